From an optimization exercise on the open Yosys and OpenROAD flow, aimed at small area, a short achievable clock period and few clock cycles per item; shortcuts taken in it are not production practice. RTL that was checked went through simulation tests only; none was proved equivalent to the original. Order is by start time. A run may have started before the one above it ended, and the first run may already hold edits. The series may have gaps, and a smaller design here may also do less where the tests do not look. Only the layout flow was run in runs 2 to 6, 8 to 15, 20, 21, 23 and 32; the RTL was not checked for function there. Power is estimated from default activity; no workload was simulated.

### flow/config.mk
export PLATFORM = sky130hd
export DESIGN_NAME = adc_calibrate_deadzone_detect
export DESIGN_NICKNAME = adc_calibrate_deadzone_detect
export VERILOG_FILES = /design/flow/design.v
export SDC_FILE = /design/flow/constraint.sdc
export NUM_CORES = 4
export LEC_CHECK = 0
export CAP_MARGIN = 20
export CORE_MARGIN = 2
export CORE_UTILIZATION = 40
export SLEW_MARGIN = 20
### flow/run.sh
#!/bin/bash
# synth_recipe.tcl (not shown) runs the flow's synth.tcl, then flattens the netlist and writes it again
# the make line also repeats each setting of config.mk as NAME=value (left out here)
make -C /OpenROAD-flow-scripts/flow DESIGN_CONFIG=/design/flow/config.mk WORK_HOME=/design/flow/orfs CLKGATE_MAP_FILE= SYNTH_SCRIPT=/design/flow/synth_recipe.tcl finish
### flow/constraint.sdc
create_clock -name core_clock -period 6.0 [get_ports {clk_i}]
set_input_delay 1.2000 -clock core_clock [delete_from_list [all_inputs] [get_ports {clk_i}]]
set_output_delay 1.2000 -clock core_clock [all_outputs]
set_load 0.01 [all_outputs]
### flow/design.v
`timescale 1ns / 1ps
package adcd_pkg;
  localparam int CHANNELS    = 4;
  localparam int SAMPLE_BITS = 12;
  localparam int CFG_IDX_W = 3;
  localparam logic [CFG_IDX_W-1:0] REG_MIN_BASE = 3'd0;
  localparam logic [CFG_IDX_W-1:0] REG_MAX      = 3'd4;
  localparam logic [CFG_IDX_W-1:0] REG_CENTER   = 3'd5;
  localparam logic [CFG_IDX_W-1:0] REG_DEAD     = 3'd6;
  localparam int MAX_RESET    = 3000;
  localparam int CENTER_RESET = 2048;
  localparam int DEAD_RESET   = 200;
  function automatic int min_reset(input int ch);
    case (ch)
      0, 1:    min_reset = 8;
      2, 3:    min_reset = 7;
      default: min_reset = 0;
    endcase
  endfunction
  typedef enum logic [1:0] {
    ST_IDLE,
    ST_DIV,
    ST_DONE
  } ctrl_state_e;
  typedef struct packed {
    logic load;
    logic step;
  } lane_ctrl_t;
endpackage
`timescale 1ns / 1ps
module adcd_lane #(
  parameter int SAMPLE_BITS = adcd_pkg::SAMPLE_BITS
) (
  input  logic                    clk_i,
  input  adcd_pkg::lane_ctrl_t    ctrl_i,
  input  logic [SAMPLE_BITS-1:0]  raw_i,
  input  logic [SAMPLE_BITS-1:0]  lo_i,
  input  logic [SAMPLE_BITS-1:0]  hi_i,
  input  logic [SAMPLE_BITS-1:0]  center_i,
  input  logic [SAMPLE_BITS-1:0]  dead_i,
  output logic [SAMPLE_BITS-1:0]  scaled_o,
  output logic                    over_o
);
  localparam int SB = SAMPLE_BITS;
  localparam logic [SB-1:0] FULL_SCALE = {SB{1'b1}};
  logic [SB-1:0]   diff;
  logic [2*SB-1:0] num;
  logic [SB-1:0]   rem_q, rem_d;
  logic [SB-1:0]   quo_q, quo_d;
  logic [SB-1:0]   div_q;
  logic            zero_q, full_q;
  logic [SB:0]     trial, trial_sub;
  logic            ge;
  logic [SB-1:0]   dev;
  assign diff = raw_i - lo_i;
  assign num  = {diff, {SB{1'b0}}} - {{SB{1'b0}}, diff};
  assign trial     = {rem_q, quo_q[SB-1]};
  assign trial_sub = trial - {1'b0, div_q};
  assign ge        = (trial >= {1'b0, div_q});
  always_comb begin
    rem_d = ge ? trial_sub[SB-1:0] : trial[SB-1:0];
    quo_d = {quo_q[SB-2:0], ge};
  end
  always_ff @(posedge clk_i) begin
    if (ctrl_i.load) begin
      rem_q  <= num[2*SB-1:SB];
      quo_q  <= num[SB-1:0];
      div_q  <= hi_i - lo_i;
      zero_q <= (hi_i <= lo_i) || (raw_i <= lo_i);
      full_q <= (raw_i >= hi_i);
    end else if (ctrl_i.step) begin
      rem_q <= rem_d;
      quo_q <= quo_d;
    end
  end
  always_comb begin
    if (zero_q) begin
      scaled_o = '0;
    end else if (full_q) begin
      scaled_o = FULL_SCALE;
    end else begin
      scaled_o = quo_q;
    end
    dev    = (scaled_o >= center_i) ? (scaled_o - center_i) : (center_i - scaled_o);
    over_o = (dev > dead_i);
  end
endmodule
`timescale 1ns / 1ps
module adcd_merge #(
  parameter int SAMPLE_BITS = adcd_pkg::SAMPLE_BITS
) (
  input  logic                                           clk_i,
  input  logic                                           rst_ni,
  input  logic                                           load_i,
  input  logic [adcd_pkg::CHANNELS-1:0][SAMPLE_BITS-1:0] scaled_i,
  input  logic [adcd_pkg::CHANNELS-1:0]                  over_i,
  input  logic                                           out_stall_i,
  output logic                                           free_o,
  output logic                                           out_valid_o,
  output logic [adcd_pkg::CHANNELS-1:0][SAMPLE_BITS-1:0] scaled_o,
  output logic                                           active_o,
  output logic                                           neutral_event_o
);
  logic out_valid_q, out_valid_d;
  logic idle_seen_q, idle_seen_d;
  logic act;
  logic evt;
  logic [adcd_pkg::CHANNELS-1:0][SAMPLE_BITS-1:0] scaled_q;
  logic active_q, event_q;
  assign act    = |over_i;
  assign evt    = !act && !idle_seen_q;
  assign free_o = !out_valid_q || !out_stall_i;
  always_comb begin
    out_valid_d = out_valid_q;
    idle_seen_d = idle_seen_q;
    if (free_o) begin
      out_valid_d = 1'b0;
    end
    if (load_i) begin
      out_valid_d = 1'b1;
      idle_seen_d = !act;
    end
  end
  always_ff @(posedge clk_i or negedge rst_ni) begin
    if (!rst_ni) begin
      out_valid_q <= 1'b0;
      idle_seen_q <= 1'b0;
    end else begin
      out_valid_q <= out_valid_d;
      idle_seen_q <= idle_seen_d;
    end
  end
  always_ff @(posedge clk_i) begin
    if (load_i) begin
      scaled_q <= scaled_i;
      active_q <= act;
      event_q  <= evt;
    end
  end
  assign out_valid_o     = out_valid_q;
  assign scaled_o        = scaled_q;
  assign active_o        = active_q;
  assign neutral_event_o = event_q;
endmodule
`timescale 1ns / 1ps
module adc_calibrate_deadzone_detect #(
  parameter int SAMPLE_BITS = adcd_pkg::SAMPLE_BITS
) (
  input  logic                           clk_i,
  input  logic                           rst_ni,
  input  logic                           cfg_we_i,
  input  logic [adcd_pkg::CFG_IDX_W-1:0] cfg_idx_i,
  input  logic [SAMPLE_BITS-1:0]         cfg_data_i,
  input  logic                           in_valid_i,
  output logic                           in_stall_o,
  input  logic [SAMPLE_BITS-1:0]         sample_ch0_i,
  input  logic [SAMPLE_BITS-1:0]         sample_ch1_i,
  input  logic [SAMPLE_BITS-1:0]         sample_ch2_i,
  input  logic [SAMPLE_BITS-1:0]         sample_ch3_i,
  output logic                           out_valid_o,
  input  logic                           out_stall_i,
  output logic [SAMPLE_BITS-1:0]         scaled_ch0_o,
  output logic [SAMPLE_BITS-1:0]         scaled_ch1_o,
  output logic [SAMPLE_BITS-1:0]         scaled_ch2_o,
  output logic [SAMPLE_BITS-1:0]         scaled_ch3_o,
  output logic                           active_o,
  output logic                           neutral_event_o
);
  localparam int CH    = adcd_pkg::CHANNELS;
  localparam int CNT_W = $clog2(SAMPLE_BITS + 1);
  localparam logic [CNT_W-1:0] CNT_LAST = CNT_W'(SAMPLE_BITS - 1);
  logic [CH-1:0][SAMPLE_BITS-1:0] min_q;
  logic [SAMPLE_BITS-1:0]         max_q;
  logic [SAMPLE_BITS-1:0]         center_q;
  logic [SAMPLE_BITS-1:0]         dead_q;
  for (genvar ch = 0; ch < CH; ch++) begin : g_min
    always_ff @(posedge clk_i or negedge rst_ni) begin
      if (!rst_ni) begin
        min_q[ch] <= SAMPLE_BITS'(adcd_pkg::min_reset(ch));
      end else if (cfg_we_i &&
                   cfg_idx_i == adcd_pkg::REG_MIN_BASE + adcd_pkg::CFG_IDX_W'(ch)) begin
        min_q[ch] <= cfg_data_i;
      end
    end
  end
  always_ff @(posedge clk_i or negedge rst_ni) begin
    if (!rst_ni) begin
      max_q    <= SAMPLE_BITS'(adcd_pkg::MAX_RESET);
      center_q <= SAMPLE_BITS'(adcd_pkg::CENTER_RESET);
      dead_q   <= SAMPLE_BITS'(adcd_pkg::DEAD_RESET);
    end else if (cfg_we_i) begin
      case (cfg_idx_i)
        adcd_pkg::REG_MAX:    max_q    <= cfg_data_i;
        adcd_pkg::REG_CENTER: center_q <= cfg_data_i;
        adcd_pkg::REG_DEAD:   dead_q   <= cfg_data_i;
        default: ;
      endcase
    end
  end
  adcd_pkg::ctrl_state_e state_q, state_d;
  logic [CNT_W-1:0]      cnt_q, cnt_d;
  adcd_pkg::lane_ctrl_t  lane_ctrl;
  logic                  in_accept;
  logic                  in_done;
  logic                  merge_free;
  logic                  merge_load;
  assign in_stall_o = (state_q != adcd_pkg::ST_IDLE);
  assign in_accept  = in_valid_i && !in_stall_o;
  assign in_done    = (state_q == adcd_pkg::ST_DONE);
  always_comb begin
    state_d        = state_q;
    cnt_d          = cnt_q;
    lane_ctrl.load = 1'b0;
    lane_ctrl.step = 1'b0;
    merge_load     = 1'b0;
    case (state_q)
      adcd_pkg::ST_IDLE: begin
        if (in_valid_i) begin
          lane_ctrl.load = 1'b1;
          cnt_d          = '0;
          state_d        = adcd_pkg::ST_DIV;
        end
      end
      adcd_pkg::ST_DIV: begin
        lane_ctrl.step = 1'b1;
        cnt_d          = cnt_q + 1'b1;
        if (cnt_q == CNT_LAST) begin
          state_d = adcd_pkg::ST_DONE;
        end
      end
      adcd_pkg::ST_DONE: begin
        if (merge_free) begin
          merge_load = 1'b1;
          state_d    = adcd_pkg::ST_IDLE;
        end
      end
      default: begin
        state_d = adcd_pkg::ST_IDLE;
      end
    endcase
  end
  always_ff @(posedge clk_i or negedge rst_ni) begin
    if (!rst_ni) begin
      state_q <= adcd_pkg::ST_IDLE;
      cnt_q   <= '0;
    end else begin
      state_q <= state_d;
      cnt_q   <= cnt_d;
    end
  end
  logic [CH-1:0][SAMPLE_BITS-1:0] raw;
  logic [CH-1:0][SAMPLE_BITS-1:0] lane_scaled;
  logic [CH-1:0]                  lane_over;
  logic [CH-1:0][SAMPLE_BITS-1:0] out_scaled;
  assign raw[0] = sample_ch0_i;
  assign raw[1] = sample_ch1_i;
  assign raw[2] = sample_ch2_i;
  assign raw[3] = sample_ch3_i;
  for (genvar ch = 0; ch < CH; ch++) begin : g_lane
    adcd_lane #(
      .SAMPLE_BITS(SAMPLE_BITS)
    ) u_lane (
      .clk_i   (clk_i),
      .ctrl_i  (lane_ctrl),
      .raw_i   (raw[ch]),
      .lo_i    (min_q[ch]),
      .hi_i    (max_q),
      .center_i(center_q),
      .dead_i  (dead_q),
      .scaled_o(lane_scaled[ch]),
      .over_o  (lane_over[ch])
    );
  end
  adcd_merge #(
    .SAMPLE_BITS(SAMPLE_BITS)
  ) u_merge (
    .clk_i          (clk_i),
    .rst_ni         (rst_ni),
    .load_i         (merge_load),
    .scaled_i       (lane_scaled),
    .over_i         (lane_over),
    .out_stall_i    (out_stall_i),
    .free_o         (merge_free),
    .out_valid_o    (out_valid_o),
    .scaled_o       (out_scaled),
    .active_o       (active_o),
    .neutral_event_o(neutral_event_o)
  );
  assign scaled_ch0_o = out_scaled[0];
  assign scaled_ch1_o = out_scaled[1];
  assign scaled_ch2_o = out_scaled[2];
  assign scaled_ch3_o = out_scaled[3];
endmodule
==> run notes, run 1 <==
Fin Setup TNS=0 ns; post-route cell area=between 20000 and 30000 um2; Yosys reg bits=a little under 300; Cell Rows=between 90 and 100; Clock power frac=14.7%; PostCTS Resize Cnt=0; CTS max path bufs=3; GR peak layer=met2; cts hold-fix bufs=0; R2R Path End=u_merge.active_q$_DFFE_PP_; cell mode on critical path=a21oi_1; n_diodes=0; RSZ-0062 raised after global routing=false; total track usage=approximately a quarter; worst reg2reg startpoint=g_lane[1].u_lane.full_q$_DFFE_PP_; met1 Usage GRT=between 30% and 40%; fin crit share=approximately nine tenths; core area=~64000 um2; switching component of the power=6.90 mW; drt total wl=83.1 mm; GRT met2 Usage=between 30% and 40%; largest net degree at the start of global routing=95; count leader, synth=ha_1; post-place setup slack=slightly above 0.7 ns; Arr. time, crit path=~5.6 ns; slowest stage delay, CP=a little under 0.6 ns; Via-to-Cell Ratio=5.80; Setup Skew=between 0.02 and 0.03 ns; M3 GR Usage=under 10%; Crit. path cell count=19; number of nets in the layout=3379; Port-buffer cells=approximately 120; worst slew pin tran=1.11 ns; full die area=66700 um2; Hold Crit Class=flop to flop; R2R depth=19; fraction of layout cells with a size suffix above 1=8.25%; syn nets=between 3000 and 4000; min setup slack post-route=0.633 ns; GR Overflow Total=0; Residual DRC=0; CTS tree=built; Yosys top cell by area=edfxtp_1; Vias=between 20000 and 25000; Mapped Area=25900 um2; chip width=around 260 um; Critical Path Sink Type=flop; LEAKAGE=between 10 and 15 nW; CTS Root Cell=clkbuf_16; worst skew pair latency=slightly below 0.6 ns; sequential area share after synthesis=32.5%; peak supply drop=between 0.2 and 0.25 mV; async set-reset flop share out of synthesis=a little under a third; area grow syn2layout=13.1%; Yosys top cell area share=between 20% and 30%; Sw Ratio=45.7%; top_reg_cell synth=edfxtp_1; CP startpoint kind=flop; minimum clock period=5.37 ns; H-tree levels=2; Hold Fails Final Rpt=0; Post-Place Cell Area=around 28000 um2; EDFF count, synth=between 200 and 250; Final Setup Violations=0; wire per inst=about 22 um; cts bufs inserted=37; Comb pwr share=between 60 and 70%; synth top area cells=edfxtp_1 23%, ha_1 16%, dfrtp_1 7.1%; critical path class=flop to flop; Slew Viols, Final=0; Worst Setup SP=g_lane[1].u_lane.full_q$_DFFE_PP_; initial antenna violation count=0; HPWL after DPL=about 65 mm; postcts setup bufs=0; number of global-route vias before repair=about 22000; sequential power share=roughly a quarter; status=no timing/DRC/antenna violations; Yosys Warn Count=3; slew margin rel.=a little under a quarter; first-pass GRT wire length=approximately 130 mm; Gate Count Post-Synth=about 2900; CP bufs+invs=2; I/O Pins=120; CTS Sinks=between 200 and 300; worst reg-to-reg setup slack=around 0.63 ns; CP cell instances=nor2_1 -> or2_2 -> inv_1 -> ha_1 -> a21oi_1 -> o2bb2ai_1 -> o41ai_1 -> a21oi_1 -> buf_4 -> nor2_1 -> a31oi_1 -> xnor2_1 -> ha_1 -> a21o_1 -> a21o_1 -> a21oi_1 -> o21ai_0 -> a221oi_1 -> o221ai_1; syn_area_per_cell=~9.1 um2; CP top delay family=compound AO/OA/AOI/OAI gates; final core utilization=a little under half; worst setup path endpoint=u_merge.active_q$_DFFE_PP_; cell area power density=517 nW/um2; Iter 0 DRT Violations=between 1500 and 2000; clk slew on worst S/H paths=0.06 ns; Die Span Y=258 um; max_cap viols=0; first drt pass iteration count=8; Synth cell types=84; CP max stage cell=o41ai_1; CP Data Required Time=between 6 and 7 ns; Pint=around 8 mW; Synth top cells by count=337 x ha_1, 271 x inv_1, 212 x a21oi_1, 212 x nand2_1, 202 x edfxtp_1; Initial Util=between 40% and 50%; Routability Congestion=between 0.9 and 1; Crit Path Max Fanout=13; Fmax achieved=around 190 MHz; ANT nets after route=0
[worst register-to-register path, delay by kind of cell (launching register included)]
family	cells	cell delay, ns
fa+ha+maj	2	0.61
flops	1	0.55
buf+inv	2	0.39
simple gates	3	0.55
compound gates	11	2.79
xor+xnor	1	0.17
[stage by stage]
stage,cells,hold WS (ns),power [mW]
after floorplan,2856,0.457,10.2
after global placement,3770,0.481,12.6
after detailed placement,3770,0.481,12.8
after CTS,3836,0.488,15.1
after global routing,3836,0.518,16.3
final,3836,0.488,15.1
[how the worst min path moves through the flow]
stage,endpoint,cells past startpoint,from,slack [ns]
4_1_cts,cnt_q[3]$_DFFE_PN0P_,1,cnt_q[3]$_DFFE_PN0P_,0.49
5_1_grt,min_q[42]$_DFFE_PN0P_,1,min_q[42]$_DFFE_PN0P_,0.52
3_5_place_dp,cnt_q[3]$_DFFE_PN0P_,1,cnt_q[3]$_DFFE_PN0P_,0.48
6_report,cnt_q[3]$_DFFE_PN0P_,1,cnt_q[3]$_DFFE_PN0P_,0.49
3_3_place_gp,cnt_q[3]$_DFFE_PN0P_,1,cnt_q[3]$_DFFE_PN0P_,0.48
2_1_floorplan,cnt_q[3]$_DFFE_PN0P_,1,cnt_q[3]$_DFFE_PN0P_,0.46
[routing by layer]
| metal | up-vias | wire length [um] |
|---|---|---|
| met4 | 0 | 2640 |
| met2 | 741 | 37700 |
| met5 | - | 0 |
| li1 | 10639 | - |
| met1 | 10712 | 37900 |
| met3 | 139 | 4950 |
[final cells by class]
class	count	area (um2)
Fill cell	6167	35000
Multi-Input combinational cell	2200	16200
Sequential cell	294	8390
Timing Repair Buffer	150	1430
Tap cell	855	1070
Clock buffer	50	1070
Inverter	271	1020
Clock inverter	16	124
[flip-flops by register name, indices dropped and copies added, names as in the netlist]
| register | flops |
|---|---|
| state_q | 2 |
| g_lane.u_lane.rem_q | 48 |
| max_q | 12 |
| min_q | 48 |
| center_q | 12 |
| u_merge.idle_seen_q | 1 |
| g_lane.u_lane.full_q | 4 |
| cnt_q | 4 |
| g_lane.u_lane.zero_q | 4 |
| u_merge.out_valid_q | 1 |
| u_merge.active_q | 1 |
| u_merge.scaled_q | 48 |
| g_lane.u_lane.div_q | 48 |
| u_merge.event_q | 1 |
| g_lane.u_lane.quo_q | 48 |
| dead_q | 12 |
[power by group through the flow]
stage / sequential, mW / clock [mW] / combinational [mW]
after floorplan: 3.48 / 0 / 6.71
after global placement: 3.70 / 0 / 8.91
after detailed placement: 3.71 / 0 / 9.07
after CTS: 3.67 / 2.26 / 9.13
after global routing: 3.74 / 2.34 / 10.2
final: 3.69 / 2.22 / 9.20
[placed cells by master, fill, tap and decap left out, drive strengths merged, types with 21 or more instances in the layout]
cell type,Yosys,routed
o21ai,195,195
o21bai,27,27
nand2b,42,42
clkdlybuf4s50,0,118
nor2,174,174
dfrtp,73,73
nor3,61,61
mux2,51,51
nor2b,43,43
o31ai,21,21
buf,12,32
inv,271,273
nand2,212,212
a21o,89,89
a211oi,55,55
edfxtp,202,202
or2,51,51
mux2i,47,47
o21a,40,40
ha,337,337
xnor2,95,95
xor2,41,41
nand3,43,43
nand4,53,53
clkbuf,79,50
a21oi,212,212
a31oi,28,28
and3,22,22
[kinds of logic (layout without fill, tap and decap cells)]
kind of cell	after synthesis	in the layout	synth area share (%)
fa+ha+maj	357	357	17.9
compound gates	821	821	20.5
buf+inv	362	487	5.31
mux	98	98	4.04
simple gates	788	788	15.2
xor+xnor	136	136	4.61
flops	294	294	32.5
Testbench counts, summed over its fixed seeds: cycles 57,856, items 4,096.
==> inputs of run 2 (changes only) <==
==> flow/design.v (replaced) <==
`timescale 1ns / 1ps
package adcd_pkg;
  localparam int CHANNELS    = 4;
  localparam int SAMPLE_BITS = 12;
  localparam int CFG_IDX_W = 3;
  localparam logic [CFG_IDX_W-1:0] REG_MIN_BASE = 3'd0;
  localparam logic [CFG_IDX_W-1:0] REG_MAX      = 3'd4;
  localparam logic [CFG_IDX_W-1:0] REG_CENTER   = 3'd5;
  localparam logic [CFG_IDX_W-1:0] REG_DEAD     = 3'd6;
  localparam int MAX_RESET    = 3000;
  localparam int CENTER_RESET = 2048;
  localparam int DEAD_RESET   = 200;
  function automatic int min_reset(input int ch);
    case (ch)
      0, 1:    min_reset = 8;
      2, 3:    min_reset = 7;
      default: min_reset = 0;
    endcase
  endfunction
  localparam logic [12:0] DIV_REGS = 13'b0_1010_1010_1010;
  function automatic int num_regs(input logic [12:0] m);
    num_regs = 0;
    for (int i = 0; i < 13; i++) num_regs = num_regs + int'(m[i]);
  endfunction
  localparam int DIV_STAGES = num_regs(DIV_REGS);
endpackage
`timescale 1ns / 1ps
module adcd_lane #(
  parameter int SAMPLE_BITS = adcd_pkg::SAMPLE_BITS
) (
  input  logic                    clk_i,
  input  logic                    en_i,
  input  logic [SAMPLE_BITS-1:0]  raw_i,    
  input  logic [SAMPLE_BITS-1:0]  lo_i,
  input  logic [SAMPLE_BITS-1:0]  hi_i,
  output logic [SAMPLE_BITS-1:0]  quo_o     
);
  localparam int SB = SAMPLE_BITS;
  localparam logic [12:0] REGS = adcd_pkg::DIV_REGS;
  logic [SB-1:0] dm1_q;
  logic          span_q;
  always_ff @(posedge clk_i) begin
    {span_q, dm1_q} <= {1'b0, hi_i} + {1'b0, ~lo_i};
  end
  logic [SB-1:0] d1;
  logic          raw_gt_lo;
  logic          raw_ge_hi;
  logic          zero;
  logic [SB-1:0] rem0, low0;
  assign {raw_gt_lo, d1} = {1'b0, raw_i} + {1'b0, ~lo_i};
  assign raw_ge_hi       = (raw_i >= hi_i);
  assign zero            = !raw_gt_lo || !span_q;
  always_comb begin
    if (zero) begin
      rem0 = '0;
      low0 = '0;
    end else if (raw_ge_hi) begin
      rem0 = dm1_q;
      low0 = ~dm1_q;
    end else begin
      rem0 = d1;
      low0 = ~d1;
    end
  end
  logic [12:0][SB-1:0] rem_c, nq_c;    
  logic [12:0][SB-1:0] rem_p, nq_p;    
  assign rem_c[0] = rem0;
  assign nq_c[0]  = low0;
  for (genvar j = 0; j < 13; j++) begin : g_pos
    if (REGS[j]) begin : g_reg
      logic [SB-1:0] rem_r, nq_r;
      always_ff @(posedge clk_i) begin
        if (en_i) begin
          rem_r <= rem_c[j];
          nq_r  <= nq_c[j];
        end
      end
      assign rem_p[j] = rem_r;
      assign nq_p[j]  = nq_r;
    end else begin : g_wire
      assign rem_p[j] = rem_c[j];
      assign nq_p[j]  = nq_c[j];
    end
    if (j < 12) begin : g_step
      logic [SB:0] trial;
      logic [SB:0] sum;
      logic        ge;
      assign trial     = {rem_p[j], nq_p[j][SB-1]};
      assign {ge, sum} = {1'b0, trial} + {2'b01, ~dm1_q};
      assign rem_c[j+1] = ge ? sum[SB-1:0] : trial[SB-1:0];
      assign nq_c[j+1]  = {nq_p[j][SB-2:0], ge};
    end
  end
  assign quo_o = nq_p[12];
endmodule
`timescale 1ns / 1ps
module adcd_merge #(
  parameter int SAMPLE_BITS = adcd_pkg::SAMPLE_BITS
) (
  input  logic                                           clk_i,
  input  logic                                           rst_ni,
  input  logic [SAMPLE_BITS-1:0]                         center_i,
  input  logic [SAMPLE_BITS-1:0]                         dead_i,
  input  logic                                           valid_i,    
  input  logic [adcd_pkg::CHANNELS-1:0][SAMPLE_BITS-1:0] scaled_i,
  input  logic                                           out_stall_i,
  output logic                                           run_o,
  output logic                                           out_valid_o,
  output logic [adcd_pkg::CHANNELS-1:0][SAMPLE_BITS-1:0] scaled_o,
  output logic                                           active_o,
  output logic                                           neutral_event_o
);
  localparam int SB = SAMPLE_BITS;
  localparam int CH = adcd_pkg::CHANNELS;
  localparam int W  = CH * SB + 2;
  logic [SB:0]   upper_q;
  logic [SB-1:0] lower_q;
  logic          lower_ok_q;
  always_ff @(posedge clk_i) begin
    upper_q    <= {1'b0, center_i} + {1'b0, dead_i};
    lower_q    <= center_i - dead_i;
    lower_ok_q <= (center_i > dead_i);
  end
  logic [CH-1:0] over;
  for (genvar ch = 0; ch < CH; ch++) begin : g_over
    assign over[ch] = ({1'b0, scaled_i[ch]} > upper_q) ||
                      (lower_ok_q && (scaled_i[ch] < lower_q));
  end
  logic run_q, ov_q, sv_q, idle_seen_q;
  logic act, evt, inc, pop;
  logic [W-1:0] res, o_q, s_q;
  assign act = |over;
  assign evt = !act && !idle_seen_q;
  assign res = {scaled_i, act, evt};
  assign inc = run_q && valid_i;
  assign pop = ov_q && !out_stall_i;
  always_ff @(posedge clk_i or negedge rst_ni) begin
    if (!rst_ni) begin
      run_q       <= 1'b1;
      ov_q        <= 1'b0;
      sv_q        <= 1'b0;
      idle_seen_q <= 1'b0;
    end else begin
      if (!ov_q) begin
        ov_q <= inc;
        sv_q <= 1'b0;
        run_q <= 1'b1;
      end else if (pop) begin
        ov_q  <= sv_q || inc;
        sv_q  <= sv_q && inc;
        run_q <= !(sv_q && inc);
      end else begin
        sv_q  <= sv_q || inc;
        run_q <= !(sv_q || inc);
      end
      if (inc) idle_seen_q <= !act;
    end
  end
  always_ff @(posedge clk_i) begin
    if (!ov_q || pop) o_q <= (sv_q ? s_q : res);
    if (ov_q && (pop ? sv_q : !sv_q)) s_q <= res;
  end
  assign run_o           = run_q;
  assign out_valid_o     = ov_q;
  assign active_o        = o_q[1];
  assign neutral_event_o = o_q[0];
  for (genvar ch = 0; ch < CH; ch++) begin : g_out
    assign scaled_o[ch] = o_q[2 + ch*SB +: SB];
  end
endmodule
`timescale 1ns / 1ps
module adc_calibrate_deadzone_detect #(
  parameter int SAMPLE_BITS = adcd_pkg::SAMPLE_BITS
) (
  input  logic                           clk_i,
  input  logic                           rst_ni,
  input  logic                           cfg_we_i,
  input  logic [adcd_pkg::CFG_IDX_W-1:0] cfg_idx_i,
  input  logic [SAMPLE_BITS-1:0]         cfg_data_i,
  input  logic                           in_valid_i,
  output logic                           in_stall_o,
  input  logic [SAMPLE_BITS-1:0]         sample_ch0_i,
  input  logic [SAMPLE_BITS-1:0]         sample_ch1_i,
  input  logic [SAMPLE_BITS-1:0]         sample_ch2_i,
  input  logic [SAMPLE_BITS-1:0]         sample_ch3_i,
  output logic                           out_valid_o,
  input  logic                           out_stall_i,
  output logic [SAMPLE_BITS-1:0]         scaled_ch0_o,
  output logic [SAMPLE_BITS-1:0]         scaled_ch1_o,
  output logic [SAMPLE_BITS-1:0]         scaled_ch2_o,
  output logic [SAMPLE_BITS-1:0]         scaled_ch3_o,
  output logic                           active_o,
  output logic                           neutral_event_o
);
  localparam int CH = adcd_pkg::CHANNELS;
  localparam int NS = adcd_pkg::DIV_STAGES;
  logic [CH-1:0][SAMPLE_BITS-1:0] min_q;
  logic [SAMPLE_BITS-1:0]         max_q;
  logic [SAMPLE_BITS-1:0]         center_q;
  logic [SAMPLE_BITS-1:0]         dead_q;
  for (genvar ch = 0; ch < CH; ch++) begin : g_min
    always_ff @(posedge clk_i or negedge rst_ni) begin
      if (!rst_ni) begin
        min_q[ch] <= SAMPLE_BITS'(adcd_pkg::min_reset(ch));
      end else if (cfg_we_i &&
                   cfg_idx_i == adcd_pkg::REG_MIN_BASE + adcd_pkg::CFG_IDX_W'(ch)) begin
        min_q[ch] <= cfg_data_i;
      end
    end
  end
  always_ff @(posedge clk_i or negedge rst_ni) begin
    if (!rst_ni) begin
      max_q    <= SAMPLE_BITS'(adcd_pkg::MAX_RESET);
      center_q <= SAMPLE_BITS'(adcd_pkg::CENTER_RESET);
      dead_q   <= SAMPLE_BITS'(adcd_pkg::DEAD_RESET);
    end else if (cfg_we_i) begin
      case (cfg_idx_i)
        adcd_pkg::REG_MAX:    max_q    <= cfg_data_i;
        adcd_pkg::REG_CENTER: center_q <= cfg_data_i;
        adcd_pkg::REG_DEAD:   dead_q   <= cfg_data_i;
        default: ;
      endcase
    end
  end
  logic                           run;
  logic [CH-1:0][SAMPLE_BITS-1:0] raw_q;
  logic [NS:0]                    valid_q;
  assign in_stall_o = !run;
  always_ff @(posedge clk_i) begin
    if (run) begin
      raw_q[0] <= sample_ch0_i;
      raw_q[1] <= sample_ch1_i;
      raw_q[2] <= sample_ch2_i;
      raw_q[3] <= sample_ch3_i;
    end
  end
  always_ff @(posedge clk_i or negedge rst_ni) begin
    if (!rst_ni) begin
      valid_q <= '0;
    end else if (run) begin
      valid_q <= {valid_q[NS-1:0], in_valid_i};
    end
  end
  logic [CH-1:0][SAMPLE_BITS-1:0] lane_scaled;
  for (genvar ch = 0; ch < CH; ch++) begin : g_lane
    adcd_lane #(
      .SAMPLE_BITS(SAMPLE_BITS)
    ) u_lane (
      .clk_i (clk_i),
      .en_i  (run),
      .raw_i (raw_q[ch]),
      .lo_i  (min_q[ch]),
      .hi_i  (max_q),
      .quo_o (lane_scaled[ch])
    );
  end
  logic [CH-1:0][SAMPLE_BITS-1:0] out_scaled;
  adcd_merge #(
    .SAMPLE_BITS(SAMPLE_BITS)
  ) u_merge (
    .clk_i          (clk_i),
    .rst_ni         (rst_ni),
    .center_i       (center_q),
    .dead_i         (dead_q),
    .valid_i        (valid_q[NS]),
    .scaled_i       (lane_scaled),
    .out_stall_i    (out_stall_i),
    .run_o          (run),
    .out_valid_o    (out_valid_o),
    .scaled_o       (out_scaled),
    .active_o       (active_o),
    .neutral_event_o(neutral_event_o)
  );
  assign scaled_ch0_o = out_scaled[0];
  assign scaled_ch1_o = out_scaled[1];
  assign scaled_ch2_o = out_scaled[2];
  assign scaled_ch3_o = out_scaled[3];
endmodule
==> run notes, run 2 <==
CTS Root Cell=clkbuf_16; max_cap viols=0 (unchanged); Top Registers=g_lane.u_lane.g_pos.g_reg.nq_r x288, g_lane.u_lane.g_pos.g_reg.rem_r x288; Hold Crit Class=flop to flop; Critical Path Sink Type=flop; Vias=46231 (+110%); critical path class=flop to flop; Hold WS=0.412 ns (-0.0759 ns); initial antenna violation count=2 (+2); wire per inst=19.1 um (-12%); Yosys top cell by area=edfxtp_1; Slew Viols, Final=0 (unchanged); Residual DRC=0 (unchanged); Yosys Warn Count=3 (unchanged); Initial Util=40.2% (-0.11 points); Routability Congestion=0.914 (-1.4%); first drt pass iteration count=5 (-3); cts hold-fix bufs=0 (unchanged); first-pass GRT wire length=253 mm (+100%); Fin Setup TNS=0 ns (unchanged); ANT nets after route=0 (unchanged); count leader, synth=ha_1; Hold Fails Final Rpt=0 (unchanged); Crit Path Max Fanout=12 (-1); largest net degree at the start of global routing=175 (+84%); multi-input logic area=36900 um2 (+130%); drt total wl=162 mm (+95%); fraction of layout cells with a size suffix above 1=13.2% (+5.0 points); complex-gate fraction of the synthesized area=15.6% (-4.9 points); Die Span Y=405 um (+57%); full die area=164000 um2 (+150%); Yosys reg bits=896 (+200%); main combinational cell family by area after synthesis=adder cells; worst skew pair latency=0.72 ns (+0.14 ns); async set-reset flop share out of synthesis=10.6% (-21 points); core area=160000 um2 (+150%); total track usage=19.5% (-4.9 points); CP startpoint kind=flop; Synth top cells by count=832 x ha_1, 724 x edfxtp_1, 432 x a21oi_1, 389 x nor2_1, 366 x mux2_2; Yosys top cell area share=33.8% (+10 points); GR Overflow Total=0 (unchanged); commonest non-fill, non-tap cell in the layout=ha_1; number of global-route vias before repair=44957 (+110%); mux contribution to synthesized area=7.95% (+3.9 points); post-synthesis adder-cell area fraction=17.9% (+0.026 points); # fillers=14743 (+140%); syn nets=6919 (+110%); slew margin rel.=29.9% (+6.2 points); worst slew pin tran=1.05 ns (-0.0639 ns); H-tree levels=3 (+1); Final Setup Violations=0 (unchanged); xor-xnor portion of the synthesized cell area=5.86% (+1.2 points); Gate Count Post-Synth=5965 (+110%); most frequent cells in the layout=832 x ha_1, 724 x edfxtp_1, 432 x a21oi_1, 389 x nor2_1, 366 x mux2_2; status=no timing/DRC/antenna violations; Via-to-Cell Ratio=5.45 (-6.0%); I/O Pins=120 (unchanged); syn_area_per_cell=10.8 um2 (+19%); CTS Sinks=896 (+200%); Iter 0 DRT Violations=3089 (+79%); clk slew on worst S/H paths=0.06 ns (about the same); CTS tree=built; number of nets in the layout=7185 (+110%); Mapped Area=64300 um2 (+150%); area grow syn2layout=12.6%; HPWL after DPL=124 mm (+90%); minimum clock period=5.68 ns (+0.312 ns); CTS max path bufs=3 (unchanged); Simple-Gate Fraction of Synth Area=9.84% (-5.4 points); top_reg_cell synth=edfxtp_1; synth top area cells=edfxtp_1 34%, ha_1 16%, mux2_2 6.4%; Cell Rows=147 (+58%); fin crit share=94.6% (+5.2 points); EDFF count, synth=724 (+260%); RSZ-0062 raised after global routing=false; Port-buffer cells=119 (unchanged); Setup Skew=0.0289 ns (+0.00360 ns); Fmax achieved=176 MHz (-5.5%); register area=25700 um2 (+210%); CP Data Required Time=6.45 ns (+0.19 ns); chip width=405 um (+57%); cts bufs inserted=104 (+180%); sequential area share after synthesis=39.9% (+7.5 points); Synth cell types=106 (+26%); n_diodes=0 (unchanged); Arr. time, crit path=6.13 ns (+0.50 ns)
## run 2: cell type report
cell class / count / area share, %
Multi-Input combinational cell: 4604 / 50.9
Sequential cell: 896 / 35.5
Clock buffer: 145 / 4.18
Tap cell: 2160 / 3.73
Timing Repair Buffer: 254 / 3.11
Inverter: 371 / 1.95
Clock inverter: 52 / 0.673
## run 2: per-layer routing
metal / wire, um / track usage [%]
met3: 7030 / 2.71
met2: 72400 / 31.1
met1: 78700 / 27.7
met5: 0 / 0
met4: 4230 / 5.24
## run 2: cells by family (layout without fill, tap and decap cells)
family                     after synthesis  after routing
AOI/OAI and AO/OA                     1534           1535
and+or+nand+nor                       1292           1292
DFF                                    896            896
adders and majority gates              887            887
buffers and inverters                  466            822
muxes                                  460            460
xor gates and xnor gates               430            430
## run 2: final timing paths
check                                                                           to  slack [ns]                                         startpoint  depth (start not counted)
worst max register to register  g_lane[3].u_lane.g_pos[3].g_reg.rem_r[9]$_DFFE_PP_        0.32                  g_lane[3].u_lane.dm1_q[2]$_DFF_P_                         19
max in group asynchronous                                     max_q[2]$_DFFE_PN0P_        4.27                                             rst_ni                          2
worst min-delay path            g_lane[2].u_lane.g_pos[11].g_reg.nq_r[4]$_DFFE_PP_        0.41  g_lane[2].u_lane.g_pos[9].g_reg.nq_r[2]$_DFFE_PP_                          0
worst min register to register  g_lane[2].u_lane.g_pos[11].g_reg.nq_r[4]$_DFFE_PP_        0.41  g_lane[2].u_lane.g_pos[9].g_reg.nq_r[2]$_DFFE_PP_                          0
worst max-delay path            g_lane[3].u_lane.g_pos[3].g_reg.rem_r[9]$_DFFE_PP_        0.32                  g_lane[3].u_lane.dm1_q[2]$_DFF_P_                         19
min in group asynchronous                                   u_merge.ov_q$_DFF_PN0_        0.47                                             rst_ni                          1
## run 2: critical path: stages, from the launching register on
cell        delay, ns
dfxtp_1          0.36
clkinvlp_4       0.26
buf_4            0.25
ha_1             0.34
o21ai_0          0.35
o21ai_1          0.16
a41oi_2          0.24
o21ai_0          0.17
a211o_1          0.40
mux2i_1          0.33
inv_1            0.08
ha_1             0.30
a211oi_1         0.29
o21bai_1         0.16
a221oi_1         0.39
o21ai_0          0.24
o41ai_2          0.30
nor2b_1          0.11
nand2b_2         0.34
mux2_2           0.34
## run 2: stage by stage
stage	std cells	utilization (%)	cell area, um2	setup WS (ns)
after detailed placement	8276	42.9	68800	0.178
after CTS	8473	45.1	72300	0.120
after floorplan	5965	-	64300	0.107
after global routing	8482	45.2	72500	0.0237
final	8482	45.2	72500	0.321
after global placement	8276	42.9	68800	0.218
## run 2: repair_timing
item,in CTS,in global routing
endpoints found under the setup margin,0,78
setup buffers,0,8
endpoints found under the hold margin,0,0
resized for setup,0,15
Power of run 2 is left out: the tool's default activity adds up to more than one toggle a clock period on the data nets, which glitch-free logic cannot reach.
==> inputs of run 3 (changes only) <==
--- a/flow/design.v
+++ b/flow/design.v
@@ -19,3 +19,4 @@
   endfunction
-  localparam logic [12:0] DIV_REGS = 13'b0_1010_1010_1010;
+  localparam logic [12:0] DIV_REGS = 13'b1_1111_1111_1111;
+  localparam bit IN_REG = 1'b1;
   function automatic int num_regs(input logic [12:0] m);
@@ -25,2 +26,3 @@
   localparam int DIV_STAGES = num_regs(DIV_REGS);
+  localparam int PIPE_STAGES = DIV_STAGES + int'(IN_REG);
 endpackage
@@ -195,3 +197,3 @@
   localparam int CH = adcd_pkg::CHANNELS;
-  localparam int NS = adcd_pkg::DIV_STAGES;
+  localparam int NS = adcd_pkg::PIPE_STAGES;
   logic [CH-1:0][SAMPLE_BITS-1:0] min_q;
@@ -226,11 +228,18 @@
   logic [CH-1:0][SAMPLE_BITS-1:0] raw_q;
-  logic [NS:0]                    valid_q;
+  logic [NS-1:0]                  valid_q;
   assign in_stall_o = !run;
-  always_ff @(posedge clk_i) begin
-    if (run) begin
-      raw_q[0] <= sample_ch0_i;
-      raw_q[1] <= sample_ch1_i;
-      raw_q[2] <= sample_ch2_i;
-      raw_q[3] <= sample_ch3_i;
-    end
+  if (adcd_pkg::IN_REG) begin : g_in_reg
+    always_ff @(posedge clk_i) begin
+      if (run) begin
+        raw_q[0] <= sample_ch0_i;
+        raw_q[1] <= sample_ch1_i;
+        raw_q[2] <= sample_ch2_i;
+        raw_q[3] <= sample_ch3_i;
+      end
+    end
+  end else begin : g_in_wire
+    assign raw_q[0] = sample_ch0_i;
+    assign raw_q[1] = sample_ch1_i;
+    assign raw_q[2] = sample_ch2_i;
+    assign raw_q[3] = sample_ch3_i;
   end
@@ -240,3 +249,3 @@
     end else if (run) begin
-      valid_q <= {valid_q[NS-1:0], in_valid_i};
+      valid_q <= NS'({valid_q, in_valid_i});
     end
@@ -264,3 +273,3 @@
     .dead_i         (dead_q),
-    .valid_i        (valid_q[NS]),
+    .valid_i        (valid_q[NS-1]),
     .scaled_i       (lane_scaled),
==> run notes, run 3 <==
worst skew pair latency=0.80 ns (+0.08 ns); PostCTS Resize Cnt=0 (unchanged); EDFF count, synth=1348 (+86%); Hold Fails Final Rpt=0 (unchanged); top_reg_cell synth=edfxtp_1; Synth cell types=74 (-30%); Via-to-Cell Ratio=5.31 (-2.6%); total track usage=16.8% (-2.7 points); number of nets in the layout=7669 (+6.7%); max_cap viols=0 (unchanged); number of global-route vias before repair=51359 (+14%); slew margin rel.=23.1% (-6.8 points); most frequent cells in the layout=1348 x edfxtp_1, 832 x ha_1, 363 x inv_1, 304 x mux2_2, 297 x a21oi_1; postcts setup bufs=0 (unchanged); CP startpoint kind=flop; cts hold-fix bufs=0 (unchanged); first-pass GRT wire length=288 mm (+14%); # fillers=18741 (+27%); core area=212000 um2 (+32%); Yosys top cell by area=edfxtp_1; max FFs per register=approximately 620; Top Registers=g_lane.u_lane.g_pos.g_reg.nq_r x624, g_lane.u_lane.g_pos.g_reg.rem_r x576; Slew Viols, Final=0 (unchanged); critical path class=flop to flop; Fin Setup TNS=0 ns (unchanged); area grow syn2layout=12.2%; CTS max path bufs=3 (unchanged); CTS Root Cell=clkbuf_16; first drt pass iteration count=7 (+2); slowest stage delay, CP=0.64 ns (+0.24 ns); largest register by flop count=g_lane.u_lane.g_pos.g_reg.nq_r; H-tree levels=4 (+1); wire per inst=19.1 um (about the same); multi-input logic area=38800 um2 (+5.1%); sequential area share after synthesis=52.3% (+12 points); Gate Count Post-Synth=6475 (+8.5%); Port-buffer cells=119 (unchanged); CTS Sinks=1527 (+70%); count leader, synth=edfxtp_1; post-place setup slack=2.41 ns (+2.23 ns); syn_area_per_cell=13.2 um2 (+22%); Setup Skew=0.0287 ns (-0.000197 ns); Synth top cells by count=1348 x edfxtp_1, 832 x ha_1, 364 x inv_1, 304 x mux2_2, 297 x a21oi_1; ANT nets after route=0 (unchanged); Inst Count DP=9365 (+13%); chip width=466 um (+15%); min setup slack post-route=2.41 ns (+2.09 ns); CP cell instances=inv_1 -> ha_1 -> a21o_1 -> a21oi_1 -> and2b_1 -> o21ai_1 -> a311o_1 -> a311o_1 -> mux2_4; cts bufs inserted=169 (+63%); commonest non-fill, non-tap cell in the layout=edfxtp_1; Routability Congestion=0.864 (-5.5%); I/O Pins=120 (unchanged); clk slew on worst S/H paths=0.07 ns (about the same); async set-reset flop share out of synthesis=6.68% (-3.9 points); Residual DRC=0 (unchanged); fin crit share=59.8% (-35 points); Hold WS=0.392 ns (-0.0196 ns); Arr. time, crit path=4.13 ns (-2.00 ns); CP Data Required Time=6.54 ns (+0.09 ns); status=no timing/DRC/antenna violations; Mapped Area=85200 um2 (+33%); CTS tree=built; initial antenna violation count=20 (+18); Fmax achieved=279 MHz (+58%); syn nets=7429 (+7.4%); CP max stage cell=a311o_1; full die area=217000 um2 (+32%); Iter 0 DRT Violations=3017 (-2.3%); cell mode on critical path=a311o_1; minimum clock period=3.59 ns (-2.09 ns); Initial Util=40.2% (+0.083 points); worst slew pin tran=1.15 ns (+0.103 ns); Yosys Warn Count=3 (unchanged); Die Span Y=466 um (+15%); register area=44600 um2 (+74%); HPWL after DPL=132 mm (+7.2%); Final Setup Violations=0 (unchanged); Hold Crit Class=flop to flop; Yosys reg bits=1527 (+70%); GR Overflow Total=0 (unchanged); synth top area cells=edfxtp_1 47%, ha_1 12%, mux2_4 4.6%; fraction of layout cells with a size suffix above 1=16.3% (+3.1 points); RSZ-0062 raised after global routing=false; Yosys top cell area share=47.5% (+14 points); Vias=51468 (+11%); largest net degree at the start of global routing=174 (-0.57%); Cell Rows=169 (+15%); drt total wl=185 mm (+14%); Critical Path Sink Type=flop; final cell count without fillers=9692 (+14%); Crit Path Max Fanout=12 (unchanged)
[run 3: cells by family after synthesis]
kind of cell | Yosys count | synth area share, %
DFF | 1527 | 52.3
and+or+nand+nor | 1157 | 6.84
xor gates and xnor gates | 451 | 4.63
buffers and inverters | 458 | 2.30
adders and majority gates | 887 | 13.5
AOI/OAI and AO/OA | 1362 | 11.0
muxes | 633 | 9.41
[run 3: through the flow]
step	util, %	cell area (um2)
after floorplan	-	85300
after global placement	42.4	89800
after detailed placement	42.4	89900
after CTS	45.1	95600
after global routing	45.1	95700
final	45.1	95700
[run 3: path summary, 6_finish.rpt]
check / from / end / slack (ns) / cells past startpoint
max in group asynchronous: rst_ni / min_q[1]$_DFFE_PN0P_ / 4.29 / 2
hold reg to reg: g_lane[1].u_lane.g_pos[11].g_reg.nq_r[1]$_DFFE_PP_ / g_lane[1].u_lane.g_pos[12].g_reg.nq_r[2]$_DFFE_PP_ / 0.39 / 0
setup reg to reg: g_lane[3].u_lane.dm1_q[6]$_DFF_P_ / g_lane[3].u_lane.g_pos[9].g_reg.rem_r[9]$_DFFE_PP_ / 2.41 / 9
min in group asynchronous: rst_ni / valid_q[13]$_DFFE_PN0P_ / 0.40 / 1
hold / removal: g_lane[1].u_lane.g_pos[11].g_reg.nq_r[1]$_DFFE_PP_ / g_lane[1].u_lane.g_pos[12].g_reg.nq_r[2]$_DFFE_PP_ / 0.39 / 0
setup / recovery: g_lane[3].u_lane.dm1_q[6]$_DFF_P_ / g_lane[3].u_lane.g_pos[9].g_reg.rem_r[9]$_DFFE_PP_ / 2.41 / 9
[run 3: worst max-delay path, delay by kind of cell (launching register included)]
| kind | cells | cell delay, ns |
|---|---|---|
| multiplexers | 1 | 0.40 |
| adder cells (fa/ha/maj) | 1 | 0.43 |
| buffers and inverters | 1 | 0.62 |
| AND/OR/NAND/NOR | 1 | 0.14 |
| AO/OA/AOI/OAI | 5 | 1.41 |
| flip-flops | 1 | 0.32 |
[run 3: area by class of cell]
type	instances	area share, %
Clock buffer	208	4.76
Antenna cell	10	0.0262
Inverter	364	1.43
Multi-Input combinational cell	4490	40.5
Sequential cell	1527	46.6
Tap cell	2821	3.69
Timing Repair Buffer	163	1.67
Clock inverter	109	1.25
[run 3: per-layer routing]
layer / share of wire, % / GRT usage, %
met3: 3.7 / 2.33
met1: 46 / 22.9
met5: 0 / 0
met4: 3.6 / 6.46
met2: 46 / 27.2
Power of run 3 is left out for the same reason.
==> inputs of run 4 (changes only) <==
--- a/flow/config.mk
+++ b/flow/config.mk
@@ -9,3 +9,4 @@
 export CORE_MARGIN = 2
-export CORE_UTILIZATION = 40
+export CORE_UTILIZATION = 50
+export SETUP_SLACK_MARGIN = 3.6
 export SLEW_MARGIN = 20
==> run notes, run 4 <==
status=no timing/DRC/antenna violations; EDFF count, synth=1348 (unchanged); synth top area cells=edfxtp_1 47%, ha_1 12%, mux2_4 4.6%; Synth top cells by count=1348 x edfxtp_1, 832 x ha_1, 364 x inv_1, 304 x mux2_2, 297 x a21oi_1; post-route cell area=106000 um2 (+11%); Mapped Area=85200 um2 (unchanged); final cell count without fillers=9685 (-0.072%); CTS Root Cell=clkbuf_16; CP top delay family=compound AO/OA/AOI/OAI gates; Via-to-Cell Ratio=5.75 (+8.4%); Die Span Y=417 um (-10%); CP bufs+invs=3 (+2); Yosys top cell by area=edfxtp_1; slowest stage delay, CP=0.54 ns (-0.10 ns); Yosys Warn Count=3 (unchanged); Inst Count DP=8759 (-6.5%); R2R depth=11 (+2); Initial Util=50.4% (+10 points); cts bufs inserted=170 (+0.59%); Vias=55733 (+8.3%); Hold Crit Class=input port to async pin; Synth cell types=74 (unchanged); drt total wl=212 mm (+15%); cell mode on critical path=buf_12; fraction of layout cells with a size suffix above 1=32.2% (+16 points); fin crit share=50.4% (-9.4 points); GR Overflow Total=0 (unchanged); full die area=174000 um2 (-20%); top_reg_cell synth=edfxtp_1; first-pass GRT wire length=320 mm (+11%); sequential area share after synthesis=52.3% (unchanged); Arr. time, crit path=3.59 ns (-0.54 ns); initial antenna violation count=19 (-5.0%); clk slew on worst S/H paths=0.06 ns (about the same); core area=169000 um2 (-20%); Residual DRC=0 (unchanged); CTS tree=built; Setup Skew=0.0428 ns (+0.0141 ns); CTS max path bufs=3 (unchanged); minimum clock period=3.02 ns (-0.565 ns); Fmax achieved=331 MHz (+19%); CTS Sinks=1527 (unchanged); syn_area_per_cell=13.2 um2 (unchanged); CP max stage cell=a311o_2; Cell Rows=151 (-11%); ANT nets after route=0 (unchanged); first drt pass iteration count=8 (+1); H-tree levels=4 (unchanged); multi-input logic area=44100 um2 (+14%); number of global-route vias before repair=55826 (+8.7%); Gate Count Post-Synth=6475 (unchanged); commonest non-fill, non-tap cell in the layout=edfxtp_1; Iter 0 DRT Violations=3584 (+19%); critical path class=flop to flop; wire per inst=21.9 um (+15%); count leader, synth=edfxtp_1; slew margin rel.=34.6% (+11 points); worst reg-to-reg setup slack=2.98 ns (+0.57 ns); max_cap viols=0 (unchanged); R2R Path End=g_lane[2].u_lane.g_pos[11].g_reg.rem_r[10]$_DFFE_PP_; worst reg2reg startpoint=g_lane[2].u_lane.dm1_q[6]$_DFF_P_; Top Registers=g_lane.u_lane.g_pos.g_reg.nq_r x624, g_lane.u_lane.g_pos.g_reg.rem_r x576; CP cell instances=clkinvlp_4 -> buf_12 -> buf_12 -> ha_4 -> a21o_1 -> a21oi_2 -> and2b_1 -> o21ai_2 -> a311o_1 -> a311o_2 -> mux2_4; I/O Pins=120 (unchanged); Hold Fails Final Rpt=0 (unchanged); Final Setup Violations=0 (unchanged); Post-Place Cell Area=89100 um2 (-0.89%); Routability Congestion=0.844 (-2.3%); number of nets in the layout=8268 (+7.8%); Crit Path Max Fanout=6 (-6); cts hold-fix bufs=0 (unchanged); Yosys reg bits=1527 (unchanged); HPWL after DPL=131 mm (-1.1%); Slew Viols, Final=0 (unchanged); total track usage=23.8% (+6.9 points); most frequent cells in the layout=1348 x edfxtp_1, 668 x ha_1, 412 x mux2_4, 363 x buf_4, 296 x inv_1; Fin Setup TNS=0 ns (unchanged); CP startpoint kind=flop; Yosys top cell area share=47.5% (unchanged); worst skew pair latency=0.82 ns (+0.02 ns); syn nets=7429 (unchanged); CP Data Required Time=6.56 ns (+0.02 ns); post-place setup slack=2.20 ns (-0.209 ns); worst slew pin tran=0.981 ns (-0.172 ns); chip width=417 um (-10%); largest register by flop count=g_lane.u_lane.g_pos.g_reg.nq_r; # fillers=12635 (-33%); Critical Path Sink Type=flop; RSZ-0062 raised after global routing=true; max FFs per register=624 (unchanged); register area=44700 um2 (+0.16%); largest net degree at the start of global routing=167 (-4.0%); Port-buffer cells=119 (unchanged); async set-reset flop share out of synthesis=6.68% (unchanged); area grow syn2layout=24.6%; min setup slack post-route=2.98 ns (+0.565 ns)
-- run 4: cell count changes in the layout (fill, tap and decap cells not counted), sizes merged, moves of 4 or more --
cell	before	now
clkinvlp	14	65
a311o	58	86
clkdlybuf4s50	118	66
clkbuf	208	218
bufbuf	0	4
clkinv	65	59
inv	374	322
buf	45	651
-- run 4: worst max-delay path by stage --
stage | start | depth (start not counted) | endpoint | slack, ns
6_report | g_lane[2].u_lane.dm1_q[6]$_DFF_P_ | 11 | g_lane[2].u_lane.g_pos[11].g_reg.rem_r[10]$_DFFE_PP_ | 2.98
5_1_grt | g_lane[1].u_lane.dm1_q[0]$_DFF_P_ | 12 | g_lane[1].u_lane.g_pos[2].g_reg.rem_r[2]$_DFFE_PP_ | 2.88
4_1_cts | g_lane[1].u_lane.dm1_q[0]$_DFF_P_ | 10 | g_lane[1].u_lane.g_pos[10].g_reg.rem_r[0]$_DFFE_PP_ | 3.01
3_5_place_dp | g_lane[3].u_lane.dm1_q[1]$_DFF_P_ | 10 | g_lane[3].u_lane.g_pos[9].g_reg.rem_r[7]$_DFFE_PP_ | 2.20
3_3_place_gp | g_lane[3].u_lane.dm1_q[1]$_DFF_P_ | 10 | g_lane[3].u_lane.g_pos[9].g_reg.rem_r[9]$_DFFE_PP_ | 2.23
2_1_floorplan | u_merge.run_q$_DFF_PN1_ | 3 | in_stall_o | -3.61
-- run 4: logic make-up (layout without fill, tap and decap cells) --
group | count (synthesis) | after routing | share of synthesized area [%]
flops | 1527 | 1527 | 52.3
compound gates | 1362 | 1392 | 11.0
simple gates | 1157 | 1164 | 6.84
fa+ha+maj | 887 | 887 | 13.5
mux | 633 | 633 | 9.41
buf+inv | 458 | 1402 | 2.30
xor+xnor | 451 | 451 | 4.63
other cells | 0 | 11 | 0
-- run 4: worst reg2reg max path, delay by kind of cell (launching register included) --
family,cells,cell delay [ns]
multiplexers,1,0.33
adder cells (fa/ha/maj),1,0.22
flip-flops,1,0.35
AND/OR/NAND/NOR,1,0.16
AO/OA/AOI/OAI,5,1.34
buffers and inverters,3,0.39
-- run 4: per-layer routing --
metal	GRT usage, %	up-vias	wire, um
met5	0	-	0
met4	11.1	0	9620
met3	3.08	420	8320
met2	40.8	1207	105000
met1	29.8	27578	89400
li1	-	26528	-
-- run 4: cell type report --
class	count	area share (%)
Clock inverter	99	1.07
Sequential cell	1527	42.1
Inverter	364	1.49
Antenna cell	11	0.0259
Clock buffer	215	4.24
Tap cell	2218	2.61
Multi-Input combinational cell	4527	41.6
Timing Repair Buffer	724	6.94
-- run 4: what timing repair did --
action | in CTS | in global routing
setup endpoints to repair | 1748 | 1339
pin swaps | 420 | 298
setup buffers | 385 | 148
resized for setup | 1233 | 331
cloned | 65 | 3
-- run 4: per-stage QoR --
stage / hold slack [ns] / util [%]
3_5_place_dp: 0.405 / 52.6
4_1_cts: 0.320 / 61.1
3_3_place_gp: 0.401 / 52.6
5_1_grt: 0.369 / 62.7
2_1_floorplan: 0.400 / -
6_report: 0.363 / 62.7
Power of run 4 is left out for the same reason.
==> inputs of run 5 (changes only) <==
--- a/flow/design.v
+++ b/flow/design.v
@@ -19,9 +19,10 @@
   endfunction
-  localparam logic [12:0] DIV_REGS = 13'b1_1111_1111_1111;
+  localparam int DIV_STEPS = 6;
+  localparam logic [DIV_STEPS:0] DIV_REGS = 7'b111_1111;
   localparam bit IN_REG = 1'b1;
-  function automatic int num_regs(input logic [12:0] m);
+  function automatic int num_regs(input logic [DIV_STEPS:0] m);
     num_regs = 0;
-    for (int i = 0; i < 13; i++) num_regs = num_regs + int'(m[i]);
+    for (int i = 0; i <= DIV_STEPS; i++) num_regs = num_regs + int'(m[i]);
   endfunction
-  localparam int DIV_STAGES = num_regs(DIV_REGS);
+  localparam int DIV_STAGES  = num_regs(DIV_REGS);
   localparam int PIPE_STAGES = DIV_STAGES + int'(IN_REG);
@@ -40,7 +41,12 @@
   localparam int SB = SAMPLE_BITS;
-  localparam logic [12:0] REGS = adcd_pkg::DIV_REGS;
-  logic [SB-1:0] dm1_q;
-  logic          span_q;
+  localparam int NSTEP = adcd_pkg::DIV_STEPS;
+  localparam logic [NSTEP:0] REGS = adcd_pkg::DIV_REGS;
+  logic [SB-1:0] dm1;
+  logic          span;
+  assign {span, dm1} = {1'b0, hi_i} + {1'b0, ~lo_i};
+  logic [SB-1:0] k1_q;
+  logic [SB+1:0] k3_q;
   always_ff @(posedge clk_i) begin
-    {span_q, dm1_q} <= {1'b0, hi_i} + {1'b0, ~lo_i};
+    k1_q <= dm1;
+    k3_q <= {2'b00, dm1} + {1'b0, dm1, 1'b0} + (SB+2)'(2);
   end
@@ -53,3 +59,3 @@
   assign raw_ge_hi       = (raw_i >= hi_i);
-  assign zero            = !raw_gt_lo || !span_q;
+  assign zero            = !raw_gt_lo || !span;
   always_comb begin
@@ -59,4 +65,4 @@
     end else if (raw_ge_hi) begin
-      rem0 = dm1_q;
-      low0 = ~dm1_q;
+      rem0 = dm1;
+      low0 = ~dm1;
     end else begin
@@ -66,17 +72,22 @@
   end
-  logic [12:0][SB-1:0] rem_c, nq_c;    
-  logic [12:0][SB-1:0] rem_p, nq_p;    
+  logic [NSTEP:0][SB-1:0] rem_c, nq_c;    
+  logic [NSTEP:0][SB-1:0] rem_p, nq_p;    
   assign rem_c[0] = rem0;
   assign nq_c[0]  = low0;
-  for (genvar j = 0; j < 13; j++) begin : g_pos
+  for (genvar j = 0; j <= NSTEP; j++) begin : g_pos
     if (REGS[j]) begin : g_reg
-      logic [SB-1:0] rem_r, nq_r;
+      logic [SB-1:0] nq_r;
       always_ff @(posedge clk_i) begin
-        if (en_i) begin
-          rem_r <= rem_c[j];
-          nq_r  <= nq_c[j];
+        if (en_i) nq_r <= nq_c[j];
+      end
+      assign nq_p[j] = nq_r;
+      if (j < NSTEP) begin : g_rem
+        logic [SB-1:0] rem_r;
+        always_ff @(posedge clk_i) begin
+          if (en_i) rem_r <= rem_c[j];
         end
-      end
-      assign rem_p[j] = rem_r;
-      assign nq_p[j]  = nq_r;
+        assign rem_p[j] = rem_r;
+      end else begin : g_norem
+        assign rem_p[j] = '0;
+      end
     end else begin : g_wire
@@ -85,13 +96,19 @@
     end
-    if (j < 12) begin : g_step
-      logic [SB:0] trial;
-      logic [SB:0] sum;
-      logic        ge;
-      assign trial     = {rem_p[j], nq_p[j][SB-1]};
-      assign {ge, sum} = {1'b0, trial} + {2'b01, ~dm1_q};
-      assign rem_c[j+1] = ge ? sum[SB-1:0] : trial[SB-1:0];
-      assign nq_c[j+1]  = {nq_p[j][SB-2:0], ge};
-    end
-  end
-  assign quo_o = nq_p[12];
+    if (j < NSTEP) begin : g_step
+      logic [SB+1:0] x, s1, s2, s3;
+      logic          c1, c2, c3;
+      assign x        = {rem_p[j], nq_p[j][SB-1:SB-2]};
+      assign {c1, s1} = {1'b0, x} + {1'b0, ~{2'b00, k1_q}};
+      assign {c2, s2} = {1'b0, x} + {1'b0, ~{1'b0, k1_q, 1'b1}};
+      assign {c3, s3} = {1'b0, x} + {1'b0, ~k3_q};
+      always_comb begin
+        if (c3)      rem_c[j+1] = s3[SB-1:0];
+        else if (c2) rem_c[j+1] = s2[SB-1:0];
+        else if (c1) rem_c[j+1] = s1[SB-1:0];
+        else         rem_c[j+1] = x[SB-1:0];
+      end
+      assign nq_c[j+1] = {nq_p[j][SB-3:0], c2, c3 || (c1 && !c2)};
+    end
+  end
+  assign quo_o = nq_p[NSTEP];
 endmodule
@@ -109,2 +126,3 @@
   output logic                                           run_o,
+  output logic                                           stall_o,
   output logic                                           out_valid_o,
@@ -130,3 +148,4 @@
   end
-  logic run_q, ov_q, sv_q, idle_seen_q;
+  logic run_q, stall_q, ov_q, sv_q, idle_seen_q;
+  logic ov_d, sv_d;
   logic act, evt, inc, pop;
@@ -138,2 +157,14 @@
   assign pop = ov_q && !out_stall_i;
+  always_comb begin
+    if (!ov_q) begin
+      ov_d = inc;
+      sv_d = 1'b0;
+    end else if (pop) begin
+      ov_d = sv_q || inc;
+      sv_d = sv_q && inc;
+    end else begin
+      ov_d = 1'b1;
+      sv_d = sv_q || inc;
+    end
+  end
   always_ff @(posedge clk_i or negedge rst_ni) begin
@@ -141,2 +172,3 @@
       run_q       <= 1'b1;
+      stall_q     <= 1'b0;
       ov_q        <= 1'b0;
@@ -145,14 +177,6 @@
     end else begin
-      if (!ov_q) begin
-        ov_q <= inc;
-        sv_q <= 1'b0;
-        run_q <= 1'b1;
-      end else if (pop) begin
-        ov_q  <= sv_q || inc;
-        sv_q  <= sv_q && inc;
-        run_q <= !(sv_q && inc);
-      end else begin
-        sv_q  <= sv_q || inc;
-        run_q <= !(sv_q || inc);
-      end
+      run_q   <= !sv_d;
+      stall_q <= sv_d;
+      ov_q    <= ov_d;
+      sv_q    <= sv_d;
       if (inc) idle_seen_q <= !act;
@@ -165,2 +189,3 @@
   assign run_o           = run_q;
+  assign stall_o         = stall_q;
   assign out_valid_o     = ov_q;
@@ -229,3 +254,2 @@
   logic [NS-1:0]                  valid_q;
-  assign in_stall_o = !run;
   if (adcd_pkg::IN_REG) begin : g_in_reg
@@ -277,2 +301,3 @@
     .run_o          (run),
+    .stall_o        (in_stall_o),
     .out_valid_o    (out_valid_o),
--- a/flow/config.mk
+++ b/flow/config.mk
@@ -10,3 +10,3 @@
 export CORE_UTILIZATION = 50
-export SETUP_SLACK_MARGIN = 3.6
+export SETUP_SLACK_MARGIN = 3.0
 export SLEW_MARGIN = 20
==> run notes, run 5 <==
area grow syn2layout=30.0%; Fmax achieved=277 MHz (-16%); Slew Viols, Final=0 (unchanged); Gate Count Post-Synth=7897 (+22%); first-pass GRT wire length=374 mm (+17%); R2R depth=16 (+5); max FFs per register=336 (-46%); HPWL after DPL=168 mm (+28%); full die area=163000 um2 (-6.1%); CTS Sinks=993 (-35%); R2R Path End=g_lane[0].u_lane.k3_q[12]$_DFF_P_; Setup Skew=0.0277 ns (-0.0151 ns); CTS tree=built; hold path endpoint=g_lane[0].u_lane.g_pos[2].g_reg.nq_r[9]$_DFFE_PP_; critical path class=flop to flop; worst reg-to-reg setup slack=2.39 ns (-0.58 ns); Synth top cells by count=1225 x ha_1, 772 x edfxtp_1, 599 x nor2_1, 569 x a21oi_1, 440 x o21ai_0; Post-Place Cell Area=84800 um2 (-4.7%); clk slew on worst S/H paths=0.06 ns (about the same); fin crit share=60.1% (+9.7 points); Mapped Area=80000 um2 (-6.1%); Yosys top cell by area=edfxtp_1; hold path start=g_lane[0].u_lane.g_pos[1].g_reg.nq_r[7]$_DFFE_PP_; Critical Path Sink Type=flop; EDFF count, synth=772 (-43%); WHS Path Cells=0; worst skew pair latency=0.76 ns (-0.06 ns); first drt pass iteration count=5 (-3); most frequent cells in the layout=1108 x ha_1, 772 x edfxtp_1, 572 x buf_4, 525 x nor2_1, 429 x a21oi_1; sequential area share after synthesis=35.1% (-17 points); Initial Util=50.4% (+0.057 points); synth top area cells=edfxtp_1 29%, ha_1 19%, xnor2_1 4.0%; Final Setup Violations=0 (unchanged); fraction of layout cells with a size suffix above 1=27.3% (-4.9 points); syn_area_per_cell=10.1 um2 (-23%); number of global-route vias before repair=64047 (+15%); Worst Setup SP=max_q[0]$_DFFE_PN0P_; worst slew pin tran=1.02 ns (+0.0365 ns); status=no timing/DRC/antenna violations; Iter 0 DRT Violations=5041 (+41%); async set-reset flop share out of synthesis=9.67% (+3.0 points); Port-buffer cells=119 (unchanged); largest net degree at the start of global routing=161 (-3.6%); Vias=67566 (+21%); cts bufs inserted=114 (-33%); worst reg2reg startpoint=max_q[0]$_DFFE_PN0P_; chip width=404 um (-3.1%); CTS Root Cell=clkbuf_16; Top Registers=g_lane.u_lane.g_pos.g_reg.nq_r x336, g_lane.u_lane.g_pos.g_reg.g_rem.rem_r x288, g_lane.u_lane.k3_q x52; H-tree levels=3 (-1); # fillers=12137 (-3.9%); Routability Congestion=0.909 (+7.7%); GR Overflow Total=0 (unchanged); I/O Pins=120 (unchanged); total track usage=29.4% (+5.7 points); Via-to-Cell Ratio=6.06 (+5.3%); Hold Fails Final Rpt=0 (unchanged); ANT nets after route=0 (unchanged); largest register by flop count=g_lane.u_lane.g_pos.g_reg.nq_r; Yosys top cell area share=29.0% (-19 points); Yosys reg bits=993 (-35%); number of nets in the layout=10341 (+25%); wire per inst=22.9 um (+4.3%); syn nets=9264 (+25%); initial antenna violation count=12 (-7); Crit Path Max Fanout=5 (-1); minimum clock period=3.61 ns (+0.585 ns); CTS max path bufs=3 (unchanged); Fin Setup TNS=0 ns (unchanged); Yosys Warn Count=3 (unchanged); CP startpoint kind=flop; Hold Crit Class=flop to flop; Cell Rows=146 (-3.3%); RSZ-0062 raised after global routing=true; top_reg_cell synth=edfxtp_1; Arr. time, crit path=4.28 ns (+0.69 ns); core area=159000 um2 (-6.2%); Die Span Y=404 um (-3.1%); Synth cell types=83 (+12%); Residual DRC=0 (unchanged); cts hold-fix bufs=0 (unchanged); slew margin rel.=32.1% (-2.4 points); max_cap viols=0 (unchanged); commonest non-fill, non-tap cell in the layout=ha_1; post-route cell area=104000 um2 (-2.1%); count leader, synth=ha_1; CP Data Required Time=6.67 ns (+0.11 ns); drt total wl=255 mm (+20%)
[run 5: worst max path at each step]
| stage | slack, ns | to |
|---|---|---|
| after detailed placement | 1.75 | g_lane[3].u_lane.g_pos[2].g_reg.g_rem.rem_r[11]$_DFFE_PP_ |
| final | 2.39 | g_lane[0].u_lane.k3_q[12]$_DFF_P_ |
| after global routing | 2.27 | g_lane[0].u_lane.k3_q[13]$_DFF_P_ |
| after CTS | 2.44 | g_lane[0].u_lane.k3_q[12]$_DFF_P_ |
| after global placement | 1.83 | g_lane[3].u_lane.g_pos[1].g_reg.g_rem.rem_r[11]$_DFFE_PP_ |
| after floorplan | 0.61 | u_merge.stall_q$_DFF_PN0_ |
[run 5: logic make-up after synthesis]
family                   Yosys count  share of synthesized area (%)
AO/OA/AOI/OAI                   2336                           19.5
AND/OR/NAND/NOR                 1803                           10.6
adder cells (fa/ha/maj)         1300                           21.0
flip-flops                       993                           35.1
XOR/XNOR                         634                           6.94
buffers and inverters            502                           2.40
multiplexers                     329                           4.40
[run 5: metrics by stage]
stage                     hold WS [ns]  setup slack (ns)  utilization, %  std cells
after floorplan                  0.400             0.613               -       7897
after global placement           0.400              1.83            53.4      10040
after detailed placement         0.405              1.75            53.4      10040
after CTS                        0.400              2.44            61.8      10866
after global routing             0.410              2.27            65.5      11148
final                            0.411              2.39            65.5      11151
[run 5: critical path, stage by stage (launching register included)]
cell,delay [ns]
dfrtp_4,0.52
buf_6,0.15
ha_4,0.15
fa_2,0.38
buf_6,0.14
xor2_4,0.24
ha_4,0.25
ha_4,0.16
fa_2,0.37
a21o_1,0.19
a21oi_2,0.16
o21bai_1,0.10
a21oi_2,0.17
o21ai_2,0.09
a21o_1,0.17
a21oi_2,0.13
xnor2_1,0.12
[run 5: cell type report]
cell class | instances | area, um2 | share of cell area (%)
Antenna cell | 3 | 7.51 | 0.00722
Multi-Input combinational cell | 6422 | 57000 | 54.8
Timing Repair inverter | 5 | 37.5 | 0.0361
Inverter | 381 | 1660 | 1.60
Timing Repair Buffer | 1057 | 10500 | 10.1
Sequential cell | 993 | 28200 | 27.1
Clock inverter | 86 | 1050 | 1.01
Clock buffer | 132 | 2980 | 2.87
Tap cell | 2072 | 2590 | 2.49
[run 5: timing repair]
item,CTS,global route
gates resized for setup,905,791
endpoints found under the setup margin,416,389
pin swaps,395,473
cloned,40,19
setup buffers,568,263
[run 5: routing by layer]
layer  up-vias  wire, um  part of all wire [%]  global-route usage, %
met2      2002    116000                    45                   46.6
met4         6      9480                   3.7                   9.87
li1      32230         -                     -                      -
met1     32818    114000                    45                   41.1
met3       510     15600                   6.1                   4.55
met5         -        37                 0.014                      0
Power of run 5 is left out for the same reason.
==> inputs of run 6 (changes only) <==
--- a/flow/design.v
+++ b/flow/design.v
@@ -22,2 +22,3 @@
   localparam bit IN_REG = 1'b1;
+  localparam int K_SHARE = 6;
   function automatic int num_regs(input logic [DIV_STEPS:0] m);
@@ -43,10 +44,19 @@
   localparam logic [NSTEP:0] REGS = adcd_pkg::DIV_REGS;
+  localparam int NK = (NSTEP + adcd_pkg::K_SHARE - 1) / adcd_pkg::K_SHARE;
   logic [SB-1:0] dm1;
   logic          span;
-  assign {span, dm1} = {1'b0, hi_i} + {1'b0, ~lo_i};
   logic [SB-1:0] k1_q;
-  logic [SB+1:0] k3_q;
+  logic          span_q;
+  logic [SB+1:0] k3;
+  assign {span, dm1} = {1'b0, hi_i} + {1'b0, ~lo_i};
+  assign k3          = {2'b00, k1_q} + {1'b0, k1_q, 1'b0} + (SB+2)'(2);
+  always_ff @(posedge clk_i) begin
+    k1_q   <= dm1;
+    span_q <= span;
+  end
+  logic [NK-1:0][SB-1:0] k1c_q;
+  logic [NK-1:0][SB+1:0] k3c_q;
   always_ff @(posedge clk_i) begin
-    k1_q <= dm1;
-    k3_q <= {2'b00, dm1} + {1'b0, dm1, 1'b0} + (SB+2)'(2);
+    k1c_q <= {k1c_q[NK-2:0], dm1};
+    k3c_q <= {k3c_q[NK-2:0], k3};
   end
@@ -59,3 +69,3 @@
   assign raw_ge_hi       = (raw_i >= hi_i);
-  assign zero            = !raw_gt_lo || !span;
+  assign zero            = !raw_gt_lo || !span_q;
   always_comb begin
@@ -65,4 +75,4 @@
     end else if (raw_ge_hi) begin
-      rem0 = dm1;
-      low0 = ~dm1;
+      rem0 = k1_q;
+      low0 = ~k1_q;
     end else begin
@@ -99,6 +109,10 @@
       logic          c1, c2, c3;
+      logic [SB-1:0] k1;
+      logic [SB+1:0] k3s;
+      assign k1  = k1c_q[j / adcd_pkg::K_SHARE];
+      assign k3s = k3c_q[j / adcd_pkg::K_SHARE];
       assign x        = {rem_p[j], nq_p[j][SB-1:SB-2]};
-      assign {c1, s1} = {1'b0, x} + {1'b0, ~{2'b00, k1_q}};
-      assign {c2, s2} = {1'b0, x} + {1'b0, ~{1'b0, k1_q, 1'b1}};
-      assign {c3, s3} = {1'b0, x} + {1'b0, ~k3_q};
+      assign {c1, s1} = {1'b0, x} + {1'b0, ~{2'b00, k1}};
+      assign {c2, s2} = {1'b0, x} + {1'b0, ~{1'b0, k1, 1'b1}};
+      assign {c3, s3} = {1'b0, x} + {1'b0, ~k3s};
       always_comb begin
--- a/flow/config.mk
+++ b/flow/config.mk
@@ -10,3 +10,3 @@
 export CORE_UTILIZATION = 50
-export SETUP_SLACK_MARGIN = 3.0
+export SETUP_SLACK_MARGIN = 3.3
 export SLEW_MARGIN = 20
==> run notes, run 6 <==
status=no timing/DRC/antenna violations; EDFF count, synth=772 (unchanged); Yosys top cell by area=edfxtp_1; number of global-route vias before repair=69113 (+7.9%); CP bufs+invs=3 (+1); max_cap viols=0 (unchanged); Fin Setup TNS=0 ns (unchanged); syn nets=9703 (+4.7%); Post-Place Cell Area=87300 um2 (+2.9%); HPWL after DPL=174 mm (+3.9%); most frequent cells in the layout=1067 x ha_1, 772 x edfxtp_1, 674 x buf_4, 485 x nand2_1, 445 x nor2_1; I/O Pins=120 (unchanged); count leader, synth=ha_1; Cell Rows=149 (+2.1%); full die area=169000 um2 (+3.4%); cts bufs inserted=115 (+0.88%); Hold WS=0.407 ns (-0.00437 ns); Mapped Area=82800 um2 (+3.5%); wire per inst=23.3 um (+1.9%); Iter 0 DRT Violations=5627 (+12%); fraction of layout cells with a size suffix above 1=31.4% (+4.1 points); H-tree levels=3 (unchanged); CTS Root Cell=clkbuf_16; synth top area cells=edfxtp_1 28%, ha_1 19%, xnor2_1 4.2%; cts hold-fix bufs=0 (unchanged); register area=28400 um2 (+0.91%); CP cell instances=clkinvlp_4 -> buf_12 -> ha_1 -> a21o_1 -> a21oi_1 -> nand2_1 -> a31oi_4 -> o21ai_4 -> buf_12 -> nand2b_4 -> mux2_2 -> mux2_2; Yosys reg bits=1001 (+0.81%); initial antenna violation count=11 (-1); fin crit share=52.0% (-8.1 points); Via-to-Cell Ratio=6.06 (about the same); syn_area_per_cell=9.96 um2 (-1.7%); Yosys top cell area share=28.0% (-0.97 points); Crit Path Max Fanout=7 (+2); core area=165000 um2 (+3.8%); async set-reset flop share out of synthesis=9.59% (-0.077 points); Critical Path Sink Type=flop; Worst Setup SP=g_lane[0].u_lane.k1c_q[8]$_DFF_P_; CTS max path bufs=3 (unchanged); CP max stage cell=dfxtp_2; sequential area share after synthesis=34.1% (-0.99 points); Routability Congestion=0.895 (-1.6%); slowest stage delay, CP=0.41 ns (-0.11 ns); CP Data Required Time=6.55 ns (-0.12 ns); CTS tree=built; worst reg2reg startpoint=g_lane[0].u_lane.k1c_q[8]$_DFF_P_; slew margin rel.=31.9% (-0.20 points); Fmax achieved=320 MHz (+16%); CTS Sinks=1001 (+0.81%); Yosys Warn Count=5 (+2); critical path class=flop to flop; drt total wl=276 mm (+8.1%); Synth top cells by count=1251 x ha_1, 772 x edfxtp_1, 554 x o21ai_0, 540 x nand2_1, 490 x a21oi_1; RSZ-0062 raised after global routing=true; first drt pass iteration count=7 (+2); Vias=71650 (+6.0%); area grow syn2layout=33.0%; number of nets in the layout=10931 (+5.7%); ANT nets after route=0 (unchanged); chip width=411 um (+1.7%); Arr. time, crit path=3.67 ns (-0.61 ns); Port-buffer cells=119 (unchanged); final core utilization=66.8% (+1.3 points); commonest non-fill, non-tap cell in the layout=ha_1; Synth cell types=96 (+16%); Initial Util=50.2% (-0.17 points); GR Overflow Total=0 (unchanged); largest register by flop count=g_lane.u_lane.g_pos.g_reg.nq_r; top_reg_cell synth=edfxtp_1; clk slew on worst S/H paths=0.07 ns (about the same); post-route cell area=110000 um2 (+5.9%); max FFs per register=336 (unchanged); largest net degree at the start of global routing=89 (-45%); Setup Skew=0.0548 ns (+0.0271 ns); Hold Crit Class=flop to flop; total track usage=30.8% (+1.4 points); Die Span Y=411 um (+1.7%); # fillers=12353 (+1.8%); hold path start=g_lane[1].u_lane.k1c_q[0]$_DFF_P_; minimum clock period=3.12 ns (-0.487 ns); Top Registers=g_lane.u_lane.g_pos.g_reg.nq_r x336, g_lane.u_lane.g_pos.g_reg.g_rem.rem_r x288, g_lane.u_lane.k3c_q x56; worst skew pair latency=0.80 ns (+0.04 ns); CP startpoint kind=flop; Slew Viols, Final=0 (unchanged); Hold Fails Final Rpt=0 (unchanged); CP top delay family=compound AO/OA/AOI/OAI gates; Gate Count Post-Synth=8310 (+5.2%); first-pass GRT wire length=404 mm (+8.0%); Final Setup Violations=0 (unchanged); worst slew pin tran=1.02 ns (-0.00237 ns); Residual DRC=0 (unchanged); multi-input logic area=61000 um2 (+7.0%)
==> run 6: changes by cell type after synthesis, sizes merged, moves of 70 or more <==
| cell | previous run | this run |
|---|---|---|
| o21ai | 456 | 600 |
| nand2 | 431 | 540 |
| nor2 | 599 | 494 |
| nor3 | 177 | 282 |
| inv | 379 | 466 |
| nand3 | 94 | 180 |
| o211ai | 144 | 63 |
| or3 | 54 | 124 |
==> run 6: kinds of logic after synthesis <==
family                   Yosys count  synth area share, %
AO/OA/AOI/OAI                   2249                 18.0
AND/OR/NAND/NOR                 2095                 12.2
adder cells (fa/ha/maj)         1326                 20.7
flip-flops                      1001                 34.1
XOR/XNOR                         610                 6.45
buffers and inverters            597                 2.89
multiplexers                     432                 5.56
==> run 6: what timing repair did <==
item / 4_1_cts / 5_1_grt
setup endpoints to repair: 483 / 416
cloned: 78 / 8
resized for setup: 1562 / 810
setup buffers: 740 / 235
pin swaps: 491 / 494
==> run 6: cell type report <==
class | count | share of cell area, %
Antenna cell | 1 | 0.00227
Timing Repair Buffer | 1189 | 10.6
Sequential cell | 1001 | 25.8
Timing Repair inverter | 3 | 0.0273
Tap cell | 2189 | 2.49
Inverter | 467 | 1.91
Multi-Input combinational cell | 6761 | 55.4
Clock inverter | 80 | 1.01
Clock buffer | 138 | 2.81
==> run 6: routing by layer <==
layer	global-route usage, %	share of wire [%]	routed length (um)	up-vias
met5	0	0.045	123	-
met4	13.5	5.1	14000	20
met3	4.94	6.2	17200	642
met2	50.6	47	129000	2250
met1	40.1	42	116000	35007
li1	-	-	-	33731
==> run 6: path summary, 6_finish.rpt <==
kind / depth (start not counted) / end / slack, ns
setup reg to reg: 12 / g_lane[0].u_lane.g_pos[2].g_reg.g_rem.rem_r[0]$_DFFE_PP_ / 2.88
hold / removal: 0 / g_lane[1].u_lane.k3c_q[0]$_DFF_P_ / 0.41
setup / recovery: 12 / g_lane[0].u_lane.g_pos[2].g_reg.g_rem.rem_r[0]$_DFFE_PP_ / 2.88
hold reg to reg: 0 / g_lane[1].u_lane.k3c_q[0]$_DFF_P_ / 0.41
max in group asynchronous: 2 / max_q[1]$_DFFE_PN0P_ / 4.45
min in group asynchronous: 1 / u_merge.idle_seen_q$_DFFE_PN0P_ / 0.52
==> run 6: stage by stage <==
step / worst slack [ns] / cells
floorplan: 0.605 / 8310
finish: 2.88 / 11829
detailed placement: 1.97 / 10549
global placement: 1.79 / 10549
global route: 2.79 / 11828
CTS: 2.88 / 11585
Power of run 6 is left out for the same reason.
==> inputs of run 7 (changes only) <==
--- a/flow/design.v
+++ b/flow/design.v
@@ -19,11 +19,9 @@
   endfunction
-  localparam int DIV_STEPS = 6;
-  localparam logic [DIV_STEPS:0] DIV_REGS = 7'b111_1111;
+  localparam logic [12:0] DIV_REGS = 13'b1_1111_1111_1111;
   localparam bit IN_REG = 1'b1;
-  localparam int K_SHARE = 6;
-  function automatic int num_regs(input logic [DIV_STEPS:0] m);
+  function automatic int num_regs(input logic [12:0] m);
     num_regs = 0;
-    for (int i = 0; i <= DIV_STEPS; i++) num_regs = num_regs + int'(m[i]);
+    for (int i = 0; i < 13; i++) num_regs = num_regs + int'(m[i]);
   endfunction
-  localparam int DIV_STAGES  = num_regs(DIV_REGS);
+  localparam int DIV_STAGES = num_regs(DIV_REGS);
   localparam int PIPE_STAGES = DIV_STAGES + int'(IN_REG);
@@ -42,21 +40,7 @@
   localparam int SB = SAMPLE_BITS;
-  localparam int NSTEP = adcd_pkg::DIV_STEPS;
-  localparam logic [NSTEP:0] REGS = adcd_pkg::DIV_REGS;
-  localparam int NK = (NSTEP + adcd_pkg::K_SHARE - 1) / adcd_pkg::K_SHARE;
-  logic [SB-1:0] dm1;
-  logic          span;
-  logic [SB-1:0] k1_q;
+  localparam logic [12:0] REGS = adcd_pkg::DIV_REGS;
+  logic [SB-1:0] dm1_q;
   logic          span_q;
-  logic [SB+1:0] k3;
-  assign {span, dm1} = {1'b0, hi_i} + {1'b0, ~lo_i};
-  assign k3          = {2'b00, k1_q} + {1'b0, k1_q, 1'b0} + (SB+2)'(2);
   always_ff @(posedge clk_i) begin
-    k1_q   <= dm1;
-    span_q <= span;
-  end
-  logic [NK-1:0][SB-1:0] k1c_q;
-  logic [NK-1:0][SB+1:0] k3c_q;
-  always_ff @(posedge clk_i) begin
-    k1c_q <= {k1c_q[NK-2:0], dm1};
-    k3c_q <= {k3c_q[NK-2:0], k3};
+    {span_q, dm1_q} <= {1'b0, hi_i} + {1'b0, ~lo_i};
   end
@@ -75,4 +59,4 @@
     end else if (raw_ge_hi) begin
-      rem0 = k1_q;
-      low0 = ~k1_q;
+      rem0 = dm1_q;
+      low0 = ~dm1_q;
     end else begin
@@ -82,22 +66,17 @@
   end
-  logic [NSTEP:0][SB-1:0] rem_c, nq_c;    
-  logic [NSTEP:0][SB-1:0] rem_p, nq_p;    
+  logic [12:0][SB-1:0] rem_c, nq_c;    
+  logic [12:0][SB-1:0] rem_p, nq_p;    
   assign rem_c[0] = rem0;
   assign nq_c[0]  = low0;
-  for (genvar j = 0; j <= NSTEP; j++) begin : g_pos
+  for (genvar j = 0; j < 13; j++) begin : g_pos
     if (REGS[j]) begin : g_reg
-      logic [SB-1:0] nq_r;
+      logic [SB-1:0] rem_r, nq_r;
       always_ff @(posedge clk_i) begin
-        if (en_i) nq_r <= nq_c[j];
-      end
-      assign nq_p[j] = nq_r;
-      if (j < NSTEP) begin : g_rem
-        logic [SB-1:0] rem_r;
-        always_ff @(posedge clk_i) begin
-          if (en_i) rem_r <= rem_c[j];
+        if (en_i) begin
+          rem_r <= rem_c[j];
+          nq_r  <= nq_c[j];
         end
-        assign rem_p[j] = rem_r;
-      end else begin : g_norem
-        assign rem_p[j] = '0;
       end
+      assign rem_p[j] = rem_r;
+      assign nq_p[j]  = nq_r;
     end else begin : g_wire
@@ -106,23 +85,13 @@
     end
-    if (j < NSTEP) begin : g_step
-      logic [SB+1:0] x, s1, s2, s3;
-      logic          c1, c2, c3;
-      logic [SB-1:0] k1;
-      logic [SB+1:0] k3s;
-      assign k1  = k1c_q[j / adcd_pkg::K_SHARE];
-      assign k3s = k3c_q[j / adcd_pkg::K_SHARE];
-      assign x        = {rem_p[j], nq_p[j][SB-1:SB-2]};
-      assign {c1, s1} = {1'b0, x} + {1'b0, ~{2'b00, k1}};
-      assign {c2, s2} = {1'b0, x} + {1'b0, ~{1'b0, k1, 1'b1}};
-      assign {c3, s3} = {1'b0, x} + {1'b0, ~k3s};
-      always_comb begin
-        if (c3)      rem_c[j+1] = s3[SB-1:0];
-        else if (c2) rem_c[j+1] = s2[SB-1:0];
-        else if (c1) rem_c[j+1] = s1[SB-1:0];
-        else         rem_c[j+1] = x[SB-1:0];
-      end
-      assign nq_c[j+1] = {nq_p[j][SB-3:0], c2, c3 || (c1 && !c2)};
+    if (j < 12) begin : g_step
+      logic [SB:0] trial;
+      logic [SB:0] sum;
+      logic        ge;
+      assign trial     = {rem_p[j], nq_p[j][SB-1]};
+      assign {ge, sum} = {1'b0, trial} + {2'b01, ~dm1_q};
+      assign rem_c[j+1] = ge ? sum[SB-1:0] : trial[SB-1:0];
+      assign nq_c[j+1]  = {nq_p[j][SB-2:0], ge};
     end
   end
-  assign quo_o = nq_p[NSTEP];
+  assign quo_o = nq_p[12];
 endmodule
--- a/flow/config.mk
+++ b/flow/config.mk
@@ -10,3 +10,3 @@
 export CORE_UTILIZATION = 50
-export SETUP_SLACK_MARGIN = 3.3
+export SETUP_SLACK_MARGIN = 3.0
 export SLEW_MARGIN = 20
==> run notes, run 7 <==
# fillers=13190 (+6.8%); Routability Congestion=0.859 (-3.9%); Crit Path Max Fanout=6 (-1); Yosys top cell by area=edfxtp_1; Setup Skew=0.0359 ns (-0.0189 ns); ANT nets after route=0 (unchanged); clk slew on worst S/H paths=0.06 ns (about the same); Yosys reg bits=1527 (+53%); Yosys top cell area share=47.7% (+20 points); Synth cell types=81 (-16%); CTS tree=built; Hold WS=0.399 ns (-0.00806 ns); GR Overflow Total=0 (unchanged); Yosys Warn Count=3 (-2); worst reg-to-reg setup slack=2.81 ns (-0.06 ns); EDFF count, synth=1348 (+75%); core area=169000 um2 (+2.5%); CP startpoint kind=flop; Arr. time, crit path=3.73 ns (+0.06 ns); Critical Path Sink Type=flop; slowest stage delay, CP=0.53 ns (+0.12 ns); fin crit share=53.1% (+1.1 points); worst slew pin tran=1.13 ns (+0.114 ns); largest register by flop count=g_lane.u_lane.g_pos.g_reg.nq_r; post-synthesis adder-cell area fraction=13.6% (-7.1 points); CTS max path bufs=3 (unchanged); full die area=173000 um2 (+2.4%); H-tree levels=4 (+1); area grow syn2layout=18.3%; first-pass GRT wire length=299 mm (-26%); minimum clock period=3.19 ns (+0.0644 ns); sequential area share after synthesis=52.6% (+18 points); Slew Viols, Final=0 (unchanged); syn nets=7369 (-24%); Fin Setup TNS=0 ns (unchanged); Initial Util=50.2% (about the same); Cell Rows=151 (+1.3%); Top Registers=g_lane.u_lane.g_pos.g_reg.nq_r x624, g_lane.u_lane.g_pos.g_reg.rem_r x576; drt total wl=197 mm (-29%); xor-xnor portion of the synthesized cell area=4.57% (-1.9 points); Final Setup Violations=0 (unchanged); complex-gate fraction of the synthesized area=10.8% (-7.2 points); I/O Pins=120 (unchanged); Via-to-Cell Ratio=5.70 (-5.9%); multi-input logic area=40800 um2 (-33%); Synth top cells by count=1348 x edfxtp_1, 832 x ha_1, 320 x nor2_1, 309 x inv_1, 298 x mux2_2; syn_area_per_cell=13.2 um2 (+33%); Hold Fails Final Rpt=0 (unchanged); R2R Path End=g_lane[2].u_lane.g_pos[11].g_reg.rem_r[7]$_DFFE_PP_; number of global-route vias before repair=53313 (-23%); mux contribution to synthesized area=9.28% (+3.7 points); HPWL after DPL=128 mm (-27%); Gate Count Post-Synth=6415 (-23%); Vias=53446 (-25%); most frequent cells in the layout=1348 x edfxtp_1, 772 x ha_1, 326 x mux2_4, 311 x nor2_1, 280 x xnor2_1; commonest non-fill, non-tap cell in the layout=edfxtp_1; R2R depth=12 (unchanged); Simple-Gate Fraction of Synth Area=7.14% (-5.1 points); Iter 0 DRT Violations=3239 (-42%); max FFs per register=624 (+86%); count leader, synth=edfxtp_1; CP bufs+invs=4 (+1); Fmax achieved=314 MHz (-2.0%); CP max stage cell=a311o_2; CP cell instances=clkinvlp_4 -> buf_12 -> buf_12 -> buf_8 -> ha_4 -> a21o_1 -> a21oi_2 -> o21a_2 -> o21ai_2 -> a311o_1 -> a311o_2 -> mux2_4; critical path class=flop to flop; slew margin rel.=24.6% (-7.3 points); first drt pass iteration count=6 (-1); synth top area cells=edfxtp_1 48%, ha_1 12%, mux2_4 4.8%; CP Data Required Time=6.55 ns (about the same); worst reg2reg startpoint=g_lane[2].u_lane.dm1_q[1]$_DFF_P_; initial antenna violation count=8 (-3); Port-buffer cells=119 (unchanged); largest net degree at the start of global routing=160 (+80%); Residual DRC=0 (unchanged); top_reg_cell synth=edfxtp_1; worst skew pair latency=0.83 ns (+0.03 ns); CP top delay family=compound AO/OA/AOI/OAI gates; RSZ-0062 raised after global routing=true; wire per inst=21.0 um (-10%); main combinational cell family by area after synthesis=adder cells; WHS Path Cells=0 (unchanged); register area=44600 um2 (+57%); number of nets in the layout=7968 (-27%); status=no timing/DRC/antenna violations; total track usage=22.1% (-8.7 points); Die Span Y=416 um (+1.2%); chip width=416 um (+1.2%); async set-reset flop share out of synthesis=6.68% (-2.9 points); cts bufs inserted=170 (+48%); Mapped Area=84800 um2 (+2.5%); Hold Crit Class=flop to flop; hold path endpoint=g_lane[2].u_lane.g_pos[8].g_reg.nq_r[4]$_DFFE_PP_; CTS Sinks=1527 (+53%); cell mode on critical path=buf_12; hold path start=g_lane[2].u_lane.g_pos[7].g_reg.nq_r[3]$_DFFE_PP_; CTS Root Cell=clkbuf_16; max_cap viols=0 (unchanged); fraction of layout cells with a size suffix above 1=24.6% (-6.8 points)
-- run 7: cell types whose count changed after synthesis, moves of 163 or more --
cell	change
edfxtp_1	+576
ha_1	-419
o21ai_0	-310
nand2_1	-304
mux2_4	+270
a21oi_1	-206
mux2i_1	-175
nor2_1	-163
-- run 7: worst reg2reg max path, stage by stage, from the launching register on --
cell        delay [ns]
dfxtp_2           0.35
clkinvlp_4        0.13
buf_12            0.16
buf_12            0.14
buf_8             0.12
ha_4              0.20
a21o_1            0.16
a21oi_2           0.20
o21a_2            0.18
o21ai_2           0.07
a311o_1           0.37
a311o_2           0.53
mux2_4            0.33
-- run 7: worst max path at each step --
stage                                                               end  depth (start not counted)                              start  slack (ns)
finish              g_lane[2].u_lane.g_pos[11].g_reg.rem_r[7]$_DFFE_PP_                         12  g_lane[2].u_lane.dm1_q[1]$_DFF_P_        2.81
global route        g_lane[2].u_lane.g_pos[11].g_reg.rem_r[6]$_DFFE_PP_                         12  g_lane[2].u_lane.dm1_q[1]$_DFF_P_        2.72
CTS                 g_lane[2].u_lane.g_pos[10].g_reg.rem_r[8]$_DFFE_PP_                         11  g_lane[2].u_lane.dm1_q[1]$_DFF_P_        2.80
detailed placement   g_lane[1].u_lane.g_pos[2].g_reg.rem_r[0]$_DFFE_PP_                         10  g_lane[1].u_lane.dm1_q[1]$_DFF_P_        2.00
global placement     g_lane[1].u_lane.g_pos[2].g_reg.rem_r[0]$_DFFE_PP_                         10  g_lane[1].u_lane.dm1_q[1]$_DFF_P_        1.97
floorplan                                       valid_q[10]$_DFFE_PN0P_                          3            u_merge.run_q$_DFF_PN1_       -2.77
-- run 7: logic make-up after synthesis --
kind of cell / Yosys count
compound gates: 1324
simple gates: 1220
buf+inv: 401
xor+xnor: 443
flops: 1527
mux: 613
fa+ha+maj: 887
-- run 7: per-stage QoR --
stage | util, % | instance area, um2 | setup WS, ns | instances
6_report | 59.4 | 100000 | 2.81 | 9378
4_1_cts | 58.0 | 98000 | 2.80 | 9243
3_5_place_dp | 52.5 | 88700 | 2.00 | 8704
5_1_grt | 59.4 | 100000 | 2.72 | 9378
2_1_floorplan | - | 84900 | -2.77 | 6415
3_3_place_gp | 52.5 | 88600 | 1.97 | 8702
-- run 7: cell type report --
class                           count  area share (%)
Inverter                          310            1.32
Sequential cell                  1527            44.5
Clock buffer                      212            4.54
Tap cell                         2218            2.77
Antenna cell                        1         0.00249
Multi-Input combinational cell   4523            40.7
Clock inverter                    105            1.32
Timing Repair Buffer              482            4.89
-- run 7: metal layers --
metal,wire length [um],up-vias,share of wire (%),track usage (%)
met2,98700,933,50,38.7
met3,6900,348,3.5,3.14
met1,83400,26271,42,27.5
met4,7770,4,3.9,8.84
met5,23,-,0.012,0
li1,-,25890,-,-
-- run 7: timing repair --
item / CTS / global route
resized for setup: 293 / 256
pin swaps: 168 / 200
setup buffers: 190 / 119
hold buffers: 0 / 0
cloned: 32 / 15
endpoints found under the setup margin: 652 / 587
Testbench counts for the RTL of run 7, summed over its fixed seeds: cycles 5,504, items 4,096.
Power of run 7 is left out for the same reason.
==> inputs of run 8 (changes only) <==
--- a/flow/design.v
+++ b/flow/design.v
@@ -19,9 +19,11 @@
   endfunction
-  localparam logic [12:0] DIV_REGS = 13'b1_1111_1111_1111;
+  localparam int DIV_STEPS = 6;
+  localparam logic [DIV_STEPS:0] DIV_REGS = 7'b111_1111;
   localparam bit IN_REG = 1'b1;
-  function automatic int num_regs(input logic [12:0] m);
+  localparam int K_SHARE = 3;
+  function automatic int num_regs(input logic [DIV_STEPS:0] m);
     num_regs = 0;
-    for (int i = 0; i < 13; i++) num_regs = num_regs + int'(m[i]);
+    for (int i = 0; i <= DIV_STEPS; i++) num_regs = num_regs + int'(m[i]);
   endfunction
-  localparam int DIV_STAGES = num_regs(DIV_REGS);
+  localparam int DIV_STAGES  = num_regs(DIV_REGS);
   localparam int PIPE_STAGES = DIV_STAGES + int'(IN_REG);
@@ -40,7 +42,27 @@
   localparam int SB = SAMPLE_BITS;
-  localparam logic [12:0] REGS = adcd_pkg::DIV_REGS;
-  logic [SB-1:0] dm1_q;
+  localparam int NSTEP = adcd_pkg::DIV_STEPS;
+  localparam logic [NSTEP:0] REGS = adcd_pkg::DIV_REGS;
+  localparam int NK = (NSTEP + adcd_pkg::K_SHARE - 1) / adcd_pkg::K_SHARE;
+  logic [SB-1:0] dm1;
+  logic          span;
+  logic [SB-1:0] k1_q;
   logic          span_q;
+  logic [SB+1:0] k3;
+  assign {span, dm1} = {1'b0, hi_i} + {1'b0, ~lo_i};
+  assign k3          = {2'b00, k1_q} + {1'b0, k1_q, 1'b0} + (SB+2)'(2);
   always_ff @(posedge clk_i) begin
-    {span_q, dm1_q} <= {1'b0, hi_i} + {1'b0, ~lo_i};
+    k1_q   <= dm1;
+    span_q <= span;
+  end
+  logic [NK-1:0][SB-1:0] nk1_q;
+  logic [NK-1:0][SB+1:0] nk3_q;
+  always_ff @(posedge clk_i) begin
+    nk1_q[0] <= ~dm1;
+    nk3_q[0] <= ~k3;
+  end
+  for (genvar i = 1; i < NK; i++) begin : g_kc
+    always_ff @(posedge clk_i) begin
+      nk1_q[i] <= nk1_q[i-1];
+      nk3_q[i] <= nk3_q[i-1];
+    end
   end
@@ -59,4 +81,4 @@
     end else if (raw_ge_hi) begin
-      rem0 = dm1_q;
-      low0 = ~dm1_q;
+      rem0 = k1_q;
+      low0 = nk1_q[0];
     end else begin
@@ -66,17 +88,22 @@
   end
-  logic [12:0][SB-1:0] rem_c, nq_c;    
-  logic [12:0][SB-1:0] rem_p, nq_p;    
+  logic [NSTEP:0][SB-1:0] rem_c, nq_c;    
+  logic [NSTEP:0][SB-1:0] rem_p, nq_p;    
   assign rem_c[0] = rem0;
   assign nq_c[0]  = low0;
-  for (genvar j = 0; j < 13; j++) begin : g_pos
+  for (genvar j = 0; j <= NSTEP; j++) begin : g_pos
     if (REGS[j]) begin : g_reg
-      logic [SB-1:0] rem_r, nq_r;
+      logic [SB-1:0] nq_r;
       always_ff @(posedge clk_i) begin
-        if (en_i) begin
-          rem_r <= rem_c[j];
-          nq_r  <= nq_c[j];
+        if (en_i) nq_r <= nq_c[j];
+      end
+      assign nq_p[j] = nq_r;
+      if (j < NSTEP) begin : g_rem
+        logic [SB-1:0] rem_r;
+        always_ff @(posedge clk_i) begin
+          if (en_i) rem_r <= rem_c[j];
         end
+        assign rem_p[j] = rem_r;
+      end else begin : g_norem
+        assign rem_p[j] = '0;
       end
-      assign rem_p[j] = rem_r;
-      assign nq_p[j]  = nq_r;
     end else begin : g_wire
@@ -85,13 +112,24 @@
     end
-    if (j < 12) begin : g_step
-      logic [SB:0] trial;
-      logic [SB:0] sum;
-      logic        ge;
-      assign trial     = {rem_p[j], nq_p[j][SB-1]};
-      assign {ge, sum} = {1'b0, trial} + {2'b01, ~dm1_q};
-      assign rem_c[j+1] = ge ? sum[SB-1:0] : trial[SB-1:0];
-      assign nq_c[j+1]  = {nq_p[j][SB-2:0], ge};
+    if (j < NSTEP) begin : g_step
+      logic [SB+1:0] x, s1, s2, s3;
+      logic          c1, c2, c3;
+      logic [SB-1:0] nk1;
+      logic [SB+1:0] nk3;
+      logic          h0, h1, h2, h3;
+      assign nk1      = nk1_q[j / adcd_pkg::K_SHARE];
+      assign nk3      = nk3_q[j / adcd_pkg::K_SHARE];
+      assign x        = {rem_p[j], nq_p[j][SB-1:SB-2]};
+      assign {c1, s1} = {1'b0, x} + {3'b011, nk1};
+      assign {c2, s2} = {1'b0, x} + {2'b01, nk1, 1'b0};
+      assign {c3, s3} = {1'b0, x} + {1'b0, nk3};
+      assign h3 = c3;
+      assign h2 = c2 && !c3;
+      assign h1 = c1 && !c2;
+      assign h0 = !c1;
+      assign rem_c[j+1] = ({SB{h3}} & s3[SB-1:0]) | ({SB{h2}} & s2[SB-1:0]) |
+                          ({SB{h1}} & s1[SB-1:0]) | ({SB{h0}} & x[SB-1:0]);
+      assign nq_c[j+1] = {nq_p[j][SB-3:0], c2, c3 || (c1 && !c2)};
     end
   end
-  assign quo_o = nq_p[12];
+  assign quo_o = nq_p[NSTEP];
 endmodule
--- a/flow/config.mk
+++ b/flow/config.mk
@@ -10,3 +10,3 @@
 export CORE_UTILIZATION = 50
-export SETUP_SLACK_MARGIN = 3.0
+export SETUP_SLACK_MARGIN = 3.3
 export SLEW_MARGIN = 20
==> run notes, run 8 <==
worst reg2reg startpoint=g_lane[0].u_lane.g_pos[4].g_reg.nq_r[10]$_DFFE_PP_; number of nets in the layout=10408 (+31%); initial antenna violation count=20 (+12); syn_area_per_cell=10.2 um2 (-23%); R2R Path End=g_lane[0].u_lane.g_pos[5].g_reg.g_rem.rem_r[8]$_DFFE_PP_; CTS max path bufs=3 (unchanged); top_reg_cell synth=edfxtp_1; full die area=167000 um2 (-3.2%); Arr. time, crit path=3.72 ns (about the same); Routability Congestion=0.945 (+9.9%); M3 GR Usage=3.92% (+0.78 points); Residual DRC=0 (unchanged); worst skew pair latency=0.79 ns (-0.04 ns); worst slew pin tran=1.08 ns (-0.0475 ns); wire per inst=23.1 um (+10%); Inst Count DP=10251 (+18%); post-route cell area=106000 um2 (+5.2%); EDFF count, synth=772 (-43%); Gate Count Post-Synth=8024 (+25%); fraction of layout cells with a size suffix above 1=26.7% (+2.1 points); max FFs per register=336 (-46%); Vias=69420 (+30%); Iter 0 DRT Violations=5956 (+84%); H-tree levels=4 (unchanged); syn nets=9415 (+28%); Hold Crit Class=flop to flop; I/O Pins=120 (unchanged); Crit Path Max Fanout=5 (-1); R2R depth=14 (+2); fin crit share=52.2% (-0.94 points); GR Overflow Total=0 (unchanged); CTS tree=built; synth top area cells=edfxtp_1 28%, ha_1 19%, dfxtp_1 6.9%; HPWL after DPL=181 mm (+42%); Initial Util=50.4% (+0.16 points); ANT nets after route=0 (unchanged); async set-reset flop share out of synthesis=8.33% (+1.6 points); largest register by flop count=g_lane.u_lane.g_pos.g_reg.nq_r; clk slew on worst S/H paths=0.07 ns (about the same); GR peak layer=met2; Hold Fails Final Rpt=0 (unchanged); largest net degree at the start of global routing=156 (-2.5%); most frequent cells in the layout=1097 x ha_1, 772 x edfxtp_1, 562 x buf_4, 472 x nor2_1, 455 x nand2_1; CP startpoint kind=flop; Cell Rows=148 (-2.0%); hold path endpoint=g_lane[2].u_lane.g_pos[2].g_reg.nq_r[11]$_DFFE_PP_; Synth top cells by count=1249 x ha_1, 772 x edfxtp_1, 552 x a21oi_1, 532 x nand2_1, 514 x nor2_1; Top Registers=g_lane.u_lane.g_pos.g_reg.nq_r x336, g_lane.u_lane.g_pos.g_reg.g_rem.rem_r x288, g_lane.u_lane.nk3_q x112; max_cap viols=0 (unchanged); hold path start=g_lane[2].u_lane.g_pos[1].g_reg.nq_r[9]$_DFFE_PP_; Mapped Area=82100 um2 (-3.2%); Fmax achieved=320 MHz (+1.8%); GRT met2 Usage=48.3% (+9.7 points); Synth cell types=86 (+6.2%); Post-Place Cell Area=86400 um2 (-2.5%); Critical Path Sink Type=flop; number of global-route vias before repair=68012 (+28%); area grow syn2layout=28.5%; total track usage=29.6% (+7.4 points); critical path class=flop to flop; Die Span Y=409 um (-1.6%); Yosys top cell by area=edfxtp_1; Port-buffer cells=119 (unchanged); Via-to-Cell Ratio=6.13 (+7.6%); Fin Setup TNS=0 ns (unchanged); CTS Sinks=1153 (-24%); final core utilization=64.8% (+5.4 points); chip width=409 um (-1.6%); core area=163000 um2 (-3.5%); Yosys reg bits=1153 (-24%); Final Setup Violations=0 (unchanged); Yosys top cell area share=28.2% (-19 points); count leader, synth=ha_1; drt total wl=262 mm (+33%); sequential area share after synthesis=38.1% (-14 points); CTS Root Cell=clkbuf_16; met1 Usage GRT=39.2% (+12 points); slew margin rel.=27.9% (+3.2 points); # fillers=12629 (-4.3%); cts bufs inserted=136 (-20%); Setup Skew=0.0269 ns (-0.00901 ns); status=no timing/DRC/antenna violations; worst reg-to-reg setup slack=2.87 ns (+0.06 ns); Slew Viols, Final=0 (unchanged); first drt pass iteration count=9 (+3); Yosys Warn Count=3 (unchanged); final cell count without fillers=11323 (+21%); first-pass GRT wire length=389 mm (+30%); RSZ-0062 raised after global routing=true; WHS Path Cells=0 (unchanged); minimum clock period=3.13 ns (-0.0564 ns); commonest non-fill, non-tap cell in the layout=ha_1; CP Data Required Time=6.59 ns (+0.04 ns)
-- run 8: cell count changes after synthesis, sizes merged, moves of 112 or more --
cell / delta
edfxtp: -576
mux2: -488
ha: +417
nand2: +296
a21oi: +224
dfxtp: +208
nor2: +195
o21ai: +185
xnor2: +154
inv: +147
a22oi: +112
-- run 8: cells by family (layout without fill, tap and decap cells) --
kind of cell	after synthesis	after routing	synth area share, %
buffers and inverters	567	1645	2.63
other	0	15	0
AO/OA/AOI/OAI	2325	2346	19.0
flip-flops	1153	1153	38.1
XOR/XNOR	617	617	6.58
AND/OR/NAND/NOR	1926	1936	11.3
adder cells (fa/ha/maj)	1324	1324	20.8
multiplexers	112	112	1.51
-- run 8: metal layers --
metal,vias to the layer above,share of wire [%]
li1,32537,-
met1,33801,42
met2,2390,47
met3,686,6.1
met4,6,4.8
met5,-,0.014
-- run 8: what timing repair did --
action | CTS | global route
hold buffers | 0 | 0
gates resized for setup | 1236 | 739
cloned | 44 | 11
pin swaps | 481 | 504
endpoints found under the setup margin | 477 | 466
setup buffers | 469 | 279
-- run 8: how the worst max path moves through the flow --
stage               slack [ns]                                              startpoint                                                   endpoint  cells after the start
finish                    2.87      g_lane[0].u_lane.g_pos[4].g_reg.nq_r[10]$_DFFE_PP_   g_lane[0].u_lane.g_pos[5].g_reg.g_rem.rem_r[8]$_DFFE_PP_                     14
global route              2.75      g_lane[0].u_lane.g_pos[4].g_reg.nq_r[10]$_DFFE_PP_  g_lane[0].u_lane.g_pos[5].g_reg.g_rem.rem_r[10]$_DFFE_PP_                     11
CTS                       2.95  g_lane[0].u_lane.g_pos[0].g_reg.nq_r[10]$_SDFFCE_PP0P_  g_lane[0].u_lane.g_pos[1].g_reg.g_rem.rem_r[11]$_DFFE_PP_                     13
detailed placement        2.22      g_lane[2].u_lane.g_pos[4].g_reg.nq_r[11]$_DFFE_PP_  g_lane[2].u_lane.g_pos[5].g_reg.g_rem.rem_r[10]$_DFFE_PP_                     10
global placement          2.04                                    max_q[1]$_DFFE_PN0P_      g_lane[0].u_lane.g_pos[0].g_reg.nq_r[0]$_SDFFCE_PP0P_                      9
floorplan                 0.61                                 u_merge.run_q$_DFF_PN1_                                  u_merge.stall_q$_DFF_PN0_                      6
-- run 8: critical path, stage by stage, from the launching register on --
cell      delay (ns)
edfxtp_1        0.44
ha_2            0.22
inv_2           0.06
fa_2            0.21
nor2b_2         0.05
o31a_1          0.29
o41ai_4         0.44
a21oi_2         0.11
a221o_2         0.39
buf_4           0.16
nor3_4          0.16
buf_6           0.15
buf_12          0.11
nand2_2         0.04
o211ai_1        0.11
-- run 8: area by class of cell --
cell class                 count  area, um2  share of cell area [%]
sequential                  1153      31500                    29.9
timing repair buffer         933       8790                    8.33
antenna                       15       37.5                  0.0356
multi-input combinational   6335      55900                    53.0
inverter                     458       1830                    1.73
tap                         2175       2720                    2.58
clock buffer                 176       3830                    3.63
clock inverter                78        863                   0.818
-- run 8: metrics by stage --
step,worst slack (ns),hold WS (ns)
5_1_grt,2.75,0.413
2_1_floorplan,0.613,0.375
6_report,2.87,0.407
3_3_place_gp,2.04,0.392
4_1_cts,2.95,0.394
3_5_place_dp,2.22,0.396
Power of run 8 is left out for the same reason.
==> inputs of run 9 (changes only) <==
--- a/flow/design.v
+++ b/flow/design.v
@@ -20,4 +20,4 @@
   localparam int DIV_STEPS = 6;
-  localparam logic [DIV_STEPS:0] DIV_REGS = 7'b111_1111;
-  localparam bit IN_REG = 1'b1;
+  localparam logic [DIV_STEPS:0] DIV_REGS = 7'b011_1111;
+  localparam bit IN_REG = 1'b0;
   localparam int K_SHARE = 3;
@@ -51,3 +51,15 @@
   assign {span, dm1} = {1'b0, hi_i} + {1'b0, ~lo_i};
-  assign k3          = {2'b00, k1_q} + {1'b0, k1_q, 1'b0} + (SB+2)'(2);
+  logic [SB-1:0] k1s;
+  logic          spans;
+  logic [SB-1:0] nk1s;
+  if (adcd_pkg::IN_REG) begin : g_ks_reg
+    assign k1s   = k1_q;
+    assign spans = span_q;
+    assign nk1s  = nk1_q[0];
+  end else begin : g_ks_comb
+    assign k1s   = dm1;
+    assign spans = span;
+    assign nk1s  = ~dm1;
+  end
+  assign k3 = {2'b00, k1s} + {1'b0, k1s, 1'b0} + (SB+2)'(2);
   always_ff @(posedge clk_i) begin
@@ -75,3 +87,3 @@
   assign raw_ge_hi       = (raw_i >= hi_i);
-  assign zero            = !raw_gt_lo || !span_q;
+  assign zero            = !raw_gt_lo || !spans;
   always_comb begin
@@ -81,4 +93,4 @@
     end else if (raw_ge_hi) begin
-      rem0 = k1_q;
-      low0 = nk1_q[0];
+      rem0 = k1s;
+      low0 = nk1s;
     end else begin
==> run notes, run 9 <==
status=no timing/DRC/antenna violations; xor-xnor portion of the synthesized cell area=7.40% (+0.81 points); complex-gate fraction of the synthesized area=21.4% (+2.4 points); Initial Util=50.4% (about the same); I/O Pins=120 (unchanged); wire per inst=23.6 um (+2.1%); Vias=66113 (-4.8%); core area=152000 um2 (-6.6%); Final Setup Violations=0 (unchanged); CTS Sinks=995 (-14%); Synth cell types=96 (+12%); fraction of layout cells with a size suffix above 1=31.9% (+5.2 points); first-pass GRT wire length=378 mm (-3.0%); Fmax achieved=255 MHz (-20%); worst skew pair latency=0.75 ns (-0.04 ns); post-synthesis adder-cell area fraction=22.0% (+1.1 points); first drt pass iteration count=6 (-3); CP max stage cell=edfxtp_1; Crit Path Max Fanout=3 (-2); critical path class=flop to flop; CTS max path bufs=3 (unchanged); Arr. time, crit path=4.42 ns (+0.70 ns); H-tree levels=3 (-1); chip width=396 um (-3.3%); synth top area cells=edfxtp_1 26%, ha_1 20%, dfxtp_1 5.9%; Die Span Y=396 um (-3.3%); Via-to-Cell Ratio=6.13 (about the same); CP startpoint kind=flop; # fillers=11203 (-11%); Hold Crit Class=flop to flop; Top Registers=g_lane.u_lane.g_pos.g_reg.g_rem.rem_r x288, g_lane.u_lane.g_pos.g_reg.nq_r x288, g_lane.u_lane.nk3_q x104; Yosys reg bits=995 (-14%); drt total wl=255 mm (-2.7%); minimum clock period=3.92 ns (+0.792 ns); Hold WS=0.410 ns (+0.00372 ns); syn_area_per_cell=10.2 um2 (-0.12%); slew margin rel.=31.5% (+3.6 points); CP Data Required Time=6.50 ns (-0.09 ns); number of nets in the layout=10018 (-3.7%); clk slew on worst S/H paths=0.06 ns (about the same); cell mode on critical path=o21a_1; count leader, synth=ha_1; Port-buffer cells=119 (unchanged); Gate Count Post-Synth=7508 (-6.4%); RSZ-0062 raised after global routing=true; Mapped Area=76700 um2 (-6.5%); Setup Skew=0.0235 ns (-0.00342 ns); Yosys top cell by area=edfxtp_1; Synth top cells by count=1228 x ha_1, 676 x edfxtp_1, 555 x a21oi_1, 438 x nor2_1, 428 x o21ai_0; Yosys Warn Count=3 (unchanged); full die area=157000 um2 (-6.5%); CTS tree=built; largest net degree at the start of global routing=151 (-3.2%); HPWL after DPL=173 mm (-4.6%); worst slew pin tran=1.03 ns (-0.0545 ns); CP top delay family=compound AO/OA/AOI/OAI gates; main combinational cell family by area after synthesis=adder cells; Cell Rows=143 (-3.4%); mux contribution to synthesized area=2.09% (+0.58 points); top_reg_cell synth=edfxtp_1; Hold Fails Final Rpt=0 (unchanged); Slew Viols, Final=0 (unchanged); syn nets=8878 (-5.7%); EDFF count, synth=676 (-12%); CP cell instances=ha_1 -> a31o_2 -> a21o_1 -> a21oi_2 -> o21a_1 -> o21ai_4 -> a21oi_2 -> a211o_1 -> inv_2 -> ha_2 -> nor2b_1 -> o21a_1 -> o21a_1 -> o2111ai_2 -> a211o_1 -> o41ai_2 -> nand2_1 -> mux2_4; async set-reset flop share out of synthesis=9.45% (+1.1 points); Yosys top cell area share=26.5% (-1.8 points); Residual DRC=0 (unchanged); sequential area share after synthesis=35.4% (-2.7 points); most frequent cells in the layout=968 x ha_1, 677 x buf_4, 676 x edfxtp_1, 387 x nand2_1, 373 x xnor2_1; GR Overflow Total=0 (unchanged); area grow syn2layout=34.7%; Critical Path Sink Type=flop; post-place setup slack=1.48 ns (-0.737 ns); Routability Congestion=0.918 (-2.9%); total track usage=30.7% (+1.2 points); ANT nets after route=0 (unchanged); commonest non-fill, non-tap cell in the layout=ha_1; CTS Root Cell=clkbuf_16; final core utilization=67.9% (+3.1 points); cts bufs inserted=117 (-14%); number of global-route vias before repair=65726 (-3.4%); max_cap viols=0 (unchanged); min setup slack post-route=2.08 ns (-0.792 ns); slowest stage delay, CP=0.42 ns (-0.02 ns); CP bufs+invs=1 (-3); fin crit share=65.4% (+13 points); Fin Setup TNS=0 ns (unchanged); initial antenna violation count=15 (-25%); Iter 0 DRT Violations=4909 (-18%); Simple-Gate Fraction of Synth Area=9.19% (-2.1 points)
==> run 9: changes by cell type after synthesis, moves of 60 or more <==
cell,change
nand2_1,-126
edfxtp_1,-96
nand2b_1,-83
nor2_1,-76
xor2_1,+66
inv_1,-65
dfxtp_1,-60
==> run 9: worst reg2reg max path, cell delays in order (launching register included) <==
cell and delay, ns:
edfxtp_1 0.42, ha_1 0.31, a31o_2 0.21, a21o_1 0.19, a21oi_2 0.15, o21a_1 0.19, o21ai_4 0.07, a21oi_2 0.12
a211o_1 0.21, inv_2 0.11, ha_2 0.19, nor2b_1 0.10, o21a_1 0.12, o21a_1 0.14, o2111ai_2 0.13, a211o_1 0.33
o41ai_2 0.20, nand2_1 0.16, mux2_4 0.30
==> run 9: final timing paths <==
check                                                                         startpoint                                           endpoint  slack, ns  cells past startpoint
worst min register to register         g_lane[2].u_lane.g_pos[3].g_reg.nq_r[4]$_DFFE_PP_  g_lane[2].u_lane.g_pos[4].g_reg.nq_r[6]$_DFFE_PP_       0.41                      0
min in group asynchronous                                                         rst_ni                             valid_q[1]$_DFFE_PN0P_       0.43                      1
worst min-delay path                   g_lane[2].u_lane.g_pos[3].g_reg.nq_r[4]$_DFFE_PP_  g_lane[2].u_lane.g_pos[4].g_reg.nq_r[6]$_DFFE_PP_       0.41                      0
worst max register to register  g_lane[2].u_lane.g_pos[5].g_reg.g_rem.rem_r[0]$_DFFE_PP_                           u_merge.o_q[1]$_DFFE_PP_       2.08                     18
max in group asynchronous                                                         rst_ni                               max_q[1]$_DFFE_PN0P_       4.31                      2
worst max-delay path            g_lane[2].u_lane.g_pos[5].g_reg.g_rem.rem_r[0]$_DFFE_PP_                           u_merge.o_q[1]$_DFFE_PP_       2.08                     18
==> run 9: layer usage <==
layer | wire (um) | vias to the layer above | global-route usage, %
li1 | - | 31037 | -
met1 | 106000 | 32303 | 39.4
met2 | 122000 | 2122 | 52.4
met3 | 15200 | 643 | 4.12
met4 | 11700 | 8 | 11.9
met5 | 42 | - | 0
==> run 9: cell type report <==
cell class	count	area (um2)	share of cell area, %
Clock buffer	154	3300	3.19
Multi-Input combinational cell	6036	57500	55.6
Tap cell	2030	2540	2.46
Timing Repair Buffer	1106	10300	10.0
Inverter	392	1550	1.50
Sequential cell	995	27400	26.5
Clock inverter	69	718	0.695
Antenna cell	8	20.0	0.0194
==> run 9: cell families (layout without fill, tap and decap cells) <==
| logic type | after synthesis | in the layout |
|---|---|---|
| multiplexers | 147 | 147 |
| AND/OR/NAND/NOR | 1498 | 1511 |
| flip-flops | 995 | 995 |
| XOR/XNOR | 648 | 648 |
| adder cells (fa/ha/maj) | 1303 | 1303 |
| AO/OA/AOI/OAI | 2414 | 2427 |
| buffers and inverters | 503 | 1721 |
| other | 0 | 8 |
==> run 9: repair_timing <==
item / 4_1_cts / 5_1_grt
hold buffers: 0 / 0
resized for setup: 1540 / 690
pin swaps: 844 / 605
setup endpoints to repair: 479 / 408
setup buffers: 686 / 256
cloned: 30 / 11
==> run 9: through the flow <==
step / cells / instance area, um2
4_1_cts: 10515 / 97600
2_1_floorplan: 7508 / 77700
5_1_grt: 10784 / 103000
6_report: 10790 / 103000
3_5_place_dp: 9576 / 81100
3_3_place_gp: 9576 / 81100
Power of run 9 is left out for the same reason.
==> inputs of run 10 (changes only) <==
--- a/flow/design.v
+++ b/flow/design.v
@@ -20,4 +20,4 @@
   localparam int DIV_STEPS = 6;
-  localparam logic [DIV_STEPS:0] DIV_REGS = 7'b011_1111;
-  localparam bit IN_REG = 1'b0;
+  localparam logic [DIV_STEPS:0] DIV_REGS = 7'b111_1111;
+  localparam bit IN_REG = 1'b1;
   localparam int K_SHARE = 3;
@@ -51,15 +51,3 @@
   assign {span, dm1} = {1'b0, hi_i} + {1'b0, ~lo_i};
-  logic [SB-1:0] k1s;
-  logic          spans;
-  logic [SB-1:0] nk1s;
-  if (adcd_pkg::IN_REG) begin : g_ks_reg
-    assign k1s   = k1_q;
-    assign spans = span_q;
-    assign nk1s  = nk1_q[0];
-  end else begin : g_ks_comb
-    assign k1s   = dm1;
-    assign spans = span;
-    assign nk1s  = ~dm1;
-  end
-  assign k3 = {2'b00, k1s} + {1'b0, k1s, 1'b0} + (SB+2)'(2);
+  assign k3          = {2'b00, k1_q} + {1'b0, k1_q, 1'b0} + (SB+2)'(2);
   always_ff @(posedge clk_i) begin
@@ -87,3 +75,3 @@
   assign raw_ge_hi       = (raw_i >= hi_i);
-  assign zero            = !raw_gt_lo || !spans;
+  assign zero            = !raw_gt_lo || !span_q;
   always_comb begin
@@ -93,4 +81,4 @@
     end else if (raw_ge_hi) begin
-      rem0 = k1s;
-      low0 = nk1s;
+      rem0 = k1_q;
+      low0 = nk1_q[0];
     end else begin
--- a/flow/config.mk
+++ b/flow/config.mk
@@ -12 +12,2 @@
 export SLEW_MARGIN = 20
+export TNS_END_PERCENT = 10
==> run notes, run 10 <==
GR Overflow Total=0 (unchanged); Mapped Area=82100 um2 (+7.0%); Fmax achieved=312 MHz (+22%); Hold Crit Class=flop to flop; most frequent cells in the layout=1175 x ha_1, 772 x edfxtp_1, 523 x nand2_1, 504 x a21oi_1, 489 x nor2_1; Vias=66443 (+0.50%); minimum clock period=3.21 ns (-0.715 ns); syn_area_per_cell=10.2 um2 (+0.12%); number of nets in the layout=10023 (+0.050%); hold path endpoint=g_lane[0].u_lane.nk3_q[14]$_DFF_P_; Arr. time, crit path=3.73 ns (-0.69 ns); area grow syn2layout=19.0%; Routability Congestion=0.940 (+2.4%); core area=163000 um2 (+7.0%); hold path start=g_lane[0].u_lane.nk3_q[0]$_DFF_P_; synth top area cells=edfxtp_1 28%, ha_1 19%, dfxtp_1 6.9%; multi-input logic area=51700 um2 (-10%); Cell Rows=148 (+3.5%); Fin Setup TNS=0 ns (unchanged); # fillers=13542 (+21%); top_reg_cell synth=edfxtp_1; fin crit share=53.4% (-12 points); cts hold-fix bufs=0 (unchanged); WHS Path Cells=0 (unchanged); status=no timing/DRC/antenna violations; R2R depth=11 (-7); Post-Place Cell Area=86100 um2 (+6.1%); Yosys top cell area share=28.2% (+1.8 points); Synth cell types=86 (-10%); Via-to-Cell Ratio=6.08 (-0.75%); Yosys reg bits=1153 (+16%); CTS max path bufs=3 (unchanged); Port-buffer cells=119 (unchanged); Critical Path Sink Type=flop; initial antenna violation count=9 (-6); chip width=409 um (+3.4%); first drt pass iteration count=6 (unchanged); commonest non-fill, non-tap cell in the layout=ha_1; worst reg-to-reg setup slack=2.79 ns (+0.72 ns); cts bufs inserted=137 (+17%); Residual DRC=0 (unchanged); Die Span Y=409 um (+3.4%); Slew Viols, Final=0 (unchanged); R2R Path End=g_lane[3].u_lane.g_pos[4].g_reg.g_rem.rem_r[9]$_DFFE_PP_; full die area=167000 um2 (+6.9%); CP Data Required Time=6.52 ns (+0.02 ns); syn nets=9415 (+6.0%); Top Registers=g_lane.u_lane.g_pos.g_reg.nq_r x336, g_lane.u_lane.g_pos.g_reg.g_rem.rem_r x288, g_lane.u_lane.nk3_q x112; worst skew pair latency=0.79 ns (+0.04 ns); total track usage=28.6% (-2.1 points); wire per inst=22.9 um (-3.1%); critical path class=flop to flop; largest register by flop count=g_lane.u_lane.g_pos.g_reg.nq_r; Synth top cells by count=1249 x ha_1, 772 x edfxtp_1, 552 x a21oi_1, 532 x nand2_1, 514 x nor2_1; Yosys top cell by area=edfxtp_1; I/O Pins=120 (unchanged); EDFF count, synth=772 (+14%); CTS tree=built; Setup Skew=0.0279 ns (+0.00448 ns); number of global-route vias before repair=65130 (-0.91%); CTS Root Cell=clkbuf_16; Final Setup Violations=0 (unchanged); CP startpoint kind=flop; fraction of layout cells with a size suffix above 1=16.1% (-16 points); Iter 0 DRT Violations=4998 (+1.8%); Initial Util=50.4% (about the same); count leader, synth=ha_1; HPWL after DPL=183 mm (+6.0%); drt total wl=250 mm (-1.8%); Crit Path Max Fanout=7 (+4); Gate Count Post-Synth=8024 (+6.9%); async set-reset flop share out of synthesis=8.33% (-1.1 points); register area=31500 um2 (+15%); slew margin rel.=26.8% (-4.7 points); RSZ-0062 raised after global routing=true; max FFs per register=between 300 and 400; post-route cell area=97700 um2 (-5.5%); first-pass GRT wire length=375 mm (-0.70%); sequential area share after synthesis=38.1% (+2.7 points); largest net degree at the start of global routing=150 (-0.66%); CTS Sinks=1153 (+16%); Hold Fails Final Rpt=0 (unchanged); max_cap viols=0 (unchanged); worst slew pin tran=1.09 ns (+0.0609 ns); ANT nets after route=0 (unchanged); worst reg2reg startpoint=g_lane[3].u_lane.g_pos[3].g_reg.nq_r[10]$_DFFE_PP_; Yosys Warn Count=3 (unchanged); H-tree levels=4 (+1); clk slew on worst S/H paths=0.06 ns (about the same)
run 10: logic make-up (layout without fill, tap and decap cells):
family | Yosys count | after routing | synth area share (%)
compound gates | 2325 | 2339 | 19.0
simple gates | 1926 | 1931 | 11.3
fa+ha+maj | 1324 | 1324 | 20.8
flops | 1153 | 1153 | 38.1
xor+xnor | 617 | 617 | 6.58
buf+inv | 567 | 1273 | 2.63
mux | 112 | 112 | 1.51
other cells | 0 | 2 | 0
run 10: layout make-up:
cell class / count / share of cell area, %
clock inverter: 76 / 0.976
multi-input combinational: 6323 / 52.9
clock buffer: 180 / 4.01
timing repair buffer: 559 / 5.32
inverter: 458 / 1.82
antenna: 2 / 0.00512
sequential: 1153 / 32.2
tap: 2175 / 2.79
run 10: timing repair:
item                       4_1_cts  5_1_grt
cloned                          16       16
setup buffers                  186      185
setup endpoints to repair      446      480
gates resized for setup        372      456
pin swaps                       95      177
run 10: stage by stage:
step / setup slack (ns) / hold WS, ns / util (%) / instances
after floorplan: 0.613 / 0.375 / - / 8024
after global placement: 2.25 / 0.399 / 52.8 / 10265
after detailed placement: 2.13 / 0.404 / 52.8 / 10265
after CTS: 2.80 / 0.379 / 57.8 / 10723
after global routing: 2.72 / 0.407 / 59.9 / 10924
final: 2.79 / 0.401 / 59.9 / 10926
run 10: layer usage:
layer | vias to the layer above | part of all wire (%) | wire [um] | track usage, %
met3 | 540 | 5.5 | 13600 | 4.01
met2 | 1986 | 46 | 115000 | 46.1
met5 | - | 0.010 | 25 | 0
met1 | 32192 | 44 | 110000 | 38.4
met4 | 4 | 4.7 | 11700 | 12.0
li1 | 31721 | - | - | -
run 10: worst max-delay path by stage:
stage / from / to / slack (ns) / cells past startpoint
floorplan: u_merge.run_q$_DFF_PN1_ / u_merge.stall_q$_DFF_PN0_ / 0.61 / 6
global placement: g_lane[0].u_lane.nk1_q[1]$_DFF_P_ / g_lane[0].u_lane.g_pos[3].g_reg.g_rem.rem_r[11]$_DFFE_PP_ / 2.25 / 11
detailed placement: g_lane[0].u_lane.nk1_q[1]$_DFF_P_ / g_lane[0].u_lane.g_pos[3].g_reg.g_rem.rem_r[11]$_DFFE_PP_ / 2.13 / 11
CTS: g_lane[3].u_lane.g_pos[3].g_reg.nq_r[10]$_DFFE_PP_ / g_lane[3].u_lane.g_pos[4].g_reg.g_rem.rem_r[9]$_DFFE_PP_ / 2.80 / 11
global route: g_lane[3].u_lane.nk3_q[14]$_DFF_P_ / g_lane[3].u_lane.g_pos[4].g_reg.g_rem.rem_r[4]$_DFFE_PP_ / 2.72 / 11
finish: g_lane[3].u_lane.g_pos[3].g_reg.nq_r[10]$_DFFE_PP_ / g_lane[3].u_lane.g_pos[4].g_reg.g_rem.rem_r[9]$_DFFE_PP_ / 2.79 / 11
run 10: worst max-delay path, cell delays in order, from the launching register on:
cell and delay, ns:
edfxtp_1 0.47, ha_1 0.27, inv_1 0.08, fa_1 0.21, nor2b_1 0.07, o31a_1 0.31
o41ai_4 0.31, a21oi_1 0.17, a221o_2 0.44, buf_2 0.21, a222oi_1 0.30, nand2_1 0.09
Power of run 10 is left out for the same reason.
==> inputs of run 11 (changes only) <==
--- a/flow/config.mk
+++ b/flow/config.mk
@@ -10,4 +10,2 @@
 export CORE_UTILIZATION = 50
-export SETUP_SLACK_MARGIN = 3.3
 export SLEW_MARGIN = 20
-export TNS_END_PERCENT = 10
==> run notes, run 11 <==
Die Span Y=409 um (unchanged); WHS Path Cells=0 (unchanged); R2R depth=10 (-1); Iter 0 DRT Violations=6049 (+21%); max FFs per register=336 (unchanged); CP bufs+invs=1 (-1); syn_area_per_cell=10.2 um2 (unchanged); Simple-Gate Fraction of Synth Area=11.3% (unchanged); Arr. time, crit path=4.55 ns (+0.82 ns); Setup Skew=0.0310 ns (+0.00305 ns); postcts setup bufs=0 (-100%); first drt pass iteration count=6 (unchanged); RSZ-0062 raised after global routing=false; slew margin rel.=28.6% (+1.8 points); PostCTS Resize Cnt=0 (-100%); fin crit share=66.8% (+13 points); Hold WS=0.406 ns (+0.00490 ns); slowest stage delay, CP=0.86 ns (+0.39 ns); EDFF count, synth=772 (unchanged); Crit Path Max Fanout=23 (+16); status=no timing/DRC/antenna violations; CTS max path bufs=3 (unchanged); CP top delay family=compound AO/OA/AOI/OAI gates; Vias=63954 (-3.7%); clk slew on worst S/H paths=0.06 ns (about the same); area grow syn2layout=10.6%; complex-gate fraction of the synthesized area=19.0% (unchanged); synth top area cells=edfxtp_1 28%, ha_1 19%, dfxtp_1 6.9%; Synth top cells by count=1249 x ha_1, 772 x edfxtp_1, 552 x a21oi_1, 532 x nand2_1, 514 x nor2_1; largest net degree at the start of global routing=163 (+8.7%); Routability Congestion=0.953 (+1.4%); CP Data Required Time=6.54 ns (+0.02 ns); Initial Util=50.4% (unchanged); critical path class=flop to flop; sequential area share after synthesis=38.1% (unchanged); mux contribution to synthesized area=1.51% (unchanged); GR Overflow Total=0 (unchanged); Slew Viols, Final=0 (unchanged); Fmax achieved=250 MHz (-20%); # fillers=14189 (+4.8%); CP max stage cell=o31a_1; Hold Fails Final Rpt=0 (unchanged); Yosys top cell area share=28.2% (unchanged); count leader, synth=ha_1; I/O Pins=120 (unchanged); CTS Root Cell=clkbuf_16; drt total wl=236 mm (-5.4%); Port-buffer cells=119 (unchanged); ANT nets after route=0 (unchanged); Synth cell types=86 (unchanged); post-synthesis adder-cell area fraction=20.8% (unchanged); initial antenna violation count=14 (+5); core area=163000 um2 (unchanged); post-place setup slack=2.01 ns (-0.115 ns); CP startpoint kind=flop; total track usage=27.7% (-0.92 points); worst reg-to-reg setup slack=1.99 ns (-0.80 ns); async set-reset flop share out of synthesis=8.33% (unchanged); CTS Sinks=1153 (unchanged); syn nets=9415 (unchanged); worst skew pair latency=0.79 ns (about the same); Top Registers=g_lane.u_lane.g_pos.g_reg.nq_r x336, g_lane.u_lane.g_pos.g_reg.g_rem.rem_r x288, g_lane.u_lane.nk3_q x112; first-pass GRT wire length=363 mm (-3.2%); Via-to-Cell Ratio=6.08 (about the same); number of nets in the layout=9613 (-4.1%); chip width=409 um (unchanged); cts bufs inserted=136 (-0.73%); minimum clock period=4.01 ns (+0.801 ns); Hold Crit Class=flop to flop; main combinational cell family by area after synthesis=adder cells; Yosys Warn Count=3 (unchanged); HPWL after DPL=184 mm (+0.27%); min setup slack post-route=1.99 ns (-0.801 ns); CTS tree=built; top_reg_cell synth=edfxtp_1; cts hold-fix bufs=0 (unchanged); number of global-route vias before repair=62352 (-4.3%); wire per inst=22.5 um (-1.7%); Gate Count Post-Synth=8024 (unchanged); Final Setup Violations=0 (unchanged); largest register by flop count=g_lane.u_lane.g_pos.g_reg.nq_r; full die area=167000 um2 (unchanged); most frequent cells in the layout=1249 x ha_1, 772 x edfxtp_1, 550 x a21oi_1, 531 x nand2_1, 513 x nor2_1; CP cell instances=inv_1 -> ha_1 -> nand2_1 -> o21ai_0 -> a211oi_1 -> o21bai_1 -> a2111oi_0 -> o31a_1 -> nand3_1 -> o211a_1; H-tree levels=4 (unchanged); Mapped Area=82100 um2 (unchanged); commonest non-fill, non-tap cell in the layout=ha_1; Yosys top cell by area=edfxtp_1; Fin Setup TNS=0 ns (unchanged); Post-Place Cell Area=86100 um2 (about the same); xor-xnor portion of the synthesized cell area=6.58% (unchanged); Yosys reg bits=1153 (unchanged); Cell Rows=148 (unchanged); fraction of layout cells with a size suffix above 1=5.91% (-10 points); post-route cell area=90900 um2 (-7.0%); max_cap viols=0 (unchanged); Residual DRC=0 (unchanged); worst slew pin tran=1.07 ns (-0.0169 ns); Crit. path cell count=10 (-1); Critical Path Sink Type=flop
## run 11: layout make-up
class | instances | area [um2] | area share (%)
multi-input combinational | 6304 | 48700 | 53.6
sequential | 1153 | 31300 | 34.5
clock buffer | 169 | 3700 | 4.08
tap | 2175 | 2720 | 3.00
inverter | 458 | 1720 | 1.89
timing repair buffer | 169 | 1630 | 1.79
clock inverter | 84 | 1030 | 1.14
antenna | 2 | 5.00 | 0.00551
## run 11: logic make-up (layout without fill, tap and decap cells)
family | Yosys count | count (layout)
DFF | 1153 | 1153
xor gates and xnor gates | 617 | 617
muxes | 112 | 112
and+or+nand+nor | 1926 | 1926
buffers and inverters | 567 | 880
AOI/OAI and AO/OA | 2325 | 2325
adders and majority gates | 1324 | 1324
other | 0 | 2
## run 11: worst paths after layout
path	startpoint	endpoint
max reg2reg	max_q[1]$_DFFE_PN0P_	g_lane[2].u_lane.g_pos[0].g_reg.nq_r[8]$_SDFFCE_PP0P_
min reg2reg	g_lane[0].u_lane.g_pos[2].g_reg.nq_r[4]$_DFFE_PP_	g_lane[0].u_lane.g_pos[3].g_reg.nq_r[6]$_DFFE_PP_
max in group asynchronous	rst_ni	min_q[28]$_DFFE_PN0P_
min in group asynchronous	rst_ni	valid_q[7]$_DFFE_PN0P_
max	max_q[1]$_DFFE_PN0P_	g_lane[2].u_lane.g_pos[0].g_reg.nq_r[8]$_SDFFCE_PP0P_
min	g_lane[0].u_lane.g_pos[2].g_reg.nq_r[4]$_DFFE_PP_	g_lane[0].u_lane.g_pos[3].g_reg.nq_r[6]$_DFFE_PP_
## run 11: per-layer routing
layer	track usage, %	wire, um
met1	39.2	109000
met3	3.16	13700
met2	44.2	106000
met5	0	0
met4	8.72	7250
## run 11: metrics by stage
step	util, %	instances
after floorplan	-	8024
after global placement	52.8	10258
after detailed placement	52.8	10259
after CTS	55.7	10512
after global routing	55.7	10512
final	55.8	10514
Power of run 11 is left out for the same reason.
==> inputs of run 12 (changes only) <==
--- a/flow/config.mk
+++ b/flow/config.mk
@@ -10,2 +10,4 @@
 export CORE_UTILIZATION = 50
+export SETUP_SLACK_MARGIN = 3.6
 export SLEW_MARGIN = 20
+export TNS_END_PERCENT = 5
==> run notes, run 12 <==
status=no timing/DRC/antenna violations; Cell Rows=148 (unchanged); Vias=66511 (+4.0%); Worst Setup SP=g_lane[3].u_lane.g_pos[3].g_reg.nq_r[10]$_DFFE_PP_; # fillers=13548 (-4.5%); H-tree levels=4 (unchanged); fin crit share=53.3% (-14 points); CP max stage cell=edfxtp_1; CTS Sinks=1153 (unchanged); Hold Fails Final Rpt=0 (unchanged); slowest stage delay, CP=0.47 ns (-0.39 ns); total track usage=28.7% (+1.0 points); worst setup path endpoint=g_lane[3].u_lane.g_pos[4].g_reg.g_rem.rem_r[9]$_DFFE_PP_; syn nets=9415 (unchanged); Port-buffer cells=119 (unchanged); Yosys reg bits=1153 (unchanged); chip width=409 um (unchanged); CTS max path bufs=3 (unchanged); async set-reset flop share out of synthesis=8.33% (unchanged); first drt pass iteration count=8 (+2); worst reg-to-reg setup slack=2.80 ns (+0.81 ns); synth top area cells=edfxtp_1 28%, ha_1 19%, dfxtp_1 6.9%; met1 Usage GRT=38.4% (-0.80 points); GR Overflow Total=0 (unchanged); Top Registers=g_lane.u_lane.g_pos.g_reg.nq_r x336, g_lane.u_lane.g_pos.g_reg.g_rem.rem_r x288, g_lane.u_lane.nk3_q x112; R2R Path End=g_lane[3].u_lane.g_pos[4].g_reg.g_rem.rem_r[9]$_DFFE_PP_; fraction of layout cells with a size suffix above 1=16.3% (+10 points); Routability Congestion=0.940 (-1.4%); minimum clock period=3.20 ns (-0.811 ns); final cell count without fillers=10937 (+4.0%); M3 GR Usage=4.10% (+0.93 points); Synth top cells by count=1249 x ha_1, 772 x edfxtp_1, 552 x a21oi_1, 532 x nand2_1, 514 x nor2_1; top_reg_cell synth=edfxtp_1; post-place setup slack=2.13 ns (+0.115 ns); Slew Viols, Final=0 (unchanged); Mapped Area=82100 um2 (unchanged); CTS Root Cell=clkbuf_16; max FFs per register=336 (unchanged); HPWL after DPL=183 mm (-0.27%); first-pass GRT wire length=376 mm (+3.5%); CP Data Required Time=6.52 ns (-0.02 ns); Via-to-Cell Ratio=6.08 (about the same); Hold Crit Class=flop to flop; clk slew on worst S/H paths=0.06 ns (about the same); Inst Count DP=10265 (+0.058%); count leader, synth=ha_1; most frequent cells in the layout=1179 x ha_1, 772 x edfxtp_1, 522 x nand2_1, 501 x a21oi_1, 490 x nor2_1; cts bufs inserted=137 (+0.74%); Critical Path Sink Type=flop; I/O Pins=120 (unchanged); drt total wl=251 mm (+6.1%); worst skew pair latency=0.79 ns (about the same); Residual DRC=0 (unchanged); slew margin rel.=26.7% (-1.9 points); min setup slack post-route=2.80 ns (+0.811 ns); core area=163000 um2 (unchanged); Fmax achieved=313 MHz (+25%); EDFF count, synth=772 (unchanged); CTS tree=built; GR peak layer=met2; Initial Util=50.4% (unchanged); Die Span Y=409 um (unchanged); worst reg2reg startpoint=g_lane[3].u_lane.g_pos[3].g_reg.nq_r[10]$_DFFE_PP_; critical path class=flop to flop; Final Setup Violations=0 (unchanged); Yosys Warn Count=3 (unchanged); number of nets in the layout=10034 (+4.4%); Arr. time, crit path=3.72 ns (-0.83 ns); initial antenna violation count=9 (-5); area grow syn2layout=19.2%; Synth cell types=86 (unchanged); CP startpoint kind=flop; Crit Path Max Fanout=7 (-70%); largest net degree at the start of global routing=150 (-8.0%); RSZ-0062 raised after global routing=true; CP cell instances=ha_1 -> inv_1 -> fa_1 -> nor2b_1 -> o31a_1 -> o41ai_4 -> a21oi_1 -> a221o_2 -> buf_2 -> a222oi_1 -> nand2_1; Iter 0 DRT Violations=5045 (-17%); Yosys top cell area share=28.2% (unchanged); syn_area_per_cell=10.2 um2 (unchanged); cts hold-fix bufs=0 (unchanged); commonest non-fill, non-tap cell in the layout=ha_1; Fin Setup TNS=0 ns (unchanged); number of global-route vias before repair=65301 (+4.7%); R2R depth=11 (+1); sequential area share after synthesis=38.1% (unchanged); worst slew pin tran=1.09 ns (+0.0177 ns); wire per inst=22.9 um (+2.0%); largest register by flop count=g_lane.u_lane.g_pos.g_reg.nq_r; Gate Count Post-Synth=8024 (unchanged); GRT met2 Usage=46.4% (+2.2 points); Yosys top cell by area=edfxtp_1; Setup Skew=0.0262 ns (-0.00478 ns); max_cap viols=0 (unchanged); ANT nets after route=0 (unchanged); full die area=167000 um2 (unchanged)
run 12: area by class of cell:
class	count	area, um2	area share [%]
Sequential cell	1153	31500	32.1
Antenna cell	2	5.00	0.00511
Inverter	458	1780	1.82
Clock inverter	76	953	0.974
Multi-Input combinational cell	6325	51800	52.9
Tap cell	2175	2720	2.78
Clock buffer	180	3920	4.01
Timing Repair Buffer	568	5280	5.39
run 12: cell families after synthesis:
| group | share of synthesized area [%] |
|---|---|
| AO/OA/AOI/OAI | 19.0 |
| AND/OR/NAND/NOR | 11.3 |
| adder cells (fa/ha/maj) | 20.8 |
| flip-flops | 38.1 |
| XOR/XNOR | 6.58 |
| buffers and inverters | 2.63 |
| multiplexers | 1.51 |
run 12: repair_timing:
action                                  4_1_cts  5_1_grt
resized for setup                           407      448
cloned                                       19       17
setup buffers                               197      181
pin swaps                                   114      175
endpoints found under the setup margin      863      900
run 12: metal layers:
layer | vias to the layer above | part of all wire [%]
met4 | 6 | 4.6
met5 | - | 0.016
met1 | 32214 | 44
met2 | 2039 | 46
met3 | 544 | 5.6
li1 | 31708 | -
run 12: critical path: cells and delay by family, from the launching register on:
family | cells | cell delay, ns
flip-flops | 1 | 0.47
AND/OR/NAND/NOR | 2 | 0.16
adder cells (fa/ha/maj) | 2 | 0.48
AO/OA/AOI/OAI | 5 | 1.53
buffers and inverters | 2 | 0.29
run 12: how the worst min path moves through the flow:
stage / cells after the start / endpoint / slack, ns / from
after floorplan: 0 / g_lane[0].u_lane.nk3_q[14]$_DFF_P_ / 0.37 / g_lane[0].u_lane.nk3_q[0]$_DFF_P_
after global placement: 0 / g_lane[3].u_lane.nk3_q[15]$_DFF_P_ / 0.40 / g_lane[3].u_lane.nk3_q[1]$_DFF_P_
after detailed placement: 1 / g_lane[2].u_lane.nk3_q[0]$_DFF_P_ / 0.40 / g_lane[2].u_lane.k1_q[0]$_DFF_P_
after CTS: 1 / u_merge.ov_q$_DFF_PN0_ / 0.38 / rst_ni
after global routing: 0 / g_lane[3].u_lane.nk3_q[15]$_DFF_P_ / 0.41 / g_lane[3].u_lane.nk3_q[1]$_DFF_P_
final: 0 / g_lane[0].u_lane.nk3_q[14]$_DFF_P_ / 0.40 / g_lane[0].u_lane.nk3_q[0]$_DFF_P_
run 12: stage by stage:
step | cell area (um2) | util (%) | hold WS [ns]
final | 97900 | 60.1 | 0.405
after global routing | 97900 | 60.0 | 0.412
after CTS | 94400 | 57.9 | 0.379
after detailed placement | 86100 | 52.8 | 0.404
after global placement | 86100 | 52.8 | 0.399
after floorplan | 82100 | - | 0.375
Power of run 12 is left out for the same reason.
==> inputs of run 13 (changes only) <==
--- a/flow/design.v
+++ b/flow/design.v
@@ -22,3 +22,3 @@
   localparam bit IN_REG = 1'b1;
-  localparam int K_SHARE = 3;
+  localparam int K_SHARE = 6;
   function automatic int num_regs(input logic [DIV_STEPS:0] m);
@@ -193,3 +193,3 @@
       run_q       <= 1'b1;
-      stall_q     <= 1'b0;
+      stall_q     <= 1'b1;
       ov_q        <= 1'b0;
@@ -199,3 +199,3 @@
       run_q   <= !sv_d;
-      stall_q <= sv_d;
+      stall_q  <= sv_d;
       ov_q    <= ov_d;
@@ -294,3 +294,3 @@
     end else if (run) begin
-      valid_q <= NS'({valid_q, in_valid_i});
+      valid_q <= NS'({valid_q, in_valid_i && !in_stall_o});
     end
--- a/flow/config.mk
+++ b/flow/config.mk
@@ -10,4 +10,4 @@
 export CORE_UTILIZATION = 50
-export SETUP_SLACK_MARGIN = 3.6
+export SETUP_SLACK_MARGIN = 3.3
 export SLEW_MARGIN = 20
-export TNS_END_PERCENT = 5
+export TNS_END_PERCENT = 10
==> run notes, run 13 <==
Arr. time, crit path=3.63 ns (-0.09 ns); # fillers=13557 (+0.066%); top_reg_cell synth=edfxtp_1; first drt pass iteration count=9 (+1); Synth cell types=88 (+2.3%); Yosys top cell by area=edfxtp_1; CTS Sinks=1050 (-8.9%); hold path start=g_lane[0].u_lane.g_pos[4].g_reg.nq_r[2]$_DFFE_PP_; Yosys Warn Count=3 (unchanged); Hold Crit Class=flop to flop; GR Overflow Total=0 (unchanged); sequential area share after synthesis=36.4% (-1.7 points); post-place setup slack=1.50 ns (-0.628 ns); commonest non-fill, non-tap cell in the layout=ha_1; worst skew pair latency=0.76 ns (-0.03 ns); Vias=66182 (-0.49%); Slew Viols, Final=0 (unchanged); slowest stage delay, CP=0.49 ns (+0.02 ns); CTS max path bufs=3 (unchanged); syn nets=9357 (-0.62%); clk slew on worst S/H paths=0.07 ns (about the same); CP Data Required Time=6.48 ns (-0.04 ns); GR peak layer=met2; number of global-route vias before repair=62473 (-4.3%); Routability Congestion=0.925 (-1.6%); drt total wl=250 mm (-0.43%); worst reg-to-reg setup slack=2.86 ns (+0.05 ns); Hold WS=0.406 ns (+0.000962 ns); CTS Root Cell=clkbuf_16; status=no timing/DRC/antenna violations; Initial Util=50.2% (-0.18 points); met1 Usage GRT=41.8% (+3.3 points); cts bufs inserted=119 (-13%); main combinational cell family by area after synthesis=adder cells; EDFF count, synth=772 (unchanged); Mapped Area=80300 um2 (-2.2%); synth top area cells=edfxtp_1 29%, ha_1 19%, xnor2_1 4.7%; xor-xnor portion of the synthesized cell area=6.77% (+0.19 points); CP bufs+invs=1 (-1); Yosys reg bits=1050 (-8.9%); fraction of layout cells with a size suffix above 1=15.7% (-0.58 points); CTS tree=built; worst slew pin tran=1.03 ns (-0.0600 ns); I/O Pins=120 (unchanged); full die area=164000 um2 (-2.1%); Iter 0 DRT Violations=6072 (+20%); largest register by flop count=g_lane.u_lane.g_pos.g_reg.nq_r; CP top delay family=compound AO/OA/AOI/OAI gates; Top Registers=g_lane.u_lane.g_pos.g_reg.nq_r x336, g_lane.u_lane.g_pos.g_reg.g_rem.rem_r x288, g_lane.u_lane.nk3_q x56; syn_area_per_cell=10.1 um2 (-1.4%); complex-gate fraction of the synthesized area=18.9% (-0.16 points); M3 GR Usage=3.56% (-0.54 points); max FFs per register=336 (unchanged); fin crit share=52.4% (-0.91 points); number of nets in the layout=9956 (-0.78%); Fin Setup TNS=0 ns (unchanged); Simple-Gate Fraction of Synth Area=12.2% (+0.91 points); core area=160000 um2 (-1.8%); Cell Rows=147 (-0.68%); mux contribution to synthesized area=1.62% (+0.12 points); CP max stage cell=edfxtp_1; ANT nets after route=0 (unchanged); worst setup path endpoint=g_lane[3].u_lane.g_pos[2].g_reg.g_rem.rem_r[3]$_DFFE_PP_; most frequent cells in the layout=1196 x ha_1, 772 x edfxtp_1, 511 x nand2_1, 489 x a21oi_1, 473 x nor2_1; R2R depth=9 (-2); Port-buffer cells=119 (unchanged); largest net degree at the start of global routing=148 (-1.3%); initial antenna violation count=8 (-1); Crit Path Max Fanout=5 (-2); R2R Path End=g_lane[3].u_lane.g_pos[2].g_reg.g_rem.rem_r[3]$_DFFE_PP_; CP cell instances=ha_1 -> nor2b_1 -> o31a_1 -> o41ai_2 -> a21oi_2 -> a221o_2 -> buf_4 -> a22o_1 -> a221o_1; worst reg2reg startpoint=g_lane[3].u_lane.g_pos[1].g_reg.g_rem.rem_r[0]$_DFFE_PP_; first-pass GRT wire length=373 mm (-0.73%); H-tree levels=3 (-1); slew margin rel.=31.4% (+4.7 points); area grow syn2layout=18.1%; post-synthesis adder-cell area fraction=21.3% (+0.48 points); chip width=405 um (-1.1%); Critical Path Sink Type=flop; min setup slack post-route=2.86 ns (+0.0544 ns); max_cap viols=0 (unchanged); minimum clock period=3.14 ns (-0.0544 ns); HPWL after DPL=178 mm (-3.1%); GRT met2 Usage=46.4% (about the same); RSZ-0062 raised after global routing=true; count leader, synth=ha_1; Crit. path cell count=9 (-2); Final Setup Violations=0 (unchanged); Gate Count Post-Synth=7965 (-0.74%); Fmax achieved=318 MHz (+1.7%); async set-reset flop share out of synthesis=9.24% (+0.91 points); Hold Fails Final Rpt=0 (unchanged); Via-to-Cell Ratio=6.15 (+1.2%); Synth top cells by count=1250 x ha_1, 772 x edfxtp_1, 534 x a21oi_1, 517 x nand2_1, 508 x nor2_1; wire per inst=23.2 um (+1.2%); Residual DRC=0 (unchanged); Setup Skew=0.0350 ns (+0.00876 ns); CP startpoint kind=flop; Die Span Y=405 um (-1.1%); Worst Setup SP=g_lane[3].u_lane.g_pos[1].g_reg.g_rem.rem_r[0]$_DFFE_PP_; critical path class=flop to flop; total track usage=29.4% (+0.76 points); Yosys top cell area share=28.9% (+0.62 points)
## run 13: changes by cell type in the layout (fill, tap and decap cells not counted), sizes merged, moves of 12 or more
cell    change
a21oi      -20
clkbuf     -35
nand3      +23
dfxtp     -104
o211a      -12
o31ai      -12
nand2      -16
and3       +14
a21o       -23
inv        +19
## run 13: final cells by class
class | count | area, um2 | share of cell area (%)
repair buffers | 578 | 5370 | 5.66
diodes | 1 | 2.50 | 0.00264
well taps | 2086 | 2610 | 2.75
inverters | 480 | 1870 | 1.97
clock inverters | 82 | 885 | 0.932
multi-input cells | 6335 | 51400 | 54.2
flip-flops and latches | 1050 | 29400 | 31.0
clock buffers | 145 | 3290 | 3.47
## run 13: logic make-up after synthesis
logic type	Yosys count
flops	1050
fa+ha+maj	1325
mux	119
simple gates	1995
buf+inv	592
compound gates	2263
xor+xnor	621
## run 13: repair_timing
item | in CTS | in global routing
pin swaps | 107 | 138
resized for setup | 437 | 334
endpoints found under the hold margin | 0 | 0
hold buffers | 0 | 0
gates cloned | 6 | 13
setup endpoints to repair | 486 | 544
setup buffers | 226 | 147
## run 13: routing by layer
metal	wire length (um)	part of all wire [%]
met4	8580	3.4
met5	0	0
met3	16100	6.4
met2	111000	45
met1	114000	46
## run 13: how the worst min path moves through the flow
| stage | cells after the start | slack, ns | to |
|---|---|---|---|
| after CTS | 0 | 0.40 | g_lane[0].u_lane.g_pos[5].g_reg.nq_r[4]$_DFFE_PP_ |
| after floorplan | 1 | 0.38 | g_lane[1].u_lane.nk3_q[0]$_DFF_P_ |
| after detailed placement | 0 | 0.40 | g_lane[0].u_lane.g_pos[1].g_reg.nq_r[4]$_DFFE_PP_ |
| final | 0 | 0.41 | g_lane[0].u_lane.g_pos[5].g_reg.nq_r[4]$_DFFE_PP_ |
| after global routing | 0 | 0.41 | g_lane[0].u_lane.g_pos[5].g_reg.nq_r[4]$_DFFE_PP_ |
| after global placement | 0 | 0.40 | g_lane[3].u_lane.g_pos[2].g_reg.nq_r[10]$_DFFE_PP_ |
## run 13: through the flow
stage	cells	util [%]	area (um2)
2_1_floorplan	7965	-	80300
3_3_place_gp	10136	52.7	84400
3_5_place_dp	10137	52.8	84400
4_1_cts	10596	57.6	92200
5_1_grt	10756	59.3	94900
6_report	10757	59.3	94900
Power of run 13 is left out for the same reason.
==> inputs of run 14 (changes only) <==
--- a/flow/design.v
+++ b/flow/design.v
@@ -21,3 +21,3 @@
   localparam logic [DIV_STEPS:0] DIV_REGS = 7'b111_1111;
-  localparam bit IN_REG = 1'b1;
+  localparam bit IN_REG = 1'b0;
   localparam int K_SHARE = 6;
@@ -68,2 +68,14 @@
   end
+  logic [SB-1:0] k1s;
+  logic          spans;
+  logic [SB-1:0] nk1s;
+  if (adcd_pkg::IN_REG) begin : g_ks_reg
+    assign k1s   = k1_q;
+    assign spans = span_q;
+    assign nk1s  = nk1_q[0];
+  end else begin : g_ks_comb
+    assign k1s   = dm1;
+    assign spans = span;
+    assign nk1s  = ~dm1;
+  end
   logic [SB-1:0] d1;
@@ -75,3 +87,3 @@
   assign raw_ge_hi       = (raw_i >= hi_i);
-  assign zero            = !raw_gt_lo || !span_q;
+  assign zero            = !raw_gt_lo || !spans;
   always_comb begin
@@ -81,4 +93,4 @@
     end else if (raw_ge_hi) begin
-      rem0 = k1_q;
-      low0 = nk1_q[0];
+      rem0 = k1s;
+      low0 = nk1s;
     end else begin
@@ -146,2 +158,3 @@
   input  logic                                           out_stall_i,
+  input  logic                                           hold_i,     
   output logic                                           run_o,
@@ -199,3 +212,3 @@
       run_q   <= !sv_d;
-      stall_q  <= sv_d;
+      stall_q  <= sv_d || hold_i;
       ov_q    <= ov_d;
@@ -321,2 +334,3 @@
     .out_stall_i    (out_stall_i),
+    .hold_i         (cfg_we_i && !adcd_pkg::IN_REG),
     .run_o          (run),
==> run notes, run 14 <==
area grow syn2layout=20.5%; cts hold-fix bufs=0 (unchanged); R2R depth=10 (+1); Residual DRC=0 (unchanged); Hold Crit Class=flop to flop; CP Data Required Time=6.50 ns (+0.02 ns); Fmax achieved=325 MHz (+2.2%); async set-reset flop share out of synthesis=9.63% (+0.39 points); worst reg2reg startpoint=g_lane[2].u_lane.nk1_q[3]$_DFF_P_; Gate Count Post-Synth=7708 (-3.2%); synth top area cells=edfxtp_1 28%, ha_1 20%, dfxtp_1 4.6%; CTS Sinks=997 (-5.0%); full die area=159000 um2 (-3.1%); max FFs per register=336 (unchanged); Final Setup Violations=0 (unchanged); Die Span Y=399 um (-1.6%); Routability Congestion=0.929 (+0.51%); Slew Viols, Final=0 (unchanged); hold path start=g_lane[0].u_lane.k1_q[0]$_DFF_P_; slew margin rel.=30.5% (-0.90 points); Arr. time, crit path=3.57 ns (-0.06 ns); Via-to-Cell Ratio=6.13 (-0.45%); Port-buffer cells=119 (unchanged); Vias=64797 (-2.1%); CTS max path bufs=3 (unchanged); fraction of layout cells with a size suffix above 1=18.9% (+3.2 points); drt total wl=246 mm (-1.6%); sequential area share after synthesis=35.6% (-0.81 points); GRT met2 Usage=46.8% (+0.41 points); met1 Usage GRT=41.8% (+0.055 points); ANT nets after route=0 (unchanged); worst slew pin tran=1.04 ns (+0.0135 ns); GR peak layer=met2; critical path class=input port to flop; total track usage=29.8% (+0.38 points); EDFF count, synth=724 (-6.2%); Mapped Area=77800 um2 (-3.1%); Yosys Warn Count=3 (unchanged); number of nets in the layout=9824 (-1.3%); syn nets=9101 (-2.7%); largest register by flop count=g_lane.u_lane.g_pos.g_reg.nq_r; commonest non-fill, non-tap cell in the layout=ha_1; I/O Pins=120 (unchanged); hold path endpoint=g_lane[0].u_lane.nk3_q[0]$_DFF_P_; RSZ-0062 raised after global routing=true; Top Registers=g_lane.u_lane.g_pos.g_reg.nq_r x336, g_lane.u_lane.g_pos.g_reg.g_rem.rem_r x288, g_lane.u_lane.nk3_q x56; HPWL after DPL=175 mm (-1.3%); CTS Root Cell=clkbuf_16; number of global-route vias before repair=62216 (-0.41%); count leader, synth=ha_1; Yosys top cell area share=27.9% (-0.92 points); Synth top cells by count=1251 x ha_1, 724 x edfxtp_1, 512 x a21oi_1, 495 x o21ai_0, 466 x nor2_1; initial antenna violation count=22 (+14); core area=154000 um2 (-3.5%); Inst Count DP=9866 (-2.7%); top_reg_cell synth=edfxtp_1; Critical Path Sink Type=flop; Iter 0 DRT Violations=5863 (-3.4%); Crit Path Max Fanout=4 (-1); max_cap viols=0 (unchanged); first-pass GRT wire length=366 mm (-1.9%); most frequent cells in the layout=1172 x ha_1, 724 x edfxtp_1, 454 x a21oi_1, 438 x buf_4, 435 x nor2_1; final cell count without fillers=10579 (-1.7%); H-tree levels=3 (unchanged); chip width=399 um (-1.6%); Yosys reg bits=997 (-5.0%); clk slew on worst S/H paths=0.06 ns (about the same); worst skew pair latency=0.74 ns (-0.02 ns); fin crit share=51.2% (-1.1 points); Setup Skew=0.0387 ns (+0.00373 ns); M3 GR Usage=4.44% (+0.89 points); CP startpoint kind=input port; CTS tree=built; Initial Util=50.4% (+0.20 points); status=no timing/DRC/antenna violations; minimum clock period=3.07 ns (-0.0681 ns); Cell Rows=144 (-2.0%); cts bufs inserted=112 (-5.9%); Synth cell types=90 (+2.3%); GR Overflow Total=0 (unchanged); largest net degree at the start of global routing=122 (-18%); Yosys top cell by area=edfxtp_1; first drt pass iteration count=9 (unchanged); Hold Fails Final Rpt=0 (unchanged); Fin Setup TNS=0 ns (unchanged); worst reg-to-reg setup slack=2.95 ns (+0.09 ns); R2R Path End=g_lane[2].u_lane.g_pos[1].g_reg.g_rem.rem_r[6]$_DFFE_PP_; wire per inst=23.2 um (about the same); WHS Path Cells=1 (+1); syn_area_per_cell=10.1 um2 (+0.11%)
run 14: changes by cell type after synthesis, sizes merged, moves of 41 or more:
cell and change:
nand2 -75, edfxtp -48, nor2b +86, nor2 -43
o21ai +53, xor2 +41
run 14: kinds of logic after synthesis:
group / after synthesis / share of synthesized area [%]
multiplexers: 136 / 1.92
buffers and inverters: 554 / 2.71
AO/OA/AOI/OAI: 2271 / 19.5
XOR/XNOR: 632 / 7.11
flip-flops: 997 / 35.6
adder cells (fa/ha/maj): 1326 / 22.0
AND/OR/NAND/NOR: 1792 / 11.2
run 14: what timing repair did:
action	in CTS	in global routing
cloned	23	15
setup buffers	241	216
resized for setup	651	443
pin swaps	162	223
endpoints found under the setup margin	537	511
run 14: metal layers:
layer | vias to the layer above | wire length (um)
li1 | 30711 | -
met1 | 31418 | 110000
met2 | 2193 | 109000
met3 | 465 | 17000
met4 | 10 | 9680
met5 | - | 65
run 14: area by class of cell:
class | instances | area (um2)
Timing Repair inverter | 1 | 7.51
Multi-Input combinational cell | 6182 | 51700
Clock buffer | 161 | 3250
Sequential cell | 997 | 27900
Clock inverter | 47 | 404
Fill cell | 12748 | 60600
Inverter | 464 | 1800
Antenna cell | 10 | 25.0
Tap cell | 2044 | 2560
Timing Repair Buffer | 673 | 6130
run 14: worst max-delay path, cell delays in order:
cell             delay, ns
clkdlybuf4s50_1       0.66
ha_4                  0.27
nor2b_2               0.16
o31ai_2               0.28
a21oi_1               0.13
nand4_1               0.10
and4b_1               0.29
xnor2_1               0.17
mux2i_1               0.14
nor2b_1               0.16
run 14: how the worst max path moves through the flow:
| stage | end | startpoint | cells past startpoint | slack [ns] |
|---|---|---|---|---|
| 2_1_floorplan | u_merge.stall_q$_DFF_PN1_ | u_merge.run_q$_DFF_PN1_ | 6 | 0.88 |
| 3_3_place_gp | g_lane[3].u_lane.g_pos[0].g_reg.nq_r[10]$_SDFFCE_PP0P_ | sample_ch3_i[0] | 12 | 1.44 |
| 3_5_place_dp | g_lane[3].u_lane.g_pos[0].g_reg.g_rem.rem_r[0]$_SDFFCE_PP0P_ | sample_ch3_i[0] | 12 | 1.41 |
| 4_1_cts | g_lane[2].u_lane.g_pos[2].g_reg.g_rem.rem_r[1]$_DFFE_PP_ | g_lane[2].u_lane.nk3_q[1]$_DFF_P_ | 11 | 3.04 |
| 5_1_grt | g_lane[1].u_lane.g_pos[5].g_reg.g_rem.rem_r[4]$_DFFE_PP_ | g_lane[1].u_lane.nk1_q[1]$_DFF_P_ | 12 | 2.89 |
| 6_report | g_lane[0].u_lane.g_pos[0].g_reg.nq_r[10]$_SDFFCE_PP0P_ | sample_ch0_i[2] | 10 | 2.93 |
run 14: metrics by stage:
step                      instance area, um2  util (%)  setup WS [ns]  hold WS, ns
after global placement                 81900      53.0           1.44        0.372
after detailed placement               81900      53.0           1.41        0.375
final                                  93800      60.7           2.93        0.383
after global routing                   93700      60.7           2.89        0.389
after floorplan                        77800         -          0.877        0.361
after CTS                              90000      58.3           3.04        0.383
Power of run 14 is left out for the same reason.
==> inputs of run 15 (changes only) <==
--- a/flow/design.v
+++ b/flow/design.v
@@ -22,2 +22,3 @@
   localparam bit IN_REG = 1'b0;
+  localparam bit PREFIX_KS = 1'b0;
   localparam int K_SHARE = 6;
@@ -133,5 +134,5 @@
       assign x        = {rem_p[j], nq_p[j][SB-1:SB-2]};
-      assign {c1, s1} = {1'b0, x} + {3'b011, nk1};
-      assign {c2, s2} = {1'b0, x} + {2'b01, nk1, 1'b0};
-      assign {c3, s3} = {1'b0, x} + {1'b0, nk3};
+      adcd_add #(.W(SB+2)) u_a1 (.a_i(x), .b_i({2'b11, nk1}),       .s_o(s1), .c_o(c1));
+      adcd_add #(.W(SB+2)) u_a2 (.a_i(x), .b_i({1'b1, nk1, 1'b0}), .s_o(s2), .c_o(c2));
+      adcd_add #(.W(SB+2)) u_a3 (.a_i(x), .b_i(nk3),                .s_o(s3), .c_o(c3));
       assign h3 = c3;
@@ -147,2 +148,29 @@
 endmodule
+module adcd_add #(
+  parameter int W = 14
+) (
+  input  logic [W-1:0] a_i,
+  input  logic [W-1:0] b_i,
+  output logic [W-1:0] s_o,
+  output logic         c_o
+);
+  localparam int L = $clog2(W);
+  logic [L:0][W-1:0] g, p;
+  assign g[0] = a_i & b_i;
+  assign p[0] = a_i ^ b_i;
+  for (genvar l = 0; l < L; l++) begin : g_lvl
+    for (genvar i = 0; i < W; i++) begin : g_bit
+      localparam int K = adcd_pkg::PREFIX_KS ? i - (1 << l) : ((i >> l) << l) - 1;
+      if (adcd_pkg::PREFIX_KS ? (i >= (1 << l)) : ((i >> l) & 1)) begin : g_node
+        assign g[l+1][i] = g[l][i] | (p[l][i] & g[l][K]);
+        assign p[l+1][i] = p[l][i] & p[l][K];
+      end else begin : g_pass
+        assign g[l+1][i] = g[l][i];
+        assign p[l+1][i] = p[l][i];
+      end
+    end
+  end
+  assign s_o = p[0] ^ {g[L][W-2:0], 1'b0};
+  assign c_o = g[L][W-1];
+endmodule
 `timescale 1ns / 1ps
==> run notes, run 15 <==
top_reg_cell synth=edfxtp_1; count leader, synth=ha_1; slew margin rel.=32.4% (+1.9 points); Vias=57576 (-11%); Hold Crit Class=flop to flop; hold path start=g_lane[0].u_lane.k1_q[0]$_DFF_P_; first-pass GRT wire length=335 mm (-8.5%); worst slew pin tran=1.01 ns (-0.0286 ns); Initial Util=50.5% (+0.10 points); total track usage=27.7% (-2.1 points); Routability Congestion=0.901 (-3.1%); cts bufs inserted=115 (+2.7%); number of nets in the layout=9077 (-7.6%); Yosys reg bits=997 (unchanged); largest net degree at the start of global routing=166 (+36%); multi-input logic area=48700 um2 (-5.8%); wire per inst=22.8 um (-1.8%); Synth top cells by count=1210 x ha_1, 724 x edfxtp_1, 509 x inv_1, 440 x nor2_1, 407 x o21ai_0; fin crit share=53.0% (+1.7 points); Iter 0 DRT Violations=4347 (-26%); Crit Path Max Fanout=9 (+5); Top Registers=g_lane.u_lane.g_pos.g_reg.nq_r x336, g_lane.u_lane.g_pos.g_reg.g_rem.rem_r x288, g_lane.u_lane.nk3_q x56; area grow syn2layout=18.6%; Cell Rows=142 (-1.4%); Synth cell types=98 (+8.9%); I/O Pins=120 (unchanged); Worst Setup SP=g_lane[0].u_lane.g_pos[4].g_reg.g_rem.rem_r[0]$_DFFE_PP_; final core utilization=59.9% (-0.84 points); H-tree levels=3 (unchanged); Hold WS=0.385 ns (+0.00165 ns); worst skew pair latency=0.76 ns (+0.02 ns); drt total wl=221 mm (-10%); CP Data Required Time=6.46 ns (-0.04 ns); most frequent cells in the layout=1152 x ha_1, 724 x edfxtp_1, 476 x inv_1, 423 x nor2_1, 351 x o21ai_0; CTS max path bufs=3 (unchanged); chip width=393 um (-1.3%); Setup Skew=0.0341 ns (-0.00460 ns); slowest stage delay, CP=0.48 ns (-0.18 ns); CP startpoint kind=flop; status=no timing/DRC/antenna violations; syn nets=8520 (-6.4%); CTS Sinks=997 (unchanged); synth top area cells=edfxtp_1 29%, ha_1 20%, fa_1 6.2%; Yosys top cell area share=28.7% (+0.74 points); Fin Setup TNS=0 ns (unchanged); max_cap viols=0 (unchanged); CTS Root Cell=clkbuf_16; ANT nets after route=0 (unchanged); commonest non-fill, non-tap cell in the layout=ha_1; HPWL after DPL=160 mm (-9.0%); CP max stage cell=edfxtp_1; first drt pass iteration count=8 (-1); # fillers=12383 (-2.9%); critical path class=flop to flop; RSZ-0062 raised after global routing=true; Yosys top cell by area=edfxtp_1; register area=27900 um2 (-0.13%); sequential area share after synthesis=36.5% (+0.94 points); number of global-route vias before repair=56876 (-8.6%); Fmax achieved=315 MHz (-3.3%); Die Span Y=393 um (-1.3%); Slew Viols, Final=0 (unchanged); Final Setup Violations=0 (unchanged); async set-reset flop share out of synthesis=9.63% (unchanged); clk slew on worst S/H paths=0.06 ns (about the same); Hold Fails Final Rpt=0 (unchanged); CTS tree=built; syn_area_per_cell=10.8 um2 (+7.2%); Mapped Area=75800 um2 (-2.6%); Port-buffer cells=119 (unchanged); Via-to-Cell Ratio=5.94 (-2.9%); initial antenna violation count=19 (-14%); Residual DRC=0 (unchanged); core area=150000 um2 (-2.8%); Critical Path Sink Type=flop; largest register by flop count=g_lane.u_lane.g_pos.g_reg.nq_r; minimum clock period=3.18 ns (+0.104 ns); Yosys Warn Count=3 (unchanged); GR Overflow Total=0 (unchanged); CP cell instances=ha_1 -> a211oi_1 -> o21ai_0 -> o21ai_1 -> nor4b_4 -> o31ai_4 -> and2_2 -> a222oi_1 -> o31ai_1; max FFs per register=336 (unchanged); Gate Count Post-Synth=7008 (-9.1%); fraction of layout cells with a size suffix above 1=17.8% (-1.1 points); worst reg2reg startpoint=g_lane[0].u_lane.g_pos[4].g_reg.g_rem.rem_r[0]$_DFFE_PP_; Arr. time, crit path=3.64 ns (+0.07 ns); full die area=155000 um2 (-2.6%); EDFF count, synth=724 (unchanged)
[run 15: cell type report]
class                      count  share of cell area [%]
multi-input combinational   5409                    54.1
sequential                   997                    31.0
timing repair buffer         533                    5.45
tap                         2016                    2.81
antenna                        5                  0.0139
clock buffer                 158                    3.70
clock inverter                58                   0.707
inverter                     509                    2.19
[run 15: final timing paths]
| path | slack [ns] | endpoint | depth (start not counted) |
|---|---|---|---|
| setup reg to reg | 2.82 | g_lane[0].u_lane.g_pos[5].g_reg.g_rem.rem_r[11]$_DFFE_PP_ | 9 |
| hold reg to reg | 0.38 | g_lane[0].u_lane.nk3_q[0]$_DFF_P_ | 1 |
| max in group asynchronous | 4.32 | min_q[13]$_DFFE_PN0P_ | 2 |
| min in group asynchronous | 0.43 | valid_q[0]$_DFFE_PN0P_ | 1 |
| setup / recovery | 2.82 | g_lane[0].u_lane.g_pos[5].g_reg.g_rem.rem_r[11]$_DFFE_PP_ | 9 |
| hold / removal | 0.38 | g_lane[0].u_lane.nk3_q[0]$_DFF_P_ | 1 |
[run 15: layer usage]
layer  vias up  track usage, %  share of wire, %
li1      27377               -                 -
met1     28130            39.6                46
met2      1673            43.2                44
met3       380            4.51               6.4
met4        16            7.88               3.2
met5         -               0             0.046
[run 15: cells by family (layout without fill, tap and decap cells)]
logic type | count (synthesis) | after routing | synth area share (%)
flops | 997 | 997 | 36.5
compound gates | 1866 | 1871 | 16.9
mux | 117 | 117 | 1.70
other cells | 0 | 5 | 0
fa+ha+maj | 1445 | 1445 | 26.2
simple gates | 1450 | 1464 | 9.46
buf+inv | 621 | 1258 | 3.28
xor+xnor | 512 | 512 | 5.91
[run 15: per-stage QoR]
stage               cells  setup WS, ns  instance area (um2)
floorplan            7008         0.877                75800
global placement     9081          1.51                79400
detailed placement   9081          1.44                79400
CTS                  9556          2.91                87500
global route         9681          2.74                89900
finish               9685          2.82                89900
[run 15: worst max-delay path: cells and delay by family, from the launching register on]
kind	cells	cell delay (ns)
AOI/OAI and AO/OA	6	1.42
adders and majority gates	1	0.36
and+or+nand+nor	2	0.64
DFF	1	0.48
[run 15: repair_timing]
action | in CTS | in global routing
hold buffers | 0 | 0
setup endpoints to repair | 529 | 543
cloned | 23 | 9
setup buffers | 236 | 115
pin swaps | 155 | 128
gates resized for setup | 528 | 314
Power of run 15 is left out for the same reason.
==> inputs of run 16 (changes only) <==
--- a/flow/design.v
+++ b/flow/design.v
@@ -52,6 +52,11 @@
   assign {span, dm1} = {1'b0, hi_i} + {1'b0, ~lo_i};
-  assign k3          = {2'b00, k1_q} + {1'b0, k1_q, 1'b0} + (SB+2)'(2);
-  always_ff @(posedge clk_i) begin
-    k1_q   <= dm1;
-    span_q <= span;
+  assign k3          = {2'b00, ~nk1_q[0]} + {1'b0, ~nk1_q[0], 1'b0} + (SB+2)'(2);
+  if (adcd_pkg::IN_REG) begin : g_k1_reg
+    always_ff @(posedge clk_i) begin
+      k1_q   <= dm1;
+      span_q <= span;
+    end
+  end else begin : g_k1_none
+    assign k1_q   = '0;
+    assign span_q = 1'b0;
   end
@@ -106,3 +111,16 @@
   for (genvar j = 0; j <= NSTEP; j++) begin : g_pos
-    if (REGS[j]) begin : g_reg
+    if (REGS[j] && j == 0) begin : g_reg0
+      logic [SB-1:0] rem_r;
+      logic [1:0]    top_r;
+      logic          zero_r;
+      always_ff @(posedge clk_i) begin
+        if (en_i) begin
+          rem_r  <= rem_c[0];
+          top_r  <= nq_c[0][SB-1:SB-2];
+          zero_r <= zero;
+        end
+      end
+      assign rem_p[0] = rem_r;
+      assign nq_p[0]  = {top_r, ~rem_r[SB-3:0] & {(SB-2){!zero_r}}};
+    end else if (REGS[j]) begin : g_reg
       logic [SB-1:0] nq_r;
==> run notes, run 16 <==
Yosys top cell by area=edfxtp_1; min setup slack post-route=2.98 ns (+0.153 ns); Setup Skew=0.0212 ns (-0.0129 ns); full die area=149000 um2 (-3.5%); synth top area cells=edfxtp_1 28%, ha_1 21%, fa_1 6.4%; async set-reset flop share out of synthesis=10.5% (+0.89 points); count leader, synth=ha_1; Top Registers=g_lane.u_lane.g_pos.genblk1.g_reg.nq_r x288, g_lane.u_lane.g_pos.genblk1.g_reg.g_rem.rem_r x240, g_lane.u_lane.nk3_q x56; worst reg-to-reg setup slack=2.98 ns (+0.15 ns); chip width=386 um (-1.8%); Die Span Y=386 um (-1.8%); wire per inst=23.3 um (+2.2%); Gate Count Post-Synth=6812 (-2.8%); Hold Crit Class=input port to async pin; HPWL after DPL=156 mm (-2.0%); Mapped Area=73100 um2 (-3.5%); post-synthesis adder-cell area fraction=27.1% (+0.93 points); CTS tree=built; drt total wl=221 mm (about the same); fin crit share=50.4% (-2.6 points); CP startpoint kind=input port; cts bufs inserted=107 (-7.0%); Port-buffer cells=119 (unchanged); Initial Util=50.3% (-0.20 points); I/O Pins=120 (unchanged); worst reg2reg startpoint=min_q[24]$_DFFE_PN1P_; slew margin rel.=28.6% (-3.7 points); Iter 0 DRT Violations=4464 (+2.7%); CTS Sinks=913 (-8.4%); multi-input logic area=49100 um2 (+0.96%); post-place setup slack=1.58 ns (+0.139 ns); CP Data Required Time=6.48 ns (+0.02 ns); R2R Path End=g_lane[2].u_lane.g_pos[0].g_reg0.rem_r[4]$_SDFFCE_PP0P_; largest net degree at the start of global routing=148 (-11%); sequential area share after synthesis=35.1% (-1.5 points); Hold WS=0.387 ns (+0.00219 ns); max_cap viols=0 (unchanged); Residual DRC=0 (unchanged); Crit Path Max Fanout=8 (-1); Fmax achieved=331 MHz (+5.1%); Vias=57256 (-0.56%); Hold Fails Final Rpt=0 (unchanged); core area=145000 um2 (-3.2%); cts hold-fix bufs=0 (unchanged); syn nets=8322 (-2.3%); # fillers=11812 (-4.6%); Yosys reg bits=913 (-8.4%); Routability Congestion=0.916 (+1.7%); CTS max path bufs=3 (unchanged); fraction of layout cells with a size suffix above 1=20.3% (+2.5 points); main combinational cell family by area after synthesis=adder cells; R2R depth=11 (+2); status=no timing/DRC/antenna violations; top_reg_cell synth=edfxtp_1; clk slew on worst S/H paths=0.06 ns (about the same); H-tree levels=3 (unchanged); Yosys Warn Count=3 (unchanged); Critical Path Sink Type=flop; area grow syn2layout=21.2%; Yosys top cell area share=28.2% (-0.43 points); worst skew pair latency=0.74 ns (-0.02 ns); critical path class=input port to flop; commonest non-fill, non-tap cell in the layout=ha_1; Synth top cells by count=1208 x ha_1, 688 x edfxtp_1, 456 x nor2_1, 416 x inv_1, 412 x a21oi_1; most frequent cells in the layout=1152 x ha_1, 688 x edfxtp_1, 438 x nor2_1, 398 x buf_4, 363 x inv_1; largest register by flop count=g_lane.u_lane.g_pos.genblk1.g_reg.nq_r; register area=25800 um2 (-7.4%); total track usage=28.5% (+0.85 points); ANT nets after route=0 (unchanged); EDFF count, synth=688 (-5.0%); Final Setup Violations=0 (unchanged); Cell Rows=140 (-1.4%); xor-xnor portion of the synthesized cell area=6.42% (+0.50 points); first-pass GRT wire length=333 mm (-0.71%); GR Overflow Total=0 (unchanged); worst slew pin tran=1.06 ns (+0.0480 ns); syn_area_per_cell=10.7 um2 (-0.77%); number of global-route vias before repair=56228 (-1.1%); Slew Viols, Final=0 (unchanged); Simple-Gate Fraction of Synth Area=9.21% (-0.25 points); Synth cell types=96 (-2.0%); number of nets in the layout=8977 (-1.1%); Arr. time, crit path=3.50 ns (-0.14 ns); minimum clock period=3.02 ns (-0.153 ns); RSZ-0062 raised after global routing=true; complex-gate fraction of the synthesized area=17.3% (+0.33 points); Fin Setup TNS=0 ns (unchanged); max FFs per register=288 (-14%); mux contribution to synthesized area=2.07% (+0.37 points); CTS Root Cell=clkbuf_16; first drt pass iteration count=6 (-2); Via-to-Cell Ratio=6.04 (+1.6%); initial antenna violation count=16 (-3)
run 16: timing repair:
item	CTS	global route
endpoints found under the setup margin	486	491
hold endpoints to repair	0	0
setup buffers	256	179
gates cloned	19	8
resized for setup	565	426
pin swaps	181	201
run 16: area by class of cell:
class,instances,share of cell area (%)
Multi-Input combinational cell,5399,55.4
Sequential cell,913,29.1
Timing Repair Buffer,624,6.54
Clock buffer,133,3.27
Tap cell,1917,2.71
Inverter,422,1.92
Clock inverter,69,0.992
Antenna cell,4,0.0113
run 16: metal layers:
layer | track usage [%] | wire [um] | part of all wire, % | up-vias
met5 | 0 | 100 | 0.045 | -
met2 | 44.8 | 98800 | 45 | 1813
met1 | 40.2 | 100000 | 45 | 28024
li1 | - | - | - | 26961
met4 | 9.71 | 7520 | 3.4 | 18
met3 | 4.26 | 14200 | 6.4 | 440
run 16: worst max-delay path by stage:
stage	from	to	slack [ns]
after floorplan	u_merge.run_q$_DFF_PN1_	u_merge.stall_q$_DFF_PN1_	1.09
after global placement	sample_ch1_i[0]	g_lane[1].u_lane.g_pos[0].g_reg0.top_r[1]$_SDFFCE_PP0P_	1.59
after detailed placement	sample_ch0_i[0]	g_lane[0].u_lane.g_pos[0].g_reg0.top_r[1]$_SDFFCE_PP0P_	1.58
after CTS	min_q[36]$_DFFE_PN1P_	g_lane[3].u_lane.g_pos[0].g_reg0.rem_r[2]$_SDFFCE_PP0P_	2.89
after global routing	max_q[1]$_DFFE_PN0P_	g_lane[1].u_lane.g_pos[0].g_reg0.top_r[1]$_SDFFCE_PP0P_	2.88
final	sample_ch2_i[0]	g_lane[2].u_lane.g_pos[0].g_reg0.rem_r[4]$_SDFFCE_PP0P_	2.98
run 16: critical path, cell delays in order:
cell	delay, ns
buf_2	0.12
ha_4	0.17
fa_2	0.40
a211oi_2	0.18
nor2_1	0.09
nor4_1	0.26
nor3_1	0.13
a211o_1	0.30
or3_4	0.38
o211ai_4	0.18
nor2b_1	0.09
run 16: per-stage QoR:
stage	instances	utilization [%]	instance area, um2
final	9481	61.0	88600
after global routing	9479	61.0	88600
after CTS	9290	58.6	85200
after detailed placement	8813	52.8	76800
after global placement	8813	52.8	76800
after floorplan	6812	-	73100
run 16: cells by family (layout without fill, tap and decap cells):
kind of cell / count (synthesis) / after routing
AO/OA/AOI/OAI: 1858 / 1875
adder cells (fa/ha/maj): 1443 / 1443
AND/OR/NAND/NOR: 1405 / 1407
flip-flops: 913 / 913
XOR/XNOR: 536 / 536
buffers and inverters: 519 / 1248
multiplexers: 138 / 138
other: 0 / 4
Testbench counts for the RTL of run 16, summed over its fixed seeds: cycles 5,120, items 4,096.
Power of run 16 is left out for the same reason.
==> inputs of run 17 (changes only) <==
--- a/flow/design.v
+++ b/flow/design.v
@@ -52,11 +52,6 @@
   assign {span, dm1} = {1'b0, hi_i} + {1'b0, ~lo_i};
-  assign k3          = {2'b00, ~nk1_q[0]} + {1'b0, ~nk1_q[0], 1'b0} + (SB+2)'(2);
-  if (adcd_pkg::IN_REG) begin : g_k1_reg
-    always_ff @(posedge clk_i) begin
-      k1_q   <= dm1;
-      span_q <= span;
-    end
-  end else begin : g_k1_none
-    assign k1_q   = '0;
-    assign span_q = 1'b0;
+  assign k3          = {2'b00, k1_q} + {1'b0, k1_q, 1'b0} + (SB+2)'(2);
+  always_ff @(posedge clk_i) begin
+    k1_q   <= dm1;
+    span_q <= span;
   end
==> run notes, run 17 <==
status=no timing/DRC/antenna violations; CP startpoint kind=input port; Port-buffer cells=119 (unchanged); Gate Count Post-Synth=6942 (+1.9%); sequential area share after synthesis=36.0% (+0.89 points); Die Span Y=389 um (+0.58%); fraction of layout cells with a size suffix above 1=17.7% (-2.6 points); drt total wl=218 mm (-1.4%); Fin Setup TNS=0 ns (unchanged); first-pass GRT wire length=329 mm (-1.1%); syn_area_per_cell=10.7 um2 (-0.73%); number of nets in the layout=9017 (+0.45%); ANT nets after route=0 (unchanged); slowest stage delay, CP=0.45 ns (+0.05 ns); Yosys top cell by area=edfxtp_1; register area=26800 um2 (+3.8%); area grow syn2layout=19.3%; most frequent cells in the layout=1157 x ha_1, 688 x edfxtp_1, 520 x nor2_1, 453 x inv_1, 376 x a21oi_1; Yosys top cell area share=27.9% (-0.33 points); cts bufs inserted=109 (+1.9%); core area=147000 um2 (+1.3%); wire per inst=22.9 um (-1.9%); CP Data Required Time=6.49 ns (about the same); CTS Root Cell=clkbuf_16; CTS tree=built; CTS Sinks=961 (+5.3%); worst skew pair latency=0.77 ns (+0.03 ns); largest net degree at the start of global routing=146 (-1.4%); multi-input logic area=48600 um2 (-1.1%); Hold Crit Class=flop to flop; Hold Fails Final Rpt=0 (unchanged); Yosys Warn Count=3 (unchanged); Via-to-Cell Ratio=5.97 (-1.2%); CP top delay family=compound AO/OA/AOI/OAI gates; largest register by flop count=g_lane.u_lane.g_pos.genblk1.g_reg.nq_r; Iter 0 DRT Violations=4238 (-5.1%); count leader, synth=ha_1; number of global-route vias before repair=55680 (-0.97%); Synth cell types=84 (-13%); synth top area cells=edfxtp_1 28%, ha_1 20%, fa_1 6.3%; commonest non-fill, non-tap cell in the layout=ha_1; Post-Place Cell Area=77700 um2 (+1.1%); critical path class=input port to flop; cts hold-fix bufs=0 (unchanged); Top Registers=g_lane.u_lane.g_pos.genblk1.g_reg.nq_r x288, g_lane.u_lane.g_pos.genblk1.g_reg.g_rem.rem_r x240, g_lane.u_lane.nk3_q x56; Routability Congestion=0.885 (-3.4%); post-route cell area=88300 um2 (-0.40%); full die area=151000 um2 (+1.2%); total track usage=28.1% (-0.42 points); CTS max path bufs=3 (unchanged); Vias=56906 (-0.61%); CP cell instances=buf_2 -> ha_4 -> fa_2 -> a21oi_2 -> o211ai_1 -> o41a_1 -> a21o_1 -> a21oi_2 -> o21ai_1 -> o211ai_1 -> buf_4 -> a211oi_1; Setup Skew=0.0369 ns (+0.0157 ns); worst slew pin tran=0.985 ns (-0.0775 ns); syn nets=8456 (+1.6%); Yosys reg bits=961 (+5.3%); minimum clock period=3.06 ns (+0.0392 ns); I/O Pins=120 (unchanged); initial antenna violation count=15 (-1); CP bufs+invs=2 (+1); async set-reset flop share out of synthesis=9.99% (-0.53 points); slew margin rel.=34.3% (+5.6 points); Initial Util=50.2% (-0.077 points); H-tree levels=3 (unchanged); Fmax achieved=326 MHz (-1.3%); top_reg_cell synth=edfxtp_1; Critical Path Sink Type=flop; GR Overflow Total=0 (unchanged); Mapped Area=74000 um2 (+1.2%); Crit Path Max Fanout=5 (-3); clk slew on worst S/H paths=0.06 ns (about the same); fin crit share=51.1% (+0.65 points); RSZ-0062 raised after global routing=true; Final Setup Violations=0 (unchanged); Residual DRC=0 (unchanged); first drt pass iteration count=6 (unchanged); Inst Count DP=8944 (+1.5%); final core utilization=59.9% (-1.0 points); Cell Rows=141 (+0.71%); Synth top cells by count=1212 x ha_1, 688 x edfxtp_1, 554 x nor2_1, 491 x inv_1, 435 x a21oi_1; EDFF count, synth=688 (unchanged); # fillers=12082 (+2.3%); max_cap viols=0 (unchanged); final cell count without fillers=9534 (+0.56%); chip width=389 um (+0.58%); HPWL after DPL=158 mm (+0.73%); max FFs per register=288 (unchanged); Slew Viols, Final=0 (unchanged); Arr. time, crit path=3.56 ns (+0.06 ns); CP max stage cell=o41a_1
run 17: changes by cell type after synthesis, moves of 38 or more:
cell	previous run	this run
nor2_1	456	554
nor2b_1	101	139
o21ai_0	389	296
nand2b_1	167	123
o22ai_1	77	125
a21o_1	181	131
o21ai_1	57	101
xnor2_1	263	201
a211o_1	45	104
dfxtp_1	129	177
inv_1	416	491
run 17: routing by layer:
layer / up-vias / track usage, % / part of all wire [%]
met5: - / 0 / 0.022
met4: 8 / 9.15 / 3.2
met3: 360 / 3.61 / 6.1
met2: 1597 / 44.5 / 45
met1: 27848 / 39.8 / 46
li1: 27093 / - / -
run 17: cells by family after synthesis:
group	share of synthesized area, %
compound gates	16.9
mux	2.03
simple gates	9.27
xor+xnor	6.01
fa+ha+maj	26.8
buf+inv	3.00
flops	36.0
run 17: layout make-up:
cell class | count | share of cell area (%)
clock inverters | 76 | 1.05
multi-input cells | 5410 | 55.0
repair buffers | 530 | 5.39
clock buffers | 129 | 3.25
diodes | 7 | 0.0198
inverters | 491 | 2.17
well taps | 1930 | 2.74
flip-flops and latches | 961 | 30.4
run 17: repair_timing:
item,in CTS,in global routing
endpoints found under the setup margin,454,457
resized for setup,595,297
setup buffers,229,126
pin swaps,185,161
cloned,16,7
run 17: final timing paths:
kind,depth (start not counted),to,slack (ns),start
setup / recovery,12,g_lane[3].u_lane.g_pos[0].g_reg0.rem_r[2]$_SDFFCE_PP0P_,2.94,sample_ch3_i[0]
hold / removal,1,g_lane[1].u_lane.nk3_q[0]$_DFF_P_,0.38,g_lane[1].u_lane.k1_q[0]$_DFF_P_
setup reg to reg,11,flop,2.94,g_lane[1].u_lane.g_pos[0].g_reg0.rem_r[0]$_SDFFCE_PP0P_
hold reg to reg,1,g_lane[1].u_lane.nk3_q[0]$_DFF_P_,0.38,g_lane[1].u_lane.k1_q[0]$_DFF_P_
max in group asynchronous,2,u_merge.sv_q$_DFF_PN0_,4.33,rst_ni
min in group asynchronous,1,min_q[1]$_DFFE_PN0P_,0.52,rst_ni
run 17: worst reg2reg max path: cells and delay by family (launching register included):
kind	cells	cell delay (ns)
AO/OA/AOI/OAI	6	1.48
flip-flops	1	0.50
buffers and inverters	2	0.33
adder cells (fa/ha/maj)	1	0.31
AND/OR/NAND/NOR	2	0.18
run 17: metrics by stage:
| step | setup slack [ns] | hold WS (ns) |
|---|---|---|
| floorplan | 1.08 | 0.361 |
| global placement | 1.38 | 0.377 |
| detailed placement | 1.40 | 0.378 |
| CTS | 2.92 | 0.388 |
| global route | 2.83 | 0.387 |
| finish | 2.94 | 0.384 |
Testbench counts for the RTL of run 17, summed over its fixed seeds: cycles 5,120, items 4,096.
Power of run 17 is left out for the same reason.
==> inputs of run 18 (changes only) <==
--- a/flow/design.v
+++ b/flow/design.v
@@ -52,6 +52,11 @@
   assign {span, dm1} = {1'b0, hi_i} + {1'b0, ~lo_i};
-  assign k3          = {2'b00, k1_q} + {1'b0, k1_q, 1'b0} + (SB+2)'(2);
-  always_ff @(posedge clk_i) begin
-    k1_q   <= dm1;
-    span_q <= span;
+  assign k3          = {2'b00, ~nk1_q[0]} + {1'b0, ~nk1_q[0], 1'b0} + (SB+2)'(2);
+  if (adcd_pkg::IN_REG) begin : g_k1_reg
+    always_ff @(posedge clk_i) begin
+      k1_q   <= dm1;
+      span_q <= span;
+    end
+  end else begin : g_k1_none
+    assign k1_q   = '0;
+    assign span_q = 1'b0;
   end
--- a/flow/config.mk
+++ b/flow/config.mk
@@ -9,3 +9,4 @@
 export CORE_MARGIN = 2
-export CORE_UTILIZATION = 50
+export CORE_UTILIZATION = 60
+export PLACE_DENSITY = 0.72
 export SETUP_SLACK_MARGIN = 3.3
==> run notes, run 18 <==
status=no timing/DRC/antenna violations; Cell Rows=128 (-9.2%); Yosys Warn Count=3 (unchanged); Gate Count Post-Synth=6812 (-1.9%); top_reg_cell synth=edfxtp_1; Vias=58760 (+3.3%); post-route cell area=87600 um2 (-0.75%); Slew Viols, Final=0 (unchanged); Setup Skew=0.0328 ns (-0.00406 ns); ANT nets after route=0 (unchanged); chip width=353 um (-9.1%); CTS max path bufs=3 (unchanged); largest net degree at the start of global routing=175 (+20%); wire per inst=23.7 um (+3.7%); drt total wl=217 mm (-0.30%); Critical Path Sink Type=flop; final core utilization=72.2% (+12 points); worst slew pin tran=1.07 ns (+0.0838 ns); fin crit share=51.4% (+0.38 points); most frequent cells in the layout=1153 x ha_1, 688 x edfxtp_1, 439 x nor2_1, 410 x buf_4, 375 x inv_1; HPWL after DPL=151 mm (-4.0%); largest register by flop count=g_lane.u_lane.g_pos.genblk1.g_reg.nq_r; CTS Sinks=913 (-5.0%); Residual DRC=0 (unchanged); syn_area_per_cell=10.7 um2 (+0.73%); CTS tree=built; Hold Crit Class=flop to flop; Top Registers=g_lane.u_lane.g_pos.genblk1.g_reg.nq_r x288, g_lane.u_lane.g_pos.genblk1.g_reg.g_rem.rem_r x240, g_lane.u_lane.nk3_q x56; clk slew on worst S/H paths=0.06 ns (about the same); number of nets in the layout=8958 (-0.65%); Yosys top cell area share=28.2% (+0.33 points); commonest non-fill, non-tap cell in the layout=ha_1; CTS Root Cell=clkbuf_16; Fin Setup TNS=0 ns (unchanged); fraction of layout cells with a size suffix above 1=19.5% (+1.8 points); Mapped Area=73100 um2 (-1.2%); Routability Congestion=0.927 (+4.8%); Post-Place Cell Area=76400 um2 (-1.7%); initial antenna violation count=19 (+4); Yosys reg bits=913 (-5.0%); GR Overflow Total=0 (unchanged); I/O Pins=120 (unchanged); Crit Path Max Fanout=3 (-2); cts bufs inserted=102 (-6.4%); Fmax achieved=324 MHz (-0.74%); Synth cell types=96 (+14%); sequential area share after synthesis=35.1% (-0.89 points); cts hold-fix bufs=0 (unchanged); Iter 0 DRT Violations=5879 (+39%); number of global-route vias before repair=57338 (+3.0%); core area=121000 um2 (-18%); Arr. time, crit path=3.52 ns (-0.04 ns); Via-to-Cell Ratio=6.41 (+7.4%); area grow syn2layout=19.8%; critical path class=flop to flop; Port-buffer cells=119 (unchanged); H-tree levels=3 (unchanged); EDFF count, synth=688 (unchanged); syn nets=8322 (-1.6%); post-place setup slack=1.61 ns (+0.212 ns); max_cap viols=0 (unchanged); Yosys top cell by area=edfxtp_1; RSZ-0062 raised after global routing=true; min setup slack post-route=2.91 ns (-0.0229 ns); total track usage=33.2% (+5.1 points); synth top area cells=edfxtp_1 28%, ha_1 21%, fa_1 6.4%; first-pass GRT wire length=325 mm (-1.0%); Initial Util=60.3% (+10 points); first drt pass iteration count=6 (unchanged); worst skew pair latency=0.73 ns (-0.04 ns); CP startpoint kind=flop; Die Span Y=353 um (-9.1%); CP Data Required Time=6.44 ns (-0.05 ns); minimum clock period=3.09 ns (+0.0229 ns); full die area=125000 um2 (-17%); max FFs per register=288 (unchanged); slew margin rel.=28.8% (-5.5 points); count leader, synth=ha_1; Hold Fails Final Rpt=0 (unchanged); async set-reset flop share out of synthesis=10.5% (+0.53 points); Synth top cells by count=1208 x ha_1, 688 x edfxtp_1, 456 x nor2_1, 416 x inv_1, 412 x a21oi_1; Final Setup Violations=0 (unchanged)
[run 18: changes by cell type in the layout (fill, tap and decap cells not counted), sizes merged, moves of 41 or more]
cell	before	now
a211o	104	46
a21o	131	181
buf	411	493
dfxtp	177	129
inv	481	401
nand2b	123	167
nor2	557	463
o211ai	55	96
o21ai	399	464
o22ai	125	77
xnor2	201	263
[run 18: cells by family (layout without fill, tap and decap cells)]
logic type	Yosys count	count (layout)	synth area share [%]
adders and majority gates	1443	1443	27.1
buffers and inverters	519	1223	2.85
muxes	138	138	2.07
other	0	8	0
and+or+nand+nor	1405	1405	9.21
AOI/OAI and AO/OA	1858	1877	17.3
xor gates and xnor gates	536	536	6.42
DFF	913	913	35.1
[run 18: per-stage QoR]
step                      hold slack (ns)  std cells
after floorplan                     0.400       6812
after global placement              0.401       8512
after detailed placement            0.405       8513
after CTS                           0.410       8946
after global routing                0.415       9162
final                               0.411       9168
[run 18: layout make-up]
| cell class | instances | area, um2 |
|---|---|---|
| Tap cell | 1625 | 2030 |
| Clock buffer | 139 | 2910 |
| Antenna cell | 8 | 20.0 |
| Fill cell | 8447 | 33800 |
| Multi-Input combinational cell | 5399 | 49100 |
| Timing Repair Buffer | 610 | 5490 |
| Sequential cell | 913 | 25800 |
| Clock inverter | 52 | 612 |
| Inverter | 422 | 1690 |
[run 18: critical path: stages, from the launching register on]
cell and delay, ns:
edfxtp_1 0.47, ha_2 0.23, inv_2 0.04, fa_2 0.41, nand2b_4 0.17, a21oi_4 0.17
o41ai_4 0.10, buf_4 0.17, inv_1 0.07, a21oi_2 0.05, fa_2 0.52, nor2_1 0.05
a21oi_1 0.17, o221ai_1 0.16
[run 18: layer usage]
metal / wire length, um / GRT usage [%]
met1: 90900 / 46.2
met2: 97600 / 52.5
met3: 19200 / 5.18
met4: 9510 / 12.6
met5: 124 / 0
[run 18: worst paths after layout]
kind / cells past startpoint / slack [ns] / end / startpoint
worst max-delay path: 13 / 2.91 / flop / g_lane[1].u_lane.g_pos[0].g_reg0.top_r[0]$_SDFFCE_PP0P_
worst min-delay path: 0 / 0.41 / g_lane[1].u_lane.g_pos[6].genblk1.g_reg.nq_r[5]$_DFFE_PP_ / g_lane[1].u_lane.g_pos[5].genblk1.g_reg.nq_r[3]$_DFFE_PP_
worst max register to register: 13 / 2.91 / flop / g_lane[1].u_lane.g_pos[0].g_reg0.top_r[0]$_SDFFCE_PP0P_
worst min register to register: 0 / 0.41 / g_lane[1].u_lane.g_pos[6].genblk1.g_reg.nq_r[5]$_DFFE_PP_ / g_lane[1].u_lane.g_pos[5].genblk1.g_reg.nq_r[3]$_DFFE_PP_
max in group asynchronous: 2 / 4.33 / u_merge.sv_q$_DFF_PN0_ / rst_ni
min in group asynchronous: 1 / 0.50 / min_q[28]$_DFFE_PN0P_ / rst_ni
[run 18: what timing repair did]
action | CTS | global route
pin swaps | 120 | 215
gates cloned | 11 | 12
gates resized for setup | 448 | 464
endpoints found under the setup margin | 436 | 454
setup buffers | 231 | 202
Testbench counts for the RTL of run 18, summed over its fixed seeds: cycles 5,120, items 4,096.
Power of run 18 is left out for the same reason.
==> inputs of run 19 (changes only) <==
==> flow/flow/run.sh (new file) <==
#!/bin/bash
# The standard layout (standard.sh, every step unchanged), except that
# buffer_ports uses buf_2 for the port buffers instead of the resizer's default
# pick (a delay cell). The make run's full output goes to flow.log here; ORFS
# keeps each step's own log under orfs/logs.
set -euo pipefail
export BUFFER_PORTS_ARGS="-buffer_cell sky130_fd_sc_hd__buf_2"
bash standard.sh > flow.log 2>&1
==> flow/standard.sh (new file) <==
#!/bin/bash
# synth_recipe.tcl (not shown) runs the flow's synth.tcl, then flattens the netlist and writes it again
# the make line also repeats each setting of config.mk as NAME=value (left out here)
make -C /OpenROAD-flow-scripts/flow DESIGN_CONFIG=/design/flow/config.mk WORK_HOME=/design/flow/orfs CLKGATE_MAP_FILE= SYNTH_SCRIPT=/design/flow/synth_recipe.tcl "${@:-finish}"
--- a/flow/config.mk
+++ b/flow/config.mk
@@ -9,4 +9,3 @@
 export CORE_MARGIN = 2
-export CORE_UTILIZATION = 60
-export PLACE_DENSITY = 0.72
+export CORE_UTILIZATION = 50
 export SETUP_SLACK_MARGIN = 3.3
removed: flow/run.sh
==> run notes, run 19 <==
Fmax achieved=319 MHz (-1.7%); max_cap viols=0 (unchanged); GR Overflow Total=0 (unchanged); Mapped Area=73100 um2 (unchanged); Slew Viols, Final=0 (unchanged); Synth top cells by count=1208 x ha_1, 688 x edfxtp_1, 456 x nor2_1, 416 x inv_1, 412 x a21oi_1; clk slew on worst S/H paths=0.06 ns (about the same); CP cell instances=buf_4 -> ha_1 -> inv_2 -> fa_2 -> nand2b_4 -> a21oi_4 -> o41ai_4 -> o21ai_2 -> buf_4 -> a31oi_4 -> o22ai_2 -> a211o_1; Hold Fails Final Rpt=0 (unchanged); commonest non-fill, non-tap cell in the layout=ha_1; Yosys Warn Count=3 (unchanged); Hold WS=0.390 ns (-0.0205 ns); Fin Setup TNS=0 ns (unchanged); core area=145000 um2 (+20%); Yosys top cell by area=edfxtp_1; Critical Path Sink Type=flop; cell mode on critical path=buf_4; syn_area_per_cell=10.7 um2 (unchanged); minimum clock period=3.14 ns (+0.0530 ns); full die area=149000 um2 (+20%); Arr. time, crit path=3.62 ns (+0.10 ns); critical path class=flop to flop; Inst Count DP=8807 (+3.5%); cts hold-fix bufs=0 (unchanged); Die Span Y=386 um (+9.4%); top_reg_cell synth=edfxtp_1; Hold Crit Class=flop to flop; I/O Pins=120 (unchanged); Setup Skew=0.0360 ns (+0.00310 ns); Final Setup Violations=0 (unchanged); chip width=386 um (+9.4%); first drt pass iteration count=6 (unchanged); most frequent cells in the layout=1168 x ha_1, 688 x edfxtp_1, 444 x nor2_1, 394 x buf_4, 372 x inv_1; cts bufs inserted=106 (+3.9%); register area=25800 um2 (about the same); status=no timing/DRC/antenna violations; largest register by flop count=g_lane.u_lane.g_pos.genblk1.g_reg.nq_r; EDFF count, synth=688 (unchanged); Via-to-Cell Ratio=6.04 (-5.7%); Iter 0 DRT Violations=4638 (-21%); multi-input logic area=48500 um2 (-1.1%); Cell Rows=140 (+9.4%); Residual DRC=0 (unchanged); CTS max path bufs=3 (unchanged); CP Data Required Time=6.48 ns (+0.04 ns); largest net degree at the start of global routing=145 (-17%); slew margin rel.=34.3% (+5.5 points); Yosys reg bits=913 (unchanged); count leader, synth=ha_1; Gate Count Post-Synth=6812 (unchanged); Crit Path Max Fanout=7 (+4); fraction of layout cells with a size suffix above 1=20.5% (+1.0 points); wire per inst=23.2 um (-2.1%); HPWL after DPL=159 mm (+4.8%); initial antenna violation count=17 (-2); drt total wl=219 mm (+0.90%); number of global-route vias before repair=55322 (-3.5%); async set-reset flop share out of synthesis=10.5% (unchanged); Yosys top cell area share=28.2% (unchanged); Synth cell types=96 (unchanged); worst skew pair latency=0.76 ns (+0.03 ns); Initial Util=50.3% (-9.9 points); fin crit share=52.3% (+0.88 points); total track usage=28.1% (-5.1 points); RSZ-0062 raised after global routing=true; syn nets=8322 (unchanged); number of nets in the layout=8941 (-0.19%); Top Registers=g_lane.u_lane.g_pos.genblk1.g_reg.nq_r x288, g_lane.u_lane.g_pos.genblk1.g_reg.g_rem.rem_r x240, g_lane.u_lane.nk3_q x56; synth top area cells=edfxtp_1 28%, ha_1 21%, fa_1 6.4%; final cell count without fillers=9449 (+3.1%); CTS Root Cell=clkbuf_16; CP max stage cell=edfxtp_1; slowest stage delay, CP=0.50 ns (-0.02 ns); Routability Congestion=0.915 (-1.3%); worst slew pin tran=0.986 ns (-0.0824 ns); H-tree levels=3 (unchanged); Vias=57108 (-2.8%); sequential area share after synthesis=35.1% (unchanged); # fillers=11997 (+42%); Port-buffer cells=119 (unchanged); CP startpoint kind=flop; first-pass GRT wire length=328 mm (+0.76%); CTS tree=built; area grow syn2layout=18.7%; max FFs per register=288 (unchanged); ANT nets after route=0 (unchanged); CTS Sinks=913 (unchanged)
## run 19: cell count changes in the layout (fill, tap and decap cells not counted), sizes merged, moves of 3 or more
cell	change
buf	+94
clkbuf	+5
clkdlybuf4s50	-95
dlygate4sd2	-3
dlymetal6s2s	-14
inv	+6
## run 19: stage by stage
stage	setup slack, ns	util, %	cell area, um2
final	2.86	59.7	86800
after global placement	1.92	52.4	76200
after CTS	2.90	57.0	82900
after detailed placement	1.81	52.4	76200
after global routing	2.81	59.7	86800
after floorplan	1.09	-	73100
## run 19: area by class of cell
class	count	share of cell area (%)
Clock buffer	144	3.54
Sequential cell	913	29.7
Timing Repair Buffer	591	5.38
Multi-Input combinational cell	5397	55.9
Antenna cell	8	0.0231
Clock inverter	57	0.741
Inverter	422	1.95
Tap cell	1917	2.76
## run 19: critical path, delay by kind of cell (launching register included)
family	cells	cell delay, ns
AOI/OAI and AO/OA	6	1.40
adders and majority gates	2	0.39
DFF	1	0.50
and+or+nand+nor	1	0.14
buffers and inverters	3	0.41
## run 19: cells by family (layout without fill, tap and decap cells)
| kind of cell | count (synthesis) | in the layout | share of synthesized area (%) |
|---|---|---|---|
| AOI/OAI and AO/OA | 1858 | 1874 | 17.3 |
| buffers and inverters | 519 | 1214 | 2.85 |
| adders and majority gates | 1443 | 1443 | 27.1 |
| DFF | 913 | 913 | 35.1 |
| other | 0 | 8 | 0 |
| xor gates and xnor gates | 536 | 536 | 6.42 |
| and+or+nand+nor | 1405 | 1406 | 9.21 |
| muxes | 138 | 138 | 2.07 |
## run 19: per-layer routing
metal	vias to the layer above	GRT usage [%]	part of all wire, %	routed length [um]
met5	-	0	0.037	81
met4	14	10.1	3.7	8200
met3	427	4.32	6.8	14800
met2	1796	43.4	44	97300
met1	27999	40.0	45	98900
li1	26872	-	-	-
## run 19: worst paths after layout
path,from,depth (start not counted),slack (ns),endpoint
setup / recovery,g_lane[0].u_lane.g_pos[0].g_reg0.top_r[0]$_SDFFCE_PP0P_,12,2.86,flop
min in group asynchronous,rst_ni,1,0.53,valid_q[5]$_DFFE_PN0P_
max in group asynchronous,rst_ni,2,4.35,min_q[38]$_DFFE_PN1P_
hold / removal,g_lane[0].u_lane.g_pos[2].genblk1.g_reg.nq_r[1]$_DFFE_PP_,0,0.39,g_lane[0].u_lane.g_pos[3].genblk1.g_reg.nq_r[3]$_DFFE_PP_
setup reg to reg,g_lane[0].u_lane.g_pos[0].g_reg0.top_r[0]$_SDFFCE_PP0P_,12,2.86,flop
hold reg to reg,g_lane[0].u_lane.g_pos[2].genblk1.g_reg.nq_r[1]$_DFFE_PP_,0,0.39,g_lane[0].u_lane.g_pos[3].genblk1.g_reg.nq_r[3]$_DFFE_PP_
## run 19: timing repair
action,4_1_cts,5_1_grt
pin swaps,75,190
setup buffers,183,230
cloned,7,13
endpoints found under the setup margin,381,358
resized for setup,352,427
Power of run 19 is left out for the same reason.
==> inputs of run 20 (changes only) <==
--- a/flow/design.v
+++ b/flow/design.v
@@ -133,3 +133,3 @@
         always_ff @(posedge clk_i) begin
-          if (en_i) rem_r <= rem_c[j];
+          rem_r <= rem_c[j];
         end
@@ -159,4 +159,7 @@
       assign h0 = !c1;
-      assign rem_c[j+1] = ({SB{h3}} & s3[SB-1:0]) | ({SB{h2}} & s2[SB-1:0]) |
-                          ({SB{h1}} & s1[SB-1:0]) | ({SB{h0}} & x[SB-1:0]);
+      logic hold;
+      assign hold = REGS[j+1] && !en_i;
+      assign rem_c[j+1] = ({SB{h3 && !hold}} & s3[SB-1:0]) | ({SB{h2 && !hold}} & s2[SB-1:0]) |
+                          ({SB{h1 && !hold}} & s1[SB-1:0]) | ({SB{h0 && !hold}} & x[SB-1:0]) |
+                          ({SB{hold}} & rem_p[j+1]);
       assign nq_c[j+1] = {nq_p[j][SB-3:0], c2, c3 || (c1 && !c2)};
==> flow/run.sh (new file) <==
#!/bin/bash
# synth_recipe.tcl (not shown) runs the flow's synth.tcl, then flattens the netlist and writes it again
# the make line also repeats each setting of config.mk as NAME=value (left out here)
make -C /OpenROAD-flow-scripts/flow DESIGN_CONFIG=/design/flow/config.mk WORK_HOME=/design/flow/orfs CLKGATE_MAP_FILE= SYNTH_SCRIPT=/design/flow/synth_recipe.tcl finish
--- a/flow/config.mk
+++ b/flow/config.mk
@@ -7,7 +7,8 @@
 export LEC_CHECK = 0
-export CAP_MARGIN = 20
+export CAP_MARGIN = 5
 export CORE_MARGIN = 2
 export CORE_UTILIZATION = 50
+export CTS_BUF_LIST = sky130_fd_sc_hd__clkbuf_8
 export SETUP_SLACK_MARGIN = 3.3
-export SLEW_MARGIN = 20
+export SLEW_MARGIN = 5
 export TNS_END_PERCENT = 10
removed: flow/flow/run.sh
removed: flow/standard.sh
==> run notes, run 20 <==
status=no timing/DRC/antenna violations; largest register by flop count=g_lane.u_lane.g_pos.genblk1.g_reg.nq_r; sequential area share after synthesis=31.9% (-3.2 points); Cell Rows=140 (unchanged); max_cap viols=0 (unchanged); Initial Util=50.2% (-0.092 points); Simple-Gate Fraction of Synth Area=9.34% (+0.13 points); Crit Path Max Fanout=5 (-2); Gate Count Post-Synth=7164 (+5.2%); Via-to-Cell Ratio=6.06 (+0.22%); first drt pass iteration count=6 (unchanged); area grow syn2layout=21.2%; Synth cell types=97 (+1.0%); critical path class=flop to flop; post-place setup slack=1.27 ns (-0.536 ns); Yosys reg bits=913 (unchanged); Mapped Area=72900 um2 (-0.30%); wire per inst=23.1 um (-0.37%); number of global-route vias before repair=59100 (+6.8%); CP cell instances=buf_4 -> ha_1 -> inv_1 -> fa_2 -> nor2b_2 -> o31ai_2 -> a21oi_2 -> a31oi_4 -> or2_4 -> o22ai_1 -> a221oi_1 -> a21oi_1; min setup slack post-route=2.99 ns (+0.131 ns); slowest stage delay, CP=0.44 ns (-0.06 ns); CP max stage cell=edfxtp_1; fin crit share=50.1% (-2.2 points); final core utilization=60.9% (+1.1 points); initial antenna violation count=15 (-2); chip width=386 um (-0.15%); full die area=149000 um2 (-0.30%); worst slew pin tran=1.22 ns (+0.233 ns); Iter 0 DRT Violations=4444 (-4.2%); Routability Congestion=0.914 (-0.12%); Worst Setup SP=g_lane[1].u_lane.g_pos[1].genblk1.g_reg.nq_r[10]$_DFFE_PP_; RSZ-0062 raised after global routing=true; I/O Pins=120 (unchanged); number of nets in the layout=9387 (+5.0%); Arr. time, crit path=3.79 ns (+0.17 ns); Port-buffer cells=119 (unchanged); Fmax achieved=332 MHz (+4.4%); most frequent cells in the layout=1150 x ha_1, 474 x nor2_1, 464 x inv_1, 449 x buf_4, 448 x edfxtp_1; worst skew pair latency=0.93 ns (+0.17 ns); Vias=60245 (+5.5%); CTS tree=built; HPWL after DPL=164 mm (+3.4%); async set-reset flop share out of synthesis=10.5% (unchanged); cts bufs inserted=165 (+56%); commonest non-fill, non-tap cell in the layout=ha_1; Top Registers=g_lane.u_lane.g_pos.genblk1.g_reg.nq_r x288, g_lane.u_lane.g_pos.genblk1.g_reg.g_rem.rem_r x240, g_lane.u_lane.nk3_q x56; syn_area_per_cell=10.2 um2 (-5.2%); Slew Viols, Final=0 (unchanged); Hold Crit Class=input port to async pin; Hold Fails Final Rpt=0 (unchanged); Hold WS=0.289 ns (-0.101 ns); core area=145000 um2 (-0.12%); Synth top cells by count=1208 x ha_1, 492 x nor2_1, 476 x inv_1, 471 x a21oi_1, 448 x edfxtp_1; xor-xnor portion of the synthesized cell area=6.08% (-0.34 points); minimum clock period=3.01 ns (-0.131 ns); H-tree levels=4 (+1); GR Overflow Total=0 (unchanged); mux contribution to synthesized area=2.62% (+0.56 points); worst reg2reg startpoint=g_lane[1].u_lane.g_pos[1].genblk1.g_reg.nq_r[10]$_DFFE_PP_; total track usage=30.1% (+2.0 points); ANT nets after route=0 (unchanged); largest net degree at the start of global routing=145 (unchanged); Setup Skew=0.0512 ns (+0.0153 ns); CTS Sinks=913 (unchanged); worst reg-to-reg setup slack=2.99 ns (+0.13 ns); fraction of layout cells with a size suffix above 1=21.3% (+0.86 points); post-synthesis adder-cell area fraction=27.2% (+0.069 points); slew margin rel.=18.4% (-16 points); R2R depth=12 (unchanged); CP startpoint kind=flop; clk slew on worst S/H paths=0.06 ns (about the same); top_reg_cell synth=edfxtp_1; CP Data Required Time=6.78 ns (+0.30 ns); main combinational cell family by area after synthesis=adder cells; Die Span Y=386 um (-0.15%); Yosys top cell area share=20.7% (-7.5 points); CTS max path bufs=3 (unchanged); CP bufs+invs=2 (-1); EDFF count, synth=448 (-35%); syn nets=8674 (+4.2%); cts hold-fix bufs=0 (unchanged); CP top delay family=compound AO/OA/AOI/OAI gates; count leader, synth=ha_1; Crit. path cell count=12 (unchanged); drt total wl=230 mm (+4.9%); Yosys Warn Count=3 (unchanged); Yosys top cell by area=ha_1; CTS Root Cell=clkbuf_8; synth top area cells=ha_1 21%, edfxtp_1 18%, dfxtp_1 10%; complex-gate fraction of the synthesized area=19.6% (+2.3 points); Critical Path Sink Type=flop; Fin Setup TNS=0 ns (unchanged); Final Setup Violations=0 (unchanged); first-pass GRT wire length=346 mm (+5.6%); Residual DRC=0 (unchanged); max FFs per register=288 (unchanged)
[run 20: cell count changes after synthesis, moves of 39 or more]
cell,delta
a21oi_1,+59
dfxtp_1,+240
o221ai_1,+64
o2bb2ai_1,+43
edfxtp_1,-240
o21a_1,+52
a21o_1,-43
o22ai_1,-39
xor2_1,-39
inv_1,+60
clkbuf_1,+81
nand2b_1,-42
o21ai_1,-48
[run 20: kinds of logic (layout without fill, tap and decap cells)]
logic type / count (synthesis) / count (layout)
AO/OA/AOI/OAI: 2076 / 2082
adder cells (fa/ha/maj): 1442 / 1442
AND/OR/NAND/NOR: 1423 / 1426
flip-flops: 913 / 913
buffers and inverters: 626 / 1471
XOR/XNOR: 506 / 506
multiplexers: 178 / 178
other: 0 / 11
[run 20: per-layer routing]
metal | wire [um] | vias to the layer above | global-route usage (%) | part of all wire, %
met3 | 15300 | 463 | 4.96 | 6.7
met1 | 104000 | 29484 | 41.8 | 45
met4 | 8180 | 2 | 10.8 | 3.6
met2 | 103000 | 1915 | 47.3 | 45
li1 | - | 28381 | - | -
met5 | 10 | - | 0 | 0.0043
[run 20: how the worst min path moves through the flow]
stage | to | slack [ns] | cells past startpoint | start
after global routing | u_merge.idle_seen_q$_DFFE_PN0P_ | 0.29 | 1 | rst_ni
final | u_merge.idle_seen_q$_DFFE_PN0P_ | 0.29 | 1 | rst_ni
after CTS | u_merge.idle_seen_q$_DFFE_PN0P_ | 0.21 | 1 | rst_ni
after floorplan | g_lane[0].u_lane.g_pos[2].genblk1.g_reg.nq_r[10]$_DFFE_PP_ | 0.40 | 0 | g_lane[0].u_lane.g_pos[1].genblk1.g_reg.nq_r[8]$_DFFE_PP_
after global placement | g_lane[2].u_lane.g_pos[5].genblk1.g_reg.nq_r[11]$_DFFE_PP_ | 0.40 | 0 | g_lane[2].u_lane.g_pos[4].genblk1.g_reg.nq_r[9]$_DFFE_PP_
after detailed placement | g_lane[0].u_lane.g_pos[4].genblk1.g_reg.nq_r[10]$_DFFE_PP_ | 0.40 | 0 | g_lane[0].u_lane.g_pos[3].genblk1.g_reg.nq_r[8]$_DFFE_PP_
[run 20: area by class of cell]
cell class | instances | area (um2)
Clock buffer | 181 | 2490
Tap cell | 1917 | 2400
Sequential cell | 913 | 23500
Fill cell | 12107 | 56800
Clock inverter | 127 | 871
Antenna cell | 11 | 27.5
Timing Repair Buffer | 686 | 6160
Inverter | 477 | 1930
Multi-Input combinational cell | 5634 | 51000
[run 20: through the flow]
stage / instances / instance area, um2
2_1_floorplan: 7164 / 73200
3_3_place_gp: 9125 / 76700
3_5_place_dp: 9125 / 76700
4_1_cts: 9739 / 85000
5_1_grt: 9938 / 88300
6_report: 9946 / 88400
[run 20: what timing repair did]
action	in CTS	in global routing
setup endpoints to repair	449	425
setup buffers	297	188
resized for setup	703	388
pin swaps	212	210
gates cloned	9	8
Power of run 20 is left out for the same reason.
==> inputs of run 21 (changes only) <==
--- a/flow/design.v
+++ b/flow/design.v
@@ -48,18 +48,11 @@
   logic          span;
-  logic [SB-1:0] k1_q;
   logic          span_q;
   logic [SB+1:0] k3;
+  logic [NK-1:0][SB-1:0] nk1_q;
+  logic [NK-1:0][SB+1:0] nk3_q;
   assign {span, dm1} = {1'b0, hi_i} + {1'b0, ~lo_i};
   assign k3          = {2'b00, ~nk1_q[0]} + {1'b0, ~nk1_q[0], 1'b0} + (SB+2)'(2);
-  if (adcd_pkg::IN_REG) begin : g_k1_reg
-    always_ff @(posedge clk_i) begin
-      k1_q   <= dm1;
-      span_q <= span;
-    end
-  end else begin : g_k1_none
-    assign k1_q   = '0;
-    assign span_q = 1'b0;
+  always_ff @(posedge clk_i) begin
+    span_q <= span;
   end
-  logic [NK-1:0][SB-1:0] nk1_q;
-  logic [NK-1:0][SB+1:0] nk3_q;
   always_ff @(posedge clk_i) begin
@@ -74,14 +67,2 @@
   end
-  logic [SB-1:0] k1s;
-  logic          spans;
-  logic [SB-1:0] nk1s;
-  if (adcd_pkg::IN_REG) begin : g_ks_reg
-    assign k1s   = k1_q;
-    assign spans = span_q;
-    assign nk1s  = nk1_q[0];
-  end else begin : g_ks_comb
-    assign k1s   = dm1;
-    assign spans = span;
-    assign nk1s  = ~dm1;
-  end
   logic [SB-1:0] d1;
@@ -93,3 +74,3 @@
   assign raw_ge_hi       = (raw_i >= hi_i);
-  assign zero            = !raw_gt_lo || !spans;
+  assign zero            = !raw_gt_lo || !span_q;
   always_comb begin
@@ -99,4 +80,4 @@
     end else if (raw_ge_hi) begin
-      rem0 = k1s;
-      low0 = nk1s;
+      rem0 = ~nk1_q[0];
+      low0 = nk1_q[0];
     end else begin
==> flow/flow/run.sh (new file) <==
#!/bin/bash
# The standard layout (standard.sh, every step unchanged), except that
# buffer_ports uses buf_2 for the port buffers instead of the resizer's default
# pick (a delay cell). The make run's full output goes to flow.log here; ORFS
# keeps each step's own log under orfs/logs.
set -euo pipefail
export BUFFER_PORTS_ARGS="-buffer_cell sky130_fd_sc_hd__buf_2"
bash standard.sh > flow.log 2>&1
==> flow/standard.sh (new file) <==
#!/bin/bash
# synth_recipe.tcl (not shown) runs the flow's synth.tcl, then flattens the netlist and writes it again
# the make line also repeats each setting of config.mk as NAME=value (left out here)
make -C /OpenROAD-flow-scripts/flow DESIGN_CONFIG=/design/flow/config.mk WORK_HOME=/design/flow/orfs CLKGATE_MAP_FILE= SYNTH_SCRIPT=/design/flow/synth_recipe.tcl "${@:-finish}"
removed: flow/run.sh
==> run notes, run 21 <==
async set-reset flop share out of synthesis=10.5% (-0.046 points); max FFs per register=288 (unchanged); ANT nets after route=0 (unchanged); CTS Sinks=917 (+0.44%); Cell Rows=140 (unchanged); EDFF count, synth=448 (unchanged); Hold Crit Class=input port to async pin; Mapped Area=73000 um2 (about the same); Initial Util=50.3% (about the same); area grow syn2layout=18.2%; GR Overflow Total=0 (unchanged); wire per inst=24.0 um (+3.6%); I/O Pins=120 (unchanged); largest net degree at the start of global routing=152 (+4.8%); CTS Root Cell=clkbuf_8; Crit Path Max Fanout=5 (unchanged); max_cap viols=0 (unchanged); worst slew pin tran=1.17 ns (-0.0472 ns); Final Setup Violations=0 (unchanged); cts bufs inserted=173 (+4.8%); number of global-route vias before repair=58978 (-0.21%); chip width=386 um (about the same); Residual DRC=0 (unchanged); count leader, synth=ha_1; Hold Fails Final Rpt=0 (unchanged); Yosys top cell by area=ha_1; top sig layer=met5; HPWL after DPL=172 mm (+4.7%); CP Data Required Time=6.63 ns (-0.15 ns); core area=145000 um2 (unchanged); Yosys top cell area share=20.7% (about the same); CTS max path bufs=3 (unchanged); Slew Viols, Final=0 (unchanged); RSZ-0062 raised after global routing=true; fraction of layout cells with a size suffix above 1=19.3% (-2.1 points); fin crit share=52.1% (+2.0 points); status=no timing/DRC/antenna violations; Synth top cells by count=1208 x ha_1, 473 x inv_1, 457 x a21oi_1, 449 x nor2_1, 448 x edfxtp_1; commonest non-fill, non-tap cell in the layout=ha_1; clk slew on worst S/H paths=0.06 ns (about the same); syn_area_per_cell=10.1 um2 (-0.34%); first-pass GRT wire length=354 mm (+2.3%); Critical Path Sink Type=flop; Vias=60524 (+0.46%); Setup Skew=0.0405 ns (-0.0107 ns); CP startpoint kind=flop; met1 wire length=105 mm (+1.2%); H-tree levels=4 (unchanged); Yosys reg bits=917 (+0.44%); CTS tree=built; most frequent cells in the layout=1176 x ha_1, 487 x inv_1, 448 x edfxtp_1, 436 x nor2_1, 387 x a21oi_1; slew margin rel.=21.5% (+3.1 points); Synth cell types=99 (+2.1%); # fillers=12297 (+1.6%); first drt pass iteration count=6 (unchanged); top_reg_cell synth=edfxtp_1; DR WL met2=106 mm (+3.6%); critical path class=flop to flop; Fmax achieved=320 MHz (-3.8%); Top Registers=g_lane.u_lane.g_pos.genblk1.g_reg.nq_r x288, g_lane.u_lane.g_pos.genblk1.g_reg.g_rem.rem_r x240, g_lane.u_lane.nk3_q x56; Die Span Y=386 um (about the same); number of nets in the layout=9327 (-0.64%); minimum clock period=3.13 ns (+0.118 ns); Port-buffer cells=119 (unchanged); Yosys Warn Count=3 (unchanged); Iter 0 DRT Violations=5048 (+14%); syn nets=8704 (+0.35%); full die area=149000 um2 (about the same); routed length on met3=16.4 mm (+7.3%); Via-to-Cell Ratio=6.12 (+1.0%); initial antenna violation count=16 (+1); Arr. time, crit path=3.75 ns (-0.04 ns); sequential area share after synthesis=32.0% (+0.085 points); Gate Count Post-Synth=7194 (+0.42%); Routability Congestion=0.920 (+0.68%); synth top area cells=ha_1 21%, edfxtp_1 18%, dfxtp_1 10%; largest register by flop count=g_lane.u_lane.g_pos.genblk1.g_reg.nq_r; Fin Setup TNS=0 ns (unchanged); total track usage=31.1% (+1.0 points); drt total wl=237 mm (+3.0%); worst skew pair latency=0.94 ns (about the same)
[run 21: what timing repair did]
item | CTS | global route
hold buffers | 0 | 0
pin swaps | 148 | 140
setup buffers | 236 | 145
gates cloned | 8 | 6
setup endpoints to repair | 436 | 406
resized for setup | 513 | 301
[run 21: cell families after synthesis]
kind of cell | synth area share [%]
multiplexers | 2.09
AND/OR/NAND/NOR | 9.46
XOR/XNOR | 6.26
flip-flops | 32.0
adder cells (fa/ha/maj) | 27.1
buffers and inverters | 3.27
AO/OA/AOI/OAI | 19.8
[run 21: metrics by stage]
stage	utilization (%)	instances	setup WS, ns	area (um2)	hold slack, ns
floorplan	-	7194	1.97	73200	0.400
global placement	52.4	9164	1.56	76100	0.401
detailed placement	52.4	9164	1.48	76100	0.405
CTS	57.6	9731	2.98	83700	0.211
global route	59.4	9888	2.82	86200	0.258
finish	59.4	9891	2.87	86200	0.279
[run 21: cell type report]
class	count	area, um2	share of cell area (%)
Tap cell	1917	2400	2.78
Clock inverter	138	1080	1.25
Inverter	474	1900	2.21
Clock buffer	185	2550	2.95
Timing Repair Buffer	589	4860	5.64
Antenna cell	9	22.5	0.0261
Sequential cell	917	23500	27.2
Multi-Input combinational cell	5662	49900	57.9
[run 21: worst paths after layout]
path                                                                           startpoint                                                        end  slack [ns]  depth (start not counted)
worst min register to register  g_lane[2].u_lane.g_pos[1].genblk1.g_reg.nq_r[3]$_DFFE_PP_  g_lane[2].u_lane.g_pos[2].genblk1.g_reg.nq_r[5]$_DFFE_PP_        0.40                          0
max in group asynchronous                                                          rst_ni                                       max_q[2]$_DFFE_PN0P_        4.46                          2
worst max register to register                          g_lane[3].u_lane.nk1_q[1]$_DFF_P_  g_lane[3].u_lane.g_pos[6].genblk1.g_reg.nq_r[0]$_DFFE_PP_        2.87                          9
worst min-delay path                                                               rst_ni                            u_merge.idle_seen_q$_DFFE_PN0P_        0.28                          1
min in group core_clock         g_lane[2].u_lane.g_pos[1].genblk1.g_reg.nq_r[3]$_DFFE_PP_  g_lane[2].u_lane.g_pos[2].genblk1.g_reg.nq_r[5]$_DFFE_PP_        0.40                          0
worst max-delay path                                    g_lane[3].u_lane.nk1_q[1]$_DFF_P_  g_lane[3].u_lane.g_pos[6].genblk1.g_reg.nq_r[0]$_DFFE_PP_        2.87                          9
[run 21: critical path, stage by stage (launching register included)]
cell and delay (ns):
dfxtp_4 0.37, ha_1 0.28, a31o_2 0.24, a21o_1 0.18, a21oi_1 0.19, nor2_1 0.07, a2111oi_1 0.56, o21ai_1 0.37
o21bai_1 0.27, o211ai_1 0.28
[run 21: metal layers]
layer  vias to the layer above  track usage (%)
met3                       509             5.00
li1                      28261                -
met2                      2198             49.1
met4                         6             11.7
met1                     29550             42.9
met5                         -                0
Power of run 21 is left out for the same reason.
==> inputs of run 22 (changes only) <==
--- a/flow/design.v
+++ b/flow/design.v
@@ -48,11 +48,18 @@
   logic          span;
+  logic [SB-1:0] k1_q;
   logic          span_q;
   logic [SB+1:0] k3;
-  logic [NK-1:0][SB-1:0] nk1_q;
-  logic [NK-1:0][SB+1:0] nk3_q;
   assign {span, dm1} = {1'b0, hi_i} + {1'b0, ~lo_i};
   assign k3          = {2'b00, ~nk1_q[0]} + {1'b0, ~nk1_q[0], 1'b0} + (SB+2)'(2);
-  always_ff @(posedge clk_i) begin
-    span_q <= span;
+  if (adcd_pkg::IN_REG) begin : g_k1_reg
+    always_ff @(posedge clk_i) begin
+      k1_q   <= dm1;
+      span_q <= span;
+    end
+  end else begin : g_k1_none
+    assign k1_q   = '0;
+    assign span_q = 1'b0;
   end
+  logic [NK-1:0][SB-1:0] nk1_q;
+  logic [NK-1:0][SB+1:0] nk3_q;
   always_ff @(posedge clk_i) begin
@@ -67,2 +74,14 @@
   end
+  logic [SB-1:0] k1s;
+  logic          spans;
+  logic [SB-1:0] nk1s;
+  if (adcd_pkg::IN_REG) begin : g_ks_reg
+    assign k1s   = k1_q;
+    assign spans = span_q;
+    assign nk1s  = nk1_q[0];
+  end else begin : g_ks_comb
+    assign k1s   = dm1;
+    assign spans = span;
+    assign nk1s  = ~dm1;
+  end
   logic [SB-1:0] d1;
@@ -74,3 +93,3 @@
   assign raw_ge_hi       = (raw_i >= hi_i);
-  assign zero            = !raw_gt_lo || !span_q;
+  assign zero            = !raw_gt_lo || !spans;
   always_comb begin
@@ -80,4 +99,4 @@
     end else if (raw_ge_hi) begin
-      rem0 = ~nk1_q[0];
-      low0 = nk1_q[0];
+      rem0 = k1s;
+      low0 = nk1s;
     end else begin
@@ -114,3 +133,3 @@
         always_ff @(posedge clk_i) begin
-          rem_r <= rem_c[j];
+          if (en_i) rem_r <= rem_c[j];
         end
@@ -140,7 +159,4 @@
       assign h0 = !c1;
-      logic hold;
-      assign hold = REGS[j+1] && !en_i;
-      assign rem_c[j+1] = ({SB{h3 && !hold}} & s3[SB-1:0]) | ({SB{h2 && !hold}} & s2[SB-1:0]) |
-                          ({SB{h1 && !hold}} & s1[SB-1:0]) | ({SB{h0 && !hold}} & x[SB-1:0]) |
-                          ({SB{hold}} & rem_p[j+1]);
+      assign rem_c[j+1] = ({SB{h3}} & s3[SB-1:0]) | ({SB{h2}} & s2[SB-1:0]) |
+                          ({SB{h1}} & s1[SB-1:0]) | ({SB{h0}} & x[SB-1:0]);
       assign nq_c[j+1] = {nq_p[j][SB-3:0], c2, c3 || (c1 && !c2)};
==> flow/run.sh (new file) <==
#!/bin/bash
# synth_recipe.tcl (not shown) runs the flow's synth.tcl, then flattens the netlist and writes it again
# the make line also repeats each setting of config.mk as NAME=value (left out here)
make -C /OpenROAD-flow-scripts/flow DESIGN_CONFIG=/design/flow/config.mk WORK_HOME=/design/flow/orfs CLKGATE_MAP_FILE= SYNTH_SCRIPT=/design/flow/synth_recipe.tcl finish
removed: flow/flow/run.sh
removed: flow/standard.sh
==> run notes, run 22 <==
cts bufs inserted=168 (-2.9%); H-tree levels=4 (unchanged); core area=145000 um2 (+0.12%); Setup Skew=0.0523 ns (+0.0118 ns); Iter 0 DRT Violations=4512 (-11%); CP Data Required Time=6.61 ns (-0.02 ns); area grow syn2layout=19.8%; fin crit share=50.6% (-1.5 points); CP startpoint kind=flop; Port-buffer cells=119 (unchanged); syn_area_per_cell=10.7 um2 (+5.8%); initial antenna violation count=16 (unchanged); Fin Setup TNS=0 ns (unchanged); Synth cell types=96 (-3.0%); Vias=57445 (-5.1%); Fmax achieved=329 MHz (+2.9%); count leader, synth=ha_1; most frequent cells in the layout=1160 x ha_1, 688 x edfxtp_1, 433 x nor2_1, 419 x inv_1, 391 x buf_4; Arr. time, crit path=3.65 ns (-0.10 ns); max_cap viols=0 (unchanged); Crit. path cell count=10 (+1); clk slew on worst S/H paths=0.06 ns (about the same); chip width=386 um (+0.11%); Top Registers=g_lane.u_lane.g_pos.genblk1.g_reg.nq_r x288, g_lane.u_lane.g_pos.genblk1.g_reg.g_rem.rem_r x240, g_lane.u_lane.nk3_q x56; minimum clock period=3.04 ns (-0.0891 ns); R2R depth=10 (+1); CP cell instances=ha_1 -> nand2b_1 -> a21oi_2 -> o21ai_2 -> o21ai_2 -> a41oi_4 -> buf_4 -> buf_4 -> o22ai_1 -> a211o_1; slew margin rel.=18.1% (-3.4 points); Initial Util=50.3% (+0.052 points); syn nets=8322 (-4.4%); Slew Viols, Final=0 (unchanged); Hold Fails Final Rpt=0 (unchanged); GR Overflow Total=0 (unchanged); EDFF count, synth=688 (+54%); Critical Path Sink Type=flop; full die area=149000 um2 (+0.22%); cts hold-fix bufs=0 (unchanged); Synth top cells by count=1208 x ha_1, 688 x edfxtp_1, 456 x nor2_1, 416 x inv_1, 412 x a21oi_1; async set-reset flop share out of synthesis=10.5% (+0.046 points); status=no timing/DRC/antenna violations; drt total wl=220 mm (-7.3%); first drt pass iteration count=6 (unchanged); Die Span Y=386 um (+0.11%); total track usage=28.5% (-2.6 points); worst skew pair latency=0.92 ns (-0.02 ns); largest net degree at the start of global routing=148 (-2.6%); sequential area share after synthesis=35.1% (+3.1 points); max FFs per register=288 (unchanged); largest register by flop count=g_lane.u_lane.g_pos.genblk1.g_reg.nq_r; ANT nets after route=0 (unchanged); CP max stage cell=dfxtp_1; CTS tree=built; HPWL after DPL=156 mm (-8.9%); number of nets in the layout=9006 (-3.4%); slowest stage delay, CP=0.66 ns (+0.10 ns); wire per inst=23.0 um (-4.1%); worst slew pin tran=1.22 ns (+0.0500 ns); synth top area cells=edfxtp_1 28%, ha_1 21%, fa_1 6.4%; Cell Rows=140 (unchanged); I/O Pins=120 (unchanged); first-pass GRT wire length=332 mm (-6.3%); Yosys top cell by area=edfxtp_1; Routability Congestion=0.916 (-0.51%); Yosys top cell area share=28.2% (+7.5 points); CTS Root Cell=clkbuf_8; CP bufs+invs=2 (+2); number of global-route vias before repair=56752 (-3.8%); Hold Crit Class=input port to async pin; critical path class=flop to flop; Mapped Area=73100 um2 (+0.22%); top_reg_cell synth=edfxtp_1; Crit Path Max Fanout=7 (+2); CTS max path bufs=3 (unchanged); CP top delay family=compound AO/OA/AOI/OAI gates; Via-to-Cell Ratio=6.00 (-1.9%); Yosys Warn Count=3 (unchanged); CTS Sinks=913 (-0.44%); Final Setup Violations=0 (unchanged); RSZ-0062 raised after global routing=true; Gate Count Post-Synth=6812 (-5.3%); Residual DRC=0 (unchanged); Yosys reg bits=913 (-0.44%); fraction of layout cells with a size suffix above 1=20.0% (+0.70 points); commonest non-fill, non-tap cell in the layout=ha_1
-- run 22: timing repair --
| item | CTS | global route |
|---|---|---|
| pin swaps | 152 | 148 |
| setup buffers | 267 | 138 |
| endpoints found under the setup margin | 438 | 434 |
| gates resized for setup | 530 | 353 |
| cloned | 15 | 10 |
-- run 22: cell type report --
| type | count | area (um2) |
|---|---|---|
| Tap cell | 1917 | 2400 |
| Clock inverter | 126 | 1040 |
| Timing Repair Buffer | 593 | 5320 |
| Antenna cell | 9 | 22.5 |
| Fill cell | 12036 | 57800 |
| Sequential cell | 913 | 25800 |
| Inverter | 422 | 1700 |
| Clock buffer | 190 | 2620 |
| Multi-Input combinational cell | 5398 | 48700 |
-- run 22: cells by family after synthesis --
group           count (synthesis)  synth area share, %
flops                         913                 35.1
fa+ha+maj                    1443                 27.1
xor+xnor                      536                 6.42
simple gates                 1405                 9.21
compound gates               1858                 17.3
buf+inv                       519                 2.85
mux                           138                 2.07
-- run 22: worst paths after layout --
kind | startpoint | end | slack [ns]
min in group core_clock | g_lane[1].u_lane.g_pos[3].genblk1.g_reg.nq_r[8]$_DFFE_PP_ | g_lane[1].u_lane.g_pos[4].genblk1.g_reg.nq_r[10]$_DFFE_PP_ | 0.38
worst min register to register | g_lane[1].u_lane.g_pos[3].genblk1.g_reg.nq_r[8]$_DFFE_PP_ | g_lane[1].u_lane.g_pos[4].genblk1.g_reg.nq_r[10]$_DFFE_PP_ | 0.38
worst max register to register | g_lane[2].u_lane.nk3_q[2]$_DFF_P_ | flop | 2.96
worst max-delay path | g_lane[2].u_lane.nk3_q[2]$_DFF_P_ | flop | 2.96
worst min-delay path | rst_ni | valid_q[1]$_DFFE_PN0P_ | 0.20
max in group asynchronous | rst_ni | max_q[0]$_DFFE_PN0P_ | 4.39
-- run 22: per-layer routing --
layer | track usage (%) | share of wire (%) | vias up
met2 | 44.9 | 45 | 1810
li1 | - | - | 27031
met3 | 4.66 | 6.6 | 400
met1 | 39.9 | 45 | 28194
met4 | 9.45 | 3.1 | 10
met5 | 0 | 0.031 | -
-- run 22: per-stage QoR --
step / util, % / std cells / instance area (um2) / hold slack (ns) / setup slack (ns)
global route: 60.2 / 9563 / 87600 / 0.168 / 2.87
detailed placement: 52.8 / 8813 / 76800 / 0.405 / 1.60
finish: 60.3 / 9568 / 87600 / 0.202 / 2.96
global placement: 52.8 / 8813 / 76800 / 0.400 / 1.59
floorplan: - / 6812 / 73100 / 0.400 / 1.09
CTS: 58.3 / 9411 / 84800 / 0.111 / 2.93
Testbench counts for the RTL of run 22, summed over its fixed seeds: cycles 5,120, items 4,096.
Power of run 22 is left out for the same reason.
==> inputs of run 23 (changes only) <==
--- a/flow/design.v
+++ b/flow/design.v
@@ -48,18 +48,11 @@
   logic          span;
-  logic [SB-1:0] k1_q;
   logic          span_q;
   logic [SB+1:0] k3;
+  logic [NK-1:0][SB-1:0] nk1_q;
+  logic [NK-1:0][SB+1:0] nk3_q;
   assign {span, dm1} = {1'b0, hi_i} + {1'b0, ~lo_i};
   assign k3          = {2'b00, ~nk1_q[0]} + {1'b0, ~nk1_q[0], 1'b0} + (SB+2)'(2);
-  if (adcd_pkg::IN_REG) begin : g_k1_reg
-    always_ff @(posedge clk_i) begin
-      k1_q   <= dm1;
-      span_q <= span;
-    end
-  end else begin : g_k1_none
-    assign k1_q   = '0;
-    assign span_q = 1'b0;
+  always_ff @(posedge clk_i) begin
+    span_q <= span;
   end
-  logic [NK-1:0][SB-1:0] nk1_q;
-  logic [NK-1:0][SB+1:0] nk3_q;
   always_ff @(posedge clk_i) begin
@@ -74,14 +67,2 @@
   end
-  logic [SB-1:0] k1s;
-  logic          spans;
-  logic [SB-1:0] nk1s;
-  if (adcd_pkg::IN_REG) begin : g_ks_reg
-    assign k1s   = k1_q;
-    assign spans = span_q;
-    assign nk1s  = nk1_q[0];
-  end else begin : g_ks_comb
-    assign k1s   = dm1;
-    assign spans = span;
-    assign nk1s  = ~dm1;
-  end
   logic [SB-1:0] d1;
@@ -93,3 +74,3 @@
   assign raw_ge_hi       = (raw_i >= hi_i);
-  assign zero            = !raw_gt_lo || !spans;
+  assign zero            = !raw_gt_lo || !span_q;
   always_comb begin
@@ -99,4 +80,4 @@
     end else if (raw_ge_hi) begin
-      rem0 = k1s;
-      low0 = nk1s;
+      rem0 = ~nk1_q[0];
+      low0 = nk1_q[0];
     end else begin
@@ -133,3 +114,3 @@
         always_ff @(posedge clk_i) begin
-          if (en_i) rem_r <= rem_c[j];
+          rem_r <= rem_c[j];
         end
@@ -159,4 +140,7 @@
       assign h0 = !c1;
-      assign rem_c[j+1] = ({SB{h3}} & s3[SB-1:0]) | ({SB{h2}} & s2[SB-1:0]) |
-                          ({SB{h1}} & s1[SB-1:0]) | ({SB{h0}} & x[SB-1:0]);
+      logic hold;
+      assign hold = REGS[j+1] && !en_i;
+      assign rem_c[j+1] = ({SB{h3 && !hold}} & s3[SB-1:0]) | ({SB{h2 && !hold}} & s2[SB-1:0]) |
+                          ({SB{h1 && !hold}} & s1[SB-1:0]) | ({SB{h0 && !hold}} & x[SB-1:0]) |
+                          ({SB{hold}} & rem_p[j+1]);
       assign nq_c[j+1] = {nq_p[j][SB-3:0], c2, c3 || (c1 && !c2)};
==> flow/flow/run.sh (new file) <==
#!/bin/bash
# The standard layout (standard.sh, every step unchanged), except that
# buffer_ports uses buf_2 for the port buffers instead of the resizer's default
# pick (a delay cell). The make run's full output goes to flow.log here; ORFS
# keeps each step's own log under orfs/logs.
set -euo pipefail
export BUFFER_PORTS_ARGS="-buffer_cell sky130_fd_sc_hd__buf_2"
bash standard.sh > flow.log 2>&1
==> flow/standard.sh (new file) <==
#!/bin/bash
# synth_recipe.tcl (not shown) runs the flow's synth.tcl, then flattens the netlist and writes it again
# the make line also repeats each setting of config.mk as NAME=value (left out here)
make -C /OpenROAD-flow-scripts/flow DESIGN_CONFIG=/design/flow/config.mk WORK_HOME=/design/flow/orfs CLKGATE_MAP_FILE= SYNTH_SCRIPT=/design/flow/synth_recipe.tcl "${@:-finish}"
--- a/flow/config.mk
+++ b/flow/config.mk
@@ -11,4 +11,4 @@
 export CTS_BUF_LIST = sky130_fd_sc_hd__clkbuf_8
-export SETUP_SLACK_MARGIN = 3.3
+export SETUP_SLACK_MARGIN = 3.5
 export SLEW_MARGIN = 5
-export TNS_END_PERCENT = 10
+export TNS_END_PERCENT = 20
removed: flow/run.sh
==> run notes, run 23 <==
syn nets=8704 (+4.6%); CTS Sinks=917 (+0.44%); GR Overflow Total=0 (unchanged); Final Setup Violations=0 (unchanged); Synth cell types=99 (+3.1%); synth top area cells=ha_1 21%, edfxtp_1 18%, dfxtp_1 10%; Crit Path Max Fanout=5 (-2); count leader, synth=ha_1; Yosys reg bits=917 (+0.44%); H-tree levels=4 (unchanged); max FFs per register=288 (unchanged); Hold Crit Class=input port to async pin; syn_area_per_cell=10.1 um2 (-5.5%); largest register by flop count=g_lane.u_lane.g_pos.genblk1.g_reg.nq_r; post-route cell area=88300 um2 (+0.74%); first drt pass iteration count=6 (unchanged); Yosys Warn Count=3 (unchanged); total track usage=31.2% (+2.7 points); chip width=386 um (-0.11%); Fin Setup TNS=0 ns (unchanged); Cell Rows=140 (unchanged); Iter 0 DRT Violations=4900 (+8.6%); critical path class=flop to flop; Hold Fails Final Rpt=0 (unchanged); Top Registers=g_lane.u_lane.g_pos.genblk1.g_reg.nq_r x288, g_lane.u_lane.g_pos.genblk1.g_reg.g_rem.rem_r x240, g_lane.u_lane.nk3_q x56; slowest stage delay, CP=0.57 ns (-0.09 ns); worst skew pair latency=0.91 ns (about the same); fraction of layout cells with a size suffix above 1=22.3% (+2.3 points); area grow syn2layout=20.9%; cts hold-fix bufs=0 (unchanged); CP max stage cell=edfxtp_1; slew margin rel.=18.9% (+0.81 points); fin crit share=51.0% (+0.36 points); # fillers=12069 (+0.27%); CP Data Required Time=6.65 ns (+0.04 ns); CP bufs+invs=0 (-2); Residual DRC=0 (unchanged); Vias=60918 (+6.0%); Via-to-Cell Ratio=6.09 (+1.4%); wire per inst=23.8 um (+3.6%); CTS max path bufs=3 (unchanged); ANT nets after route=0 (unchanged); CP cell instances=ha_1 -> a21o_1 -> a21o_1 -> a211o_1 -> a211oi_1 -> o22ai_1 -> a211oi_1 -> nand2_1 -> mux2_2; Port-buffer cells=119 (unchanged); number of nets in the layout=9441 (+4.8%); Yosys top cell by area=ha_1; Gate Count Post-Synth=7194 (+5.6%); RSZ-0062 raised after global routing=true; Fmax achieved=327 MHz (-0.70%); max_cap viols=0 (unchanged); Yosys top cell area share=20.7% (-7.5 points); CP top delay family=compound AO/OA/AOI/OAI gates; first-pass GRT wire length=356 mm (+7.4%); number of global-route vias before repair=59849 (+5.5%); CTS Root Cell=clkbuf_8; Critical Path Sink Type=flop; Routability Congestion=0.905 (-1.2%); Hold WS=0.252 ns (+0.0500 ns); minimum clock period=3.06 ns (+0.0215 ns); Setup Skew=0.0417 ns (-0.0106 ns); HPWL after DPL=170 mm (+8.9%); Synth top cells by count=1208 x ha_1, 473 x inv_1, 457 x a21oi_1, 449 x nor2_1, 448 x edfxtp_1; I/O Pins=120 (unchanged); worst slew pin tran=1.21 ns (-0.0109 ns); Initial Util=50.3% (-0.052 points); initial antenna violation count=26 (+10); Die Span Y=386 um (-0.11%); cts bufs inserted=171 (+1.8%); EDFF count, synth=448 (-35%); Mapped Area=73000 um2 (-0.22%); CP startpoint kind=flop; Slew Viols, Final=0 (unchanged); largest net degree at the start of global routing=128 (-14%); top_reg_cell synth=edfxtp_1; Arr. time, crit path=3.71 ns (+0.06 ns); CTS tree=built; commonest non-fill, non-tap cell in the layout=ha_1; Post-Place Cell Area=76200 um2 (-0.77%); status=no timing/DRC/antenna violations; most frequent cells in the layout=1155 x ha_1, 464 x inv_1, 459 x buf_4, 448 x edfxtp_1, 427 x nor2_1; async set-reset flop share out of synthesis=10.5% (-0.046 points); sequential area share after synthesis=32.0% (-3.1 points); clk slew on worst S/H paths=0.06 ns (about the same); full die area=149000 um2 (-0.22%); drt total wl=238 mm (+8.3%); core area=145000 um2 (-0.12%)
## run 23: changes by cell type after synthesis, sizes merged, moves of 44 or more
cell    previous run  this run
a21oi            414       458
clkbuf            33       114
dfxtp            129       373
edfxtp           688       448
inv              422       474
o221ai            50       102
## run 23: worst reg2reg max path, cell delays in order (launching register included)
cell and delay, ns:
edfxtp_1 0.57, ha_1 0.27, a21o_1 0.18, a21o_1 0.18, a211o_1 0.30, a211oi_1 0.29, o22ai_1 0.20, a211oi_1 0.23
nand2_1 0.24, mux2_2 0.35
## run 23: worst paths after layout
path	startpoint	to	slack, ns	cells past startpoint
worst min-delay path	rst_ni	u_merge.idle_seen_q$_DFFE_PN0P_	0.25	1
worst max-delay path	g_lane[1].u_lane.g_pos[6].genblk1.g_reg.nq_r[1]$_DFFE_PP_	u_merge.o_q[1]$_DFFE_PP_	2.94	9
max in group asynchronous	rst_ni	max_q[0]$_DFFE_PN0P_	4.38	2
min in group core_clock	g_lane[1].u_lane.g_pos[5].genblk1.g_reg.nq_r[8]$_DFFE_PP_	g_lane[1].u_lane.g_pos[6].genblk1.g_reg.nq_r[10]$_DFFE_PP_	0.40	0
worst max register to register	g_lane[1].u_lane.g_pos[6].genblk1.g_reg.nq_r[1]$_DFFE_PP_	u_merge.o_q[1]$_DFFE_PP_	2.94	9
worst min register to register	g_lane[1].u_lane.g_pos[5].genblk1.g_reg.nq_r[8]$_DFFE_PP_	g_lane[1].u_lane.g_pos[6].genblk1.g_reg.nq_r[10]$_DFFE_PP_	0.40	0
## run 23: cells by family (layout without fill, tap and decap cells)
kind of cell | Yosys count | count (layout) | share of synthesized area [%]
buffers and inverters | 624 | 1501 | 3.27
AO/OA/AOI/OAI | 2119 | 2124 | 19.8
other | 0 | 7 | 0
adder cells (fa/ha/maj) | 1442 | 1442 | 27.1
AND/OR/NAND/NOR | 1429 | 1435 | 9.46
flip-flops | 917 | 917 | 32.0
XOR/XNOR | 522 | 522 | 6.26
multiplexers | 141 | 141 | 2.09
## run 23: layout make-up
cell class | instances | area, um2 | share of cell area [%]
well taps | 1917 | 2400 | 2.72
clock inverters | 139 | 1030 | 1.17
repair buffers | 703 | 5900 | 6.69
clock buffers | 185 | 2550 | 2.89
diodes | 7 | 17.5 | 0.0198
multi-input cells | 5664 | 51000 | 57.7
inverters | 474 | 1920 | 2.18
flip-flops and latches | 917 | 23500 | 26.6
## run 23: stage by stage
step	std cells	worst slack, ns	utilization, %
global placement	9167	1.59	52.5
CTS	9811	2.94	58.5
floorplan	7194	1.97	-
global route	10000	2.91	60.8
finish	10006	2.94	60.8
detailed placement	9167	1.57	52.5
## run 23: per-layer routing
layer | vias to the layer above | track usage [%] | wire [um]
met4 | 22 | 12.5 | 9530
met2 | 2151 | 49.0 | 106000
met1 | 29710 | 42.8 | 104000
met3 | 562 | 5.03 | 17600
li1 | 28473 | - | -
met5 | - | 0 | 149
## run 23: timing repair
item / CTS / global route
gates cloned: 12 / 10
setup buffers: 308 / 178
setup endpoints to repair: 456 / 445
pin swaps: 233 / 171
gates resized for setup: 668 / 409
Power of run 23 is left out for the same reason.
==> inputs of run 24 (changes only) <==
--- a/flow/design.v
+++ b/flow/design.v
@@ -212,6 +212,5 @@
   end
-  logic run_q, stall_q, ov_q, sv_q, idle_seen_q;
-  logic ov_d, sv_d;
-  logic act, evt, inc, pop;
-  logic [W-1:0] res, o_q, s_q;
+  logic ov_q, hold_q, idle_seen_q;
+  logic act, evt, run;
+  logic [W-1:0] res, o_q;
   assign act = |over;
@@ -219,29 +218,14 @@
   assign res = {scaled_i, act, evt};
-  assign inc = run_q && valid_i;
-  assign pop = ov_q && !out_stall_i;
-  always_comb begin
-    if (!ov_q) begin
-      ov_d = inc;
-      sv_d = 1'b0;
-    end else if (pop) begin
-      ov_d = sv_q || inc;
-      sv_d = sv_q && inc;
-    end else begin
-      ov_d = 1'b1;
-      sv_d = sv_q || inc;
-    end
-  end
+  assign run = !(ov_q && out_stall_i);
   always_ff @(posedge clk_i or negedge rst_ni) begin
     if (!rst_ni) begin
-      run_q       <= 1'b1;
-      stall_q     <= 1'b1;
       ov_q        <= 1'b0;
-      sv_q        <= 1'b0;
+      hold_q      <= 1'b1;
       idle_seen_q <= 1'b0;
     end else begin
-      run_q   <= !sv_d;
-      stall_q  <= sv_d || hold_i;
-      ov_q    <= ov_d;
-      sv_q    <= sv_d;
-      if (inc) idle_seen_q <= !act;
+      hold_q <= hold_i;
+      if (run) begin
+        ov_q <= valid_i;
+        if (valid_i) idle_seen_q <= !act;
+      end
     end
@@ -249,7 +233,6 @@
   always_ff @(posedge clk_i) begin
-    if (!ov_q || pop) o_q <= (sv_q ? s_q : res);
-    if (ov_q && (pop ? sv_q : !sv_q)) s_q <= res;
+    if (run) o_q <= res;
   end
-  assign run_o           = run_q;
-  assign stall_o         = stall_q;
+  assign run_o           = run;
+  assign stall_o         = hold_q || !run;
   assign out_valid_o     = ov_q;
--- a/flow/config.mk
+++ b/flow/config.mk
@@ -11,4 +11,4 @@
 export CTS_BUF_LIST = sky130_fd_sc_hd__clkbuf_8
-export SETUP_SLACK_MARGIN = 3.5
+export SETUP_SLACK_MARGIN = 3.3
 export SLEW_MARGIN = 5
-export TNS_END_PERCENT = 20
+export TNS_END_PERCENT = 10
==> run notes, run 24 <==
first-pass GRT wire length=349 mm (-2.1%); Fin Setup TNS=0 ns (unchanged); worst reg2reg startpoint=g_lane[0].u_lane.g_pos[3].genblk1.g_reg.nq_r[10]$_DFFE_PN_; CP top delay family=compound AO/OA/AOI/OAI gates; Routability Congestion=0.934 (+3.2%); H-tree levels=4 (unchanged); M3 GR Usage=6.78% (+1.7 points); critical path class=flop to flop; Synth cell types=86 (-13%); CP max stage cell=a311o_2; count leader, synth=ha_1; Vias=59636 (-2.1%); slew margin rel.=22.1% (+3.2 points); met1 Usage GRT=44.3% (+1.5 points); CP startpoint kind=flop; Port-buffer cells=119 (unchanged); first drt pass iteration count=6 (unchanged); Setup Skew=0.0386 ns (-0.00316 ns); top_reg_cell synth=edfxtp_1; mux contribution to synthesized area=1.06% (-1.0 points); Gate Count Post-Synth=7127 (-0.93%); post-place setup slack=1.87 ns (+0.307 ns); Yosys top cell area share=21.5% (+0.74 points); full die area=144000 um2 (-3.4%); Cell Rows=137 (-2.1%); drt total wl=236 mm (-0.67%); Hold WS=0.266 ns (+0.0141 ns); initial antenna violation count=22 (-15%); complex-gate fraction of the synthesized area=19.5% (-0.29 points); Hold Fails Final Rpt=0 (unchanged); commonest non-fill, non-tap cell in the layout=ha_1; Critical Path Sink Type=flop; worst skew pair latency=0.93 ns (+0.02 ns); Synth top cells by count=1208 x ha_1, 476 x inv_1, 448 x nor2_1, 440 x a21oi_1, 439 x o21ai_0; xor-xnor portion of the synthesized cell area=6.43% (+0.16 points); Mapped Area=70500 um2 (-3.5%); max_cap viols=0 (unchanged); syn nets=8637 (-0.77%); HPWL after DPL=167 mm (-2.1%); CTS max path bufs=3 (unchanged); Post-Place Cell Area=73600 um2 (-3.4%); async set-reset flop share out of synthesis=10.9% (+0.40 points); CP Data Required Time=6.79 ns (+0.14 ns); worst slew pin tran=1.16 ns (-0.0475 ns); number of nets in the layout=9206 (-2.5%); GRT met2 Usage=47.9% (-1.2 points); fin crit share=52.9% (+1.9 points); total track usage=31.9% (+0.72 points); largest net degree at the start of global routing=116 (-9.4%); Via-to-Cell Ratio=6.13 (+0.76%); Hold Crit Class=input port to async pin; wire per inst=24.3 um (+2.2%); Arr. time, crit path=3.96 ns (+0.25 ns); CP bufs+invs=1 (+1); post-route cell area=82800 um2 (-6.2%); Iter 0 DRT Violations=5331 (+8.8%); main combinational cell family by area after synthesis=adder cells; R2R depth=11 (+2); cell mode on critical path=o41a_1; minimum clock period=3.17 ns (+0.112 ns); Die Span Y=379 um (-1.7%); synth top area cells=ha_1 21%, edfxtp_1 17%, dfxtp_1 11%; RSZ-0062 raised after global routing=true; largest register by flop count=g_lane.u_lane.g_pos.genblk1.g_reg.nq_r; Residual DRC=0 (unchanged); number of global-route vias before repair=57159 (-4.5%); CTS tree=built; sequential area share after synthesis=30.9% (-1.1 points); slowest stage delay, CP=0.51 ns (-0.06 ns); Yosys reg bits=865 (-5.7%); CTS Root Cell=clkbuf_8; I/O Pins=120 (unchanged); Simple-Gate Fraction of Synth Area=10.6% (+1.1 points); ANT nets after route=0 (unchanged); Top Registers=g_lane.u_lane.g_pos.genblk1.g_reg.nq_r x288, g_lane.u_lane.g_pos.genblk1.g_reg.g_rem.rem_r x240, g_lane.u_lane.nk3_q x56; max FFs per register=288 (unchanged); Slew Viols, Final=0 (unchanged); min setup slack post-route=2.83 ns (-0.112 ns); status=no timing/DRC/antenna violations; most frequent cells in the layout=1179 x ha_1, 485 x inv_1, 439 x nor2_1, 402 x a21oi_1, 398 x edfxtp_1; fraction of layout cells with a size suffix above 1=17.7% (-4.6 points); cts bufs inserted=163 (-4.7%); Crit Path Max Fanout=6 (+1); syn_area_per_cell=9.89 um2 (-2.5%); Yosys Warn Count=3 (unchanged); core area=140000 um2 (-3.8%); GR peak layer=met2; clk slew on worst S/H paths=0.06 ns (about the same); post-synthesis adder-cell area fraction=28.1% (+0.97 points); Yosys top cell by area=ha_1; Final Setup Violations=0 (unchanged); worst reg-to-reg setup slack=2.83 ns (-0.11 ns); CTS Sinks=865 (-5.7%); chip width=379 um (-1.7%); CP cell instances=ha_2 -> inv_2 -> fa_2 -> nor2b_4 -> o31a_1 -> o41a_1 -> o41a_1 -> a311o_2 -> a221o_1 -> o21ai_0 -> o221ai_1; GR Overflow Total=0 (unchanged); Initial Util=50.4% (+0.18 points); Fmax achieved=315 MHz (-3.5%); EDFF count, synth=398 (-11%); area grow syn2layout=17.5%
## run 24: changes by cell type after synthesis, sizes merged, moves of 18 or more
cell,delta
nand2,+77
nor3,+61
mux2,-52
edfxtp,-50
a221oi,+47
o21ai,-34
o2bb2ai,-27
a221o,-24
o22ai,-22
o21a,-20
mux2i,-19
a21oi,-18
## run 24: cells by family (layout without fill, tap and decap cells)
family / after synthesis / count (layout)
AND/OR/NAND/NOR: 1559 / 1565
XOR/XNOR: 517 / 517
multiplexers: 70 / 70
adder cells (fa/ha/maj): 1442 / 1442
other: 0 / 9
buffers and inverters: 634 / 1335
flip-flops: 865 / 865
AO/OA/AOI/OAI: 2040 / 2043
## run 24: cell type report
type	count	area [um2]
fillers	11957	56900
multi-input cells	5637	48600
flip-flops and latches	865	22000
repair buffers	548	4460
clock buffers	184	2530
well taps	1876	2350
inverters	477	1940
clock inverters	122	891
repair inverters	4	65.1
diodes	9	22.5
## run 24: worst max path at each step
stage                                                                from                                                       to  slack, ns  cells after the start
2_1_floorplan                                             sample_ch3_i[0]  g_lane[3].u_lane.g_pos[0].g_reg0.rem_r[0]$_SDFFCE_PP0N_       2.50                     11
3_3_place_gp                            g_lane[1].u_lane.nk1_q[1]$_DFF_P_                                                     flop       1.94                     11
3_5_place_dp                            g_lane[2].u_lane.nk1_q[1]$_DFF_P_                                                     flop       1.87                     10
4_1_cts        g_lane[0].u_lane.g_pos[3].genblk1.g_reg.nq_r[10]$_DFFE_PN_                                                     flop       2.88                     11
5_1_grt                                                              flop                                                     flop       2.71                      9
6_report       g_lane[0].u_lane.g_pos[3].genblk1.g_reg.nq_r[10]$_DFFE_PN_                                                     flop       2.83                     11
## run 24: what timing repair did
action | in CTS | in global routing
hold buffers | 0 | 0
cloned | 13 | 9
endpoints found under the setup margin | 415 | 369
gates resized for setup | 447 | 297
setup buffers | 202 | 125
pin swaps | 115 | 118
## run 24: stage by stage
stage	std cells	utilization [%]
floorplan	7127	-
global placement	9058	52.7
detailed placement	9058	52.7
CTS	9579	57.6
global route	9717	59.3
finish	9722	59.3
## run 24: per-layer routing
layer  wire length (um)  vias up
met1             104000    28925
li1                   -    27781
met4              10500       22
met2             101000     2363
met3              19900      545
met5                207        -
Testbench counts for the RTL of run 24, summed over its fixed seeds: cycles 5,120, items 4,096.
Power of run 24 is left out for the same reason.
==> inputs of run 25 (changes only) <==
--- a/flow/design.v
+++ b/flow/design.v
@@ -49,3 +49,2 @@
   logic          span_q;
-  logic [SB+1:0] k3;
   logic [NK-1:0][SB-1:0] nk1_q;
@@ -53,3 +52,10 @@
   assign {span, dm1} = {1'b0, hi_i} + {1'b0, ~lo_i};
-  assign k3          = {2'b00, ~nk1_q[0]} + {1'b0, ~nk1_q[0], 1'b0} + (SB+2)'(2);
+  logic [SB+1:0] nk3;
+  logic          nk3_c;
+  adcd_add #(.W(SB+2)) u_k3 (
+    .a_i({2'b11, nk1_q[0]}),
+    .b_i({1'b1, nk1_q[0], 1'b0}),
+    .s_o(nk3),
+    .c_o(nk3_c)
+  );
   always_ff @(posedge clk_i) begin
@@ -59,3 +65,3 @@
     nk1_q[0] <= ~dm1;
-    nk3_q[0] <= ~k3;
+    nk3_q[0] <= nk3;
   end
--- a/flow/config.mk
+++ b/flow/config.mk
@@ -13,2 +13,2 @@
 export SLEW_MARGIN = 5
-export TNS_END_PERCENT = 10
+export TNS_END_PERCENT = 30
==> run notes, run 25 <==
worst slew pin tran=1.09 ns (-0.0697 ns); EDFF count, synth=398 (unchanged); I/O Pins=120 (unchanged); CP max stage cell=dfrtp_1; Residual DRC=0 (unchanged); final cell count without fillers=9594 (-1.3%); area grow syn2layout=23.2%; GR Overflow Total=0 (unchanged); first drt pass iteration count=6 (unchanged); slew margin rel.=26.8% (+4.7 points); fin crit share=52.1% (-0.76 points); chip width=376 um (-0.84%); Top Registers=g_lane.u_lane.g_pos.genblk1.g_reg.nq_r x288, g_lane.u_lane.g_pos.genblk1.g_reg.g_rem.rem_r x240, g_lane.u_lane.nk3_q x56; commonest non-fill, non-tap cell in the layout=ha_1; Yosys Warn Count=3 (unchanged); CP bufs+invs=2 (+1); Arr. time, crit path=1.93 ns (-2.03 ns); Initial Util=50.4% (-0.053 points); Port-buffer cells=119 (unchanged); CP top delay family=flip-flops; core area=137000 um2 (-1.6%); Setup Skew=0.0602 ns (+0.0216 ns); total track usage=32.4% (+0.46 points); top_reg_cell synth=edfxtp_1; M3 GR Usage=5.94% (-0.84 points); Hold Crit Class=input port to async pin; slowest stage delay, CP=0.45 ns (-0.06 ns); CP Data Required Time=4.80 ns (-1.99 ns); Critical Path Sink Type=output pin; GRT met2 Usage=52.2% (+4.4 points); CTS max path bufs=3 (unchanged); number of global-route vias before repair=58832 (+2.9%); Synth cell types=83 (-3.5%); Yosys top cell by area=ha_1; Yosys reg bits=865 (unchanged); count leader, synth=ha_1; CP startpoint kind=flop; CTS Root Cell=clkbuf_8; Crit Path Max Fanout=2 (-4); Via-to-Cell Ratio=6.24 (+1.8%); critical path class=flop to output pin; H-tree levels=4 (unchanged); wire per inst=24.8 um (+1.8%); Die Span Y=376 um (-0.84%); full die area=142000 um2 (-1.7%); Routability Congestion=0.913 (-2.2%); Final Setup Violations=0 (unchanged); syn_area_per_cell=10.1 um2 (+1.8%); cts bufs inserted=163 (unchanged); max FFs per register=288 (unchanged); Fmax achieved=320 MHz (+1.5%); CTS tree=built; status=no timing/DRC/antenna violations; syn nets=8358 (-3.2%); Slew Viols, Final=0 (unchanged); initial antenna violation count=24 (+9.1%); async set-reset flop share out of synthesis=10.9% (unchanged); CP cell instances=and2_4 -> inv_16 -> nand2b_4 -> buf_6; drt total wl=237 mm (+0.43%); Yosys top cell area share=21.0% (-0.43 points); RSZ-0062 raised after global routing=true; Iter 0 DRT Violations=4887 (-8.3%); clk slew on worst S/H paths=0.06 ns (about the same); Vias=59882 (+0.41%); cts hold-fix bufs=0 (unchanged); Cell Rows=136 (-0.73%); largest net degree at the start of global routing=134 (+16%); Inst Count DP=8718 (-3.8%); synth top area cells=ha_1 21%, edfxtp_1 17%, dfxtp_1 11%; first-pass GRT wire length=351 mm (+0.68%); sequential area share after synthesis=31.5% (+0.53 points); Fin Setup TNS=0 ns (unchanged); max_cap viols=0 (unchanged); Hold Fails Final Rpt=0 (unchanged); met1 Usage GRT=41.9% (-2.4 points); worst skew pair latency=0.94 ns (about the same); most frequent cells in the layout=1125 x ha_1, 462 x buf_4, 438 x inv_1, 398 x edfxtp_1, 396 x a21oi_1; minimum clock period=3.13 ns (-0.0456 ns); ANT nets after route=0 (unchanged); Mapped Area=69300 um2 (-1.7%); Gate Count Post-Synth=6884 (-3.4%); GR peak layer=met2; Synth top cells by count=1164 x ha_1, 474 x o21ai_0, 466 x a21oi_1, 434 x inv_1, 405 x nor2_1; HPWL after DPL=163 mm (-2.1%); fraction of layout cells with a size suffix above 1=23.0% (+5.3 points); CTS Sinks=865 (unchanged); largest register by flop count=g_lane.u_lane.g_pos.genblk1.g_reg.nq_r; number of nets in the layout=9119 (-0.95%)
## run 25: cell type report
cell class / count / area, um2
multi-input cells: 5454 / 49600
clock inverters: 131 / 1090
fillers: 11300 / 52200
flip-flops and latches: 865 / 22000
inverters: 434 / 1720
clock buffers: 176 / 2420
diodes: 13 / 32.5
well taps: 1794 / 2240
repair buffers: 724 / 6230
repair inverters: 3 / 26.3
## run 25: path summary, 6_finish.rpt
check	from	endpoint	slack, ns	cells after the start
max in group asynchronous	rst_ni	center_q[10]$_DFFE_PN0P_	4.55	2
setup reg to reg	g_lane[1].u_lane.g_pos[0].g_reg0.rem_r[3]$_SDFFCE_PP0N_	flop	2.94	10
min in group core_clock	g_lane[0].u_lane.g_pos[2].genblk1.g_reg.nq_r[5]$_DFFE_PN_	g_lane[0].u_lane.g_pos[3].genblk1.g_reg.nq_r[7]$_DFFE_PN_	0.39	0
hold reg to reg	g_lane[0].u_lane.g_pos[2].genblk1.g_reg.nq_r[5]$_DFFE_PN_	g_lane[0].u_lane.g_pos[3].genblk1.g_reg.nq_r[7]$_DFFE_PN_	0.39	0
setup / recovery	u_merge.ov_q$_DFFE_PN0N_	in_stall_o	2.87	4
hold / removal	rst_ni	valid_q[0]$_DFFE_PN0N_	0.27	1
## run 25: worst register-to-register path, delay by kind of cell, from the launching register on
| family | cells | cell delay [ns] |
|---|---|---|
| buf+inv | 1 | 0.16 |
| compound gates | 7 | 1.74 |
| simple gates | 1 | 0.32 |
| fa+ha+maj | 1 | 0.26 |
| flops | 1 | 0.47 |
## run 25: timing repair
item	in CTS	in global routing
setup buffers	341	174
setup endpoints to repair	437	386
pin swaps	265	191
cloned	25	16
resized for setup	740	446
## run 25: through the flow
step	hold WS [ns]	utilization [%]	cell area [um2]	worst slack [ns]
2_1_floorplan	0.400	-	69400	2.41
3_3_place_gp	0.401	52.5	72300	1.86
3_5_place_dp	0.405	52.5	72300	1.74
4_1_cts	0.225	59.5	81700	2.85
5_1_grt	0.286	62.0	85300	2.87
6_report	0.268	62.0	85300	2.87
## run 25: per-layer routing
metal	part of all wire, %	up-vias
met4	5.2	14
met3	7.8	669
met5	0.040	-
met2	46	2423
met1	41	29238
li1	-	27538
## run 25: cells by family (layout without fill, tap and decap cells)
| family | after synthesis | after routing | synth area share (%) |
|---|---|---|---|
| and+or+nand+nor | 1326 | 1337 | 9.12 |
| AOI/OAI and AO/OA | 2120 | 2134 | 20.7 |
| DFF | 865 | 865 | 31.5 |
| muxes | 58 | 58 | 0.910 |
| adders and majority gates | 1406 | 1406 | 28.0 |
| buffers and inverters | 590 | 1468 | 3.21 |
| other | 0 | 13 | 0 |
| xor gates and xnor gates | 519 | 519 | 6.56 |
Testbench counts for the RTL of run 25, summed over its fixed seeds: cycles 5,120, items 4,096.
Power of run 25 is left out for the same reason.
==> inputs of run 26 (changes only) <==
--- a/flow/config.mk
+++ b/flow/config.mk
@@ -13,2 +13,2 @@
 export SLEW_MARGIN = 5
-export TNS_END_PERCENT = 30
+export TNS_END_PERCENT = 10
==> run notes, run 26 <==
RSZ-0062 raised after global routing=true; number of nets in the layout=8969 (-1.6%); Yosys top cell area share=21.0% (unchanged); EDFF count, synth=398 (unchanged); Die Span Y=376 um (unchanged); worst reg2reg startpoint=g_lane[1].u_lane.nk1_q[1]$_DFF_P_; Crit Path Max Fanout=5 (+3); Fin Setup TNS=0 ns (unchanged); fin crit share=51.9% (-0.21 points); Vias=58911 (-1.6%); Hold Fails Final Rpt=0 (unchanged); Yosys top cell by area=ha_1; initial antenna violation count=25 (+4.2%); CP Data Required Time=6.86 ns (+2.06 ns); HPWL after DPL=163 mm (unchanged); chip width=376 um (unchanged); Fmax achieved=321 MHz (+0.41%); CTS tree=built; cts bufs inserted=163 (unchanged); CTS Sinks=865 (unchanged); number of global-route vias before repair=57495 (-2.3%); synth top area cells=ha_1 21%, edfxtp_1 17%, dfxtp_1 11%; Mapped Area=69300 um2 (unchanged); Cell Rows=136 (unchanged); max FFs per register=288 (unchanged); GR Overflow Total=0 (unchanged); clk slew on worst S/H paths=0.06 ns (about the same); status=no timing/DRC/antenna violations; Iter 0 DRT Violations=4810 (-1.6%); Gate Count Post-Synth=6884 (unchanged); Residual DRC=0 (unchanged); max_cap viols=0 (unchanged); drt total wl=232 mm (-2.3%); H-tree levels=4 (unchanged); R2R depth=12 (+2); Arr. time, crit path=3.97 ns (+2.04 ns); syn nets=8358 (unchanged); largest register by flop count=g_lane.u_lane.g_pos.genblk1.g_reg.nq_r; worst reg-to-reg setup slack=2.89 ns (-0.05 ns); core area=137000 um2 (unchanged); Yosys Warn Count=3 (unchanged); cts hold-fix bufs=0 (unchanged); critical path class=flop to flop; Worst Setup SP=g_lane[1].u_lane.nk1_q[1]$_DFF_P_; Hold Crit Class=input port to async pin; I/O Pins=120 (unchanged); Critical Path Sink Type=flop; CP startpoint kind=flop; Top Registers=g_lane.u_lane.g_pos.genblk1.g_reg.nq_r x288, g_lane.u_lane.g_pos.genblk1.g_reg.g_rem.rem_r x240, g_lane.u_lane.nk3_q x56; Setup Skew=0.0594 ns (-0.000823 ns); CTS max path bufs=3 (unchanged); ANT nets after route=0 (unchanged); Synth top cells by count=1164 x ha_1, 474 x o21ai_0, 466 x a21oi_1, 434 x inv_1, 405 x nor2_1; largest net degree at the start of global routing=134 (unchanged); Routability Congestion=0.913 (unchanged); async set-reset flop share out of synthesis=10.9% (unchanged); Slew Viols, Final=0 (unchanged); Synth cell types=83 (unchanged); # fillers=11657 (+3.2%); Initial Util=50.4% (unchanged); sequential area share after synthesis=31.5% (unchanged); Port-buffer cells=119 (unchanged); Via-to-Cell Ratio=6.24 (about the same); total track usage=31.7% (-0.68 points); Yosys reg bits=865 (unchanged); area grow syn2layout=18.9%; slew margin rel.=26.6% (-0.20 points); worst skew pair latency=0.93 ns (about the same); most frequent cells in the layout=1146 x ha_1, 450 x inv_1, 408 x a21oi_1, 398 x o21ai_0, 398 x edfxtp_1; minimum clock period=3.11 ns (-0.0129 ns); Final Setup Violations=0 (unchanged); top_reg_cell synth=edfxtp_1; fraction of layout cells with a size suffix above 1=18.7% (-4.3 points); commonest non-fill, non-tap cell in the layout=ha_1; first-pass GRT wire length=344 mm (-2.1%); worst slew pin tran=1.10 ns (+0.00295 ns); first drt pass iteration count=6 (unchanged); syn_area_per_cell=10.1 um2 (unchanged); CTS Root Cell=clkbuf_8; full die area=142000 um2 (unchanged); count leader, synth=ha_1; wire per inst=24.6 um (-0.78%)
run 26: repair_timing:
action / 4_1_cts / 5_1_grt
resized for setup: 435 / 358
pin swaps: 112 / 146
gates cloned: 18 / 14
setup endpoints to repair: 437 / 388
setup buffers: 194 / 180
run 26: kinds of logic after synthesis:
group	share of synthesized area, %
xor+xnor	6.56
simple gates	9.12
mux	0.910
fa+ha+maj	28.0
buf+inv	3.21
flops	31.5
compound gates	20.7
run 26: worst max-delay path: stages (launching register included):
cell	delay, ns
dfxtp_2	0.31
buf_6	0.13
buf_4	0.15
ha_1	0.30
a211oi_2	0.29
o211ai_1	0.20
a31oi_1	0.24
o21ai_1	0.18
o41ai_4	0.33
inv_1	0.17
or3_4	0.45
o22ai_1	0.18
a31o_2	0.12
run 26: metrics by stage:
stage,area [um2],std cells,hold WS (ns),setup WS [ns],util [%]
2_1_floorplan,69400,6884,0.400,2.41,-
3_3_place_gp,72300,8718,0.401,1.86,52.5
3_5_place_dp,72300,8718,0.405,1.74,52.5
4_1_cts,79300,9237,0.225,2.85,57.7
5_1_grt,82400,9434,0.291,2.85,59.9
6_report,82400,9446,0.282,2.89,59.9
run 26: per-layer routing:
| metal | vias up | GRT usage [%] | wire length (um) |
|---|---|---|---|
| met5 | - | 0 | 90 |
| met4 | 14 | 13.9 | 11200 |
| met3 | 611 | 5.56 | 17500 |
| met2 | 2348 | 51.2 | 106000 |
| met1 | 28720 | 41.6 | 96900 |
| li1 | 27218 | - | - |
run 26: area by class of cell:
cell class	count	area (um2)	area share, %
inverter	434	1710	2.07
antenna	15	37.5	0.0456
clock inverter	131	1090	1.33
timing repair buffer	577	4760	5.77
sequential	865	22000	26.7
tap	1794	2240	2.72
timing repair inverter	3	26.3	0.0319
multi-input combinational	5451	48100	58.4
clock buffer	176	2420	2.94
run 26: worst max-delay path by stage:
stage	end
after floorplan	g_lane[0].u_lane.g_pos[0].g_reg0.rem_r[3]$_SDFFCE_PP0N_
after global placement	g_lane[0].u_lane.g_pos[0].g_reg0.top_r[1]$_SDFFCE_PP0N_
after detailed placement	flop
after CTS	in_stall_o
after global routing	flop
final	flop
Power of run 26 is left out for the same reason.
==> inputs of run 27 (changes only) <==
--- a/flow/config.mk
+++ b/flow/config.mk
@@ -9,4 +9,5 @@
 export CORE_MARGIN = 2
-export CORE_UTILIZATION = 50
+export CORE_UTILIZATION = 58
 export CTS_BUF_LIST = sky130_fd_sc_hd__clkbuf_8
+export PLACE_DENSITY = 0.68
 export SETUP_SLACK_MARGIN = 3.3
==> run notes, run 27 <==
status=no timing/DRC/antenna violations; Arr. time, crit path=3.94 ns (-0.03 ns); CP top delay family=compound AO/OA/AOI/OAI gates; worst reg2reg startpoint=g_lane[1].u_lane.nk3_q[9]$_DFF_P_; post-route cell area=81300 um2 (-1.3%); slowest stage delay, CP=0.78 ns (+0.33 ns); worst slew pin tran=1.08 ns (-0.0124 ns); syn_area_per_cell=10.1 um2 (unchanged); Routability Congestion=0.940 (+2.9%); RSZ-0062 raised after global routing=true; wire per inst=24.9 um (+1.4%); min setup slack post-route=2.85 ns (-0.0382 ns); Via-to-Cell Ratio=6.50 (+4.2%); top_reg_cell synth=edfxtp_1; Initial Util=58.6% (+8.2 points); cell mode on critical path=a221o_1; CTS Sinks=865 (unchanged); full die area=122000 um2 (-14%); Critical Path Sink Type=flop; Hold Crit Class=input port to async pin; number of nets in the layout=8913 (-0.62%); register area=22000 um2 (about the same); area grow syn2layout=17.4%; Post-Place Cell Area=71900 um2 (-0.45%); Yosys top cell area share=21.0% (unchanged); Die Span Y=350 um (-7.1%); first drt pass iteration count=6 (unchanged); slew margin rel.=27.0% (+0.39 points); sequential area share after synthesis=31.5% (unchanged); cts bufs inserted=159 (-2.5%); CTS tree=built; Setup Skew=0.0473 ns (-0.0121 ns); worst reg-to-reg setup slack=2.85 ns (-0.04 ns); Final Setup Violations=0 (unchanged); fraction of layout cells with a size suffix above 1=18.0% (-0.63 points); Slew Viols, Final=0 (unchanged); Mapped Area=69300 um2 (unchanged); drt total wl=227 mm (-2.0%); CP cell instances=ha_1 -> a21o_1 -> a221o_1 -> buf_4 -> a221o_1 -> a221oi_1 -> o22a_1 -> o21ai_0; Yosys top cell by area=ha_1; H-tree levels=4 (unchanged); async set-reset flop share out of synthesis=10.9% (unchanged); max FFs per register=288 (unchanged); CP Data Required Time=6.79 ns (-0.07 ns); Fmax achieved=317 MHz (-1.2%); EDFF count, synth=398 (unchanged); largest register by flop count=g_lane.u_lane.g_pos.genblk1.g_reg.nq_r; fin crit share=52.5% (+0.64 points); Hold Fails Final Rpt=0 (unchanged); Yosys Warn Count=3 (unchanged); Synth top cells by count=1164 x ha_1, 474 x o21ai_0, 466 x a21oi_1, 434 x inv_1, 405 x nor2_1; Port-buffer cells=119 (unchanged); Fin Setup TNS=0 ns (unchanged); count leader, synth=ha_1; syn nets=8358 (unchanged); R2R depth=8 (-4); HPWL after DPL=159 mm (-2.2%); CTS Root Cell=clkbuf_8; minimum clock period=3.15 ns (+0.0382 ns); CP max stage cell=dfxtp_1; final cell count without fillers=9128 (-3.4%); CTS max path bufs=3 (unchanged); ANT nets after route=0 (unchanged); Top Registers=g_lane.u_lane.g_pos.genblk1.g_reg.nq_r x288, g_lane.u_lane.g_pos.genblk1.g_reg.g_rem.rem_r x240, g_lane.u_lane.nk3_q x56; Vias=59338 (+0.72%); most frequent cells in the layout=1139 x ha_1, 449 x inv_1, 413 x a21oi_1, 398 x edfxtp_1; Iter 0 DRT Violations=5632 (+17%); Cell Rows=126 (-7.4%); critical path class=flop to flop; multi-input logic area=47800 um2 (-0.64%); CP bufs+invs=1 (-2); number of global-route vias before repair=57838 (+0.60%); I/O Pins=120 (unchanged); largest net degree at the start of global routing=100 (-25%); Residual DRC=0 (unchanged); commonest non-fill, non-tap cell in the layout=ha_1; GR Overflow Total=0 (unchanged); # fillers=9189 (-21%); worst skew pair latency=0.93 ns (about the same); clk slew on worst S/H paths=0.06 ns (about the same); Yosys reg bits=865 (unchanged); synth top area cells=ha_1 21%, edfxtp_1 17%, dfxtp_1 11%; initial antenna violation count=16 (-36%); first-pass GRT wire length=338 mm (-1.8%); total track usage=36.1% (+4.4 points); Inst Count DP=8461 (-2.9%); Gate Count Post-Synth=6884 (unchanged); CP startpoint kind=flop; chip width=350 um (-7.1%); Crit Path Max Fanout=7 (+2); max_cap viols=0 (unchanged); core area=118000 um2 (-14%); post-place setup slack=1.84 ns (+0.0914 ns); Synth cell types=83 (unchanged)
-- run 27: cell counts after synthesis --
No cell type changed its count.
-- run 27: stage by stage --
step                      hold slack [ns]  utilization (%)
after floorplan                     0.400                -
after global placement              0.400             60.8
after detailed placement            0.405             60.8
after CTS                           0.343             66.3
after global routing                0.415             68.7
final                               0.381             68.8
-- run 27: cell families after synthesis --
kind of cell             synth area share, %
AND/OR/NAND/NOR                         9.12
multiplexers                           0.910
buffers and inverters                   3.21
XOR/XNOR                                6.56
AO/OA/AOI/OAI                           20.7
adder cells (fa/ha/maj)                 28.0
flip-flops                              31.5
-- run 27: worst max-delay path by stage --
stage                     slack (ns)                                                  endpoint                                               startpoint  cells after the start
after global routing            2.81                                                      flop                        g_lane[2].u_lane.nk1_q[0]$_DFF_P_                     13
after global placement          1.91   g_lane[0].u_lane.g_pos[0].g_reg0.top_r[1]$_SDFFCE_PP0N_                                          sample_ch0_i[0]                     11
after CTS                       2.87                                                      flop  g_lane[2].u_lane.g_pos[0].g_reg0.rem_r[0]$_SDFFCE_PP0N_                      9
final                           2.85                                                      flop                        g_lane[1].u_lane.nk3_q[9]$_DFF_P_                      8
after floorplan                 2.41   g_lane[0].u_lane.g_pos[0].g_reg0.rem_r[3]$_SDFFCE_PP0N_                                          sample_ch0_i[0]                     11
after detailed placement        1.84  g_lane[0].u_lane.g_pos[0].g_reg0.rem_r[10]$_SDFFCE_PP0N_                                          sample_ch0_i[0]                     11
-- run 27: metal layers --
| layer | GRT usage, % | wire length [um] |
|---|---|---|
| met1 | 46.4 | 90600 |
| met5 | 0 | 68 |
| met3 | 7.20 | 20500 |
| met2 | 57.2 | 102000 |
| met4 | 19.7 | 13900 |
-- run 27: worst register-to-register path: cells and delay by family, from the launching register on --
family | cells | cell delay [ns]
adders and majority gates | 1 | 0.40
buffers and inverters | 1 | 0.15
DFF | 1 | 0.78
AOI/OAI and AO/OA | 6 | 1.67
-- run 27: what timing repair did --
item / 4_1_cts / 5_1_grt
endpoints found under the setup margin: 468 / 420
gates resized for setup: 410 / 364
gates cloned: 12 / 15
pin swaps: 101 / 119
hold buffers: 0 / 0
setup buffers: 183 / 143
-- run 27: cell type report --
type	instances	area share, %
Tap cell	1536	2.36
Sequential cell	865	27.0
Clock inverter	117	1.07
Inverter	434	2.10
Clock buffer	183	3.10
Timing Repair Buffer	533	5.49
Antenna cell	14	0.0431
Multi-Input combinational cell	5442	58.8
Timing Repair inverter	4	0.0431
Power of run 27 is left out for the same reason.
==> inputs of run 28 (changes only) <==
--- a/flow/config.mk
+++ b/flow/config.mk
@@ -9,7 +9,6 @@
 export CORE_MARGIN = 2
-export CORE_UTILIZATION = 58
+export CORE_UTILIZATION = 50
 export CTS_BUF_LIST = sky130_fd_sc_hd__clkbuf_8
-export PLACE_DENSITY = 0.68
-export SETUP_SLACK_MARGIN = 3.3
+export SETUP_SLACK_MARGIN = 3.2
 export SLEW_MARGIN = 5
-export TNS_END_PERCENT = 10
+export TNS_END_PERCENT = 1
==> run notes, run 28 <==
Port-buffer cells=119 (unchanged); Fin Setup TNS=0 ns (unchanged); max FFs per register=288 (unchanged); Yosys Warn Count=3 (unchanged); first-pass GRT wire length=338 mm (about the same); Final Setup Violations=0 (unchanged); Yosys top cell by area=ha_1; total track usage=31.1% (-5.0 points); Arr. time, crit path=3.67 ns (-0.27 ns); Residual DRC=0 (unchanged); syn nets=8358 (unchanged); CTS Root Cell=clkbuf_8; Synth cell types=83 (unchanged); EDFF count, synth=398 (unchanged); first drt pass iteration count=6 (unchanged); CP cell instances=ha_1 -> a21o_1 -> a21oi_1 -> nor2_1 -> a2111oi_0 -> o22ai_1 -> nor3_1 -> nand4b_1; Fmax achieved=318 MHz (+0.25%); slew margin rel.=26.1% (-0.88 points); CP max stage cell=a2111oi_0; Via-to-Cell Ratio=6.20 (-4.7%); cts hold-fix bufs=0 (unchanged); commonest non-fill, non-tap cell in the layout=ha_1; Top Registers=g_lane.u_lane.g_pos.genblk1.g_reg.nq_r x288, g_lane.u_lane.g_pos.genblk1.g_reg.g_rem.rem_r x240, g_lane.u_lane.nk3_q x56; chip width=376 um (+7.6%); worst reg-to-reg setup slack=2.86 ns (about the same); number of global-route vias before repair=56569 (-2.2%); most frequent cells in the layout=1159 x ha_1, 466 x inv_1, 432 x a21oi_1, 419 x o21ai_0, 398 x edfxtp_1; post-route cell area=79200 um2 (-2.6%); top_reg_cell synth=edfxtp_1; fin crit share=52.4% (-0.13 points); CTS Sinks=865 (unchanged); CP Data Required Time=6.53 ns (-0.26 ns); Crit. path cell count=8 (unchanged); syn_area_per_cell=10.1 um2 (unchanged); wire per inst=24.2 um (-2.8%); worst slew pin tran=1.10 ns (+0.0199 ns); synth top area cells=ha_1 21%, edfxtp_1 17%, dfxtp_1 11%; Mapped Area=69300 um2 (unchanged); Die Span Y=376 um (+7.6%); max_cap viols=0 (unchanged); worst reg2reg startpoint=g_lane[3].u_lane.g_pos[6].genblk1.g_reg.nq_r[10]$_DFFE_PN_; R2R depth=8 (unchanged); CTS tree=built; Cell Rows=136 (+7.9%); number of nets in the layout=8752 (-1.8%); drt total wl=223 mm (-1.7%); Hold Fails Final Rpt=0 (unchanged); CTS max path bufs=3 (unchanged); area grow syn2layout=14.3%; RSZ-0062 raised after global routing=true; Setup Skew=0.0581 ns (+0.0108 ns); cts bufs inserted=163 (+2.5%); Synth top cells by count=1164 x ha_1, 474 x o21ai_0, 466 x a21oi_1, 434 x inv_1, 405 x nor2_1; H-tree levels=4 (unchanged); async set-reset flop share out of synthesis=10.9% (unchanged); Critical Path Sink Type=flop; Iter 0 DRT Violations=4623 (-18%); critical path class=flop to flop; HPWL after DPL=163 mm (+2.3%); sequential area share after synthesis=31.5% (unchanged); CP bufs+invs=0 (-1); Yosys top cell area share=21.0% (unchanged); CP startpoint kind=flop; Routability Congestion=0.913 (-2.8%); Initial Util=50.4% (-8.2 points); GR Overflow Total=0 (unchanged); status=no timing/DRC/antenna violations; Vias=57197 (-3.6%); I/O Pins=120 (unchanged); Hold WS=0.275 ns (-0.107 ns); Gate Count Post-Synth=6884 (unchanged); core area=137000 um2 (+16%); largest register by flop count=g_lane.u_lane.g_pos.genblk1.g_reg.nq_r; clk slew on worst S/H paths=0.06 ns (about the same); full die area=142000 um2 (+16%); final core utilization=57.6% (-11 points); worst skew pair latency=0.94 ns (about the same); Post-Place Cell Area=72300 um2 (+0.46%); Yosys reg bits=865 (unchanged); count leader, synth=ha_1; Hold Crit Class=input port to async pin; Slew Viols, Final=0 (unchanged); Worst Setup SP=g_lane[3].u_lane.g_pos[6].genblk1.g_reg.nq_r[10]$_DFFE_PN_; ANT nets after route=0 (unchanged); CP top delay family=compound AO/OA/AOI/OAI gates; largest net degree at the start of global routing=134 (+34%); minimum clock period=3.14 ns (-0.00791 ns); Crit Path Max Fanout=3 (-4); slowest stage delay, CP=0.73 ns (-0.05 ns); fraction of layout cells with a size suffix above 1=13.8% (-4.2 points); initial antenna violation count=25 (+9)
[run 28: cell counts after synthesis]
No cell type changed its count.
[run 28: worst paths after layout]
kind                                                                             end
min reg2reg                g_lane[2].u_lane.g_pos[2].genblk1.g_reg.nq_r[9]$_DFFE_PN_
max reg2reg                                                 u_merge.o_q[1]$_DFFE_PN_
min in group core_clock    g_lane[2].u_lane.g_pos[2].genblk1.g_reg.nq_r[9]$_DFFE_PN_
min                                                           valid_q[0]$_DFFE_PN0N_
max in group asynchronous                                      dead_q[9]$_DFFE_PN0P_
max                                                         u_merge.o_q[1]$_DFFE_PN_
[run 28: per-stage QoR]
step           worst slack (ns)  instances
3_5_place_dp               1.74       8718
4_1_cts                    2.85       9127
5_1_grt                    2.84       9215
2_1_floorplan              2.41       6884
6_report                   2.86       9228
3_3_place_gp               1.86       8718
[run 28: logic make-up after synthesis]
| logic type | Yosys count | share of synthesized area, % |
|---|---|---|
| muxes | 58 | 0.910 |
| adders and majority gates | 1406 | 28.0 |
| and+or+nand+nor | 1326 | 9.12 |
| xor gates and xnor gates | 519 | 6.56 |
| AOI/OAI and AO/OA | 2120 | 20.7 |
| DFF | 865 | 31.5 |
| buffers and inverters | 590 | 3.21 |
[run 28: final cells by class]
type | count | area (um2)
antenna | 14 | 35.0
timing repair inverter | 3 | 26.3
timing repair buffer | 375 | 2940
fill | 11983 | 58300
tap | 1794 | 2240
clock inverter | 131 | 1090
inverter | 434 | 1680
multi-input combinational | 5436 | 46800
clock buffer | 176 | 2420
sequential | 865 | 21900
[run 28: metal layers]
layer | vias up | GRT usage (%) | share of wire, % | wire length [um]
met3 | 520 | 5.24 | 6.9 | 15400
met4 | 12 | 12.3 | 4.1 | 9270
met5 | - | 0 | 0.036 | 80
met1 | 27893 | 41.2 | 43 | 95900
li1 | 26720 | - | - | -
met2 | 2052 | 50.5 | 46 | 103000
[run 28: repair_timing]
action,in CTS,in global routing
gates cloned,9,4
gates resized for setup,257,217
setup buffers,93,83
setup endpoints to repair,395,363
pin swaps,45,77
Power of run 28 is left out for the same reason.
==> inputs of run 29 (changes only) <==
--- a/flow/config.mk
+++ b/flow/config.mk
@@ -13,2 +13,2 @@
 export SLEW_MARGIN = 5
-export TNS_END_PERCENT = 1
+export TNS_END_PERCENT = 5
==> run notes, run 29 <==
worst slew pin tran=1.11 ns (+0.00746 ns); worst reg-to-reg setup slack=2.89 ns (+0.04 ns); H-tree levels=4 (unchanged); CP top delay family=compound AO/OA/AOI/OAI gates; first-pass GRT wire length=341 mm (+0.92%); Gate Count Post-Synth=6884 (unchanged); most frequent cells in the layout=1153 x ha_1, 459 x inv_1, 430 x a21oi_1, 415 x o21ai_0, 398 x edfxtp_1; async set-reset flop share out of synthesis=10.9% (unchanged); slew margin rel.=25.6% (-0.50 points); Final Setup Violations=0 (unchanged); worst skew pair latency=0.93 ns (about the same); CP cell instances=buf_6 -> buf_4 -> ha_1 -> a211oi_2 -> o211ai_1 -> a31oi_1 -> o21ai_1 -> o41ai_4 -> inv_1 -> or3_4 -> o22ai_1 -> a31o_2; Die Span Y=376 um (unchanged); chip width=376 um (unchanged); RSZ-0062 raised after global routing=true; CTS max path bufs=3 (unchanged); Initial Util=50.4% (unchanged); critical path class=flop to flop; synth top area cells=ha_1 21%, edfxtp_1 17%, dfxtp_1 11%; max FFs per register=288 (unchanged); slowest stage delay, CP=0.45 ns (-0.28 ns); met1 Usage GRT=41.3% (about the same); CTS Sinks=865 (unchanged); core area=137000 um2 (unchanged); Fmax achieved=322 MHz (+1.2%); Yosys reg bits=865 (unchanged); Slew Viols, Final=0 (unchanged); CP max stage cell=or3_4; Yosys top cell by area=ha_1; Synth top cells by count=1164 x ha_1, 474 x o21ai_0, 466 x a21oi_1, 434 x inv_1, 405 x nor2_1; Routability Congestion=0.913 (unchanged); Yosys top cell area share=21.0% (unchanged); Hold Fails Final Rpt=0 (unchanged); CTS tree=built; minimum clock period=3.11 ns (-0.0359 ns); area grow syn2layout=15.7%; sequential area share after synthesis=31.5% (unchanged); Critical Path Sink Type=flop; cts bufs inserted=163 (unchanged); ANT nets after route=0 (unchanged); total track usage=31.4% (+0.31 points); Crit Path Max Fanout=5 (+2); top_reg_cell synth=edfxtp_1; GR peak layer=met2; drt total wl=226 mm (+1.3%); M3 GR Usage=5.70% (+0.46 points); Mapped Area=69300 um2 (unchanged); status=no timing/DRC/antenna violations; CTS Root Cell=clkbuf_8; Vias=57632 (+0.76%); EDFF count, synth=398 (unchanged); GR Overflow Total=0 (unchanged); fin crit share=51.8% (-0.60 points); Residual DRC=0 (unchanged); Yosys Warn Count=3 (unchanged); Top Registers=g_lane.u_lane.g_pos.genblk1.g_reg.nq_r x288, g_lane.u_lane.g_pos.genblk1.g_reg.g_rem.rem_r x240, g_lane.u_lane.nk3_q x56; Hold Crit Class=input port to async pin; Via-to-Cell Ratio=6.20 (about the same); Setup Skew=0.0544 ns (-0.00371 ns); Arr. time, crit path=3.97 ns (+0.30 ns); Port-buffer cells=119 (unchanged); syn_area_per_cell=10.1 um2 (unchanged); first drt pass iteration count=6 (unchanged); max_cap viols=0 (unchanged); GRT met2 Usage=50.9% (+0.43 points); HPWL after DPL=163 mm (unchanged); CP startpoint kind=flop; number of global-route vias before repair=57077 (+0.90%); largest net degree at the start of global routing=134 (unchanged); Fin Setup TNS=0 ns (unchanged); I/O Pins=120 (unchanged); Cell Rows=136 (unchanged); min setup slack post-route=2.89 ns (+0.0359 ns); commonest non-fill, non-tap cell in the layout=ha_1; largest register by flop count=g_lane.u_lane.g_pos.genblk1.g_reg.nq_r; wire per inst=24.3 um (+0.59%); count leader, synth=ha_1; clk slew on worst S/H paths=0.06 ns (about the same); full die area=142000 um2 (unchanged); Synth cell types=83 (unchanged); Iter 0 DRT Violations=4664 (+0.89%); CP bufs+invs=3 (+3); initial antenna violation count=26 (+4.0%); post-place setup slack=1.74 ns (unchanged); CP Data Required Time=6.86 ns (+0.33 ns); fraction of layout cells with a size suffix above 1=15.2% (+1.4 points); syn nets=8358 (unchanged); number of nets in the layout=8820 (+0.78%)
==> run 29: layout make-up <==
class	instances	area, um2
flip-flops and latches	865	21900
diodes	11	27.5
repair inverters	3	26.3
repair buffers	435	3530
multi-input cells	5444	47100
well taps	1794	2240
inverters	434	1700
clock inverters	131	1090
fillers	11881	57400
clock buffers	176	2420
==> run 29: path summary, 6_finish.rpt <==
path / startpoint / endpoint / cells past startpoint
max: g_lane[1].u_lane.nk1_q[1]$_DFF_P_ / flop / 12
min: rst_ni / valid_q[0]$_DFFE_PN0N_ / 1
max reg2reg: g_lane[1].u_lane.nk1_q[1]$_DFF_P_ / flop / 12
min reg2reg: g_lane[0].u_lane.g_pos[2].genblk1.g_reg.nq_r[5]$_DFFE_PN_ / g_lane[0].u_lane.g_pos[3].genblk1.g_reg.nq_r[7]$_DFFE_PN_ / 0
max in group asynchronous: rst_ni / dead_q[9]$_DFFE_PN0P_ / 2
min in group core_clock: g_lane[0].u_lane.g_pos[2].genblk1.g_reg.nq_r[5]$_DFFE_PN_ / g_lane[0].u_lane.g_pos[3].genblk1.g_reg.nq_r[7]$_DFFE_PN_ / 0
==> run 29: per-stage QoR <==
stage / utilization [%] / cells / hold WS, ns / area, um2
finish: 58.3 / 9293 / 0.280 / 80100
global route: 58.3 / 9284 / 0.289 / 80100
CTS: 57.0 / 9176 / 0.225 / 78400
detailed placement: 52.5 / 8718 / 0.405 / 72300
global placement: 52.5 / 8718 / 0.401 / 72300
floorplan: - / 6884 / 0.400 / 69400
==> run 29: kinds of logic after synthesis <==
family / count (synthesis) / synth area share, %
flops: 865 / 31.5
compound gates: 2120 / 20.7
buf+inv: 590 / 3.21
fa+ha+maj: 1406 / 28.0
xor+xnor: 519 / 6.56
simple gates: 1326 / 9.12
mux: 58 / 0.910
==> run 29: what timing repair did <==
item | CTS | global route
endpoints found under the setup margin | 395 | 360
setup buffers | 135 | 100
cloned | 16 | 6
gates resized for setup | 321 | 239
hold buffers | 0 | 0
pin swaps | 70 | 84
==> run 29: routing by layer <==
layer  part of all wire (%)  vias to the layer above
li1                       -                    26891
met1                     43                    28110
met2                     46                     2082
met3                    7.2                      533
met4                    4.2                       16
met5                  0.048                        -
Power of run 29 is left out for the same reason.
==> inputs of run 30 (changes only) <==
--- a/flow/config.mk
+++ b/flow/config.mk
@@ -11,3 +11,3 @@
 export CTS_BUF_LIST = sky130_fd_sc_hd__clkbuf_8
-export SETUP_SLACK_MARGIN = 3.2
+export SETUP_SLACK_MARGIN = 2.8
 export SLEW_MARGIN = 5
==> run notes, run 30 <==
Top Registers=g_lane.u_lane.g_pos.genblk1.g_reg.nq_r x288, g_lane.u_lane.g_pos.genblk1.g_reg.g_rem.rem_r x240, g_lane.u_lane.nk3_q x56; Yosys reg bits=865 (unchanged); xor-xnor portion of the synthesized cell area=6.56% (unchanged); post-synthesis adder-cell area fraction=28.0% (unchanged); CTS Root Cell=clkbuf_8; RSZ-0062 raised after global routing=true; Via-to-Cell Ratio=6.18 (-0.34%); Mapped Area=69300 um2 (unchanged); Synth top cells by count=1164 x ha_1, 474 x o21ai_0, 466 x a21oi_1, 434 x inv_1, 405 x nor2_1; H-tree levels=4 (unchanged); drt total wl=219 mm (-3.4%); Port-buffer cells=119 (unchanged); Slew Viols, Final=0 (unchanged); synth top area cells=ha_1 21%, edfxtp_1 17%, dfxtp_1 11%; Residual DRC=0 (unchanged); # fillers=12112 (+1.9%); Yosys top cell by area=ha_1; Synth cell types=83 (unchanged); CTS tree=built; Yosys top cell area share=21.0% (unchanged); sequential area share after synthesis=31.5% (unchanged); commonest non-fill, non-tap cell in the layout=ha_1; ANT nets after route=0 (unchanged); main combinational cell family by area after synthesis=adder cells; CTS Sinks=865 (unchanged); Yosys Warn Count=3 (unchanged); max_cap viols=0 (unchanged); Arr. time, crit path=2.14 ns (-1.83 ns); largest register by flop count=g_lane.u_lane.g_pos.genblk1.g_reg.nq_r; CP cell instances=and2_4 -> clkinv_16 -> nand2b_1 -> buf_2; EDFF count, synth=398 (unchanged); Routability Congestion=0.913 (unchanged); count leader, synth=ha_1; first drt pass iteration count=6 (unchanged); initial antenna violation count=26 (unchanged); async set-reset flop share out of synthesis=10.9% (unchanged); CP max stage cell=dfrtp_2; chip width=376 um (unchanged); syn nets=8358 (unchanged); R2R depth=11 (-1); clk slew on worst S/H paths=0.07 ns (about the same); number of nets in the layout=8659 (-1.8%); worst slew pin tran=1.09 ns (-0.0174 ns); register area=21900 um2 (-0.38%); largest net degree at the start of global routing=143 (+6.7%); minimum clock period=3.34 ns (+0.230 ns); total track usage=30.4% (-0.98 points); status=no timing/DRC/antenna violations; GRT met2 Usage=49.4% (-1.5 points); GR Overflow Total=0 (unchanged); cts bufs inserted=163 (unchanged); GR peak layer=met2; top_reg_cell synth=edfxtp_1; slowest stage delay, CP=0.42 ns (-0.03 ns); full die area=142000 um2 (unchanged); cts hold-fix bufs=0 (unchanged); core area=137000 um2 (unchanged); Initial Util=50.4% (unchanged); number of global-route vias before repair=55846 (-2.2%); I/O Pins=120 (unchanged); mux contribution to synthesized area=0.910% (unchanged); CP startpoint kind=flop; max FFs per register=288 (unchanged); Cell Rows=136 (unchanged); HPWL after DPL=163 mm (unchanged); Vias=56435 (-2.1%); Fin Setup TNS=0 ns (unchanged); wire per inst=23.9 um (-1.7%); area grow syn2layout=11.9%; Gate Count Post-Synth=6884 (unchanged); first-pass GRT wire length=331 mm (-2.9%); complex-gate fraction of the synthesized area=20.7% (unchanged); Crit Path Max Fanout=18 (+13); slew margin rel.=26.8% (+1.2 points); met1 Usage GRT=40.4% (-0.84 points); worst skew pair latency=0.94 ns (about the same); CP Data Required Time=4.80 ns (-2.06 ns); Hold Fails Final Rpt=0 (unchanged); Iter 0 DRT Violations=4405 (-5.6%); Fmax achieved=300 MHz (-6.9%); Hold Crit Class=input port to async pin; Final Setup Violations=0 (unchanged); Simple-Gate Fraction of Synth Area=9.12% (unchanged); multi-input logic area=46100 um2 (-2.3%); critical path class=flop to output pin; Setup Skew=0.0550 ns (+0.000603 ns); M3 GR Usage=5.10% (-0.60 points); Critical Path Sink Type=output pin; CTS max path bufs=3 (unchanged); fraction of layout cells with a size suffix above 1=10.9% (-4.3 points); most frequent cells in the layout=1163 x ha_1, 472 x inv_1, 451 x a21oi_1, 438 x o21ai_0, 398 x edfxtp_1; Die Span Y=376 um (unchanged); syn_area_per_cell=10.1 um2 (unchanged); fin crit share=55.6% (+3.8 points)
-- run 30: layout make-up --
class,instances,area share (%)
Timing Repair Buffer,288,2.68
Timing Repair inverter,3,0.0404
Sequential cell,865,28.2
Clock buffer,176,3.13
Antenna cell,10,0.0323
Clock inverter,131,1.41
Tap cell,1794,2.90
Multi-Input combinational cell,5430,59.5
Inverter,434,2.16
-- run 30: cell families after synthesis --
group           after synthesis
fa+ha+maj                  1406
compound gates             2120
xor+xnor                    519
simple gates               1326
mux                          58
flops                       865
buf+inv                     590
-- run 30: repair_timing --
action / CTS / global route
pin swaps: 8 / 30
setup buffers: 17 / 73
gates cloned: 2 / 4
gates resized for setup: 86 / 163
setup endpoints to repair: 310 / 324
-- run 30: worst max-delay path: cells and delay by family, from the launching register on --
kind	cells	cell delay, ns
buf+inv	2	0.33
flops	1	0.42
simple gates	2	0.42
-- run 30: routing by layer --
metal,up-vias,part of all wire (%)
met1,27595,44
met2,1854,46
met4,12,3.8
met3,448,6.7
met5,-,0.036
li1,26526,-
-- run 30: through the flow --
stage                     hold WS [ns]  instances  worst slack (ns)  area, um2  util [%]
after floorplan                  0.400       6884              2.41      69400         -
after global placement           0.401       8718              1.86      72300      52.5
after detailed placement         0.405       8718              1.74      72300      52.5
after CTS                        0.225       9044              2.44      76300      55.5
after global routing             0.285       9122              2.59      77500      56.4
final                            0.277       9131              2.66      77500      56.4
-- run 30: path summary, 6_finish.rpt --
kind                                                                           start                                                         to  slack [ns]
setup / recovery                                            u_merge.ov_q$_DFFE_PN0N_                                                 in_stall_o        2.66
hold / removal                                                                rst_ni                                     valid_q[0]$_DFFE_PN0N_        0.28
setup reg to reg                                   g_lane[1].u_lane.nk1_q[6]$_DFF_P_                                                       flop        2.66
hold reg to reg            g_lane[0].u_lane.g_pos[2].genblk1.g_reg.nq_r[5]$_DFFE_PN_  g_lane[0].u_lane.g_pos[3].genblk1.g_reg.nq_r[7]$_DFFE_PN_        0.40
max in group asynchronous                                                     rst_ni                                      dead_q[9]$_DFFE_PN0P_        4.53
min in group core_clock    g_lane[0].u_lane.g_pos[2].genblk1.g_reg.nq_r[5]$_DFFE_PN_  g_lane[0].u_lane.g_pos[3].genblk1.g_reg.nq_r[7]$_DFFE_PN_        0.40
Power of run 30 is left out for the same reason.
==> inputs of run 31 (changes only) <==
--- a/flow/config.mk
+++ b/flow/config.mk
@@ -11,3 +11,3 @@
 export CTS_BUF_LIST = sky130_fd_sc_hd__clkbuf_8
-export SETUP_SLACK_MARGIN = 2.8
+export SETUP_SLACK_MARGIN = 3.0
 export SLEW_MARGIN = 5
==> run notes, run 31 <==
status=no timing/DRC/antenna violations; area grow syn2layout=14.4%; Post-Place Cell Area=72300 um2 (unchanged); wire per inst=24.2 um (+1.3%); HPWL after DPL=163 mm (unchanged); cts hold-fix bufs=0 (unchanged); sequential area share after synthesis=31.5% (unchanged); Hold Crit Class=input port to async pin; fraction of layout cells with a size suffix above 1=14.1% (+3.2 points); Die Span Y=376 um (unchanged); EDFF count, synth=398 (unchanged); worst skew pair latency=0.94 ns (about the same); Critical Path Sink Type=flop; Setup Skew=0.0548 ns (-0.000222 ns); Arr. time, crit path=3.89 ns (+1.75 ns); Gate Count Post-Synth=6884 (unchanged); CTS Sinks=865 (unchanged); Residual DRC=0 (unchanged); Yosys reg bits=865 (unchanged); full die area=142000 um2 (unchanged); number of global-route vias before repair=56503 (+1.2%); critical path class=flop to flop; Final Setup Violations=0 (unchanged); worst reg-to-reg setup slack=2.90 ns (+0.24 ns); syn_area_per_cell=10.1 um2 (unchanged); Synth top cells by count=1164 x ha_1, 474 x o21ai_0, 466 x a21oi_1, 434 x inv_1, 405 x nor2_1; CP Data Required Time=6.79 ns (+1.99 ns); Port-buffer cells=119 (unchanged); cts bufs inserted=163 (unchanged); commonest non-fill, non-tap cell in the layout=ha_1; number of nets in the layout=8756 (+1.1%); max FFs per register=288 (unchanged); worst slew pin tran=1.11 ns (+0.0116 ns); total track usage=31.0% (+0.61 points); Via-to-Cell Ratio=6.22 (+0.61%); Slew Viols, Final=0 (unchanged); largest net degree at the start of global routing=134 (-6.3%); first-pass GRT wire length=337 mm (+1.8%); chip width=376 um (unchanged); Hold WS=0.262 ns (-0.0157 ns); Yosys top cell by area=ha_1; I/O Pins=120 (unchanged); async set-reset flop share out of synthesis=10.9% (unchanged); Mapped Area=69300 um2 (unchanged); core area=137000 um2 (unchanged); minimum clock period=3.10 ns (-0.236 ns); RSZ-0062 raised after global routing=true; first drt pass iteration count=6 (unchanged); Iter 0 DRT Violations=4689 (+6.4%); most frequent cells in the layout=1160 x ha_1, 466 x inv_1, 424 x a21oi_1, 417 x o21ai_0, 398 x edfxtp_1; Synth cell types=83 (unchanged); fin crit share=51.7% (-3.9 points); top_reg_cell synth=edfxtp_1; ANT nets after route=0 (unchanged); CTS max path bufs=3 (unchanged); GR Overflow Total=0 (unchanged); H-tree levels=4 (unchanged); Top Registers=g_lane.u_lane.g_pos.genblk1.g_reg.nq_r x288, g_lane.u_lane.g_pos.genblk1.g_reg.g_rem.rem_r x240, g_lane.u_lane.nk3_q x56; Vias=57415 (+1.7%); Fmax achieved=322 MHz (+7.6%); slew margin rel.=26.0% (-0.78 points); drt total wl=224 mm (+2.4%); clk slew on worst S/H paths=0.07 ns (about the same); Crit Path Max Fanout=7 (-11); Yosys Warn Count=3 (unchanged); CTS tree=built; Routability Congestion=0.913 (unchanged); Cell Rows=136 (unchanged); CP startpoint kind=flop; synth top area cells=ha_1 21%, edfxtp_1 17%, dfxtp_1 11%; largest register by flop count=g_lane.u_lane.g_pos.genblk1.g_reg.nq_r; Yosys top cell area share=21.0% (unchanged); CTS Root Cell=clkbuf_8; max_cap viols=0 (unchanged); Fin Setup TNS=0 ns (unchanged); initial antenna violation count=27 (+3.8%); post-route cell area=79300 um2 (+2.3%); Hold Fails Final Rpt=0 (unchanged); final core utilization=57.6% (+1.3 points); syn nets=8358 (unchanged); Initial Util=50.4% (unchanged); count leader, synth=ha_1
[run 31: cell count changes in the layout (fill, tap and decap cells not counted), sizes merged, moves of 2 or more]
cell and change:
a221o +2, or3 +3, a31oi +2, clkinvlp +4
buf +88, inv -3, diode +5
[run 31: worst max-delay path: stages, from the launching register on]
cell and delay (ns):
dfxtp_1 0.36, buf_12 0.13, clkinvlp_4 0.18, buf_4 0.19, buf_6 0.11, fa_1 0.47, nand2b_4 0.18, a21oi_4 0.16
o21ai_4 0.11, o21ai_4 0.26, a31oi_4 0.20, a21oi_2 0.19, o21ai_0 0.10, a221o_1 0.31
[run 31: worst paths after layout]
check,start,endpoint,depth (start not counted)
setup / recovery,g_lane[0].u_lane.nk1_q[1]$_DFF_P_,flop,13
hold / removal,rst_ni,valid_q[0]$_DFFE_PN0N_,1
setup reg to reg,g_lane[0].u_lane.nk1_q[1]$_DFF_P_,flop,13
hold reg to reg,g_lane[2].u_lane.g_pos[1].genblk1.g_reg.nq_r[7]$_DFFE_PN_,g_lane[2].u_lane.g_pos[2].genblk1.g_reg.nq_r[9]$_DFFE_PN_,0
max in group asynchronous,rst_ni,dead_q[9]$_DFFE_PN0P_,2
min in group core_clock,g_lane[2].u_lane.g_pos[1].genblk1.g_reg.nq_r[7]$_DFFE_PN_,g_lane[2].u_lane.g_pos[2].genblk1.g_reg.nq_r[9]$_DFFE_PN_,0
[run 31: repair_timing]
action                     in CTS  in global routing
setup buffers                  79                 99
gates resized for setup       207                284
cloned                          9                  6
setup endpoints to repair     349                329
pin swaps                      37                 82
[run 31: area by class of cell]
type | count | area [um2]
clock buffer | 176 | 2420
antenna | 15 | 37.5
fill | 12001 | 58200
timing repair buffer | 376 | 2920
sequential | 865 | 21900
multi-input combinational | 5439 | 46900
inverter | 434 | 1680
tap | 1794 | 2240
clock inverter | 131 | 1090
timing repair inverter | 3 | 26.3
[run 31: routing by layer]
| layer | vias to the layer above | track usage, % | wire (um) |
|---|---|---|---|
| li1 | 26763 | - | - |
| met3 | 537 | 5.11 | 15300 |
| met1 | 28036 | 41.2 | 96100 |
| met4 | 14 | 12.6 | 9360 |
| met2 | 2065 | 50.2 | 103000 |
| met5 | - | 0 | 95 |
[run 31: logic make-up (layout without fill, tap and decap cells)]
| family | after synthesis | after routing | synth area share (%) |
|---|---|---|---|
| AO/OA/AOI/OAI | 2120 | 2125 | 20.7 |
| XOR/XNOR | 519 | 519 | 6.56 |
| adder cells (fa/ha/maj) | 1406 | 1406 | 28.0 |
| buffers and inverters | 590 | 1120 | 3.21 |
| flip-flops | 865 | 865 | 31.5 |
| multiplexers | 58 | 58 | 0.910 |
| other | 0 | 15 | 0 |
| AND/OR/NAND/NOR | 1326 | 1331 | 9.12 |
[run 31: metrics by stage]
stage | cells | worst slack [ns]
floorplan | 6884 | 2.41
global placement | 8718 | 1.86
detailed placement | 8718 | 1.74
CTS | 9113 | 2.76
global route | 9220 | 2.83
finish | 9233 | 2.90
Power of run 31 is left out for the same reason.
==> inputs of run 32 (changes only) <==
--- a/flow/design.v
+++ b/flow/design.v
@@ -51,3 +51,8 @@
   logic [NK-1:0][SB+1:0] nk3_q;
-  assign {span, dm1} = {1'b0, hi_i} + {1'b0, ~lo_i};
+  adcd_add #(.W(SB)) u_dm1 (
+    .a_i(hi_i),
+    .b_i(~lo_i),
+    .s_o(dm1),
+    .c_o(span)
+  );
   logic [SB+1:0] nk3;
@@ -205,9 +210,22 @@
   localparam int W  = CH * SB + 2;
-  logic [SB:0]   upper_q;
-  logic [SB-1:0] lower_q;
-  logic          lower_ok_q;
+  logic [SB:0]   upper, upper_q;
+  logic [SB-1:0] lower1, lower1_q;
+  logic          lower_ok, lower_ok_q;
+  logic          upper_c;
+  adcd_add #(.W(SB+1)) u_upper (
+    .a_i({1'b0, center_i}),
+    .b_i({1'b0, dead_i}),
+    .s_o(upper),
+    .c_o(upper_c)
+  );
+  adcd_add #(.W(SB)) u_lower (
+    .a_i(center_i),
+    .b_i(~dead_i),
+    .s_o(lower1),
+    .c_o(lower_ok)
+  );
   always_ff @(posedge clk_i) begin
-    upper_q    <= {1'b0, center_i} + {1'b0, dead_i};
-    lower_q    <= center_i - dead_i;
-    lower_ok_q <= (center_i > dead_i);
+    upper_q    <= upper;
+    lower1_q   <= lower1;
+    lower_ok_q <= lower_ok;
   end
@@ -216,3 +234,3 @@
     assign over[ch] = ({1'b0, scaled_i[ch]} > upper_q) ||
-                      (lower_ok_q && (scaled_i[ch] < lower_q));
+                      (lower_ok_q && !(scaled_i[ch] > lower1_q));
   end
==> run notes, run 32 <==
status=no timing/DRC/antenna violations; Fmax achieved=314 MHz (-2.6%); drt total wl=226 mm (+0.86%); fin crit share=53.1% (+1.4 points); most frequent cells in the layout=1158 x ha_1, 462 x inv_1, 421 x nor2_1, 398 x edfxtp_1, 378 x o21ai_0; clk slew on worst S/H paths=0.07 ns (about the same); core area=138000 um2 (+0.12%); Slew Viols, Final=0 (unchanged); largest register by flop count=g_lane.u_lane.g_pos.genblk1.g_reg.nq_r; Yosys Warn Count=3 (unchanged); Routability Congestion=0.913 (about the same); Die Span Y=377 um (about the same); async set-reset flop share out of synthesis=10.9% (-0.013 points); ANT nets after route=0 (unchanged); GR Overflow Total=0 (unchanged); CTS Root Cell=clkbuf_8; critical path class=flop to flop; Vias=56680 (-1.3%); Fin Setup TNS=0 ns (unchanged); worst skew pair latency=0.93 ns (about the same); largest net degree at the start of global routing=137 (+2.2%); worst reg-to-reg setup slack=2.82 ns (-0.08 ns); Critical Path Sink Type=flop; wire per inst=24.7 um (+1.8%); Iter 0 DRT Violations=4718 (+0.62%); synth top area cells=ha_1 21%, edfxtp_1 17%, dfxtp_1 11%; slew margin rel.=16.9% (-9.1 points); Hold Fails Final Rpt=0 (unchanged); register area=21900 um2 (about the same); Yosys top cell area share=20.9% (-0.075 points); Crit Path Max Fanout=3 (-4); first-pass GRT wire length=338 mm (+0.39%); worst reg2reg startpoint=g_lane[1].u_lane.g_pos[6].genblk1.g_reg.nq_r[6]$_DFFE_PN_; first drt pass iteration count=6 (unchanged); Yosys reg bits=866 (+0.12%); total track usage=31.3% (+0.28 points); sequential area share after synthesis=31.4% (about the same); Yosys top cell by area=ha_1; max_cap viols=0 (unchanged); R2R depth=8 (-5); Via-to-Cell Ratio=6.20 (-0.37%); Hold Crit Class=input port to async pin; multi-input logic area=46900 um2 (-0.16%); HPWL after DPL=163 mm (+0.19%); full die area=142000 um2 (+0.19%); area grow syn2layout=13.6%; Worst Setup SP=g_lane[1].u_lane.g_pos[6].genblk1.g_reg.nq_r[6]$_DFFE_PN_; CTS Sinks=866 (+0.12%); Synth top cells by count=1162 x ha_1, 429 x inv_1, 428 x nor2_1, 414 x a21oi_1; # fillers=12061 (+0.50%); Port-buffer cells=119 (unchanged); Final Setup Violations=0 (unchanged); EDFF count, synth=398 (unchanged); syn nets=8321 (-0.44%); H-tree levels=4 (unchanged); RSZ-0062 raised after global routing=true; worst setup path endpoint=u_merge.o_q[1]$_DFFE_PN_; Mapped Area=69400 um2 (+0.19%); CP Data Required Time=6.64 ns (-0.15 ns); fraction of layout cells with a size suffix above 1=14.3% (+0.25 points); top_reg_cell synth=edfxtp_1; cts bufs inserted=165 (+1.2%); Residual DRC=0 (unchanged); syn_area_per_cell=10.2 um2 (+0.97%); Synth cell types=92 (+11%); initial antenna violation count=20 (-26%); Setup Skew=0.0475 ns (-0.00726 ns); number of global-route vias before repair=55608 (-1.6%); R2R Path End=u_merge.o_q[1]$_DFFE_PN_; count leader, synth=ha_1; max FFs per register=288 (unchanged); CTS tree=built; CTS max path bufs=3 (unchanged); Arr. time, crit path=3.82 ns (-0.07 ns); commonest non-fill, non-tap cell in the layout=ha_1; Gate Count Post-Synth=6831 (-0.77%); Top Registers=g_lane.u_lane.g_pos.genblk1.g_reg.nq_r x288, g_lane.u_lane.g_pos.genblk1.g_reg.g_rem.rem_r x240, g_lane.u_lane.nk3_q x56; CP startpoint kind=flop; Cell Rows=136 (unchanged); worst slew pin tran=1.24 ns (+0.135 ns); I/O Pins=120 (unchanged); Initial Util=50.4% (about the same); chip width=377 um (about the same); minimum clock period=3.18 ns (+0.0832 ns); number of nets in the layout=8695 (-0.70%)
-- run 32: critical path: stages (launching register included) --
cell	delay (ns)
edfxtp_1	0.59
ha_1	0.38
a21o_1	0.18
a21o_1	0.18
a2111oi_1	0.76
o22ai_1	0.15
a21oi_1	0.18
inv_1	0.14
or3_1	0.35
-- run 32: cell type report --
type / instances / share of cell area, %
timing repair inverter: 3 / 0.0619
sequential: 866 / 27.8
tap: 1794 / 2.85
antenna: 10 / 0.0317
clock buffer: 184 / 3.21
clock inverter: 123 / 1.19
multi-input combinational: 5390 / 59.4
timing repair buffer: 349 / 3.26
inverter: 430 / 2.13
-- run 32: kinds of logic after synthesis --
kind of cell	share of synthesized area, %
adders and majority gates	28.4
buffers and inverters	3.14
xor gates and xnor gates	6.22
AOI/OAI and AO/OA	20.3
and+or+nand+nor	9.43
muxes	1.04
DFF	31.4
-- run 32: worst min-delay path by stage --
stage	from	end	cells after the start
after floorplan	g_lane[0].u_lane.g_pos[1].genblk1.g_reg.nq_r[8]$_DFFE_PN_	g_lane[0].u_lane.g_pos[2].genblk1.g_reg.nq_r[10]$_DFFE_PN_	0
after global placement	g_lane[2].u_lane.g_pos[5].genblk1.g_reg.nq_r[5]$_DFFE_PN_	g_lane[2].u_lane.g_pos[6].genblk1.g_reg.nq_r[7]$_DFFE_PN_	0
after detailed placement	g_lane[0].u_lane.g_pos[2].genblk1.g_reg.nq_r[7]$_DFFE_PN_	g_lane[0].u_lane.g_pos[3].genblk1.g_reg.nq_r[9]$_DFFE_PN_	0
after CTS	rst_ni	dead_q[9]$_DFFE_PN0P_	1
after global routing	rst_ni	center_q[3]$_DFFE_PN0P_	1
final	rst_ni	dead_q[9]$_DFFE_PN0P_	1
-- run 32: stage by stage --
step	utilization [%]	instances	instance area (um2)	hold WS [ns]	setup WS [ns]
6_report	57.3	9149	78800	0.357	2.82
5_1_grt	57.3	9144	78800	0.374	2.83
4_1_cts	56.0	9047	77000	0.298	2.83
3_5_place_dp	52.6	8679	72400	0.405	1.64
3_3_place_gp	52.6	8679	72400	0.401	1.79
2_1_floorplan	-	6831	69500	0.400	2.53
-- run 32: layer usage --
layer  up-vias  wire (um)  global-route usage [%]
li1      26473          -                       -
met1     27680      99300                    42.7
met2      2038     100000                    48.9
met3       481      16200                    5.48
met4         8       9810                    13.4
met5         -         46                       0
-- run 32: what timing repair did --
| action | in CTS | in global routing |
|---|---|---|
| gates resized for setup | 187 | 246 |
| hold buffers | 0 | 0 |
| pin swaps | 13 | 61 |
| cloned | 4 | 4 |
| setup buffers | 57 | 88 |
| endpoints found under the setup margin | 337 | 337 |
Power of run 32 is left out for the same reason.
==> inputs of run 33 (changes only) <==
--- a/flow/design.v
+++ b/flow/design.v
@@ -51,8 +51,3 @@
   logic [NK-1:0][SB+1:0] nk3_q;
-  adcd_add #(.W(SB)) u_dm1 (
-    .a_i(hi_i),
-    .b_i(~lo_i),
-    .s_o(dm1),
-    .c_o(span)
-  );
+  assign {span, dm1} = {1'b0, hi_i} + {1'b0, ~lo_i};
   logic [SB+1:0] nk3;
@@ -210,22 +205,9 @@
   localparam int W  = CH * SB + 2;
-  logic [SB:0]   upper, upper_q;
-  logic [SB-1:0] lower1, lower1_q;
-  logic          lower_ok, lower_ok_q;
-  logic          upper_c;
-  adcd_add #(.W(SB+1)) u_upper (
-    .a_i({1'b0, center_i}),
-    .b_i({1'b0, dead_i}),
-    .s_o(upper),
-    .c_o(upper_c)
-  );
-  adcd_add #(.W(SB)) u_lower (
-    .a_i(center_i),
-    .b_i(~dead_i),
-    .s_o(lower1),
-    .c_o(lower_ok)
-  );
+  logic [SB:0]   upper_q;
+  logic [SB-1:0] lower_q;
+  logic          lower_ok_q;
   always_ff @(posedge clk_i) begin
-    upper_q    <= upper;
-    lower1_q   <= lower1;
-    lower_ok_q <= lower_ok;
+    upper_q    <= {1'b0, center_i} + {1'b0, dead_i};
+    lower_q    <= center_i - dead_i;
+    lower_ok_q <= (center_i > dead_i);
   end
@@ -234,3 +216,3 @@
     assign over[ch] = ({1'b0, scaled_i[ch]} > upper_q) ||
-                      (lower_ok_q && !(scaled_i[ch] > lower1_q));
+                      (lower_ok_q && (scaled_i[ch] < lower_q));
   end
--- a/flow/config.mk
+++ b/flow/config.mk
@@ -10,3 +10,4 @@
 export CORE_UTILIZATION = 50
-export CTS_BUF_LIST = sky130_fd_sc_hd__clkbuf_8
+export CTS_BUF_LIST = sky130_fd_sc_hd__clkbuf_4
+export CTS_CLUSTER_SIZE = 20
 export SETUP_SLACK_MARGIN = 3.0
==> run notes, run 33 <==
Yosys Warn Count=3 (unchanged); worst slew pin tran=1.14 ns (-0.0961 ns); CTS Sinks=865 (-0.12%); RSZ-0062 raised after global routing=true; Residual DRC=0 (unchanged); CP Data Required Time=4.80 ns (-1.84 ns); top_reg_cell synth=edfxtp_1; drt total wl=222 mm (-1.8%); CTS tree=built; Gate Count Post-Synth=6884 (+0.78%); HPWL after DPL=163 mm (-0.19%); Critical Path Sink Type=output pin; total track usage=30.9% (-0.35 points); post-place setup slack=1.74 ns (+0.107 ns); number of nets in the layout=8789 (+1.1%); EDFF count, synth=398 (unchanged); Synth cell types=83 (-9.8%); Yosys reg bits=865 (-0.12%); CTS max path bufs=4 (+1); CP startpoint kind=flop; Setup Skew=0.119 ns (+0.0713 ns); Mapped Area=69300 um2 (-0.19%); Final Setup Violations=0 (unchanged); sequential area share after synthesis=31.5% (about the same); status=no timing/DRC/antenna violations; GRT met2 Usage=49.9% (+1.0 points); chip width=376 um (about the same); I/O Pins=120 (unchanged); Slew Viols, Final=0 (unchanged); fraction of layout cells with a size suffix above 1=13.6% (-0.78 points); Crit Path Max Fanout=2 (-1); Cell Rows=136 (unchanged); Arr. time, crit path=2.26 ns (-1.56 ns); Inst Count DP=8718 (+0.45%); GR Overflow Total=0 (unchanged); met1 Usage GRT=40.6% (-2.0 points); min setup slack post-route=2.54 ns (-0.277 ns); ANT nets after route=0 (unchanged); Iter 0 DRT Violations=4268 (-9.5%); fin crit share=57.7% (+4.6 points); Die Span Y=376 um (about the same); worst skew pair latency=1.28 ns (+0.35 ns); Hold Fails Final Rpt=0 (unchanged); area grow syn2layout=12.1%; largest net degree at the start of global routing=134 (-2.2%); synth top area cells=ha_1 21%, edfxtp_1 17%, dfxtp_1 11%; Fin Setup TNS=0 ns (unchanged); post-route cell area=77700 um2 (-1.5%); H-tree levels=5 (+1); count leader, synth=ha_1; minimum clock period=3.46 ns (+0.277 ns); slowest stage delay, CP=0.44 ns (-0.32 ns); core area=137000 um2 (-0.12%); Fmax achieved=289 MHz (-8.0%); CP cell instances=and2_4 -> inv_16 -> nand2b_4 -> buf_6; Post-Place Cell Area=72300 um2 (-0.25%); slew margin rel.=23.4% (+6.5 points); critical path class=flop to output pin; CTS Root Cell=clkbuf_4; cts bufs inserted=275 (+67%); max_cap viols=0 (unchanged); Via-to-Cell Ratio=6.17 (-0.46%); clk slew on worst S/H paths=0.06 ns (about the same); Synth top cells by count=1164 x ha_1, 474 x o21ai_0, 466 x a21oi_1, 434 x inv_1, 405 x nor2_1; initial antenna violation count=26 (+30%); Vias=57468 (+1.4%); largest register by flop count=g_lane.u_lane.g_pos.genblk1.g_reg.nq_r; GR peak layer=met2; syn_area_per_cell=10.1 um2 (-0.96%); syn nets=8358 (+0.44%); most frequent cells in the layout=1163 x ha_1, 448 x a21oi_1, 436 x o21ai_0, 426 x inv_1, 403 x clkbuf_4; Top Registers=g_lane.u_lane.g_pos.genblk1.g_reg.nq_r x288, g_lane.u_lane.g_pos.genblk1.g_reg.g_rem.rem_r x240, g_lane.u_lane.nk3_q x56; first drt pass iteration count=6 (unchanged); wire per inst=23.8 um (-3.6%); number of global-route vias before repair=57253 (+3.0%); M3 GR Usage=6.15% (+0.67 points); async set-reset flop share out of synthesis=10.9% (+0.013 points); commonest non-fill, non-tap cell in the layout=ha_1; max FFs per register=288 (unchanged); # fillers=12269 (+1.7%); Yosys top cell area share=21.0% (+0.075 points); Initial Util=50.4% (about the same); final cell count without fillers=9319 (+1.9%); Hold Crit Class=input port to flop; Port-buffer cells=119 (unchanged); CP max stage cell=dfrtp_1; first-pass GRT wire length=337 mm (-0.47%); full die area=142000 um2 (-0.19%); Routability Congestion=0.913 (about the same); Yosys top cell by area=ha_1
[run 33: cell types whose count changed after synthesis, sizes merged, moves of 26 or more]
cell | before | now
o21a | 119 | 88
a22oi | 68 | 42
a21oi | 415 | 466
o21ai | 432 | 486
o221a | 30 | 0
nand2 | 300 | 337
a221o | 66 | 115
xnor2 | 231 | 276
[run 33: logic make-up after synthesis]
group / share of synthesized area (%)
AOI/OAI and AO/OA: 20.7
xor gates and xnor gates: 6.56
adders and majority gates: 28.0
buffers and inverters: 3.21
DFF: 31.5
muxes: 0.910
and+or+nand+nor: 9.12
[run 33: final timing paths]
check	from	to	slack, ns	cells after the start
min reg2reg	g_lane[2].u_lane.g_pos[1].genblk1.g_reg.nq_r[7]$_DFFE_PN_	g_lane[2].u_lane.g_pos[2].genblk1.g_reg.nq_r[9]$_DFFE_PN_	0.38	0
max in group asynchronous	rst_ni	center_q[2]$_DFFE_PN0P_	4.28	3
max reg2reg	g_lane[1].u_lane.nk1_q[1]$_DFF_P_	flop	2.56	12
min in group asynchronous	rst_ni	valid_q[0]$_DFFE_PN0N_	0.47	2
max	u_merge.ov_q$_DFFE_PN0N_	in_stall_o	2.54	4
min	in_valid_i	valid_q[0]$_DFFE_PN0N_	0.15	3
[run 33: per-layer routing]
metal	routed length, um	up-vias
met1	95200	28015
met4	8850	16
li1	-	26910
met3	15800	502
met2	102000	2025
met5	103	-
[run 33: repair_timing]
item / CTS / global route
resized for setup: 115 / 172
endpoints found under the setup margin: 398 / 412
endpoints found under the hold margin: 31 / 0
pin swaps: 14 / 39
hold buffers: 2 / 0
setup buffers: 43 / 60
gates cloned: 7 / 2
[run 33: final cells by class]
| class | instances | area (um2) | area share, % |
|---|---|---|---|
| Antenna cell | 16 | 40.0 | 0.0515 |
| Clock buffer | 403 | 3030 | 3.90 |
| Clock inverter | 68 | 357 | 0.459 |
| Inverter | 434 | 1670 | 2.15 |
| Multi-Input combinational cell | 5433 | 46200 | 59.5 |
| Sequential cell | 865 | 21900 | 28.2 |
| Tap cell | 1794 | 2240 | 2.89 |
| Timing Repair Buffer | 303 | 2240 | 2.89 |
| Timing Repair inverter | 3 | 26.3 | 0.0338 |
[run 33: stage by stage]
| step | hold slack [ns] | utilization, % |
|---|---|---|
| 6_report | 0.154 | 56.5 |
| 3_5_place_dp | 0.405 | 52.5 |
| 5_1_grt | 0.0916 | 56.5 |
| 2_1_floorplan | 0.400 | - |
| 4_1_cts | 0.0205 | 55.6 |
| 3_3_place_gp | 0.401 | 52.5 |
[run 33: worst max-delay path, delay by kind of cell, from the launching register on]
kind	cells	cell delay, ns
buf+inv	2	0.15
flops	1	0.44
simple gates	2	0.37
Testbench counts for the RTL of run 33, summed over its fixed seeds: cycles 5,120, items 4,096.
Power of run 33 is left out for the same reason.

## re-timing with driven ports
Ports are ideal in the flow. The routed layouts listed here were re-timed in OpenROAD.
Step 1 sets driving cells, clkbuf_16 on the clock port and buf_2 on the other inputs (assumed; they add their load-dependent delay and slew).
Step 2 also shifts input and output timing later by t, the mid clock arrival at the registers, as if the neighbouring blocks saw the same clock.
Slacks: ideal ports / drivers / drivers and shift; pairs: ideal ports / drivers.
run | t (ns) | slack for setup (ns) | worst hold slack (ns) | worst setup path after step 2 | latest minus earliest clock arrival (ns)
run 1 | 0.629 | 0.633 / 0.633 / 0.633 | 0.488 / 0.488 / 0.488 | register to register | 0.027 / 0.027
run 2 | 0.776 | 0.321 / 0.321 / 0.321 | 0.412 / 0.412 / 0.412 | register to register | 0.032 / 0.032
run 3 | 0.875 | 2.411 / 2.337 / 2.411 | 0.392 / 0.337 / 0.392 | register to register | 0.039 / 0.039
run 4 | 0.890 | 2.976 / 2.976 / 2.755 | 0.363 / 0.300 / 0.400 | input to register | 0.048 / 0.048
run 5 | 0.840 | 2.392 / 2.392 / 2.392 | 0.411 / 0.411 / 0.411 | register to register | 0.039 / 0.038
run 6 | 0.862 | 2.879 / 2.879 / 2.520 | 0.407 / 0.407 / 0.407 | input to register | 0.059 / 0.058
run 7 | 0.893 | 2.815 / 2.815 / 2.509 | 0.399 / 0.399 / 0.399 | input to register | 0.036 / 0.036
run 8 | 0.866 | 2.871 / 2.871 / 2.811 | 0.407 / 0.356 / 0.407 | input to register | 0.030 / 0.030
run 9 | 0.836 | 2.079 / 2.079 / 2.079 | 0.410 / 0.381 / 0.410 | register to register | 0.029 / 0.030
run 10 | 0.857 | 2.794 / 2.777 / 2.328 | 0.401 / 0.373 / 0.401 | input to register | 0.032 / 0.032
run 11 | 0.851 | 1.993 / 1.993 / 1.993 | 0.406 / 0.393 / 0.406 | register to register | 0.033 / 0.033
run 12 | 0.857 | 2.804 / 2.774 / 2.354 | 0.405 / 0.374 / 0.405 | input to register | 0.031 / 0.031
run 13 | 0.835 | 2.859 / 2.832 / 2.450 | 0.406 / 0.406 / 0.406 | input to register | 0.041 / 0.041
run 14 | 0.802 | 2.927 / 2.947 / 2.178 | 0.383 / 0.383 / 0.383 | input to register | 0.043 / 0.044
run 15 | 0.830 | 2.822 / 2.822 / 2.152 | 0.385 / 0.367 / 0.385 | input to register | 0.040 / 0.039
run 16 | 0.820 | 2.976 / 2.923 / 2.226 | 0.387 / 0.326 / 0.409 | input to register | 0.033 / 0.033
run 17 | 0.828 | 2.937 / 2.897 / 2.069 | 0.384 / 0.384 / 0.384 | input to register | 0.039 / 0.040
run 18 | 0.794 | 2.914 / 2.914 / 2.175 | 0.411 / 0.411 / 0.411 | input to register | 0.034 / 0.035
run 19 | 0.824 | 2.861 / 2.861 / 2.206 | 0.390 / 0.390 / 0.390 | input to register | 0.038 / 0.038
run 20 | 0.979 | 2.992 / 2.992 / 2.180 | 0.289 / 0.241 / 0.395 | input to register | 0.065 / 0.064
run 21 | 0.996 | 2.874 / 2.874 / 2.056 | 0.279 / 0.226 / 0.396 | input to register | 0.049 / 0.049
run 22 | 0.974 | 2.963 / 2.956 / 2.045 | 0.202 / 0.151 / 0.380 | input to register | 0.054 / 0.053
run 23 | 0.972 | 2.941 / 2.941 / 2.186 | 0.252 / 0.202 / 0.405 | input to register | 0.053 / 0.053
run 24 | 0.994 | 2.829 / 2.829 / 2.148 | 0.266 / 0.363 / 0.401 | input to register | 0.039 / 0.039
run 25 | 0.988 | 2.874 / 2.799 / 2.242 | 0.268 / 0.217 / 0.392 | input to register | 0.068 / 0.067
run 26 | 0.976 | 2.887 / 2.845 / 2.233 | 0.282 / 0.232 / 0.390 | input to register | 0.063 / 0.063
run 27 | 0.983 | 2.849 / 2.849 / 2.002 | 0.381 / 0.331 / 0.397 | input to register | 0.047 / 0.047
run 28 | 0.989 | 2.857 / 2.816 / 2.071 | 0.275 / 0.226 / 0.392 | input to register | 0.062 / 0.062
run 29 | 0.983 | 2.893 / 2.827 / 2.100 | 0.280 / 0.230 / 0.391 | input to register | 0.055 / 0.056
run 30 | 0.986 | 2.663 / 2.589 / 1.969 | 0.277 / 0.227 / 0.395 | input to register | 0.059 / 0.058
run 31 | 0.993 | 2.899 / 2.827 / 2.068 | 0.262 / 0.211 / 0.390 | input to register | 0.062 / 0.062
run 32 | 0.980 | 2.816 / 2.816 / 2.180 | 0.357 / 0.302 / 0.388 | input to register | 0.052 / 0.053
run 33 | 1.312 | 2.539 / 2.462 / 1.974 | 0.154 / 0.099 / 0.377 | input to register | 0.138 / 0.137
After both steps every run listed still meets setup and hold. The setup slack of run 22, which loses most, moves by -0.007 ns with the drivers and by -0.918 ns with both steps.
